What follows belongs to an exercise in optimizing a design on an open flow for small area; a production flow would make more cautious choices.
At most, simulation tests tie the RTL to the original design; equivalence was not proved.
The runs stand in the order in which they began. Some may have run side by side, so a run need not build on the results above it, and the first need not be the original design.
The series may have gaps, and a smaller design here may also do less where the tests do not look.
For runs 2 and 3, only the layout was checked, not whether the RTL still works.

--- flow/flow/run.sh ---
#!/bin/bash
# Standard layout with each port buffered by the smallest buffer cell, and clock tree
# synthesis with larger sink clusters and no dummy loads. Full tool output goes to
# standard.log in the work folder.
set -e
export BUFFER_PORTS_ARGS="-buffer_cell sky130_fd_sc_hd__buf_1"
export CTS_ARGS="-sink_clustering_enable -repair_clock_nets -dont_use_dummy_load -buf_list sky130_fd_sc_hd__clkbuf_16 -sink_clustering_size 25 -sink_clustering_max_diameter 100"
bash standard.sh > standard.log 2>&1
--- flow/standard.sh ---
#!/bin/bash
# synth_recipe.tcl (not shown) runs the flow's synth.tcl, then flattens the netlist and writes it again
# the make line also repeats each setting of config.mk as NAME=value (left out here)
make -C /OpenROAD-flow-scripts/flow DESIGN_CONFIG=/design/flow/config.mk WORK_HOME=/design/flow/orfs CLKGATE_MAP_FILE= SYNTH_SCRIPT=/design/flow/synth_recipe.tcl "${@:-finish}"
--- flow/config.mk ---
export PLATFORM = sky130hd
export DESIGN_NAME = dct_1d_row
export DESIGN_NICKNAME = dct_1d_row
export VERILOG_FILES = /design/flow/design.v
export SDC_FILE = /design/flow/constraint.sdc
export NUM_CORES = 4
export LEC_CHECK = 0
export CAP_MARGIN = 20
export CORE_MARGIN = 2
export CORE_UTILIZATION = 55
export GPL_TIMING_DRIVEN = 0
export SLEW_MARGIN = 20
export SYNTH_HIERARCHICAL = 1
--- flow/constraint.sdc ---
create_clock -name core_clock -period 12.0 [get_ports {clk}]
set_input_delay 2.4000 -clock core_clock [delete_from_list [all_inputs] [get_ports {clk}]]
set_output_delay 2.4000 -clock core_clock [all_outputs]
set_load 0.01 [all_outputs]
--- flow/design.v ---
`timescale 1ns/1ns
package dct_pkg;
    localparam int N_POINTS    = 16;
    localparam int HALF_POINTS = N_POINTS / 2;
    localparam int PIXEL_W = 8;
    localparam int FOLD_W  = PIXEL_W + 1;
    localparam int COEF_W  = 7;
    localparam int ACC_W   = 19;
    localparam int OUT_W   = 11;
    typedef logic [PIXEL_W-1:0]            pixel_t;
    typedef logic [N_POINTS*PIXEL_W-1:0]   row_in_t;
    typedef logic signed [FOLD_W-1:0]      fold_t;
    typedef logic [COEF_W-1:0]             coef_t;
    typedef logic signed [ACC_W-1:0]       acc_t;
    typedef logic signed [OUT_W-1:0]       coef_out_t;
    typedef logic [N_POINTS*OUT_W-1:0]     row_out_t;
    function automatic coef_t dct_coef(input int idx);
        case (idx)
            0:       dct_coef = 7'd32;
            1:       dct_coef = 7'd45;
            2:       dct_coef = 7'd44;
            3:       dct_coef = 7'd43;
            4:       dct_coef = 7'd42;
            5:       dct_coef = 7'd40;
            6:       dct_coef = 7'd38;
            7:       dct_coef = 7'd35;
            8:       dct_coef = 7'd32;
            9:       dct_coef = 7'd29;
            10:      dct_coef = 7'd25;
            11:      dct_coef = 7'd21;
            12:      dct_coef = 7'd17;
            13:      dct_coef = 7'd13;
            14:      dct_coef = 7'd9;
            15:      dct_coef = 7'd4;
            default: dct_coef = 7'd0;
        endcase
    endfunction
endpackage
`timescale 1ns/1ns
module dct_1d_row (
    input  logic         clk,
    input  logic         rst_n,
    input  logic [127:0] x_n_in,
    output logic [175:0] x_k_out
);
    logic [127:0] x_q;
    logic [71:0]  s_q;
    logic [63:0]  dh_q;
    logic [71:0]  s_nxt;
    logic [63:0]  dh_nxt;
    logic [175:0] row_nxt;
    always_ff @(posedge clk or negedge rst_n) begin
        if (!rst_n) begin
            x_q     <= '0;
            s_q     <= '0;
            dh_q    <= '0;
            x_k_out <= '0;
        end else begin
            x_q     <= x_n_in;
            s_q     <= s_nxt;
            dh_q    <= dh_nxt;
            x_k_out <= row_nxt;
        end
    end
    wire bs1;
    wire bc2;
    dct_ha bu3 (.a(x_q[120]), .b(x_q[0]), .s(bs1), .co(bc2));
    wire bs4;
    wire bc5;
    dct_fa bu6 (.a(x_q[121]), .b(x_q[1]), .c(bc2), .s(bs4), .co(bc5));
    wire bs7;
    wire bc8;
    dct_fa bu9 (.a(x_q[122]), .b(x_q[2]), .c(bc5), .s(bs7), .co(bc8));
    wire bs10;
    wire bc11;
    dct_fa bu12 (.a(x_q[123]), .b(x_q[3]), .c(bc8), .s(bs10), .co(bc11));
    wire bs13;
    wire bc14;
    dct_fa bu15 (.a(x_q[124]), .b(x_q[4]), .c(bc11), .s(bs13), .co(bc14));
    wire bs16;
    wire bc17;
    dct_fa bu18 (.a(x_q[125]), .b(x_q[5]), .c(bc14), .s(bs16), .co(bc17));
    wire bs19;
    wire bc20;
    dct_fa bu21 (.a(x_q[126]), .b(x_q[6]), .c(bc17), .s(bs19), .co(bc20));
    wire bs22;
    wire bc23;
    dct_fa bu24 (.a(x_q[127]), .b(x_q[7]), .c(bc20), .s(bs22), .co(bc23));
    wire bs25;
    assign bs25 = ~(x_q[120] ^ ~x_q[0]);
    wire bc26;
    assign bc26 = x_q[120] | ~x_q[0];
    wire bn27;
    assign bn27 = ~x_q[1];
    wire bs28;
    wire bc29;
    dct_fa bu30 (.a(x_q[121]), .b(bn27), .c(bc26), .s(bs28), .co(bc29));
    wire bn31;
    assign bn31 = ~x_q[2];
    wire bs32;
    wire bc33;
    dct_fa bu34 (.a(x_q[122]), .b(bn31), .c(bc29), .s(bs32), .co(bc33));
    wire bn35;
    assign bn35 = ~x_q[3];
    wire bs36;
    wire bc37;
    dct_fa bu38 (.a(x_q[123]), .b(bn35), .c(bc33), .s(bs36), .co(bc37));
    wire bn39;
    assign bn39 = ~x_q[4];
    wire bs40;
    wire bc41;
    dct_fa bu42 (.a(x_q[124]), .b(bn39), .c(bc37), .s(bs40), .co(bc41));
    wire bn43;
    assign bn43 = ~x_q[5];
    wire bs44;
    wire bc45;
    dct_fa bu46 (.a(x_q[125]), .b(bn43), .c(bc41), .s(bs44), .co(bc45));
    wire bn47;
    assign bn47 = ~x_q[6];
    wire bs48;
    wire bc49;
    dct_fa bu50 (.a(x_q[126]), .b(bn47), .c(bc45), .s(bs48), .co(bc49));
    wire bn51;
    assign bn51 = ~x_q[7];
    wire bs52;
    wire bc53;
    dct_fa bu54 (.a(x_q[127]), .b(bn51), .c(bc49), .s(bs52), .co(bc53));
    wire bn55;
    assign bn55 = ~bc53;
    wire bs56;
    wire bc57;
    dct_ha bu58 (.a(x_q[112]), .b(x_q[8]), .s(bs56), .co(bc57));
    wire bs59;
    wire bc60;
    dct_fa bu61 (.a(x_q[113]), .b(x_q[9]), .c(bc57), .s(bs59), .co(bc60));
    wire bs62;
    wire bc63;
    dct_fa bu64 (.a(x_q[114]), .b(x_q[10]), .c(bc60), .s(bs62), .co(bc63));
    wire bs65;
    wire bc66;
    dct_fa bu67 (.a(x_q[115]), .b(x_q[11]), .c(bc63), .s(bs65), .co(bc66));
    wire bs68;
    wire bc69;
    dct_fa bu70 (.a(x_q[116]), .b(x_q[12]), .c(bc66), .s(bs68), .co(bc69));
    wire bs71;
    wire bc72;
    dct_fa bu73 (.a(x_q[117]), .b(x_q[13]), .c(bc69), .s(bs71), .co(bc72));
    wire bs74;
    wire bc75;
    dct_fa bu76 (.a(x_q[118]), .b(x_q[14]), .c(bc72), .s(bs74), .co(bc75));
    wire bs77;
    wire bc78;
    dct_fa bu79 (.a(x_q[119]), .b(x_q[15]), .c(bc75), .s(bs77), .co(bc78));
    wire bs80;
    assign bs80 = ~(x_q[112] ^ ~x_q[8]);
    wire bc81;
    assign bc81 = x_q[112] | ~x_q[8];
    wire bn82;
    assign bn82 = ~x_q[9];
    wire bs83;
    wire bc84;
    dct_fa bu85 (.a(x_q[113]), .b(bn82), .c(bc81), .s(bs83), .co(bc84));
    wire bn86;
    assign bn86 = ~x_q[10];
    wire bs87;
    wire bc88;
    dct_fa bu89 (.a(x_q[114]), .b(bn86), .c(bc84), .s(bs87), .co(bc88));
    wire bn90;
    assign bn90 = ~x_q[11];
    wire bs91;
    wire bc92;
    dct_fa bu93 (.a(x_q[115]), .b(bn90), .c(bc88), .s(bs91), .co(bc92));
    wire bn94;
    assign bn94 = ~x_q[12];
    wire bs95;
    wire bc96;
    dct_fa bu97 (.a(x_q[116]), .b(bn94), .c(bc92), .s(bs95), .co(bc96));
    wire bn98;
    assign bn98 = ~x_q[13];
    wire bs99;
    wire bc100;
    dct_fa bu101 (.a(x_q[117]), .b(bn98), .c(bc96), .s(bs99), .co(bc100));
    wire bn102;
    assign bn102 = ~x_q[14];
    wire bs103;
    wire bc104;
    dct_fa bu105 (.a(x_q[118]), .b(bn102), .c(bc100), .s(bs103), .co(bc104));
    wire bn106;
    assign bn106 = ~x_q[15];
    wire bs107;
    wire bc108;
    dct_fa bu109 (.a(x_q[119]), .b(bn106), .c(bc104), .s(bs107), .co(bc108));
    wire bn110;
    assign bn110 = ~bc108;
    wire bs111;
    wire bc112;
    dct_ha bu113 (.a(x_q[104]), .b(x_q[16]), .s(bs111), .co(bc112));
    wire bs114;
    wire bc115;
    dct_fa bu116 (.a(x_q[105]), .b(x_q[17]), .c(bc112), .s(bs114), .co(bc115));
    wire bs117;
    wire bc118;
    dct_fa bu119 (.a(x_q[106]), .b(x_q[18]), .c(bc115), .s(bs117), .co(bc118));
    wire bs120;
    wire bc121;
    dct_fa bu122 (.a(x_q[107]), .b(x_q[19]), .c(bc118), .s(bs120), .co(bc121));
    wire bs123;
    wire bc124;
    dct_fa bu125 (.a(x_q[108]), .b(x_q[20]), .c(bc121), .s(bs123), .co(bc124));
    wire bs126;
    wire bc127;
    dct_fa bu128 (.a(x_q[109]), .b(x_q[21]), .c(bc124), .s(bs126), .co(bc127));
    wire bs129;
    wire bc130;
    dct_fa bu131 (.a(x_q[110]), .b(x_q[22]), .c(bc127), .s(bs129), .co(bc130));
    wire bs132;
    wire bc133;
    dct_fa bu134 (.a(x_q[111]), .b(x_q[23]), .c(bc130), .s(bs132), .co(bc133));
    wire bs135;
    assign bs135 = ~(x_q[104] ^ ~x_q[16]);
    wire bc136;
    assign bc136 = x_q[104] | ~x_q[16];
    wire bn137;
    assign bn137 = ~x_q[17];
    wire bs138;
    wire bc139;
    dct_fa bu140 (.a(x_q[105]), .b(bn137), .c(bc136), .s(bs138), .co(bc139));
    wire bn141;
    assign bn141 = ~x_q[18];
    wire bs142;
    wire bc143;
    dct_fa bu144 (.a(x_q[106]), .b(bn141), .c(bc139), .s(bs142), .co(bc143));
    wire bn145;
    assign bn145 = ~x_q[19];
    wire bs146;
    wire bc147;
    dct_fa bu148 (.a(x_q[107]), .b(bn145), .c(bc143), .s(bs146), .co(bc147));
    wire bn149;
    assign bn149 = ~x_q[20];
    wire bs150;
    wire bc151;
    dct_fa bu152 (.a(x_q[108]), .b(bn149), .c(bc147), .s(bs150), .co(bc151));
    wire bn153;
    assign bn153 = ~x_q[21];
    wire bs154;
    wire bc155;
    dct_fa bu156 (.a(x_q[109]), .b(bn153), .c(bc151), .s(bs154), .co(bc155));
    wire bn157;
    assign bn157 = ~x_q[22];
    wire bs158;
    wire bc159;
    dct_fa bu160 (.a(x_q[110]), .b(bn157), .c(bc155), .s(bs158), .co(bc159));
    wire bn161;
    assign bn161 = ~x_q[23];
    wire bs162;
    wire bc163;
    dct_fa bu164 (.a(x_q[111]), .b(bn161), .c(bc159), .s(bs162), .co(bc163));
    wire bn165;
    assign bn165 = ~bc163;
    wire bs166;
    wire bc167;
    dct_ha bu168 (.a(x_q[96]), .b(x_q[24]), .s(bs166), .co(bc167));
    wire bs169;
    wire bc170;
    dct_fa bu171 (.a(x_q[97]), .b(x_q[25]), .c(bc167), .s(bs169), .co(bc170));
    wire bs172;
    wire bc173;
    dct_fa bu174 (.a(x_q[98]), .b(x_q[26]), .c(bc170), .s(bs172), .co(bc173));
    wire bs175;
    wire bc176;
    dct_fa bu177 (.a(x_q[99]), .b(x_q[27]), .c(bc173), .s(bs175), .co(bc176));
    wire bs178;
    wire bc179;
    dct_fa bu180 (.a(x_q[100]), .b(x_q[28]), .c(bc176), .s(bs178), .co(bc179));
    wire bs181;
    wire bc182;
    dct_fa bu183 (.a(x_q[101]), .b(x_q[29]), .c(bc179), .s(bs181), .co(bc182));
    wire bs184;
    wire bc185;
    dct_fa bu186 (.a(x_q[102]), .b(x_q[30]), .c(bc182), .s(bs184), .co(bc185));
    wire bs187;
    wire bc188;
    dct_fa bu189 (.a(x_q[103]), .b(x_q[31]), .c(bc185), .s(bs187), .co(bc188));
    wire bs190;
    assign bs190 = ~(x_q[96] ^ ~x_q[24]);
    wire bc191;
    assign bc191 = x_q[96] | ~x_q[24];
    wire bn192;
    assign bn192 = ~x_q[25];
    wire bs193;
    wire bc194;
    dct_fa bu195 (.a(x_q[97]), .b(bn192), .c(bc191), .s(bs193), .co(bc194));
    wire bn196;
    assign bn196 = ~x_q[26];
    wire bs197;
    wire bc198;
    dct_fa bu199 (.a(x_q[98]), .b(bn196), .c(bc194), .s(bs197), .co(bc198));
    wire bn200;
    assign bn200 = ~x_q[27];
    wire bs201;
    wire bc202;
    dct_fa bu203 (.a(x_q[99]), .b(bn200), .c(bc198), .s(bs201), .co(bc202));
    wire bn204;
    assign bn204 = ~x_q[28];
    wire bs205;
    wire bc206;
    dct_fa bu207 (.a(x_q[100]), .b(bn204), .c(bc202), .s(bs205), .co(bc206));
    wire bn208;
    assign bn208 = ~x_q[29];
    wire bs209;
    wire bc210;
    dct_fa bu211 (.a(x_q[101]), .b(bn208), .c(bc206), .s(bs209), .co(bc210));
    wire bn212;
    assign bn212 = ~x_q[30];
    wire bs213;
    wire bc214;
    dct_fa bu215 (.a(x_q[102]), .b(bn212), .c(bc210), .s(bs213), .co(bc214));
    wire bn216;
    assign bn216 = ~x_q[31];
    wire bs217;
    wire bc218;
    dct_fa bu219 (.a(x_q[103]), .b(bn216), .c(bc214), .s(bs217), .co(bc218));
    wire bn220;
    assign bn220 = ~bc218;
    wire bs221;
    wire bc222;
    dct_ha bu223 (.a(x_q[88]), .b(x_q[32]), .s(bs221), .co(bc222));
    wire bs224;
    wire bc225;
    dct_fa bu226 (.a(x_q[89]), .b(x_q[33]), .c(bc222), .s(bs224), .co(bc225));
    wire bs227;
    wire bc228;
    dct_fa bu229 (.a(x_q[90]), .b(x_q[34]), .c(bc225), .s(bs227), .co(bc228));
    wire bs230;
    wire bc231;
    dct_fa bu232 (.a(x_q[91]), .b(x_q[35]), .c(bc228), .s(bs230), .co(bc231));
    wire bs233;
    wire bc234;
    dct_fa bu235 (.a(x_q[92]), .b(x_q[36]), .c(bc231), .s(bs233), .co(bc234));
    wire bs236;
    wire bc237;
    dct_fa bu238 (.a(x_q[93]), .b(x_q[37]), .c(bc234), .s(bs236), .co(bc237));
    wire bs239;
    wire bc240;
    dct_fa bu241 (.a(x_q[94]), .b(x_q[38]), .c(bc237), .s(bs239), .co(bc240));
    wire bs242;
    wire bc243;
    dct_fa bu244 (.a(x_q[95]), .b(x_q[39]), .c(bc240), .s(bs242), .co(bc243));
    wire bs245;
    assign bs245 = ~(x_q[88] ^ ~x_q[32]);
    wire bc246;
    assign bc246 = x_q[88] | ~x_q[32];
    wire bn247;
    assign bn247 = ~x_q[33];
    wire bs248;
    wire bc249;
    dct_fa bu250 (.a(x_q[89]), .b(bn247), .c(bc246), .s(bs248), .co(bc249));
    wire bn251;
    assign bn251 = ~x_q[34];
    wire bs252;
    wire bc253;
    dct_fa bu254 (.a(x_q[90]), .b(bn251), .c(bc249), .s(bs252), .co(bc253));
    wire bn255;
    assign bn255 = ~x_q[35];
    wire bs256;
    wire bc257;
    dct_fa bu258 (.a(x_q[91]), .b(bn255), .c(bc253), .s(bs256), .co(bc257));
    wire bn259;
    assign bn259 = ~x_q[36];
    wire bs260;
    wire bc261;
    dct_fa bu262 (.a(x_q[92]), .b(bn259), .c(bc257), .s(bs260), .co(bc261));
    wire bn263;
    assign bn263 = ~x_q[37];
    wire bs264;
    wire bc265;
    dct_fa bu266 (.a(x_q[93]), .b(bn263), .c(bc261), .s(bs264), .co(bc265));
    wire bn267;
    assign bn267 = ~x_q[38];
    wire bs268;
    wire bc269;
    dct_fa bu270 (.a(x_q[94]), .b(bn267), .c(bc265), .s(bs268), .co(bc269));
    wire bn271;
    assign bn271 = ~x_q[39];
    wire bs272;
    wire bc273;
    dct_fa bu274 (.a(x_q[95]), .b(bn271), .c(bc269), .s(bs272), .co(bc273));
    wire bn275;
    assign bn275 = ~bc273;
    wire bs276;
    wire bc277;
    dct_ha bu278 (.a(x_q[80]), .b(x_q[40]), .s(bs276), .co(bc277));
    wire bs279;
    wire bc280;
    dct_fa bu281 (.a(x_q[81]), .b(x_q[41]), .c(bc277), .s(bs279), .co(bc280));
    wire bs282;
    wire bc283;
    dct_fa bu284 (.a(x_q[82]), .b(x_q[42]), .c(bc280), .s(bs282), .co(bc283));
    wire bs285;
    wire bc286;
    dct_fa bu287 (.a(x_q[83]), .b(x_q[43]), .c(bc283), .s(bs285), .co(bc286));
    wire bs288;
    wire bc289;
    dct_fa bu290 (.a(x_q[84]), .b(x_q[44]), .c(bc286), .s(bs288), .co(bc289));
    wire bs291;
    wire bc292;
    dct_fa bu293 (.a(x_q[85]), .b(x_q[45]), .c(bc289), .s(bs291), .co(bc292));
    wire bs294;
    wire bc295;
    dct_fa bu296 (.a(x_q[86]), .b(x_q[46]), .c(bc292), .s(bs294), .co(bc295));
    wire bs297;
    wire bc298;
    dct_fa bu299 (.a(x_q[87]), .b(x_q[47]), .c(bc295), .s(bs297), .co(bc298));
    wire bs300;
    assign bs300 = ~(x_q[80] ^ ~x_q[40]);
    wire bc301;
    assign bc301 = x_q[80] | ~x_q[40];
    wire bn302;
    assign bn302 = ~x_q[41];
    wire bs303;
    wire bc304;
    dct_fa bu305 (.a(x_q[81]), .b(bn302), .c(bc301), .s(bs303), .co(bc304));
    wire bn306;
    assign bn306 = ~x_q[42];
    wire bs307;
    wire bc308;
    dct_fa bu309 (.a(x_q[82]), .b(bn306), .c(bc304), .s(bs307), .co(bc308));
    wire bn310;
    assign bn310 = ~x_q[43];
    wire bs311;
    wire bc312;
    dct_fa bu313 (.a(x_q[83]), .b(bn310), .c(bc308), .s(bs311), .co(bc312));
    wire bn314;
    assign bn314 = ~x_q[44];
    wire bs315;
    wire bc316;
    dct_fa bu317 (.a(x_q[84]), .b(bn314), .c(bc312), .s(bs315), .co(bc316));
    wire bn318;
    assign bn318 = ~x_q[45];
    wire bs319;
    wire bc320;
    dct_fa bu321 (.a(x_q[85]), .b(bn318), .c(bc316), .s(bs319), .co(bc320));
    wire bn322;
    assign bn322 = ~x_q[46];
    wire bs323;
    wire bc324;
    dct_fa bu325 (.a(x_q[86]), .b(bn322), .c(bc320), .s(bs323), .co(bc324));
    wire bn326;
    assign bn326 = ~x_q[47];
    wire bs327;
    wire bc328;
    dct_fa bu329 (.a(x_q[87]), .b(bn326), .c(bc324), .s(bs327), .co(bc328));
    wire bn330;
    assign bn330 = ~bc328;
    wire bs331;
    wire bc332;
    dct_ha bu333 (.a(x_q[72]), .b(x_q[48]), .s(bs331), .co(bc332));
    wire bs334;
    wire bc335;
    dct_fa bu336 (.a(x_q[73]), .b(x_q[49]), .c(bc332), .s(bs334), .co(bc335));
    wire bs337;
    wire bc338;
    dct_fa bu339 (.a(x_q[74]), .b(x_q[50]), .c(bc335), .s(bs337), .co(bc338));
    wire bs340;
    wire bc341;
    dct_fa bu342 (.a(x_q[75]), .b(x_q[51]), .c(bc338), .s(bs340), .co(bc341));
    wire bs343;
    wire bc344;
    dct_fa bu345 (.a(x_q[76]), .b(x_q[52]), .c(bc341), .s(bs343), .co(bc344));
    wire bs346;
    wire bc347;
    dct_fa bu348 (.a(x_q[77]), .b(x_q[53]), .c(bc344), .s(bs346), .co(bc347));
    wire bs349;
    wire bc350;
    dct_fa bu351 (.a(x_q[78]), .b(x_q[54]), .c(bc347), .s(bs349), .co(bc350));
    wire bs352;
    wire bc353;
    dct_fa bu354 (.a(x_q[79]), .b(x_q[55]), .c(bc350), .s(bs352), .co(bc353));
    wire bs355;
    assign bs355 = ~(x_q[72] ^ ~x_q[48]);
    wire bc356;
    assign bc356 = x_q[72] | ~x_q[48];
    wire bn357;
    assign bn357 = ~x_q[49];
    wire bs358;
    wire bc359;
    dct_fa bu360 (.a(x_q[73]), .b(bn357), .c(bc356), .s(bs358), .co(bc359));
    wire bn361;
    assign bn361 = ~x_q[50];
    wire bs362;
    wire bc363;
    dct_fa bu364 (.a(x_q[74]), .b(bn361), .c(bc359), .s(bs362), .co(bc363));
    wire bn365;
    assign bn365 = ~x_q[51];
    wire bs366;
    wire bc367;
    dct_fa bu368 (.a(x_q[75]), .b(bn365), .c(bc363), .s(bs366), .co(bc367));
    wire bn369;
    assign bn369 = ~x_q[52];
    wire bs370;
    wire bc371;
    dct_fa bu372 (.a(x_q[76]), .b(bn369), .c(bc367), .s(bs370), .co(bc371));
    wire bn373;
    assign bn373 = ~x_q[53];
    wire bs374;
    wire bc375;
    dct_fa bu376 (.a(x_q[77]), .b(bn373), .c(bc371), .s(bs374), .co(bc375));
    wire bn377;
    assign bn377 = ~x_q[54];
    wire bs378;
    wire bc379;
    dct_fa bu380 (.a(x_q[78]), .b(bn377), .c(bc375), .s(bs378), .co(bc379));
    wire bn381;
    assign bn381 = ~x_q[55];
    wire bs382;
    wire bc383;
    dct_fa bu384 (.a(x_q[79]), .b(bn381), .c(bc379), .s(bs382), .co(bc383));
    wire bn385;
    assign bn385 = ~bc383;
    wire bs386;
    wire bc387;
    dct_ha bu388 (.a(x_q[64]), .b(x_q[56]), .s(bs386), .co(bc387));
    wire bs389;
    wire bc390;
    dct_fa bu391 (.a(x_q[65]), .b(x_q[57]), .c(bc387), .s(bs389), .co(bc390));
    wire bs392;
    wire bc393;
    dct_fa bu394 (.a(x_q[66]), .b(x_q[58]), .c(bc390), .s(bs392), .co(bc393));
    wire bs395;
    wire bc396;
    dct_fa bu397 (.a(x_q[67]), .b(x_q[59]), .c(bc393), .s(bs395), .co(bc396));
    wire bs398;
    wire bc399;
    dct_fa bu400 (.a(x_q[68]), .b(x_q[60]), .c(bc396), .s(bs398), .co(bc399));
    wire bs401;
    wire bc402;
    dct_fa bu403 (.a(x_q[69]), .b(x_q[61]), .c(bc399), .s(bs401), .co(bc402));
    wire bs404;
    wire bc405;
    dct_fa bu406 (.a(x_q[70]), .b(x_q[62]), .c(bc402), .s(bs404), .co(bc405));
    wire bs407;
    wire bc408;
    dct_fa bu409 (.a(x_q[71]), .b(x_q[63]), .c(bc405), .s(bs407), .co(bc408));
    wire bs410;
    assign bs410 = ~(x_q[64] ^ ~x_q[56]);
    wire bc411;
    assign bc411 = x_q[64] | ~x_q[56];
    wire bn412;
    assign bn412 = ~x_q[57];
    wire bs413;
    wire bc414;
    dct_fa bu415 (.a(x_q[65]), .b(bn412), .c(bc411), .s(bs413), .co(bc414));
    wire bn416;
    assign bn416 = ~x_q[58];
    wire bs417;
    wire bc418;
    dct_fa bu419 (.a(x_q[66]), .b(bn416), .c(bc414), .s(bs417), .co(bc418));
    wire bn420;
    assign bn420 = ~x_q[59];
    wire bs421;
    wire bc422;
    dct_fa bu423 (.a(x_q[67]), .b(bn420), .c(bc418), .s(bs421), .co(bc422));
    wire bn424;
    assign bn424 = ~x_q[60];
    wire bs425;
    wire bc426;
    dct_fa bu427 (.a(x_q[68]), .b(bn424), .c(bc422), .s(bs425), .co(bc426));
    wire bn428;
    assign bn428 = ~x_q[61];
    wire bs429;
    wire bc430;
    dct_fa bu431 (.a(x_q[69]), .b(bn428), .c(bc426), .s(bs429), .co(bc430));
    wire bn432;
    assign bn432 = ~x_q[62];
    wire bs433;
    wire bc434;
    dct_fa bu435 (.a(x_q[70]), .b(bn432), .c(bc430), .s(bs433), .co(bc434));
    wire bn436;
    assign bn436 = ~x_q[63];
    wire bs437;
    wire bc438;
    dct_fa bu439 (.a(x_q[71]), .b(bn436), .c(bc434), .s(bs437), .co(bc438));
    wire bn440;
    assign bn440 = ~bc438;
    assign s_nxt[0] = bs1;
    assign s_nxt[1] = bs4;
    assign s_nxt[2] = bs7;
    assign s_nxt[3] = bs10;
    assign s_nxt[4] = bs13;
    assign s_nxt[5] = bs16;
    assign s_nxt[6] = bs19;
    assign s_nxt[7] = bs22;
    assign s_nxt[8] = bc23;
    assign dh_nxt[0] = bs28;
    assign dh_nxt[1] = bs32;
    assign dh_nxt[2] = bs36;
    assign dh_nxt[3] = bs40;
    assign dh_nxt[4] = bs44;
    assign dh_nxt[5] = bs48;
    assign dh_nxt[6] = bs52;
    assign dh_nxt[7] = bn55;
    assign s_nxt[9] = bs56;
    assign s_nxt[10] = bs59;
    assign s_nxt[11] = bs62;
    assign s_nxt[12] = bs65;
    assign s_nxt[13] = bs68;
    assign s_nxt[14] = bs71;
    assign s_nxt[15] = bs74;
    assign s_nxt[16] = bs77;
    assign s_nxt[17] = bc78;
    assign dh_nxt[8] = bs83;
    assign dh_nxt[9] = bs87;
    assign dh_nxt[10] = bs91;
    assign dh_nxt[11] = bs95;
    assign dh_nxt[12] = bs99;
    assign dh_nxt[13] = bs103;
    assign dh_nxt[14] = bs107;
    assign dh_nxt[15] = bn110;
    assign s_nxt[18] = bs111;
    assign s_nxt[19] = bs114;
    assign s_nxt[20] = bs117;
    assign s_nxt[21] = bs120;
    assign s_nxt[22] = bs123;
    assign s_nxt[23] = bs126;
    assign s_nxt[24] = bs129;
    assign s_nxt[25] = bs132;
    assign s_nxt[26] = bc133;
    assign dh_nxt[16] = bs138;
    assign dh_nxt[17] = bs142;
    assign dh_nxt[18] = bs146;
    assign dh_nxt[19] = bs150;
    assign dh_nxt[20] = bs154;
    assign dh_nxt[21] = bs158;
    assign dh_nxt[22] = bs162;
    assign dh_nxt[23] = bn165;
    assign s_nxt[27] = bs166;
    assign s_nxt[28] = bs169;
    assign s_nxt[29] = bs172;
    assign s_nxt[30] = bs175;
    assign s_nxt[31] = bs178;
    assign s_nxt[32] = bs181;
    assign s_nxt[33] = bs184;
    assign s_nxt[34] = bs187;
    assign s_nxt[35] = bc188;
    assign dh_nxt[24] = bs193;
    assign dh_nxt[25] = bs197;
    assign dh_nxt[26] = bs201;
    assign dh_nxt[27] = bs205;
    assign dh_nxt[28] = bs209;
    assign dh_nxt[29] = bs213;
    assign dh_nxt[30] = bs217;
    assign dh_nxt[31] = bn220;
    assign s_nxt[36] = bs221;
    assign s_nxt[37] = bs224;
    assign s_nxt[38] = bs227;
    assign s_nxt[39] = bs230;
    assign s_nxt[40] = bs233;
    assign s_nxt[41] = bs236;
    assign s_nxt[42] = bs239;
    assign s_nxt[43] = bs242;
    assign s_nxt[44] = bc243;
    assign dh_nxt[32] = bs248;
    assign dh_nxt[33] = bs252;
    assign dh_nxt[34] = bs256;
    assign dh_nxt[35] = bs260;
    assign dh_nxt[36] = bs264;
    assign dh_nxt[37] = bs268;
    assign dh_nxt[38] = bs272;
    assign dh_nxt[39] = bn275;
    assign s_nxt[45] = bs276;
    assign s_nxt[46] = bs279;
    assign s_nxt[47] = bs282;
    assign s_nxt[48] = bs285;
    assign s_nxt[49] = bs288;
    assign s_nxt[50] = bs291;
    assign s_nxt[51] = bs294;
    assign s_nxt[52] = bs297;
    assign s_nxt[53] = bc298;
    assign dh_nxt[40] = bs303;
    assign dh_nxt[41] = bs307;
    assign dh_nxt[42] = bs311;
    assign dh_nxt[43] = bs315;
    assign dh_nxt[44] = bs319;
    assign dh_nxt[45] = bs323;
    assign dh_nxt[46] = bs327;
    assign dh_nxt[47] = bn330;
    assign s_nxt[54] = bs331;
    assign s_nxt[55] = bs334;
    assign s_nxt[56] = bs337;
    assign s_nxt[57] = bs340;
    assign s_nxt[58] = bs343;
    assign s_nxt[59] = bs346;
    assign s_nxt[60] = bs349;
    assign s_nxt[61] = bs352;
    assign s_nxt[62] = bc353;
    assign dh_nxt[48] = bs358;
    assign dh_nxt[49] = bs362;
    assign dh_nxt[50] = bs366;
    assign dh_nxt[51] = bs370;
    assign dh_nxt[52] = bs374;
    assign dh_nxt[53] = bs378;
    assign dh_nxt[54] = bs382;
    assign dh_nxt[55] = bn385;
    assign s_nxt[63] = bs386;
    assign s_nxt[64] = bs389;
    assign s_nxt[65] = bs392;
    assign s_nxt[66] = bs395;
    assign s_nxt[67] = bs398;
    assign s_nxt[68] = bs401;
    assign s_nxt[69] = bs404;
    assign s_nxt[70] = bs407;
    assign s_nxt[71] = bc408;
    assign dh_nxt[56] = bs413;
    assign dh_nxt[57] = bs417;
    assign dh_nxt[58] = bs421;
    assign dh_nxt[59] = bs425;
    assign dh_nxt[60] = bs429;
    assign dh_nxt[61] = bs433;
    assign dh_nxt[62] = bs437;
    assign dh_nxt[63] = bn440;
    wire cs1;
    wire cc2;
    dct_ha cu3 (.a(s_q[0]), .b(s_q[63]), .s(cs1), .co(cc2));
    wire cs4;
    wire cc5;
    dct_fa cu6 (.a(s_q[1]), .b(s_q[64]), .c(cc2), .s(cs4), .co(cc5));
    wire cs7;
    wire cc8;
    dct_fa cu9 (.a(s_q[2]), .b(s_q[65]), .c(cc5), .s(cs7), .co(cc8));
    wire cs10;
    wire cc11;
    dct_fa cu12 (.a(s_q[3]), .b(s_q[66]), .c(cc8), .s(cs10), .co(cc11));
    wire cs13;
    wire cc14;
    dct_fa cu15 (.a(s_q[4]), .b(s_q[67]), .c(cc11), .s(cs13), .co(cc14));
    wire cs16;
    wire cc17;
    dct_fa cu18 (.a(s_q[5]), .b(s_q[68]), .c(cc14), .s(cs16), .co(cc17));
    wire cs19;
    wire cc20;
    dct_fa cu21 (.a(s_q[6]), .b(s_q[69]), .c(cc17), .s(cs19), .co(cc20));
    wire cs22;
    wire cc23;
    dct_fa cu24 (.a(s_q[7]), .b(s_q[70]), .c(cc20), .s(cs22), .co(cc23));
    wire cs25;
    wire cc26;
    dct_fa cu27 (.a(s_q[8]), .b(s_q[71]), .c(cc23), .s(cs25), .co(cc26));
    wire cs28;
    wire cc29;
    dct_ha cu30 (.a(s_q[9]), .b(s_q[54]), .s(cs28), .co(cc29));
    wire cs31;
    wire cc32;
    dct_fa cu33 (.a(s_q[10]), .b(s_q[55]), .c(cc29), .s(cs31), .co(cc32));
    wire cs34;
    wire cc35;
    dct_fa cu36 (.a(s_q[11]), .b(s_q[56]), .c(cc32), .s(cs34), .co(cc35));
    wire cs37;
    wire cc38;
    dct_fa cu39 (.a(s_q[12]), .b(s_q[57]), .c(cc35), .s(cs37), .co(cc38));
    wire cs40;
    wire cc41;
    dct_fa cu42 (.a(s_q[13]), .b(s_q[58]), .c(cc38), .s(cs40), .co(cc41));
    wire cs43;
    wire cc44;
    dct_fa cu45 (.a(s_q[14]), .b(s_q[59]), .c(cc41), .s(cs43), .co(cc44));
    wire cs46;
    wire cc47;
    dct_fa cu48 (.a(s_q[15]), .b(s_q[60]), .c(cc44), .s(cs46), .co(cc47));
    wire cs49;
    wire cc50;
    dct_fa cu51 (.a(s_q[16]), .b(s_q[61]), .c(cc47), .s(cs49), .co(cc50));
    wire cs52;
    wire cc53;
    dct_fa cu54 (.a(s_q[17]), .b(s_q[62]), .c(cc50), .s(cs52), .co(cc53));
    wire cs55;
    wire cc56;
    dct_ha cu57 (.a(s_q[18]), .b(s_q[45]), .s(cs55), .co(cc56));
    wire cs58;
    wire cc59;
    dct_fa cu60 (.a(s_q[19]), .b(s_q[46]), .c(cc56), .s(cs58), .co(cc59));
    wire cs61;
    wire cc62;
    dct_fa cu63 (.a(s_q[20]), .b(s_q[47]), .c(cc59), .s(cs61), .co(cc62));
    wire cs64;
    wire cc65;
    dct_fa cu66 (.a(s_q[21]), .b(s_q[48]), .c(cc62), .s(cs64), .co(cc65));
    wire cs67;
    wire cc68;
    dct_fa cu69 (.a(s_q[22]), .b(s_q[49]), .c(cc65), .s(cs67), .co(cc68));
    wire cs70;
    wire cc71;
    dct_fa cu72 (.a(s_q[23]), .b(s_q[50]), .c(cc68), .s(cs70), .co(cc71));
    wire cs73;
    wire cc74;
    dct_fa cu75 (.a(s_q[24]), .b(s_q[51]), .c(cc71), .s(cs73), .co(cc74));
    wire cs76;
    wire cc77;
    dct_fa cu78 (.a(s_q[25]), .b(s_q[52]), .c(cc74), .s(cs76), .co(cc77));
    wire cs79;
    wire cc80;
    dct_fa cu81 (.a(s_q[26]), .b(s_q[53]), .c(cc77), .s(cs79), .co(cc80));
    wire cs82;
    wire cc83;
    dct_ha cu84 (.a(s_q[27]), .b(s_q[36]), .s(cs82), .co(cc83));
    wire cs85;
    wire cc86;
    dct_fa cu87 (.a(s_q[28]), .b(s_q[37]), .c(cc83), .s(cs85), .co(cc86));
    wire cs88;
    wire cc89;
    dct_fa cu90 (.a(s_q[29]), .b(s_q[38]), .c(cc86), .s(cs88), .co(cc89));
    wire cs91;
    wire cc92;
    dct_fa cu93 (.a(s_q[30]), .b(s_q[39]), .c(cc89), .s(cs91), .co(cc92));
    wire cs94;
    wire cc95;
    dct_fa cu96 (.a(s_q[31]), .b(s_q[40]), .c(cc92), .s(cs94), .co(cc95));
    wire cs97;
    wire cc98;
    dct_fa cu99 (.a(s_q[32]), .b(s_q[41]), .c(cc95), .s(cs97), .co(cc98));
    wire cs100;
    wire cc101;
    dct_fa cu102 (.a(s_q[33]), .b(s_q[42]), .c(cc98), .s(cs100), .co(cc101));
    wire cs103;
    wire cc104;
    dct_fa cu105 (.a(s_q[34]), .b(s_q[43]), .c(cc101), .s(cs103), .co(cc104));
    wire cs106;
    wire cc107;
    dct_fa cu108 (.a(s_q[35]), .b(s_q[44]), .c(cc104), .s(cs106), .co(cc107));
    wire cs109;
    assign cs109 = ~(s_q[0] ^ ~s_q[63]);
    wire cc110;
    assign cc110 = s_q[0] | ~s_q[63];
    wire cn111;
    assign cn111 = ~s_q[64];
    wire cs112;
    wire cc113;
    dct_fa cu114 (.a(s_q[1]), .b(cn111), .c(cc110), .s(cs112), .co(cc113));
    wire cn115;
    assign cn115 = ~s_q[65];
    wire cs116;
    wire cc117;
    dct_fa cu118 (.a(s_q[2]), .b(cn115), .c(cc113), .s(cs116), .co(cc117));
    wire cn119;
    assign cn119 = ~s_q[66];
    wire cs120;
    wire cc121;
    dct_fa cu122 (.a(s_q[3]), .b(cn119), .c(cc117), .s(cs120), .co(cc121));
    wire cn123;
    assign cn123 = ~s_q[67];
    wire cs124;
    wire cc125;
    dct_fa cu126 (.a(s_q[4]), .b(cn123), .c(cc121), .s(cs124), .co(cc125));
    wire cn127;
    assign cn127 = ~s_q[68];
    wire cs128;
    wire cc129;
    dct_fa cu130 (.a(s_q[5]), .b(cn127), .c(cc125), .s(cs128), .co(cc129));
    wire cn131;
    assign cn131 = ~s_q[69];
    wire cs132;
    wire cc133;
    dct_fa cu134 (.a(s_q[6]), .b(cn131), .c(cc129), .s(cs132), .co(cc133));
    wire cn135;
    assign cn135 = ~s_q[70];
    wire cs136;
    wire cc137;
    dct_fa cu138 (.a(s_q[7]), .b(cn135), .c(cc133), .s(cs136), .co(cc137));
    wire cn139;
    assign cn139 = ~s_q[71];
    wire cs140;
    wire cc141;
    dct_fa cu142 (.a(s_q[8]), .b(cn139), .c(cc137), .s(cs140), .co(cc141));
    wire cn143;
    assign cn143 = ~cc141;
    wire cs144;
    assign cs144 = ~(s_q[9] ^ ~s_q[54]);
    wire cc145;
    assign cc145 = s_q[9] | ~s_q[54];
    wire cn146;
    assign cn146 = ~s_q[55];
    wire cs147;
    wire cc148;
    dct_fa cu149 (.a(s_q[10]), .b(cn146), .c(cc145), .s(cs147), .co(cc148));
    wire cn150;
    assign cn150 = ~s_q[56];
    wire cs151;
    wire cc152;
    dct_fa cu153 (.a(s_q[11]), .b(cn150), .c(cc148), .s(cs151), .co(cc152));
    wire cn154;
    assign cn154 = ~s_q[57];
    wire cs155;
    wire cc156;
    dct_fa cu157 (.a(s_q[12]), .b(cn154), .c(cc152), .s(cs155), .co(cc156));
    wire cn158;
    assign cn158 = ~s_q[58];
    wire cs159;
    wire cc160;
    dct_fa cu161 (.a(s_q[13]), .b(cn158), .c(cc156), .s(cs159), .co(cc160));
    wire cn162;
    assign cn162 = ~s_q[59];
    wire cs163;
    wire cc164;
    dct_fa cu165 (.a(s_q[14]), .b(cn162), .c(cc160), .s(cs163), .co(cc164));
    wire cn166;
    assign cn166 = ~s_q[60];
    wire cs167;
    wire cc168;
    dct_fa cu169 (.a(s_q[15]), .b(cn166), .c(cc164), .s(cs167), .co(cc168));
    wire cn170;
    assign cn170 = ~s_q[61];
    wire cs171;
    wire cc172;
    dct_fa cu173 (.a(s_q[16]), .b(cn170), .c(cc168), .s(cs171), .co(cc172));
    wire cn174;
    assign cn174 = ~s_q[62];
    wire cs175;
    wire cc176;
    dct_fa cu177 (.a(s_q[17]), .b(cn174), .c(cc172), .s(cs175), .co(cc176));
    wire cn178;
    assign cn178 = ~cc176;
    wire cs179;
    assign cs179 = ~(s_q[18] ^ ~s_q[45]);
    wire cc180;
    assign cc180 = s_q[18] | ~s_q[45];
    wire cn181;
    assign cn181 = ~s_q[46];
    wire cs182;
    wire cc183;
    dct_fa cu184 (.a(s_q[19]), .b(cn181), .c(cc180), .s(cs182), .co(cc183));
    wire cn185;
    assign cn185 = ~s_q[47];
    wire cs186;
    wire cc187;
    dct_fa cu188 (.a(s_q[20]), .b(cn185), .c(cc183), .s(cs186), .co(cc187));
    wire cn189;
    assign cn189 = ~s_q[48];
    wire cs190;
    wire cc191;
    dct_fa cu192 (.a(s_q[21]), .b(cn189), .c(cc187), .s(cs190), .co(cc191));
    wire cn193;
    assign cn193 = ~s_q[49];
    wire cs194;
    wire cc195;
    dct_fa cu196 (.a(s_q[22]), .b(cn193), .c(cc191), .s(cs194), .co(cc195));
    wire cn197;
    assign cn197 = ~s_q[50];
    wire cs198;
    wire cc199;
    dct_fa cu200 (.a(s_q[23]), .b(cn197), .c(cc195), .s(cs198), .co(cc199));
    wire cn201;
    assign cn201 = ~s_q[51];
    wire cs202;
    wire cc203;
    dct_fa cu204 (.a(s_q[24]), .b(cn201), .c(cc199), .s(cs202), .co(cc203));
    wire cn205;
    assign cn205 = ~s_q[52];
    wire cs206;
    wire cc207;
    dct_fa cu208 (.a(s_q[25]), .b(cn205), .c(cc203), .s(cs206), .co(cc207));
    wire cn209;
    assign cn209 = ~s_q[53];
    wire cs210;
    wire cc211;
    dct_fa cu212 (.a(s_q[26]), .b(cn209), .c(cc207), .s(cs210), .co(cc211));
    wire cn213;
    assign cn213 = ~cc211;
    wire cs214;
    assign cs214 = ~(s_q[27] ^ ~s_q[36]);
    wire cc215;
    assign cc215 = s_q[27] | ~s_q[36];
    wire cn216;
    assign cn216 = ~s_q[37];
    wire cs217;
    wire cc218;
    dct_fa cu219 (.a(s_q[28]), .b(cn216), .c(cc215), .s(cs217), .co(cc218));
    wire cn220;
    assign cn220 = ~s_q[38];
    wire cs221;
    wire cc222;
    dct_fa cu223 (.a(s_q[29]), .b(cn220), .c(cc218), .s(cs221), .co(cc222));
    wire cn224;
    assign cn224 = ~s_q[39];
    wire cs225;
    wire cc226;
    dct_fa cu227 (.a(s_q[30]), .b(cn224), .c(cc222), .s(cs225), .co(cc226));
    wire cn228;
    assign cn228 = ~s_q[40];
    wire cs229;
    wire cc230;
    dct_fa cu231 (.a(s_q[31]), .b(cn228), .c(cc226), .s(cs229), .co(cc230));
    wire cn232;
    assign cn232 = ~s_q[41];
    wire cs233;
    wire cc234;
    dct_fa cu235 (.a(s_q[32]), .b(cn232), .c(cc230), .s(cs233), .co(cc234));
    wire cn236;
    assign cn236 = ~s_q[42];
    wire cs237;
    wire cc238;
    dct_fa cu239 (.a(s_q[33]), .b(cn236), .c(cc234), .s(cs237), .co(cc238));
    wire cn240;
    assign cn240 = ~s_q[43];
    wire cs241;
    wire cc242;
    dct_fa cu243 (.a(s_q[34]), .b(cn240), .c(cc238), .s(cs241), .co(cc242));
    wire cn244;
    assign cn244 = ~s_q[44];
    wire cs245;
    wire cc246;
    dct_fa cu247 (.a(s_q[35]), .b(cn244), .c(cc242), .s(cs245), .co(cc246));
    wire cn248;
    assign cn248 = ~cc246;
    wire cs249;
    wire cc250;
    dct_ha cu251 (.a(cs1), .b(cs82), .s(cs249), .co(cc250));
    wire cs252;
    wire cc253;
    dct_fa cu254 (.a(cc250), .b(cs4), .c(cs85), .s(cs252), .co(cc253));
    wire cs255;
    wire cc256;
    dct_fa cu257 (.a(cs7), .b(cs88), .c(cc253), .s(cs255), .co(cc256));
    wire cs258;
    wire cc259;
    dct_fa cu260 (.a(cc256), .b(cs10), .c(cs91), .s(cs258), .co(cc259));
    wire cs261;
    wire cc262;
    dct_fa cu263 (.a(cs13), .b(cs94), .c(cc259), .s(cs261), .co(cc262));
    wire cs264;
    wire cc265;
    dct_fa cu266 (.a(cs16), .b(cs97), .c(cc262), .s(cs264), .co(cc265));
    wire cs267;
    wire cc268;
    dct_fa cu269 (.a(cs19), .b(cs100), .c(cc265), .s(cs267), .co(cc268));
    wire cs270;
    wire cc271;
    dct_fa cu272 (.a(cs22), .b(cs103), .c(cc268), .s(cs270), .co(cc271));
    wire cs273;
    wire cc274;
    dct_fa cu275 (.a(cs25), .b(cs106), .c(cc271), .s(cs273), .co(cc274));
    wire cs276;
    wire cc277;
    dct_fa cu278 (.a(cc26), .b(cc107), .c(cc274), .s(cs276), .co(cc277));
    wire cs279;
    wire cc280;
    dct_ha cu281 (.a(cs28), .b(cs55), .s(cs279), .co(cc280));
    wire cs282;
    wire cc283;
    dct_fa cu284 (.a(cc280), .b(cs31), .c(cs58), .s(cs282), .co(cc283));
    wire cs285;
    wire cc286;
    dct_fa cu287 (.a(cs34), .b(cs61), .c(cc283), .s(cs285), .co(cc286));
    wire cs288;
    wire cc289;
    dct_fa cu290 (.a(cc286), .b(cs37), .c(cs64), .s(cs288), .co(cc289));
    wire cs291;
    wire cc292;
    dct_fa cu293 (.a(cs40), .b(cs67), .c(cc289), .s(cs291), .co(cc292));
    wire cs294;
    wire cc295;
    dct_fa cu296 (.a(cs43), .b(cs70), .c(cc292), .s(cs294), .co(cc295));
    wire cs297;
    wire cc298;
    dct_fa cu299 (.a(cs46), .b(cs73), .c(cc295), .s(cs297), .co(cc298));
    wire cs300;
    wire cc301;
    dct_fa cu302 (.a(cs49), .b(cs76), .c(cc298), .s(cs300), .co(cc301));
    wire cs303;
    wire cc304;
    dct_fa cu305 (.a(cs52), .b(cs79), .c(cc301), .s(cs303), .co(cc304));
    wire cs306;
    wire cc307;
    dct_fa cu308 (.a(cc53), .b(cc80), .c(cc304), .s(cs306), .co(cc307));
    wire cs309;
    assign cs309 = ~(cs1 ^ ~cs82);
    wire cc310;
    assign cc310 = cs1 | ~cs82;
    wire cn311;
    assign cn311 = ~cs85;
    wire cs312;
    wire cc313;
    dct_fa cu314 (.a(cc310), .b(cs4), .c(cn311), .s(cs312), .co(cc313));
    wire cn315;
    assign cn315 = ~cs88;
    wire cs316;
    wire cc317;
    dct_fa cu318 (.a(cs7), .b(cn315), .c(cc313), .s(cs316), .co(cc317));
    wire cn319;
    assign cn319 = ~cs91;
    wire cs320;
    wire cc321;
    dct_fa cu322 (.a(cs10), .b(cn319), .c(cc317), .s(cs320), .co(cc321));
    wire cn323;
    assign cn323 = ~cs94;
    wire cs324;
    wire cc325;
    dct_fa cu326 (.a(cs13), .b(cn323), .c(cc321), .s(cs324), .co(cc325));
    wire cn327;
    assign cn327 = ~cs97;
    wire cs328;
    wire cc329;
    dct_fa cu330 (.a(cs16), .b(cn327), .c(cc325), .s(cs328), .co(cc329));
    wire cn331;
    assign cn331 = ~cs100;
    wire cs332;
    wire cc333;
    dct_fa cu334 (.a(cs19), .b(cn331), .c(cc329), .s(cs332), .co(cc333));
    wire cn335;
    assign cn335 = ~cs103;
    wire cs336;
    wire cc337;
    dct_fa cu338 (.a(cs22), .b(cn335), .c(cc333), .s(cs336), .co(cc337));
    wire cn339;
    assign cn339 = ~cs106;
    wire cs340;
    wire cc341;
    dct_fa cu342 (.a(cs25), .b(cn339), .c(cc337), .s(cs340), .co(cc341));
    wire cn343;
    assign cn343 = ~cc107;
    wire cs344;
    wire cc345;
    dct_fa cu346 (.a(cc26), .b(cn343), .c(cc341), .s(cs344), .co(cc345));
    wire cn347;
    assign cn347 = ~cc345;
    wire cs348;
    assign cs348 = ~(cs28 ^ ~cs55);
    wire cc349;
    assign cc349 = cs28 | ~cs55;
    wire cn350;
    assign cn350 = ~cs58;
    wire cs351;
    wire cc352;
    dct_fa cu353 (.a(cc349), .b(cs31), .c(cn350), .s(cs351), .co(cc352));
    wire cn354;
    assign cn354 = ~cs61;
    wire cs355;
    wire cc356;
    dct_fa cu357 (.a(cs34), .b(cn354), .c(cc352), .s(cs355), .co(cc356));
    wire cn358;
    assign cn358 = ~cs64;
    wire cs359;
    wire cc360;
    dct_fa cu361 (.a(cs37), .b(cn358), .c(cc356), .s(cs359), .co(cc360));
    wire cn362;
    assign cn362 = ~cs67;
    wire cs363;
    wire cc364;
    dct_fa cu365 (.a(cs40), .b(cn362), .c(cc360), .s(cs363), .co(cc364));
    wire cn366;
    assign cn366 = ~cs70;
    wire cs367;
    wire cc368;
    dct_fa cu369 (.a(cs43), .b(cn366), .c(cc364), .s(cs367), .co(cc368));
    wire cn370;
    assign cn370 = ~cs73;
    wire cs371;
    wire cc372;
    dct_fa cu373 (.a(cs46), .b(cn370), .c(cc368), .s(cs371), .co(cc372));
    wire cn374;
    assign cn374 = ~cs76;
    wire cs375;
    wire cc376;
    dct_fa cu377 (.a(cs49), .b(cn374), .c(cc372), .s(cs375), .co(cc376));
    wire cn378;
    assign cn378 = ~cs79;
    wire cs379;
    wire cc380;
    dct_fa cu381 (.a(cs52), .b(cn378), .c(cc376), .s(cs379), .co(cc380));
    wire cn382;
    assign cn382 = ~cc80;
    wire cs383;
    wire cc384;
    dct_fa cu385 (.a(cc53), .b(cn382), .c(cc380), .s(cs383), .co(cc384));
    wire cn386;
    assign cn386 = ~cc384;
    wire cs387;
    assign cs387 = ~(cs312 ^ ~cs348);
    wire cc388;
    assign cc388 = cs312 | ~cs348;
    wire cn389;
    assign cn389 = ~cs351;
    wire cs390;
    wire cc391;
    dct_fa cu392 (.a(cn389), .b(cc388), .c(cs316), .s(cs390), .co(cc391));
    wire cn393;
    assign cn393 = ~cs355;
    wire cs394;
    wire cc395;
    dct_fa cu396 (.a(cn393), .b(cc391), .c(cs320), .s(cs394), .co(cc395));
    wire cn397;
    assign cn397 = ~cs359;
    wire cs398;
    wire cc399;
    dct_fa cu400 (.a(cn397), .b(cs324), .c(cc395), .s(cs398), .co(cc399));
    wire cn401;
    assign cn401 = ~cs363;
    wire cs402;
    wire cc403;
    dct_fa cu404 (.a(cn401), .b(cs328), .c(cc399), .s(cs402), .co(cc403));
    wire cn405;
    assign cn405 = ~cs367;
    wire cs406;
    wire cc407;
    dct_fa cu408 (.a(cn405), .b(cs332), .c(cc403), .s(cs406), .co(cc407));
    wire cn409;
    assign cn409 = ~cs371;
    wire cs410;
    wire cc411;
    dct_fa cu412 (.a(cn409), .b(cs336), .c(cc407), .s(cs410), .co(cc411));
    wire cn413;
    assign cn413 = ~cs375;
    wire cs414;
    wire cc415;
    dct_fa cu416 (.a(cn413), .b(cs340), .c(cc411), .s(cs414), .co(cc415));
    wire cn417;
    assign cn417 = ~cs379;
    wire cs418;
    wire cc419;
    dct_fa cu420 (.a(cn417), .b(cs344), .c(cc415), .s(cs418), .co(cc419));
    wire cn421;
    assign cn421 = ~cc419;
    wire cs422;
    wire cc423;
    dct_fa cu424 (.a(cn347), .b(cs383), .c(cn421), .s(cs422), .co(cc423));
    wire cn425;
    assign cn425 = ~cn386;
    wire cs426;
    wire cc427;
    dct_fa cu428 (.a(cn425), .b(cc423), .c(cs422), .s(cs426), .co(cc427));
    wire cn429;
    assign cn429 = ~cs426;
    wire cs430;
    wire cc431;
    dct_ha cu432 (.a(cs309), .b(cs351), .s(cs430), .co(cc431));
    wire cs433;
    wire cc434;
    dct_fa cu435 (.a(cs312), .b(cc431), .c(cs355), .s(cs433), .co(cc434));
    wire cs436;
    wire cc437;
    dct_fa cu438 (.a(cs316), .b(cc434), .c(cs359), .s(cs436), .co(cc437));
    wire cs439;
    wire cc440;
    dct_fa cu441 (.a(cs320), .b(cs363), .c(cc437), .s(cs439), .co(cc440));
    wire cs442;
    wire cc443;
    dct_fa cu444 (.a(cs324), .b(cs367), .c(cc440), .s(cs442), .co(cc443));
    wire cs445;
    wire cc446;
    dct_fa cu447 (.a(cs328), .b(cs371), .c(cc443), .s(cs445), .co(cc446));
    wire cs448;
    wire cc449;
    dct_fa cu450 (.a(cs332), .b(cs375), .c(cc446), .s(cs448), .co(cc449));
    wire cs451;
    wire cc452;
    dct_fa cu453 (.a(cs336), .b(cs379), .c(cc449), .s(cs451), .co(cc452));
    wire cs454;
    wire cc455;
    dct_fa cu456 (.a(cs340), .b(cs383), .c(cc452), .s(cs454), .co(cc455));
    wire cn457;
    assign cn457 = ~cn386;
    wire cs458;
    wire cc459;
    dct_fa cu460 (.a(cn457), .b(cs344), .c(cc455), .s(cs458), .co(cc459));
    wire cn461;
    assign cn461 = ~cs458;
    wire cn462;
    assign cn462 = ~cn347;
    wire cs463;
    wire cc464;
    dct_fa cu465 (.a(cn462), .b(cc459), .c(cs458), .s(cs463), .co(cc464));
    wire cn466;
    assign cn466 = ~cc464;
    wire cs467;
    wire cc468;
    dct_ha cu469 (.a(cs112), .b(cs214), .s(cs467), .co(cc468));
    wire cs470;
    wire cc471;
    dct_fa cu472 (.a(cs217), .b(cc468), .c(cs116), .s(cs470), .co(cc471));
    wire cs473;
    wire cc474;
    dct_fa cu475 (.a(cs221), .b(cc471), .c(cs120), .s(cs473), .co(cc474));
    wire cs476;
    wire cc477;
    dct_fa cu478 (.a(cs225), .b(cs124), .c(cc474), .s(cs476), .co(cc477));
    wire cs479;
    wire cc480;
    dct_fa cu481 (.a(cs229), .b(cs128), .c(cc477), .s(cs479), .co(cc480));
    wire cs482;
    wire cc483;
    dct_fa cu484 (.a(cs233), .b(cs132), .c(cc480), .s(cs482), .co(cc483));
    wire cs485;
    wire cc486;
    dct_fa cu487 (.a(cs237), .b(cs136), .c(cc483), .s(cs485), .co(cc486));
    wire cs488;
    wire cc489;
    dct_fa cu490 (.a(cs241), .b(cs140), .c(cc486), .s(cs488), .co(cc489));
    wire cn491;
    assign cn491 = ~cn143;
    wire cs492;
    wire cc493;
    dct_fa cu494 (.a(cn491), .b(cs245), .c(cc489), .s(cs492), .co(cc493));
    wire cn495;
    assign cn495 = ~cs492;
    wire cn496;
    assign cn496 = ~cn248;
    wire cs497;
    wire cc498;
    dct_fa cu499 (.a(cn496), .b(cc493), .c(cs492), .s(cs497), .co(cc498));
    wire cn500;
    assign cn500 = ~cc498;
    wire cs501;
    wire cc502;
    dct_ha cu503 (.a(cs109), .b(cs473), .s(cs501), .co(cc502));
    wire cs504;
    wire cc505;
    dct_fa cu506 (.a(cs112), .b(cc502), .c(cs476), .s(cs504), .co(cc505));
    wire cs507;
    wire cc508;
    dct_fa cu509 (.a(cs116), .b(cs479), .c(cc505), .s(cs507), .co(cc508));
    wire cs510;
    wire cc511;
    dct_fa cu512 (.a(cs120), .b(cs482), .c(cc508), .s(cs510), .co(cc511));
    wire cs513;
    wire cc514;
    dct_fa cu515 (.a(cs124), .b(cs485), .c(cc511), .s(cs513), .co(cc514));
    wire cs516;
    wire cc517;
    dct_fa cu518 (.a(cs128), .b(cs488), .c(cc514), .s(cs516), .co(cc517));
    wire cs519;
    wire cc520;
    dct_fa cu521 (.a(cs132), .b(cc517), .c(cn495), .s(cs519), .co(cc520));
    wire cs522;
    wire cc523;
    dct_fa cu524 (.a(cs136), .b(cc520), .c(cs497), .s(cs522), .co(cc523));
    wire cn525;
    assign cn525 = ~cn500;
    wire cs526;
    wire cc527;
    dct_fa cu528 (.a(cs140), .b(cn525), .c(cc523), .s(cs526), .co(cc527));
    wire cn529;
    assign cn529 = ~cs526;
    wire cn530;
    assign cn530 = ~cn143;
    wire cs531;
    wire cc532;
    dct_fa cu533 (.a(cn530), .b(cc527), .c(cs526), .s(cs531), .co(cc532));
    wire cn534;
    assign cn534 = ~cc532;
    wire cs535;
    assign cs535 = ~(cs147 ^ ~cs179);
    wire cc536;
    assign cc536 = cs147 | ~cs179;
    wire cn537;
    assign cn537 = ~cs182;
    wire cs538;
    wire cc539;
    dct_fa cu540 (.a(cn537), .b(cc536), .c(cs151), .s(cs538), .co(cc539));
    wire cn541;
    assign cn541 = ~cs186;
    wire cs542;
    wire cc543;
    dct_fa cu544 (.a(cn541), .b(cc539), .c(cs155), .s(cs542), .co(cc543));
    wire cn545;
    assign cn545 = ~cs190;
    wire cs546;
    wire cc547;
    dct_fa cu548 (.a(cn545), .b(cs159), .c(cc543), .s(cs546), .co(cc547));
    wire cn549;
    assign cn549 = ~cs194;
    wire cs550;
    wire cc551;
    dct_fa cu552 (.a(cn549), .b(cs163), .c(cc547), .s(cs550), .co(cc551));
    wire cn553;
    assign cn553 = ~cs198;
    wire cs554;
    wire cc555;
    dct_fa cu556 (.a(cn553), .b(cs167), .c(cc551), .s(cs554), .co(cc555));
    wire cn557;
    assign cn557 = ~cs202;
    wire cs558;
    wire cc559;
    dct_fa cu560 (.a(cn557), .b(cs171), .c(cc555), .s(cs558), .co(cc559));
    wire cn561;
    assign cn561 = ~cs206;
    wire cs562;
    wire cc563;
    dct_fa cu564 (.a(cn561), .b(cs175), .c(cc559), .s(cs562), .co(cc563));
    wire cn565;
    assign cn565 = ~cc563;
    wire cs566;
    wire cc567;
    dct_fa cu568 (.a(cn178), .b(cs210), .c(cn565), .s(cs566), .co(cc567));
    wire cn569;
    assign cn569 = ~cn213;
    wire cs570;
    wire cc571;
    dct_fa cu572 (.a(cn569), .b(cc567), .c(cs566), .s(cs570), .co(cc571));
    wire cn573;
    assign cn573 = ~cs570;
    wire cs574;
    wire cc575;
    dct_ha cu576 (.a(cs144), .b(cs542), .s(cs574), .co(cc575));
    wire cs577;
    wire cc578;
    dct_fa cu579 (.a(cs147), .b(cc575), .c(cs546), .s(cs577), .co(cc578));
    wire cs580;
    wire cc581;
    dct_fa cu582 (.a(cs151), .b(cs550), .c(cc578), .s(cs580), .co(cc581));
    wire cs583;
    wire cc584;
    dct_fa cu585 (.a(cs155), .b(cs554), .c(cc581), .s(cs583), .co(cc584));
    wire cs586;
    wire cc587;
    dct_fa cu588 (.a(cs159), .b(cs558), .c(cc584), .s(cs586), .co(cc587));
    wire cs589;
    wire cc590;
    dct_fa cu591 (.a(cs163), .b(cs562), .c(cc587), .s(cs589), .co(cc590));
    wire cs592;
    wire cc593;
    dct_fa cu594 (.a(cs167), .b(cc590), .c(cs566), .s(cs592), .co(cc593));
    wire cs595;
    wire cc596;
    dct_fa cu597 (.a(cs171), .b(cc593), .c(cn573), .s(cs595), .co(cc596));
    wire cn598;
    assign cn598 = ~cc571;
    wire cs599;
    wire cc600;
    dct_fa cu601 (.a(cs175), .b(cn598), .c(cc596), .s(cs599), .co(cc600));
    wire cn602;
    assign cn602 = ~cs599;
    wire cn603;
    assign cn603 = ~cn178;
    wire cs604;
    wire cc605;
    dct_fa cu606 (.a(cn603), .b(cc600), .c(cs599), .s(cs604), .co(cc605));
    wire cn607;
    assign cn607 = ~cc605;
    wire cs608;
    assign cs608 = ~(s_q[27] ^ ~s_q[45]);
    wire cc609;
    assign cc609 = s_q[27] | ~s_q[45];
    wire cn610;
    assign cn610 = ~dh_q[40];
    wire cs611;
    wire cc612;
    dct_fa cu613 (.a(dh_q[24]), .b(cn610), .c(cc609), .s(cs611), .co(cc612));
    wire cn614;
    assign cn614 = ~dh_q[41];
    wire cs615;
    wire cc616;
    dct_fa cu617 (.a(dh_q[25]), .b(cn614), .c(cc612), .s(cs615), .co(cc616));
    wire cn618;
    assign cn618 = ~dh_q[42];
    wire cs619;
    wire cc620;
    dct_fa cu621 (.a(dh_q[26]), .b(cn618), .c(cc616), .s(cs619), .co(cc620));
    wire cn622;
    assign cn622 = ~dh_q[43];
    wire cs623;
    wire cc624;
    dct_fa cu625 (.a(dh_q[27]), .b(cn622), .c(cc620), .s(cs623), .co(cc624));
    wire cn626;
    assign cn626 = ~dh_q[44];
    wire cs627;
    wire cc628;
    dct_fa cu629 (.a(dh_q[28]), .b(cn626), .c(cc624), .s(cs627), .co(cc628));
    wire cn630;
    assign cn630 = ~dh_q[45];
    wire cs631;
    wire cc632;
    dct_fa cu633 (.a(dh_q[29]), .b(cn630), .c(cc628), .s(cs631), .co(cc632));
    wire cn634;
    assign cn634 = ~dh_q[46];
    wire cs635;
    wire cc636;
    dct_fa cu637 (.a(dh_q[30]), .b(cn634), .c(cc632), .s(cs635), .co(cc636));
    wire cn638;
    assign cn638 = ~dh_q[31];
    wire cs639;
    wire cc640;
    dct_fa cu641 (.a(cn638), .b(dh_q[47]), .c(cc636), .s(cs639), .co(cc640));
    wire cn642;
    assign cn642 = ~cc640;
    wire cs643;
    wire cc644;
    dct_ha cu645 (.a(s_q[0]), .b(s_q[9]), .s(cs643), .co(cc644));
    wire cs646;
    wire cc647;
    dct_fa cu648 (.a(dh_q[0]), .b(dh_q[8]), .c(cc644), .s(cs646), .co(cc647));
    wire cs649;
    wire cc650;
    dct_fa cu651 (.a(dh_q[1]), .b(dh_q[9]), .c(cc647), .s(cs649), .co(cc650));
    wire cs652;
    wire cc653;
    dct_fa cu654 (.a(dh_q[2]), .b(dh_q[10]), .c(cc650), .s(cs652), .co(cc653));
    wire cs655;
    wire cc656;
    dct_fa cu657 (.a(dh_q[3]), .b(dh_q[11]), .c(cc653), .s(cs655), .co(cc656));
    wire cs658;
    wire cc659;
    dct_fa cu660 (.a(dh_q[4]), .b(dh_q[12]), .c(cc656), .s(cs658), .co(cc659));
    wire cs661;
    wire cc662;
    dct_fa cu663 (.a(dh_q[5]), .b(dh_q[13]), .c(cc659), .s(cs661), .co(cc662));
    wire cs664;
    wire cc665;
    dct_fa cu666 (.a(dh_q[6]), .b(dh_q[14]), .c(cc662), .s(cs664), .co(cc665));
    wire cn667;
    assign cn667 = ~cc665;
    wire cs668;
    wire cc669;
    dct_fa cu670 (.a(dh_q[7]), .b(dh_q[15]), .c(cn667), .s(cs668), .co(cc669));
    wire cn671;
    assign cn671 = ~cs668;
    wire cs672;
    assign cs672 = ~(s_q[18] ^ ~s_q[36]);
    wire cc673;
    assign cc673 = s_q[18] | ~s_q[36];
    wire cn674;
    assign cn674 = ~dh_q[32];
    wire cs675;
    wire cc676;
    dct_fa cu677 (.a(dh_q[16]), .b(cn674), .c(cc673), .s(cs675), .co(cc676));
    wire cn678;
    assign cn678 = ~dh_q[33];
    wire cs679;
    wire cc680;
    dct_fa cu681 (.a(dh_q[17]), .b(cn678), .c(cc676), .s(cs679), .co(cc680));
    wire cn682;
    assign cn682 = ~dh_q[34];
    wire cs683;
    wire cc684;
    dct_fa cu685 (.a(dh_q[18]), .b(cn682), .c(cc680), .s(cs683), .co(cc684));
    wire cn686;
    assign cn686 = ~dh_q[35];
    wire cs687;
    wire cc688;
    dct_fa cu689 (.a(dh_q[19]), .b(cn686), .c(cc684), .s(cs687), .co(cc688));
    wire cn690;
    assign cn690 = ~dh_q[36];
    wire cs691;
    wire cc692;
    dct_fa cu693 (.a(dh_q[20]), .b(cn690), .c(cc688), .s(cs691), .co(cc692));
    wire cn694;
    assign cn694 = ~dh_q[37];
    wire cs695;
    wire cc696;
    dct_fa cu697 (.a(dh_q[21]), .b(cn694), .c(cc692), .s(cs695), .co(cc696));
    wire cn698;
    assign cn698 = ~dh_q[38];
    wire cs699;
    wire cc700;
    dct_fa cu701 (.a(dh_q[22]), .b(cn698), .c(cc696), .s(cs699), .co(cc700));
    wire cn702;
    assign cn702 = ~dh_q[23];
    wire cs703;
    wire cc704;
    dct_fa cu705 (.a(cn702), .b(dh_q[39]), .c(cc700), .s(cs703), .co(cc704));
    wire cn706;
    assign cn706 = ~cc704;
    wire cs707;
    assign cs707 = ~(s_q[54] ^ ~s_q[63]);
    wire cc708;
    assign cc708 = s_q[54] | ~s_q[63];
    wire cn709;
    assign cn709 = ~dh_q[56];
    wire cs710;
    wire cc711;
    dct_fa cu712 (.a(dh_q[48]), .b(cn709), .c(cc708), .s(cs710), .co(cc711));
    wire cn713;
    assign cn713 = ~dh_q[57];
    wire cs714;
    wire cc715;
    dct_fa cu716 (.a(dh_q[49]), .b(cn713), .c(cc711), .s(cs714), .co(cc715));
    wire cn717;
    assign cn717 = ~dh_q[58];
    wire cs718;
    wire cc719;
    dct_fa cu720 (.a(dh_q[50]), .b(cn717), .c(cc715), .s(cs718), .co(cc719));
    wire cn721;
    assign cn721 = ~dh_q[59];
    wire cs722;
    wire cc723;
    dct_fa cu724 (.a(dh_q[51]), .b(cn721), .c(cc719), .s(cs722), .co(cc723));
    wire cn725;
    assign cn725 = ~dh_q[60];
    wire cs726;
    wire cc727;
    dct_fa cu728 (.a(dh_q[52]), .b(cn725), .c(cc723), .s(cs726), .co(cc727));
    wire cn729;
    assign cn729 = ~dh_q[61];
    wire cs730;
    wire cc731;
    dct_fa cu732 (.a(dh_q[53]), .b(cn729), .c(cc727), .s(cs730), .co(cc731));
    wire cn733;
    assign cn733 = ~dh_q[62];
    wire cs734;
    wire cc735;
    dct_fa cu736 (.a(dh_q[54]), .b(cn733), .c(cc731), .s(cs734), .co(cc735));
    wire cn737;
    assign cn737 = ~dh_q[55];
    wire cs738;
    wire cc739;
    dct_fa cu740 (.a(cn737), .b(dh_q[63]), .c(cc735), .s(cs738), .co(cc739));
    wire cn741;
    assign cn741 = ~cc739;
    wire cs742;
    assign cs742 = ~(s_q[0] ^ ~s_q[9]);
    wire cc743;
    assign cc743 = s_q[0] | ~s_q[9];
    wire cn744;
    assign cn744 = ~dh_q[8];
    wire cs745;
    wire cc746;
    dct_fa cu747 (.a(dh_q[0]), .b(cn744), .c(cc743), .s(cs745), .co(cc746));
    wire cn748;
    assign cn748 = ~dh_q[9];
    wire cs749;
    wire cc750;
    dct_fa cu751 (.a(dh_q[1]), .b(cn748), .c(cc746), .s(cs749), .co(cc750));
    wire cn752;
    assign cn752 = ~dh_q[10];
    wire cs753;
    wire cc754;
    dct_fa cu755 (.a(dh_q[2]), .b(cn752), .c(cc750), .s(cs753), .co(cc754));
    wire cn756;
    assign cn756 = ~dh_q[11];
    wire cs757;
    wire cc758;
    dct_fa cu759 (.a(dh_q[3]), .b(cn756), .c(cc754), .s(cs757), .co(cc758));
    wire cn760;
    assign cn760 = ~dh_q[12];
    wire cs761;
    wire cc762;
    dct_fa cu763 (.a(dh_q[4]), .b(cn760), .c(cc758), .s(cs761), .co(cc762));
    wire cn764;
    assign cn764 = ~dh_q[13];
    wire cs765;
    wire cc766;
    dct_fa cu767 (.a(dh_q[5]), .b(cn764), .c(cc762), .s(cs765), .co(cc766));
    wire cn768;
    assign cn768 = ~dh_q[14];
    wire cs769;
    wire cc770;
    dct_fa cu771 (.a(dh_q[6]), .b(cn768), .c(cc766), .s(cs769), .co(cc770));
    wire cn772;
    assign cn772 = ~dh_q[7];
    wire cs773;
    wire cc774;
    dct_fa cu775 (.a(cn772), .b(dh_q[15]), .c(cc770), .s(cs773), .co(cc774));
    wire cn776;
    assign cn776 = ~cc774;
    wire cs777;
    wire cc778;
    dct_ha cu779 (.a(s_q[18]), .b(s_q[36]), .s(cs777), .co(cc778));
    wire cs780;
    wire cc781;
    dct_fa cu782 (.a(dh_q[16]), .b(dh_q[32]), .c(cc778), .s(cs780), .co(cc781));
    wire cs783;
    wire cc784;
    dct_fa cu785 (.a(dh_q[17]), .b(dh_q[33]), .c(cc781), .s(cs783), .co(cc784));
    wire cs786;
    wire cc787;
    dct_fa cu788 (.a(dh_q[18]), .b(dh_q[34]), .c(cc784), .s(cs786), .co(cc787));
    wire cs789;
    wire cc790;
    dct_fa cu791 (.a(dh_q[19]), .b(dh_q[35]), .c(cc787), .s(cs789), .co(cc790));
    wire cs792;
    wire cc793;
    dct_fa cu794 (.a(dh_q[20]), .b(dh_q[36]), .c(cc790), .s(cs792), .co(cc793));
    wire cs795;
    wire cc796;
    dct_fa cu797 (.a(dh_q[21]), .b(dh_q[37]), .c(cc793), .s(cs795), .co(cc796));
    wire cs798;
    wire cc799;
    dct_fa cu800 (.a(dh_q[22]), .b(dh_q[38]), .c(cc796), .s(cs798), .co(cc799));
    wire cn801;
    assign cn801 = ~cc799;
    wire cs802;
    wire cc803;
    dct_fa cu804 (.a(dh_q[23]), .b(dh_q[39]), .c(cn801), .s(cs802), .co(cc803));
    wire cn805;
    assign cn805 = ~cs802;
    wire cs806;
    wire cc807;
    dct_ha cu808 (.a(s_q[27]), .b(s_q[45]), .s(cs806), .co(cc807));
    wire cs809;
    wire cc810;
    dct_fa cu811 (.a(dh_q[24]), .b(dh_q[40]), .c(cc807), .s(cs809), .co(cc810));
    wire cs812;
    wire cc813;
    dct_fa cu814 (.a(dh_q[25]), .b(dh_q[41]), .c(cc810), .s(cs812), .co(cc813));
    wire cs815;
    wire cc816;
    dct_fa cu817 (.a(dh_q[26]), .b(dh_q[42]), .c(cc813), .s(cs815), .co(cc816));
    wire cs818;
    wire cc819;
    dct_fa cu820 (.a(dh_q[27]), .b(dh_q[43]), .c(cc816), .s(cs818), .co(cc819));
    wire cs821;
    wire cc822;
    dct_fa cu823 (.a(dh_q[28]), .b(dh_q[44]), .c(cc819), .s(cs821), .co(cc822));
    wire cs824;
    wire cc825;
    dct_fa cu826 (.a(dh_q[29]), .b(dh_q[45]), .c(cc822), .s(cs824), .co(cc825));
    wire cs827;
    wire cc828;
    dct_fa cu829 (.a(dh_q[30]), .b(dh_q[46]), .c(cc825), .s(cs827), .co(cc828));
    wire cn830;
    assign cn830 = ~cc828;
    wire cs831;
    wire cc832;
    dct_fa cu833 (.a(dh_q[31]), .b(dh_q[47]), .c(cn830), .s(cs831), .co(cc832));
    wire cn834;
    assign cn834 = ~cs831;
    wire cs835;
    wire cc836;
    dct_ha cu837 (.a(s_q[54]), .b(s_q[63]), .s(cs835), .co(cc836));
    wire cs838;
    wire cc839;
    dct_fa cu840 (.a(dh_q[48]), .b(dh_q[56]), .c(cc836), .s(cs838), .co(cc839));
    wire cs841;
    wire cc842;
    dct_fa cu843 (.a(dh_q[49]), .b(dh_q[57]), .c(cc839), .s(cs841), .co(cc842));
    wire cs844;
    wire cc845;
    dct_fa cu846 (.a(dh_q[50]), .b(dh_q[58]), .c(cc842), .s(cs844), .co(cc845));
    wire cs847;
    wire cc848;
    dct_fa cu849 (.a(dh_q[51]), .b(dh_q[59]), .c(cc845), .s(cs847), .co(cc848));
    wire cs850;
    wire cc851;
    dct_fa cu852 (.a(dh_q[52]), .b(dh_q[60]), .c(cc848), .s(cs850), .co(cc851));
    wire cs853;
    wire cc854;
    dct_fa cu855 (.a(dh_q[53]), .b(dh_q[61]), .c(cc851), .s(cs853), .co(cc854));
    wire cs856;
    wire cc857;
    dct_fa cu858 (.a(dh_q[54]), .b(dh_q[62]), .c(cc854), .s(cs856), .co(cc857));
    wire cn859;
    assign cn859 = ~cc857;
    wire cs860;
    wire cc861;
    dct_fa cu862 (.a(dh_q[55]), .b(dh_q[63]), .c(cn859), .s(cs860), .co(cc861));
    wire cn863;
    assign cn863 = ~cs860;
    wire cs864;
    assign cs864 = ~(cs643 ^ ~s_q[45]);
    wire cc865;
    assign cc865 = cs643 | ~s_q[45];
    wire cn866;
    assign cn866 = ~dh_q[40];
    wire cs867;
    wire cc868;
    dct_fa cu869 (.a(cn866), .b(cc865), .c(cs646), .s(cs867), .co(cc868));
    wire cn870;
    assign cn870 = ~dh_q[41];
    wire cs871;
    wire cc872;
    dct_fa cu873 (.a(cn870), .b(cs649), .c(cc868), .s(cs871), .co(cc872));
    wire cn874;
    assign cn874 = ~dh_q[42];
    wire cs875;
    wire cc876;
    dct_fa cu877 (.a(cn874), .b(cc872), .c(cs652), .s(cs875), .co(cc876));
    wire cn878;
    assign cn878 = ~dh_q[43];
    wire cs879;
    wire cc880;
    dct_fa cu881 (.a(cn878), .b(cs655), .c(cc876), .s(cs879), .co(cc880));
    wire cn882;
    assign cn882 = ~dh_q[44];
    wire cs883;
    wire cc884;
    dct_fa cu885 (.a(cn882), .b(cs658), .c(cc880), .s(cs883), .co(cc884));
    wire cn886;
    assign cn886 = ~dh_q[45];
    wire cs887;
    wire cc888;
    dct_fa cu889 (.a(cn886), .b(cs661), .c(cc884), .s(cs887), .co(cc888));
    wire cn890;
    assign cn890 = ~dh_q[46];
    wire cs891;
    wire cc892;
    dct_fa cu893 (.a(cn890), .b(cs664), .c(cc888), .s(cs891), .co(cc892));
    wire cs894;
    wire cc895;
    dct_fa cu896 (.a(dh_q[47]), .b(cc892), .c(cn671), .s(cs894), .co(cc895));
    wire cn897;
    assign cn897 = ~cs894;
    wire cn898;
    assign cn898 = ~cc669;
    wire cs899;
    wire cc900;
    dct_fa cu901 (.a(cn898), .b(cc895), .c(cs894), .s(cs899), .co(cc900));
    wire cn902;
    assign cn902 = ~cc900;
    wire cs903;
    assign cs903 = ~(cs672 ^ ~s_q[9]);
    wire cc904;
    assign cc904 = cs672 | ~s_q[9];
    wire cn905;
    assign cn905 = ~dh_q[8];
    wire cs906;
    wire cc907;
    dct_fa cu908 (.a(cn905), .b(cc904), .c(cs675), .s(cs906), .co(cc907));
    wire cn909;
    assign cn909 = ~dh_q[9];
    wire cs910;
    wire cc911;
    dct_fa cu912 (.a(cn909), .b(cs679), .c(cc907), .s(cs910), .co(cc911));
    wire cn913;
    assign cn913 = ~dh_q[10];
    wire cs914;
    wire cc915;
    dct_fa cu916 (.a(cn913), .b(cc911), .c(cs683), .s(cs914), .co(cc915));
    wire cn917;
    assign cn917 = ~dh_q[11];
    wire cs918;
    wire cc919;
    dct_fa cu920 (.a(cn917), .b(cs687), .c(cc915), .s(cs918), .co(cc919));
    wire cn921;
    assign cn921 = ~dh_q[12];
    wire cs922;
    wire cc923;
    dct_fa cu924 (.a(cn921), .b(cs691), .c(cc919), .s(cs922), .co(cc923));
    wire cn925;
    assign cn925 = ~dh_q[13];
    wire cs926;
    wire cc927;
    dct_fa cu928 (.a(cn925), .b(cs695), .c(cc923), .s(cs926), .co(cc927));
    wire cn929;
    assign cn929 = ~dh_q[14];
    wire cs930;
    wire cc931;
    dct_fa cu932 (.a(cn929), .b(cs699), .c(cc927), .s(cs930), .co(cc931));
    wire cs933;
    wire cc934;
    dct_fa cu935 (.a(dh_q[15]), .b(cs703), .c(cc931), .s(cs933), .co(cc934));
    wire cn936;
    assign cn936 = ~cs933;
    wire cn937;
    assign cn937 = ~cn706;
    wire cs938;
    wire cc939;
    dct_fa cu940 (.a(cn937), .b(cc934), .c(cs933), .s(cs938), .co(cc939));
    wire cn941;
    assign cn941 = ~cc939;
    wire cs942;
    assign cs942 = ~(cs707 ^ ~s_q[18]);
    wire cc943;
    assign cc943 = cs707 | ~s_q[18];
    wire cn944;
    assign cn944 = ~dh_q[16];
    wire cs945;
    wire cc946;
    dct_fa cu947 (.a(cn944), .b(cc943), .c(cs710), .s(cs945), .co(cc946));
    wire cn948;
    assign cn948 = ~dh_q[17];
    wire cs949;
    wire cc950;
    dct_fa cu951 (.a(cn948), .b(cs714), .c(cc946), .s(cs949), .co(cc950));
    wire cn952;
    assign cn952 = ~dh_q[18];
    wire cs953;
    wire cc954;
    dct_fa cu955 (.a(cn952), .b(cc950), .c(cs718), .s(cs953), .co(cc954));
    wire cn956;
    assign cn956 = ~dh_q[19];
    wire cs957;
    wire cc958;
    dct_fa cu959 (.a(cn956), .b(cs722), .c(cc954), .s(cs957), .co(cc958));
    wire cn960;
    assign cn960 = ~dh_q[20];
    wire cs961;
    wire cc962;
    dct_fa cu963 (.a(cn960), .b(cs726), .c(cc958), .s(cs961), .co(cc962));
    wire cn964;
    assign cn964 = ~dh_q[21];
    wire cs965;
    wire cc966;
    dct_fa cu967 (.a(cn964), .b(cs730), .c(cc962), .s(cs965), .co(cc966));
    wire cn968;
    assign cn968 = ~dh_q[22];
    wire cs969;
    wire cc970;
    dct_fa cu971 (.a(cn968), .b(cs734), .c(cc966), .s(cs969), .co(cc970));
    wire cs972;
    wire cc973;
    dct_fa cu974 (.a(dh_q[23]), .b(cs738), .c(cc970), .s(cs972), .co(cc973));
    wire cn975;
    assign cn975 = ~cs972;
    wire cn976;
    assign cn976 = ~cn741;
    wire cs977;
    wire cc978;
    dct_fa cu979 (.a(cn976), .b(cc973), .c(cs972), .s(cs977), .co(cc978));
    wire cn980;
    assign cn980 = ~cc978;
    wire cs981;
    assign cs981 = ~(cs608 ^ ~s_q[54]);
    wire cc982;
    assign cc982 = cs608 | ~s_q[54];
    wire cn983;
    assign cn983 = ~dh_q[48];
    wire cs984;
    wire cc985;
    dct_fa cu986 (.a(cn983), .b(cc982), .c(cs611), .s(cs984), .co(cc985));
    wire cn987;
    assign cn987 = ~dh_q[49];
    wire cs988;
    wire cc989;
    dct_fa cu990 (.a(cn987), .b(cs615), .c(cc985), .s(cs988), .co(cc989));
    wire cn991;
    assign cn991 = ~dh_q[50];
    wire cs992;
    wire cc993;
    dct_fa cu994 (.a(cn991), .b(cc989), .c(cs619), .s(cs992), .co(cc993));
    wire cn995;
    assign cn995 = ~dh_q[51];
    wire cs996;
    wire cc997;
    dct_fa cu998 (.a(cn995), .b(cs623), .c(cc993), .s(cs996), .co(cc997));
    wire cn999;
    assign cn999 = ~dh_q[52];
    wire cs1000;
    wire cc1001;
    dct_fa cu1002 (.a(cn999), .b(cs627), .c(cc997), .s(cs1000), .co(cc1001));
    wire cn1003;
    assign cn1003 = ~dh_q[53];
    wire cs1004;
    wire cc1005;
    dct_fa cu1006 (.a(cn1003), .b(cs631), .c(cc1001), .s(cs1004), .co(cc1005));
    wire cn1007;
    assign cn1007 = ~dh_q[54];
    wire cs1008;
    wire cc1009;
    dct_fa cu1010 (.a(cn1007), .b(cs635), .c(cc1005), .s(cs1008), .co(cc1009));
    wire cs1011;
    wire cc1012;
    dct_fa cu1013 (.a(dh_q[55]), .b(cs639), .c(cc1009), .s(cs1011), .co(cc1012));
    wire cn1014;
    assign cn1014 = ~cs1011;
    wire cn1015;
    assign cn1015 = ~cn642;
    wire cs1016;
    wire cc1017;
    dct_fa cu1018 (.a(cn1015), .b(cc1012), .c(cs1011), .s(cs1016), .co(cc1017));
    wire cn1019;
    assign cn1019 = ~cc1017;
    wire cs1020;
    wire cc1021;
    dct_ha cu1022 (.a(cs643), .b(cs777), .s(cs1020), .co(cc1021));
    wire cs1023;
    wire cc1024;
    dct_fa cu1025 (.a(cc1021), .b(cs646), .c(cs780), .s(cs1023), .co(cc1024));
    wire cs1026;
    wire cc1027;
    dct_fa cu1028 (.a(cs649), .b(cs783), .c(cc1024), .s(cs1026), .co(cc1027));
    wire cs1029;
    wire cc1030;
    dct_fa cu1031 (.a(cc1027), .b(cs652), .c(cs786), .s(cs1029), .co(cc1030));
    wire cs1032;
    wire cc1033;
    dct_fa cu1034 (.a(cs655), .b(cs789), .c(cc1030), .s(cs1032), .co(cc1033));
    wire cs1035;
    wire cc1036;
    dct_fa cu1037 (.a(cs658), .b(cs792), .c(cc1033), .s(cs1035), .co(cc1036));
    wire cs1038;
    wire cc1039;
    dct_fa cu1040 (.a(cs661), .b(cs795), .c(cc1036), .s(cs1038), .co(cc1039));
    wire cs1041;
    wire cc1042;
    dct_fa cu1043 (.a(cs664), .b(cs798), .c(cc1039), .s(cs1041), .co(cc1042));
    wire cs1044;
    wire cc1045;
    dct_fa cu1046 (.a(cc1042), .b(cn671), .c(cn805), .s(cs1044), .co(cc1045));
    wire cn1047;
    assign cn1047 = ~cc1045;
    wire cs1048;
    wire cc1049;
    dct_fa cu1050 (.a(cc669), .b(cc803), .c(cn1047), .s(cs1048), .co(cc1049));
    wire cn1051;
    assign cn1051 = ~cs1048;
    wire cs1052;
    assign cs1052 = ~(cs707 ^ ~cs806);
    wire cc1053;
    assign cc1053 = cs707 | ~cs806;
    wire cn1054;
    assign cn1054 = ~cs809;
    wire cs1055;
    wire cc1056;
    dct_fa cu1057 (.a(cc1053), .b(cs710), .c(cn1054), .s(cs1055), .co(cc1056));
    wire cn1058;
    assign cn1058 = ~cs812;
    wire cs1059;
    wire cc1060;
    dct_fa cu1061 (.a(cs714), .b(cn1058), .c(cc1056), .s(cs1059), .co(cc1060));
    wire cn1062;
    assign cn1062 = ~cs815;
    wire cs1063;
    wire cc1064;
    dct_fa cu1065 (.a(cs718), .b(cn1062), .c(cc1060), .s(cs1063), .co(cc1064));
    wire cn1066;
    assign cn1066 = ~cs818;
    wire cs1067;
    wire cc1068;
    dct_fa cu1069 (.a(cs722), .b(cn1066), .c(cc1064), .s(cs1067), .co(cc1068));
    wire cn1070;
    assign cn1070 = ~cs821;
    wire cs1071;
    wire cc1072;
    dct_fa cu1073 (.a(cs726), .b(cn1070), .c(cc1068), .s(cs1071), .co(cc1072));
    wire cn1074;
    assign cn1074 = ~cs824;
    wire cs1075;
    wire cc1076;
    dct_fa cu1077 (.a(cs730), .b(cn1074), .c(cc1072), .s(cs1075), .co(cc1076));
    wire cn1078;
    assign cn1078 = ~cs827;
    wire cs1079;
    wire cc1080;
    dct_fa cu1081 (.a(cs734), .b(cn1078), .c(cc1076), .s(cs1079), .co(cc1080));
    wire cn1082;
    assign cn1082 = ~cn834;
    wire cs1083;
    wire cc1084;
    dct_fa cu1085 (.a(cs738), .b(cc1080), .c(cn1082), .s(cs1083), .co(cc1084));
    wire cn1086;
    assign cn1086 = ~cn741;
    wire cs1087;
    wire cc1088;
    dct_fa cu1089 (.a(cn1086), .b(cc832), .c(cc1084), .s(cs1087), .co(cc1088));
    wire cn1090;
    assign cn1090 = ~cc1088;
    wire cs1091;
    wire cc1092;
    dct_ha cu1093 (.a(cs672), .b(cs835), .s(cs1091), .co(cc1092));
    wire cs1094;
    wire cc1095;
    dct_fa cu1096 (.a(cc1092), .b(cs675), .c(cs838), .s(cs1094), .co(cc1095));
    wire cs1097;
    wire cc1098;
    dct_fa cu1099 (.a(cs679), .b(cs841), .c(cc1095), .s(cs1097), .co(cc1098));
    wire cs1100;
    wire cc1101;
    dct_fa cu1102 (.a(cc1098), .b(cs683), .c(cs844), .s(cs1100), .co(cc1101));
    wire cs1103;
    wire cc1104;
    dct_fa cu1105 (.a(cs687), .b(cs847), .c(cc1101), .s(cs1103), .co(cc1104));
    wire cs1106;
    wire cc1107;
    dct_fa cu1108 (.a(cs691), .b(cs850), .c(cc1104), .s(cs1106), .co(cc1107));
    wire cs1109;
    wire cc1110;
    dct_fa cu1111 (.a(cs695), .b(cs853), .c(cc1107), .s(cs1109), .co(cc1110));
    wire cs1112;
    wire cc1113;
    dct_fa cu1114 (.a(cs699), .b(cs856), .c(cc1110), .s(cs1112), .co(cc1113));
    wire cs1115;
    wire cc1116;
    dct_fa cu1117 (.a(cs703), .b(cc1113), .c(cn863), .s(cs1115), .co(cc1116));
    wire cn1118;
    assign cn1118 = ~cc1116;
    wire cs1119;
    wire cc1120;
    dct_fa cu1121 (.a(cn706), .b(cc861), .c(cn1118), .s(cs1119), .co(cc1120));
    wire cn1122;
    assign cn1122 = ~cs1119;
    wire cs1123;
    wire cc1124;
    dct_ha cu1125 (.a(cs611), .b(s_q[36]), .s(cs1123), .co(cc1124));
    wire cs1126;
    wire cc1127;
    dct_fa cu1128 (.a(dh_q[32]), .b(cc1124), .c(cs615), .s(cs1126), .co(cc1127));
    wire cs1129;
    wire cc1130;
    dct_fa cu1131 (.a(dh_q[33]), .b(cc1127), .c(cs619), .s(cs1129), .co(cc1130));
    wire cs1132;
    wire cc1133;
    dct_fa cu1134 (.a(dh_q[34]), .b(cs623), .c(cc1130), .s(cs1132), .co(cc1133));
    wire cs1135;
    wire cc1136;
    dct_fa cu1137 (.a(dh_q[35]), .b(cs627), .c(cc1133), .s(cs1135), .co(cc1136));
    wire cs1138;
    wire cc1139;
    dct_fa cu1140 (.a(dh_q[36]), .b(cs631), .c(cc1136), .s(cs1138), .co(cc1139));
    wire cs1141;
    wire cc1142;
    dct_fa cu1143 (.a(dh_q[37]), .b(cs635), .c(cc1139), .s(cs1141), .co(cc1142));
    wire cs1144;
    wire cc1145;
    dct_fa cu1146 (.a(dh_q[38]), .b(cs639), .c(cc1142), .s(cs1144), .co(cc1145));
    wire cn1147;
    assign cn1147 = ~cc1145;
    wire cs1148;
    wire cc1149;
    dct_fa cu1150 (.a(dh_q[39]), .b(cn642), .c(cn1147), .s(cs1148), .co(cc1149));
    wire cn1151;
    assign cn1151 = ~cs1148;
    wire cs1152;
    assign cs1152 = ~(cs646 ^ ~s_q[63]);
    wire cc1153;
    assign cc1153 = cs646 | ~s_q[63];
    wire cn1154;
    assign cn1154 = ~dh_q[56];
    wire cs1155;
    wire cc1156;
    dct_fa cu1157 (.a(cn1154), .b(cc1153), .c(cs649), .s(cs1155), .co(cc1156));
    wire cn1158;
    assign cn1158 = ~dh_q[57];
    wire cs1159;
    wire cc1160;
    dct_fa cu1161 (.a(cn1158), .b(cc1156), .c(cs652), .s(cs1159), .co(cc1160));
    wire cn1162;
    assign cn1162 = ~dh_q[58];
    wire cs1163;
    wire cc1164;
    dct_fa cu1165 (.a(cn1162), .b(cs655), .c(cc1160), .s(cs1163), .co(cc1164));
    wire cn1166;
    assign cn1166 = ~dh_q[59];
    wire cs1167;
    wire cc1168;
    dct_fa cu1169 (.a(cn1166), .b(cs658), .c(cc1164), .s(cs1167), .co(cc1168));
    wire cn1170;
    assign cn1170 = ~dh_q[60];
    wire cs1171;
    wire cc1172;
    dct_fa cu1173 (.a(cn1170), .b(cs661), .c(cc1168), .s(cs1171), .co(cc1172));
    wire cn1174;
    assign cn1174 = ~dh_q[61];
    wire cs1175;
    wire cc1176;
    dct_fa cu1177 (.a(cn1174), .b(cs664), .c(cc1172), .s(cs1175), .co(cc1176));
    wire cn1178;
    assign cn1178 = ~dh_q[62];
    wire cs1179;
    wire cc1180;
    dct_fa cu1181 (.a(cn1178), .b(cc1176), .c(cn671), .s(cs1179), .co(cc1180));
    wire cn1182;
    assign cn1182 = ~cc669;
    wire cs1183;
    wire cc1184;
    dct_fa cu1185 (.a(dh_q[63]), .b(cn1182), .c(cc1180), .s(cs1183), .co(cc1184));
    wire cn1186;
    assign cn1186 = ~cc1184;
    wire cs1187;
    wire cc1188;
    dct_ha cu1189 (.a(cs608), .b(cs742), .s(cs1187), .co(cc1188));
    wire cs1190;
    wire cc1191;
    dct_fa cu1192 (.a(cc1188), .b(cs611), .c(cs745), .s(cs1190), .co(cc1191));
    wire cs1193;
    wire cc1194;
    dct_fa cu1195 (.a(cs615), .b(cs749), .c(cc1191), .s(cs1193), .co(cc1194));
    wire cs1196;
    wire cc1197;
    dct_fa cu1198 (.a(cc1194), .b(cs619), .c(cs753), .s(cs1196), .co(cc1197));
    wire cs1199;
    wire cc1200;
    dct_fa cu1201 (.a(cs623), .b(cs757), .c(cc1197), .s(cs1199), .co(cc1200));
    wire cs1202;
    wire cc1203;
    dct_fa cu1204 (.a(cs627), .b(cs761), .c(cc1200), .s(cs1202), .co(cc1203));
    wire cs1205;
    wire cc1206;
    dct_fa cu1207 (.a(cs631), .b(cs765), .c(cc1203), .s(cs1205), .co(cc1206));
    wire cs1208;
    wire cc1209;
    dct_fa cu1210 (.a(cs635), .b(cs769), .c(cc1206), .s(cs1208), .co(cc1209));
    wire cs1211;
    wire cc1212;
    dct_fa cu1213 (.a(cs639), .b(cs773), .c(cc1209), .s(cs1211), .co(cc1212));
    wire cn1214;
    assign cn1214 = ~cc1212;
    wire cs1215;
    wire cc1216;
    dct_fa cu1217 (.a(cn642), .b(cn776), .c(cn1214), .s(cs1215), .co(cc1216));
    wire cn1218;
    assign cn1218 = ~cs1215;
    wire cs1219;
    assign cs1219 = ~(cs707 ^ ~s_q[27]);
    wire cc1220;
    assign cc1220 = cs707 | ~s_q[27];
    wire cn1221;
    assign cn1221 = ~dh_q[24];
    wire cs1222;
    wire cc1223;
    dct_fa cu1224 (.a(cn1221), .b(cc1220), .c(cs710), .s(cs1222), .co(cc1223));
    wire cn1225;
    assign cn1225 = ~dh_q[25];
    wire cs1226;
    wire cc1227;
    dct_fa cu1228 (.a(cn1225), .b(cs714), .c(cc1223), .s(cs1226), .co(cc1227));
    wire cn1229;
    assign cn1229 = ~dh_q[26];
    wire cs1230;
    wire cc1231;
    dct_fa cu1232 (.a(cn1229), .b(cc1227), .c(cs718), .s(cs1230), .co(cc1231));
    wire cn1233;
    assign cn1233 = ~dh_q[27];
    wire cs1234;
    wire cc1235;
    dct_fa cu1236 (.a(cn1233), .b(cs722), .c(cc1231), .s(cs1234), .co(cc1235));
    wire cn1237;
    assign cn1237 = ~dh_q[28];
    wire cs1238;
    wire cc1239;
    dct_fa cu1240 (.a(cn1237), .b(cs726), .c(cc1235), .s(cs1238), .co(cc1239));
    wire cn1241;
    assign cn1241 = ~dh_q[29];
    wire cs1242;
    wire cc1243;
    dct_fa cu1244 (.a(cn1241), .b(cs730), .c(cc1239), .s(cs1242), .co(cc1243));
    wire cn1245;
    assign cn1245 = ~dh_q[30];
    wire cs1246;
    wire cc1247;
    dct_fa cu1248 (.a(cn1245), .b(cs734), .c(cc1243), .s(cs1246), .co(cc1247));
    wire cs1249;
    wire cc1250;
    dct_fa cu1251 (.a(dh_q[31]), .b(cs738), .c(cc1247), .s(cs1249), .co(cc1250));
    wire cn1252;
    assign cn1252 = ~cs1249;
    wire cn1253;
    assign cn1253 = ~cn741;
    wire cs1254;
    wire cc1255;
    dct_fa cu1256 (.a(cn1253), .b(cc1250), .c(cs1249), .s(cs1254), .co(cc1255));
    wire cn1257;
    assign cn1257 = ~cc1255;
    wire cs1258;
    wire cc1259;
    dct_ha cu1260 (.a(cs675), .b(s_q[27]), .s(cs1258), .co(cc1259));
    wire cs1261;
    wire cc1262;
    dct_fa cu1263 (.a(dh_q[24]), .b(cc1259), .c(cs679), .s(cs1261), .co(cc1262));
    wire cs1264;
    wire cc1265;
    dct_fa cu1266 (.a(dh_q[25]), .b(cc1262), .c(cs683), .s(cs1264), .co(cc1265));
    wire cs1267;
    wire cc1268;
    dct_fa cu1269 (.a(dh_q[26]), .b(cs687), .c(cc1265), .s(cs1267), .co(cc1268));
    wire cs1270;
    wire cc1271;
    dct_fa cu1272 (.a(dh_q[27]), .b(cs691), .c(cc1268), .s(cs1270), .co(cc1271));
    wire cs1273;
    wire cc1274;
    dct_fa cu1275 (.a(dh_q[28]), .b(cs695), .c(cc1271), .s(cs1273), .co(cc1274));
    wire cs1276;
    wire cc1277;
    dct_fa cu1278 (.a(dh_q[29]), .b(cs699), .c(cc1274), .s(cs1276), .co(cc1277));
    wire cs1279;
    wire cc1280;
    dct_fa cu1281 (.a(dh_q[30]), .b(cs703), .c(cc1277), .s(cs1279), .co(cc1280));
    wire cn1282;
    assign cn1282 = ~cc1280;
    wire cs1283;
    wire cc1284;
    dct_fa cu1285 (.a(dh_q[31]), .b(cn706), .c(cn1282), .s(cs1283), .co(cc1284));
    wire cn1286;
    assign cn1286 = ~cs1283;
    wire cs1287;
    assign cs1287 = ~(cs914 ^ ~s_q[45]);
    wire cc1288;
    assign cc1288 = cs914 | ~s_q[45];
    wire cn1289;
    assign cn1289 = ~dh_q[40];
    wire cs1290;
    wire cc1291;
    dct_fa cu1292 (.a(cn1289), .b(cc1288), .c(cs918), .s(cs1290), .co(cc1291));
    wire cn1293;
    assign cn1293 = ~dh_q[41];
    wire cs1294;
    wire cc1295;
    dct_fa cu1296 (.a(cn1293), .b(cs922), .c(cc1291), .s(cs1294), .co(cc1295));
    wire cn1297;
    assign cn1297 = ~dh_q[42];
    wire cs1298;
    wire cc1299;
    dct_fa cu1300 (.a(cn1297), .b(cs926), .c(cc1295), .s(cs1298), .co(cc1299));
    wire cn1301;
    assign cn1301 = ~dh_q[43];
    wire cs1302;
    wire cc1303;
    dct_fa cu1304 (.a(cn1301), .b(cs930), .c(cc1299), .s(cs1302), .co(cc1303));
    wire cn1305;
    assign cn1305 = ~dh_q[44];
    wire cs1306;
    wire cc1307;
    dct_fa cu1308 (.a(cn1305), .b(cc1303), .c(cn936), .s(cs1306), .co(cc1307));
    wire cn1309;
    assign cn1309 = ~dh_q[45];
    wire cs1310;
    wire cc1311;
    dct_fa cu1312 (.a(cn1309), .b(cc1307), .c(cs938), .s(cs1310), .co(cc1311));
    wire cn1313;
    assign cn1313 = ~cc1311;
    wire cs1314;
    wire cc1315;
    dct_fa cu1316 (.a(dh_q[46]), .b(cn941), .c(cn1313), .s(cs1314), .co(cc1315));
    wire cn1317;
    assign cn1317 = ~dh_q[47];
    wire cs1318;
    wire cc1319;
    dct_fa cu1320 (.a(cn1317), .b(cc1315), .c(cs1314), .s(cs1318), .co(cc1319));
    wire cn1321;
    assign cn1321 = ~cs1318;
    wire cs1322;
    wire cc1323;
    dct_ha cu1324 (.a(cs875), .b(s_q[54]), .s(cs1322), .co(cc1323));
    wire cs1325;
    wire cc1326;
    dct_fa cu1327 (.a(dh_q[48]), .b(cc1323), .c(cs879), .s(cs1325), .co(cc1326));
    wire cs1328;
    wire cc1329;
    dct_fa cu1330 (.a(dh_q[49]), .b(cs883), .c(cc1326), .s(cs1328), .co(cc1329));
    wire cs1331;
    wire cc1332;
    dct_fa cu1333 (.a(dh_q[50]), .b(cs887), .c(cc1329), .s(cs1331), .co(cc1332));
    wire cs1334;
    wire cc1335;
    dct_fa cu1336 (.a(dh_q[51]), .b(cs891), .c(cc1332), .s(cs1334), .co(cc1335));
    wire cs1337;
    wire cc1338;
    dct_fa cu1339 (.a(dh_q[52]), .b(cc1335), .c(cn897), .s(cs1337), .co(cc1338));
    wire cs1340;
    wire cc1341;
    dct_fa cu1342 (.a(dh_q[53]), .b(cc1338), .c(cs899), .s(cs1340), .co(cc1341));
    wire cn1343;
    assign cn1343 = ~cn902;
    wire cs1344;
    wire cc1345;
    dct_fa cu1346 (.a(dh_q[54]), .b(cn1343), .c(cc1341), .s(cs1344), .co(cc1345));
    wire cn1347;
    assign cn1347 = ~cs1344;
    wire cn1348;
    assign cn1348 = ~dh_q[55];
    wire cs1349;
    wire cc1350;
    dct_fa cu1351 (.a(cn1348), .b(cc1345), .c(cs1344), .s(cs1349), .co(cc1350));
    wire cn1352;
    assign cn1352 = ~cc1350;
    wire cs1353;
    wire cc1354;
    dct_ha cu1355 (.a(dh_q[32]), .b(s_q[18]), .s(cs1353), .co(cc1354));
    wire cs1356;
    wire cc1357;
    dct_fa cu1358 (.a(dh_q[33]), .b(dh_q[16]), .c(cc1354), .s(cs1356), .co(cc1357));
    wire cs1359;
    wire cc1360;
    dct_fa cu1361 (.a(dh_q[34]), .b(dh_q[17]), .c(cc1357), .s(cs1359), .co(cc1360));
    wire cs1362;
    wire cc1363;
    dct_fa cu1364 (.a(dh_q[35]), .b(dh_q[18]), .c(cc1360), .s(cs1362), .co(cc1363));
    wire cs1365;
    wire cc1366;
    dct_fa cu1367 (.a(dh_q[36]), .b(dh_q[19]), .c(cc1363), .s(cs1365), .co(cc1366));
    wire cs1368;
    wire cc1369;
    dct_fa cu1370 (.a(dh_q[37]), .b(dh_q[20]), .c(cc1366), .s(cs1368), .co(cc1369));
    wire cs1371;
    wire cc1372;
    dct_fa cu1373 (.a(dh_q[38]), .b(dh_q[21]), .c(cc1369), .s(cs1371), .co(cc1372));
    wire cn1374;
    assign cn1374 = ~dh_q[39];
    wire cs1375;
    wire cc1376;
    dct_fa cu1377 (.a(cn1374), .b(dh_q[22]), .c(cc1372), .s(cs1375), .co(cc1376));
    wire cn1378;
    assign cn1378 = ~cs1375;
    wire cn1379;
    assign cn1379 = ~dh_q[23];
    wire cs1380;
    wire cc1381;
    dct_fa cu1382 (.a(cn1379), .b(cc1376), .c(cs1375), .s(cs1380), .co(cc1381));
    wire cn1383;
    assign cn1383 = ~cc1381;
    wire cs1384;
    assign cs1384 = ~(cs953 ^ ~s_q[9]);
    wire cc1385;
    assign cc1385 = cs953 | ~s_q[9];
    wire cn1386;
    assign cn1386 = ~dh_q[8];
    wire cs1387;
    wire cc1388;
    dct_fa cu1389 (.a(cn1386), .b(cc1385), .c(cs957), .s(cs1387), .co(cc1388));
    wire cn1390;
    assign cn1390 = ~dh_q[9];
    wire cs1391;
    wire cc1392;
    dct_fa cu1393 (.a(cn1390), .b(cs961), .c(cc1388), .s(cs1391), .co(cc1392));
    wire cn1394;
    assign cn1394 = ~dh_q[10];
    wire cs1395;
    wire cc1396;
    dct_fa cu1397 (.a(cn1394), .b(cs965), .c(cc1392), .s(cs1395), .co(cc1396));
    wire cn1398;
    assign cn1398 = ~dh_q[11];
    wire cs1399;
    wire cc1400;
    dct_fa cu1401 (.a(cn1398), .b(cs969), .c(cc1396), .s(cs1399), .co(cc1400));
    wire cn1402;
    assign cn1402 = ~dh_q[12];
    wire cs1403;
    wire cc1404;
    dct_fa cu1405 (.a(cn1402), .b(cc1400), .c(cn975), .s(cs1403), .co(cc1404));
    wire cn1406;
    assign cn1406 = ~dh_q[13];
    wire cs1407;
    wire cc1408;
    dct_fa cu1409 (.a(cn1406), .b(cc1404), .c(cs977), .s(cs1407), .co(cc1408));
    wire cn1410;
    assign cn1410 = ~cc1408;
    wire cs1411;
    wire cc1412;
    dct_fa cu1413 (.a(dh_q[14]), .b(cn980), .c(cn1410), .s(cs1411), .co(cc1412));
    wire cn1414;
    assign cn1414 = ~dh_q[15];
    wire cs1415;
    wire cc1416;
    dct_fa cu1417 (.a(cn1414), .b(cc1412), .c(cs1411), .s(cs1415), .co(cc1416));
    wire cn1418;
    assign cn1418 = ~cs1415;
    wire cs1419;
    wire cc1420;
    dct_ha cu1421 (.a(dh_q[0]), .b(s_q[54]), .s(cs1419), .co(cc1420));
    wire cs1422;
    wire cc1423;
    dct_fa cu1424 (.a(dh_q[1]), .b(dh_q[48]), .c(cc1420), .s(cs1422), .co(cc1423));
    wire cs1425;
    wire cc1426;
    dct_fa cu1427 (.a(dh_q[2]), .b(dh_q[49]), .c(cc1423), .s(cs1425), .co(cc1426));
    wire cs1428;
    wire cc1429;
    dct_fa cu1430 (.a(dh_q[3]), .b(dh_q[50]), .c(cc1426), .s(cs1428), .co(cc1429));
    wire cs1431;
    wire cc1432;
    dct_fa cu1433 (.a(dh_q[4]), .b(dh_q[51]), .c(cc1429), .s(cs1431), .co(cc1432));
    wire cs1434;
    wire cc1435;
    dct_fa cu1436 (.a(dh_q[5]), .b(dh_q[52]), .c(cc1432), .s(cs1434), .co(cc1435));
    wire cs1437;
    wire cc1438;
    dct_fa cu1439 (.a(dh_q[6]), .b(dh_q[53]), .c(cc1435), .s(cs1437), .co(cc1438));
    wire cn1440;
    assign cn1440 = ~dh_q[7];
    wire cs1441;
    wire cc1442;
    dct_fa cu1443 (.a(cn1440), .b(dh_q[54]), .c(cc1438), .s(cs1441), .co(cc1442));
    wire cn1444;
    assign cn1444 = ~cs1441;
    wire cn1445;
    assign cn1445 = ~dh_q[55];
    wire cs1446;
    wire cc1447;
    dct_fa cu1448 (.a(cn1445), .b(cc1442), .c(cs1441), .s(cs1446), .co(cc1447));
    wire cn1449;
    assign cn1449 = ~cc1447;
    wire cs1450;
    assign cs1450 = ~(dh_q[57] ^ ~s_q[63]);
    wire cc1451;
    assign cc1451 = dh_q[57] | ~s_q[63];
    wire cn1452;
    assign cn1452 = ~dh_q[56];
    wire cs1453;
    wire cc1454;
    dct_fa cu1455 (.a(dh_q[58]), .b(cn1452), .c(cc1451), .s(cs1453), .co(cc1454));
    wire cn1456;
    assign cn1456 = ~dh_q[57];
    wire cs1457;
    wire cc1458;
    dct_fa cu1459 (.a(dh_q[59]), .b(cn1456), .c(cc1454), .s(cs1457), .co(cc1458));
    wire cn1460;
    assign cn1460 = ~dh_q[58];
    wire cs1461;
    wire cc1462;
    dct_fa cu1463 (.a(dh_q[60]), .b(cn1460), .c(cc1458), .s(cs1461), .co(cc1462));
    wire cn1464;
    assign cn1464 = ~dh_q[59];
    wire cs1465;
    wire cc1466;
    dct_fa cu1467 (.a(dh_q[61]), .b(cn1464), .c(cc1462), .s(cs1465), .co(cc1466));
    wire cn1468;
    assign cn1468 = ~dh_q[60];
    wire cs1469;
    wire cc1470;
    dct_fa cu1471 (.a(dh_q[62]), .b(cn1468), .c(cc1466), .s(cs1469), .co(cc1470));
    wire cn1472;
    assign cn1472 = ~cc1470;
    wire cs1473;
    wire cc1474;
    dct_fa cu1475 (.a(dh_q[63]), .b(dh_q[61]), .c(cn1472), .s(cs1473), .co(cc1474));
    wire cs1476;
    wire cc1477;
    dct_fa cu1478 (.a(dh_q[62]), .b(cc1474), .c(cs1473), .s(cs1476), .co(cc1477));
    wire cn1479;
    assign cn1479 = ~dh_q[63];
    wire cs1480;
    wire cc1481;
    dct_fa cu1482 (.a(cn1479), .b(cc1477), .c(cs1476), .s(cs1480), .co(cc1481));
    wire cn1483;
    assign cn1483 = ~cs1480;
    wire cs1484;
    wire cc1485;
    dct_ha cu1486 (.a(dh_q[1]), .b(s_q[18]), .s(cs1484), .co(cc1485));
    wire cs1487;
    wire cc1488;
    dct_fa cu1489 (.a(dh_q[2]), .b(dh_q[16]), .c(cc1485), .s(cs1487), .co(cc1488));
    wire cs1490;
    wire cc1491;
    dct_fa cu1492 (.a(dh_q[3]), .b(dh_q[17]), .c(cc1488), .s(cs1490), .co(cc1491));
    wire cs1493;
    wire cc1494;
    dct_fa cu1495 (.a(dh_q[4]), .b(dh_q[18]), .c(cc1491), .s(cs1493), .co(cc1494));
    wire cs1496;
    wire cc1497;
    dct_fa cu1498 (.a(dh_q[5]), .b(dh_q[19]), .c(cc1494), .s(cs1496), .co(cc1497));
    wire cs1499;
    wire cc1500;
    dct_fa cu1501 (.a(dh_q[6]), .b(dh_q[20]), .c(cc1497), .s(cs1499), .co(cc1500));
    wire cn1502;
    assign cn1502 = ~dh_q[7];
    wire cs1503;
    wire cc1504;
    dct_fa cu1505 (.a(cn1502), .b(dh_q[21]), .c(cc1500), .s(cs1503), .co(cc1504));
    wire cn1506;
    assign cn1506 = ~cs1503;
    wire cs1507;
    wire cc1508;
    dct_fa cu1509 (.a(dh_q[22]), .b(cc1504), .c(cs1503), .s(cs1507), .co(cc1508));
    wire cn1510;
    assign cn1510 = ~cs1507;
    wire cn1511;
    assign cn1511 = ~dh_q[23];
    wire cs1512;
    wire cc1513;
    dct_fa cu1514 (.a(cn1511), .b(cc1508), .c(cs1507), .s(cs1512), .co(cc1513));
    wire cn1515;
    assign cn1515 = ~cc1513;
    wire cs1516;
    wire cc1517;
    dct_ha cu1518 (.a(cs249), .b(cs279), .s(cs1516), .co(cc1517));
    wire cs1519;
    wire cc1520;
    dct_fa cu1521 (.a(cc1517), .b(cs252), .c(cs282), .s(cs1519), .co(cc1520));
    wire cs1522;
    wire cc1523;
    dct_fa cu1524 (.a(cs255), .b(cs285), .c(cc1520), .s(cs1522), .co(cc1523));
    wire cs1525;
    wire cc1526;
    dct_fa cu1527 (.a(cs258), .b(cs288), .c(cc1523), .s(cs1525), .co(cc1526));
    wire cs1528;
    wire cc1529;
    dct_fa cu1530 (.a(cc1526), .b(cs261), .c(cs291), .s(cs1528), .co(cc1529));
    wire cs1531;
    wire cc1532;
    dct_fa cu1533 (.a(cs264), .b(cs294), .c(cc1529), .s(cs1531), .co(cc1532));
    wire cs1534;
    wire cc1535;
    dct_fa cu1536 (.a(cs267), .b(cs297), .c(cc1532), .s(cs1534), .co(cc1535));
    wire cs1537;
    wire cc1538;
    dct_fa cu1539 (.a(cs270), .b(cs300), .c(cc1535), .s(cs1537), .co(cc1538));
    wire cs1540;
    wire cc1541;
    dct_fa cu1542 (.a(cs273), .b(cs303), .c(cc1538), .s(cs1540), .co(cc1541));
    wire cs1543;
    wire cc1544;
    dct_fa cu1545 (.a(cs276), .b(cs306), .c(cc1541), .s(cs1543), .co(cc1544));
    wire cs1546;
    wire cc1547;
    dct_fa cu1548 (.a(cc277), .b(cc307), .c(cc1544), .s(cs1546), .co(cc1547));
    wire cn1549;
    assign cn1549 = ~cs981;
    wire cs1550;
    wire cc1551;
    dct_fa cu1552 (.a(s_q[36]), .b(cs742), .c(cn1549), .s(cs1550), .co(cc1551));
    wire cs1553;
    wire cc1554;
    dct_fa cu1555 (.a(dh_q[32]), .b(cs745), .c(cc1551), .s(cs1553), .co(cc1554));
    wire cn1556;
    assign cn1556 = ~cs984;
    wire cs1557;
    wire cc1558;
    dct_fa cu1559 (.a(cs1550), .b(cn1556), .c(cs1553), .s(cs1557), .co(cc1558));
    wire cn1560;
    assign cn1560 = ~dh_q[33];
    wire cs1561;
    wire cc1562;
    dct_fa cu1563 (.a(cn1560), .b(s_q[36]), .c(cs643), .s(cs1561), .co(cc1562));
    wire cn1564;
    assign cn1564 = ~cs749;
    wire cs1565;
    wire cc1566;
    dct_fa cu1567 (.a(cs1052), .b(cs1561), .c(cn1564), .s(cs1565), .co(cc1566));
    wire cn1568;
    assign cn1568 = ~cc1554;
    wire cs1569;
    wire cc1570;
    dct_fa cu1571 (.a(cn1568), .b(cs988), .c(cs1565), .s(cs1569), .co(cc1570));
    wire cs1572;
    assign cs1572 = ~(cc1558 ^ ~cs1569);
    wire cc1573;
    assign cc1573 = cc1558 | ~cs1569;
    wire cn1574;
    assign cn1574 = ~dh_q[32];
    wire cs1575;
    wire cc1576;
    dct_fa cu1577 (.a(s_q[18]), .b(dh_q[34]), .c(cn1574), .s(cs1575), .co(cc1576));
    wire cn1578;
    assign cn1578 = ~cs1575;
    wire cs1579;
    wire cc1580;
    dct_fa cu1581 (.a(cn1578), .b(cc1562), .c(cs646), .s(cs1579), .co(cc1580));
    wire cs1582;
    wire cc1583;
    dct_fa cu1584 (.a(cs1579), .b(cs1055), .c(cc1566), .s(cs1582), .co(cc1583));
    wire cs1585;
    wire cc1586;
    dct_fa cu1587 (.a(cs992), .b(cc1570), .c(cs1582), .s(cs1585), .co(cc1586));
    wire cn1588;
    assign cn1588 = ~cs1585;
    wire cs1589;
    wire cc1590;
    dct_fa cu1591 (.a(cs753), .b(cc1573), .c(cn1588), .s(cs1589), .co(cc1590));
    wire cs1592;
    wire cc1593;
    dct_fa cu1594 (.a(s_q[54]), .b(dh_q[16]), .c(dh_q[35]), .s(cs1592), .co(cc1593));
    wire cn1595;
    assign cn1595 = ~dh_q[33];
    wire cs1596;
    wire cc1597;
    dct_fa cu1598 (.a(cn1595), .b(cc1576), .c(cs1592), .s(cs1596), .co(cc1597));
    wire cs1599;
    wire cc1600;
    dct_fa cu1601 (.a(cs864), .b(cs649), .c(cc1580), .s(cs1599), .co(cc1600));
    wire cs1602;
    wire cc1603;
    dct_fa cu1604 (.a(cs1599), .b(cs1059), .c(cc1583), .s(cs1602), .co(cc1603));
    wire cs1605;
    wire cc1606;
    dct_fa cu1607 (.a(cs996), .b(cc1586), .c(cs1602), .s(cs1605), .co(cc1606));
    wire cs1608;
    wire cc1609;
    dct_fa cu1610 (.a(cs1596), .b(cs757), .c(cc1590), .s(cs1608), .co(cc1609));
    wire cn1611;
    assign cn1611 = ~cs1605;
    wire cs1612;
    wire cc1613;
    dct_fa cu1614 (.a(cn1611), .b(cs1589), .c(cs1608), .s(cs1612), .co(cc1613));
    wire cs1615;
    wire cc1616;
    dct_fa cu1617 (.a(dh_q[48]), .b(dh_q[17]), .c(s_q[27]), .s(cs1615), .co(cc1616));
    wire cs1618;
    wire cc1619;
    dct_fa cu1620 (.a(dh_q[36]), .b(cs777), .c(cc1593), .s(cs1618), .co(cc1619));
    wire cs1621;
    wire cc1622;
    dct_fa cu1623 (.a(cs1615), .b(cc1597), .c(cs1618), .s(cs1621), .co(cc1622));
    wire cs1624;
    wire cc1625;
    dct_fa cu1626 (.a(dh_q[34]), .b(cs867), .c(cc1600), .s(cs1624), .co(cc1625));
    wire cs1627;
    wire cc1628;
    dct_fa cu1629 (.a(cs652), .b(cs1624), .c(cs1063), .s(cs1627), .co(cc1628));
    wire cn1630;
    assign cn1630 = ~cc1603;
    wire cs1631;
    wire cc1632;
    dct_fa cu1633 (.a(cs1621), .b(cs761), .c(cn1630), .s(cs1631), .co(cc1632));
    wire cs1634;
    wire cc1635;
    dct_fa cu1636 (.a(cs1627), .b(cs1000), .c(cc1606), .s(cs1634), .co(cc1635));
    wire cn1637;
    assign cn1637 = ~cs1634;
    wire cs1638;
    wire cc1639;
    dct_fa cu1640 (.a(cs1631), .b(cn1637), .c(cc1609), .s(cs1638), .co(cc1639));
    wire cs1641;
    wire cc1642;
    dct_fa cu1643 (.a(cc1613), .b(cs1638), .c(cs1612), .s(cs1641), .co(cc1642));
    wire cs1644;
    wire cc1645;
    dct_fa cu1646 (.a(dh_q[49]), .b(dh_q[18]), .c(dh_q[24]), .s(cs1644), .co(cc1645));
    wire cs1647;
    wire cc1648;
    dct_fa cu1649 (.a(dh_q[37]), .b(cs643), .c(cc1616), .s(cs1647), .co(cc1648));
    wire cs1650;
    wire cc1651;
    dct_fa cu1652 (.a(cs1644), .b(cs780), .c(cc1619), .s(cs1650), .co(cc1651));
    wire cs1653;
    wire cc1654;
    dct_fa cu1655 (.a(cs1647), .b(cc1622), .c(cs1650), .s(cs1653), .co(cc1654));
    wire cs1656;
    wire cc1657;
    dct_fa cu1658 (.a(dh_q[35]), .b(cs871), .c(cc1625), .s(cs1656), .co(cc1657));
    wire cs1659;
    wire cc1660;
    dct_fa cu1661 (.a(cs655), .b(cs1656), .c(cs1067), .s(cs1659), .co(cc1660));
    wire cs1662;
    wire cc1663;
    dct_fa cu1664 (.a(cs1653), .b(cs765), .c(cc1632), .s(cs1662), .co(cc1663));
    wire cs1665;
    wire cc1666;
    dct_fa cu1667 (.a(cc1628), .b(cs1659), .c(cs1004), .s(cs1665), .co(cc1666));
    wire cn1668;
    assign cn1668 = ~cs1662;
    wire cs1669;
    wire cc1670;
    dct_fa cu1671 (.a(cc1635), .b(cn1668), .c(cs1665), .s(cs1669), .co(cc1670));
    wire cn1672;
    assign cn1672 = ~cs1669;
    wire cs1673;
    wire cc1674;
    dct_fa cu1675 (.a(cc1639), .b(cn1672), .c(cc1642), .s(cs1673), .co(cc1674));
    wire cs1676;
    wire cc1677;
    dct_fa cu1678 (.a(dh_q[50]), .b(dh_q[19]), .c(dh_q[25]), .s(cs1676), .co(cc1677));
    wire cs1679;
    wire cc1680;
    dct_fa cu1681 (.a(dh_q[38]), .b(cc1645), .c(cs1676), .s(cs1679), .co(cc1680));
    wire cs1682;
    wire cc1683;
    dct_fa cu1684 (.a(cs646), .b(cc1648), .c(cs1679), .s(cs1682), .co(cc1683));
    wire cn1685;
    assign cn1685 = ~dh_q[36];
    wire cs1686;
    wire cc1687;
    dct_fa cu1688 (.a(cn1685), .b(cs783), .c(cc1651), .s(cs1686), .co(cc1687));
    wire cs1689;
    wire cc1690;
    dct_fa cu1691 (.a(cs1682), .b(cc1654), .c(cs1686), .s(cs1689), .co(cc1690));
    wire cs1692;
    wire cc1693;
    dct_fa cu1694 (.a(cs875), .b(cc1657), .c(cs658), .s(cs1692), .co(cc1693));
    wire cs1695;
    wire cc1696;
    dct_fa cu1697 (.a(cs1692), .b(cs1071), .c(cc1660), .s(cs1695), .co(cc1696));
    wire cs1698;
    wire cc1699;
    dct_fa cu1700 (.a(cs1689), .b(cs769), .c(cc1663), .s(cs1698), .co(cc1699));
    wire cs1701;
    wire cc1702;
    dct_fa cu1703 (.a(cs1695), .b(cs1008), .c(cc1666), .s(cs1701), .co(cc1702));
    wire cn1704;
    assign cn1704 = ~cs1698;
    wire cs1705;
    wire cc1706;
    dct_fa cu1707 (.a(cn1704), .b(cc1670), .c(cs1701), .s(cs1705), .co(cc1706));
    wire cs1708;
    assign cs1708 = cc1674 ^ cs1705;
    wire cc1709;
    assign cc1709 = cc1674 & ~cs1705;
    wire cn1710;
    assign cn1710 = ~cs1708;
    wire cs1711;
    wire cc1712;
    dct_fa cu1713 (.a(dh_q[51]), .b(dh_q[20]), .c(dh_q[26]), .s(cs1711), .co(cc1712));
    wire cn1714;
    assign cn1714 = ~cc1677;
    wire cs1715;
    wire cc1716;
    dct_fa cu1717 (.a(dh_q[39]), .b(dh_q[37]), .c(cn1714), .s(cs1715), .co(cc1716));
    wire cs1718;
    wire cc1719;
    dct_fa cu1720 (.a(cs1711), .b(cc1680), .c(cs649), .s(cs1718), .co(cc1719));
    wire cs1721;
    wire cc1722;
    dct_fa cu1723 (.a(cc1683), .b(cs786), .c(cc1687), .s(cs1721), .co(cc1722));
    wire cs1724;
    wire cc1725;
    dct_fa cu1726 (.a(cs1718), .b(cc1690), .c(cs1721), .s(cs1724), .co(cc1725));
    wire cs1727;
    wire cc1728;
    dct_fa cu1729 (.a(cs1715), .b(cs879), .c(cs661), .s(cs1727), .co(cc1728));
    wire cs1730;
    wire cc1731;
    dct_fa cu1732 (.a(cc1693), .b(cs1727), .c(cs1075), .s(cs1730), .co(cc1731));
    wire cs1733;
    wire cc1734;
    dct_fa cu1735 (.a(cs1724), .b(cs773), .c(cc1699), .s(cs1733), .co(cc1734));
    wire cs1736;
    wire cc1737;
    dct_fa cu1738 (.a(cc1696), .b(cs1730), .c(cc1702), .s(cs1736), .co(cc1737));
    wire cs1739;
    wire cc1740;
    dct_fa cu1741 (.a(cn1014), .b(cs1736), .c(cc1706), .s(cs1739), .co(cc1740));
    wire cn1742;
    assign cn1742 = ~cs1739;
    wire cs1743;
    wire cc1744;
    dct_fa cu1745 (.a(cs1733), .b(cn1742), .c(cc1709), .s(cs1743), .co(cc1744));
    wire cn1746;
    assign cn1746 = ~cs1743;
    wire cs1747;
    wire cc1748;
    dct_fa cu1749 (.a(dh_q[52]), .b(dh_q[21]), .c(dh_q[27]), .s(cs1747), .co(cc1748));
    wire cn1750;
    assign cn1750 = ~dh_q[38];
    wire cs1751;
    wire cc1752;
    dct_fa cu1753 (.a(cn1750), .b(cc1712), .c(cs1747), .s(cs1751), .co(cc1752));
    wire cs1754;
    wire cc1755;
    dct_fa cu1756 (.a(cs1751), .b(cc1719), .c(cs652), .s(cs1754), .co(cc1755));
    wire cs1757;
    wire cc1758;
    dct_fa cu1759 (.a(cs789), .b(cc1722), .c(cs1754), .s(cs1757), .co(cc1758));
    wire cn1760;
    assign cn1760 = ~cc1716;
    wire cs1761;
    wire cc1762;
    dct_fa cu1763 (.a(cn1760), .b(cc1725), .c(cs1757), .s(cs1761), .co(cc1762));
    wire cs1764;
    wire cc1765;
    dct_fa cu1766 (.a(cs883), .b(cs664), .c(cc1728), .s(cs1764), .co(cc1765));
    wire cs1767;
    wire cc1768;
    dct_fa cu1769 (.a(cn776), .b(cs1764), .c(cs1079), .s(cs1767), .co(cc1768));
    wire cn1770;
    assign cn1770 = ~cc1731;
    wire cs1771;
    wire cc1772;
    dct_fa cu1773 (.a(cs1761), .b(cn1770), .c(cc1734), .s(cs1771), .co(cc1772));
    wire cs1774;
    wire cc1775;
    dct_fa cu1776 (.a(cs1767), .b(cc1737), .c(cs1016), .s(cs1774), .co(cc1775));
    wire cn1777;
    assign cn1777 = ~cs1771;
    wire cs1778;
    wire cc1779;
    dct_fa cu1780 (.a(cn1777), .b(cc1740), .c(cs1774), .s(cs1778), .co(cc1779));
    wire cn1781;
    assign cn1781 = ~cs1778;
    wire cs1782;
    wire cc1783;
    dct_fa cu1784 (.a(cc1744), .b(cn1781), .c(cs1743), .s(cs1782), .co(cc1783));
    wire cs1785;
    wire cc1786;
    dct_fa cu1787 (.a(dh_q[53]), .b(dh_q[22]), .c(dh_q[28]), .s(cs1785), .co(cc1786));
    wire cs1788;
    wire cc1789;
    dct_fa cu1790 (.a(dh_q[39]), .b(cc1748), .c(cs1785), .s(cs1788), .co(cc1789));
    wire cs1791;
    wire cc1792;
    dct_fa cu1793 (.a(cc1752), .b(cs1788), .c(cs655), .s(cs1791), .co(cc1792));
    wire cs1794;
    wire cc1795;
    dct_fa cu1796 (.a(cc1755), .b(cs792), .c(cc1758), .s(cs1794), .co(cc1795));
    wire cs1797;
    wire cc1798;
    dct_fa cu1799 (.a(cs1791), .b(cc1762), .c(cs1794), .s(cs1797), .co(cc1798));
    wire cs1800;
    wire cc1801;
    dct_fa cu1802 (.a(cs887), .b(cc1765), .c(cn671), .s(cs1800), .co(cc1801));
    wire cs1803;
    wire cc1804;
    dct_fa cu1805 (.a(cc1768), .b(cs1800), .c(cs1083), .s(cs1803), .co(cc1804));
    wire cs1806;
    wire cc1807;
    dct_fa cu1808 (.a(cs1797), .b(cc1772), .c(cn1019), .s(cs1806), .co(cc1807));
    wire cn1809;
    assign cn1809 = ~cs1806;
    wire cs1810;
    wire cc1811;
    dct_fa cu1812 (.a(cs1803), .b(cc1775), .c(cn1809), .s(cs1810), .co(cc1811));
    wire cn1813;
    assign cn1813 = ~cc1783;
    wire cs1814;
    wire cc1815;
    dct_fa cu1816 (.a(cc1779), .b(cs1810), .c(cn1813), .s(cs1814), .co(cc1815));
    wire cn1817;
    assign cn1817 = ~dh_q[23];
    wire cs1818;
    wire cc1819;
    dct_fa cu1820 (.a(dh_q[54]), .b(cn1817), .c(dh_q[29]), .s(cs1818), .co(cc1819));
    wire cs1821;
    wire cc1822;
    dct_fa cu1823 (.a(cc1786), .b(cs1818), .c(cc1789), .s(cs1821), .co(cc1822));
    wire cs1824;
    wire cc1825;
    dct_fa cu1826 (.a(cs1821), .b(cs658), .c(cc1792), .s(cs1824), .co(cc1825));
    wire cs1827;
    wire cc1828;
    dct_fa cu1829 (.a(cs795), .b(cc1795), .c(cs1824), .s(cs1827), .co(cc1828));
    wire cs1830;
    wire cc1831;
    dct_fa cu1832 (.a(cc1798), .b(cs1827), .c(cc669), .s(cs1830), .co(cc1831));
    wire cn1833;
    assign cn1833 = ~cs1830;
    wire cs1834;
    wire cc1835;
    dct_fa cu1836 (.a(cs891), .b(cn1833), .c(cc1801), .s(cs1834), .co(cc1835));
    wire cs1837;
    wire cc1838;
    dct_fa cu1839 (.a(cs1834), .b(cs1087), .c(cc1804), .s(cs1837), .co(cc1838));
    wire cn1840;
    assign cn1840 = ~cc1807;
    wire cs1841;
    wire cc1842;
    dct_fa cu1843 (.a(cn1840), .b(cs1837), .c(cc1811), .s(cs1841), .co(cc1842));
    wire cs1844;
    wire cc1845;
    dct_fa cu1846 (.a(cs1841), .b(cc1815), .c(cs1814), .s(cs1844), .co(cc1845));
    wire cn1847;
    assign cn1847 = ~cs1844;
    wire cn1848;
    assign cn1848 = ~dh_q[55];
    wire cs1849;
    wire cc1850;
    dct_fa cu1851 (.a(cn1848), .b(dh_q[30]), .c(cc1819), .s(cs1849), .co(cc1850));
    wire cs1852;
    wire cc1853;
    dct_fa cu1854 (.a(cs1849), .b(cc1822), .c(cs661), .s(cs1852), .co(cc1853));
    wire cs1855;
    wire cc1856;
    dct_fa cu1857 (.a(cc1825), .b(cs798), .c(cc1828), .s(cs1855), .co(cc1856));
    wire cs1858;
    wire cc1859;
    dct_fa cu1860 (.a(cs1852), .b(cs1855), .c(cc1831), .s(cs1858), .co(cc1859));
    wire cn1861;
    assign cn1861 = ~cs1858;
    wire cs1862;
    wire cc1863;
    dct_fa cu1864 (.a(cn897), .b(cn1861), .c(cc1835), .s(cs1862), .co(cc1863));
    wire cn1865;
    assign cn1865 = ~cn1090;
    wire cs1866;
    wire cc1867;
    dct_fa cu1868 (.a(cn1865), .b(cs1862), .c(cc1838), .s(cs1866), .co(cc1867));
    wire cs1869;
    wire cc1870;
    dct_fa cu1871 (.a(cs1866), .b(cc1842), .c(cc1845), .s(cs1869), .co(cc1870));
    wire cn1872;
    assign cn1872 = ~cs1869;
    wire cs1873;
    wire cc1874;
    dct_fa cu1875 (.a(cc1850), .b(cs664), .c(cc1853), .s(cs1873), .co(cc1874));
    wire cs1876;
    wire cc1877;
    dct_fa cu1878 (.a(cn805), .b(cc1856), .c(cs1873), .s(cs1876), .co(cc1877));
    wire cn1879;
    assign cn1879 = ~dh_q[31];
    wire cs1880;
    wire cc1881;
    dct_fa cu1882 (.a(cn1879), .b(cs1876), .c(cc1859), .s(cs1880), .co(cc1881));
    wire cn1883;
    assign cn1883 = ~cs1880;
    wire cs1884;
    wire cc1885;
    dct_fa cu1886 (.a(cs899), .b(cn1883), .c(cc1863), .s(cs1884), .co(cc1885));
    wire cs1887;
    wire cc1888;
    dct_fa cu1889 (.a(cs1884), .b(cc1867), .c(cc1870), .s(cs1887), .co(cc1888));
    wire cn1890;
    assign cn1890 = ~cc803;
    wire cs1891;
    wire cc1892;
    dct_fa cu1893 (.a(cn1890), .b(cc1874), .c(cn671), .s(cs1891), .co(cc1892));
    wire cs1894;
    wire cc1895;
    dct_fa cu1896 (.a(cc1877), .b(cs1891), .c(cn902), .s(cs1894), .co(cc1895));
    wire cn1897;
    assign cn1897 = ~cc1885;
    wire cs1898;
    wire cc1899;
    dct_fa cu1900 (.a(cc1881), .b(cs1894), .c(cn1897), .s(cs1898), .co(cc1899));
    wire cn1901;
    assign cn1901 = ~cs1898;
    wire cs1902;
    wire cc1903;
    dct_fa cu1904 (.a(cn1901), .b(cc1888), .c(cs1887), .s(cs1902), .co(cc1903));
    wire cn1905;
    assign cn1905 = ~cs1902;
    wire cn1906;
    assign cn1906 = ~cc669;
    wire cs1907;
    wire cc1908;
    dct_fa cu1909 (.a(cn1906), .b(cc1892), .c(cc1895), .s(cs1907), .co(cc1908));
    wire cn1910;
    assign cn1910 = ~cc1903;
    wire cs1911;
    wire cc1912;
    dct_fa cu1913 (.a(cs1907), .b(cc1899), .c(cn1910), .s(cs1911), .co(cc1912));
    wire cn1914;
    assign cn1914 = ~cs1911;
    wire cs1915;
    wire cc1916;
    dct_fa cu1917 (.a(cc1908), .b(cc1912), .c(cs1911), .s(cs1915), .co(cc1916));
    wire cn1918;
    assign cn1918 = ~cc1916;
    wire cs1919;
    wire cc1920;
    dct_ha cu1921 (.a(cs214), .b(cs179), .s(cs1919), .co(cc1920));
    wire cs1922;
    wire cc1923;
    dct_fa cu1924 (.a(cs144), .b(cc1920), .c(cs217), .s(cs1922), .co(cc1923));
    wire cs1925;
    wire cc1926;
    dct_ha cu1927 (.a(cs182), .b(cs1922), .s(cs1925), .co(cc1926));
    wire cs1928;
    wire cc1929;
    dct_fa cu1930 (.a(cs109), .b(cs144), .c(cs147), .s(cs1928), .co(cc1929));
    wire cs1931;
    wire cc1932;
    dct_fa cu1933 (.a(cs221), .b(cs186), .c(cc1923), .s(cs1931), .co(cc1932));
    wire cs1934;
    wire cc1935;
    dct_fa cu1936 (.a(cs1928), .b(cc1926), .c(cs1931), .s(cs1934), .co(cc1935));
    wire cs1937;
    wire cc1938;
    dct_fa cu1939 (.a(cs109), .b(cs467), .c(cs535), .s(cs1937), .co(cc1938));
    wire cs1940;
    wire cc1941;
    dct_fa cu1942 (.a(cs151), .b(cc1929), .c(cc1932), .s(cs1940), .co(cc1941));
    wire cs1943;
    wire cc1944;
    dct_fa cu1945 (.a(cs225), .b(cs190), .c(cs1937), .s(cs1943), .co(cc1944));
    wire cs1946;
    wire cc1947;
    dct_fa cu1948 (.a(cc1935), .b(cs1940), .c(cs1943), .s(cs1946), .co(cc1947));
    wire cs1949;
    wire cc1950;
    dct_fa cu1951 (.a(cs112), .b(cc1938), .c(cs155), .s(cs1949), .co(cc1950));
    wire cs1952;
    wire cc1953;
    dct_fa cu1954 (.a(cs470), .b(cs538), .c(cc1941), .s(cs1952), .co(cc1953));
    wire cs1955;
    wire cc1956;
    dct_fa cu1957 (.a(cs229), .b(cs194), .c(cc1944), .s(cs1955), .co(cc1956));
    wire cs1958;
    wire cc1959;
    dct_fa cu1960 (.a(cs1949), .b(cs1952), .c(cc1947), .s(cs1958), .co(cc1959));
    wire cs1961;
    wire cc1962;
    dct_ha cu1963 (.a(cs1955), .b(cs1958), .s(cs1961), .co(cc1962));
    wire cs1964;
    wire cc1965;
    dct_fa cu1966 (.a(cs179), .b(cs116), .c(cs159), .s(cs1964), .co(cc1965));
    wire cs1967;
    wire cc1968;
    dct_fa cu1969 (.a(cc1950), .b(cc1953), .c(cs233), .s(cs1967), .co(cc1968));
    wire cs1970;
    wire cc1971;
    dct_fa cu1972 (.a(cs198), .b(cs501), .c(cs574), .s(cs1970), .co(cc1971));
    wire cs1973;
    wire cc1974;
    dct_fa cu1975 (.a(cc1956), .b(cs1964), .c(cs1967), .s(cs1973), .co(cc1974));
    wire cs1976;
    wire cc1977;
    dct_fa cu1978 (.a(cs1970), .b(cc1959), .c(cc1962), .s(cs1976), .co(cc1977));
    wire cs1979;
    wire cc1980;
    dct_ha cu1981 (.a(cs1973), .b(cs1976), .s(cs1979), .co(cc1980));
    wire cs1982;
    wire cc1983;
    dct_fa cu1984 (.a(cs182), .b(cs120), .c(cs163), .s(cs1982), .co(cc1983));
    wire cs1985;
    wire cc1986;
    dct_fa cu1987 (.a(cc1965), .b(cs237), .c(cs202), .s(cs1985), .co(cc1986));
    wire cs1988;
    wire cc1989;
    dct_fa cu1990 (.a(cc1968), .b(cc1971), .c(cs1982), .s(cs1988), .co(cc1989));
    wire cs1991;
    wire cc1992;
    dct_fa cu1993 (.a(cs504), .b(cs577), .c(cc1974), .s(cs1991), .co(cc1992));
    wire cs1994;
    wire cc1995;
    dct_fa cu1996 (.a(cs1985), .b(cs1988), .c(cc1977), .s(cs1994), .co(cc1995));
    wire cs1997;
    wire cc1998;
    dct_fa cu1999 (.a(cs1991), .b(cc1980), .c(cs1994), .s(cs1997), .co(cc1998));
    wire cs2000;
    wire cc2001;
    dct_fa cu2002 (.a(cs186), .b(cs124), .c(cs167), .s(cs2000), .co(cc2001));
    wire cs2003;
    wire cc2004;
    dct_fa cu2005 (.a(cc1983), .b(cs241), .c(cs206), .s(cs2003), .co(cc2004));
    wire cs2006;
    wire cc2007;
    dct_fa cu2008 (.a(cc1986), .b(cc1989), .c(cs2000), .s(cs2006), .co(cc2007));
    wire cs2009;
    wire cc2010;
    dct_fa cu2011 (.a(cs507), .b(cs580), .c(cc1992), .s(cs2009), .co(cc2010));
    wire cs2012;
    wire cc2013;
    dct_fa cu2014 (.a(cs2003), .b(cs2006), .c(cc1995), .s(cs2012), .co(cc2013));
    wire cs2015;
    wire cc2016;
    dct_fa cu2017 (.a(cs2009), .b(cs2012), .c(cc1998), .s(cs2015), .co(cc2016));
    wire cs2018;
    wire cc2019;
    dct_fa cu2020 (.a(cs190), .b(cs128), .c(cs171), .s(cs2018), .co(cc2019));
    wire cs2021;
    wire cc2022;
    dct_fa cu2023 (.a(cc2001), .b(cs245), .c(cs210), .s(cs2021), .co(cc2022));
    wire cs2024;
    wire cc2025;
    dct_fa cu2026 (.a(cc2004), .b(cc2007), .c(cs2018), .s(cs2024), .co(cc2025));
    wire cs2027;
    wire cc2028;
    dct_fa cu2029 (.a(cs510), .b(cs583), .c(cc2010), .s(cs2027), .co(cc2028));
    wire cs2030;
    wire cc2031;
    dct_fa cu2032 (.a(cs2021), .b(cs2024), .c(cc2013), .s(cs2030), .co(cc2031));
    wire cs2033;
    wire cc2034;
    dct_fa cu2035 (.a(cs2027), .b(cs2030), .c(cc2016), .s(cs2033), .co(cc2034));
    wire cs2036;
    wire cc2037;
    dct_fa cu2038 (.a(cs194), .b(cs132), .c(cs175), .s(cs2036), .co(cc2037));
    wire cn2039;
    assign cn2039 = ~cc2019;
    wire cs2040;
    wire cc2041;
    dct_fa cu2042 (.a(cn248), .b(cn213), .c(cn2039), .s(cs2040), .co(cc2041));
    wire cs2043;
    wire cc2044;
    dct_fa cu2045 (.a(cc2022), .b(cc2025), .c(cs2036), .s(cs2043), .co(cc2044));
    wire cs2046;
    wire cc2047;
    dct_fa cu2048 (.a(cs513), .b(cs586), .c(cc2028), .s(cs2046), .co(cc2047));
    wire cs2049;
    wire cc2050;
    dct_fa cu2051 (.a(cs2043), .b(cc2031), .c(cs2046), .s(cs2049), .co(cc2050));
    wire cn2052;
    assign cn2052 = ~cs2040;
    wire cs2053;
    wire cc2054;
    dct_fa cu2055 (.a(cn2052), .b(cc2034), .c(cs2049), .s(cs2053), .co(cc2054));
    wire cn2056;
    assign cn2056 = ~cn178;
    wire cs2057;
    wire cc2058;
    dct_fa cu2059 (.a(cs198), .b(cs136), .c(cn2056), .s(cs2057), .co(cc2058));
    wire cn2060;
    assign cn2060 = ~cc2041;
    wire cs2061;
    wire cc2062;
    dct_fa cu2063 (.a(cc2037), .b(cn2060), .c(cs2057), .s(cs2061), .co(cc2062));
    wire cs2064;
    wire cc2065;
    dct_fa cu2066 (.a(cc2044), .b(cs516), .c(cs589), .s(cs2064), .co(cc2065));
    wire cs2067;
    wire cc2068;
    dct_fa cu2069 (.a(cs2061), .b(cc2047), .c(cs2064), .s(cs2067), .co(cc2068));
    wire cs2070;
    wire cc2071;
    dct_fa cu2072 (.a(cc2050), .b(cs2067), .c(cc2054), .s(cs2070), .co(cc2071));
    wire cs2073;
    wire cc2074;
    dct_fa cu2075 (.a(cs202), .b(cs140), .c(cc2058), .s(cs2073), .co(cc2074));
    wire cs2076;
    wire cc2077;
    dct_fa cu2078 (.a(cc2062), .b(cs2073), .c(cc2065), .s(cs2076), .co(cc2077));
    wire cs2079;
    wire cc2080;
    dct_fa cu2081 (.a(cs592), .b(cs519), .c(cc2068), .s(cs2079), .co(cc2080));
    wire cs2082;
    wire cc2083;
    dct_fa cu2084 (.a(cs2076), .b(cs2079), .c(cc2071), .s(cs2082), .co(cc2083));
    wire cn2085;
    assign cn2085 = ~cs2082;
    wire cn2086;
    assign cn2086 = ~cn143;
    wire cs2087;
    wire cc2088;
    dct_fa cu2089 (.a(cs206), .b(cn2086), .c(cc2074), .s(cs2087), .co(cc2088));
    wire cs2090;
    wire cc2091;
    dct_fa cu2092 (.a(cs2087), .b(cc2077), .c(cs522), .s(cs2090), .co(cc2091));
    wire cs2093;
    wire cc2094;
    dct_fa cu2095 (.a(cs595), .b(cc2080), .c(cs2090), .s(cs2093), .co(cc2094));
    wire cs2096;
    wire cc2097;
    dct_fa cu2098 (.a(cs2093), .b(cc2083), .c(cs2082), .s(cs2096), .co(cc2097));
    wire cs2099;
    wire cc2100;
    dct_fa cu2101 (.a(cs210), .b(cc2088), .c(cc2091), .s(cs2099), .co(cc2100));
    wire cs2102;
    wire cc2103;
    dct_fa cu2104 (.a(cn529), .b(cn602), .c(cc2094), .s(cs2102), .co(cc2103));
    wire cs2105;
    wire cc2106;
    dct_fa cu2107 (.a(cs2099), .b(cs2102), .c(cc2097), .s(cs2105), .co(cc2106));
    wire cn2108;
    assign cn2108 = ~cs2105;
    wire cs2109;
    wire cc2110;
    dct_fa cu2111 (.a(cc2100), .b(cs531), .c(cs604), .s(cs2109), .co(cc2110));
    wire cn2112;
    assign cn2112 = ~cn213;
    wire cs2113;
    wire cc2114;
    dct_fa cu2115 (.a(cn2112), .b(cc2103), .c(cs2109), .s(cs2113), .co(cc2114));
    wire cs2116;
    wire cc2117;
    dct_fa cu2118 (.a(cs2113), .b(cc2106), .c(cs2105), .s(cs2116), .co(cc2117));
    wire cn2119;
    assign cn2119 = ~cc2110;
    wire cs2120;
    wire cc2121;
    dct_fa cu2122 (.a(cn534), .b(cn607), .c(cn2119), .s(cs2120), .co(cc2121));
    wire cn2123;
    assign cn2123 = ~cs2120;
    wire cs2124;
    wire cc2125;
    dct_fa cu2126 (.a(cc2114), .b(cn2123), .c(cc2117), .s(cs2124), .co(cc2125));
    wire cn2127;
    assign cn2127 = ~cs2124;
    wire cn2128;
    assign cn2128 = ~cc2121;
    wire cs2129;
    wire cc2130;
    dct_fa cu2131 (.a(cn2128), .b(cc2125), .c(cs2124), .s(cs2129), .co(cc2130));
    wire cn2132;
    assign cn2132 = ~cc2130;
    wire cs2133;
    assign cs2133 = ~(~cs742 ^ cs1052);
    wire cc2134;
    assign cc2134 = ~cs742 | cs1052;
    wire cn2135;
    assign cn2135 = ~cs745;
    wire cs2136;
    wire cc2137;
    dct_fa cu2138 (.a(cn2135), .b(cc2134), .c(cs1055), .s(cs2136), .co(cc2137));
    wire cs2139;
    wire cc2140;
    dct_fa cu2141 (.a(cs643), .b(cs608), .c(cs942), .s(cs2139), .co(cc2140));
    wire cn2142;
    assign cn2142 = ~cs1059;
    wire cs2143;
    wire cc2144;
    dct_fa cu2145 (.a(cs2139), .b(cs749), .c(cn2142), .s(cs2143), .co(cc2144));
    wire cs2146;
    assign cs2146 = ~(cc2137 ^ ~cs2143);
    wire cc2147;
    assign cc2147 = cc2137 | ~cs2143;
    wire cs2148;
    wire cc2149;
    dct_fa cu2150 (.a(cs646), .b(cc2140), .c(cs1123), .s(cs2148), .co(cc2149));
    wire cs2151;
    wire cc2152;
    dct_fa cu2153 (.a(cs945), .b(cs753), .c(cs2148), .s(cs2151), .co(cc2152));
    wire cn2154;
    assign cn2154 = ~cs1063;
    wire cs2155;
    wire cc2156;
    dct_fa cu2157 (.a(cs2151), .b(cn2154), .c(cc2144), .s(cs2155), .co(cc2156));
    wire cs2158;
    assign cs2158 = ~(cc2147 ^ ~cs2155);
    wire cc2159;
    assign cc2159 = cc2147 | ~cs2155;
    wire cs2160;
    wire cc2161;
    dct_fa cu2162 (.a(s_q[63]), .b(s_q[0]), .c(cs608), .s(cs2160), .co(cc2161));
    wire cs2163;
    wire cc2164;
    dct_fa cu2165 (.a(cs2160), .b(cs649), .c(cc2149), .s(cs2163), .co(cc2164));
    wire cs2166;
    wire cc2167;
    dct_fa cu2168 (.a(cs1126), .b(cs949), .c(cs757), .s(cs2166), .co(cc2167));
    wire cs2169;
    wire cc2170;
    dct_fa cu2171 (.a(cc2152), .b(cs2163), .c(cs2166), .s(cs2169), .co(cc2170));
    wire cn2172;
    assign cn2172 = ~cc2156;
    wire cs2173;
    wire cc2174;
    dct_fa cu2175 (.a(cs1067), .b(cn2172), .c(cc2159), .s(cs2173), .co(cc2174));
    wire cs2176;
    assign cs2176 = ~(~cs2169 ^ cs2173);
    wire cc2177;
    assign cc2177 = ~cs2169 | cs2173;
    wire cs2178;
    wire cc2179;
    dct_fa cu2180 (.a(dh_q[56]), .b(cs1419), .c(cc2161), .s(cs2178), .co(cc2179));
    wire cs2181;
    wire cc2182;
    dct_fa cu2183 (.a(cs1123), .b(cs2178), .c(cs652), .s(cs2181), .co(cc2182));
    wire cs2184;
    wire cc2185;
    dct_fa cu2186 (.a(cc2164), .b(cs1129), .c(cs2181), .s(cs2184), .co(cc2185));
    wire cs2187;
    wire cc2188;
    dct_fa cu2189 (.a(cs761), .b(cc2167), .c(cs1384), .s(cs2187), .co(cc2188));
    wire cs2190;
    wire cc2191;
    dct_fa cu2192 (.a(cs2184), .b(cc2170), .c(cs2187), .s(cs2190), .co(cc2191));
    wire cn2193;
    assign cn2193 = ~cs2190;
    wire cs2194;
    wire cc2195;
    dct_fa cu2196 (.a(cs1071), .b(cc2174), .c(cn2193), .s(cs2194), .co(cc2195));
    wire cs2197;
    assign cs2197 = ~(cc2177 ^ cs2194);
    wire cc2198;
    assign cc2198 = cc2177 | cs2194;
    wire cn2199;
    assign cn2199 = ~s_q[0];
    wire cs2200;
    wire cc2201;
    dct_fa cu2202 (.a(cn2199), .b(dh_q[57]), .c(s_q[45]), .s(cs2200), .co(cc2201));
    wire cs2203;
    wire cc2204;
    dct_fa cu2205 (.a(cs2200), .b(cs1422), .c(cc2179), .s(cs2203), .co(cc2204));
    wire cs2206;
    wire cc2207;
    dct_fa cu2208 (.a(cs2203), .b(cs1126), .c(cs655), .s(cs2206), .co(cc2207));
    wire cs2209;
    wire cc2210;
    dct_fa cu2211 (.a(cc2182), .b(cc2185), .c(cs1132), .s(cs2209), .co(cc2210));
    wire cs2212;
    wire cc2213;
    dct_fa cu2214 (.a(cs2206), .b(cs765), .c(cc2188), .s(cs2212), .co(cc2213));
    wire cs2215;
    wire cc2216;
    dct_fa cu2217 (.a(cs1387), .b(cs2209), .c(cc2191), .s(cs2215), .co(cc2216));
    wire cn2218;
    assign cn2218 = ~cs1075;
    wire cs2219;
    wire cc2220;
    dct_fa cu2221 (.a(cs2212), .b(cn2218), .c(cs2215), .s(cs2219), .co(cc2220));
    wire cn2222;
    assign cn2222 = ~cs2219;
    wire cs2223;
    wire cc2224;
    dct_fa cu2225 (.a(cc2195), .b(cc2198), .c(cn2222), .s(cs2223), .co(cc2224));
    wire cn2226;
    assign cn2226 = ~dh_q[0];
    wire cs2227;
    wire cc2228;
    dct_fa cu2229 (.a(cn2226), .b(dh_q[58]), .c(dh_q[40]), .s(cs2227), .co(cc2228));
    wire cs2230;
    wire cc2231;
    dct_fa cu2232 (.a(cc2201), .b(cs2227), .c(cs1425), .s(cs2230), .co(cc2231));
    wire cs2233;
    wire cc2234;
    dct_fa cu2235 (.a(cc2204), .b(cs2230), .c(cs1129), .s(cs2233), .co(cc2234));
    wire cs2236;
    wire cc2237;
    dct_fa cu2238 (.a(cs658), .b(cc2207), .c(cs2233), .s(cs2236), .co(cc2237));
    wire cs2239;
    wire cc2240;
    dct_fa cu2241 (.a(cs1135), .b(cc2210), .c(cs2236), .s(cs2239), .co(cc2240));
    wire cs2242;
    wire cc2243;
    dct_fa cu2244 (.a(cs769), .b(cc2213), .c(cs1391), .s(cs2242), .co(cc2243));
    wire cs2245;
    wire cc2246;
    dct_fa cu2247 (.a(cs2239), .b(cc2216), .c(cs2242), .s(cs2245), .co(cc2246));
    wire cn2248;
    assign cn2248 = ~cs1079;
    wire cs2249;
    wire cc2250;
    dct_fa cu2251 (.a(cn2248), .b(cc2220), .c(cs2245), .s(cs2249), .co(cc2250));
    wire cn2252;
    assign cn2252 = ~cs2249;
    wire cs2253;
    wire cc2254;
    dct_fa cu2255 (.a(cc2224), .b(cs2223), .c(cn2252), .s(cs2253), .co(cc2254));
    wire cn2256;
    assign cn2256 = ~dh_q[1];
    wire cs2257;
    wire cc2258;
    dct_fa cu2259 (.a(cn2256), .b(dh_q[59]), .c(dh_q[41]), .s(cs2257), .co(cc2258));
    wire cs2260;
    wire cc2261;
    dct_fa cu2262 (.a(cc2228), .b(cs2257), .c(cc2231), .s(cs2260), .co(cc2261));
    wire cs2263;
    wire cc2264;
    dct_fa cu2265 (.a(cs1428), .b(cs2260), .c(cc2234), .s(cs2263), .co(cc2264));
    wire cs2266;
    wire cc2267;
    dct_fa cu2268 (.a(cs1132), .b(cs661), .c(cc2237), .s(cs2266), .co(cc2267));
    wire cs2269;
    wire cc2270;
    dct_fa cu2271 (.a(cs2263), .b(cs1138), .c(cc2240), .s(cs2269), .co(cc2270));
    wire cs2272;
    wire cc2273;
    dct_fa cu2274 (.a(cs2266), .b(cs773), .c(cs1395), .s(cs2272), .co(cc2273));
    wire cs2275;
    wire cc2276;
    dct_fa cu2277 (.a(cc2243), .b(cs2269), .c(cc2246), .s(cs2275), .co(cc2276));
    wire cs2278;
    wire cc2279;
    dct_fa cu2280 (.a(cs2272), .b(cs2275), .c(cc2250), .s(cs2278), .co(cc2279));
    wire cn2281;
    assign cn2281 = ~cs2278;
    wire cs2282;
    wire cc2283;
    dct_fa cu2284 (.a(cs1083), .b(cn2281), .c(cc2254), .s(cs2282), .co(cc2283));
    wire cn2285;
    assign cn2285 = ~dh_q[2];
    wire cs2286;
    wire cc2287;
    dct_fa cu2288 (.a(cn2285), .b(dh_q[60]), .c(dh_q[42]), .s(cs2286), .co(cc2287));
    wire cs2289;
    wire cc2290;
    dct_fa cu2291 (.a(cc2258), .b(cs2286), .c(cc2261), .s(cs2289), .co(cc2290));
    wire cs2292;
    wire cc2293;
    dct_fa cu2294 (.a(cs1431), .b(cs2289), .c(cc2264), .s(cs2292), .co(cc2293));
    wire cs2295;
    wire cc2296;
    dct_fa cu2297 (.a(cs1135), .b(cs664), .c(cc2267), .s(cs2295), .co(cc2296));
    wire cs2298;
    wire cc2299;
    dct_fa cu2300 (.a(cs2292), .b(cs1141), .c(cc2270), .s(cs2298), .co(cc2299));
    wire cs2301;
    wire cc2302;
    dct_fa cu2303 (.a(cs2295), .b(cs1399), .c(cc2273), .s(cs2301), .co(cc2302));
    wire cs2304;
    wire cc2305;
    dct_fa cu2306 (.a(cs2298), .b(cc2276), .c(cs2301), .s(cs2304), .co(cc2305));
    wire cn2307;
    assign cn2307 = ~cs2304;
    wire cs2308;
    wire cc2309;
    dct_fa cu2310 (.a(cn776), .b(cs1087), .c(cn2307), .s(cs2308), .co(cc2309));
    wire cn2311;
    assign cn2311 = ~cc2279;
    wire cs2312;
    wire cc2313;
    dct_fa cu2314 (.a(cn2311), .b(cs2308), .c(cc2283), .s(cs2312), .co(cc2313));
    wire cn2315;
    assign cn2315 = ~cs2312;
    wire cn2316;
    assign cn2316 = ~dh_q[3];
    wire cs2317;
    wire cc2318;
    dct_fa cu2319 (.a(cn2316), .b(dh_q[61]), .c(dh_q[43]), .s(cs2317), .co(cc2318));
    wire cs2320;
    wire cc2321;
    dct_fa cu2322 (.a(cc2287), .b(cs2317), .c(cc2290), .s(cs2320), .co(cc2321));
    wire cs2323;
    wire cc2324;
    dct_fa cu2325 (.a(cs1434), .b(cs2320), .c(cc2293), .s(cs2323), .co(cc2324));
    wire cs2326;
    wire cc2327;
    dct_fa cu2328 (.a(cs1138), .b(cn671), .c(cc2296), .s(cs2326), .co(cc2327));
    wire cs2329;
    wire cc2330;
    dct_fa cu2331 (.a(cs2323), .b(cs1144), .c(cc2299), .s(cs2329), .co(cc2330));
    wire cs2332;
    wire cc2333;
    dct_fa cu2334 (.a(cs2326), .b(cn1090), .c(cc2302), .s(cs2332), .co(cc2333));
    wire cs2335;
    wire cc2336;
    dct_fa cu2337 (.a(cs1403), .b(cs2329), .c(cc2305), .s(cs2335), .co(cc2336));
    wire cn2338;
    assign cn2338 = ~cc2309;
    wire cs2339;
    wire cc2340;
    dct_fa cu2341 (.a(cs2332), .b(cs2335), .c(cn2338), .s(cs2339), .co(cc2340));
    wire cn2342;
    assign cn2342 = ~cs2339;
    wire cs2343;
    wire cc2344;
    dct_fa cu2345 (.a(cc2313), .b(cn2342), .c(cs2312), .s(cs2343), .co(cc2344));
    wire cn2346;
    assign cn2346 = ~dh_q[4];
    wire cs2347;
    wire cc2348;
    dct_fa cu2349 (.a(cn2346), .b(dh_q[62]), .c(dh_q[44]), .s(cs2347), .co(cc2348));
    wire cs2350;
    wire cc2351;
    dct_fa cu2352 (.a(cc2318), .b(cs2347), .c(cc2321), .s(cs2350), .co(cc2351));
    wire cs2353;
    wire cc2354;
    dct_fa cu2355 (.a(cs1437), .b(cs2350), .c(cc2324), .s(cs2353), .co(cc2354));
    wire cs2356;
    wire cc2357;
    dct_fa cu2358 (.a(cs1141), .b(cs2353), .c(cc2327), .s(cs2356), .co(cc2357));
    wire cs2359;
    wire cc2360;
    dct_fa cu2361 (.a(cn1151), .b(cc2330), .c(cs2356), .s(cs2359), .co(cc2360));
    wire cs2362;
    wire cc2363;
    dct_fa cu2364 (.a(cc2333), .b(cs1407), .c(cs2359), .s(cs2362), .co(cc2363));
    wire cn2365;
    assign cn2365 = ~cc669;
    wire cs2366;
    wire cc2367;
    dct_fa cu2368 (.a(cn2365), .b(cc2336), .c(cs2362), .s(cs2366), .co(cc2367));
    wire cn2369;
    assign cn2369 = ~cc2344;
    wire cs2370;
    wire cc2371;
    dct_fa cu2372 (.a(cc2340), .b(cs2366), .c(cn2369), .s(cs2370), .co(cc2371));
    wire cn2373;
    assign cn2373 = ~cs2370;
    wire cn2374;
    assign cn2374 = ~dh_q[45];
    wire cs2375;
    wire cc2376;
    dct_fa cu2377 (.a(dh_q[5]), .b(dh_q[63]), .c(cn2374), .s(cs2375), .co(cc2376));
    wire cs2378;
    wire cc2379;
    dct_fa cu2380 (.a(cc2348), .b(cc2351), .c(cn1444), .s(cs2378), .co(cc2379));
    wire cs2381;
    wire cc2382;
    dct_fa cu2383 (.a(cs2378), .b(cs1144), .c(cc2354), .s(cs2381), .co(cc2382));
    wire cn2384;
    assign cn2384 = ~cs2381;
    wire cs2385;
    wire cc2386;
    dct_fa cu2387 (.a(cs2375), .b(cc1149), .c(cn2384), .s(cs2385), .co(cc2386));
    wire cn2388;
    assign cn2388 = ~cs2385;
    wire cs2389;
    wire cc2390;
    dct_fa cu2391 (.a(cc2357), .b(cc2360), .c(cn2388), .s(cs2389), .co(cc2390));
    wire cs2392;
    wire cc2393;
    dct_fa cu2394 (.a(cs1411), .b(cc2363), .c(cs2389), .s(cs2392), .co(cc2393));
    wire cs2395;
    wire cc2396;
    dct_fa cu2397 (.a(cc2367), .b(cs2392), .c(cc2371), .s(cs2395), .co(cc2396));
    wire cn2398;
    assign cn2398 = ~dh_q[46];
    wire cs2399;
    wire cc2400;
    dct_fa cu2401 (.a(dh_q[6]), .b(cn2398), .c(cc2376), .s(cs2399), .co(cc2400));
    wire cn2402;
    assign cn2402 = ~cs2399;
    wire cs2403;
    wire cc2404;
    dct_fa cu2405 (.a(cn2402), .b(cc2379), .c(cs1446), .s(cs2403), .co(cc2404));
    wire cs2406;
    wire cc2407;
    dct_fa cu2408 (.a(cs2403), .b(cc2382), .c(cn1151), .s(cs2406), .co(cc2407));
    wire cn2409;
    assign cn2409 = ~cc2386;
    wire cs2410;
    wire cc2411;
    dct_fa cu2412 (.a(cn2409), .b(cs2406), .c(cc2390), .s(cs2410), .co(cc2411));
    wire cs2413;
    wire cc2414;
    dct_fa cu2415 (.a(cn1418), .b(cc2393), .c(cs2410), .s(cs2413), .co(cc2414));
    wire cs2416;
    wire cc2417;
    dct_fa cu2418 (.a(cs2413), .b(cc2396), .c(cs2395), .s(cs2416), .co(cc2417));
    wire cn2419;
    assign cn2419 = ~cs2416;
    wire cn2420;
    assign cn2420 = ~dh_q[7];
    wire cs2421;
    wire cc2422;
    dct_fa cu2423 (.a(cn2420), .b(dh_q[47]), .c(cc2400), .s(cs2421), .co(cc2422));
    wire cn2424;
    assign cn2424 = ~cc2404;
    wire cs2425;
    wire cc2426;
    dct_fa cu2427 (.a(cs2421), .b(cn1449), .c(cn2424), .s(cs2425), .co(cc2426));
    wire cn2428;
    assign cn2428 = ~cc2407;
    wire cs2429;
    wire cc2430;
    dct_fa cu2431 (.a(cc1149), .b(cs2425), .c(cn2428), .s(cs2429), .co(cc2430));
    wire cn2432;
    assign cn2432 = ~cc2411;
    wire cs2433;
    wire cc2434;
    dct_fa cu2435 (.a(cs2429), .b(cc1416), .c(cn2432), .s(cs2433), .co(cc2434));
    wire cn2436;
    assign cn2436 = ~cs2433;
    wire cs2437;
    wire cc2438;
    dct_fa cu2439 (.a(cc2414), .b(cn2436), .c(cc2417), .s(cs2437), .co(cc2438));
    wire cn2440;
    assign cn2440 = ~cs2437;
    wire cs2441;
    wire cc2442;
    dct_fa cu2443 (.a(cc2422), .b(cc2426), .c(cc2430), .s(cs2441), .co(cc2442));
    wire cn2444;
    assign cn2444 = ~cc2438;
    wire cs2445;
    wire cc2446;
    dct_fa cu2447 (.a(cs2441), .b(cc2434), .c(cn2444), .s(cs2445), .co(cc2446));
    wire cn2448;
    assign cn2448 = ~cs2445;
    wire cs2449;
    wire cc2450;
    dct_fa cu2451 (.a(cc2442), .b(cc2446), .c(cs2445), .s(cs2449), .co(cc2450));
    wire cn2452;
    assign cn2452 = ~cc2450;
    wire cs2453;
    wire cc2454;
    dct_ha cu2455 (.a(cs309), .b(cs436), .s(cs2453), .co(cc2454));
    wire cs2456;
    wire cc2457;
    dct_fa cu2458 (.a(cs348), .b(cs312), .c(cc2454), .s(cs2456), .co(cc2457));
    wire cs2459;
    wire cc2460;
    dct_ha cu2461 (.a(cs439), .b(cs2456), .s(cs2459), .co(cc2460));
    wire cs2462;
    wire cc2463;
    dct_fa cu2464 (.a(cs430), .b(cs316), .c(cc2457), .s(cs2462), .co(cc2463));
    wire cs2465;
    wire cc2466;
    dct_fa cu2467 (.a(cs442), .b(cc2460), .c(cs2462), .s(cs2465), .co(cc2466));
    wire cs2468;
    wire cc2469;
    dct_fa cu2470 (.a(cs320), .b(cs433), .c(cc2463), .s(cs2468), .co(cc2469));
    wire cs2471;
    wire cc2472;
    dct_fa cu2473 (.a(cs445), .b(cc2466), .c(cs2468), .s(cs2471), .co(cc2472));
    wire cs2474;
    wire cc2475;
    dct_fa cu2476 (.a(cs324), .b(cs436), .c(cc2469), .s(cs2474), .co(cc2475));
    wire cs2477;
    wire cc2478;
    dct_fa cu2479 (.a(cs448), .b(cc2472), .c(cs2474), .s(cs2477), .co(cc2478));
    wire cs2480;
    wire cc2481;
    dct_fa cu2482 (.a(cs328), .b(cs439), .c(cc2475), .s(cs2480), .co(cc2481));
    wire cs2483;
    wire cc2484;
    dct_fa cu2485 (.a(cs451), .b(cc2478), .c(cs2480), .s(cs2483), .co(cc2484));
    wire cs2486;
    wire cc2487;
    dct_fa cu2488 (.a(cs332), .b(cs442), .c(cc2481), .s(cs2486), .co(cc2487));
    wire cs2489;
    wire cc2490;
    dct_fa cu2491 (.a(cs454), .b(cc2484), .c(cs2486), .s(cs2489), .co(cc2490));
    wire cs2492;
    wire cc2493;
    dct_fa cu2494 (.a(cs336), .b(cs445), .c(cc2487), .s(cs2492), .co(cc2493));
    wire cs2495;
    wire cc2496;
    dct_fa cu2497 (.a(cn461), .b(cc2490), .c(cs2492), .s(cs2495), .co(cc2496));
    wire cs2498;
    wire cc2499;
    dct_fa cu2500 (.a(cs340), .b(cs448), .c(cc2493), .s(cs2498), .co(cc2499));
    wire cs2501;
    wire cc2502;
    dct_fa cu2503 (.a(cs463), .b(cc2496), .c(cs2498), .s(cs2501), .co(cc2502));
    wire cs2504;
    wire cc2505;
    dct_fa cu2506 (.a(cs344), .b(cs451), .c(cc2499), .s(cs2504), .co(cc2505));
    wire cn2507;
    assign cn2507 = ~cn466;
    wire cs2508;
    wire cc2509;
    dct_fa cu2510 (.a(cn2507), .b(cc2502), .c(cs2504), .s(cs2508), .co(cc2509));
    wire cn2511;
    assign cn2511 = ~cs2508;
    wire cn2512;
    assign cn2512 = ~cn347;
    wire cs2513;
    wire cc2514;
    dct_fa cu2515 (.a(cn2512), .b(cs454), .c(cc2505), .s(cs2513), .co(cc2514));
    wire cs2516;
    wire cc2517;
    dct_fa cu2518 (.a(cc2509), .b(cs2513), .c(cs2508), .s(cs2516), .co(cc2517));
    wire cs2519;
    wire cc2520;
    dct_fa cu2521 (.a(cn461), .b(cc2514), .c(cc2517), .s(cs2519), .co(cc2520));
    wire cn2522;
    assign cn2522 = ~cs2519;
    wire cs2523;
    wire cc2524;
    dct_fa cu2525 (.a(cs463), .b(cc2520), .c(cs2519), .s(cs2523), .co(cc2524));
    wire cn2526;
    assign cn2526 = ~cs2523;
    wire cn2527;
    assign cn2527 = ~cn466;
    wire cs2528;
    wire cc2529;
    dct_fa cu2530 (.a(cn2527), .b(cc2524), .c(cs2523), .s(cs2528), .co(cc2529));
    wire cn2531;
    assign cn2531 = ~cc2529;
    wire cs2532;
    wire cc2533;
    dct_ha cu2534 (.a(cs806), .b(cs1091), .s(cs2532), .co(cc2533));
    wire cs2535;
    wire cc2536;
    dct_fa cu2537 (.a(cs809), .b(cc2533), .c(cs1094), .s(cs2535), .co(cc2536));
    wire cn2538;
    assign cn2538 = ~cs608;
    wire cs2539;
    wire cc2540;
    dct_fa cu2541 (.a(cn2538), .b(cs707), .c(cs903), .s(cs2539), .co(cc2540));
    wire cs2542;
    wire cc2543;
    dct_fa cu2544 (.a(cs812), .b(cs1097), .c(cc2536), .s(cs2542), .co(cc2543));
    wire cs2545;
    assign cs2545 = cs2539 ^ cs2542;
    wire cc2546;
    assign cc2546 = ~cs2539 & cs2542;
    wire cn2547;
    assign cn2547 = ~cs710;
    wire cs2548;
    wire cc2549;
    dct_fa cu2550 (.a(s_q[0]), .b(cs611), .c(cn2547), .s(cs2548), .co(cc2549));
    wire cn2551;
    assign cn2551 = ~cs2548;
    wire cs2552;
    wire cc2553;
    dct_fa cu2554 (.a(cc2540), .b(cs906), .c(cn2551), .s(cs2552), .co(cc2553));
    wire cs2555;
    wire cc2556;
    dct_fa cu2557 (.a(cs815), .b(cs1100), .c(cc2543), .s(cs2555), .co(cc2556));
    wire cn2558;
    assign cn2558 = ~cs2552;
    wire cs2559;
    wire cc2560;
    dct_fa cu2561 (.a(cn2558), .b(cc2546), .c(cs2555), .s(cs2559), .co(cc2560));
    wire cn2562;
    assign cn2562 = ~dh_q[0];
    wire cs2563;
    wire cc2564;
    dct_fa cu2565 (.a(cn2562), .b(s_q[36]), .c(cs1219), .s(cs2563), .co(cc2564));
    wire cn2566;
    assign cn2566 = ~cs615;
    wire cs2567;
    wire cc2568;
    dct_fa cu2569 (.a(cs2563), .b(cn2566), .c(cs714), .s(cs2567), .co(cc2568));
    wire cs2570;
    wire cc2571;
    dct_fa cu2572 (.a(cs910), .b(cs2567), .c(cc2553), .s(cs2570), .co(cc2571));
    wire cs2573;
    wire cc2574;
    dct_fa cu2575 (.a(cc2549), .b(cs818), .c(cc2556), .s(cs2573), .co(cc2574));
    wire cs2576;
    wire cc2577;
    dct_fa cu2578 (.a(cs1103), .b(cc2560), .c(cs2573), .s(cs2576), .co(cc2577));
    wire cn2579;
    assign cn2579 = ~cs2570;
    wire cs2580;
    wire cc2581;
    dct_fa cu2582 (.a(cn2579), .b(cs2559), .c(cs2576), .s(cs2580), .co(cc2581));
    wire cn2583;
    assign cn2583 = ~cs1353;
    wire cs2584;
    wire cc2585;
    dct_fa cu2586 (.a(dh_q[1]), .b(s_q[0]), .c(cn2583), .s(cs2584), .co(cc2585));
    wire cs2587;
    wire cc2588;
    dct_fa cu2589 (.a(cc2564), .b(cs1222), .c(cs718), .s(cs2587), .co(cc2588));
    wire cn2590;
    assign cn2590 = ~cc2568;
    wire cs2591;
    wire cc2592;
    dct_fa cu2593 (.a(cs2584), .b(cs619), .c(cn2590), .s(cs2591), .co(cc2592));
    wire cs2594;
    wire cc2595;
    dct_fa cu2596 (.a(cs2587), .b(cc2571), .c(cs1287), .s(cs2594), .co(cc2595));
    wire cs2597;
    wire cc2598;
    dct_fa cu2599 (.a(cs2591), .b(cs821), .c(cc2574), .s(cs2597), .co(cc2598));
    wire cs2600;
    wire cc2601;
    dct_fa cu2602 (.a(cs1106), .b(cc2577), .c(cs2597), .s(cs2600), .co(cc2601));
    wire cn2603;
    assign cn2603 = ~cs2594;
    wire cs2604;
    wire cc2605;
    dct_fa cu2606 (.a(cn2603), .b(cc2581), .c(cs2600), .s(cs2604), .co(cc2605));
    wire cn2607;
    assign cn2607 = ~s_q[27];
    wire cs2608;
    wire cc2609;
    dct_fa cu2610 (.a(dh_q[2]), .b(cn2607), .c(cs1419), .s(cs2608), .co(cc2609));
    wire cn2611;
    assign cn2611 = ~cs1356;
    wire cs2612;
    wire cc2613;
    dct_fa cu2614 (.a(cc2585), .b(cn2611), .c(cs2608), .s(cs2612), .co(cc2613));
    wire cs2615;
    wire cc2616;
    dct_fa cu2617 (.a(cs1226), .b(cs722), .c(cc2588), .s(cs2615), .co(cc2616));
    wire cs2618;
    wire cc2619;
    dct_fa cu2620 (.a(cs2612), .b(cs623), .c(cc2592), .s(cs2618), .co(cc2619));
    wire cs2621;
    wire cc2622;
    dct_fa cu2623 (.a(cs2615), .b(cc2595), .c(cs1290), .s(cs2621), .co(cc2622));
    wire cs2624;
    wire cc2625;
    dct_fa cu2626 (.a(cs2618), .b(cs824), .c(cc2598), .s(cs2624), .co(cc2625));
    wire cs2627;
    wire cc2628;
    dct_fa cu2629 (.a(cs1109), .b(cc2601), .c(cs2624), .s(cs2627), .co(cc2628));
    wire cs2630;
    wire cc2631;
    dct_fa cu2632 (.a(cc2605), .b(cs2627), .c(cs2604), .s(cs2630), .co(cc2631));
    wire cs2633;
    assign cs2633 = ~(~cs2621 ^ cs2630);
    wire cc2634;
    assign cc2634 = ~cs2621 | cs2630;
    wire cs2635;
    wire cc2636;
    dct_fa cu2637 (.a(dh_q[3]), .b(cc2609), .c(cs1422), .s(cs2635), .co(cc2636));
    wire cn2638;
    assign cn2638 = ~cc2613;
    wire cs2639;
    wire cc2640;
    dct_fa cu2641 (.a(dh_q[24]), .b(cs1359), .c(cn2638), .s(cs2639), .co(cc2640));
    wire cs2642;
    wire cc2643;
    dct_fa cu2644 (.a(cs2639), .b(cs1230), .c(cs726), .s(cs2642), .co(cc2643));
    wire cs2645;
    wire cc2646;
    dct_fa cu2647 (.a(cs2635), .b(cs627), .c(cc2619), .s(cs2645), .co(cc2646));
    wire cn2648;
    assign cn2648 = ~cs2645;
    wire cs2649;
    wire cc2650;
    dct_fa cu2651 (.a(cc2616), .b(cs2642), .c(cn2648), .s(cs2649), .co(cc2650));
    wire cs2652;
    wire cc2653;
    dct_fa cu2654 (.a(cs1294), .b(cc2622), .c(cs2649), .s(cs2652), .co(cc2653));
    wire cs2655;
    wire cc2656;
    dct_fa cu2657 (.a(cs827), .b(cc2625), .c(cs1112), .s(cs2655), .co(cc2656));
    wire cn2658;
    assign cn2658 = ~cs2652;
    wire cs2659;
    wire cc2660;
    dct_fa cu2661 (.a(cn2658), .b(cc2628), .c(cs2655), .s(cs2659), .co(cc2660));
    wire cs2662;
    wire cc2663;
    dct_fa cu2664 (.a(cs2659), .b(cc2631), .c(cc2634), .s(cs2662), .co(cc2663));
    wire cs2665;
    wire cc2666;
    dct_fa cu2667 (.a(dh_q[4]), .b(cs1425), .c(cc2636), .s(cs2665), .co(cc2666));
    wire cs2668;
    wire cc2669;
    dct_fa cu2670 (.a(dh_q[25]), .b(cs1362), .c(cc2640), .s(cs2668), .co(cc2669));
    wire cs2671;
    wire cc2672;
    dct_fa cu2673 (.a(cs2668), .b(cs1234), .c(cs730), .s(cs2671), .co(cc2672));
    wire cs2674;
    wire cc2675;
    dct_fa cu2676 (.a(cs2665), .b(cs631), .c(cc2646), .s(cs2674), .co(cc2675));
    wire cs2677;
    wire cc2678;
    dct_fa cu2679 (.a(cc2643), .b(cs2671), .c(cc2650), .s(cs2677), .co(cc2678));
    wire cs2680;
    wire cc2681;
    dct_fa cu2682 (.a(cs1298), .b(cc2653), .c(cs2677), .s(cs2680), .co(cc2681));
    wire cs2683;
    wire cc2684;
    dct_fa cu2685 (.a(cs2674), .b(cn834), .c(cc2656), .s(cs2683), .co(cc2684));
    wire cs2686;
    wire cc2687;
    dct_fa cu2688 (.a(cs1115), .b(cs2683), .c(cc2660), .s(cs2686), .co(cc2687));
    wire cn2689;
    assign cn2689 = ~cs2680;
    wire cs2690;
    wire cc2691;
    dct_fa cu2692 (.a(cn2689), .b(cs2686), .c(cc2663), .s(cs2690), .co(cc2691));
    wire cs2693;
    wire cc2694;
    dct_fa cu2695 (.a(dh_q[5]), .b(cc2666), .c(cs1428), .s(cs2693), .co(cc2694));
    wire cs2696;
    wire cc2697;
    dct_fa cu2698 (.a(dh_q[26]), .b(cs1365), .c(cc2669), .s(cs2696), .co(cc2697));
    wire cs2699;
    wire cc2700;
    dct_fa cu2701 (.a(cs2696), .b(cs1238), .c(cs734), .s(cs2699), .co(cc2700));
    wire cs2702;
    wire cc2703;
    dct_fa cu2704 (.a(cs2693), .b(cs635), .c(cc2675), .s(cs2702), .co(cc2703));
    wire cs2705;
    wire cc2706;
    dct_fa cu2707 (.a(cc2672), .b(cc832), .c(cs2699), .s(cs2705), .co(cc2706));
    wire cs2708;
    wire cc2709;
    dct_fa cu2710 (.a(cc2678), .b(cs1302), .c(cs2705), .s(cs2708), .co(cc2709));
    wire cs2711;
    wire cc2712;
    dct_fa cu2713 (.a(cs2702), .b(cc2684), .c(cn1122), .s(cs2711), .co(cc2712));
    wire cn2714;
    assign cn2714 = ~cc2687;
    wire cs2715;
    wire cc2716;
    dct_fa cu2717 (.a(cc2681), .b(cs2708), .c(cn2714), .s(cs2715), .co(cc2716));
    wire cn2718;
    assign cn2718 = ~cs2715;
    wire cs2719;
    wire cc2720;
    dct_fa cu2721 (.a(cs2711), .b(cn2718), .c(cc2691), .s(cs2719), .co(cc2720));
    wire cn2722;
    assign cn2722 = ~cs2719;
    wire cs2723;
    wire cc2724;
    dct_fa cu2725 (.a(dh_q[6]), .b(cs1431), .c(cc2694), .s(cs2723), .co(cc2724));
    wire cs2726;
    wire cc2727;
    dct_fa cu2728 (.a(dh_q[27]), .b(cs1368), .c(cc2697), .s(cs2726), .co(cc2727));
    wire cs2729;
    wire cc2730;
    dct_fa cu2731 (.a(cs2726), .b(cs1242), .c(cs738), .s(cs2729), .co(cc2730));
    wire cs2732;
    wire cc2733;
    dct_fa cu2734 (.a(cs2723), .b(cs639), .c(cc2703), .s(cs2732), .co(cc2733));
    wire cs2735;
    wire cc2736;
    dct_fa cu2737 (.a(cc2700), .b(cc2706), .c(cs2729), .s(cs2735), .co(cc2736));
    wire cs2738;
    wire cc2739;
    dct_fa cu2740 (.a(cc1120), .b(cs2735), .c(cc2709), .s(cs2738), .co(cc2739));
    wire cn2741;
    assign cn2741 = ~cs1306;
    wire cs2742;
    wire cc2743;
    dct_fa cu2744 (.a(cs2732), .b(cn2741), .c(cc2712), .s(cs2742), .co(cc2743));
    wire cn2745;
    assign cn2745 = ~cs2742;
    wire cs2746;
    wire cc2747;
    dct_fa cu2748 (.a(cs2738), .b(cc2716), .c(cn2745), .s(cs2746), .co(cc2747));
    wire cn2749;
    assign cn2749 = ~cs2746;
    wire cs2750;
    wire cc2751;
    dct_fa cu2752 (.a(cn2749), .b(cc2720), .c(cs2719), .s(cs2750), .co(cc2751));
    wire cn2753;
    assign cn2753 = ~cs1434;
    wire cs2754;
    wire cc2755;
    dct_fa cu2756 (.a(dh_q[7]), .b(dh_q[28]), .c(cn2753), .s(cs2754), .co(cc2755));
    wire cs2757;
    wire cc2758;
    dct_fa cu2759 (.a(cs1371), .b(cc2727), .c(cs2754), .s(cs2757), .co(cc2758));
    wire cs2760;
    wire cc2761;
    dct_fa cu2762 (.a(cs2757), .b(cn642), .c(cs1246), .s(cs2760), .co(cc2761));
    wire cs2763;
    wire cc2764;
    dct_fa cu2765 (.a(cc2724), .b(cn741), .c(cc2733), .s(cs2763), .co(cc2764));
    wire cs2766;
    wire cc2767;
    dct_fa cu2768 (.a(cc2730), .b(cs2760), .c(cc2736), .s(cs2766), .co(cc2767));
    wire cs2769;
    wire cc2770;
    dct_fa cu2771 (.a(cs2766), .b(cc2739), .c(cs1310), .s(cs2769), .co(cc2770));
    wire cn2772;
    assign cn2772 = ~cs2769;
    wire cs2773;
    wire cc2774;
    dct_fa cu2775 (.a(cs2763), .b(cc2743), .c(cn2772), .s(cs2773), .co(cc2774));
    wire cn2776;
    assign cn2776 = ~cc2747;
    wire cs2777;
    wire cc2778;
    dct_fa cu2779 (.a(cn2776), .b(cs2773), .c(cc2751), .s(cs2777), .co(cc2778));
    wire cn2780;
    assign cn2780 = ~cs1437;
    wire cs2781;
    wire cc2782;
    dct_fa cu2783 (.a(dh_q[29]), .b(cn2780), .c(cc2755), .s(cs2781), .co(cc2782));
    wire cs2784;
    wire cc2785;
    dct_fa cu2786 (.a(cn1378), .b(cc2758), .c(cs2781), .s(cs2784), .co(cc2785));
    wire cs2787;
    wire cc2788;
    dct_fa cu2789 (.a(cs2784), .b(cc2761), .c(cn1252), .s(cs2787), .co(cc2788));
    wire cn2790;
    assign cn2790 = ~cc2764;
    wire cs2791;
    wire cc2792;
    dct_fa cu2793 (.a(cn2790), .b(cs2787), .c(cc2767), .s(cs2791), .co(cc2792));
    wire cs2794;
    wire cc2795;
    dct_fa cu2796 (.a(cs2791), .b(cc2770), .c(cs1314), .s(cs2794), .co(cc2795));
    wire cn2797;
    assign cn2797 = ~cs2794;
    wire cs2798;
    wire cc2799;
    dct_fa cu2800 (.a(cc2774), .b(cn2797), .c(cc2778), .s(cs2798), .co(cc2799));
    wire cn2801;
    assign cn2801 = ~cn1444;
    wire cs2802;
    wire cc2803;
    dct_fa cu2804 (.a(dh_q[30]), .b(cn2801), .c(cc2782), .s(cs2802), .co(cc2803));
    wire cs2805;
    wire cc2806;
    dct_fa cu2807 (.a(cs1380), .b(cc2785), .c(cs2802), .s(cs2805), .co(cc2806));
    wire cs2808;
    wire cc2809;
    dct_fa cu2810 (.a(cs2805), .b(cc2788), .c(cs1254), .s(cs2808), .co(cc2809));
    wire cs2811;
    wire cc2812;
    dct_fa cu2813 (.a(cs2808), .b(cc2792), .c(cc2795), .s(cs2811), .co(cc2812));
    wire cn2814;
    assign cn2814 = ~cc2799;
    wire cs2815;
    wire cc2816;
    dct_fa cu2817 (.a(cn1321), .b(cs2811), .c(cn2814), .s(cs2815), .co(cc2816));
    wire cs2818;
    wire cc2819;
    dct_fa cu2820 (.a(dh_q[31]), .b(cn1383), .c(cs1446), .s(cs2818), .co(cc2819));
    wire cn2821;
    assign cn2821 = ~cs2818;
    wire cs2822;
    wire cc2823;
    dct_fa cu2824 (.a(cc2803), .b(cc2806), .c(cn2821), .s(cs2822), .co(cc2823));
    wire cn2825;
    assign cn2825 = ~cn1257;
    wire cs2826;
    wire cc2827;
    dct_fa cu2828 (.a(cn2825), .b(cs2822), .c(cc2809), .s(cs2826), .co(cc2827));
    wire cn2829;
    assign cn2829 = ~cc1319;
    wire cs2830;
    wire cc2831;
    dct_fa cu2832 (.a(cs2826), .b(cn2829), .c(cc2812), .s(cs2830), .co(cc2831));
    wire cs2833;
    wire cc2834;
    dct_fa cu2835 (.a(cs2830), .b(cc2816), .c(cs2815), .s(cs2833), .co(cc2834));
    wire cn2836;
    assign cn2836 = ~cc2819;
    wire cs2837;
    wire cc2838;
    dct_fa cu2839 (.a(cn1449), .b(cn2836), .c(cc2823), .s(cs2837), .co(cc2838));
    wire cs2840;
    wire cc2841;
    dct_fa cu2842 (.a(cs2837), .b(cc2827), .c(cc2831), .s(cs2840), .co(cc2841));
    wire cs2843;
    wire cc2844;
    dct_fa cu2845 (.a(cs2840), .b(cc2834), .c(cs2833), .s(cs2843), .co(cc2844));
    wire cn2846;
    assign cn2846 = ~cs2843;
    wire cs2847;
    wire cc2848;
    dct_fa cu2849 (.a(cc2838), .b(cc2841), .c(cc2844), .s(cs2847), .co(cc2848));
    wire cn2850;
    assign cn2850 = ~cs2847;
    wire cs2851;
    assign cs2851 = cs214 ^ cs144;
    wire cc2852;
    assign cc2852 = ~cs214 & ~cs144;
    wire cn2853;
    assign cn2853 = ~cs217;
    wire cs2854;
    wire cc2855;
    dct_fa cu2856 (.a(cs109), .b(cc2852), .c(cn2853), .s(cs2854), .co(cc2855));
    wire cs2857;
    assign cs2857 = ~(~cs147 ^ cs2854);
    wire cc2858;
    assign cc2858 = ~cs147 | cs2854;
    wire cs2859;
    wire cc2860;
    dct_fa cu2861 (.a(cs109), .b(cs179), .c(cs112), .s(cs2859), .co(cc2860));
    wire cn2862;
    assign cn2862 = ~cc2855;
    wire cs2863;
    wire cc2864;
    dct_fa cu2865 (.a(cs221), .b(cs151), .c(cn2862), .s(cs2863), .co(cc2864));
    wire cn2866;
    assign cn2866 = ~cs2863;
    wire cs2867;
    wire cc2868;
    dct_fa cu2869 (.a(cs2859), .b(cc2858), .c(cn2866), .s(cs2867), .co(cc2868));
    wire cs2870;
    wire cc2871;
    dct_fa cu2872 (.a(cs182), .b(cs467), .c(cs116), .s(cs2870), .co(cc2871));
    wire cs2873;
    wire cc2874;
    dct_fa cu2875 (.a(cs144), .b(cs225), .c(cs155), .s(cs2873), .co(cc2874));
    wire cn2876;
    assign cn2876 = ~cc2864;
    wire cs2877;
    wire cc2878;
    dct_fa cu2879 (.a(cc2860), .b(cn2876), .c(cs2870), .s(cs2877), .co(cc2878));
    wire cn2880;
    assign cn2880 = ~cs2873;
    wire cs2881;
    wire cc2882;
    dct_fa cu2883 (.a(cn2880), .b(cc2868), .c(cs2877), .s(cs2881), .co(cc2882));
    wire cs2884;
    wire cc2885;
    dct_fa cu2886 (.a(cs186), .b(cc2871), .c(cs120), .s(cs2884), .co(cc2885));
    wire cs2887;
    wire cc2888;
    dct_fa cu2889 (.a(cs535), .b(cs229), .c(cs159), .s(cs2887), .co(cc2888));
    wire cs2890;
    wire cc2891;
    dct_fa cu2892 (.a(cs470), .b(cs2884), .c(cc2878), .s(cs2890), .co(cc2891));
    wire cs2893;
    wire cc2894;
    dct_fa cu2895 (.a(cc2882), .b(cs2890), .c(cs2881), .s(cs2893), .co(cc2894));
    wire cn2896;
    assign cn2896 = ~cs2893;
    wire cs2897;
    wire cc2898;
    dct_fa cu2899 (.a(cc2874), .b(cs2887), .c(cn2896), .s(cs2897), .co(cc2898));
    wire cs2900;
    wire cc2901;
    dct_fa cu2902 (.a(cs190), .b(cs124), .c(cc2885), .s(cs2900), .co(cc2901));
    wire cs2903;
    wire cc2904;
    dct_fa cu2905 (.a(cs214), .b(cs538), .c(cs233), .s(cs2903), .co(cc2904));
    wire cs2906;
    wire cc2907;
    dct_fa cu2908 (.a(cs501), .b(cs2900), .c(cc2891), .s(cs2906), .co(cc2907));
    wire cs2909;
    wire cc2910;
    dct_fa cu2911 (.a(cs163), .b(cc2888), .c(cs2903), .s(cs2909), .co(cc2910));
    wire cn2912;
    assign cn2912 = ~cs2909;
    wire cs2913;
    wire cc2914;
    dct_fa cu2915 (.a(cs2906), .b(cc2894), .c(cn2912), .s(cs2913), .co(cc2914));
    wire cs2916;
    assign cs2916 = ~(~cc2898 ^ cs2913);
    wire cc2917;
    assign cc2917 = ~cc2898 | cs2913;
    wire cs2918;
    wire cc2919;
    dct_fa cu2920 (.a(cs179), .b(cs217), .c(cs542), .s(cs2918), .co(cc2919));
    wire cs2921;
    wire cc2922;
    dct_fa cu2923 (.a(cs194), .b(cs128), .c(cc2901), .s(cs2921), .co(cc2922));
    wire cs2924;
    wire cc2925;
    dct_fa cu2926 (.a(cs2918), .b(cs237), .c(cs167), .s(cs2924), .co(cc2925));
    wire cs2927;
    wire cc2928;
    dct_fa cu2929 (.a(cs2921), .b(cc2907), .c(cs504), .s(cs2927), .co(cc2928));
    wire cs2930;
    wire cc2931;
    dct_fa cu2932 (.a(cc2904), .b(cc2910), .c(cs2924), .s(cs2930), .co(cc2931));
    wire cn2933;
    assign cn2933 = ~cs2930;
    wire cs2934;
    wire cc2935;
    dct_fa cu2936 (.a(cs2927), .b(cn2933), .c(cc2914), .s(cs2934), .co(cc2935));
    wire cs2937;
    assign cs2937 = ~(cc2917 ^ cs2934);
    wire cc2938;
    assign cc2938 = cc2917 | cs2934;
    wire cs2939;
    wire cc2940;
    dct_fa cu2941 (.a(cs182), .b(cs221), .c(cc2919), .s(cs2939), .co(cc2940));
    wire cs2942;
    wire cc2943;
    dct_fa cu2944 (.a(cs198), .b(cs132), .c(cc2922), .s(cs2942), .co(cc2943));
    wire cs2945;
    wire cc2946;
    dct_fa cu2947 (.a(cs546), .b(cs2939), .c(cs241), .s(cs2945), .co(cc2946));
    wire cs2948;
    wire cc2949;
    dct_fa cu2950 (.a(cs2942), .b(cs507), .c(cc2928), .s(cs2948), .co(cc2949));
    wire cs2951;
    wire cc2952;
    dct_fa cu2953 (.a(cs171), .b(cc2925), .c(cc2931), .s(cs2951), .co(cc2952));
    wire cn2954;
    assign cn2954 = ~cs2948;
    wire cs2955;
    wire cc2956;
    dct_fa cu2957 (.a(cs2945), .b(cn2954), .c(cs2951), .s(cs2955), .co(cc2956));
    wire cn2958;
    assign cn2958 = ~cs2955;
    wire cs2959;
    wire cc2960;
    dct_fa cu2961 (.a(cc2935), .b(cc2938), .c(cn2958), .s(cs2959), .co(cc2960));
    wire cs2962;
    wire cc2963;
    dct_fa cu2964 (.a(cs186), .b(cs225), .c(cc2940), .s(cs2962), .co(cc2963));
    wire cs2965;
    wire cc2966;
    dct_fa cu2967 (.a(cs202), .b(cs136), .c(cc2943), .s(cs2965), .co(cc2966));
    wire cs2968;
    wire cc2969;
    dct_fa cu2970 (.a(cs550), .b(cs2962), .c(cs245), .s(cs2968), .co(cc2969));
    wire cs2971;
    wire cc2972;
    dct_fa cu2973 (.a(cs2965), .b(cs510), .c(cc2949), .s(cs2971), .co(cc2972));
    wire cs2974;
    wire cc2975;
    dct_fa cu2976 (.a(cs175), .b(cc2946), .c(cc2952), .s(cs2974), .co(cc2975));
    wire cs2977;
    wire cc2978;
    dct_fa cu2979 (.a(cs2968), .b(cs2974), .c(cc2956), .s(cs2977), .co(cc2978));
    wire cn2980;
    assign cn2980 = ~cs2977;
    wire cs2981;
    wire cc2982;
    dct_fa cu2983 (.a(cs2971), .b(cn2980), .c(cc2960), .s(cs2981), .co(cc2982));
    wire cs2984;
    wire cc2985;
    dct_fa cu2986 (.a(cs190), .b(cs229), .c(cc2963), .s(cs2984), .co(cc2985));
    wire cs2987;
    wire cc2988;
    dct_fa cu2989 (.a(cs206), .b(cn248), .c(cn178), .s(cs2987), .co(cc2988));
    wire cn2990;
    assign cn2990 = ~cs554;
    wire cs2991;
    wire cc2992;
    dct_fa cu2993 (.a(cn2990), .b(cs140), .c(cc2966), .s(cs2991), .co(cc2992));
    wire cs2994;
    wire cc2995;
    dct_fa cu2996 (.a(cs2987), .b(cs2991), .c(cs513), .s(cs2994), .co(cc2995));
    wire cs2997;
    wire cc2998;
    dct_fa cu2999 (.a(cs2984), .b(cc2969), .c(cc2975), .s(cs2997), .co(cc2998));
    wire cn3000;
    assign cn3000 = ~cs2997;
    wire cs3001;
    wire cc3002;
    dct_fa cu3003 (.a(cc2972), .b(cs2994), .c(cn3000), .s(cs3001), .co(cc3002));
    wire cn3004;
    assign cn3004 = ~cc2978;
    wire cs3005;
    wire cc3006;
    dct_fa cu3007 (.a(cn3004), .b(cs3001), .c(cc2982), .s(cs3005), .co(cc3006));
    wire cs3008;
    wire cc3009;
    dct_fa cu3010 (.a(cs194), .b(cs233), .c(cn143), .s(cs3008), .co(cc3009));
    wire cs3011;
    wire cc3012;
    dct_fa cu3013 (.a(cs210), .b(cc2988), .c(cc2992), .s(cs3011), .co(cc3012));
    wire cs3014;
    wire cc3015;
    dct_fa cu3016 (.a(cc2985), .b(cs558), .c(cs3008), .s(cs3014), .co(cc3015));
    wire cs3017;
    wire cc3018;
    dct_fa cu3019 (.a(cs3011), .b(cs516), .c(cc2995), .s(cs3017), .co(cc3018));
    wire cn3020;
    assign cn3020 = ~cs3017;
    wire cs3021;
    wire cc3022;
    dct_fa cu3023 (.a(cs3014), .b(cc2998), .c(cn3020), .s(cs3021), .co(cc3022));
    wire cn3024;
    assign cn3024 = ~cs3021;
    wire cs3025;
    wire cc3026;
    dct_fa cu3027 (.a(cc3002), .b(cn3024), .c(cc3006), .s(cs3025), .co(cc3026));
    wire cs3028;
    wire cc3029;
    dct_fa cu3030 (.a(cs198), .b(cs237), .c(cn213), .s(cs3028), .co(cc3029));
    wire cs3031;
    wire cc3032;
    dct_fa cu3033 (.a(cc3009), .b(cs3028), .c(cs562), .s(cs3031), .co(cc3032));
    wire cn3034;
    assign cn3034 = ~cc3012;
    wire cs3035;
    wire cc3036;
    dct_fa cu3037 (.a(cn3034), .b(cc3015), .c(cs3031), .s(cs3035), .co(cc3036));
    wire cn3038;
    assign cn3038 = ~cs3035;
    wire cs3039;
    wire cc3040;
    dct_fa cu3041 (.a(cc3018), .b(cs519), .c(cn3038), .s(cs3039), .co(cc3040));
    wire cn3042;
    assign cn3042 = ~cc3022;
    wire cs3043;
    wire cc3044;
    dct_fa cu3045 (.a(cn3042), .b(cs3039), .c(cc3026), .s(cs3043), .co(cc3044));
    wire cs3046;
    wire cc3047;
    dct_fa cu3048 (.a(cs202), .b(cs241), .c(cc3029), .s(cs3046), .co(cc3047));
    wire cs3049;
    wire cc3050;
    dct_fa cu3051 (.a(cs3046), .b(cc3032), .c(cs566), .s(cs3049), .co(cc3050));
    wire cn3052;
    assign cn3052 = ~cs522;
    wire cs3053;
    wire cc3054;
    dct_fa cu3055 (.a(cc3036), .b(cs3049), .c(cn3052), .s(cs3053), .co(cc3054));
    wire cn3056;
    assign cn3056 = ~cs3053;
    wire cs3057;
    wire cc3058;
    dct_fa cu3059 (.a(cc3040), .b(cn3056), .c(cc3044), .s(cs3057), .co(cc3058));
    wire cn3060;
    assign cn3060 = ~cs3057;
    wire cs3061;
    wire cc3062;
    dct_fa cu3063 (.a(cs206), .b(cs245), .c(cc3047), .s(cs3061), .co(cc3062));
    wire cs3064;
    wire cc3065;
    dct_fa cu3066 (.a(cs3061), .b(cc3050), .c(cn573), .s(cs3064), .co(cc3065));
    wire cn3067;
    assign cn3067 = ~cn529;
    wire cs3068;
    wire cc3069;
    dct_fa cu3070 (.a(cs3064), .b(cn3067), .c(cc3054), .s(cs3068), .co(cc3069));
    wire cn3071;
    assign cn3071 = ~cs3068;
    wire cs3072;
    wire cc3073;
    dct_fa cu3074 (.a(cn3071), .b(cc3058), .c(cs3057), .s(cs3072), .co(cc3073));
    wire cn3075;
    assign cn3075 = ~cs3072;
    wire cn3076;
    assign cn3076 = ~cn248;
    wire cs3077;
    wire cc3078;
    dct_fa cu3079 (.a(cn3076), .b(cs210), .c(cc3062), .s(cs3077), .co(cc3078));
    wire cn3080;
    assign cn3080 = ~cc571;
    wire cs3081;
    wire cc3082;
    dct_fa cu3083 (.a(cn3080), .b(cs3077), .c(cc3065), .s(cs3081), .co(cc3082));
    wire cn3084;
    assign cn3084 = ~cs531;
    wire cs3085;
    wire cc3086;
    dct_fa cu3087 (.a(cs3081), .b(cn3084), .c(cc3069), .s(cs3085), .co(cc3086));
    wire cn3088;
    assign cn3088 = ~cs3085;
    wire cs3089;
    wire cc3090;
    dct_fa cu3091 (.a(cn3088), .b(cc3073), .c(cs3072), .s(cs3089), .co(cc3090));
    wire cn3092;
    assign cn3092 = ~cs3089;
    wire cn3093;
    assign cn3093 = ~cn213;
    wire cs3094;
    wire cc3095;
    dct_fa cu3096 (.a(cn3093), .b(cc3078), .c(cc3082), .s(cs3094), .co(cc3095));
    wire cs3097;
    wire cc3098;
    dct_fa cu3099 (.a(cn534), .b(cs3094), .c(cc3086), .s(cs3097), .co(cc3098));
    wire cn3100;
    assign cn3100 = ~cs3097;
    wire cs3101;
    wire cc3102;
    dct_fa cu3103 (.a(cn3100), .b(cc3090), .c(cs3089), .s(cs3101), .co(cc3102));
    wire cn3104;
    assign cn3104 = ~cc3102;
    wire cs3105;
    wire cc3106;
    dct_fa cu3107 (.a(cc3095), .b(cc3098), .c(cn3104), .s(cs3105), .co(cc3106));
    wire cn3108;
    assign cn3108 = ~cs3105;
    wire cn3109;
    assign cn3109 = ~cs777;
    wire cs3110;
    wire cc3111;
    dct_fa cu3112 (.a(s_q[63]), .b(cn3109), .c(cs864), .s(cs3110), .co(cc3111));
    wire cs3113;
    wire cc3114;
    dct_fa cu3115 (.a(dh_q[56]), .b(cc3111), .c(cs867), .s(cs3113), .co(cc3114));
    wire cs3116;
    assign cs3116 = ~(cs780 ^ ~cs3113);
    wire cc3117;
    assign cc3117 = cs780 | ~cs3113;
    wire cn3118;
    assign cn3118 = ~cs1450;
    wire cs3119;
    wire cc3120;
    dct_fa cu3121 (.a(cs672), .b(cn3118), .c(cs1187), .s(cs3119), .co(cc3120));
    wire cn3122;
    assign cn3122 = ~cs871;
    wire cs3123;
    wire cc3124;
    dct_fa cu3125 (.a(cs3119), .b(cs783), .c(cn3122), .s(cs3123), .co(cc3124));
    wire cn3126;
    assign cn3126 = ~cc3114;
    wire cs3127;
    wire cc3128;
    dct_fa cu3129 (.a(cn3126), .b(cc3117), .c(cs3123), .s(cs3127), .co(cc3128));
    wire cs3130;
    wire cc3131;
    dct_fa cu3132 (.a(cs675), .b(cc3120), .c(cs1190), .s(cs3130), .co(cc3131));
    wire cn3133;
    assign cn3133 = ~cs1453;
    wire cs3134;
    wire cc3135;
    dct_fa cu3136 (.a(cn3133), .b(cs786), .c(cs3130), .s(cs3134), .co(cc3135));
    wire cs3137;
    wire cc3138;
    dct_fa cu3139 (.a(cc3124), .b(cs3134), .c(cc3128), .s(cs3137), .co(cc3138));
    wire cs3140;
    assign cs3140 = cs1322 ^ cs3137;
    wire cc3141;
    assign cc3141 = ~cs1322 & cs3137;
    wire cs3142;
    wire cc3143;
    dct_fa cu3144 (.a(s_q[45]), .b(cs903), .c(cs679), .s(cs3142), .co(cc3143));
    wire cs3145;
    wire cc3146;
    dct_fa cu3147 (.a(cs1193), .b(cc3131), .c(cs3142), .s(cs3145), .co(cc3146));
    wire cs3148;
    wire cc3149;
    dct_fa cu3150 (.a(cs789), .b(cc3135), .c(cs3145), .s(cs3148), .co(cc3149));
    wire cn3151;
    assign cn3151 = ~cs3148;
    wire cs3152;
    wire cc3153;
    dct_fa cu3154 (.a(cs1457), .b(cn3151), .c(cs1325), .s(cs3152), .co(cc3153));
    wire cn3155;
    assign cn3155 = ~cs3152;
    wire cs3156;
    wire cc3157;
    dct_fa cu3158 (.a(cc3138), .b(cc3141), .c(cn3155), .s(cs3156), .co(cc3157));
    wire cn3159;
    assign cn3159 = ~cs835;
    wire cs3160;
    wire cc3161;
    dct_fa cu3162 (.a(s_q[0]), .b(dh_q[40]), .c(cn3159), .s(cs3160), .co(cc3161));
    wire cs3163;
    wire cc3164;
    dct_fa cu3165 (.a(cs3160), .b(cs906), .c(cc3143), .s(cs3163), .co(cc3164));
    wire cs3166;
    wire cc3167;
    dct_fa cu3168 (.a(cs683), .b(cs1196), .c(cc3146), .s(cs3166), .co(cc3167));
    wire cs3169;
    wire cc3170;
    dct_fa cu3171 (.a(cs3163), .b(cs792), .c(cc3149), .s(cs3169), .co(cc3170));
    wire cs3172;
    wire cc3173;
    dct_fa cu3174 (.a(cs1461), .b(cs1328), .c(cc3153), .s(cs3172), .co(cc3173));
    wire cs3175;
    wire cc3176;
    dct_fa cu3177 (.a(cs3166), .b(cs3169), .c(cc3157), .s(cs3175), .co(cc3176));
    wire cs3178;
    assign cs3178 = ~(~cs3172 ^ cs3175);
    wire cc3179;
    assign cc3179 = ~cs3172 | cs3175;
    wire cn3180;
    assign cn3180 = ~cs672;
    wire cs3181;
    wire cc3182;
    dct_fa cu3183 (.a(dh_q[0]), .b(dh_q[41]), .c(cn3180), .s(cs3181), .co(cc3182));
    wire cn3184;
    assign cn3184 = ~cs838;
    wire cs3185;
    wire cc3186;
    dct_fa cu3187 (.a(cc3161), .b(cn3184), .c(cs3181), .s(cs3185), .co(cc3186));
    wire cs3188;
    wire cc3189;
    dct_fa cu3190 (.a(cs3185), .b(cs910), .c(cc3164), .s(cs3188), .co(cc3189));
    wire cs3191;
    wire cc3192;
    dct_fa cu3193 (.a(cs687), .b(cc3167), .c(cs3188), .s(cs3191), .co(cc3192));
    wire cs3194;
    wire cc3195;
    dct_fa cu3196 (.a(cs1199), .b(cs795), .c(cc3170), .s(cs3194), .co(cc3195));
    wire cs3197;
    wire cc3198;
    dct_fa cu3199 (.a(cs1465), .b(cs1331), .c(cc3173), .s(cs3197), .co(cc3198));
    wire cs3200;
    wire cc3201;
    dct_fa cu3202 (.a(cs3191), .b(cs3194), .c(cc3176), .s(cs3200), .co(cc3201));
    wire cn3203;
    assign cn3203 = ~cs3197;
    wire cs3204;
    wire cc3205;
    dct_fa cu3206 (.a(cn3203), .b(cc3179), .c(cs3200), .s(cs3204), .co(cc3205));
    wire cs3207;
    wire cc3208;
    dct_fa cu3209 (.a(dh_q[1]), .b(dh_q[42]), .c(cc3182), .s(cs3207), .co(cc3208));
    wire cn3210;
    assign cn3210 = ~cc3186;
    wire cs3211;
    wire cc3212;
    dct_fa cu3213 (.a(cs675), .b(cs841), .c(cn3210), .s(cs3211), .co(cc3212));
    wire cs3214;
    wire cc3215;
    dct_fa cu3216 (.a(cs3207), .b(cs914), .c(cc3189), .s(cs3214), .co(cc3215));
    wire cn3217;
    assign cn3217 = ~cs691;
    wire cs3218;
    wire cc3219;
    dct_fa cu3220 (.a(cs3211), .b(cn3217), .c(cs1469), .s(cs3218), .co(cc3219));
    wire cs3221;
    wire cc3222;
    dct_fa cu3223 (.a(cc3192), .b(cs3214), .c(cs1202), .s(cs3221), .co(cc3222));
    wire cs3224;
    wire cc3225;
    dct_fa cu3226 (.a(cs798), .b(cc3195), .c(cs3221), .s(cs3224), .co(cc3225));
    wire cs3227;
    wire cc3228;
    dct_fa cu3229 (.a(cs3218), .b(cs1334), .c(cc3198), .s(cs3227), .co(cc3228));
    wire cn3230;
    assign cn3230 = ~cs3227;
    wire cs3231;
    wire cc3232;
    dct_fa cu3233 (.a(cs3224), .b(cn3230), .c(cc3201), .s(cs3231), .co(cc3232));
    wire cs3234;
    wire cc3235;
    dct_fa cu3236 (.a(cc3205), .b(cs3231), .c(cs3204), .s(cs3234), .co(cc3235));
    wire cs3237;
    wire cc3238;
    dct_fa cu3239 (.a(dh_q[2]), .b(dh_q[43]), .c(cc3208), .s(cs3237), .co(cc3238));
    wire cs3240;
    wire cc3241;
    dct_fa cu3242 (.a(cs679), .b(cs844), .c(cc3212), .s(cs3240), .co(cc3241));
    wire cs3243;
    wire cc3244;
    dct_fa cu3245 (.a(cs3237), .b(cs918), .c(cc3215), .s(cs3243), .co(cc3244));
    wire cs3246;
    wire cc3247;
    dct_fa cu3248 (.a(cs3240), .b(cs1473), .c(cc3219), .s(cs3246), .co(cc3247));
    wire cs3249;
    wire cc3250;
    dct_fa cu3251 (.a(cs695), .b(cs3243), .c(cs1205), .s(cs3249), .co(cc3250));
    wire cs3252;
    wire cc3253;
    dct_fa cu3254 (.a(cc3222), .b(cn805), .c(cc3225), .s(cs3252), .co(cc3253));
    wire cn3255;
    assign cn3255 = ~cs3246;
    wire cs3256;
    wire cc3257;
    dct_fa cu3258 (.a(cn3255), .b(cs3249), .c(cs3252), .s(cs3256), .co(cc3257));
    wire cn3259;
    assign cn3259 = ~cs3256;
    wire cs3260;
    wire cc3261;
    dct_fa cu3262 (.a(cc3228), .b(cs1337), .c(cn3259), .s(cs3260), .co(cc3261));
    wire cn3263;
    assign cn3263 = ~cs3260;
    wire cs3264;
    wire cc3265;
    dct_fa cu3266 (.a(cc3232), .b(cn3263), .c(cc3235), .s(cs3264), .co(cc3265));
    wire cs3267;
    wire cc3268;
    dct_fa cu3269 (.a(dh_q[3]), .b(dh_q[44]), .c(cc3238), .s(cs3267), .co(cc3268));
    wire cs3270;
    wire cc3271;
    dct_fa cu3272 (.a(cs683), .b(cs847), .c(cc3241), .s(cs3270), .co(cc3271));
    wire cs3273;
    wire cc3274;
    dct_fa cu3275 (.a(cs3267), .b(cs922), .c(cc3244), .s(cs3273), .co(cc3274));
    wire cs3276;
    wire cc3277;
    dct_fa cu3278 (.a(cs3270), .b(cc3247), .c(cs1476), .s(cs3276), .co(cc3277));
    wire cs3279;
    wire cc3280;
    dct_fa cu3281 (.a(cs699), .b(cs3273), .c(cs1208), .s(cs3279), .co(cc3280));
    wire cn3282;
    assign cn3282 = ~cc3250;
    wire cs3283;
    wire cc3284;
    dct_fa cu3285 (.a(cc803), .b(cn3282), .c(cs3276), .s(cs3283), .co(cc3284));
    wire cn3286;
    assign cn3286 = ~cs3283;
    wire cs3287;
    wire cc3288;
    dct_fa cu3289 (.a(cc3253), .b(cs3279), .c(cn3286), .s(cs3287), .co(cc3288));
    wire cn3290;
    assign cn3290 = ~cs1340;
    wire cs3291;
    wire cc3292;
    dct_fa cu3293 (.a(cc3257), .b(cs3287), .c(cn3290), .s(cs3291), .co(cc3292));
    wire cn3294;
    assign cn3294 = ~cc3261;
    wire cs3295;
    wire cc3296;
    dct_fa cu3297 (.a(cn3294), .b(cs3291), .c(cc3265), .s(cs3295), .co(cc3296));
    wire cn3298;
    assign cn3298 = ~cs3295;
    wire cs3299;
    wire cc3300;
    dct_fa cu3301 (.a(dh_q[4]), .b(dh_q[45]), .c(cc3268), .s(cs3299), .co(cc3300));
    wire cs3302;
    wire cc3303;
    dct_fa cu3304 (.a(cs687), .b(cs850), .c(cc3271), .s(cs3302), .co(cc3303));
    wire cs3305;
    wire cc3306;
    dct_fa cu3307 (.a(cs3299), .b(cs926), .c(cc3274), .s(cs3305), .co(cc3306));
    wire cs3308;
    wire cc3309;
    dct_fa cu3310 (.a(cs3302), .b(cc3277), .c(cn1483), .s(cs3308), .co(cc3309));
    wire cs3311;
    wire cc3312;
    dct_fa cu3313 (.a(cs703), .b(cs1211), .c(cc3280), .s(cs3311), .co(cc3312));
    wire cn3314;
    assign cn3314 = ~cs3305;
    wire cs3315;
    wire cc3316;
    dct_fa cu3317 (.a(cn3314), .b(cc3284), .c(cs3308), .s(cs3315), .co(cc3316));
    wire cn3318;
    assign cn3318 = ~cs3315;
    wire cs3319;
    wire cc3320;
    dct_fa cu3321 (.a(cs3311), .b(cc3288), .c(cn3318), .s(cs3319), .co(cc3320));
    wire cn3322;
    assign cn3322 = ~cn1347;
    wire cs3323;
    wire cc3324;
    dct_fa cu3325 (.a(cs3319), .b(cn3322), .c(cc3292), .s(cs3323), .co(cc3324));
    wire cs3326;
    wire cc3327;
    dct_fa cu3328 (.a(cs3323), .b(cc3296), .c(cs3295), .s(cs3326), .co(cc3327));
    wire cn3329;
    assign cn3329 = ~cs3326;
    wire cs3330;
    wire cc3331;
    dct_fa cu3332 (.a(dh_q[5]), .b(dh_q[46]), .c(cc3300), .s(cs3330), .co(cc3331));
    wire cs3333;
    wire cc3334;
    dct_fa cu3335 (.a(cs691), .b(cs853), .c(cc3303), .s(cs3333), .co(cc3334));
    wire cs3336;
    wire cc3337;
    dct_fa cu3338 (.a(cs3330), .b(cs930), .c(cc1481), .s(cs3336), .co(cc3337));
    wire cn3339;
    assign cn3339 = ~cc3306;
    wire cs3340;
    wire cc3341;
    dct_fa cu3342 (.a(cs3333), .b(cn706), .c(cn3339), .s(cs3340), .co(cc3341));
    wire cs3343;
    wire cc3344;
    dct_fa cu3345 (.a(cs3336), .b(cc3312), .c(cn1218), .s(cs3343), .co(cc3344));
    wire cs3346;
    wire cc3347;
    dct_fa cu3348 (.a(cc3309), .b(cs3340), .c(cc3316), .s(cs3346), .co(cc3347));
    wire cn3349;
    assign cn3349 = ~cs3346;
    wire cs3350;
    wire cc3351;
    dct_fa cu3352 (.a(cs3343), .b(cn3349), .c(cc3320), .s(cs3350), .co(cc3351));
    wire cn3353;
    assign cn3353 = ~cs1349;
    wire cs3354;
    wire cc3355;
    dct_fa cu3356 (.a(cs3350), .b(cn3353), .c(cc3324), .s(cs3354), .co(cc3355));
    wire cs3357;
    wire cc3358;
    dct_fa cu3359 (.a(cs3354), .b(cc3327), .c(cs3326), .s(cs3357), .co(cc3358));
    wire cn3360;
    assign cn3360 = ~cs3357;
    wire cn3361;
    assign cn3361 = ~dh_q[47];
    wire cs3362;
    wire cc3363;
    dct_fa cu3364 (.a(dh_q[6]), .b(cn3361), .c(cc3331), .s(cs3362), .co(cc3363));
    wire cs3365;
    wire cc3366;
    dct_fa cu3367 (.a(cs695), .b(cs856), .c(cc3334), .s(cs3365), .co(cc3366));
    wire cs3368;
    wire cc3369;
    dct_fa cu3370 (.a(cs3362), .b(cn936), .c(cc3337), .s(cs3368), .co(cc3369));
    wire cs3371;
    wire cc3372;
    dct_fa cu3373 (.a(cs3365), .b(cc1216), .c(cc3341), .s(cs3371), .co(cc3372));
    wire cn3374;
    assign cn3374 = ~cs3371;
    wire cs3375;
    wire cc3376;
    dct_fa cu3377 (.a(cs3368), .b(cn3374), .c(cc3344), .s(cs3375), .co(cc3376));
    wire cs3378;
    wire cc3379;
    dct_fa cu3380 (.a(cs3375), .b(cc3351), .c(cn1352), .s(cs3378), .co(cc3379));
    wire cn3381;
    assign cn3381 = ~cc3347;
    wire cs3382;
    wire cc3383;
    dct_fa cu3384 (.a(cn3381), .b(cc3355), .c(cs3378), .s(cs3382), .co(cc3383));
    wire cs3385;
    wire cc3386;
    dct_fa cu3387 (.a(cs3382), .b(cc3358), .c(cs3357), .s(cs3385), .co(cc3386));
    wire cn3388;
    assign cn3388 = ~cs3385;
    wire cn3389;
    assign cn3389 = ~cc3363;
    wire cs3390;
    wire cc3391;
    dct_fa cu3392 (.a(dh_q[7]), .b(cn3389), .c(cs699), .s(cs3390), .co(cc3391));
    wire cs3393;
    wire cc3394;
    dct_fa cu3395 (.a(cn863), .b(cc3366), .c(cs3390), .s(cs3393), .co(cc3394));
    wire cn3396;
    assign cn3396 = ~cs3393;
    wire cs3397;
    wire cc3398;
    dct_fa cu3399 (.a(cn3396), .b(cc3369), .c(cs938), .s(cs3397), .co(cc3398));
    wire cn3400;
    assign cn3400 = ~cc3372;
    wire cs3401;
    wire cc3402;
    dct_fa cu3403 (.a(cn3400), .b(cs3397), .c(cc3376), .s(cs3401), .co(cc3402));
    wire cs3404;
    wire cc3405;
    dct_fa cu3406 (.a(cs3401), .b(cc3379), .c(cc3383), .s(cs3404), .co(cc3405));
    wire cs3407;
    wire cc3408;
    dct_fa cu3409 (.a(cs3404), .b(cc3386), .c(cs3385), .s(cs3407), .co(cc3408));
    wire cn3410;
    assign cn3410 = ~cc861;
    wire cs3411;
    wire cc3412;
    dct_fa cu3413 (.a(cn3410), .b(cs703), .c(cc3391), .s(cs3411), .co(cc3412));
    wire cs3414;
    wire cc3415;
    dct_fa cu3416 (.a(cc3394), .b(cs3411), .c(cn941), .s(cs3414), .co(cc3415));
    wire cn3417;
    assign cn3417 = ~cs3414;
    wire cs3418;
    wire cc3419;
    dct_fa cu3420 (.a(cc3398), .b(cn3417), .c(cc3402), .s(cs3418), .co(cc3419));
    wire cs3421;
    wire cc3422;
    dct_fa cu3423 (.a(cs3418), .b(cc3405), .c(cc3408), .s(cs3421), .co(cc3422));
    wire cn3424;
    assign cn3424 = ~cn706;
    wire cs3425;
    wire cc3426;
    dct_fa cu3427 (.a(cn3424), .b(cc3412), .c(cc3415), .s(cs3425), .co(cc3426));
    wire cn3428;
    assign cn3428 = ~cs3425;
    wire cs3429;
    wire cc3430;
    dct_fa cu3431 (.a(cn3428), .b(cc3419), .c(cc3422), .s(cs3429), .co(cc3430));
    wire cn3432;
    assign cn3432 = ~cs3429;
    wire cn3433;
    assign cn3433 = ~cc3426;
    wire cs3434;
    wire cc3435;
    dct_fa cu3436 (.a(cn3433), .b(cc3430), .c(cs3429), .s(cs3434), .co(cc3435));
    wire cn3437;
    assign cn3437 = ~cc3435;
    wire cs3438;
    assign cs3438 = ~(cs249 ^ ~cs279);
    wire cc3439;
    assign cc3439 = cs249 | ~cs279;
    wire cn3440;
    assign cn3440 = ~cs282;
    wire cs3441;
    wire cc3442;
    dct_fa cu3443 (.a(cc3439), .b(cs252), .c(cn3440), .s(cs3441), .co(cc3442));
    wire cn3444;
    assign cn3444 = ~cs285;
    wire cs3445;
    wire cc3446;
    dct_fa cu3447 (.a(cs255), .b(cn3444), .c(cc3442), .s(cs3445), .co(cc3446));
    wire cn3448;
    assign cn3448 = ~cs288;
    wire cs3449;
    wire cc3450;
    dct_fa cu3451 (.a(cs258), .b(cn3448), .c(cc3446), .s(cs3449), .co(cc3450));
    wire cn3452;
    assign cn3452 = ~cs291;
    wire cs3453;
    wire cc3454;
    dct_fa cu3455 (.a(cs261), .b(cn3452), .c(cc3450), .s(cs3453), .co(cc3454));
    wire cn3456;
    assign cn3456 = ~cs294;
    wire cs3457;
    wire cc3458;
    dct_fa cu3459 (.a(cs264), .b(cn3456), .c(cc3454), .s(cs3457), .co(cc3458));
    wire cn3460;
    assign cn3460 = ~cs297;
    wire cs3461;
    wire cc3462;
    dct_fa cu3463 (.a(cs267), .b(cn3460), .c(cc3458), .s(cs3461), .co(cc3462));
    wire cn3464;
    assign cn3464 = ~cs300;
    wire cs3465;
    wire cc3466;
    dct_fa cu3467 (.a(cs270), .b(cn3464), .c(cc3462), .s(cs3465), .co(cc3466));
    wire cn3468;
    assign cn3468 = ~cs303;
    wire cs3469;
    wire cc3470;
    dct_fa cu3471 (.a(cs273), .b(cn3468), .c(cc3466), .s(cs3469), .co(cc3470));
    wire cn3472;
    assign cn3472 = ~cs306;
    wire cs3473;
    wire cc3474;
    dct_fa cu3475 (.a(cs276), .b(cn3472), .c(cc3470), .s(cs3473), .co(cc3474));
    wire cn3476;
    assign cn3476 = ~cc307;
    wire cs3477;
    wire cc3478;
    dct_fa cu3479 (.a(cc277), .b(cn3476), .c(cc3474), .s(cs3477), .co(cc3478));
    wire cn3480;
    assign cn3480 = ~cc3478;
    wire cn3481;
    assign cn3481 = ~cc3478;
    wire cs3482;
    wire cc3483;
    dct_fa cu3484 (.a(s_q[0]), .b(cs806), .c(cs942), .s(cs3482), .co(cc3483));
    wire cs3485;
    wire cc3486;
    dct_fa cu3487 (.a(dh_q[0]), .b(cs809), .c(cc3483), .s(cs3485), .co(cc3486));
    wire cs3488;
    wire cc3489;
    dct_ha cu3490 (.a(cs945), .b(cs3485), .s(cs3488), .co(cc3489));
    wire cn3491;
    assign cn3491 = ~dh_q[1];
    wire cs3492;
    wire cc3493;
    dct_fa cu3494 (.a(cn3491), .b(s_q[0]), .c(cs608), .s(cs3492), .co(cc3493));
    wire cs3495;
    wire cc3496;
    dct_fa cu3497 (.a(cs1091), .b(cs812), .c(cc3486), .s(cs3495), .co(cc3496));
    wire cs3498;
    wire cc3499;
    dct_fa cu3500 (.a(cs949), .b(cc3489), .c(cs3495), .s(cs3498), .co(cc3499));
    wire cs3501;
    assign cs3501 = cs3492 ^ cs3498;
    wire cc3502;
    assign cc3502 = ~cs3492 & cs3498;
    wire cs3503;
    wire cc3504;
    dct_fa cu3505 (.a(dh_q[0]), .b(cc3493), .c(cs611), .s(cs3503), .co(cc3504));
    wire cs3506;
    wire cc3507;
    dct_fa cu3508 (.a(dh_q[2]), .b(cs1094), .c(cs815), .s(cs3506), .co(cc3507));
    wire cs3509;
    wire cc3510;
    dct_fa cu3511 (.a(cc3496), .b(cs3506), .c(cc3499), .s(cs3509), .co(cc3510));
    wire cs3512;
    wire cc3513;
    dct_fa cu3514 (.a(cs1384), .b(cc3502), .c(cs3509), .s(cs3512), .co(cc3513));
    wire cs3515;
    assign cs3515 = ~(~cs3503 ^ cs3512);
    wire cc3516;
    assign cc3516 = ~cs3503 | cs3512;
    wire cn3517;
    assign cn3517 = ~dh_q[3];
    wire cs3518;
    wire cc3519;
    dct_fa cu3520 (.a(cn3517), .b(cs1484), .c(cs981), .s(cs3518), .co(cc3519));
    wire cs3521;
    wire cc3522;
    dct_fa cu3523 (.a(cs3518), .b(cs615), .c(cc3504), .s(cs3521), .co(cc3522));
    wire cs3524;
    wire cc3525;
    dct_fa cu3526 (.a(cs1097), .b(cs818), .c(cc3507), .s(cs3524), .co(cc3525));
    wire cs3527;
    wire cc3528;
    dct_fa cu3529 (.a(cs3524), .b(cc3510), .c(cs1387), .s(cs3527), .co(cc3528));
    wire cs3530;
    wire cc3531;
    dct_fa cu3532 (.a(cc3513), .b(cs3527), .c(cc3516), .s(cs3530), .co(cc3531));
    wire cs3533;
    assign cs3533 = ~(~cs3521 ^ cs3530);
    wire cc3534;
    assign cc3534 = ~cs3521 | cs3530;
    wire cs3535;
    wire cc3536;
    dct_fa cu3537 (.a(dh_q[4]), .b(s_q[63]), .c(cs742), .s(cs3535), .co(cc3536));
    wire cs3538;
    wire cc3539;
    dct_fa cu3540 (.a(cs1487), .b(cc3519), .c(cs984), .s(cs3538), .co(cc3539));
    wire cs3541;
    wire cc3542;
    dct_fa cu3543 (.a(cc3522), .b(cs619), .c(cs3538), .s(cs3541), .co(cc3542));
    wire cs3544;
    wire cc3545;
    dct_fa cu3546 (.a(cs3535), .b(cs1100), .c(cs821), .s(cs3544), .co(cc3545));
    wire cn3547;
    assign cn3547 = ~cs3541;
    wire cs3548;
    wire cc3549;
    dct_fa cu3550 (.a(cn3547), .b(cc3525), .c(cs3544), .s(cs3548), .co(cc3549));
    wire cs3551;
    wire cc3552;
    dct_fa cu3553 (.a(cs1391), .b(cc3528), .c(cs3548), .s(cs3551), .co(cc3552));
    wire cs3554;
    wire cc3555;
    dct_fa cu3556 (.a(cs3551), .b(cc3531), .c(cc3534), .s(cs3554), .co(cc3555));
    wire cs3557;
    wire cc3558;
    dct_fa cu3559 (.a(dh_q[5]), .b(dh_q[56]), .c(cs608), .s(cs3557), .co(cc3558));
    wire cs3560;
    wire cc3561;
    dct_fa cu3562 (.a(cc3536), .b(cs745), .c(cs3557), .s(cs3560), .co(cc3561));
    wire cs3563;
    wire cc3564;
    dct_fa cu3565 (.a(cs1490), .b(cs988), .c(cc3539), .s(cs3563), .co(cc3564));
    wire cs3566;
    wire cc3567;
    dct_fa cu3568 (.a(cs623), .b(cc3542), .c(cs3563), .s(cs3566), .co(cc3567));
    wire cs3569;
    wire cc3570;
    dct_fa cu3571 (.a(cs3560), .b(cs1103), .c(cs824), .s(cs3569), .co(cc3570));
    wire cs3572;
    wire cc3573;
    dct_fa cu3574 (.a(cc3545), .b(cc3549), .c(cs3569), .s(cs3572), .co(cc3573));
    wire cs3575;
    wire cc3576;
    dct_fa cu3577 (.a(cs1395), .b(cc3552), .c(cs3572), .s(cs3575), .co(cc3576));
    wire cn3578;
    assign cn3578 = ~cs3566;
    wire cs3579;
    wire cc3580;
    dct_fa cu3581 (.a(cn3578), .b(cs3575), .c(cc3555), .s(cs3579), .co(cc3580));
    wire cs3582;
    wire cc3583;
    dct_fa cu3584 (.a(dh_q[6]), .b(dh_q[57]), .c(cc3558), .s(cs3582), .co(cc3583));
    wire cs3585;
    wire cc3586;
    dct_fa cu3587 (.a(cs611), .b(cs749), .c(cs3582), .s(cs3585), .co(cc3586));
    wire cn3588;
    assign cn3588 = ~cs1493;
    wire cs3589;
    wire cc3590;
    dct_fa cu3591 (.a(cc3561), .b(cn3588), .c(cs3585), .s(cs3589), .co(cc3590));
    wire cs3592;
    wire cc3593;
    dct_fa cu3594 (.a(cs992), .b(cc3564), .c(cs627), .s(cs3592), .co(cc3593));
    wire cs3595;
    wire cc3596;
    dct_fa cu3597 (.a(cs3589), .b(cs1106), .c(cs827), .s(cs3595), .co(cc3596));
    wire cn3598;
    assign cn3598 = ~cc3570;
    wire cs3599;
    wire cc3600;
    dct_fa cu3601 (.a(cc3567), .b(cs3592), .c(cn3598), .s(cs3599), .co(cc3600));
    wire cn3602;
    assign cn3602 = ~cs3599;
    wire cs3603;
    wire cc3604;
    dct_fa cu3605 (.a(cc3573), .b(cs3595), .c(cn3602), .s(cs3603), .co(cc3604));
    wire cs3606;
    wire cc3607;
    dct_fa cu3608 (.a(cs1399), .b(cc3576), .c(cs3603), .s(cs3606), .co(cc3607));
    wire cs3609;
    wire cc3610;
    dct_ha cu3611 (.a(cc3580), .b(cs3606), .s(cs3609), .co(cc3610));
    wire cs3612;
    wire cc3613;
    dct_fa cu3614 (.a(dh_q[58]), .b(cc3583), .c(cs615), .s(cs3612), .co(cc3613));
    wire cs3615;
    wire cc3616;
    dct_fa cu3617 (.a(cs753), .b(cc3586), .c(cs3612), .s(cs3615), .co(cc3616));
    wire cn3618;
    assign cn3618 = ~cc3590;
    wire cs3619;
    wire cc3620;
    dct_fa cu3621 (.a(dh_q[7]), .b(cs1496), .c(cn3618), .s(cs3619), .co(cc3620));
    wire cs3622;
    wire cc3623;
    dct_fa cu3624 (.a(cs996), .b(cs3619), .c(cs631), .s(cs3622), .co(cc3623));
    wire cs3625;
    wire cc3626;
    dct_fa cu3627 (.a(cs3615), .b(cs1109), .c(cc3596), .s(cs3625), .co(cc3626));
    wire cs3628;
    wire cc3629;
    dct_fa cu3630 (.a(cc3593), .b(cs3622), .c(cc3600), .s(cs3628), .co(cc3629));
    wire cs3631;
    wire cc3632;
    dct_fa cu3633 (.a(cn834), .b(cs3625), .c(cc3604), .s(cs3631), .co(cc3632));
    wire cs3634;
    wire cc3635;
    dct_fa cu3636 (.a(cs1403), .b(cc3607), .c(cs3631), .s(cs3634), .co(cc3635));
    wire cn3637;
    assign cn3637 = ~cs3628;
    wire cs3638;
    wire cc3639;
    dct_fa cu3640 (.a(cn3637), .b(cs3634), .c(cc3610), .s(cs3638), .co(cc3639));
    wire cn3641;
    assign cn3641 = ~cs3638;
    wire cs3642;
    wire cc3643;
    dct_fa cu3644 (.a(dh_q[59]), .b(cc3613), .c(cs619), .s(cs3642), .co(cc3643));
    wire cs3645;
    wire cc3646;
    dct_fa cu3647 (.a(cs757), .b(cc3616), .c(cs3642), .s(cs3645), .co(cc3646));
    wire cs3648;
    wire cc3649;
    dct_fa cu3650 (.a(cs1499), .b(cc3620), .c(cs1000), .s(cs3648), .co(cc3649));
    wire cs3651;
    wire cc3652;
    dct_fa cu3653 (.a(cs635), .b(cc3623), .c(cs3648), .s(cs3651), .co(cc3652));
    wire cs3654;
    wire cc3655;
    dct_fa cu3656 (.a(cs3645), .b(cs1112), .c(cc3626), .s(cs3654), .co(cc3655));
    wire cs3657;
    wire cc3658;
    dct_fa cu3659 (.a(cc832), .b(cs3651), .c(cc3629), .s(cs3657), .co(cc3658));
    wire cn3660;
    assign cn3660 = ~cs3657;
    wire cs3661;
    wire cc3662;
    dct_fa cu3663 (.a(cs3654), .b(cn3660), .c(cc3632), .s(cs3661), .co(cc3662));
    wire cs3664;
    wire cc3665;
    dct_fa cu3666 (.a(cs1407), .b(cc3635), .c(cs3661), .s(cs3664), .co(cc3665));
    wire cs3667;
    wire cc3668;
    dct_fa cu3669 (.a(cs3664), .b(cc3639), .c(cs3638), .s(cs3667), .co(cc3668));
    wire cs3670;
    wire cc3671;
    dct_fa cu3672 (.a(dh_q[60]), .b(cs623), .c(cc3643), .s(cs3670), .co(cc3671));
    wire cs3673;
    wire cc3674;
    dct_fa cu3675 (.a(cs761), .b(cc3646), .c(cs3670), .s(cs3673), .co(cc3674));
    wire cs3676;
    wire cc3677;
    dct_fa cu3678 (.a(cn1506), .b(cs1004), .c(cc3649), .s(cs3676), .co(cc3677));
    wire cs3679;
    wire cc3680;
    dct_fa cu3681 (.a(cs639), .b(cc3652), .c(cs3676), .s(cs3679), .co(cc3680));
    wire cs3682;
    wire cc3683;
    dct_fa cu3684 (.a(cs3673), .b(cs1115), .c(cc3655), .s(cs3682), .co(cc3683));
    wire cn3685;
    assign cn3685 = ~cs3682;
    wire cs3686;
    wire cc3687;
    dct_fa cu3688 (.a(cs3679), .b(cc3658), .c(cn3685), .s(cs3686), .co(cc3687));
    wire cs3689;
    wire cc3690;
    dct_fa cu3691 (.a(cc3662), .b(cc3665), .c(cs1411), .s(cs3689), .co(cc3690));
    wire cn3692;
    assign cn3692 = ~cs3686;
    wire cs3693;
    wire cc3694;
    dct_fa cu3695 (.a(cn3692), .b(cs3689), .c(cc3668), .s(cs3693), .co(cc3694));
    wire cn3696;
    assign cn3696 = ~cs3693;
    wire cs3697;
    wire cc3698;
    dct_fa cu3699 (.a(dh_q[61]), .b(cs627), .c(cc3671), .s(cs3697), .co(cc3698));
    wire cs3700;
    wire cc3701;
    dct_fa cu3702 (.a(cs765), .b(cc3674), .c(cs3697), .s(cs3700), .co(cc3701));
    wire cs3703;
    wire cc3704;
    dct_fa cu3705 (.a(cn1510), .b(cs1008), .c(cc3677), .s(cs3703), .co(cc3704));
    wire cn3706;
    assign cn3706 = ~cc3680;
    wire cs3707;
    wire cc3708;
    dct_fa cu3709 (.a(cs3700), .b(cn642), .c(cn3706), .s(cs3707), .co(cc3708));
    wire cs3710;
    wire cc3711;
    dct_fa cu3712 (.a(cn1122), .b(cc3683), .c(cs3707), .s(cs3710), .co(cc3711));
    wire cn3713;
    assign cn3713 = ~cs3710;
    wire cs3714;
    wire cc3715;
    dct_fa cu3716 (.a(cs3703), .b(cn3713), .c(cc3687), .s(cs3714), .co(cc3715));
    wire cn3717;
    assign cn3717 = ~cs3714;
    wire cs3718;
    wire cc3719;
    dct_fa cu3720 (.a(cn3717), .b(cc3690), .c(cn1418), .s(cs3718), .co(cc3719));
    wire cs3721;
    wire cc3722;
    dct_fa cu3723 (.a(cs3718), .b(cc3694), .c(cs3693), .s(cs3721), .co(cc3722));
    wire cs3724;
    wire cc3725;
    dct_fa cu3726 (.a(dh_q[62]), .b(cs631), .c(cc3698), .s(cs3724), .co(cc3725));
    wire cs3727;
    wire cc3728;
    dct_fa cu3729 (.a(cs769), .b(cc3701), .c(cs3724), .s(cs3727), .co(cc3728));
    wire cs3730;
    wire cc3731;
    dct_fa cu3732 (.a(cs1512), .b(cc3704), .c(cn1014), .s(cs3730), .co(cc3731));
    wire cn3733;
    assign cn3733 = ~cc1120;
    wire cs3734;
    wire cc3735;
    dct_fa cu3736 (.a(cs3727), .b(cn3733), .c(cc3708), .s(cs3734), .co(cc3735));
    wire cn3737;
    assign cn3737 = ~cs3730;
    wire cs3738;
    wire cc3739;
    dct_fa cu3740 (.a(cn3737), .b(cc3711), .c(cs3734), .s(cs3738), .co(cc3739));
    wire cn3741;
    assign cn3741 = ~cs3738;
    wire cs3742;
    wire cc3743;
    dct_fa cu3744 (.a(cn3741), .b(cc3715), .c(cc1416), .s(cs3742), .co(cc3743));
    wire cn3745;
    assign cn3745 = ~cs3742;
    wire cs3746;
    wire cc3747;
    dct_fa cu3748 (.a(cn3745), .b(cc3719), .c(cc3722), .s(cs3746), .co(cc3747));
    wire cn3749;
    assign cn3749 = ~cs3746;
    wire cn3750;
    assign cn3750 = ~dh_q[63];
    wire cs3751;
    wire cc3752;
    dct_fa cu3753 (.a(cn3750), .b(cs635), .c(cc3725), .s(cs3751), .co(cc3752));
    wire cs3754;
    wire cc3755;
    dct_fa cu3756 (.a(cs773), .b(cc3728), .c(cs3751), .s(cs3754), .co(cc3755));
    wire cn3757;
    assign cn3757 = ~cc3731;
    wire cs3758;
    wire cc3759;
    dct_fa cu3760 (.a(cn1515), .b(cs3754), .c(cn3757), .s(cs3758), .co(cc3759));
    wire cn3761;
    assign cn3761 = ~cs1016;
    wire cs3762;
    wire cc3763;
    dct_fa cu3764 (.a(cn3761), .b(cc3735), .c(cs3758), .s(cs3762), .co(cc3763));
    wire cn3765;
    assign cn3765 = ~cc3743;
    wire cs3766;
    wire cc3767;
    dct_fa cu3768 (.a(cc3739), .b(cs3762), .c(cn3765), .s(cs3766), .co(cc3767));
    wire cs3769;
    wire cc3770;
    dct_fa cu3771 (.a(cs3766), .b(cc3747), .c(cs3746), .s(cs3769), .co(cc3770));
    wire cn3772;
    assign cn3772 = ~cn776;
    wire cs3773;
    wire cc3774;
    dct_fa cu3775 (.a(cn3772), .b(cs639), .c(cc3752), .s(cs3773), .co(cc3774));
    wire cs3776;
    wire cc3777;
    dct_fa cu3778 (.a(cc3755), .b(cs3773), .c(cn1019), .s(cs3776), .co(cc3777));
    wire cs3779;
    wire cc3780;
    dct_fa cu3781 (.a(cc3759), .b(cs3776), .c(cc3763), .s(cs3779), .co(cc3780));
    wire cs3782;
    wire cc3783;
    dct_fa cu3784 (.a(cs3779), .b(cc3767), .c(cc3770), .s(cs3782), .co(cc3783));
    wire cn3785;
    assign cn3785 = ~cn642;
    wire cs3786;
    wire cc3787;
    dct_fa cu3788 (.a(cn3785), .b(cc3774), .c(cc3777), .s(cs3786), .co(cc3787));
    wire cs3789;
    wire cc3790;
    dct_fa cu3791 (.a(cs3786), .b(cc3780), .c(cc3783), .s(cs3789), .co(cc3790));
    wire cn3792;
    assign cn3792 = ~cs3789;
    wire cs3793;
    wire cc3794;
    dct_fa cu3795 (.a(cc3787), .b(cc3790), .c(cs3789), .s(cs3793), .co(cc3794));
    wire cn3796;
    assign cn3796 = ~cc3794;
    wire cs3797;
    wire cc3798;
    dct_ha cu3799 (.a(cs109), .b(cs179), .s(cs3797), .co(cc3798));
    wire cs3800;
    wire cc3801;
    dct_fa cu3802 (.a(cc3798), .b(cs182), .c(cs467), .s(cs3800), .co(cc3801));
    wire cn3803;
    assign cn3803 = ~cs144;
    wire cs3804;
    wire cc3805;
    dct_fa cu3806 (.a(cs214), .b(cn3803), .c(cs186), .s(cs3804), .co(cc3805));
    wire cs3807;
    wire cc3808;
    dct_fa cu3809 (.a(cc3801), .b(cs470), .c(cs3804), .s(cs3807), .co(cc3808));
    wire cn3810;
    assign cn3810 = ~cs217;
    wire cs3811;
    wire cc3812;
    dct_fa cu3813 (.a(cs144), .b(cn3810), .c(cs535), .s(cs3811), .co(cc3812));
    wire cn3814;
    assign cn3814 = ~cs3811;
    wire cs3815;
    wire cc3816;
    dct_fa cu3817 (.a(cc3805), .b(cs190), .c(cn3814), .s(cs3815), .co(cc3816));
    wire cs3818;
    wire cc3819;
    dct_fa cu3820 (.a(cc3808), .b(cs3815), .c(cs3807), .s(cs3818), .co(cc3819));
    wire cs3821;
    assign cs3821 = ~(cs501 ^ cs3818);
    wire cc3822;
    assign cc3822 = cs501 | cs3818;
    wire cn3823;
    assign cn3823 = ~cs147;
    wire cs3824;
    wire cc3825;
    dct_fa cu3826 (.a(cs109), .b(cn3823), .c(cs221), .s(cs3824), .co(cc3825));
    wire cn3827;
    assign cn3827 = ~cs3824;
    wire cs3828;
    wire cc3829;
    dct_fa cu3830 (.a(cc3812), .b(cs538), .c(cn3827), .s(cs3828), .co(cc3829));
    wire cn3831;
    assign cn3831 = ~cs3828;
    wire cs3832;
    wire cc3833;
    dct_fa cu3834 (.a(cs194), .b(cc3816), .c(cn3831), .s(cs3832), .co(cc3833));
    wire cs3835;
    wire cc3836;
    dct_fa cu3837 (.a(cc3819), .b(cs3832), .c(cc3822), .s(cs3835), .co(cc3836));
    wire cs3838;
    wire cc3839;
    dct_ha cu3840 (.a(cs504), .b(cs3835), .s(cs3838), .co(cc3839));
    wire cs3841;
    wire cc3842;
    dct_fa cu3843 (.a(cs467), .b(cc3825), .c(cs225), .s(cs3841), .co(cc3842));
    wire cs3844;
    wire cc3845;
    dct_fa cu3846 (.a(cs151), .b(cc3829), .c(cs574), .s(cs3844), .co(cc3845));
    wire cs3847;
    wire cc3848;
    dct_fa cu3849 (.a(cs3841), .b(cs198), .c(cc3833), .s(cs3847), .co(cc3848));
    wire cs3850;
    wire cc3851;
    dct_fa cu3852 (.a(cs3847), .b(cc3836), .c(cs507), .s(cs3850), .co(cc3851));
    wire cn3853;
    assign cn3853 = ~cs3844;
    wire cs3854;
    wire cc3855;
    dct_fa cu3856 (.a(cn3853), .b(cc3839), .c(cs3850), .s(cs3854), .co(cc3855));
    wire cs3857;
    wire cc3858;
    dct_fa cu3859 (.a(cs470), .b(cs229), .c(cc3842), .s(cs3857), .co(cc3858));
    wire cs3860;
    wire cc3861;
    dct_fa cu3862 (.a(cs155), .b(cc3845), .c(cs577), .s(cs3860), .co(cc3861));
    wire cs3863;
    wire cc3864;
    dct_fa cu3865 (.a(cs3857), .b(cs202), .c(cc3848), .s(cs3863), .co(cc3864));
    wire cs3866;
    wire cc3867;
    dct_fa cu3868 (.a(cs3863), .b(cs510), .c(cc3851), .s(cs3866), .co(cc3867));
    wire cn3869;
    assign cn3869 = ~cs3860;
    wire cs3870;
    wire cc3871;
    dct_fa cu3872 (.a(cn3869), .b(cc3855), .c(cs3866), .s(cs3870), .co(cc3871));
    wire cs3873;
    wire cc3874;
    dct_fa cu3875 (.a(cs473), .b(cs233), .c(cc3858), .s(cs3873), .co(cc3874));
    wire cs3876;
    wire cc3877;
    dct_fa cu3878 (.a(cs159), .b(cs580), .c(cc3861), .s(cs3876), .co(cc3877));
    wire cs3879;
    wire cc3880;
    dct_fa cu3881 (.a(cs3873), .b(cs206), .c(cc3864), .s(cs3879), .co(cc3880));
    wire cs3882;
    wire cc3883;
    dct_fa cu3884 (.a(cs3879), .b(cs513), .c(cc3867), .s(cs3882), .co(cc3883));
    wire cn3885;
    assign cn3885 = ~cs3876;
    wire cs3886;
    wire cc3887;
    dct_fa cu3888 (.a(cn3885), .b(cc3871), .c(cs3882), .s(cs3886), .co(cc3887));
    wire cs3889;
    wire cc3890;
    dct_fa cu3891 (.a(cs476), .b(cs237), .c(cc3874), .s(cs3889), .co(cc3890));
    wire cs3892;
    wire cc3893;
    dct_fa cu3894 (.a(cs163), .b(cs583), .c(cc3877), .s(cs3892), .co(cc3893));
    wire cs3895;
    wire cc3896;
    dct_fa cu3897 (.a(cs3889), .b(cs210), .c(cc3880), .s(cs3895), .co(cc3896));
    wire cs3898;
    wire cc3899;
    dct_fa cu3900 (.a(cs3895), .b(cs516), .c(cc3883), .s(cs3898), .co(cc3899));
    wire cn3901;
    assign cn3901 = ~cs3892;
    wire cs3902;
    wire cc3903;
    dct_fa cu3904 (.a(cn3901), .b(cc3887), .c(cs3898), .s(cs3902), .co(cc3903));
    wire cs3905;
    wire cc3906;
    dct_fa cu3907 (.a(cs479), .b(cs241), .c(cc3890), .s(cs3905), .co(cc3906));
    wire cn3908;
    assign cn3908 = ~cs3905;
    wire cs3909;
    wire cc3910;
    dct_fa cu3911 (.a(cs167), .b(cn213), .c(cn3908), .s(cs3909), .co(cc3910));
    wire cs3912;
    wire cc3913;
    dct_fa cu3914 (.a(cs586), .b(cc3893), .c(cs3909), .s(cs3912), .co(cc3913));
    wire cs3915;
    wire cc3916;
    dct_fa cu3917 (.a(cc3896), .b(cc3899), .c(cs519), .s(cs3915), .co(cc3916));
    wire cn3918;
    assign cn3918 = ~cs3912;
    wire cs3919;
    wire cc3920;
    dct_fa cu3921 (.a(cn3918), .b(cc3903), .c(cs3915), .s(cs3919), .co(cc3920));
    wire cn3922;
    assign cn3922 = ~cs3919;
    wire cs3923;
    wire cc3924;
    dct_fa cu3925 (.a(cs482), .b(cs245), .c(cc3906), .s(cs3923), .co(cc3924));
    wire cn3926;
    assign cn3926 = ~cs3923;
    wire cs3927;
    wire cc3928;
    dct_fa cu3929 (.a(cs171), .b(cn3926), .c(cc3910), .s(cs3927), .co(cc3928));
    wire cs3930;
    wire cc3931;
    dct_fa cu3932 (.a(cs589), .b(cc3913), .c(cs3927), .s(cs3930), .co(cc3931));
    wire cn3933;
    assign cn3933 = ~cs3930;
    wire cs3934;
    wire cc3935;
    dct_fa cu3936 (.a(cn3933), .b(cc3916), .c(cs522), .s(cs3934), .co(cc3935));
    wire cs3937;
    wire cc3938;
    dct_fa cu3939 (.a(cc3920), .b(cs3934), .c(cs3919), .s(cs3937), .co(cc3938));
    wire cn3940;
    assign cn3940 = ~cs3937;
    wire cn3941;
    assign cn3941 = ~cs485;
    wire cs3942;
    wire cc3943;
    dct_fa cu3944 (.a(cn248), .b(cs175), .c(cn3941), .s(cs3942), .co(cc3943));
    wire cn3945;
    assign cn3945 = ~cc3924;
    wire cs3946;
    wire cc3947;
    dct_fa cu3948 (.a(cn3945), .b(cs3942), .c(cc3928), .s(cs3946), .co(cc3947));
    wire cs3949;
    wire cc3950;
    dct_fa cu3951 (.a(cs592), .b(cc3931), .c(cs3946), .s(cs3949), .co(cc3950));
    wire cn3952;
    assign cn3952 = ~cs3949;
    wire cs3953;
    wire cc3954;
    dct_fa cu3955 (.a(cn3952), .b(cc3935), .c(cn529), .s(cs3953), .co(cc3954));
    wire cs3956;
    wire cc3957;
    dct_fa cu3958 (.a(cc3938), .b(cs3953), .c(cs3937), .s(cs3956), .co(cc3957));
    wire cn3959;
    assign cn3959 = ~cc3943;
    wire cs3960;
    wire cc3961;
    dct_fa cu3962 (.a(cn178), .b(cs488), .c(cn3959), .s(cs3960), .co(cc3961));
    wire cs3963;
    wire cc3964;
    dct_fa cu3965 (.a(cc3947), .b(cc3950), .c(cs595), .s(cs3963), .co(cc3964));
    wire cs3966;
    wire cc3967;
    dct_fa cu3968 (.a(cs3960), .b(cc3954), .c(cs531), .s(cs3966), .co(cc3967));
    wire cn3969;
    assign cn3969 = ~cs3963;
    wire cs3970;
    wire cc3971;
    dct_fa cu3972 (.a(cn3969), .b(cs3966), .c(cc3957), .s(cs3970), .co(cc3971));
    wire cn3973;
    assign cn3973 = ~cc3964;
    wire cs3974;
    wire cc3975;
    dct_fa cu3976 (.a(cn495), .b(cc3961), .c(cn3973), .s(cs3974), .co(cc3975));
    wire cn3977;
    assign cn3977 = ~cs3974;
    wire cs3978;
    wire cc3979;
    dct_fa cu3980 (.a(cn602), .b(cn534), .c(cn3977), .s(cs3978), .co(cc3979));
    wire cn3981;
    assign cn3981 = ~cs3978;
    wire cs3982;
    wire cc3983;
    dct_fa cu3984 (.a(cc3967), .b(cn3981), .c(cc3971), .s(cs3982), .co(cc3983));
    wire cn3985;
    assign cn3985 = ~cs604;
    wire cs3986;
    wire cc3987;
    dct_fa cu3988 (.a(cs497), .b(cc3975), .c(cn3985), .s(cs3986), .co(cc3987));
    wire cn3989;
    assign cn3989 = ~cc3979;
    wire cs3990;
    wire cc3991;
    dct_fa cu3992 (.a(cn3989), .b(cs3986), .c(cc3983), .s(cs3990), .co(cc3991));
    wire cn3993;
    assign cn3993 = ~cs3990;
    wire cn3994;
    assign cn3994 = ~cn500;
    wire cs3995;
    wire cc3996;
    dct_fa cu3997 (.a(cn3994), .b(cn607), .c(cc3987), .s(cs3995), .co(cc3996));
    wire cs3998;
    wire cc3999;
    dct_fa cu4000 (.a(cs3995), .b(cc3991), .c(cs3990), .s(cs3998), .co(cc3999));
    wire cn4001;
    assign cn4001 = ~cs3998;
    wire cs4002;
    wire cc4003;
    dct_fa cu4004 (.a(cc3996), .b(cc3999), .c(cs3998), .s(cs4002), .co(cc4003));
    wire cn4005;
    assign cn4005 = ~cc4003;
    wire cs4006;
    wire cc4007;
    dct_ha cu4008 (.a(cs777), .b(cs1187), .s(cs4006), .co(cc4007));
    wire cs4009;
    wire cc4010;
    dct_fa cu4011 (.a(cs780), .b(cc4007), .c(cs1190), .s(cs4009), .co(cc4010));
    wire cn4012;
    assign cn4012 = ~cs643;
    wire cs4013;
    wire cc4014;
    dct_fa cu4015 (.a(cs672), .b(cn4012), .c(cs981), .s(cs4013), .co(cc4014));
    wire cs4016;
    wire cc4017;
    dct_fa cu4018 (.a(cs783), .b(cs1193), .c(cc4010), .s(cs4016), .co(cc4017));
    wire cs4019;
    assign cs4019 = cs4013 ^ cs4016;
    wire cc4020;
    assign cc4020 = ~cs4013 & cs4016;
    wire cs4021;
    wire cc4022;
    dct_fa cu4023 (.a(cs675), .b(cc4014), .c(cs984), .s(cs4021), .co(cc4022));
    wire cs4024;
    wire cc4025;
    dct_fa cu4026 (.a(cs1152), .b(cs786), .c(cs1196), .s(cs4024), .co(cc4025));
    wire cs4027;
    wire cc4028;
    dct_fa cu4029 (.a(cc4017), .b(cc4020), .c(cs4024), .s(cs4027), .co(cc4028));
    wire cs4030;
    assign cs4030 = ~(~cs4021 ^ cs4027);
    wire cc4031;
    assign cc4031 = ~cs4021 | cs4027;
    wire cs4032;
    wire cc4033;
    dct_fa cu4034 (.a(s_q[27]), .b(s_q[36]), .c(cs643), .s(cs4032), .co(cc4033));
    wire cs4035;
    wire cc4036;
    dct_fa cu4037 (.a(cs679), .b(cs988), .c(cc4022), .s(cs4035), .co(cc4036));
    wire cs4038;
    wire cc4039;
    dct_fa cu4040 (.a(cs4032), .b(cs1155), .c(cs789), .s(cs4038), .co(cc4039));
    wire cs4041;
    wire cc4042;
    dct_fa cu4043 (.a(cc4025), .b(cs1199), .c(cs4038), .s(cs4041), .co(cc4042));
    wire cn4044;
    assign cn4044 = ~cs4035;
    wire cs4045;
    wire cc4046;
    dct_fa cu4047 (.a(cn4044), .b(cc4028), .c(cs4041), .s(cs4045), .co(cc4046));
    wire cs4048;
    wire cc4049;
    dct_ha cu4050 (.a(cc4031), .b(cs4045), .s(cs4048), .co(cc4049));
    wire cs4051;
    wire cc4052;
    dct_fa cu4053 (.a(s_q[45]), .b(dh_q[24]), .c(cs1353), .s(cs4051), .co(cc4052));
    wire cs4054;
    wire cc4055;
    dct_fa cu4056 (.a(cc4033), .b(cs4051), .c(cs1152), .s(cs4054), .co(cc4055));
    wire cs4057;
    wire cc4058;
    dct_fa cu4059 (.a(cs683), .b(cs992), .c(cc4036), .s(cs4057), .co(cc4058));
    wire cs4060;
    wire cc4061;
    dct_fa cu4062 (.a(cs4054), .b(cs1159), .c(cs792), .s(cs4060), .co(cc4061));
    wire cs4063;
    wire cc4064;
    dct_fa cu4065 (.a(cc4039), .b(cs1202), .c(cc4042), .s(cs4063), .co(cc4064));
    wire cs4066;
    wire cc4067;
    dct_fa cu4068 (.a(cs4060), .b(cc4046), .c(cs4063), .s(cs4066), .co(cc4067));
    wire cn4069;
    assign cn4069 = ~cs4057;
    wire cs4070;
    wire cc4071;
    dct_fa cu4072 (.a(cn4069), .b(cc4049), .c(cs4066), .s(cs4070), .co(cc4071));
    wire cn4073;
    assign cn4073 = ~s_q[9];
    wire cs4074;
    wire cc4075;
    dct_fa cu4076 (.a(cn4073), .b(dh_q[40]), .c(dh_q[25]), .s(cs4074), .co(cc4075));
    wire cs4077;
    wire cc4078;
    dct_fa cu4079 (.a(cs4074), .b(cc4052), .c(cs1356), .s(cs4077), .co(cc4078));
    wire cs4080;
    wire cc4081;
    dct_fa cu4082 (.a(cs4077), .b(cc4055), .c(cs1155), .s(cs4080), .co(cc4081));
    wire cs4083;
    wire cc4084;
    dct_fa cu4085 (.a(s_q[36]), .b(cs687), .c(cc4058), .s(cs4083), .co(cc4084));
    wire cs4086;
    wire cc4087;
    dct_fa cu4088 (.a(cs4080), .b(cs1163), .c(cs795), .s(cs4086), .co(cc4087));
    wire cs4089;
    wire cc4090;
    dct_fa cu4091 (.a(cc4061), .b(cs1205), .c(cc4064), .s(cs4089), .co(cc4090));
    wire cn4092;
    assign cn4092 = ~cs4086;
    wire cs4093;
    wire cc4094;
    dct_fa cu4095 (.a(cs996), .b(cs4083), .c(cn4092), .s(cs4093), .co(cc4094));
    wire cn4096;
    assign cn4096 = ~cs4093;
    wire cs4097;
    wire cc4098;
    dct_fa cu4099 (.a(cc4067), .b(cs4089), .c(cn4096), .s(cs4097), .co(cc4098));
    wire cs4100;
    wire cc4101;
    dct_ha cu4102 (.a(cc4071), .b(cs4097), .s(cs4100), .co(cc4101));
    wire cn4103;
    assign cn4103 = ~dh_q[8];
    wire cs4104;
    wire cc4105;
    dct_fa cu4106 (.a(cn4103), .b(dh_q[41]), .c(dh_q[26]), .s(cs4104), .co(cc4105));
    wire cn4107;
    assign cn4107 = ~dh_q[32];
    wire cs4108;
    wire cc4109;
    dct_fa cu4110 (.a(cn4107), .b(cc4075), .c(cs4104), .s(cs4108), .co(cc4109));
    wire cs4111;
    wire cc4112;
    dct_fa cu4113 (.a(cs4108), .b(cs1359), .c(cc4078), .s(cs4111), .co(cc4112));
    wire cs4114;
    wire cc4115;
    dct_fa cu4116 (.a(cs4111), .b(cs1159), .c(cc4081), .s(cs4114), .co(cc4115));
    wire cs4117;
    wire cc4118;
    dct_fa cu4119 (.a(cs691), .b(cc4084), .c(cs1000), .s(cs4117), .co(cc4118));
    wire cs4120;
    wire cc4121;
    dct_fa cu4122 (.a(cs4114), .b(cs1167), .c(cs798), .s(cs4120), .co(cc4121));
    wire cs4123;
    wire cc4124;
    dct_fa cu4125 (.a(cc4087), .b(cs1208), .c(cc4090), .s(cs4123), .co(cc4124));
    wire cn4126;
    assign cn4126 = ~cs4120;
    wire cs4127;
    wire cc4128;
    dct_fa cu4129 (.a(cs4117), .b(cn4126), .c(cc4094), .s(cs4127), .co(cc4128));
    wire cn4130;
    assign cn4130 = ~cs4127;
    wire cs4131;
    wire cc4132;
    dct_fa cu4133 (.a(cs4123), .b(cn4130), .c(cc4098), .s(cs4131), .co(cc4132));
    wire cs4134;
    assign cs4134 = ~(cc4101 ^ cs4131);
    wire cc4135;
    assign cc4135 = cc4101 | cs4131;
    wire cn4136;
    assign cn4136 = ~dh_q[9];
    wire cs4137;
    wire cc4138;
    dct_fa cu4139 (.a(cn4136), .b(dh_q[42]), .c(dh_q[27]), .s(cs4137), .co(cc4138));
    wire cn4140;
    assign cn4140 = ~dh_q[33];
    wire cs4141;
    wire cc4142;
    dct_fa cu4143 (.a(cn4140), .b(cc4105), .c(cs4137), .s(cs4141), .co(cc4142));
    wire cs4144;
    wire cc4145;
    dct_fa cu4146 (.a(cc4109), .b(cs4141), .c(cc4112), .s(cs4144), .co(cc4145));
    wire cs4147;
    wire cc4148;
    dct_fa cu4149 (.a(cs1362), .b(cs4144), .c(cc4115), .s(cs4147), .co(cc4148));
    wire cs4150;
    wire cc4151;
    dct_fa cu4152 (.a(cs1163), .b(cs4147), .c(cs1171), .s(cs4150), .co(cc4151));
    wire cs4153;
    wire cc4154;
    dct_fa cu4155 (.a(cs695), .b(cs1004), .c(cc4118), .s(cs4153), .co(cc4154));
    wire cs4156;
    wire cc4157;
    dct_fa cu4158 (.a(cc4121), .b(cn805), .c(cs4150), .s(cs4156), .co(cc4157));
    wire cs4159;
    wire cc4160;
    dct_fa cu4161 (.a(cs1211), .b(cc4124), .c(cs4156), .s(cs4159), .co(cc4160));
    wire cn4162;
    assign cn4162 = ~cc4132;
    wire cs4163;
    wire cc4164;
    dct_fa cu4165 (.a(cs4153), .b(cc4128), .c(cn4162), .s(cs4163), .co(cc4164));
    wire cn4166;
    assign cn4166 = ~cs4163;
    wire cs4167;
    wire cc4168;
    dct_fa cu4169 (.a(cs4159), .b(cc4135), .c(cn4166), .s(cs4167), .co(cc4168));
    wire cn4170;
    assign cn4170 = ~dh_q[10];
    wire cs4171;
    wire cc4172;
    dct_fa cu4173 (.a(cn4170), .b(dh_q[43]), .c(dh_q[28]), .s(cs4171), .co(cc4172));
    wire cn4174;
    assign cn4174 = ~dh_q[34];
    wire cs4175;
    wire cc4176;
    dct_fa cu4177 (.a(cn4174), .b(cc4138), .c(cs4171), .s(cs4175), .co(cc4176));
    wire cs4178;
    wire cc4179;
    dct_fa cu4180 (.a(cc4142), .b(cs4175), .c(cc4145), .s(cs4178), .co(cc4179));
    wire cs4181;
    wire cc4182;
    dct_fa cu4183 (.a(cs1365), .b(cs4178), .c(cc4148), .s(cs4181), .co(cc4182));
    wire cs4184;
    wire cc4185;
    dct_fa cu4186 (.a(cs699), .b(cc803), .c(cs1008), .s(cs4184), .co(cc4185));
    wire cs4187;
    wire cc4188;
    dct_fa cu4189 (.a(cs1167), .b(cs4181), .c(cs1175), .s(cs4187), .co(cc4188));
    wire cs4190;
    wire cc4191;
    dct_fa cu4192 (.a(cc4151), .b(cc4157), .c(cs4187), .s(cs4190), .co(cc4191));
    wire cs4193;
    wire cc4194;
    dct_fa cu4195 (.a(cn1218), .b(cc4160), .c(cs4190), .s(cs4193), .co(cc4194));
    wire cs4196;
    wire cc4197;
    dct_fa cu4198 (.a(cc4154), .b(cs4184), .c(cc4164), .s(cs4196), .co(cc4197));
    wire cn4199;
    assign cn4199 = ~cs4196;
    wire cs4200;
    wire cc4201;
    dct_fa cu4202 (.a(cs4193), .b(cn4199), .c(cc4168), .s(cs4200), .co(cc4201));
    wire cn4203;
    assign cn4203 = ~cs4200;
    wire cn4204;
    assign cn4204 = ~dh_q[11];
    wire cs4205;
    wire cc4206;
    dct_fa cu4207 (.a(cn4204), .b(dh_q[44]), .c(dh_q[29]), .s(cs4205), .co(cc4206));
    wire cn4208;
    assign cn4208 = ~dh_q[35];
    wire cs4209;
    wire cc4210;
    dct_fa cu4211 (.a(cn4208), .b(cc4172), .c(cs4205), .s(cs4209), .co(cc4210));
    wire cs4212;
    wire cc4213;
    dct_fa cu4214 (.a(cc4176), .b(cs4209), .c(cc4179), .s(cs4212), .co(cc4213));
    wire cs4215;
    wire cc4216;
    dct_fa cu4217 (.a(cs1368), .b(cs4212), .c(cc4182), .s(cs4215), .co(cc4216));
    wire cs4218;
    wire cc4219;
    dct_fa cu4220 (.a(cs1171), .b(cs4215), .c(cc4188), .s(cs4218), .co(cc4219));
    wire cs4221;
    wire cc4222;
    dct_fa cu4223 (.a(cs703), .b(cc4185), .c(cn1014), .s(cs4221), .co(cc4222));
    wire cs4224;
    wire cc4225;
    dct_fa cu4226 (.a(cs1179), .b(cs4218), .c(cc4191), .s(cs4224), .co(cc4225));
    wire cn4227;
    assign cn4227 = ~cc4194;
    wire cs4228;
    wire cc4229;
    dct_fa cu4230 (.a(cc1216), .b(cs4221), .c(cn4227), .s(cs4228), .co(cc4229));
    wire cn4231;
    assign cn4231 = ~cs4224;
    wire cs4232;
    wire cc4233;
    dct_fa cu4234 (.a(cn4231), .b(cc4197), .c(cs4228), .s(cs4232), .co(cc4233));
    wire cn4235;
    assign cn4235 = ~cs4232;
    wire cs4236;
    wire cc4237;
    dct_fa cu4238 (.a(cc4201), .b(cn4235), .c(cs4200), .s(cs4236), .co(cc4237));
    wire cn4239;
    assign cn4239 = ~dh_q[12];
    wire cs4240;
    wire cc4241;
    dct_fa cu4242 (.a(cn4239), .b(dh_q[45]), .c(dh_q[30]), .s(cs4240), .co(cc4241));
    wire cn4243;
    assign cn4243 = ~dh_q[36];
    wire cs4244;
    wire cc4245;
    dct_fa cu4246 (.a(cn4243), .b(cc4206), .c(cs4240), .s(cs4244), .co(cc4245));
    wire cs4247;
    wire cc4248;
    dct_fa cu4249 (.a(cc4210), .b(cs4244), .c(cc4213), .s(cs4247), .co(cc4248));
    wire cs4250;
    wire cc4251;
    dct_fa cu4252 (.a(cs1371), .b(cs4247), .c(cn706), .s(cs4250), .co(cc4251));
    wire cs4253;
    wire cc4254;
    dct_fa cu4255 (.a(cc4216), .b(cs1175), .c(cs4250), .s(cs4253), .co(cc4254));
    wire cs4256;
    wire cc4257;
    dct_fa cu4258 (.a(cc4219), .b(cs4253), .c(cs1183), .s(cs4256), .co(cc4257));
    wire cn4259;
    assign cn4259 = ~cc4225;
    wire cs4260;
    wire cc4261;
    dct_fa cu4262 (.a(cc4222), .b(cs1016), .c(cn4259), .s(cs4260), .co(cc4261));
    wire cn4263;
    assign cn4263 = ~cs4256;
    wire cs4264;
    wire cc4265;
    dct_fa cu4266 (.a(cn4263), .b(cs4260), .c(cc4229), .s(cs4264), .co(cc4265));
    wire cn4267;
    assign cn4267 = ~cc4237;
    wire cs4268;
    wire cc4269;
    dct_fa cu4270 (.a(cc4233), .b(cs4264), .c(cn4267), .s(cs4268), .co(cc4269));
    wire cn4271;
    assign cn4271 = ~cs4268;
    wire cs4272;
    wire cc4273;
    dct_fa cu4274 (.a(dh_q[13]), .b(dh_q[31]), .c(dh_q[37]), .s(cs4272), .co(cc4273));
    wire cn4275;
    assign cn4275 = ~cs4272;
    wire cs4276;
    wire cc4277;
    dct_fa cu4278 (.a(dh_q[46]), .b(cc4241), .c(cn4275), .s(cs4276), .co(cc4277));
    wire cs4279;
    wire cc4280;
    dct_fa cu4281 (.a(cc4245), .b(cs4276), .c(cc4248), .s(cs4279), .co(cc4280));
    wire cs4282;
    wire cc4283;
    dct_fa cu4284 (.a(cn1378), .b(cs4279), .c(cc4251), .s(cs4282), .co(cc4283));
    wire cs4285;
    wire cc4286;
    dct_fa cu4287 (.a(cs1179), .b(cc4254), .c(cs4282), .s(cs4285), .co(cc4286));
    wire cs4288;
    wire cc4289;
    dct_fa cu4290 (.a(cn1019), .b(cs4285), .c(cc4257), .s(cs4288), .co(cc4289));
    wire cn4291;
    assign cn4291 = ~cs4288;
    wire cs4292;
    wire cc4293;
    dct_fa cu4294 (.a(cn1186), .b(cc4261), .c(cn4291), .s(cs4292), .co(cc4293));
    wire cs4295;
    wire cc4296;
    dct_fa cu4297 (.a(cc4265), .b(cs4292), .c(cc4269), .s(cs4295), .co(cc4296));
    wire cn4298;
    assign cn4298 = ~cs4295;
    wire cs4299;
    wire cc4300;
    dct_fa cu4301 (.a(dh_q[14]), .b(dh_q[47]), .c(dh_q[38]), .s(cs4299), .co(cc4300));
    wire cn4302;
    assign cn4302 = ~cc4277;
    wire cs4303;
    wire cc4304;
    dct_fa cu4305 (.a(cc4273), .b(cs4299), .c(cn4302), .s(cs4303), .co(cc4304));
    wire cn4306;
    assign cn4306 = ~cs4303;
    wire cs4307;
    wire cc4308;
    dct_fa cu4309 (.a(cn4306), .b(cc4280), .c(cs1380), .s(cs4307), .co(cc4308));
    wire cs4310;
    wire cc4311;
    dct_fa cu4312 (.a(cs4307), .b(cc4283), .c(cs1183), .s(cs4310), .co(cc4311));
    wire cs4313;
    wire cc4314;
    dct_fa cu4315 (.a(cc4286), .b(cs4310), .c(cc4289), .s(cs4313), .co(cc4314));
    wire cn4316;
    assign cn4316 = ~cs4313;
    wire cs4317;
    wire cc4318;
    dct_fa cu4319 (.a(cn4316), .b(cc4293), .c(cc4296), .s(cs4317), .co(cc4318));
    wire cn4320;
    assign cn4320 = ~cc4300;
    wire cs4321;
    wire cc4322;
    dct_fa cu4323 (.a(dh_q[15]), .b(dh_q[39]), .c(cn4320), .s(cs4321), .co(cc4322));
    wire cn4324;
    assign cn4324 = ~cs4321;
    wire cs4325;
    wire cc4326;
    dct_fa cu4327 (.a(cn4324), .b(cc4304), .c(cn1383), .s(cs4325), .co(cc4326));
    wire cn4328;
    assign cn4328 = ~cc4308;
    wire cs4329;
    wire cc4330;
    dct_fa cu4331 (.a(cn4328), .b(cs4325), .c(cn1186), .s(cs4329), .co(cc4330));
    wire cn4332;
    assign cn4332 = ~cs4329;
    wire cs4333;
    wire cc4334;
    dct_fa cu4335 (.a(cc4311), .b(cn4332), .c(cc4314), .s(cs4333), .co(cc4334));
    wire cn4336;
    assign cn4336 = ~cs4333;
    wire cs4337;
    wire cc4338;
    dct_fa cu4339 (.a(cn4336), .b(cc4318), .c(cs4317), .s(cs4337), .co(cc4338));
    wire cn4340;
    assign cn4340 = ~cs4337;
    wire cn4341;
    assign cn4341 = ~cc4322;
    wire cs4342;
    wire cc4343;
    dct_fa cu4344 (.a(cn4341), .b(cc4326), .c(cc4330), .s(cs4342), .co(cc4343));
    wire cn4345;
    assign cn4345 = ~cc4334;
    wire cs4346;
    wire cc4347;
    dct_fa cu4348 (.a(cs4342), .b(cn4345), .c(cc4338), .s(cs4346), .co(cc4347));
    wire cs4349;
    wire cc4350;
    dct_fa cu4351 (.a(cc4343), .b(cc4347), .c(cs4346), .s(cs4349), .co(cc4350));
    wire cn4352;
    assign cn4352 = ~cs4349;
    wire cs4353;
    assign cs4353 = ~(~cs348 ^ cs394);
    wire cc4354;
    assign cc4354 = ~cs348 | cs394;
    wire cs4355;
    wire cc4356;
    dct_fa cu4357 (.a(cs309), .b(cc4354), .c(cs398), .s(cs4355), .co(cc4356));
    wire cs4358;
    assign cs4358 = cs351 ^ cs4355;
    wire cc4359;
    assign cc4359 = ~cs351 & cs4355;
    wire cs4360;
    wire cc4361;
    dct_fa cu4362 (.a(cs387), .b(cs402), .c(cc4356), .s(cs4360), .co(cc4361));
    wire cn4363;
    assign cn4363 = ~cs355;
    wire cs4364;
    wire cc4365;
    dct_fa cu4366 (.a(cn4363), .b(cc4359), .c(cs4360), .s(cs4364), .co(cc4365));
    wire cs4367;
    wire cc4368;
    dct_fa cu4369 (.a(cs390), .b(cs406), .c(cc4361), .s(cs4367), .co(cc4368));
    wire cn4370;
    assign cn4370 = ~cs359;
    wire cs4371;
    wire cc4372;
    dct_fa cu4373 (.a(cn4370), .b(cc4365), .c(cs4367), .s(cs4371), .co(cc4372));
    wire cs4374;
    wire cc4375;
    dct_fa cu4376 (.a(cs394), .b(cs410), .c(cc4368), .s(cs4374), .co(cc4375));
    wire cn4377;
    assign cn4377 = ~cs363;
    wire cs4378;
    wire cc4379;
    dct_fa cu4380 (.a(cn4377), .b(cc4372), .c(cs4374), .s(cs4378), .co(cc4379));
    wire cs4381;
    wire cc4382;
    dct_fa cu4383 (.a(cs398), .b(cs414), .c(cc4375), .s(cs4381), .co(cc4382));
    wire cn4384;
    assign cn4384 = ~cs367;
    wire cs4385;
    wire cc4386;
    dct_fa cu4387 (.a(cn4384), .b(cc4379), .c(cs4381), .s(cs4385), .co(cc4386));
    wire cs4388;
    wire cc4389;
    dct_fa cu4390 (.a(cs402), .b(cs418), .c(cc4382), .s(cs4388), .co(cc4389));
    wire cn4391;
    assign cn4391 = ~cs371;
    wire cs4392;
    wire cc4393;
    dct_fa cu4394 (.a(cn4391), .b(cc4386), .c(cs4388), .s(cs4392), .co(cc4393));
    wire cs4395;
    wire cc4396;
    dct_fa cu4397 (.a(cs406), .b(cc4389), .c(cs422), .s(cs4395), .co(cc4396));
    wire cn4398;
    assign cn4398 = ~cs375;
    wire cs4399;
    wire cc4400;
    dct_fa cu4401 (.a(cn4398), .b(cc4393), .c(cs4395), .s(cs4399), .co(cc4400));
    wire cs4402;
    wire cc4403;
    dct_fa cu4404 (.a(cs410), .b(cc4396), .c(cn429), .s(cs4402), .co(cc4403));
    wire cn4405;
    assign cn4405 = ~cs379;
    wire cs4406;
    wire cc4407;
    dct_fa cu4408 (.a(cn4405), .b(cc4400), .c(cs4402), .s(cs4406), .co(cc4407));
    wire cn4409;
    assign cn4409 = ~cs414;
    wire cs4410;
    wire cc4411;
    dct_fa cu4412 (.a(cs383), .b(cn4409), .c(cc427), .s(cs4410), .co(cc4411));
    wire cn4413;
    assign cn4413 = ~cs4410;
    wire cs4414;
    wire cc4415;
    dct_fa cu4416 (.a(cn4413), .b(cc4403), .c(cc4407), .s(cs4414), .co(cc4415));
    wire cn4417;
    assign cn4417 = ~cs4414;
    wire cn4418;
    assign cn4418 = ~cc4411;
    wire cs4419;
    wire cc4420;
    dct_fa cu4421 (.a(cn386), .b(cs418), .c(cn4418), .s(cs4419), .co(cc4420));
    wire cs4422;
    wire cc4423;
    dct_fa cu4424 (.a(cs4419), .b(cc4415), .c(cs4414), .s(cs4422), .co(cc4423));
    wire cs4425;
    wire cc4426;
    dct_fa cu4427 (.a(cs422), .b(cc4420), .c(cc4423), .s(cs4425), .co(cc4426));
    wire cn4428;
    assign cn4428 = ~cs4425;
    wire cs4429;
    wire cc4430;
    dct_fa cu4431 (.a(cn429), .b(cc4426), .c(cs4425), .s(cs4429), .co(cc4430));
    wire cn4432;
    assign cn4432 = ~cs4429;
    wire cn4433;
    assign cn4433 = ~cc427;
    wire cs4434;
    wire cc4435;
    dct_fa cu4436 (.a(cn4433), .b(cc4430), .c(cs4429), .s(cs4434), .co(cc4435));
    wire cn4437;
    assign cn4437 = ~cc4435;
    wire cs4438;
    assign cs4438 = ~(~cs835 ^ cs1020);
    wire cc4439;
    assign cc4439 = ~cs835 | cs1020;
    wire cn4440;
    assign cn4440 = ~cs838;
    wire cs4441;
    wire cc4442;
    dct_fa cu4443 (.a(cn4440), .b(cc4439), .c(cs1023), .s(cs4441), .co(cc4442));
    wire cn4444;
    assign cn4444 = ~cs707;
    wire cs4445;
    wire cc4446;
    dct_fa cu4447 (.a(cn4444), .b(cs672), .c(cs864), .s(cs4445), .co(cc4446));
    wire cn4448;
    assign cn4448 = ~cs1026;
    wire cs4449;
    wire cc4450;
    dct_fa cu4451 (.a(cs4445), .b(cs841), .c(cn4448), .s(cs4449), .co(cc4450));
    wire cs4452;
    assign cs4452 = cc4442 ^ cs4449;
    wire cc4453;
    assign cc4453 = cc4442 & ~cs4449;
    wire cs4454;
    wire cc4455;
    dct_fa cu4456 (.a(cc4446), .b(cs1258), .c(cs867), .s(cs4454), .co(cc4455));
    wire cn4457;
    assign cn4457 = ~cs710;
    wire cs4458;
    wire cc4459;
    dct_fa cu4460 (.a(cn4457), .b(cs844), .c(cs4454), .s(cs4458), .co(cc4459));
    wire cn4461;
    assign cn4461 = ~cs1029;
    wire cs4462;
    wire cc4463;
    dct_fa cu4464 (.a(cn4461), .b(cc4450), .c(cs4458), .s(cs4462), .co(cc4463));
    wire cs4465;
    assign cs4465 = ~(cc4453 ^ ~cs4462);
    wire cc4466;
    assign cc4466 = cc4453 | ~cs4462;
    wire cn4467;
    assign cn4467 = ~s_q[0];
    wire cs4468;
    wire cc4469;
    dct_fa cu4470 (.a(s_q[63]), .b(cn4467), .c(cs672), .s(cs4468), .co(cc4469));
    wire cs4471;
    wire cc4472;
    dct_fa cu4473 (.a(cs4468), .b(cs1261), .c(cs871), .s(cs4471), .co(cc4472));
    wire cs4474;
    wire cc4475;
    dct_fa cu4476 (.a(cc4455), .b(cs847), .c(cc4459), .s(cs4474), .co(cc4475));
    wire cs4477;
    wire cc4478;
    dct_fa cu4479 (.a(cs4471), .b(cc4463), .c(cs4474), .s(cs4477), .co(cc4478));
    wire cs4480;
    wire cc4481;
    dct_fa cu4482 (.a(cs714), .b(cs1032), .c(cc4466), .s(cs4480), .co(cc4481));
    wire cs4483;
    assign cs4483 = cs4477 ^ cs4480;
    wire cc4484;
    assign cc4484 = ~cs4477 & cs4480;
    wire cn4485;
    assign cn4485 = ~dh_q[0];
    wire cs4486;
    wire cc4487;
    dct_fa cu4488 (.a(s_q[9]), .b(dh_q[56]), .c(cn4485), .s(cs4486), .co(cc4487));
    wire cs4489;
    wire cc4490;
    dct_fa cu4491 (.a(cs4486), .b(cc4469), .c(cs1258), .s(cs4489), .co(cc4490));
    wire cs4492;
    wire cc4493;
    dct_fa cu4494 (.a(cs4489), .b(cs1264), .c(cc4472), .s(cs4492), .co(cc4493));
    wire cs4495;
    wire cc4496;
    dct_fa cu4497 (.a(cs850), .b(cs1322), .c(cc4475), .s(cs4495), .co(cc4496));
    wire cs4498;
    wire cc4499;
    dct_fa cu4500 (.a(cs4492), .b(cc4478), .c(cs4495), .s(cs4498), .co(cc4499));
    wire cs4501;
    wire cc4502;
    dct_fa cu4503 (.a(cs718), .b(cs1035), .c(cc4481), .s(cs4501), .co(cc4502));
    wire cn4504;
    assign cn4504 = ~cs4498;
    wire cs4505;
    wire cc4506;
    dct_fa cu4507 (.a(cn4504), .b(cc4484), .c(cs4501), .s(cs4505), .co(cc4506));
    wire cs4508;
    wire cc4509;
    dct_fa cu4510 (.a(dh_q[8]), .b(cs1450), .c(cc4487), .s(cs4508), .co(cc4509));
    wire cs4511;
    wire cc4512;
    dct_fa cu4513 (.a(cs4508), .b(cc4490), .c(cs1261), .s(cs4511), .co(cc4512));
    wire cs4514;
    wire cc4515;
    dct_fa cu4516 (.a(cs4511), .b(cc4493), .c(cs1267), .s(cs4514), .co(cc4515));
    wire cs4517;
    wire cc4518;
    dct_fa cu4519 (.a(cs853), .b(cc4496), .c(cs1325), .s(cs4517), .co(cc4518));
    wire cs4520;
    wire cc4521;
    dct_fa cu4522 (.a(cs1484), .b(cs722), .c(cs1038), .s(cs4520), .co(cc4521));
    wire cs4523;
    wire cc4524;
    dct_fa cu4525 (.a(cs4514), .b(cc4499), .c(cs4517), .s(cs4523), .co(cc4524));
    wire cn4526;
    assign cn4526 = ~cs4523;
    wire cs4527;
    wire cc4528;
    dct_fa cu4529 (.a(cs4520), .b(cc4502), .c(cn4526), .s(cs4527), .co(cc4528));
    wire cs4530;
    assign cs4530 = ~(cc4506 ^ cs4527);
    wire cc4531;
    assign cc4531 = cc4506 | cs4527;
    wire cs4532;
    wire cc4533;
    dct_fa cu4534 (.a(dh_q[9]), .b(cs1453), .c(cc4509), .s(cs4532), .co(cc4533));
    wire cs4535;
    wire cc4536;
    dct_fa cu4537 (.a(cs4532), .b(cs1264), .c(cc4512), .s(cs4535), .co(cc4536));
    wire cs4538;
    wire cc4539;
    dct_fa cu4540 (.a(cs4535), .b(cs1270), .c(cc4515), .s(cs4538), .co(cc4539));
    wire cs4541;
    wire cc4542;
    dct_fa cu4543 (.a(cs856), .b(cs1328), .c(cc4518), .s(cs4541), .co(cc4542));
    wire cs4544;
    wire cc4545;
    dct_fa cu4546 (.a(cs1487), .b(cs726), .c(cs1041), .s(cs4544), .co(cc4545));
    wire cs4547;
    wire cc4548;
    dct_fa cu4549 (.a(cs4538), .b(cc4524), .c(cs4541), .s(cs4547), .co(cc4548));
    wire cs4550;
    wire cc4551;
    dct_fa cu4552 (.a(cc4521), .b(cs4544), .c(cc4528), .s(cs4550), .co(cc4551));
    wire cn4553;
    assign cn4553 = ~cs4547;
    wire cs4554;
    wire cc4555;
    dct_fa cu4556 (.a(cn4553), .b(cc4531), .c(cs4550), .s(cs4554), .co(cc4555));
    wire cs4557;
    wire cc4558;
    dct_fa cu4559 (.a(dh_q[10]), .b(cs1457), .c(cc4533), .s(cs4557), .co(cc4558));
    wire cs4560;
    wire cc4561;
    dct_fa cu4562 (.a(cs4557), .b(cc4536), .c(cs1267), .s(cs4560), .co(cc4561));
    wire cs4563;
    wire cc4564;
    dct_fa cu4565 (.a(cs4560), .b(cs1273), .c(cc4539), .s(cs4563), .co(cc4564));
    wire cs4566;
    wire cc4567;
    dct_fa cu4568 (.a(cn863), .b(cs1331), .c(cc4542), .s(cs4566), .co(cc4567));
    wire cs4569;
    wire cc4570;
    dct_fa cu4571 (.a(cs1490), .b(cs730), .c(cc4545), .s(cs4569), .co(cc4570));
    wire cs4572;
    wire cc4573;
    dct_fa cu4574 (.a(cs4563), .b(cc4548), .c(cs4566), .s(cs4572), .co(cc4573));
    wire cs4575;
    wire cc4576;
    dct_fa cu4577 (.a(cs1044), .b(cs4569), .c(cc4551), .s(cs4575), .co(cc4576));
    wire cn4578;
    assign cn4578 = ~cs4572;
    wire cs4579;
    wire cc4580;
    dct_fa cu4581 (.a(cn4578), .b(cc4555), .c(cs4575), .s(cs4579), .co(cc4580));
    wire cs4582;
    wire cc4583;
    dct_fa cu4584 (.a(dh_q[11]), .b(cs1461), .c(cc4558), .s(cs4582), .co(cc4583));
    wire cs4585;
    wire cc4586;
    dct_fa cu4587 (.a(cs4582), .b(cs1270), .c(cc4561), .s(cs4585), .co(cc4586));
    wire cs4588;
    wire cc4589;
    dct_fa cu4590 (.a(cs1493), .b(cs734), .c(cc861), .s(cs4588), .co(cc4589));
    wire cs4591;
    wire cc4592;
    dct_fa cu4593 (.a(cs4585), .b(cs1276), .c(cc4564), .s(cs4591), .co(cc4592));
    wire cs4594;
    wire cc4595;
    dct_fa cu4596 (.a(cs1334), .b(cc4567), .c(cs4591), .s(cs4594), .co(cc4595));
    wire cs4597;
    wire cc4598;
    dct_fa cu4599 (.a(cs4588), .b(cc4570), .c(cn1051), .s(cs4597), .co(cc4598));
    wire cn4600;
    assign cn4600 = ~cs4597;
    wire cs4601;
    wire cc4602;
    dct_fa cu4603 (.a(cc4573), .b(cs4594), .c(cn4600), .s(cs4601), .co(cc4602));
    wire cn4604;
    assign cn4604 = ~cs4601;
    wire cs4605;
    wire cc4606;
    dct_fa cu4607 (.a(cc4576), .b(cn4604), .c(cc4580), .s(cs4605), .co(cc4606));
    wire cn4608;
    assign cn4608 = ~cs4605;
    wire cs4609;
    wire cc4610;
    dct_fa cu4611 (.a(dh_q[12]), .b(cs1465), .c(cc4583), .s(cs4609), .co(cc4610));
    wire cs4612;
    wire cc4613;
    dct_fa cu4614 (.a(cs4609), .b(cs1273), .c(cc4586), .s(cs4612), .co(cc4613));
    wire cs4615;
    wire cc4616;
    dct_fa cu4617 (.a(cs1496), .b(cs738), .c(cc4589), .s(cs4615), .co(cc4616));
    wire cs4618;
    wire cc4619;
    dct_fa cu4620 (.a(cs4612), .b(cs1279), .c(cc4592), .s(cs4618), .co(cc4619));
    wire cs4621;
    wire cc4622;
    dct_fa cu4623 (.a(cc1049), .b(cs4618), .c(cc4595), .s(cs4621), .co(cc4622));
    wire cn4624;
    assign cn4624 = ~cs1337;
    wire cs4625;
    wire cc4626;
    dct_fa cu4627 (.a(cs4615), .b(cn4624), .c(cc4598), .s(cs4625), .co(cc4626));
    wire cn4628;
    assign cn4628 = ~cs4625;
    wire cs4629;
    wire cc4630;
    dct_fa cu4631 (.a(cs4621), .b(cn4628), .c(cc4602), .s(cs4629), .co(cc4630));
    wire cn4632;
    assign cn4632 = ~cs4629;
    wire cs4633;
    wire cc4634;
    dct_fa cu4635 (.a(cn4632), .b(cc4606), .c(cs4605), .s(cs4633), .co(cc4634));
    wire cs4636;
    wire cc4637;
    dct_fa cu4638 (.a(dh_q[13]), .b(cs1469), .c(cc4610), .s(cs4636), .co(cc4637));
    wire cs4639;
    wire cc4640;
    dct_fa cu4641 (.a(cs4636), .b(cn741), .c(cs1276), .s(cs4639), .co(cc4640));
    wire cs4642;
    wire cc4643;
    dct_fa cu4644 (.a(cc4613), .b(cs4639), .c(cc4619), .s(cs4642), .co(cc4643));
    wire cn4645;
    assign cn4645 = ~cn1286;
    wire cs4646;
    wire cc4647;
    dct_fa cu4648 (.a(cs1499), .b(cc4616), .c(cn4645), .s(cs4646), .co(cc4647));
    wire cs4649;
    wire cc4650;
    dct_fa cu4651 (.a(cs4642), .b(cc4622), .c(cs1340), .s(cs4649), .co(cc4650));
    wire cn4652;
    assign cn4652 = ~cs4649;
    wire cs4653;
    wire cc4654;
    dct_fa cu4655 (.a(cs4646), .b(cc4626), .c(cn4652), .s(cs4653), .co(cc4654));
    wire cn4656;
    assign cn4656 = ~cc4630;
    wire cs4657;
    wire cc4658;
    dct_fa cu4659 (.a(cn4656), .b(cs4653), .c(cc4634), .s(cs4657), .co(cc4658));
    wire cs4660;
    wire cc4661;
    dct_fa cu4662 (.a(dh_q[14]), .b(cs1473), .c(cc4637), .s(cs4660), .co(cc4661));
    wire cs4663;
    wire cc4664;
    dct_fa cu4665 (.a(cs4660), .b(cs1279), .c(cc4640), .s(cs4663), .co(cc4664));
    wire cn4666;
    assign cn4666 = ~cs4663;
    wire cs4667;
    wire cc4668;
    dct_fa cu4669 (.a(cn1506), .b(cc1284), .c(cn4666), .s(cs4667), .co(cc4668));
    wire cn4670;
    assign cn4670 = ~cc4643;
    wire cs4671;
    wire cc4672;
    dct_fa cu4673 (.a(cn4670), .b(cc4647), .c(cs4667), .s(cs4671), .co(cc4672));
    wire cn4674;
    assign cn4674 = ~cs4671;
    wire cs4675;
    wire cc4676;
    dct_fa cu4677 (.a(cc4650), .b(cn4674), .c(cn1347), .s(cs4675), .co(cc4676));
    wire cn4678;
    assign cn4678 = ~cs4675;
    wire cs4679;
    wire cc4680;
    dct_fa cu4681 (.a(cc4654), .b(cn4678), .c(cc4658), .s(cs4679), .co(cc4680));
    wire cn4682;
    assign cn4682 = ~dh_q[15];
    wire cs4683;
    wire cc4684;
    dct_fa cu4685 (.a(cn4682), .b(cc4661), .c(cs1476), .s(cs4683), .co(cc4684));
    wire cs4686;
    wire cc4687;
    dct_fa cu4688 (.a(cs4683), .b(cc4664), .c(cn1286), .s(cs4686), .co(cc4687));
    wire cn4689;
    assign cn4689 = ~cs4686;
    wire cs4690;
    wire cc4691;
    dct_fa cu4692 (.a(cn1510), .b(cc4668), .c(cn4689), .s(cs4690), .co(cc4691));
    wire cn4693;
    assign cn4693 = ~cc4676;
    wire cs4694;
    wire cc4695;
    dct_fa cu4696 (.a(cc4672), .b(cs4690), .c(cn4693), .s(cs4694), .co(cc4695));
    wire cn4697;
    assign cn4697 = ~cs1349;
    wire cs4698;
    wire cc4699;
    dct_fa cu4700 (.a(cn4697), .b(cs4694), .c(cc4680), .s(cs4698), .co(cc4699));
    wire cn4701;
    assign cn4701 = ~cs1512;
    wire cs4702;
    wire cc4703;
    dct_fa cu4704 (.a(cc4684), .b(cn4701), .c(cn1483), .s(cs4702), .co(cc4703));
    wire cn4705;
    assign cn4705 = ~cc1284;
    wire cs4706;
    wire cc4707;
    dct_fa cu4708 (.a(cn4705), .b(cs4702), .c(cc4687), .s(cs4706), .co(cc4707));
    wire cn4709;
    assign cn4709 = ~cs4706;
    wire cs4710;
    wire cc4711;
    dct_fa cu4712 (.a(cn4709), .b(cc4691), .c(cn1352), .s(cs4710), .co(cc4711));
    wire cs4713;
    wire cc4714;
    dct_fa cu4715 (.a(cc4695), .b(cs4710), .c(cc4699), .s(cs4713), .co(cc4714));
    wire cn4716;
    assign cn4716 = ~cs4713;
    wire cn4717;
    assign cn4717 = ~cc1481;
    wire cs4718;
    wire cc4719;
    dct_fa cu4720 (.a(cn4717), .b(cn1515), .c(cc4703), .s(cs4718), .co(cc4719));
    wire cn4721;
    assign cn4721 = ~cc4711;
    wire cs4722;
    wire cc4723;
    dct_fa cu4724 (.a(cs4718), .b(cc4707), .c(cn4721), .s(cs4722), .co(cc4723));
    wire cn4725;
    assign cn4725 = ~cs4722;
    wire cs4726;
    wire cc4727;
    dct_fa cu4728 (.a(cn4725), .b(cc4714), .c(cs4713), .s(cs4726), .co(cc4727));
    wire cn4729;
    assign cn4729 = ~cc4727;
    wire cs4730;
    wire cc4731;
    dct_fa cu4732 (.a(cc4719), .b(cc4723), .c(cn4729), .s(cs4730), .co(cc4731));
    wire cn4733;
    assign cn4733 = ~cs4730;
    wire cs4734;
    assign cs4734 = ~(cs109 ^ ~cs144);
    wire cc4735;
    assign cc4735 = cs109 | ~cs144;
    wire cn4736;
    assign cn4736 = ~cs535;
    wire cs4737;
    wire cc4738;
    dct_fa cu4739 (.a(cc4735), .b(cs112), .c(cn4736), .s(cs4737), .co(cc4738));
    wire cs4740;
    wire cc4741;
    dct_fa cu4742 (.a(cs214), .b(cs179), .c(cs116), .s(cs4740), .co(cc4741));
    wire cn4743;
    assign cn4743 = ~cs538;
    wire cs4744;
    wire cc4745;
    dct_fa cu4746 (.a(cc4738), .b(cn4743), .c(cs4740), .s(cs4744), .co(cc4745));
    wire cs4747;
    wire cc4748;
    dct_fa cu4749 (.a(cs109), .b(cs217), .c(cs182), .s(cs4747), .co(cc4748));
    wire cs4750;
    wire cc4751;
    dct_fa cu4752 (.a(cs4747), .b(cc4741), .c(cs120), .s(cs4750), .co(cc4751));
    wire cn4753;
    assign cn4753 = ~cs574;
    wire cs4754;
    wire cc4755;
    dct_fa cu4756 (.a(cs4750), .b(cc4745), .c(cn4753), .s(cs4754), .co(cc4755));
    wire cs4757;
    wire cc4758;
    dct_fa cu4759 (.a(cs467), .b(cs221), .c(cs186), .s(cs4757), .co(cc4758));
    wire cs4760;
    wire cc4761;
    dct_fa cu4762 (.a(cc4748), .b(cs4757), .c(cs124), .s(cs4760), .co(cc4761));
    wire cn4763;
    assign cn4763 = ~cs144;
    wire cs4764;
    wire cc4765;
    dct_fa cu4766 (.a(cn4763), .b(cc4751), .c(cs4760), .s(cs4764), .co(cc4765));
    wire cn4767;
    assign cn4767 = ~cs577;
    wire cs4768;
    wire cc4769;
    dct_fa cu4770 (.a(cc4755), .b(cn4767), .c(cs4764), .s(cs4768), .co(cc4769));
    wire cs4771;
    wire cc4772;
    dct_fa cu4773 (.a(cc4758), .b(cs225), .c(cs190), .s(cs4771), .co(cc4772));
    wire cs4774;
    wire cc4775;
    dct_fa cu4776 (.a(cs470), .b(cs4771), .c(cs128), .s(cs4774), .co(cc4775));
    wire cs4777;
    wire cc4778;
    dct_fa cu4779 (.a(cc4761), .b(cc4765), .c(cs4774), .s(cs4777), .co(cc4778));
    wire cs4780;
    wire cc4781;
    dct_fa cu4782 (.a(cs4777), .b(cc4769), .c(cs4768), .s(cs4780), .co(cc4781));
    wire cn4783;
    assign cn4783 = ~cs4780;
    wire cs4784;
    wire cc4785;
    dct_fa cu4786 (.a(cs535), .b(cs580), .c(cn4783), .s(cs4784), .co(cc4785));
    wire cs4787;
    wire cc4788;
    dct_fa cu4789 (.a(cs229), .b(cs194), .c(cc4772), .s(cs4787), .co(cc4788));
    wire cn4790;
    assign cn4790 = ~cs473;
    wire cs4791;
    wire cc4792;
    dct_fa cu4793 (.a(cs214), .b(cs538), .c(cn4790), .s(cs4791), .co(cc4792));
    wire cs4794;
    wire cc4795;
    dct_fa cu4796 (.a(cs4787), .b(cs132), .c(cc4775), .s(cs4794), .co(cc4795));
    wire cn4797;
    assign cn4797 = ~cs4791;
    wire cs4798;
    wire cc4799;
    dct_fa cu4800 (.a(cn4797), .b(cc4778), .c(cs4794), .s(cs4798), .co(cc4799));
    wire cn4801;
    assign cn4801 = ~cs583;
    wire cs4802;
    wire cc4803;
    dct_fa cu4804 (.a(cn4801), .b(cs4798), .c(cc4781), .s(cs4802), .co(cc4803));
    wire cs4805;
    assign cs4805 = ~(~cc4785 ^ cs4802);
    wire cc4806;
    assign cc4806 = ~cc4785 | cs4802;
    wire cs4807;
    wire cc4808;
    dct_fa cu4809 (.a(cs233), .b(cs198), .c(cc4788), .s(cs4807), .co(cc4808));
    wire cs4810;
    wire cc4811;
    dct_fa cu4812 (.a(cs217), .b(cs542), .c(cc4792), .s(cs4810), .co(cc4811));
    wire cs4813;
    wire cc4814;
    dct_fa cu4815 (.a(cs476), .b(cs4807), .c(cs136), .s(cs4813), .co(cc4814));
    wire cs4816;
    wire cc4817;
    dct_fa cu4818 (.a(cc4795), .b(cc4799), .c(cs4813), .s(cs4816), .co(cc4817));
    wire cn4819;
    assign cn4819 = ~cs4816;
    wire cs4820;
    wire cc4821;
    dct_fa cu4822 (.a(cs4810), .b(cs586), .c(cn4819), .s(cs4820), .co(cc4821));
    wire cn4823;
    assign cn4823 = ~cs4820;
    wire cs4824;
    wire cc4825;
    dct_fa cu4826 (.a(cc4803), .b(cn4823), .c(cc4806), .s(cs4824), .co(cc4825));
    wire cs4827;
    wire cc4828;
    dct_fa cu4829 (.a(cs237), .b(cs202), .c(cc4808), .s(cs4827), .co(cc4828));
    wire cs4830;
    wire cc4831;
    dct_fa cu4832 (.a(cs221), .b(cs546), .c(cc4811), .s(cs4830), .co(cc4831));
    wire cs4833;
    wire cc4834;
    dct_fa cu4835 (.a(cs479), .b(cs4827), .c(cs140), .s(cs4833), .co(cc4834));
    wire cs4836;
    wire cc4837;
    dct_fa cu4838 (.a(cc4814), .b(cc4817), .c(cs4833), .s(cs4836), .co(cc4837));
    wire cs4839;
    wire cc4840;
    dct_fa cu4841 (.a(cs4830), .b(cs589), .c(cc4821), .s(cs4839), .co(cc4840));
    wire cn4842;
    assign cn4842 = ~cs4839;
    wire cs4843;
    wire cc4844;
    dct_fa cu4845 (.a(cs4836), .b(cn4842), .c(cc4825), .s(cs4843), .co(cc4844));
    wire cs4846;
    wire cc4847;
    dct_fa cu4848 (.a(cs241), .b(cs206), .c(cc4828), .s(cs4846), .co(cc4847));
    wire cs4849;
    wire cc4850;
    dct_fa cu4851 (.a(cs225), .b(cs550), .c(cc4831), .s(cs4849), .co(cc4850));
    wire cs4852;
    wire cc4853;
    dct_fa cu4854 (.a(cs482), .b(cs4846), .c(cc4834), .s(cs4852), .co(cc4853));
    wire cn4855;
    assign cn4855 = ~cc4837;
    wire cs4856;
    wire cc4857;
    dct_fa cu4858 (.a(cn143), .b(cs4849), .c(cn4855), .s(cs4856), .co(cc4857));
    wire cs4859;
    wire cc4860;
    dct_fa cu4861 (.a(cs592), .b(cc4840), .c(cs4856), .s(cs4859), .co(cc4860));
    wire cn4862;
    assign cn4862 = ~cs4859;
    wire cs4863;
    wire cc4864;
    dct_fa cu4865 (.a(cs4852), .b(cn4862), .c(cc4844), .s(cs4863), .co(cc4864));
    wire cn4866;
    assign cn4866 = ~cs4863;
    wire cs4867;
    wire cc4868;
    dct_fa cu4869 (.a(cs245), .b(cs210), .c(cc4847), .s(cs4867), .co(cc4868));
    wire cs4870;
    wire cc4871;
    dct_fa cu4872 (.a(cs229), .b(cs554), .c(cc4850), .s(cs4870), .co(cc4871));
    wire cs4873;
    wire cc4874;
    dct_fa cu4875 (.a(cs485), .b(cs4867), .c(cc4853), .s(cs4873), .co(cc4874));
    wire cn4876;
    assign cn4876 = ~cs4873;
    wire cs4877;
    wire cc4878;
    dct_fa cu4879 (.a(cs4870), .b(cn4876), .c(cc4857), .s(cs4877), .co(cc4878));
    wire cs4880;
    wire cc4881;
    dct_fa cu4882 (.a(cc4860), .b(cs4877), .c(cs595), .s(cs4880), .co(cc4881));
    wire cn4883;
    assign cn4883 = ~cs4880;
    wire cs4884;
    wire cc4885;
    dct_fa cu4886 (.a(cc4864), .b(cn4883), .c(cs4863), .s(cs4884), .co(cc4885));
    wire cn4887;
    assign cn4887 = ~cs4884;
    wire cs4888;
    wire cc4889;
    dct_fa cu4890 (.a(cs233), .b(cn248), .c(cn213), .s(cs4888), .co(cc4889));
    wire cs4891;
    wire cc4892;
    dct_fa cu4893 (.a(cs558), .b(cs4888), .c(cc4871), .s(cs4891), .co(cc4892));
    wire cs4894;
    wire cc4895;
    dct_fa cu4896 (.a(cc4868), .b(cs488), .c(cc4874), .s(cs4894), .co(cc4895));
    wire cn4897;
    assign cn4897 = ~cs4894;
    wire cs4898;
    wire cc4899;
    dct_fa cu4900 (.a(cs4891), .b(cn4897), .c(cc4878), .s(cs4898), .co(cc4899));
    wire cs4901;
    wire cc4902;
    dct_fa cu4903 (.a(cs4898), .b(cc4881), .c(cn602), .s(cs4901), .co(cc4902));
    wire cn4904;
    assign cn4904 = ~cs4901;
    wire cs4905;
    wire cc4906;
    dct_fa cu4907 (.a(cc4885), .b(cn4904), .c(cs4884), .s(cs4905), .co(cc4906));
    wire cn4908;
    assign cn4908 = ~cs4905;
    wire cs4909;
    wire cc4910;
    dct_fa cu4911 (.a(cs237), .b(cc4889), .c(cs562), .s(cs4909), .co(cc4910));
    wire cn4912;
    assign cn4912 = ~cn495;
    wire cs4913;
    wire cc4914;
    dct_fa cu4915 (.a(cn4912), .b(cc4892), .c(cs4909), .s(cs4913), .co(cc4914));
    wire cn4916;
    assign cn4916 = ~cc4895;
    wire cs4917;
    wire cc4918;
    dct_fa cu4919 (.a(cs4913), .b(cn4916), .c(cc4899), .s(cs4917), .co(cc4918));
    wire cs4920;
    wire cc4921;
    dct_fa cu4922 (.a(cs4917), .b(cc4902), .c(cs604), .s(cs4920), .co(cc4921));
    wire cn4923;
    assign cn4923 = ~cs4920;
    wire cs4924;
    wire cc4925;
    dct_fa cu4926 (.a(cn4923), .b(cc4906), .c(cs4905), .s(cs4924), .co(cc4925));
    wire cs4927;
    wire cc4928;
    dct_fa cu4929 (.a(cs241), .b(cc4910), .c(cs566), .s(cs4927), .co(cc4928));
    wire cn4930;
    assign cn4930 = ~cs497;
    wire cs4931;
    wire cc4932;
    dct_fa cu4933 (.a(cn4930), .b(cc4914), .c(cs4927), .s(cs4931), .co(cc4932));
    wire cn4934;
    assign cn4934 = ~cn607;
    wire cs4935;
    wire cc4936;
    dct_fa cu4937 (.a(cs4931), .b(cc4918), .c(cn4934), .s(cs4935), .co(cc4936));
    wire cn4938;
    assign cn4938 = ~cc4925;
    wire cs4939;
    wire cc4940;
    dct_fa cu4941 (.a(cc4921), .b(cs4935), .c(cn4938), .s(cs4939), .co(cc4940));
    wire cn4942;
    assign cn4942 = ~cs4939;
    wire cs4943;
    wire cc4944;
    dct_fa cu4945 (.a(cs245), .b(cc4928), .c(cn500), .s(cs4943), .co(cc4944));
    wire cs4946;
    wire cc4947;
    dct_fa cu4948 (.a(cn573), .b(cc4932), .c(cs4943), .s(cs4946), .co(cc4947));
    wire cs4949;
    wire cc4950;
    dct_fa cu4951 (.a(cs4946), .b(cc4936), .c(cc4940), .s(cs4949), .co(cc4950));
    wire cn4952;
    assign cn4952 = ~cs4949;
    wire cn4953;
    assign cn4953 = ~cc4944;
    wire cs4954;
    wire cc4955;
    dct_fa cu4956 (.a(cn248), .b(cc571), .c(cn4953), .s(cs4954), .co(cc4955));
    wire cn4957;
    assign cn4957 = ~cs4954;
    wire cs4958;
    wire cc4959;
    dct_fa cu4960 (.a(cc4947), .b(cn4957), .c(cc4950), .s(cs4958), .co(cc4959));
    wire cn4961;
    assign cn4961 = ~cc4955;
    wire cs4962;
    wire cc4963;
    dct_fa cu4964 (.a(cn4961), .b(cc4959), .c(cs4958), .s(cs4962), .co(cc4963));
    wire cn4965;
    assign cn4965 = ~cs4962;
    wire cn4966;
    assign cn4966 = ~cs903;
    wire cs4967;
    wire cc4968;
    dct_fa cu4969 (.a(s_q[27]), .b(cs835), .c(cn4966), .s(cs4967), .co(cc4968));
    wire cs4970;
    wire cc4971;
    dct_fa cu4972 (.a(dh_q[24]), .b(cs838), .c(cc4968), .s(cs4970), .co(cc4971));
    wire cs4973;
    assign cs4973 = ~(cs906 ^ ~cs4970);
    wire cc4974;
    assign cc4974 = cs906 | ~cs4970;
    wire cn4975;
    assign cn4975 = ~cs1020;
    wire cs4976;
    wire cc4977;
    dct_fa cu4978 (.a(dh_q[25]), .b(cn4975), .c(cs1219), .s(cs4976), .co(cc4977));
    wire cs4979;
    wire cc4980;
    dct_fa cu4981 (.a(cs841), .b(cs4976), .c(cc4971), .s(cs4979), .co(cc4980));
    wire cn4982;
    assign cn4982 = ~cs4979;
    wire cs4983;
    wire cc4984;
    dct_fa cu4985 (.a(cs910), .b(cc4974), .c(cn4982), .s(cs4983), .co(cc4984));
    wire cs4986;
    wire cc4987;
    dct_fa cu4988 (.a(dh_q[26]), .b(cc4977), .c(cs1222), .s(cs4986), .co(cc4987));
    wire cs4989;
    wire cc4990;
    dct_fa cu4991 (.a(cs844), .b(cs4986), .c(cc4980), .s(cs4989), .co(cc4990));
    wire cs4992;
    wire cc4993;
    dct_fa cu4994 (.a(cs1023), .b(cs1287), .c(cc4984), .s(cs4992), .co(cc4993));
    wire cn4995;
    assign cn4995 = ~cs4989;
    wire cs4996;
    wire cc4997;
    dct_fa cu4998 (.a(cn4995), .b(cs4983), .c(cs4992), .s(cs4996), .co(cc4997));
    wire cs4999;
    wire cc5000;
    dct_fa cu5001 (.a(s_q[9]), .b(dh_q[27]), .c(cs942), .s(cs4999), .co(cc5000));
    wire cs5002;
    wire cc5003;
    dct_fa cu5004 (.a(cs4999), .b(cs1226), .c(cc4987), .s(cs5002), .co(cc5003));
    wire cs5005;
    wire cc5006;
    dct_fa cu5007 (.a(cs847), .b(cs5002), .c(cc4990), .s(cs5005), .co(cc5006));
    wire cs5008;
    wire cc5009;
    dct_fa cu5010 (.a(cs1026), .b(cc4993), .c(cs1290), .s(cs5008), .co(cc5009));
    wire cn5011;
    assign cn5011 = ~cs5005;
    wire cs5012;
    wire cc5013;
    dct_fa cu5014 (.a(cn5011), .b(cc4997), .c(cs5008), .s(cs5012), .co(cc5013));
    wire cn5015;
    assign cn5015 = ~s_q[36];
    wire cs5016;
    wire cc5017;
    dct_fa cu5018 (.a(dh_q[8]), .b(dh_q[28]), .c(cn5015), .s(cs5016), .co(cc5017));
    wire cs5019;
    wire cc5020;
    dct_fa cu5021 (.a(cs806), .b(cs5016), .c(cc5000), .s(cs5019), .co(cc5020));
    wire cs5022;
    wire cc5023;
    dct_fa cu5024 (.a(cs945), .b(cs5019), .c(cs1230), .s(cs5022), .co(cc5023));
    wire cs5025;
    wire cc5026;
    dct_fa cu5027 (.a(cc5003), .b(cs850), .c(cs5022), .s(cs5025), .co(cc5026));
    wire cs5028;
    wire cc5029;
    dct_fa cu5030 (.a(cs1029), .b(cs1294), .c(cc5009), .s(cs5028), .co(cc5029));
    wire cn5031;
    assign cn5031 = ~cc5013;
    wire cs5032;
    wire cc5033;
    dct_fa cu5034 (.a(cc5006), .b(cs5025), .c(cn5031), .s(cs5032), .co(cc5033));
    wire cs5035;
    assign cs5035 = cs5028 ^ cs5032;
    wire cc5036;
    assign cc5036 = cs5028 & ~cs5032;
    wire cn5037;
    assign cn5037 = ~dh_q[32];
    wire cs5038;
    wire cc5039;
    dct_fa cu5040 (.a(dh_q[9]), .b(dh_q[29]), .c(cn5037), .s(cs5038), .co(cc5039));
    wire cs5041;
    wire cc5042;
    dct_fa cu5043 (.a(cc5017), .b(cs5038), .c(cs809), .s(cs5041), .co(cc5042));
    wire cs5044;
    wire cc5045;
    dct_fa cu5046 (.a(cs5041), .b(cc5020), .c(cs949), .s(cs5044), .co(cc5045));
    wire cs5047;
    wire cc5048;
    dct_fa cu5049 (.a(cs5044), .b(cc5023), .c(cs1234), .s(cs5047), .co(cc5048));
    wire cs5050;
    wire cc5051;
    dct_fa cu5052 (.a(cs853), .b(cc5026), .c(cs5047), .s(cs5050), .co(cc5051));
    wire cs5053;
    wire cc5054;
    dct_fa cu5055 (.a(cs707), .b(cs1032), .c(cs1298), .s(cs5053), .co(cc5054));
    wire cn5056;
    assign cn5056 = ~cs5050;
    wire cs5057;
    wire cc5058;
    dct_fa cu5059 (.a(cn5056), .b(cc5029), .c(cs5053), .s(cs5057), .co(cc5058));
    wire cn5060;
    assign cn5060 = ~cc5033;
    wire cs5061;
    wire cc5062;
    dct_fa cu5063 (.a(cn5060), .b(cc5036), .c(cs5057), .s(cs5061), .co(cc5062));
    wire cn5064;
    assign cn5064 = ~dh_q[33];
    wire cs5065;
    wire cc5066;
    dct_fa cu5067 (.a(dh_q[10]), .b(dh_q[30]), .c(cn5064), .s(cs5065), .co(cc5066));
    wire cn5068;
    assign cn5068 = ~cs710;
    wire cs5069;
    wire cc5070;
    dct_fa cu5071 (.a(cc5039), .b(cs5065), .c(cn5068), .s(cs5069), .co(cc5070));
    wire cs5072;
    wire cc5073;
    dct_fa cu5074 (.a(cs812), .b(cc5042), .c(cs5069), .s(cs5072), .co(cc5073));
    wire cs5075;
    wire cc5076;
    dct_fa cu5077 (.a(cs5072), .b(cs953), .c(cc5045), .s(cs5075), .co(cc5076));
    wire cs5078;
    wire cc5079;
    dct_fa cu5080 (.a(cs5075), .b(cs1238), .c(cc5048), .s(cs5078), .co(cc5079));
    wire cs5081;
    wire cc5082;
    dct_fa cu5083 (.a(cs856), .b(cc5051), .c(cs5078), .s(cs5081), .co(cc5082));
    wire cs5084;
    wire cc5085;
    dct_fa cu5086 (.a(cs1035), .b(cs1302), .c(cc5054), .s(cs5084), .co(cc5085));
    wire cn5087;
    assign cn5087 = ~cs5081;
    wire cs5088;
    wire cc5089;
    dct_fa cu5090 (.a(cn5087), .b(cc5058), .c(cs5084), .s(cs5088), .co(cc5089));
    wire cs5091;
    wire cc5092;
    dct_fa cu5093 (.a(cc5062), .b(cs5088), .c(cs5061), .s(cs5091), .co(cc5092));
    wire cn5094;
    assign cn5094 = ~dh_q[11];
    wire cs5095;
    wire cc5096;
    dct_fa cu5097 (.a(cn5094), .b(dh_q[31]), .c(dh_q[34]), .s(cs5095), .co(cc5096));
    wire cn5098;
    assign cn5098 = ~cc5066;
    wire cs5099;
    wire cc5100;
    dct_fa cu5101 (.a(cn5098), .b(cs5095), .c(cs714), .s(cs5099), .co(cc5100));
    wire cs5102;
    wire cc5103;
    dct_fa cu5104 (.a(cc5070), .b(cs815), .c(cc5073), .s(cs5102), .co(cc5103));
    wire cs5105;
    wire cc5106;
    dct_fa cu5107 (.a(cs5102), .b(cc5076), .c(cs957), .s(cs5105), .co(cc5106));
    wire cs5108;
    wire cc5109;
    dct_fa cu5110 (.a(cs5105), .b(cs1242), .c(cc5079), .s(cs5108), .co(cc5109));
    wire cs5111;
    wire cc5112;
    dct_fa cu5113 (.a(cn863), .b(cc5082), .c(cs5108), .s(cs5111), .co(cc5112));
    wire cs5114;
    wire cc5115;
    dct_fa cu5116 (.a(cs5099), .b(cs1038), .c(cc5085), .s(cs5114), .co(cc5115));
    wire cs5117;
    wire cc5118;
    dct_fa cu5119 (.a(cs1306), .b(cc5089), .c(cs5114), .s(cs5117), .co(cc5118));
    wire cn5120;
    assign cn5120 = ~cs5111;
    wire cs5121;
    wire cc5122;
    dct_fa cu5123 (.a(cn5120), .b(cs5117), .c(cc5092), .s(cs5121), .co(cc5122));
    wire cn5124;
    assign cn5124 = ~cs5121;
    wire cn5125;
    assign cn5125 = ~dh_q[12];
    wire cs5126;
    wire cc5127;
    dct_fa cu5128 (.a(cn5125), .b(dh_q[35]), .c(cc5096), .s(cs5126), .co(cc5127));
    wire cs5129;
    wire cc5130;
    dct_fa cu5131 (.a(cs5126), .b(cc5100), .c(cs718), .s(cs5129), .co(cc5130));
    wire cn5132;
    assign cn5132 = ~cs5129;
    wire cs5133;
    wire cc5134;
    dct_fa cu5135 (.a(cs818), .b(cn5132), .c(cc5103), .s(cs5133), .co(cc5134));
    wire cs5136;
    wire cc5137;
    dct_fa cu5138 (.a(cs5133), .b(cs961), .c(cc5106), .s(cs5136), .co(cc5137));
    wire cs5139;
    wire cc5140;
    dct_fa cu5141 (.a(cs5136), .b(cs1246), .c(cc5109), .s(cs5139), .co(cc5140));
    wire cn5142;
    assign cn5142 = ~cc5112;
    wire cs5143;
    wire cc5144;
    dct_fa cu5145 (.a(cc861), .b(cs1041), .c(cn5142), .s(cs5143), .co(cc5144));
    wire cs5146;
    wire cc5147;
    dct_fa cu5148 (.a(cs5143), .b(cc5115), .c(cs1310), .s(cs5146), .co(cc5147));
    wire cn5149;
    assign cn5149 = ~cs5139;
    wire cs5150;
    wire cc5151;
    dct_fa cu5152 (.a(cn5149), .b(cc5118), .c(cs5146), .s(cs5150), .co(cc5151));
    wire cs5153;
    wire cc5154;
    dct_fa cu5155 (.a(cs5150), .b(cc5122), .c(cs5121), .s(cs5153), .co(cc5154));
    wire cn5156;
    assign cn5156 = ~dh_q[13];
    wire cs5157;
    wire cc5158;
    dct_fa cu5159 (.a(cn5156), .b(dh_q[36]), .c(cc5127), .s(cs5157), .co(cc5158));
    wire cs5160;
    wire cc5161;
    dct_fa cu5162 (.a(cs5157), .b(cs722), .c(cc5130), .s(cs5160), .co(cc5161));
    wire cn5163;
    assign cn5163 = ~cs5160;
    wire cs5164;
    wire cc5165;
    dct_fa cu5166 (.a(cs821), .b(cn5163), .c(cc5134), .s(cs5164), .co(cc5165));
    wire cs5167;
    wire cc5168;
    dct_fa cu5169 (.a(cs5164), .b(cs965), .c(cc5137), .s(cs5167), .co(cc5168));
    wire cs5170;
    wire cc5171;
    dct_fa cu5172 (.a(cs5167), .b(cc5140), .c(cn1252), .s(cs5170), .co(cc5171));
    wire cn5173;
    assign cn5173 = ~cs5170;
    wire cs5174;
    wire cc5175;
    dct_fa cu5176 (.a(cs1044), .b(cc5144), .c(cn5173), .s(cs5174), .co(cc5175));
    wire cs5177;
    wire cc5178;
    dct_fa cu5179 (.a(cs5174), .b(cc5147), .c(cs1314), .s(cs5177), .co(cc5178));
    wire cs5180;
    wire cc5181;
    dct_fa cu5182 (.a(cc5151), .b(cs5177), .c(cc5154), .s(cs5180), .co(cc5181));
    wire cn5183;
    assign cn5183 = ~cs5180;
    wire cn5184;
    assign cn5184 = ~dh_q[14];
    wire cs5185;
    wire cc5186;
    dct_fa cu5187 (.a(cn5184), .b(dh_q[37]), .c(cc5158), .s(cs5185), .co(cc5186));
    wire cs5188;
    wire cc5189;
    dct_fa cu5190 (.a(cs5185), .b(cs726), .c(cc5161), .s(cs5188), .co(cc5189));
    wire cn5191;
    assign cn5191 = ~cs5188;
    wire cs5192;
    wire cc5193;
    dct_fa cu5194 (.a(cs824), .b(cn5191), .c(cc5165), .s(cs5192), .co(cc5193));
    wire cs5195;
    wire cc5196;
    dct_fa cu5197 (.a(cs5192), .b(cs969), .c(cc5168), .s(cs5195), .co(cc5196));
    wire cs5198;
    wire cc5199;
    dct_fa cu5200 (.a(cs5195), .b(cc5171), .c(cs1254), .s(cs5198), .co(cc5199));
    wire cn5201;
    assign cn5201 = ~cs5198;
    wire cs5202;
    wire cc5203;
    dct_fa cu5204 (.a(cn1051), .b(cn5201), .c(cc5175), .s(cs5202), .co(cc5203));
    wire cs5205;
    wire cc5206;
    dct_fa cu5207 (.a(cs5202), .b(cc5178), .c(cn1321), .s(cs5205), .co(cc5206));
    wire cs5208;
    wire cc5209;
    dct_fa cu5210 (.a(cs5205), .b(cc5181), .c(cs5180), .s(cs5208), .co(cc5209));
    wire cn5211;
    assign cn5211 = ~cs5208;
    wire cs5212;
    wire cc5213;
    dct_fa cu5214 (.a(dh_q[15]), .b(dh_q[38]), .c(cc5186), .s(cs5212), .co(cc5213));
    wire cs5215;
    wire cc5216;
    dct_fa cu5217 (.a(cs5212), .b(cs730), .c(cc5189), .s(cs5215), .co(cc5216));
    wire cn5218;
    assign cn5218 = ~cs5215;
    wire cs5219;
    wire cc5220;
    dct_fa cu5221 (.a(cs827), .b(cn5218), .c(cc5193), .s(cs5219), .co(cc5220));
    wire cs5222;
    wire cc5223;
    dct_fa cu5224 (.a(cs5219), .b(cc5196), .c(cn975), .s(cs5222), .co(cc5223));
    wire cn5225;
    assign cn5225 = ~cn1257;
    wire cs5226;
    wire cc5227;
    dct_fa cu5228 (.a(cc1049), .b(cn5225), .c(cs5222), .s(cs5226), .co(cc5227));
    wire cn5229;
    assign cn5229 = ~cc5203;
    wire cs5230;
    wire cc5231;
    dct_fa cu5232 (.a(cc5199), .b(cs5226), .c(cn5229), .s(cs5230), .co(cc5231));
    wire cn5233;
    assign cn5233 = ~cc5206;
    wire cs5234;
    wire cc5235;
    dct_fa cu5236 (.a(cc1319), .b(cs5230), .c(cn5233), .s(cs5234), .co(cc5235));
    wire cn5237;
    assign cn5237 = ~cs5234;
    wire cs5238;
    wire cc5239;
    dct_fa cu5240 (.a(cn5237), .b(cc5209), .c(cs5208), .s(cs5238), .co(cc5239));
    wire cn5241;
    assign cn5241 = ~cs5238;
    wire cs5242;
    wire cc5243;
    dct_fa cu5244 (.a(cc5213), .b(cs734), .c(cc5216), .s(cs5242), .co(cc5243));
    wire cs5245;
    wire cc5246;
    dct_fa cu5247 (.a(dh_q[39]), .b(cn834), .c(cc5220), .s(cs5245), .co(cc5246));
    wire cs5248;
    wire cc5249;
    dct_fa cu5250 (.a(cs5245), .b(cc5223), .c(cs977), .s(cs5248), .co(cc5249));
    wire cn5251;
    assign cn5251 = ~cs5242;
    wire cs5252;
    wire cc5253;
    dct_fa cu5254 (.a(cn5251), .b(cc5227), .c(cs5248), .s(cs5252), .co(cc5253));
    wire cs5255;
    wire cc5256;
    dct_fa cu5257 (.a(cs5252), .b(cc5231), .c(cc5235), .s(cs5255), .co(cc5256));
    wire cn5258;
    assign cn5258 = ~cs5255;
    wire cs5259;
    wire cc5260;
    dct_fa cu5261 (.a(cn5258), .b(cc5239), .c(cs5238), .s(cs5259), .co(cc5260));
    wire cs5262;
    wire cc5263;
    dct_fa cu5264 (.a(cc832), .b(cs738), .c(cc5243), .s(cs5262), .co(cc5263));
    wire cn5265;
    assign cn5265 = ~cc5246;
    wire cs5266;
    wire cc5267;
    dct_fa cu5268 (.a(cs5262), .b(cn5265), .c(cn980), .s(cs5266), .co(cc5267));
    wire cn5269;
    assign cn5269 = ~cs5266;
    wire cs5270;
    wire cc5271;
    dct_fa cu5272 (.a(cc5249), .b(cn5269), .c(cc5253), .s(cs5270), .co(cc5271));
    wire cn5273;
    assign cn5273 = ~cc5260;
    wire cs5274;
    wire cc5275;
    dct_fa cu5276 (.a(cs5270), .b(cc5256), .c(cn5273), .s(cs5274), .co(cc5275));
    wire cn5277;
    assign cn5277 = ~cs5274;
    wire cn5278;
    assign cn5278 = ~cn741;
    wire cs5279;
    wire cc5280;
    dct_fa cu5281 (.a(cn5278), .b(cc5263), .c(cc5267), .s(cs5279), .co(cc5280));
    wire cn5282;
    assign cn5282 = ~cs5279;
    wire cs5283;
    wire cc5284;
    dct_fa cu5285 (.a(cn5282), .b(cc5271), .c(cc5275), .s(cs5283), .co(cc5284));
    wire cn5286;
    assign cn5286 = ~cc5280;
    wire cs5287;
    wire cc5288;
    dct_fa cu5289 (.a(cn5286), .b(cc5284), .c(cs5283), .s(cs5287), .co(cc5288));
    wire cn5290;
    assign cn5290 = ~cs5287;
    assign row_nxt[165] = cs1522;
    assign row_nxt[166] = cs1525;
    assign row_nxt[167] = cs1528;
    assign row_nxt[168] = cs1531;
    assign row_nxt[169] = cs1534;
    assign row_nxt[170] = cs1537;
    assign row_nxt[171] = cs1540;
    assign row_nxt[172] = cs1543;
    assign row_nxt[173] = cs1546;
    assign row_nxt[174] = cc1547;
    assign row_nxt[175] = 1'b0;
    assign row_nxt[154] = cn1710;
    assign row_nxt[155] = cn1746;
    assign row_nxt[156] = cs1782;
    assign row_nxt[157] = cs1814;
    assign row_nxt[158] = cn1847;
    assign row_nxt[159] = cn1872;
    assign row_nxt[160] = cs1887;
    assign row_nxt[161] = cn1905;
    assign row_nxt[162] = cn1914;
    assign row_nxt[163] = cs1915;
    assign row_nxt[164] = cn1918;
    assign row_nxt[143] = cs2015;
    assign row_nxt[144] = cs2033;
    assign row_nxt[145] = cs2053;
    assign row_nxt[146] = cs2070;
    assign row_nxt[147] = cn2085;
    assign row_nxt[148] = cs2096;
    assign row_nxt[149] = cn2108;
    assign row_nxt[150] = cs2116;
    assign row_nxt[151] = cn2127;
    assign row_nxt[152] = cs2129;
    assign row_nxt[153] = cn2132;
    assign row_nxt[132] = cs2253;
    assign row_nxt[133] = cs2282;
    assign row_nxt[134] = cn2315;
    assign row_nxt[135] = cs2343;
    assign row_nxt[136] = cn2373;
    assign row_nxt[137] = cs2395;
    assign row_nxt[138] = cn2419;
    assign row_nxt[139] = cn2440;
    assign row_nxt[140] = cn2448;
    assign row_nxt[141] = cs2449;
    assign row_nxt[142] = cn2452;
    assign row_nxt[121] = cs2477;
    assign row_nxt[122] = cs2483;
    assign row_nxt[123] = cs2489;
    assign row_nxt[124] = cs2495;
    assign row_nxt[125] = cs2501;
    assign row_nxt[126] = cn2511;
    assign row_nxt[127] = cs2516;
    assign row_nxt[128] = cn2522;
    assign row_nxt[129] = cn2526;
    assign row_nxt[130] = cs2528;
    assign row_nxt[131] = cn2531;
    assign row_nxt[110] = cs2662;
    assign row_nxt[111] = cs2690;
    assign row_nxt[112] = cn2722;
    assign row_nxt[113] = cs2750;
    assign row_nxt[114] = cs2777;
    assign row_nxt[115] = cs2798;
    assign row_nxt[116] = cs2815;
    assign row_nxt[117] = cs2833;
    assign row_nxt[118] = cn2846;
    assign row_nxt[119] = cn2850;
    assign row_nxt[120] = cc2848;
    assign row_nxt[99] = cs2959;
    assign row_nxt[100] = cs2981;
    assign row_nxt[101] = cs3005;
    assign row_nxt[102] = cs3025;
    assign row_nxt[103] = cs3043;
    assign row_nxt[104] = cn3060;
    assign row_nxt[105] = cn3075;
    assign row_nxt[106] = cn3092;
    assign row_nxt[107] = cs3101;
    assign row_nxt[108] = cn3108;
    assign row_nxt[109] = cc3106;
    assign row_nxt[88] = cs3234;
    assign row_nxt[89] = cs3264;
    assign row_nxt[90] = cn3298;
    assign row_nxt[91] = cn3329;
    assign row_nxt[92] = cn3360;
    assign row_nxt[93] = cn3388;
    assign row_nxt[94] = cs3407;
    assign row_nxt[95] = cs3421;
    assign row_nxt[96] = cn3432;
    assign row_nxt[97] = cs3434;
    assign row_nxt[98] = cn3437;
    assign row_nxt[77] = cs3445;
    assign row_nxt[78] = cs3449;
    assign row_nxt[79] = cs3453;
    assign row_nxt[80] = cs3457;
    assign row_nxt[81] = cs3461;
    assign row_nxt[82] = cs3465;
    assign row_nxt[83] = cs3469;
    assign row_nxt[84] = cs3473;
    assign row_nxt[85] = cs3477;
    assign row_nxt[86] = cn3480;
    assign row_nxt[87] = cn3481;
    assign row_nxt[66] = cs3609;
    assign row_nxt[67] = cn3641;
    assign row_nxt[68] = cs3667;
    assign row_nxt[69] = cn3696;
    assign row_nxt[70] = cs3721;
    assign row_nxt[71] = cn3749;
    assign row_nxt[72] = cs3769;
    assign row_nxt[73] = cs3782;
    assign row_nxt[74] = cn3792;
    assign row_nxt[75] = cs3793;
    assign row_nxt[76] = cn3796;
    assign row_nxt[55] = cs3886;
    assign row_nxt[56] = cs3902;
    assign row_nxt[57] = cn3922;
    assign row_nxt[58] = cn3940;
    assign row_nxt[59] = cs3956;
    assign row_nxt[60] = cs3970;
    assign row_nxt[61] = cs3982;
    assign row_nxt[62] = cn3993;
    assign row_nxt[63] = cn4001;
    assign row_nxt[64] = cs4002;
    assign row_nxt[65] = cn4005;
    assign row_nxt[44] = cs4134;
    assign row_nxt[45] = cs4167;
    assign row_nxt[46] = cn4203;
    assign row_nxt[47] = cs4236;
    assign row_nxt[48] = cn4271;
    assign row_nxt[49] = cn4298;
    assign row_nxt[50] = cs4317;
    assign row_nxt[51] = cn4340;
    assign row_nxt[52] = cs4346;
    assign row_nxt[53] = cn4352;
    assign row_nxt[54] = cc4350;
    assign row_nxt[33] = cs4378;
    assign row_nxt[34] = cs4385;
    assign row_nxt[35] = cs4392;
    assign row_nxt[36] = cs4399;
    assign row_nxt[37] = cs4406;
    assign row_nxt[38] = cn4417;
    assign row_nxt[39] = cs4422;
    assign row_nxt[40] = cn4428;
    assign row_nxt[41] = cn4432;
    assign row_nxt[42] = cs4434;
    assign row_nxt[43] = cn4437;
    assign row_nxt[22] = cs4554;
    assign row_nxt[23] = cs4579;
    assign row_nxt[24] = cn4608;
    assign row_nxt[25] = cs4633;
    assign row_nxt[26] = cs4657;
    assign row_nxt[27] = cs4679;
    assign row_nxt[28] = cs4698;
    assign row_nxt[29] = cn4716;
    assign row_nxt[30] = cs4726;
    assign row_nxt[31] = cn4733;
    assign row_nxt[32] = cc4731;
    assign row_nxt[11] = cs4824;
    assign row_nxt[12] = cs4843;
    assign row_nxt[13] = cn4866;
    assign row_nxt[14] = cn4887;
    assign row_nxt[15] = cn4908;
    assign row_nxt[16] = cs4924;
    assign row_nxt[17] = cn4942;
    assign row_nxt[18] = cn4952;
    assign row_nxt[19] = cs4958;
    assign row_nxt[20] = cn4965;
    assign row_nxt[21] = cc4963;
    assign row_nxt[0] = cs5091;
    assign row_nxt[1] = cn5124;
    assign row_nxt[2] = cs5153;
    assign row_nxt[3] = cn5183;
    assign row_nxt[4] = cn5211;
    assign row_nxt[5] = cn5241;
    assign row_nxt[6] = cs5259;
    assign row_nxt[7] = cn5277;
    assign row_nxt[8] = cs5283;
    assign row_nxt[9] = cn5290;
    assign row_nxt[10] = cc5288;
endmodule
module dct_fa (input logic a, input logic b, input logic c, output logic s, output logic co);
    assign s  = a ^ b ^ c;
    assign co = (a & b) | (a & c) | (b & c);
endmodule
module dct_ha (input logic a, input logic b, output logic s, output logic co);
    assign s  = a ^ b;
    assign co = a & b;
endmodule
==> results of run 1 <==
## area by class of cell
class	instances	area share (%)
sequential	438	22.2
timing repair buffer	318	2.90
inverter	693	5.28
buffer	2	0.0304
tap	1070	2.71
antenna	1	0.00507
multi-input combinational	1672	65.6
clock buffer	24	1.22
## flip-flops by register name (all words and copies together) (netlist names)
name,flops
x_k_out,174
x_q,128
dh_q,64
s_q,72
## final timing paths
path / from / endpoint / slack (ns) / depth (start not counted)
max reg2reg: s_q[18]$_DFF_PN0_ / x_k_out[9]$_DFF_PN0_ / 0.19 / 26
min reg2reg: x_q[80]$_DFF_PN0_ / s_q[45]$_DFF_PN0_ / 0.52 / 1
max: s_q[18]$_DFF_PN0_ / x_k_out[9]$_DFF_PN0_ / 0.19 / 26
max in group asynchronous: rst_n / x_k_out[29]$_DFF_PN0_ / 8.46 / 7
min: x_q[80]$_DFF_PN0_ / s_q[45]$_DFF_PN0_ / 0.52 / 1
min in group asynchronous: rst_n / x_q[81]$_DFF_PN0_ / 1.73 / 1
## modules after synthesis (local to each module, per instance)
module      times used  flip-flops and latches  cells inside  cell area [µm²]
dct_1d_row           1                     438          1201            14100
dct_fa            1558                       0             1             20.0
dct_ha              46                       0             1             12.5
## Yosys cell counts
library cell,number,share of area [%]
buf_4,2,0.033
conb_1,1,0.0082
dfrtp_1,438,24
fa_1,1558,68
ha_1,70,1.9
inv_1,693,5.7
nand2_1,4,0.033
nand2b_1,19,0.26
nand3b_1,1,0.016
nor2_1,1,0.0082
nor2b_1,7,0.095
o21ai_0,1,0.011
or2_1,1,0.014
or2_2,4,0.054
or3b_2,2,0.038
xnor2_1,3,0.057
## timing repair
action,CTS,global route
setup endpoints to repair,4,6
setup buffers,0,0
gates resized for setup,5,16
endpoints found under the hold margin,0,0
## cells by family (layout without fill, tap and decap cells)
group | after synthesis | after routing
buffers and inverters | 695 | 1037
adders and majority gates | 1628 | 1628
AOI/OAI and AO/OA | 1 | 1
DFF | 438 | 438
other | 1 | 2
and+or+nand+nor | 39 | 39
xor gates and xnor gates | 3 | 3
## metrics by stage
step                hold slack [ns]  cells  utilization, %
global placement              0.483   4179            58.8
detailed placement            0.486   4193            59.1
CTS                           0.508   4217            59.8
floorplan                     0.467   2805               -
finish                        0.521   4218            59.9
global route                  0.549   4217            59.9
## per-layer routing
metal	vias to the layer above	routed length, µm
met2	1125	59200
met1	13200	60200
met5	-	7
met4	2	3980
met3	185	15400
li1	8476	-
## worst max-delay path, cell delays in order (launching register included)
cell	delay [ns]
dfrtp_2	0.59
inv_1	0.21
ha_1	0.25
inv_1	0.07
fa_2	0.56
fa_1	0.43
fa_1	0.49
fa_1	0.45
fa_1	0.40
fa_1	0.42
fa_1	0.71
fa_2	0.57
fa_1	0.47
fa_1	0.49
fa_1	0.61
fa_1	0.59
fa_1	0.59
fa_1	0.50
fa_1	0.58
fa_1	0.47
fa_1	0.55
fa_1	0.19
inv_1	0.05
fa_1	0.38
fa_1	0.50
fa_1	0.50
inv_1	0.04
==> impl_metrics.json, run 1 <==
{
  "clock_sinks": 438,
  "synth_seq_area_share_pct": 23.9,
  "hold_buffers": 0,
  "insertion_delay_ns": 0.64,
  "layout-drive-gt1-share_pct": 2.13,
  "postSynthAreaPerCell_um2": 16.4,
  "synth_compound_area_share_pct": 0.0109,
  "min_period_ns": 11.81,
  "antenna_left": 0,
  "drt-initial-drc-count": 1787,
  "initial_core_util_pct": 55.7,
  "criticalPathCategory": "reg -> reg",
  "dp_hpwl_um": 125000,
  "port-buffer-count": 304,
  "fin_crit_sh_pct": 98.4,
  "grt_use_met3_pct": 12.0,
  "grt-ovfl-total": 0,
  "path_max_fanout": 8,
  "cts_tree": "built",
  "mostFrequentLayoutCell": "fa_1",
  "syn_to_final_growth_pct": 7.44,
  "synth-simple-area-share_pct": 0.518,
  "die_h_um": 293,
  "required_ns": 12.51,
  "seqCellArea_um2": 11000,
  "nNetsFinal": 4907,
  "cp_data_arrival_time_ns": 12.33,
  "maxSlewHeadroom_pct": 28.3,
  "synth_cell_types": 16,
  "gr-usage-met1_pct": 56.0,
  "startpoint_type": "flip-flop",
  "synth.area.mux_share_pct": 0,
  "die_w_um": 293,
  "wire_per_inst_um": 32.9,
  "grt_pass1_vias": 28100,
  "die_area_um2": 85800,
  "grt.total_usage_pct": 35.7,
  "fin_worst_skew_ns": 0.0826,
  "viasPerCell": 5.46,
  "grt_max_degree": 38,
  "met2_usage_pct": 49.4,
  "fp-row-count": 105,
  "synthXorXnorAreaFrac_pct": 0.0572,
  "firstDrtPassIters": 7,
  "antenna_found_initial": 3,
  "ys_ff_latch": 438,
  "setup_viol": 0,
  "hold_class": "reg -> reg",
  "cts_buffer_depth": 3,
  "grt_pass1_wl_um": 207000,
  "synthCells": 2805,
  "final.setup.tns_ns": 0,
  "routed_wl_um": 139000,
  "tightest_slew_ns": 1.08,
  "boundaryPins": 306,
  "status": "finished clean",
  "clkTransAtPathRegs_ns": 0.10,
  "ys_warn_count": 7,
  "dpl_cell_area_um2": 48700,
  "h-tree-depth": 1,
  "core_um2": 82400,
  "dp_slack_ns": -0.200,
  "n_fill_cell": 6380,
  "worst_slack_ns": 0.188,
  "multiInputGateArea_um2": 32400,
  "fmax_mhz": 84.7,
  "fin_area_um2": 49300,
  "cp-end-kind": "flip-flop",
  "max_cap_violations": 0,
  "cts_made_buffers": 24,
  "grt-busiest-layer": "met1",
  "drc": 0,
  "rsz0062_at_grt": "no",
  "dr_total_vias": 23000,
  "timing.final.max_slew_violations": 0,
  "final_cell_mix": "fa_1, inv_1, dfrtp_1",
  "syn_area_um2": 45900,
  "place.gp.congestion": 1.01,
  "synth_comb_area_leader": "adder cells",
  "final-hold-violation-count": 0,
  "synth_nets": 4563,
  "root_buffer": "clkbuf_16",
  "synth_fa_ha_area_share_pct": 69.8
}
Power of run 1 is not shown: default switching activity piles up to over one toggle a cycle in this logic, so the estimate is an artifact.
--- run 2: outline of the changes from run 1 ---
flow/design.v: 7033 -> 6875 lines; modules unchanged: 2
  dct_1d_row: edited, 6986 -> 6828 lines, shown in part
==> module dct_1d_row as of run 2, first 62 of 6828 lines <==
module dct_1d_row (
    input  logic         clk,
    input  logic         rst_n,
    input  logic [127:0] x_n_in,
    output logic [175:0] x_k_out
);
    logic [127:0] x_q;
    logic [71:0]  s_q;
    logic [63:0]  dh_q;
    logic [71:0]  s_nxt;
    logic [63:0]  dh_nxt;
    logic [175:0] row_nxt;
    always_ff @(posedge clk or negedge rst_n) begin
        if (!rst_n) begin
            x_q     <= '0;
            s_q     <= '0;
            dh_q    <= '0;
            x_k_out <= '0;
        end else begin
            x_q     <= x_n_in;
            s_q     <= s_nxt;
            dh_q    <= dh_nxt;
            x_k_out <= row_nxt;
        end
    end
    wire bs1;
    wire bc2;
    dct_ha bu3 (.a(x_q[120]), .b(x_q[0]), .s(bs1), .co(bc2));
    wire bs4;
    wire bc5;
    dct_fa bu6 (.a(x_q[121]), .b(x_q[1]), .c(bc2), .s(bs4), .co(bc5));
    wire bs7;
    wire bc8;
    dct_fa bu9 (.a(x_q[122]), .b(x_q[2]), .c(bc5), .s(bs7), .co(bc8));
    wire bs10;
    wire bc11;
    dct_fa bu12 (.a(x_q[123]), .b(x_q[3]), .c(bc8), .s(bs10), .co(bc11));
    wire bs13;
    wire bc14;
    dct_fa bu15 (.a(x_q[124]), .b(x_q[4]), .c(bc11), .s(bs13), .co(bc14));
    wire bs16;
    wire bc17;
    dct_fa bu18 (.a(x_q[125]), .b(x_q[5]), .c(bc14), .s(bs16), .co(bc17));
    wire bs19;
    wire bc20;
    dct_fa bu21 (.a(x_q[126]), .b(x_q[6]), .c(bc17), .s(bs19), .co(bc20));
    wire bs22;
    wire bc23;
    dct_fa bu24 (.a(x_q[127]), .b(x_q[7]), .c(bc20), .s(bs22), .co(bc23));
    wire bs25;
    assign bs25 = ~(x_q[120] ^ ~x_q[0]);
    wire bc26;
    assign bc26 = x_q[120] | ~x_q[0];
    wire bn27;
    assign bn27 = ~x_q[1];
    wire bs28;
    wire bc29;
    dct_fa bu30 (.a(x_q[121]), .b(bn27), .c(bc26), .s(bs28), .co(bc29));
    wire bn31;
    assign bn31 = ~x_q[2];
    wire bs32;
    wire bc33;
==> flow/flow/run.sh (replaced) <==
#!/bin/bash
# Standard layout with each port buffered by the smallest buffer cell, and clock tree
# synthesis with larger sink clusters and no dummy loads. Full tool output goes to
# standard.log in the work folder.
set -e
export BUFFER_PORTS_ARGS="-buffer_cell sky130_fd_sc_hd__buf_1"
export CTS_ARGS="-sink_clustering_enable -repair_clock_nets -dont_use_dummy_load -buf_list sky130_fd_sc_hd__clkbuf_16 -sink_clustering_size 30 -sink_clustering_max_diameter 100"
bash standard.sh > standard.log 2>&1
==> run 2 against run 1 <==
  * Critical endpoint is now x_k_out[10]$_DFF_PN0_
  * Clock skew is 0.012 ns higher
  * Die area is 0.98% lower
  * Hold slack got worse by 0.0036 ns
  * Critical path type unchanged
  * Utilization fell by 0.35 points
  * Largest cell class unchanged
  * Via count is 2.5% lower
  * Flip-flop and latch count decreased by 14
==> impl_metrics.json, run 2 <==
{
  "reg2reg_depth": 26,
  "largest_register_ffs": 160,
  "reg2reg_to": "x_k_out[10]$_DFF_PN0_",
  "synthTopCellsByArea": "fa_1, dfrtp_1, inv_1, ha_1, xnor2_1",
  "cp_data_arrival_time_ns": 12.31,
  "synth_cell_types": 17,
  "die_w_um": 291,
  "synth_top_area_share_pct": 68.0,
  "syn_area_um2": 45500,
  "cp-end-kind": "flip-flop",
  "routed_wl_um": 137000,
  "hold_depth": 1,
  "synth_ff_type": "dfrtp_1",
  "die_area_um2": 85000,
  "timing.final.max_slew_violations": 0,
  "synthCells": 2772,
  "cpMaxStageDelayCell": "fa_1",
  "viasPerCell": 5.37,
  "clock_sinks": 424,
  "ys_ff_latch": 424,
  "status": "finished clean",
  "synth_nets": 4516,
  "diodes": 0,
  "async_flop_share_pct": 100,
  "core_um2": 82000,
  "cts_made_buffers": 24,
  "cp_slowest_stage_delay_ns": 0.81,
  "final_util_pct": 59.5,
  "tightest_slew_ns": 1.03,
  "yosys.area.top_type": "fa_1",
  "top_register": "x_k_out",
  "h-tree-depth": 1,
  "final-hold-violation-count": 0,
  "synth_commonest_cells": "fa_1, inv_1, dfrtp_1, ha_1, xnor2_1",
  "initial_core_util_pct": 55.5,
  "r2r-start": "s_q[18]$_DFF_PN0_",
  "fp-row-count": 105,
  "fin_crit_sh_pct": 98.2,
  "cpMostUsedCell": "fa_1",
  "antenna_left": 0,
  "clkTransAtPathRegs_ns": 0.12,
  "path_buf_inv": 3,
  "place.gp.congestion": 1.04,
  "path_max_fanout": 8,
  "wire_per_inst_um": 32.7,
  "n_fill_cell": 6491,
  "fmax_mhz": 84.9,
  "multiInputGateArea_um2": 32300,
  "grt_max_degree": 38,
  "maxSlewHeadroom_pct": 31.6,
  "seqCellArea_um2": 10600,
  "root_buffer": "clkbuf_16",
  "cp_top_family": "adder cells",
  "dr_total_vias": 22500,
  "fin_worst_skew_ns": 0.0948,
  "cts_tree": "built",
  "min_period_ns": 11.78,
  "die_h_um": 291,
  "grt.total_usage_pct": 35.5,
  "criticalPathCategory": "reg -> reg",
  "whs_ns": 0.518,
  "dp_hpwl_um": 123000,
  "grt_pass1_wl_um": 205000,
  "rsz0062_at_grt": "no",
  "firstDrtPassIters": 5,
  "r2r_slack_ns": 0.22,
  "port-buffer-count": 304,
  "mostFrequentLayoutCell": "fa_1",
  "hp-start": "x_q[72]$_DFF_PN0_",
  "synth_edf_count": 0,
  "max_cap_violations": 0,
  "postSynthAreaPerCell_um2": 16.4,
  "ys_warn_count": 7,
  "syn_to_final_growth_pct": 7.37,
  "hold_buffers": 0,
  "hold_class": "reg -> reg",
  "top_regs": "x_k_out: 160 flops, x_q: 128 flops, s_q: 72 flops",
  "synth_seq_area_share_pct": 23.3,
  "holdPathEnd": "s_q[54]$_DFF_PN0_",
  "setup_viol": 0,
  "cts_buffer_depth": 3,
  "nNetsFinal": 4859,
  "yosysMostFrequentCell": "fa_1",
  "insertion_delay_ns": 0.65,
  "drc": 0,
  "layout-drive-gt1-share_pct": 2.09,
  "antenna_found_initial": 2,
  "drt-initial-drc-count": 1699,
  "startpoint_type": "flip-flop",
  "grt_pass1_vias": 28000,
  "final_cell_mix": "fa_1, inv_1, dfrtp_1",
  "boundaryPins": 306,
  "grt-ovfl-total": 0,
  "required_ns": 12.53
}
[run 2: cell types whose count changed after synthesis]
cell     before   now
buf_4         2    16
dfrtp_1     438   424
fa_1       1558  1544
inv_1       693   646
xnor2_1       3    27
xor2_1        0     4
[run 2: metrics by stage]
stage	cells	setup TNS, ns	setup slack (ns)	cell area [µm²]
after floorplan	2772	0	1.86	45500
after global placement	4146	-5098.91	-12.10	47900
after detailed placement	4159	0	0.0515	48200
after CTS	4183	0	0.130	48800
after global routing	4183	0	0.0294	48800
final	4183	0	0.217	48800
[run 2: layout make-up]
class                      count  area share, %
sequential                   424           21.7
buffer                        16          0.246
inverter                     646           4.97
timing repair buffer         317           2.87
multi-input combinational   1686           66.2
tap                         1070           2.74
clock buffer                  24           1.23
[run 2: how the worst max path moves through the flow]
stage	from	depth (start not counted)	slack, ns	end
2_1_floorplan	s_q[0]$_DFF_PN0_	24	1.86	x_k_out[98]$_DFF_PN0_
3_3_place_gp	rst_n	1	-12.10	x_k_out[117]$_DFF_PN0_
3_5_place_dp	s_q[36]$_DFF_PN0_	25	0.05	x_k_out[10]$_DFF_PN0_
4_1_cts	s_q[27]$_DFF_PN0_	26	0.13	x_k_out[164]$_DFF_PN0_
5_1_grt	s_q[18]$_DFF_PN0_	26	0.03	x_k_out[10]$_DFF_PN0_
6_report	s_q[18]$_DFF_PN0_	26	0.22	x_k_out[10]$_DFF_PN0_
[run 2: cell families (layout without fill, tap and decap cells)]
family	Yosys count	count (layout)	synth area share, %
DFF	424	424	23.3
adders and majority gates	1614	1614	69.9
AOI/OAI and AO/OA	1	1	0.0110
xor gates and xnor gates	31	31	0.597
and+or+nand+nor	39	39	0.523
buffers and inverters	662	1003	5.60
other	1	1	0.00825
[run 2: metal layers]
layer / vias to the layer above / wire [µm] / share of wire, % / track usage [%]
met4: 4 / 4050 / 3.0 / 8.61
li1: 8411 / - / - / -
met5: - / 27 / 0.020 / 0
met1: 12800 / 58600 / 43 / 55.2
met3: 170 / 15200 / 11 / 12.1
met2: 1081 / 58800 / 43 / 49.2
[run 2: repair_timing]
item | 4_1_cts | 5_1_grt
setup endpoints to repair | 1 | 2
gates resized for setup | 1 | 4
setup buffers | 0 | 0
[run 2: modules after synthesis (local to each module, per instance)]
module / flops+latches / times used / cell area (µm²) / cells inside
dct_fa: 0 / 1544 / 20.0 / 1
dct_1d_row: 424 / 1 / 14000 / 1182
dct_ha: 0 / 46 / 12.5 / 1
Power of run 2 is left out for the same reason.
==> run 3: changes to the inputs <==
--- a/flow/design.v
+++ b/flow/design.v
@@ -51,15 +51,19 @@
     logic [175:0] row_nxt;
+    logic v1_q, v2_q;
     always_ff @(posedge clk or negedge rst_n) begin
         if (!rst_n) begin
-            x_q     <= '0;
-            s_q     <= '0;
-            dh_q    <= '0;
+            v1_q    <= 1'b0;
+            v2_q    <= 1'b0;
             x_k_out <= '0;
         end else begin
-            x_q     <= x_n_in;
-            s_q     <= s_nxt;
-            dh_q    <= dh_nxt;
-            x_k_out <= row_nxt;
+            v1_q    <= 1'b1;
+            v2_q    <= v1_q;
+            x_k_out <= v2_q ? row_nxt : '0;
         end
     end
+    always_ff @(posedge clk) begin
+        x_q  <= x_n_in;
+        s_q  <= s_nxt;
+        dh_q <= dh_nxt;
+    end
     wire bs1;
==> run 3 against run 2 <==
  * Largest cell class unchanged
  * Critical path depth shrank 2
  * Maximum frequency shrank 0.30%
  * Still clean
  * Cell area shrank 0.64%
  * Critical path type unchanged
  * Critical endpoint is now x_k_out[98]$_DFF_PN0_
  * Global-route usage grew 1.6 points
  * Synthesized cell count grew 4.0%
  * Die area shrank 0.37%
  * Sequential share of layout area shrank 2.5 points
==> impl_metrics.json, run 3 <==
{
  "syn_to_final_growth_pct": 7.08,
  "drt-initial-drc-count": 1664,
  "die_w_um": 291,
  "drc": 0,
  "setup.worst_path.end": "x_k_out[98]$_DFF_PN0_",
  "ys_warn_count": 7,
  "boundaryPins": 306,
  "setup_viol": 0,
  "cp-end-kind": "flip-flop",
  "fmax_mhz": 84.6,
  "die_h_um": 291,
  "min_period_ns": 11.82,
  "hold_buffers": 0,
  "syn_area_um2": 45300,
  "top_register": "x_k_out",
  "nNetsFinal": 4961,
  "h-tree-depth": 1,
  "status": "finished clean",
  "fin_crit_sh_pct": 98.5,
  "viasPerCell": 5.45,
  "place.gp.congestion": 1.02,
  "insertion_delay_ns": 0.65,
  "fp-row-count": 105,
  "synthTopCellsByArea": "fa_1, dfxtp_1, dfrtp_1, inv_1, ha_1",
  "synth_seq_area_share_pct": 20.6,
  "ys_ff_latch": 426,
  "worst-path-stages": 24,
  "dp_hpwl_um": 130000,
  "synth_nets": 4626,
  "cp_top_family": "adder cells",
  "final-hold-violation-count": 0,
  "layout-drive-gt1-share_pct": 2.40,
  "cp-startpoint": "s_q[9]$_DFF_P_",
  "rsz0062_at_grt": "no",
  "r2r_slack_ns": 0.18,
  "grt.total_usage_pct": 37.1,
  "max_cap_violations": 0,
  "dpl_cell_area_um2": 47900,
  "synthCells": 2882,
  "startpoint_type": "flip-flop",
  "final_cell_mix": "fa_1, inv_1, buf_1",
  "path_buf_inv": 1,
  "yosysMostFrequentCell": "fa_1",
  "grt-ovfl-total": 0,
  "antenna_found_initial": 6,
  "grt_pass1_vias": 28300,
  "cp_data_arrival_time_ns": 12.36,
  "antenna_left": 0,
  "criticalPathCategory": "reg -> reg",
  "die_area_um2": 84700,
  "mostFrequentLayoutCell": "fa_1",
  "path_cells": "ha_1, fa_1, fa_1, fa_1, fa_1, fa_1, fa_1, fa_1, inv_1, fa_1, fa_1, fa_1, fa_1, fa_1, fa_1, fa_1, fa_1, fa_1, fa_1, fa_1, fa_1, fa_1, xnor3_1, and2_1",
  "port-buffer-count": 304,
  "required_ns": 12.54,
  "synth_cell_types": 22,
  "cpMaxStageDelayCell": "fa_1",
  "timing.final.max_slew_violations": 0,
  "synth_top_area_share_pct": 68.3,
  "initial_core_util_pct": 55.3,
  "dr_total_vias": 23400,
  "cts_tree": "built",
  "fin_area_um2": 48500,
  "grt_max_degree": 36,
  "yosys.area.top_type": "fa_1",
  "r2r-start": "s_q[9]$_DFF_P_",
  "top_regs": "x_k_out: 160 flops, x_q: 128 flops, s_q: 72 flops",
  "wire_per_inst_um": 33.8,
  "core_um2": 81800,
  "reg2reg_depth": 24,
  "synth_edf_count": 0,
  "synth_ff_type": "dfxtp_1",
  "root_buffer": "clkbuf_16",
  "cpMostUsedCell": "fa_1",
  "reg2reg_to": "x_k_out[98]$_DFF_PN0_",
  "cts_made_buffers": 24,
  "clock_sinks": 426,
  "synth_commonest_cells": "fa_1, inv_1, dfxtp_1, dfrtp_1, and2_1",
  "fin_worst_skew_ns": 0.104,
  "routed_wl_um": 145000,
  "postSynthAreaPerCell_um2": 15.7,
  "firstDrtPassIters": 5,
  "tightest_slew_ns": 1.12,
  "cp_slowest_stage_delay_ns": 0.69,
  "clkTransAtPathRegs_ns": 0.11,
  "path_max_fanout": 9,
  "grt_pass1_wl_um": 213000,
  "cts_buffer_depth": 3,
  "hold_class": "reg -> reg",
  "maxSlewHeadroom_pct": 25.2,
  "final.setup.tns_ns": 0,
  "async_flop_share_pct": 38.0,
  "largest_register_ffs": 160
}
[run 3: changes by cell type in the layout (fill, tap and decap cells not counted), sizes merged, moves of 24 or more]
| cell | delta |
|---|---|
| and2 | +95 |
| and2b | +65 |
| dfrtp | -262 |
| dfxtp | +264 |
| inv | -56 |
| xnor2 | -24 |
[run 3: area by class of cell]
type                            instances  area, µm²
Buffer                                 33        274
Inverter                              590       2210
Clock buffer                           24        601
Fill cell                            6418      33400
Sequential cell                       426       9350
Tap cell                             1070       1340
Antenna cell                            1       2.50
Timing Repair Buffer                  309       1250
Multi-Input combinational cell       1833      33500
[run 3: worst min path at each step]
| stage | startpoint | end | cells past startpoint |
|---|---|---|---|
| detailed placement | v1_q$_DFF_PN0_ | v2_q$_DFF_PN0_ | 0 |
| global placement | v1_q$_DFF_PN0_ | v2_q$_DFF_PN0_ | 0 |
| global route | v1_q$_DFF_PN0_ | v2_q$_DFF_PN0_ | 0 |
| floorplan | v1_q$_DFF_PN0_ | v2_q$_DFF_PN0_ | 0 |
| CTS | v1_q$_DFF_PN0_ | v2_q$_DFF_PN0_ | 0 |
| finish | v1_q$_DFF_PN0_ | v2_q$_DFF_PN0_ | 0 |
[run 3: through the flow]
step,setup slack (ns),instances,utilization [%],hold WS (ns)
global placement,-0.113,4256,58.4,0.332
finish,0.181,4286,59.2,0.362
CTS,0.132,4285,59.2,0.363
global route,0.0237,4285,59.2,0.380
floorplan,1.78,2882,-,0.331
detailed placement,-0.106,4261,58.5,0.338
[run 3: cell families after synthesis]
| group | after synthesis | share of synthesized area, % |
|---|---|---|
| AOI/OAI and AO/OA | 1 | 0.0110 |
| xor gates and xnor gates | 17 | 0.754 |
| adders and majority gates | 1614 | 70.2 |
| buffers and inverters | 623 | 5.50 |
| DFF | 426 | 20.6 |
| other | 2 | 0.0166 |
| and+or+nand+nor | 199 | 2.91 |
[run 3: per-layer routing]
| layer | routed length, µm | vias to the layer above | global-route usage [%] |
|---|---|---|---|
| met2 | 64900 | 1096 | 54.1 |
| met4 | 4500 | 2 | 9.15 |
| met3 | 14900 | 187 | 11.4 |
| met5 | 13 | - | 0 |
| li1 | - | 8776 | - |
| met1 | 60700 | 13300 | 55.6 |
[run 3: Yosys stat by module, one instance, submodules excluded]
module | flip-flops and latches | times used | cells
dct_ha | 0 | 46 | 1
dct_1d_row | 426 | 1 | 1292
dct_fa | 0 | 1544 | 1
[run 3: what timing repair did]
item / CTS / global route
gates resized for setup: 4 / 5
setup endpoints to repair: 2 / 2
setup buffers: 0 / 0
Power of run 3 is left out for the same reason.
--- run 4: outline of the changes from run 3 ---
flow/design.v: 6879 -> 6893 lines; modules unchanged: 2
  dct_1d_row: edited, 6832 -> 6846 lines, shown in part
==> module dct_1d_row as of run 4, first 61 of 6846 lines <==
module dct_1d_row (
    input  logic         clk,
    input  logic         rst_n,
    input  logic [127:0] x_n_in,
    output logic [175:0] x_k_out
);
    logic [127:0] x_q;
    logic [71:0]  s_q;
    logic [63:0]  dh_q;
    logic [71:0]  s_nxt;
    logic [63:0]  dh_nxt;
    logic [175:0] row_nxt;
    logic v1_q, v2_q;
    always_ff @(posedge clk or negedge rst_n) begin
        if (!rst_n) begin
            v1_q    <= 1'b0;
            v2_q    <= 1'b0;
            x_k_out <= '0;
        end else begin
            v1_q    <= 1'b1;
            v2_q    <= v1_q;
            x_k_out <= v2_q ? row_nxt : '0;
        end
    end
    always_ff @(posedge clk) begin
        x_q  <= x_n_in;
        s_q  <= s_nxt;
        dh_q <= dh_nxt;
    end
    wire bs1;
    wire bc2;
    dct_ha bu3 (.a(x_q[120]), .b(x_q[0]), .s(bs1), .co(bc2));
    wire bs4;
    wire bc5;
    dct_fa bu6 (.a(x_q[121]), .b(x_q[1]), .c(bc2), .s(bs4), .co(bc5));
    wire bs7;
    wire bc8;
    dct_fa bu9 (.a(x_q[122]), .b(x_q[2]), .c(bc5), .s(bs7), .co(bc8));
    wire bs10;
    wire bc11;
    dct_fa bu12 (.a(x_q[123]), .b(x_q[3]), .c(bc8), .s(bs10), .co(bc11));
    wire bs13;
    wire bc14;
    dct_fa bu15 (.a(x_q[124]), .b(x_q[4]), .c(bc11), .s(bs13), .co(bc14));
    wire bs16;
    wire bc17;
    dct_fa bu18 (.a(x_q[125]), .b(x_q[5]), .c(bc14), .s(bs16), .co(bc17));
    wire bs19;
    wire bc20;
    dct_fa bu21 (.a(x_q[126]), .b(x_q[6]), .c(bc17), .s(bs19), .co(bc20));
    wire bs22;
    wire bc23;
    dct_fa bu24 (.a(x_q[127]), .b(x_q[7]), .c(bc20), .s(bs22), .co(bc23));
    wire bs25;
    assign bs25 = ~(x_q[120] ^ ~x_q[0]);
    wire bc26;
    assign bc26 = x_q[120] | ~x_q[0];
    wire bn27;
    assign bn27 = ~x_q[1];
    wire bs28;
    wire bc29;
==> flow/flow/run.sh (replaced) <==
#!/bin/bash
# Standard layout with each port buffered by the smallest buffer cell, and clock tree
# synthesis with larger sink clusters and no dummy loads. Full tool output goes to
# standard.log in the work folder.
set -e
export BUFFER_PORTS_ARGS="-buffer_cell sky130_fd_sc_hd__buf_1"
export CTS_ARGS="-sink_clustering_enable -repair_clock_nets -dont_use_dummy_load -buf_list sky130_fd_sc_hd__clkbuf_16 -sink_clustering_size 25 -sink_clustering_max_diameter 100"
bash standard.sh > standard.log 2>&1
==> run 4 against run 3 <==
  * Synthesized cell count grew 0.14%
  * Via count shrank 0.70%
  * Largest cell class unchanged
  * Sequential share of layout area is essentially flat
  * Maximum frequency shrank 0.11%
  * Routed wire length shrank 1.0%
  * Highest routed layer unchanged
  * Synthesized area shrank 0.20%
==> impl_metrics.json, run 4 <==
{
  "n_fill_cell": 6506,
  "top_register": "x_k_out",
  "die_w_um": 291,
  "mostFrequentLayoutCell": "fa_1",
  "nNetsFinal": 4980,
  "tightest_slew_ns": 1.11,
  "criticalPathCategory": "reg -> reg",
  "synth_seq_area_share_pct": 20.7,
  "synth_edf_count": 0,
  "final_cell_count_no_fill": 4295,
  "h-tree-depth": 1,
  "timing.final.max_slew_violations": 0,
  "max_cap_violations": 0,
  "cp-end-kind": "flip-flop",
  "final-hold-violation-count": 0,
  "dpl_cell_area_um2": 47800,
  "setup_viol": 0,
  "top_regs": "x_k_out: 160 flops, x_q: 128 flops, s_q: 72 flops",
  "dp_slack_ns": -0.0378,
  "dp_cells": 4265,
  "startpoint_type": "flip-flop",
  "synth_nets": 4644,
  "synthTopCellsByArea": "fa_1, dfxtp_1, dfrtp_1, inv_1, ha_1",
  "grt_pass1_wl_um": 212000,
  "worst_slack_ns": 0.168,
  "die_h_um": 291,
  "min_period_ns": 11.83,
  "routed_wl_um": 144000,
  "syn_to_final_growth_pct": 7.15,
  "cts_made_buffers": 25,
  "viasPerCell": 5.40,
  "async_flop_share_pct": 38.0,
  "fin_worst_skew_ns": 0.0645,
  "fin_crit_sh_pct": 98.6,
  "seqCellArea_um2": 9350,
  "status": "finished clean",
  "initial_core_util_pct": 55.3,
  "grt_pass1_vias": 28000,
  "clkTransAtPathRegs_ns": 0.09,
  "place.gp.congestion": 1.03,
  "clock_sinks": 426,
  "synthCells": 2886,
  "synth_cell_types": 22,
  "port-buffer-count": 304,
  "fin_area_um2": 48400,
  "ys_ff_latch": 426,
  "postCtsSetupBuffers": 0,
  "largest_register_ffs": 160,
  "dp_hpwl_um": 129000,
  "cts_tree": "built",
  "antenna_found_initial": 12,
  "fp-row-count": 105,
  "syn_area_um2": 45200,
  "yosys.area.top_type": "fa_1",
  "postSynthAreaPerCell_um2": 15.7,
  "layout-drive-gt1-share_pct": 2.33,
  "root_buffer": "clkbuf_16",
  "core_um2": 81700,
  "synth_top_area_share_pct": 69.0,
  "path_max_fanout": 11,
  "dr_total_vias": 23200,
  "cts_buffer_depth": 3,
  "ys_warn_count": 7,
  "whs_ns": 0.357,
  "fmax_mhz": 84.5,
  "grt-ovfl-total": 0,
  "wire_per_inst_um": 33.4,
  "multiInputGateArea_um2": 33400,
  "boundaryPins": 306,
  "maxSlewHeadroom_pct": 26.1,
  "synth_ff_type": "dfxtp_1",
  "drc": 0,
  "die_area_um2": 84500,
  "insertion_delay_ns": 0.64,
  "required_ns": 12.51,
  "cp_data_arrival_time_ns": 12.34,
  "synth_commonest_cells": "fa_1, inv_1, dfxtp_1, dfrtp_1, and2_1",
  "grt.total_usage_pct": 36.9,
  "drt-initial-drc-count": 1972,
  "grt_max_degree": 33,
  "firstDrtPassIters": 7,
  "rsz0062_at_grt": "yes",
  "final_cell_mix": "fa_1, inv_1, buf_1",
  "antenna_left": 0,
  "hold_class": "reg -> reg",
  "yosysMostFrequentCell": "fa_1"
}
## run 4: cell types whose count changed after synthesis, sizes merged
| cell | delta |
|---|---|
| fa | +14 |
| xnor3 | -14 |
| buf | -7 |
| clkbuf | +7 |
| inv | +4 |
| and2 | +2 |
| and2b | -2 |
## run 4: kinds of logic (layout without fill, tap and decap cells)
group,after synthesis,after routing,synth area share [%]
compound gates,1,1,0.0111
xor+xnor,3,3,0.0581
fa+ha+maj,1628,1628,71.0
buf+inv,627,961,5.38
flops,426,426,20.7
other cells,2,7,0.0166
simple gates,199,199,2.92
## run 4: metal layers
metal | global-route usage [%] | wire, µm | up-vias | part of all wire [%]
li1 | - | - | 8765 | -
met2 | 51.6 | 62100 | 1113 | 43
met4 | 9.31 | 4590 | 10 | 3.2
met3 | 12.5 | 15900 | 177 | 11
met5 | 0 | 63 | - | 0.044
met1 | 56.3 | 60800 | 13100 | 42
## run 4: final timing paths
kind | cells after the start | startpoint | to | slack, ns
worst max-delay path | 25 | s_q[36]$_DFF_P_ | x_k_out[10]$_DFF_PN0_ | 0.17
worst min-delay path | 0 | v1_q$_DFF_PN0_ | v2_q$_DFF_PN0_ | 0.36
worst max register to register | 25 | s_q[36]$_DFF_P_ | x_k_out[10]$_DFF_PN0_ | 0.17
worst min register to register | 0 | v1_q$_DFF_PN0_ | v2_q$_DFF_PN0_ | 0.36
max in group asynchronous | 4 | rst_n | x_k_out[154]$_DFF_PN0_ | 9.22
min in group asynchronous | 1 | rst_n | x_k_out[15]$_DFF_PN0_ | 1.71
## run 4: repair_timing
action	4_1_cts	5_1_grt
endpoints found under the setup margin	2	3
hold buffers	0	0
resized for setup	2	4
## run 4: layout make-up
class,instances,area share (%)
Sequential cell,426,19.3
Multi-Input combinational cell,1833,69.0
Clock buffer,25,1.29
Tap cell,1070,2.76
Timing Repair Buffer,309,2.57
Antenna cell,5,0.0258
Inverter,594,4.60
Buffer,33,0.424
## run 4: stage by stage
stage          setup TNS [ns]  utilization (%)
5_1_grt               -0.0220             59.2
3_5_place_dp          -0.0714             58.5
6_report                    0             59.3
2_1_floorplan               0                -
3_3_place_gp           -0.318             58.3
4_1_cts                     0             59.2
## run 4: worst max-delay path, cell delays in order (launching register included)
cell and delay, ns:
dfxtp_2 0.76, ha_1 0.26, inv_1 0.05, fa_1 0.38
fa_1 0.49, fa_1 0.46, fa_2 0.36, fa_1 0.38
fa_1 0.94, fa_1 0.65, fa_1 0.66, fa_1 0.47
fa_1 0.52, fa_1 0.44, fa_1 0.55, fa_1 0.57
fa_1 0.43, fa_1 0.55, fa_1 0.47, fa_1 0.54
fa_1 0.17, inv_1 0.05, fa_1 0.37, fa_1 0.48
fa_1 0.50, and2b_1 0.17
## run 4: modules after synthesis, one instance, submodules excluded
module	cells inside	times used	flip-flops and latches
dct_1d_row	1282	1	426
dct_ha	1	46	0
dct_fa	1	1558	0
Power of run 4 is left out for the same reason.
==> run 5: changes to the inputs <==
==> flow/flow/run.sh (replaced) <==
#!/bin/bash
# Standard layout with each port buffered by the smallest buffer cell, and clock tree
# synthesis with smaller sink clusters, two buffer sizes and no dummy loads. Full tool
# output goes to standard.log in the work folder.
set -e
export BUFFER_PORTS_ARGS="-buffer_cell sky130_fd_sc_hd__buf_1"
export CTS_ARGS='-sink_clustering_enable -repair_clock_nets -dont_use_dummy_load -buf_list {sky130_fd_sc_hd__clkbuf_8 sky130_fd_sc_hd__clkbuf_16} -sink_clustering_size 20 -sink_clustering_max_diameter 60'
bash standard.sh > standard.log 2>&1
==> run 5 against run 4 <==
  * Still clean on timing, DRC and antenna
  * Non-clock buffer count increased by 3
  * Final cell count rose by 0.40%
  * Clock-buffer cell count is 13 higher
  * Utilization increased by 0.43 points
  * Clock skew grew 0.037 ns
  * Synthesized area stayed put
  * Flip-flop and latch count unchanged
  * Via count up 0.16%
  * Critical endpoint unchanged
  * Largest cell class unchanged
  * Highest routed layer unchanged
==> impl_metrics.json, run 5 <==
{
  "status": "finished clean",
  "synthTopCellsByArea": "fa_1, dfxtp_1, dfrtp_1, inv_1, ha_1",
  "reg2reg_depth": 25,
  "max_cap_violations": 0,
  "fin_area_um2": 48800,
  "grt-ovfl-total": 0,
  "synth_cell_types": 22,
  "root_buffer": "clkbuf_16",
  "ys_warn_count": 7,
  "synth_nets": 4644,
  "fin_worst_skew_ns": 0.102,
  "routed_wl_um": 144000,
  "antenna_left": 0,
  "r2r_slack_ns": 0.15,
  "grt_pass1_wl_um": 212000,
  "place.gp.congestion": 1.03,
  "ys_ff_latch": 426,
  "synth_edf_count": 0,
  "grt.total_usage_pct": 37.0,
  "final_cell_mix": "fa_1, inv_1, buf_1",
  "die_w_um": 291,
  "setup_viol": 0,
  "cp_top_family": "adder cells",
  "path_buf_inv": 2,
  "dr_total_vias": 23200,
  "cp_data_arrival_time_ns": 12.32,
  "yosysMostFrequentCell": "fa_1",
  "fin_crit_sh_pct": 98.8,
  "drc": 0,
  "synth_seq_area_share_pct": 20.7,
  "die_h_um": 291,
  "fmax_mhz": 84.4,
  "criticalPathCategory": "reg -> reg",
  "clkTransAtPathRegs_ns": 0.07,
  "path_max_fanout": 11,
  "initial_core_util_pct": 55.3,
  "viasPerCell": 5.39,
  "mostFrequentLayoutCell": "fa_1",
  "hp-start": "v1_q$_DFF_PN0_",
  "r2r-start": "s_q[36]$_DFF_P_",
  "die_area_um2": 84500,
  "port-buffer-count": 304,
  "tightest_slew_ns": 1.22,
  "cts_made_buffers": 38,
  "cp_slowest_stage_delay_ns": 0.93,
  "largest_register_ffs": 160,
  "final-hold-violation-count": 0,
  "postSynthAreaPerCell_um2": 15.7,
  "grt_max_degree": 33,
  "hold_depth": 0,
  "holdPathEnd": "v2_q$_DFF_PN0_",
  "cts_buffer_depth": 3,
  "dpl_cell_area_um2": 47800,
  "rsz0062_at_grt": "no",
  "cpMaxStageDelayCell": "fa_1",
  "cp-end-kind": "flip-flop",
  "grt_pass1_vias": 28100,
  "synth_commonest_cells": "fa_1, inv_1, dfxtp_1, dfrtp_1, and2_1",
  "reg2reg_to": "x_k_out[10]$_DFF_PN0_",
  "startpoint_type": "flip-flop",
  "top_register": "x_k_out",
  "syn_area_um2": 45200,
  "antenna_found_initial": 10,
  "layout-drive-gt1-share_pct": 2.81,
  "required_ns": 12.46,
  "cts_tree": "built",
  "timing.final.max_slew_violations": 0,
  "wire_per_inst_um": 33.4,
  "dp_hpwl_um": 129000,
  "cpMostUsedCell": "fa_1",
  "hold_class": "reg -> reg",
  "synthCells": 2886,
  "drt-initial-drc-count": 1847,
  "boundaryPins": 306,
  "h-tree-depth": 2,
  "insertion_delay_ns": 0.63,
  "syn_to_final_growth_pct": 7.93,
  "maxSlewHeadroom_pct": 18.5,
  "async_flop_share_pct": 38.0,
  "yosys.area.top_type": "fa_1",
  "top_regs": "x_k_out: 160 flops, x_q: 128 flops, s_q: 72 flops",
  "fp-row-count": 105,
  "synth_top_area_share_pct": 69.0,
  "min_period_ns": 11.85,
  "core_um2": 81700,
  "clock_sinks": 426,
  "firstDrtPassIters": 5,
  "synth_ff_type": "dfxtp_1",
  "nNetsFinal": 4996
}
==> run 5: cell counts after synthesis <==
No cell type changed its count.
==> run 5: how the worst max path moves through the flow <==
stage                     slack (ns)  depth (start not counted)            start               endpoint
after floorplan                 1.57                         24   s_q[0]$_DFF_P_  x_k_out[98]$_DFF_PN0_
after global placement         -0.23                         25  s_q[36]$_DFF_P_  x_k_out[10]$_DFF_PN0_
after detailed placement       -0.04                         26   s_q[0]$_DFF_P_  x_k_out[98]$_DFF_PN0_
after CTS                       0.06                         26  s_q[27]$_DFF_P_  x_k_out[98]$_DFF_PN0_
after global routing           0.006                         26  s_q[63]$_DFF_P_  x_k_out[21]$_DFF_PN0_
final                           0.15                         25  s_q[36]$_DFF_P_  x_k_out[10]$_DFF_PN0_
==> run 5: cell type report <==
class	instances	area, µm²
Sequential cell	426	9350
Fill cell	6460	32900
Inverter	594	2230
Antenna cell	6	15.0
Buffer	33	204
Tap cell	1070	1340
Timing Repair Buffer	312	1260
Clock buffer	38	951
Multi-Input combinational cell	1833	33400
==> run 5: metrics by stage <==
stage	hold WS [ns]	setup TNS, ns	worst slack [ns]	utilization (%)	cells
6_report	0.353	0	0.149	59.7	4312
5_1_grt	0.361	0	0.00568	59.7	4306
4_1_cts	0.354	0	0.0608	59.6	4303
3_5_place_dp	0.338	-0.0714	-0.0378	58.5	4265
3_3_place_gp	0.334	-0.318	-0.232	58.3	4260
2_1_floorplan	0.331	0	1.57	-	2886
==> run 5: repair_timing <==
| item | CTS | global route |
|---|---|---|
| endpoints found under the setup margin | 2 | 4 |
| setup buffers | 0 | 3 |
| resized for setup | 2 | 5 |
| hold buffers | 0 | 0 |
==> run 5: per-module statistics from Yosys, one instance, submodules excluded <==
module	area [µm²]	cells inside
dct_fa	20.0	1
dct_ha	12.5	1
dct_1d_row	13400	1282
==> run 5: cell families (layout without fill, tap and decap cells) <==
kind of cell / count (synthesis) / after routing / synth area share [%]
AO/OA/AOI/OAI: 1 / 1 / 0.0111
XOR/XNOR: 3 / 3 / 0.0581
adder cells (fa/ha/maj): 1628 / 1628 / 71.0
buffers and inverters: 627 / 977 / 5.38
flip-flops: 426 / 426 / 20.7
other: 2 / 8 / 0.0166
AND/OR/NAND/NOR: 199 / 199 / 2.92
==> run 5: metal layers <==
layer  wire length, µm  global-route usage, %  share of wire [%]
met5                49                      0              0.034
met4              4950                   10.4                3.4
met3             16100                   13.1                 11
met2             62200                   51.5                 43
met1             60700                   56.0                 42
Power of run 5 is left out for the same reason.
==> run 6: too many edits to list; what changed since run 5 <==
flow/design.v: 6893 -> 6909 lines; modules unchanged: 2
  dct_1d_row: edited, 6846 -> 6862 lines, shown in part
==> module dct_1d_row, changes in run 6, first 51 of 9903 lines <==
@@ -1358,122 +1358,122 @@
     wire cs586;
-    assign cs586 = ~(s_q[27] ^ ~s_q[45]);
     wire cc587;
-    assign cc587 = s_q[27] | ~s_q[45];
-    wire cn588;
-    assign cn588 = ~dh_q[40];
+    dct_ha cu588 (.a(s_q[0]), .b(s_q[9]), .s(cs586), .co(cc587));
     wire cs589;
     wire cc590;
-    dct_fa cu591 (.a(dh_q[24]), .b(cn588), .c(cc587), .s(cs589), .co(cc590));
-    wire cn592;
-    assign cn592 = ~dh_q[41];
-    wire cs593;
-    wire cc594;
-    dct_fa cu595 (.a(dh_q[25]), .b(cn592), .c(cc590), .s(cs593), .co(cc594));
-    wire cn596;
-    assign cn596 = ~dh_q[42];
-    wire cs597;
-    wire cc598;
-    dct_fa cu599 (.a(dh_q[26]), .b(cn596), .c(cc594), .s(cs597), .co(cc598));
-    wire cn600;
-    assign cn600 = ~dh_q[43];
+    dct_fa cu591 (.a(dh_q[0]), .b(dh_q[8]), .c(cc587), .s(cs589), .co(cc590));
+    wire cs592;
+    wire cc593;
+    dct_fa cu594 (.a(dh_q[1]), .b(dh_q[9]), .c(cc590), .s(cs592), .co(cc593));
+    wire cs595;
+    wire cc596;
+    dct_fa cu597 (.a(dh_q[2]), .b(dh_q[10]), .c(cc593), .s(cs595), .co(cc596));
+    wire cs598;
+    wire cc599;
+    dct_fa cu600 (.a(dh_q[3]), .b(dh_q[11]), .c(cc596), .s(cs598), .co(cc599));
     wire cs601;
     wire cc602;
-    dct_fa cu603 (.a(dh_q[27]), .b(cn600), .c(cc598), .s(cs601), .co(cc602));
-    wire cn604;
-    assign cn604 = ~dh_q[44];
-    wire cs605;
-    wire cc606;
-    dct_fa cu607 (.a(dh_q[28]), .b(cn604), .c(cc602), .s(cs605), .co(cc606));
-    wire cn608;
-    assign cn608 = ~dh_q[45];
-    wire cs609;
-    wire cc610;
-    dct_fa cu611 (.a(dh_q[29]), .b(cn608), .c(cc606), .s(cs609), .co(cc610));
-    wire cn612;
-    assign cn612 = ~dh_q[46];
-    wire cs613;
-    wire cc614;
-    dct_fa cu615 (.a(dh_q[30]), .b(cn612), .c(cc610), .s(cs613), .co(cc614));
==> flow/flow/run.sh (replaced) <==
#!/bin/bash
# Standard layout with each port buffered by the smallest buffer cell, and clock tree
# synthesis with larger sink clusters and no dummy loads. Full tool output goes to
# standard.log in the work folder.
set -e
export BUFFER_PORTS_ARGS="-buffer_cell sky130_fd_sc_hd__buf_1"
export CTS_ARGS="-sink_clustering_enable -repair_clock_nets -dont_use_dummy_load -buf_list sky130_fd_sc_hd__clkbuf_16 -sink_clustering_size 25 -sink_clustering_max_diameter 100"
bash standard.sh > standard.log 2>&1
==> run 6 against run 5 <==
  * Synthesized cell count increased by 0.35%
  * Via count decreased by 1.1%
  * Cell area decreased by 1.3%
  * Critical endpoint is now x_k_out[32]$_DFF_PN0_
  * Routed wire length decreased by 1.9%
  * Die area decreased by 0.64%
  * Synthesized area decreased by 0.65%
  * Critical path type unchanged
==> impl_metrics.json, run 6 <==
{
  "syn_area_um2": 44900,
  "cp_top_family": "adder cells",
  "root_buffer": "clkbuf_16",
  "core_um2": 80700,
  "multiInputGateArea_um2": 33000,
  "cp_data_arrival_time_ns": 12.22,
  "grt.total_usage_pct": 37.0,
  "insertion_delay_ns": 0.62,
  "cpMostUsedCell": "fa_1",
  "synthCells": 2896,
  "tightest_slew_ns": 1.06,
  "die_area_um2": 83900,
  "grt_pass1_wl_um": 210000,
  "cts_tree": "built",
  "ys_warn_count": 7,
  "fin_worst_skew_ns": 0.0918,
  "grt_pass1_vias": 28400,
  "maxSlewHeadroom_pct": 29.5,
  "grt-ovfl-total": 0,
  "syn_to_final_growth_pct": 7.19,
  "dr_total_vias": 23000,
  "boundaryPins": 306,
  "synth_top_area_share_pct": 68.6,
  "clkTransAtPathRegs_ns": 0.10,
  "setup_viol": 0,
  "fmax_mhz": 85.1,
  "cpMaxStageDelayCell": "fa_1",
  "synth_nets": 4636,
  "yosysMostFrequentCell": "fa_1",
  "timing.final.max_slew_violations": 0,
  "n_fill_cell": 6306,
  "cp_slowest_stage_delay_ns": 1.20,
  "cts_buffer_depth": 3,
  "final_cell_mix": "fa_1, inv_1, buf_1",
  "fin_area_um2": 48100,
  "synthTopCellsByArea": "fa_1, dfxtp_1, dfrtp_1, inv_1, ha_1",
  "wire_per_inst_um": 32.9,
  "top_layer_used": "met5",
  "final-hold-violation-count": 0,
  "cts_made_buffers": 25,
  "viasPerCell": 5.36,
  "yosys.area.top_type": "fa_1",
  "dp_hpwl_um": 127000,
  "synth_commonest_cells": "fa_1, inv_1, dfxtp_1, dfrtp_1, and2_1",
  "dpl_cell_area_um2": 47500,
  "synth_edf_count": 0,
  "largest_register_ffs": 160,
  "met3_length_um": 13000,
  "antenna_left": 0,
  "synth_seq_area_share_pct": 20.8,
  "antenna_found_initial": 3,
  "layout-drive-gt1-share_pct": 2.51,
  "mostFrequentLayoutCell": "fa_1",
  "required_ns": 12.47,
  "path_cells": "ha_1, fa_1, fa_1, fa_1, fa_1, fa_1, fa_1, fa_1, fa_1, fa_1, fa_1, inv_1, fa_1, inv_1, fa_1, fa_1, fa_1, fa_1, fa_1, fa_1, fa_1, fa_1, fa_1, and2_1",
  "hold_buffers": 0,
  "seqCellArea_um2": 9350,
  "status": "finished clean",
  "initial_core_util_pct": 55.7,
  "die_w_um": 290,
  "clock_sinks": 426,
  "async_flop_share_pct": 38.0,
  "path_max_fanout": 8,
  "fp-row-count": 104,
  "drt-initial-drc-count": 1612,
  "min_period_ns": 11.75,
  "synth_cell_types": 22,
  "ys_ff_latch": 426,
  "wl_met1_um": 59200,
  "max_cap_violations": 0,
  "criticalPathCategory": "reg -> reg",
  "top_regs": "x_k_out: 160 flops, x_q: 128 flops, s_q: 72 flops",
  "top_register": "x_k_out",
  "wl_met2_um": 63700,
  "port-buffer-count": 304,
  "h-tree-depth": 1,
  "path_buf_inv": 2,
  "hold_class": "reg -> reg",
  "routed_wl_um": 141000,
  "nNetsFinal": 4972,
  "synth_ff_type": "dfxtp_1",
  "drc": 0,
  "place.gp.congestion": 1.06,
  "die_h_um": 290,
  "firstDrtPassIters": 7,
  "postSynthAreaPerCell_um2": 15.5,
  "startpoint_type": "flip-flop",
  "cp-end-kind": "flip-flop",
  "rsz0062_at_grt": "no",
  "fin_crit_sh_pct": 97.9,
  "postCtsSetupBuffers": 0,
  "grt_max_degree": 36
}
-- run 6: cell count changes after synthesis, sizes merged, moves of 2 or more --
cell    change
xnor2       -3
nand2b      -4
nand2       -2
buf         +3
ha          +2
and2b       -8
inv        +36
and2        +4
nor2b       +2
fa         -20
clkbuf      -3
-- run 6: Yosys stat by module, one instance, submodules excluded --
module | area (µm²) | flip-flops and latches
dct_1d_row | 13500 | 426
dct_fa | 20.0 | 0
dct_ha | 12.5 | 0
-- run 6: cell type report --
class / count / area share (%)
buffer: 33 / 0.439
timing repair buffer: 309 / 2.60
clock buffer: 25 / 1.30
inverter: 630 / 4.91
sequential: 426 / 19.4
multi-input combinational: 1807 / 68.6
antenna: 1 / 0.00520
tap: 1060 / 2.76
-- run 6: cell families after synthesis --
kind of cell,after synthesis,synth area share (%)
DFF,426,20.8
buffers and inverters,663,5.74
other,2,0.0167
AOI/OAI and AO/OA,3,0.0418
adders and majority gates,1610,70.6
and+or+nand+nor,192,2.82
-- run 6: path summary, 6_finish.rpt --
path	start	endpoint	slack, ns	cells after the start
max in group asynchronous	rst_n	x_k_out[46]$_DFF_PN0_	8.63	6
worst max register to register	s_q[9]$_DFF_P_	x_k_out[32]$_DFF_PN0_	0.25	24
worst max-delay path	s_q[9]$_DFF_P_	x_k_out[32]$_DFF_PN0_	0.25	24
worst min register to register	v1_q$_DFF_PN0_	v2_q$_DFF_PN0_	0.36	0
min in group asynchronous	rst_n	x_k_out[78]$_DFF_PN0_	1.76	1
worst min-delay path	v1_q$_DFF_PN0_	v2_q$_DFF_PN0_	0.36	0
-- run 6: layer usage --
metal	GRT usage, %	vias up
li1	-	8761
met4	10.6	2
met2	54.7	1070
met1	54.7	12900
met3	10.5	206
met5	0	-
-- run 6: per-stage QoR --
stage                     std cells  util, %  setup slack [ns]  hold slack [ns]  TNS [ns]
final                          4291     59.7             0.253            0.356         0
after global routing           4290     59.7           0.00143            0.367         0
after CTS                      4290     59.6            0.0684            0.360         0
after detailed placement       4265     58.8            -0.132            0.343    -0.195
after global placement         4260     58.7            -0.138            0.332    -0.227
after floorplan                2896        -              1.48            0.331         0
-- run 6: what timing repair did --
item / CTS / global route
gates resized for setup: 5 / 7
endpoints found under the hold margin: 0 / 0
endpoints found under the setup margin: 2 / 2
Power of run 6 is left out for the same reason.
==> run 7: too many edits to list; what changed since run 6 <==
flow/design.v: 6909 -> 6792 lines; modules unchanged: 2
  dct_1d_row: edited, 6862 -> 6745 lines, shown in part
==> module dct_1d_row, changes in run 7, first 55 of 7516 lines <==
@@ -13,2 +13,3 @@
     logic v1_q, v2_q;
+    logic v2n_q;
     always_ff @(posedge clk or negedge rst_n) begin
@@ -17,2 +18,3 @@
             v2_q    <= 1'b0;
+            v2n_q   <= 1'b1;
             x_k_out <= '0;
@@ -21,3 +23,4 @@
             v2_q    <= v1_q;
-            x_k_out <= v2_q ? row_nxt : '0;
+            v2n_q   <= ~v1_q;
+            x_k_out <= row_nxt;
         end
@@ -2777,603 +2780,594 @@
     dct_fa cu1793 (.a(cc1771), .b(cn1790), .c(cc1775), .s(cs1791), .co(cc1792));
-    wire cn1794;
-    assign cn1794 = ~cs1791;
-    wire cs1795;
-    wire cc1796;
-    dct_fa cu1797 (.a(cs604), .b(cs911), .c(cc1778), .s(cs1795), .co(cc1796));
-    wire cn1798;
-    assign cn1798 = ~cs1795;
-    wire cs1799;
-    wire cc1800;
-    dct_fa cu1801 (.a(cs1359), .b(cn1798), .c(cc1781), .s(cs1799), .co(cc1800));
-    wire cs1802;
-    wire cc1803;
-    dct_fa cu1804 (.a(cs1366), .b(cs1169), .c(cc1784), .s(cs1802), .co(cc1803));
-    wire cn1805;
-    assign cn1805 = ~cs1802;
-    wire cs1806;
-    wire cc1807;
-    dct_fa cu1808 (.a(cs1799), .b(cn1805), .c(cc1788), .s(cs1806), .co(cc1807));
-    wire cn1809;
-    assign cn1809 = ~cs1806;
-    wire cs1810;
-    wire cc1811;
-    dct_fa cu1812 (.a(cn1809), .b(cc1792), .c(cs1791), .s(cs1810), .co(cc1811));
-    wire cn1813;
-    assign cn1813 = ~cs1810;
-    wire cn1814;
-    assign cn1814 = ~cs915;
-    wire cs1815;
-    wire cc1816;
-    dct_fa cu1817 (.a(cs607), .b(cn1814), .c(cc1796), .s(cs1815), .co(cc1816));
-    wire cs1818;
-    wire cc1819;
-    dct_fa cu1820 (.a(cc1367), .b(cs1815), .c(cc1170), .s(cs1818), .co(cc1819));
-    wire cn1821;
-    assign cn1821 = ~cc1803;
-    wire cs1822;
-    wire cc1823;
-    dct_fa cu1824 (.a(cs1363), .b(cc1800), .c(cn1821), .s(cs1822), .co(cc1823));
-    wire cn1825;
==> run 7 against run 6 <==
  * Hold slack improved by 0.036 ns
  * Sequential share of layout area increased by 0.12 points
  * First-iteration DRC count grew 20%
  * Die area fell by 0.32%
  * Critical path depth unchanged
  * Highest routed layer unchanged
  * Synthesized cell count rose by 0.10%
  * Flip-flop and latch count grew 1
  * Maximum frequency fell by 0.59%
  * Global-route usage up 0.25 points
  * Cell area is 0.39% lower
==> impl_metrics.json, run 7 <==
{
  "synth_compound_area_share_pct": 0.0419,
  "ys_ff_latch": 427,
  "cp_data_arrival_time_ns": 12.34,
  "grt-busiest-layer": "met1",
  "path_max_fanout": 7,
  "syn_area_um2": 44800,
  "clkTransAtPathRegs_ns": 0.10,
  "fin_worst_skew_ns": 0.0714,
  "cts_buffer_depth": 3,
  "status": "finished clean",
  "viasPerCell": 5.38,
  "gr-usage-met1_pct": 57.3,
  "synth_fa_ha_area_share_pct": 70.8,
  "grt_max_degree": 37,
  "boundaryPins": 306,
  "ys_warn_count": 7,
  "antenna_found_initial": 3,
  "root_buffer": "clkbuf_16",
  "yosys.area.top_type": "fa_1",
  "fmax_mhz": 84.6,
  "place.gp.congestion": 1.05,
  "h-tree-depth": 1,
  "rsz0062_at_grt": "no",
  "timing.final.max_slew_violations": 0,
  "grt.total_usage_pct": 37.3,
  "cts_tree": "built",
  "fin_crit_sh_pct": 98.5,
  "fp-row-count": 104,
  "syn_to_final_growth_pct": 7.12,
  "synth_cell_types": 23,
  "tightest_slew_ns": 1.15,
  "grt-ovfl-total": 0,
  "final-hold-violation-count": 0,
  "synthCells": 2899,
  "final_cell_count_no_fill": 4295,
  "synth_ff_type": "dfxtp_1",
  "whs_ns": 0.392,
  "drc": 0,
  "max_cap_violations": 0,
  "hold_class": "reg -> reg",
  "synth_top_area_share_pct": 68.8,
  "core_um2": 80500,
  "synth-simple-area-share_pct": 2.35,
  "mostFrequentLayoutCell": "fa_1",
  "min_period_ns": 11.82,
  "postCtsSetupBuffers": 0,
  "synthTopCellsByArea": "fa_1, dfxtp_1, dfrtp_1, inv_1, ha_1",
  "maxSlewHeadroom_pct": 23.2,
  "port-buffer-count": 304,
  "top_register": "x_k_out",
  "met2_usage_pct": 52.4,
  "top_regs": "x_k_out: 160 flops, x_q: 128 flops, s_q: 72 flops",
  "wire_per_inst_um": 33.0,
  "grt_pass1_vias": 28000,
  "die_w_um": 289,
  "synth_commonest_cells": "fa_1, inv_1, dfxtp_1, dfrtp_1, and2_1",
  "grt_use_met3_pct": 11.6,
  "cts_made_buffers": 25,
  "routed_wl_um": 142000,
  "dpl_cell_area_um2": 47300,
  "nNetsFinal": 4974,
  "startpoint_type": "flip-flop",
  "async_flop_share_pct": 38.2,
  "cp-end-kind": "flip-flop",
  "layout-drive-gt1-share_pct": 2.32,
  "final_cell_mix": "fa_1, inv_1, buf_1",
  "antenna_left": 0,
  "synth_seq_area_share_pct": 20.9,
  "fin_area_um2": 47900,
  "yosysMostFrequentCell": "fa_1",
  "synth_nets": 4639,
  "synth_edf_count": 0,
  "setup_viol": 0,
  "initial_core_util_pct": 55.6,
  "dp_hpwl_um": 127000,
  "worst_slack_ns": 0.183,
  "die_area_um2": 83700,
  "synth_comb_area_leader": "adder cells",
  "firstDrtPassIters": 5,
  "postSynthAreaPerCell_um2": 15.4,
  "dp_slack_ns": -0.0932,
  "clock_sinks": 427,
  "drt-initial-drc-count": 1927,
  "largest_register_ffs": 160,
  "criticalPathCategory": "reg -> reg",
  "synthXorXnorAreaFrac_pct": 0,
  "insertion_delay_ns": 0.64,
  "required_ns": 12.52,
  "die_h_um": 289,
  "dr_total_vias": 23100,
  "synth.area.mux_share_pct": 0,
  "dp_cells": 4267,
  "grt_pass1_wl_um": 209000
}
run 7: cell count changes in the layout (fill, tap and decap cells not counted), sizes merged:
cell | before | now
and2b | 55 | 0
clkbuf | 29 | 32
dfstp | 0 | 1
and2 | 101 | 100
nor2 | 2 | 61
nor2b | 9 | 6
diode | 1 | 3
inv | 630 | 631
buf | 338 | 335
run 7: metal layers:
layer,vias up,wire length (µm)
met5,-,16
met4,2,4210
met3,182,14400
met2,1057,61700
met1,13100,61500
li1,8773,-
run 7: final cells by class:
type / count / area, µm²
Buffer: 34 / 250
Sequential cell: 427 / 9370
Tap cell: 1060 / 1330
Clock buffer: 25 / 626
Timing Repair Buffer: 308 / 1220
Antenna cell: 3 / 7.51
Fill cell: 6315 / 32600
Inverter: 631 / 2370
Multi-Input combinational cell: 1807 / 32800
run 7: cells by family after synthesis:
group,Yosys count
fa+ha+maj,1610
buf+inv,665
flops,427
simple gates,192
compound gates,3
other cells,2
run 7: final timing paths:
path	end	cells after the start	start	slack, ns
worst min-delay path	v2_q$_DFF_PN0_	0	v1_q$_DFF_PN0_	0.39
worst max-delay path	x_k_out[76]$_DFF_PN0_	24	dh_q[41]$_DFF_P_	0.18
min in group asynchronous	x_k_out[107]$_DFF_PN0_	1	rst_n	1.80
worst max register to register	x_k_out[76]$_DFF_PN0_	24	dh_q[41]$_DFF_P_	0.18
max in group asynchronous	x_k_out[44]$_DFF_PN0_	4	rst_n	8.98
worst min register to register	v2_q$_DFF_PN0_	0	v1_q$_DFF_PN0_	0.39
run 7: through the flow:
stage	TNS, ns	util, %
2_1_floorplan	0	-
3_3_place_gp	0	58.6
3_5_place_dp	-0.0932	58.7
4_1_cts	0	59.5
5_1_grt	0	59.5
6_report	0	59.5
run 7: per-module statistics from Yosys, one instance, submodules excluded:
module,cell area (µm²),copies in the design,flip-flops and latches,cells inside
dct_1d_row,13400,1,427,1315
dct_fa,20.0,1538,0,1
dct_ha,12.5,46,0,1
run 7: critical path, stage by stage (launching register included):
cell and delay [ns]:
dfxtp_1 1.08, inv_1 0.23, fa_1 0.52, fa_1 0.44
fa_1 0.41, fa_1 0.43, fa_1 1.05, fa_1 0.78
fa_1 0.61, fa_1 0.50, inv_1 0.05, fa_1 0.47
inv_1 0.05, fa_1 0.48, inv_1 0.06, fa_1 0.59
fa_1 0.42, fa_1 0.56, fa_1 0.48, fa_1 0.50
fa_1 0.41, fa_1 0.39, fa_1 0.54, fa_1 0.43
and2_1 0.18
run 7: repair_timing:
item / in CTS / in global routing
gates cloned: 0 / 0
setup endpoints to repair: 1 / 2
gates resized for setup: 2 / 1
hold buffers: 0 / 0
Power of run 7 is left out for the same reason.
## Run 8: large edit since run 7, in outline
flow/design.v: 6792 -> 6671 lines; modules unchanged: 2
  dct_1d_row: edited, 6745 -> 6624 lines, shown in part
==> module dct_1d_row, changes in run 8, first 48 of 7380 lines <==
@@ -2615,206 +2615,200 @@
     dct_fa cu1649 (.a(cn1646), .b(cs1637), .c(cs1643), .s(cs1647), .co(cc1648));
-    wire cn1650;
-    assign cn1650 = ~cs1144;
-    wire cs1651;
-    wire cc1652;
-    dct_fa cu1653 (.a(cs1328), .b(cs1335), .c(cn1650), .s(cs1651), .co(cc1652));
-    wire cn1654;
-    assign cn1654 = ~cs835;
-    wire cs1655;
-    wire cc1656;
-    dct_fa cu1657 (.a(cn1654), .b(cs1510), .c(cc1641), .s(cs1655), .co(cc1656));
-    wire cn1658;
-    assign cn1658 = ~cs1655;
+    wire cs1650;
+    wire cc1651;
+    dct_fa cu1652 (.a(cs1328), .b(cs1335), .c(cs835), .s(cs1650), .co(cc1651));
+    wire cs1653;
+    wire cc1654;
+    dct_fa cu1655 (.a(cs1144), .b(cs1510), .c(cc1641), .s(cs1653), .co(cc1654));
+    wire cs1656;
+    wire cc1657;
+    dct_fa cu1658 (.a(cs1650), .b(cc1644), .c(cc1648), .s(cs1656), .co(cc1657));
     wire cs1659;
+    assign cs1659 = ~(cs1653 ^ ~cs1656);
     wire cc1660;
-    dct_fa cu1661 (.a(cs1651), .b(cn1658), .c(cc1644), .s(cs1659), .co(cc1660));
+    assign cc1660 = cs1653 | ~cs1656;
+    wire cn1661;
+    assign cn1661 = ~cs890;
     wire cs1662;
-    assign cs1662 = ~(~cc1648 ^ ~cs1659);
     wire cc1663;
-    assign cc1663 = ~cc1648 | ~cs1659;
-    wire cn1664;
-    assign cn1664 = ~cs890;
+    dct_fa cu1664 (.a(cn1661), .b(cs1331), .c(cs1339), .s(cs1662), .co(cc1663));
     wire cs1665;
     wire cc1666;
-    dct_fa cu1667 (.a(cn1664), .b(cs1331), .c(cs1339), .s(cs1665), .co(cc1666));
+    dct_fa cu1667 (.a(cs1662), .b(cs839), .c(cc1651), .s(cs1665), .co(cc1666));
     wire cs1668;
     wire cc1669;
-    dct_fa cu1670 (.a(cc1652), .b(cs1665), .c(cs839), .s(cs1668), .co(cc1669));
-    wire cs1671;
-    wire cc1672;
-    dct_fa cu1673 (.a(cs1147), .b(cs1513), .c(cc1656), .s(cs1671), .co(cc1672));
-    wire cn1674;
==> run 8 against run 7 <==
  * Still clean on timing, DRC and antenna
  * Non-clock buffer count grew 1
  * Worst setup slack lost 0.038 ns
  * Utilization is essentially flat
  * Clock skew grew 0.028 ns
  * Cell area shrank 0.34%
  * First-iteration DRC count shrank 13%
  * Critical path type unchanged
  * Largest cell class unchanged
==> impl_metrics.json, run 8 <==
{
  "synth_compound_area_share_pct": 0.0309,
  "async_flop_share_pct": 38.2,
  "cp_data_arrival_time_ns": 12.35,
  "cp_top_family": "adder cells",
  "place.gp.congestion": 1.02,
  "min_period_ns": 11.86,
  "die_area_um2": 83300,
  "setup_viol": 0,
  "fmax_mhz": 84.4,
  "mostFrequentLayoutCell": "fa_1",
  "synth_ff_type": "dfxtp_1",
  "postSynthAreaPerCell_um2": 15.6,
  "insertion_delay_ns": 0.65,
  "firstDrtPassIters": 5,
  "synth_fa_ha_area_share_pct": 71.1,
  "r2r-start": "s_q[45]$_DFF_P_",
  "top_regs": "x_k_out: 160 flops, x_q: 128 flops, s_q: 72 flops",
  "port-buffer-count": 304,
  "hp-start": "v1_q$_DFF_PN0_",
  "n_fill_cell": 6264,
  "synthXorXnorAreaFrac_pct": 0,
  "fin_crit_sh_pct": 98.8,
  "routed_wl_um": 143000,
  "criticalPathCategory": "reg -> reg",
  "timing.final.max_slew_violations": 0,
  "ys_ff_latch": 427,
  "hold_buffers": 0,
  "root_buffer": "clkbuf_16",
  "fp-row-count": 104,
  "hold_depth": 0,
  "yosysMostFrequentCell": "fa_1",
  "clock_sinks": 427,
  "cpMostUsedCell": "fa_1",
  "final-hold-violation-count": 0,
  "drc": 0,
  "reg2reg_depth": 26,
  "yosys.area.top_type": "fa_1",
  "synth_edf_count": 0,
  "antenna_left": 0,
  "path_max_fanout": 11,
  "h-tree-depth": 1,
  "worst-path-stages": 26,
  "final_util_pct": 59.5,
  "holdPathEnd": "v2_q$_DFF_PN0_",
  "syn_to_final_growth_pct": 7.26,
  "synth_cell_types": 23,
  "final_cell_mix": "fa_1, inv_1, buf_1",
  "reg2reg_to": "x_k_out[76]$_DFF_PN0_",
  "grt.total_usage_pct": 37.7,
  "clkTransAtPathRegs_ns": 0.10,
  "cp_slowest_stage_delay_ns": 1.07,
  "core_um2": 80300,
  "nNetsFinal": 4924,
  "grt_max_degree": 36,
  "synthCells": 2849,
  "status": "finished clean",
  "postCtsSetupBuffers": 0,
  "dp_hpwl_um": 128000,
  "synth_comb_area_leader": "adder cells",
  "grt_pass1_wl_um": 209000,
  "viasPerCell": 5.35,
  "die_w_um": 289,
  "wire_per_inst_um": 33.7,
  "startpoint_type": "flip-flop",
  "boundaryPins": 306,
  "required_ns": 12.50,
  "synth_seq_area_share_pct": 21.0,
  "max_cap_violations": 0,
  "layout-drive-gt1-share_pct": 2.58,
  "path_buf_inv": 4,
  "drt-initial-drc-count": 1667,
  "syn_area_um2": 44500,
  "tightest_slew_ns": 1.15,
  "rsz0062_at_grt": "no",
  "cp-end-kind": "flip-flop",
  "top_register": "x_k_out",
  "synth-simple-area-share_pct": 2.40,
  "largest_register_ffs": 160,
  "final.setup.tns_ns": 0,
  "cts_made_buffers": 25,
  "hold_class": "reg -> reg",
  "initial_core_util_pct": 55.5,
  "dr_total_vias": 22700,
  "die_h_um": 289,
  "cpMaxStageDelayCell": "fa_1",
  "cts_buffer_depth": 3,
  "maxSlewHeadroom_pct": 23.5,
  "fin_worst_skew_ns": 0.0997,
  "r2r_slack_ns": 0.14,
  "synth_commonest_cells": "fa_1, inv_1, dfxtp_1, dfrtp_1, and2_1",
  "synth.area.mux_share_pct": 0,
  "synth_nets": 4588,
  "whs_ns": 0.399,
  "synth_top_area_share_pct": 69.1,
  "grt-ovfl-total": 0,
  "antenna_found_initial": 4,
  "cts_tree": "built",
  "ys_warn_count": 7,
  "grt_pass1_vias": 27600,
  "synthTopCellsByArea": "fa_1, dfxtp_1, dfrtp_1, inv_1, ha_1"
}
## run 8: Yosys stat by module, one instance, submodules excluded
module,times used,flip-flops and latches
dct_fa,1538,0
dct_ha,45,0
dct_1d_row,1,427
## run 8: area by class of cell
type                       instances  area [µm²]  share of cell area (%)
multi-input combinational       1808       32800                    68.6
sequential                       427        9370                    19.6
inverter                         580        2180                    4.56
tap                             1060        1330                    2.78
timing repair buffer             309        1250                    2.62
clock buffer                      25         626                    1.31
buffer                            34         231                   0.484
antenna                            5        12.5                  0.0262
## run 8: worst max path at each step
stage	slack, ns	end	from
after floorplan	1.63	x_k_out[142]$_DFF_PN0_	s_q[63]$_DFF_P_
after global placement	-0.18	x_k_out[76]$_DFF_PN0_	s_q[45]$_DFF_P_
after detailed placement	-0.19	x_k_out[76]$_DFF_PN0_	s_q[45]$_DFF_P_
after CTS	0.04	x_k_out[76]$_DFF_PN0_	s_q[63]$_DFF_P_
after global routing	0.003	x_k_out[76]$_DFF_PN0_	s_q[45]$_DFF_P_
final	0.14	x_k_out[76]$_DFF_PN0_	s_q[45]$_DFF_P_
## run 8: timing repair
action,4_1_cts,5_1_grt
gates resized for setup,2,8
endpoints found under the setup margin,1,2
cloned,0,0
## run 8: routing by layer
metal / share of wire (%) / GRT usage (%) / vias to the layer above
met3: 12 / 15.8 / 174
met2: 42 / 51.8 / 1260
met1: 42 / 56.5 / 12600
met4: 3.0 / 9.34 / 2
li1: - / - / 8676
met5: 0.0091 / 0 / -
## run 8: stage by stage
step | area, µm² | instances | setup WS [ns]
finish | 47800 | 4248 | 0.145
global route | 47800 | 4243 | 0.00264
CTS | 47700 | 4243 | 0.0416
detailed placement | 47100 | 4218 | -0.190
global placement | 47000 | 4213 | -0.184
floorplan | 44500 | 2849 | 1.63
## run 8: cells by family (layout without fill, tap and decap cells)
logic type / Yosys count / in the layout
fa+ha+maj: 1609 / 1609
buf+inv: 614 / 948
flops: 427 / 427
other cells: 2 / 7
simple gates: 195 / 195
compound gates: 2 / 2
Power of run 8 is left out for the same reason.
--- run 9: outline of the changes from run 8 ---
flow/design.v: 6671 -> 6509 lines; modules unchanged: 2
  dct_1d_row: edited, 6624 -> 6462 lines, shown in part
==> module dct_1d_row as of run 9, first 62 of 6462 lines <==
module dct_1d_row (
    input  logic         clk,
    input  logic         rst_n,
    input  logic [127:0] x_n_in,
    output logic [175:0] x_k_out
);
    logic [127:0] x_q;
    logic [71:0]  s_q;
    logic [63:0]  dh_q;
    logic [71:0]  s_nxt;
    logic [63:0]  dh_nxt;
    logic [175:0] row_nxt;
    logic v1_q, v2_q;
    logic v2n_q;
    always_ff @(posedge clk or negedge rst_n) begin
        if (!rst_n) begin
            v1_q    <= 1'b0;
            v2_q    <= 1'b0;
            v2n_q   <= 1'b1;
            x_k_out <= '0;
        end else begin
            v1_q    <= 1'b1;
            v2_q    <= v1_q;
            v2n_q   <= ~v1_q;
            x_k_out <= row_nxt;
        end
    end
    always_ff @(posedge clk) begin
        x_q  <= x_n_in;
        s_q  <= s_nxt;
        dh_q <= dh_nxt;
    end
    wire bs1;
    wire bc2;
    dct_ha bu3 (.a(x_q[120]), .b(x_q[0]), .s(bs1), .co(bc2));
    wire bs4;
    wire bc5;
    dct_fa bu6 (.a(x_q[121]), .b(x_q[1]), .c(bc2), .s(bs4), .co(bc5));
    wire bs7;
    wire bc8;
    dct_fa bu9 (.a(x_q[122]), .b(x_q[2]), .c(bc5), .s(bs7), .co(bc8));
    wire bs10;
    wire bc11;
    dct_fa bu12 (.a(x_q[123]), .b(x_q[3]), .c(bc8), .s(bs10), .co(bc11));
    wire bs13;
    wire bc14;
    dct_fa bu15 (.a(x_q[124]), .b(x_q[4]), .c(bc11), .s(bs13), .co(bc14));
    wire bs16;
    wire bc17;
    dct_fa bu18 (.a(x_q[125]), .b(x_q[5]), .c(bc14), .s(bs16), .co(bc17));
    wire bs19;
    wire bc20;
    dct_fa bu21 (.a(x_q[126]), .b(x_q[6]), .c(bc17), .s(bs19), .co(bc20));
    wire bs22;
    wire bc23;
    dct_fa bu24 (.a(x_q[127]), .b(x_q[7]), .c(bc20), .s(bs22), .co(bc23));
    wire bc25;
    assign bc25 = x_q[120] | ~x_q[0];
    wire bn26;
    assign bn26 = ~x_q[1];
    wire bs27;
    wire bc28;
==> run 9 against run 8 <==
  * Non-clock buffer count down 1
  * Still clean on timing, DRC and antenna
  * Utilization up 0.25 points
  * Clock skew shrank 0.029 ns
  * Hold slack lost 0.020 ns
  * Global-route usage decreased by 0.61 points
==> impl_metrics.json, run 9 <==
{
  "status": "finished clean",
  "cts_tree": "built",
  "cts_buffer_depth": 3,
  "synth_seq_area_share_pct": 21.2,
  "max_cap_violations": 0,
  "top_regs": "x_k_out: 160 flops, x_q: 128 flops, s_q: 72 flops",
  "dpl_cell_area_um2": 46700,
  "cp_top_family": "adder cells",
  "drt-initial-drc-count": 1626,
  "dr_total_vias": 23100,
  "synth_top_area_share_pct": 68.2,
  "syn_area_um2": 44100,
  "nNetsFinal": 4897,
  "n_fill_cell": 6255,
  "firstDrtPassIters": 5,
  "synth_edf_count": 0,
  "wire_per_inst_um": 32.9,
  "dp_hpwl_um": 124000,
  "mostFrequentLayoutCell": "fa_1",
  "viasPerCell": 5.43,
  "grt_pass1_wl_um": 207000,
  "boundaryPins": 306,
  "final_cell_mix": "fa_1, inv_1, buf_1",
  "final-hold-violation-count": 0,
  "routed_wl_um": 140000,
  "syn_to_final_growth_pct": 7.23,
  "yosysMostFrequentCell": "fa_1",
  "grt-ovfl-total": 0,
  "min_period_ns": 11.82,
  "grt_max_degree": 35,
  "grt_pass1_vias": 28100,
  "fin_area_um2": 47300,
  "timing.final.max_slew_violations": 0,
  "synth_commonest_cells": "fa_1, inv_1, dfxtp_1, dfrtp_1, and2_1",
  "place.gp.congestion": 1.01,
  "synthTopCellsByArea": "fa_1, dfxtp_1, dfrtp_1, inv_1, ha_1",
  "setup_viol": 0,
  "hold_class": "reg -> reg",
  "port-buffer-count": 304,
  "die_area_um2": 82500,
  "root_buffer": "clkbuf_16",
  "fp-row-count": 103,
  "layout-drive-gt1-share_pct": 2.46,
  "fin_crit_sh_pct": 98.5,
  "initial_core_util_pct": 55.7,
  "grt.total_usage_pct": 37.1,
  "synth_cell_types": 34,
  "clkTransAtPathRegs_ns": 0.09,
  "seqCellArea_um2": 9370,
  "antenna_found_initial": 1,
  "drc": 0,
  "top_register": "x_k_out",
  "largest_register_ffs": 160,
  "required_ns": 12.47,
  "multiInputGateArea_um2": 32400,
  "core_um2": 79100,
  "maxSlewHeadroom_pct": 24.9,
  "ys_warn_count": 7,
  "startpoint_type": "flip-flop",
  "criticalPathCategory": "reg -> reg",
  "path_buf_inv": 4,
  "insertion_delay_ns": 0.63,
  "die_w_um": 287,
  "cts_made_buffers": 24,
  "async_flop_share_pct": 38.2,
  "cp_slowest_stage_delay_ns": 0.89,
  "path_max_fanout": 11,
  "clock_sinks": 427,
  "die_h_um": 287,
  "cpMaxStageDelayCell": "fa_1",
  "yosys.area.top_type": "fa_1",
  "synth_nets": 4562,
  "cp_data_arrival_time_ns": 12.29,
  "cpMostUsedCell": "fa_1",
  "cp-end-kind": "flip-flop",
  "postSynthAreaPerCell_um2": 15.4,
  "fin_worst_skew_ns": 0.0707,
  "tightest_slew_ns": 1.12,
  "synth_ff_type": "dfxtp_1",
  "synthCells": 2872,
  "antenna_left": 0,
  "ys_ff_latch": 427,
  "h-tree-depth": 1,
  "rsz0062_at_grt": "no",
  "final_util_pct": 59.8,
  "fmax_mhz": 84.6,
  "postCtsSetupBuffers": 0
}
run 9: cell count changes in the layout (fill, tap and decap cells not counted), sizes merged, moves of 6 or more:
cell   before   now
ha         71    58
nor2       59    71
maj3        0    18
nand2       4    11
inv       580   587
fa       1538  1502
o21ai       0     6
run 9: layout make-up:
type,instances,area share (%)
Antenna cell,1,0.00529
Buffer,33,0.418
Clock buffer,24,1.27
Inverter,587,4.66
Multi-Input combinational cell,1825,68.4
Sequential cell,427,19.8
Tap cell,1050,2.78
Timing Repair Buffer,309,2.63
run 9: per-layer routing:
| metal | global-route usage (%) | vias to the layer above | wire (µm) |
|---|---|---|---|
| li1 | - | 8829 | - |
| met1 | 54.6 | 13000 | 58200 |
| met2 | 54.2 | 1116 | 62700 |
| met3 | 12.8 | 188 | 15000 |
| met4 | 8.62 | 0 | 4060 |
| met5 | 0 | - | 0 |
run 9: logic make-up after synthesis:
family,count (synthesis),synth area share [%]
flip-flops,427,21.2
other,2,0.0170
buffers and inverters,620,5.44
adder cells (fa/ha/maj),1578,70.3
AO/OA/AOI/OAI,29,0.448
AND/OR/NAND/NOR,216,2.60
run 9: metrics by stage:
stage	hold WS (ns)	setup WS (ns)	setup TNS, ns	std cells
floorplan	0.354	1.66	0	2872
global placement	0.357	-0.427	-0.443	4226
detailed placement	0.359	-0.292	-0.308	4231
CTS	0.379	0.0750	0	4255
global route	0.395	0.00574	0	4255
finish	0.379	0.182	0	4256
run 9: worst paths after layout:
check | slack (ns) | to | start | depth (start not counted)
max in group asynchronous | 9.37 | x_k_out[44]$_DFF_PN0_ | rst_n | 4
min in group asynchronous | 1.63 | x_k_out[15]$_DFF_PN0_ | rst_n | 1
min | 0.38 | v2n_q$_DFF_PN1_ | v1_q$_DFF_PN0_ | 1
max reg2reg | 0.18 | x_k_out[76]$_DFF_PN0_ | s_q[45]$_DFF_P_ | 26
max | 0.18 | x_k_out[76]$_DFF_PN0_ | s_q[45]$_DFF_P_ | 26
min reg2reg | 0.38 | v2n_q$_DFF_PN1_ | v1_q$_DFF_PN0_ | 1
run 9: Yosys stat by module, one instance, submodules excluded:
module,copies in the design,cells,flip-flops and latches
dct_ha,33,1,0
dct_fa,1502,1,0
dct_1d_row,1,1337,427
run 9: worst register-to-register path, cell delays in order (launching register included):
cell and delay, ns:
dfxtp_2 0.71, ha_1 0.30, inv_1 0.07, fa_2 0.33
fa_2 0.35, fa_1 0.89, fa_1 0.74, fa_1 0.50
fa_1 0.49, fa_1 0.44, fa_1 0.48, fa_1 0.50
inv_1 0.05, fa_1 0.49, inv_1 0.05, fa_1 0.47
inv_1 0.05, fa_1 0.57, fa_1 0.44, fa_1 0.60
fa_1 0.51, fa_1 0.52, fa_1 0.42, fa_1 0.40
fa_1 0.62, fa_1 0.45, and2_1 0.22
run 9: timing repair:
item,4_1_cts,5_1_grt
resized for setup,5,8
hold buffers,0,0
endpoints found under the setup margin,2,3
Power of run 9 is left out for the same reason.
==> run 10: changes to the inputs <==
--- a/flow/config.mk
+++ b/flow/config.mk
@@ -11,2 +11,3 @@
 export GPL_TIMING_DRIVEN = 0
+export SETUP_SLACK_MARGIN = 0.1
 export SLEW_MARGIN = 20
==> run 10 against run 9 <==
  * Worst setup slack improved by 0.079 ns
  * Register-to-register slack improved by 0.08 ns
  * Final cell count about the same
  * Cell area about the same
  * Global-route usage unchanged
  * Critical endpoint unchanged
  * First-iteration DRC count increased by 1.8%
  * Largest cell class unchanged
  * Utilization about the same
  * Synthesized area unchanged
  * Critical path depth unchanged
  * Routed wire length about the same
  * Via count about the same
  * Still clean on timing, DRC and antenna
==> impl_metrics.json, run 10 <==
{
  "status": "finished clean",
  "synth_top_area_share_pct": 68.2,
  "mostFrequentLayoutCell": "fa_1",
  "final-hold-violation-count": 0,
  "clkTransAtPathRegs_ns": 0.09,
  "multiInputGateArea_um2": 32400,
  "layout-drive-gt1-share_pct": 2.59,
  "synthTopCellsByArea": "fa_1, dfxtp_1, dfrtp_1, inv_1, ha_1",
  "synth_nets": 4562,
  "setup_viol": 0,
  "place.gp.congestion": 1.01,
  "die_w_um": 287,
  "required_ns": 12.46,
  "top_regs": "x_k_out: 160 flops, x_q: 128 flops, s_q: 72 flops",
  "hold_class": "reg -> reg",
  "synth_cell_types": 34,
  "worst_slack_ns": 0.261,
  "cts_resized": 6,
  "dpl_cell_area_um2": 46700,
  "synth_commonest_cells": "fa_1, inv_1, dfxtp_1, dfrtp_1, and2_1",
  "die_h_um": 287,
  "viasPerCell": 5.43,
  "grt_pass1_vias": 28100,
  "yosys.area.top_type": "fa_1",
  "synth_edf_count": 0,
  "dp_cells": 4231,
  "insertion_delay_ns": 0.63,
  "grt_pass1_wl_um": 207000,
  "min_period_ns": 11.74,
  "root_buffer": "clkbuf_16",
  "ys_warn_count": 7,
  "postCtsSetupBuffers": 0,
  "top_register": "x_k_out",
  "fin_crit_sh_pct": 97.8,
  "fin_worst_skew_ns": 0.0722,
  "ys_ff_latch": 427,
  "fp-row-count": 103,
  "syn_area_um2": 44100,
  "postSynthAreaPerCell_um2": 15.4,
  "synth_ff_type": "dfxtp_1",
  "fin_area_um2": 47300,
  "nNetsFinal": 4897,
  "port-buffer-count": 304,
  "dp_hpwl_um": 124000,
  "syn_to_final_growth_pct": 7.24,
  "final.setup.tns_ns": 0,
  "yosysMostFrequentCell": "fa_1",
  "routed_wl_um": 140000,
  "antenna_found_initial": 1,
  "timing.final.max_slew_violations": 0,
  "cp_data_arrival_time_ns": 12.20,
  "grt_max_degree": 35,
  "hold_buffers": 0,
  "drt-initial-drc-count": 1656,
  "core_um2": 79100,
  "final_cell_mix": "fa_1, inv_1, buf_1",
  "die_area_um2": 82500,
  "dr_total_vias": 23100,
  "cts_tree": "built",
  "drc": 0,
  "cpMostUsedCell": "fa_1",
  "async_flop_share_pct": 38.2,
  "rsz0062_at_grt": "yes",
  "cts_buffer_depth": 3,
  "boundaryPins": 306,
  "wire_per_inst_um": 32.9,
  "n_fill_cell": 6257,
  "reg2reg_depth": 26,
  "fmax_mhz": 85.2,
  "synthCells": 2872,
  "cpMaxStageDelayCell": "fa_2",
  "startpoint_type": "flip-flop",
  "cp_slowest_stage_delay_ns": 0.81,
  "cp-end-kind": "flip-flop",
  "tightest_slew_ns": 1.14,
  "criticalPathCategory": "reg -> reg",
  "hold_depth": 1,
  "firstDrtPassIters": 5,
  "grt.total_usage_pct": 37.1,
  "diodes": 0,
  "h-tree-depth": 1,
  "grt-ovfl-total": 0,
  "largest_register_ffs": 160,
  "clock_sinks": 427,
  "maxSlewHeadroom_pct": 24.1,
  "synth_seq_area_share_pct": 21.2,
  "antenna_left": 0,
  "path_max_fanout": 11,
  "max_cap_violations": 0,
  "dp_slack_ns": -0.292,
  "cts_made_buffers": 24,
  "seqCellArea_um2": 9380,
  "final_cell_count_no_fill": 4255,
  "initial_core_util_pct": 55.7
}
## run 10: cell counts after synthesis
Identical to the previous run, type by type.
## run 10: per-module statistics from Yosys, one instance, submodules excluded
module      cell area (µm²)  times used  flops+latches
dct_1d_row            13600           1            427
dct_fa                 20.0        1502              0
dct_ha                 12.5          33              0
## run 10: cells by family (layout without fill, tap and decap cells)
family                   Yosys count  after routing  synth area share (%)
adder cells (fa/ha/maj)         1578           1578                  70.3
buffers and inverters            620            953                  5.44
other                              2              2                0.0170
flip-flops                       427            427                  21.2
AND/OR/NAND/NOR                  216            216                  2.60
AO/OA/AOI/OAI                     29             29                 0.448
## run 10: final cells by class
class	instances	share of cell area (%)
Multi-Input combinational cell	1825	68.4
Tap cell	1050	2.78
Inverter	587	4.66
Clock buffer	24	1.27
Timing Repair Buffer	309	2.63
Buffer	33	0.418
Sequential cell	427	19.8
## run 10: path summary, 6_finish.rpt
check | start | end | slack, ns
hold / removal | v1_q$_DFF_PN0_ | v2n_q$_DFF_PN1_ | 0.38
min in group asynchronous | rst_n | x_k_out[15]$_DFF_PN0_ | 1.63
hold reg to reg | v1_q$_DFF_PN0_ | v2n_q$_DFF_PN1_ | 0.38
max in group asynchronous | rst_n | x_k_out[44]$_DFF_PN0_ | 9.37
setup / recovery | s_q[45]$_DFF_P_ | x_k_out[76]$_DFF_PN0_ | 0.26
setup reg to reg | s_q[45]$_DFF_P_ | x_k_out[76]$_DFF_PN0_ | 0.26
## run 10: worst max-delay path: cells and delay by family, from the launching register on
family,cells,cell delay (ns)
and+or+nand+nor,1,0.22
buffers and inverters,4,0.21
DFF,1,0.71
adders and majority gates,21,10.40
## run 10: through the flow
stage | hold slack (ns) | utilization, %
final | 0.380 | 59.8
after global routing | 0.395 | 59.8
after CTS | 0.379 | 59.7
after detailed placement | 0.359 | 59.0
after global placement | 0.357 | 58.8
after floorplan | 0.354 | -
## run 10: routing by layer
metal  part of all wire, %  track usage, %
met1                    41            54.6
met2                    45            54.2
met3                    11            12.8
met4                   2.9            8.62
met5                     0               0
Power of run 10 is left out for the same reason.
## Run 11: large edit since run 10, in outline
flow/design.v: 6509 -> 6348 lines; modules unchanged: 2
  dct_1d_row: edited, 6462 -> 6298 lines, shown in part
  dct_x2: new, 3 lines
==> module dct_1d_row, changes in run 11, first 52 of 11549 lines <==
@@ -93,445 +93,463 @@
     dct_fa bu53 (.a(x_q[127]), .b(bn50), .c(bc48), .s(bs51), .co(bc52));
-    wire bn54;
-    assign bn54 = ~bc52;
-    wire bs55;
-    wire bc56;
-    dct_ha bu57 (.a(x_q[112]), .b(x_q[8]), .s(bs55), .co(bc56));
+    wire bs54;
+    wire bc55;
+    dct_ha bu56 (.a(x_q[112]), .b(x_q[8]), .s(bs54), .co(bc55));
+    wire bn57;
+    assign bn57 = ~bs54;
     wire bs58;
     wire bc59;
-    dct_fa bu60 (.a(x_q[113]), .b(x_q[9]), .c(bc56), .s(bs58), .co(bc59));
-    wire bs61;
-    wire bc62;
-    dct_fa bu63 (.a(x_q[114]), .b(x_q[10]), .c(bc59), .s(bs61), .co(bc62));
-    wire bs64;
-    wire bc65;
-    dct_fa bu66 (.a(x_q[115]), .b(x_q[11]), .c(bc62), .s(bs64), .co(bc65));
-    wire bs67;
-    wire bc68;
-    dct_fa bu69 (.a(x_q[116]), .b(x_q[12]), .c(bc65), .s(bs67), .co(bc68));
+    dct_fa bu60 (.a(x_q[113]), .b(x_q[9]), .c(bc55), .s(bs58), .co(bc59));
+    wire bn61;
+    assign bn61 = ~bs58;
+    wire bs62;
+    wire bc63;
+    dct_fa bu64 (.a(x_q[114]), .b(x_q[10]), .c(bc59), .s(bs62), .co(bc63));
+    wire bn65;
+    assign bn65 = ~bs62;
+    wire bs66;
+    wire bc67;
+    dct_fa bu68 (.a(x_q[115]), .b(x_q[11]), .c(bc63), .s(bs66), .co(bc67));
+    wire bn69;
+    assign bn69 = ~bs66;
     wire bs70;
     wire bc71;
-    dct_fa bu72 (.a(x_q[117]), .b(x_q[13]), .c(bc68), .s(bs70), .co(bc71));
-    wire bs73;
-    wire bc74;
-    dct_fa bu75 (.a(x_q[118]), .b(x_q[14]), .c(bc71), .s(bs73), .co(bc74));
-    wire bs76;
-    wire bc77;
-    dct_fa bu78 (.a(x_q[119]), .b(x_q[15]), .c(bc74), .s(bs76), .co(bc77));
+    dct_fa bu72 (.a(x_q[116]), .b(x_q[12]), .c(bc67), .s(bs70), .co(bc71));
+    wire bn73;
+    assign bn73 = ~bs70;
+    wire bs74;
+    wire bc75;
+    dct_fa bu76 (.a(x_q[117]), .b(x_q[13]), .c(bc71), .s(bs74), .co(bc75));
==> module dct_x2 as of run 11 <==
module dct_x2 (input logic a, input logic b, output logic s);
    assign s = a ^ b;
endmodule
==> run 11 against run 10 <==
  * First-iteration DRC count rose by 33%
  * Global-route usage rose by 0.32 points
  * Non-clock buffer count did not move
  * Worst setup slack got worse by 0.0018 ns
  * Clock skew rose by 0.036 ns
  * Routed wire length rose by 0.92%
  * Register-to-register slack barely moved
==> impl_metrics.json, run 11 <==
{
  "root_buffer": "clkbuf_16",
  "status": "finished clean",
  "synth_commonest_cells": "fa_1, inv_1, dfxtp_1, dfrtp_1, and2_1",
  "fin_worst_skew_ns": 0.108,
  "synthTopCellsByArea": "fa_1, dfxtp_1, dfrtp_1, inv_1, ha_1",
  "startpoint_type": "flip-flop",
  "yosysMostFrequentCell": "fa_1",
  "final-hold-violation-count": 0,
  "firstDrtPassIters": 7,
  "cts_made_buffers": 24,
  "layout-drive-gt1-share_pct": 2.05,
  "cts_tree": "built",
  "largest_register_ffs": 160,
  "top_regs": "x_k_out: 160 flops, x_q: 128 flops, s_q: 72 flops",
  "postSynthAreaPerCell_um2": 15.6,
  "grt-ovfl-total": 0,
  "path_max_fanout": 8,
  "syn_area_um2": 43700,
  "synth_nets": 4465,
  "die_area_um2": 81700,
  "die_w_um": 286,
  "criticalPathCategory": "reg -> reg",
  "dp_hpwl_um": 126000,
  "ys_ff_latch": 427,
  "cts_buffer_depth": 3,
  "tightest_slew_ns": 1.15,
  "grt_pass1_wl_um": 206000,
  "hold_class": "reg -> reg",
  "clock_sinks": 427,
  "final_util_pct": 59.4,
  "final.setup.tns_ns": 0,
  "fp-row-count": 103,
  "synth_cell_types": 34,
  "insertion_delay_ns": 0.65,
  "n_fill_cell": 6253,
  "ys_warn_count": 7,
  "viasPerCell": 5.50,
  "top_register": "x_k_out",
  "async_flop_share_pct": 38.2,
  "initial_core_util_pct": 55.4,
  "dr_total_vias": 23000,
  "cts_resized": 0,
  "grt_max_degree": 35,
  "required_ns": 12.49,
  "core_um2": 78900,
  "grt_pass1_vias": 27500,
  "die_h_um": 286,
  "synth_edf_count": 0,
  "nNetsFinal": 4800,
  "hold_buffers": 0,
  "fmax_mhz": 85.2,
  "antenna_found_initial": 2,
  "synth_seq_area_share_pct": 21.4,
  "drt-initial-drc-count": 2206,
  "min_period_ns": 11.74,
  "h-tree-depth": 1,
  "clkTransAtPathRegs_ns": 0.10,
  "port-buffer-count": 304,
  "fin_crit_sh_pct": 97.8,
  "yosys.area.top_type": "fa_1",
  "antenna_left": 0,
  "routed_wl_um": 141000,
  "boundaryPins": 306,
  "wire_per_inst_um": 33.8,
  "final_cell_mix": "fa_1, inv_1, buf_1",
  "cp-end-kind": "flip-flop",
  "syn_to_final_growth_pct": 7.28,
  "timing.final.max_slew_violations": 0,
  "rsz0062_at_grt": "no",
  "setup_viol": 0,
  "drc": 0,
  "synth_top_area_share_pct": 68.1,
  "maxSlewHeadroom_pct": 23.5,
  "place.gp.congestion": 1.04,
  "postCtsSetupBuffers": 0,
  "synth_ff_type": "dfxtp_1",
  "cp_data_arrival_time_ns": 12.23,
  "mostFrequentLayoutCell": "fa_1",
  "grt.total_usage_pct": 37.4,
  "max_cap_violations": 0,
  "synthCells": 2792
}
## run 11: layout make-up
cell class	instances	area, µm²	area share, %
antenna	6	15.0	0.0320
buffer	33	190	0.406
clock buffer	24	601	1.28
inverter	496	1860	3.97
multi-input combinational	1836	32300	68.9
sequential	427	9370	20.0
tap	1050	1310	2.80
timing repair buffer	309	1240	2.65
## run 11: stage by stage
stage / instances / hold slack, ns / setup slack (ns) / instance area (µm²)
final: 4181 / 0.384 / 0.259 / 46900
after global routing: 4175 / 0.400 / 0.127 / 46900
after CTS: 4175 / 0.387 / 0.367 / 46900
after detailed placement: 4151 / 0.366 / 0.430 / 46300
after global placement: 4146 / 0.361 / 0.456 / 46100
after floorplan: 2792 / 0.354 / 1.96 / 43700
## run 11: critical path: stages, from the launching register on
cell	delay (ns)
dfxtp_1	0.69
inv_1	0.37
ha_1	0.82
inv_1	0.49
ha_1	0.36
fa_1	0.42
fa_1	0.41
fa_1	0.42
fa_1	0.44
fa_1	0.55
fa_1	0.55
inv_1	0.06
fa_1	0.45
fa_1	0.41
fa_1	0.42
fa_1	0.51
inv_1	0.06
fa_1	0.45
fa_1	0.40
fa_1	0.41
fa_1	0.59
fa_1	0.50
fa_1	0.58
fa_1	0.47
fa_1	0.39
xor2_1	0.16
and2_1	0.16
## run 11: worst paths after layout
| kind | startpoint | end | slack (ns) | cells past startpoint |
|---|---|---|---|---|
| worst max-delay path | s_q[0]$_DFF_P_ | x_k_out[164]$_DFF_PN0_ | 0.26 | 26 |
| worst min-delay path | v1_q$_DFF_PN0_ | v2_q$_DFF_PN0_ | 0.38 | 0 |
| worst max register to register | s_q[0]$_DFF_P_ | x_k_out[164]$_DFF_PN0_ | 0.26 | 26 |
| worst min register to register | v1_q$_DFF_PN0_ | v2_q$_DFF_PN0_ | 0.38 | 0 |
| max in group asynchronous | rst_n | x_k_out[133]$_DFF_PN0_ | 9.36 | 4 |
| min in group asynchronous | rst_n | x_k_out[41]$_DFF_PN0_ | 1.65 | 1 |
## run 11: cells by family (layout without fill, tap and decap cells)
family | after synthesis | after routing | share of synthesized area (%)
adder cells (fa/ha/maj) | 1565 | 1565 | 70.3
buffers and inverters | 529 | 862 | 4.68
flip-flops | 427 | 427 | 21.4
AND/OR/NAND/NOR | 213 | 213 | 2.61
XOR/XNOR | 31 | 31 | 0.621
AO/OA/AOI/OAI | 25 | 25 | 0.369
other | 2 | 8 | 0.0172
## run 11: metal layers
layer / wire length (µm) / vias up / part of all wire [%] / global-route usage, %
li1: - / 8678 / - / -
met1: 60600 / 13000 / 43 / 57.4
met2: 61300 / 1144 / 43 / 52.8
met4: 5190 / 2 / 3.7 / 10.6
met3: 14100 / 202 / 10 / 11.0
met5: 13 / - / 0.0092 / 0
## run 11: per-module statistics from Yosys, one instance, submodules excluded
module	cell area, µm²	flip-flops and latches
dct_ha	12.5	0
dct_x2	8.76	0
dct_1d_row	13300	427
dct_fa	20.0	0
Power of run 11 is left out for the same reason.
==> run 12: changes to the inputs <==
--- a/flow/config.mk
+++ b/flow/config.mk
@@ -9,3 +9,3 @@
 export CORE_MARGIN = 2
-export CORE_UTILIZATION = 55
+export CORE_UTILIZATION = 65
 export GPL_TIMING_DRIVEN = 0
==> run 12 against run 11 <==
  * Still clean on timing, DRC and antenna
  * Utilization up 10 points
  * Critical path depth down 2
  * Flip-flop and latch count unchanged
  * Worst setup slack better by 0.095 ns
  * Clock skew up 0.0092 ns
  * Sequential share of layout area up 0.097 points
  * Routed wire length down 1.3%
  * Synthesized area unchanged
  * First-iteration DRC count down 2.5%
  * Global-route usage up 6.7 points
==> impl_metrics.json, run 12 <==
{
  "synthTopCellsByArea": "fa_1, dfxtp_1, dfrtp_1, inv_1, ha_1",
  "setup.worst_path.end": "x_k_out[32]$_DFF_PN0_",
  "hold_buffers": 0,
  "initial_core_util_pct": 65.4,
  "timing.final.max_slew_violations": 0,
  "grt_max_degree": 38,
  "clock_sinks": 427,
  "synthCells": 2792,
  "viasPerCell": 5.94,
  "status": "finished clean",
  "die_area_um2": 69300,
  "final_util_pct": 69.8,
  "synth_edf_count": 0,
  "yosysMostFrequentCell": "fa_1",
  "setup_viol": 0,
  "r2r_slack_ns": 0.35,
  "hold_class": "reg -> reg",
  "cts_tree": "built",
  "reg2reg_depth": 24,
  "firstDrtPassIters": 5,
  "grt_pass1_vias": 28600,
  "dr_total_vias": 23800,
  "drc": 0,
  "port-buffer-count": 304,
  "h-tree-depth": 1,
  "required_ns": 12.49,
  "startpoint_type": "flip-flop",
  "async_flop_share_pct": 38.2,
  "met3_length_um": 17800,
  "final.setup.tns_ns": 0,
  "clkTransAtPathRegs_ns": 0.09,
  "fin_crit_sh_pct": 97.0,
  "fp-row-count": 95,
  "insertion_delay_ns": 0.66,
  "synth_cell_types": 34,
  "grt.total_usage_pct": 44.1,
  "grt-ovfl-total": 0,
  "die_w_um": 263,
  "grt_pass1_wl_um": 207000,
  "top_layer_used": "met5",
  "r2r-start": "dh_q[57]$_DFF_P_",
  "antenna_left": 0,
  "yosys.area.top_type": "fa_1",
  "postSynthAreaPerCell_um2": 15.6,
  "reg2reg_to": "x_k_out[32]$_DFF_PN0_",
  "fin_worst_skew_ns": 0.117,
  "syn_area_um2": 43700,
  "wire_per_inst_um": 34.8,
  "min_period_ns": 11.65,
  "layout-drive-gt1-share_pct": 1.95,
  "cts_buffer_depth": 3,
  "ys_warn_count": 7,
  "hp-start": "v1_q$_DFF_PN0_",
  "rsz0062_at_grt": "no",
  "root_buffer": "clkbuf_16",
  "wl_met2_um": 61200,
  "max_cap_violations": 0,
  "synth_seq_area_share_pct": 21.4,
  "cts_made_buffers": 24,
  "cp-startpoint": "dh_q[57]$_DFF_P_",
  "boundaryPins": 306,
  "antenna_found_initial": 4,
  "place.gp.congestion": 1.03,
  "wl_met1_um": 53400,
  "mostFrequentLayoutCell": "fa_1",
  "die_h_um": 263,
  "final-hold-violation-count": 0,
  "maxSlewHeadroom_pct": 21.3,
  "fmax_mhz": 85.9,
  "routed_wl_um": 139000,
  "nNetsFinal": 4800,
  "postCtsSetupBuffers": 0,
  "ys_ff_latch": 427,
  "syn_to_final_growth_pct": 6.75,
  "synth_ff_type": "dfxtp_1",
  "synth_commonest_cells": "fa_1, inv_1, dfxtp_1, dfrtp_1, and2_1",
  "largest_register_ffs": 160,
  "cp-end-kind": "flip-flop",
  "final_cell_mix": "fa_1, inv_1, buf_1",
  "path_max_fanout": 6,
  "tightest_slew_ns": 1.18,
  "drt-initial-drc-count": 2151,
  "dp_hpwl_um": 124000,
  "core_um2": 66800,
  "top_register": "x_k_out",
  "worst_slack_ns": 0.355,
  "synth_nets": 4465,
  "dp_slack_ns": 0.289,
  "criticalPathCategory": "reg -> reg",
  "synth_top_area_share_pct": 68.1,
  "cp_data_arrival_time_ns": 12.14,
  "top_regs": "x_k_out: 160 flops, x_q: 128 flops, s_q: 72 flops"
}
run 12: changes by cell type in the layout (fill, tap and decap cells not counted):
cell / delta
clkbuf_1: +2
dfxtp_2: -1
clkbuf_2: -2
dfxtp_1: +1
diode_2: -3
run 12: kinds of logic (layout without fill, tap and decap cells):
group | Yosys count | after routing | share of synthesized area (%)
DFF | 427 | 427 | 21.4
other | 2 | 5 | 0.0172
xor gates and xnor gates | 31 | 31 | 0.621
buffers and inverters | 529 | 862 | 4.68
and+or+nand+nor | 213 | 213 | 2.61
adders and majority gates | 1565 | 1565 | 70.3
AOI/OAI and AO/OA | 25 | 25 | 0.369
run 12: how the worst min path moves through the flow:
stage                                 to  slack (ns)  depth (start not counted)
after floorplan           v2_q$_DFF_PN0_        0.35                          0
after global placement    v2_q$_DFF_PN0_        0.36                          0
after detailed placement  v2_q$_DFF_PN0_        0.38                          0
after CTS                 v2_q$_DFF_PN0_        0.40                          0
after global routing      v2_q$_DFF_PN0_        0.40                          0
final                     v2_q$_DFF_PN0_        0.41                          0
run 12: layer usage:
metal | vias to the layer above | GRT usage (%)
li1 | 8669 | -
met1 | 13200 | 63.9
met2 | 1544 | 62.1
met3 | 325 | 16.3
met4 | 6 | 17.4
met5 | - | 0
run 12: through the flow:
step,std cells,hold WS [ns],instance area (µm²)
final,4001,0.410,46600
after global routing,3998,0.405,46600
after CTS,3998,0.402,46600
after detailed placement,3974,0.381,46000
after global placement,3969,0.361,45900
after floorplan,2792,0.354,43700
run 12: per-module statistics from Yosys (local to each module, per instance):
| module | area (µm²) | flip-flops and latches |
|---|---|---|
| dct_ha | 12.5 | 0 |
| dct_1d_row | 13300 | 427 |
| dct_fa | 20.0 | 0 |
| dct_x2 | 8.76 | 0 |
run 12: final cells by class:
cell class | count | area (µm²)
multi-input cells | 1836 | 32300
fillers | 4549 | 20200
flip-flops and latches | 427 | 9370
inverters | 496 | 1860
repair buffers | 309 | 1240
well taps | 873 | 1090
clock buffers | 24 | 601
plain buffers | 33 | 188
diodes | 3 | 7.51
run 12: worst max-delay path, stage by stage, from the launching register on:
cell and delay [ns]:
dfxtp_1 0.99, inv_1 0.32, fa_1 0.49, fa_1 0.51, fa_1 0.52, inv_1 0.33, fa_1 0.63, fa_1 0.45
fa_1 0.49, inv_1 0.10, fa_1 0.81, fa_1 0.52, fa_1 0.54, fa_1 0.44, fa_1 0.45, fa_1 0.67
fa_1 0.53, fa_1 0.56, fa_1 0.47, fa_1 0.40, fa_1 0.39, fa_1 0.39, xor2_1 0.18, xor2_1 0.14
and2_1 0.16
run 12: repair_timing:
| action | CTS | global route |
|---|---|---|
| resized for setup | 0 | 2 |
| setup endpoints to repair | 0 | 3 |
| endpoints found under the hold margin | 0 | 0 |
Power of run 12 is left out for the same reason.
==> run 13: changes to the inputs <==
==> flow/flow/run.sh (replaced) <==
#!/bin/bash
# Standard layout with each port buffered by the smallest buffer cell, and clock tree
# synthesis with larger sink clusters and no dummy loads. Full tool output goes to
# standard.log in the work folder.
set -e
export BUFFER_PORTS_ARGS="-buffer_cell sky130_fd_sc_hd__buf_1"
export CTS_ARGS="-sink_clustering_enable -repair_clock_nets -dont_use_dummy_load -buf_list sky130_fd_sc_hd__clkbuf_16 -sink_clustering_size 30 -sink_clustering_max_diameter 80"
bash standard.sh > standard.log 2>&1
==> run 13 against run 12 <==
  * Still clean
  * Synthesized area stayed put
  * Sequential share of layout area hardly changed
  * Utilization hardly changed
  * Clock-buffer cell count stayed put
  * Cell area hardly changed
  * Hold slack better by 0.036 ns
  * Synthesized cell count stayed put
  * Die area stayed put
  * Critical path depth stayed put
  * Routed wire length is 0.20% higher
  * Largest cell class unchanged
==> impl_metrics.json, run 13 <==
{
  "place.gp.congestion": 1.03,
  "boundaryPins": 306,
  "path_cells": "inv_1, fa_1, fa_1, fa_1, inv_1, fa_1, fa_1, fa_1, inv_1, fa_1, fa_1, fa_1, fa_1, fa_1, fa_1, fa_1, fa_1, fa_1, fa_1, fa_1, fa_1, xor2_1, xor2_1, and2_1",
  "dr_total_vias": 23800,
  "clkTransAtPathRegs_ns": 0.11,
  "wire_per_inst_um": 34.9,
  "synth_commonest_cells": "fa_1, inv_1, dfxtp_1, dfrtp_1, and2_1",
  "timing.final.max_slew_violations": 0,
  "largest_register_ffs": 160,
  "die_h_um": 263,
  "top_regs": "x_k_out: 160 flops, x_q: 128 flops, s_q: 72 flops",
  "cpMostUsedCell": "fa_1",
  "cts_buffer_depth": 3,
  "criticalPathCategory": "reg -> reg",
  "initial_core_util_pct": 65.4,
  "antenna_found_initial": 3,
  "antenna_left": 0,
  "clock_sinks": 427,
  "path_buf_inv": 3,
  "cp_slowest_stage_delay_ns": 0.97,
  "h-tree-depth": 1,
  "rsz0062_at_grt": "no",
  "viasPerCell": 5.95,
  "dp_hpwl_um": 124000,
  "die_w_um": 263,
  "root_buffer": "clkbuf_16",
  "top_register": "x_k_out",
  "drc": 0,
  "final.setup.tns_ns": 0,
  "die_area_um2": 69300,
  "hold_class": "reg -> reg",
  "mostFrequentLayoutCell": "fa_1",
  "max_cap_violations": 0,
  "multiInputGateArea_um2": 32300,
  "setup_viol": 0,
  "required_ns": 12.49,
  "synthTopCellsByArea": "fa_1, dfxtp_1, dfrtp_1, inv_1, ha_1",
  "postSynthAreaPerCell_um2": 15.6,
  "fmax_mhz": 86.5,
  "yosys.area.top_type": "fa_1",
  "synth_seq_area_share_pct": 21.4,
  "synth_top_area_share_pct": 68.1,
  "grt_max_degree": 38,
  "cpMaxStageDelayCell": "dfxtp_1",
  "maxSlewHeadroom_pct": 19.6,
  "fin_crit_sh_pct": 96.3,
  "ys_warn_count": 7,
  "synthCells": 2792,
  "cp-end-kind": "flip-flop",
  "routed_wl_um": 140000,
  "final-hold-violation-count": 0,
  "fin_worst_skew_ns": 0.0992,
  "min_period_ns": 11.56,
  "layout-drive-gt1-share_pct": 2.02,
  "syn_area_um2": 43700,
  "path_max_fanout": 6,
  "nNetsFinal": 4801,
  "synth_ff_type": "dfxtp_1",
  "ys_ff_latch": 427,
  "synth_nets": 4465,
  "async_flop_share_pct": 38.2,
  "cp_data_arrival_time_ns": 12.06,
  "n_fill_cell": 4537,
  "drt-initial-drc-count": 2160,
  "final_cell_mix": "fa_1, inv_1, buf_1",
  "core_um2": 66800,
  "seqCellArea_um2": 9370,
  "grt_pass1_vias": 28700,
  "tightest_slew_ns": 1.21,
  "grt_pass1_wl_um": 207000,
  "fp-row-count": 95,
  "cp_top_family": "adder cells",
  "insertion_delay_ns": 0.64,
  "grt.total_usage_pct": 44.2,
  "firstDrtPassIters": 5,
  "cts_tree": "built",
  "cts_made_buffers": 24,
  "startpoint_type": "flip-flop",
  "grt-ovfl-total": 0,
  "port-buffer-count": 304,
  "status": "finished clean",
  "yosysMostFrequentCell": "fa_1",
  "syn_to_final_growth_pct": 6.78,
  "synth_edf_count": 0,
  "synth_cell_types": 34
}
[run 13: cell counts after synthesis]
Identical to the previous run, type by type.
[run 13: logic make-up (layout without fill, tap and decap cells)]
family          Yosys count  after routing  synth area share (%)
flops                   427            427                  21.4
compound gates           25             25                 0.369
xor+xnor                 31             31                 0.621
buf+inv                 529            863                  4.68
simple gates            213            213                  2.61
fa+ha+maj              1565           1565                  70.3
other cells               2              5                0.0172
[run 13: worst paths after layout]
kind / from / to / slack, ns / depth (start not counted)
max: dh_q[57]$_DFF_P_ / x_k_out[32]$_DFF_PN0_ / 0.44 / 24
min: v1_q$_DFF_PN0_ / v2_q$_DFF_PN0_ / 0.45 / 0
max reg2reg: dh_q[57]$_DFF_P_ / x_k_out[32]$_DFF_PN0_ / 0.44 / 24
min reg2reg: v1_q$_DFF_PN0_ / v2_q$_DFF_PN0_ / 0.45 / 0
max in group asynchronous: rst_n / v2n_q$_DFF_PN1_ / 9.19 / 5
min in group asynchronous: rst_n / x_k_out[100]$_DFF_PN0_ / 1.57 / 1
[run 13: repair_timing]
item,CTS,global route
setup endpoints to repair,0,4
setup buffers,0,0
hold buffers,0,0
gates resized for setup,0,3
[run 13: final cells by class]
class | count | area share, %
clock buffers | 24 | 1.29
flip-flops and latches | 427 | 20.1
plain buffers | 33 | 0.402
well taps | 873 | 2.34
inverters | 496 | 3.99
multi-input cells | 1836 | 69.2
diodes | 3 | 0.0161
repair buffers | 310 | 2.69
[run 13: per-layer routing]
metal | track usage (%) | routed length (µm) | vias to the layer above
met2 | 61.7 | 60500 | 1591
li1 | - | - | 8684
met5 | 0 | 27 | -
met3 | 16.5 | 18400 | 343
met4 | 18.9 | 7840 | 4
met1 | 63.8 | 52900 | 13200
[run 13: metrics by stage]
step           instances  hold slack, ns  util (%)  worst slack (ns)  area, µm²
3_3_place_gp        3969           0.361      68.7             0.394      45900
5_1_grt             3999           0.440      69.8             0.114      46600
2_1_floorplan       2792           0.354         -              1.96      43700
4_1_cts             3998           0.445      69.8             0.210      46600
3_5_place_dp        3974           0.381      68.9             0.289      46000
6_report            4002           0.447      69.8             0.438      46700
[run 13: modules after synthesis, one instance, submodules excluded]
module,cells,area [µm²],copies in the design
dct_fa,1,20.0,1487
dct_1d_row,1247,13300,1
dct_ha,1,12.5,28
dct_x2,1,8.76,30
Power of run 13 is left out for the same reason.

## port drivers added, routing unchanged
In the flow no input, the clock included, has a driving cell. The finished layouts below were timed again as built, in two steps.
Step 1 assumes that a clkbuf_16 drives the clock port and a buf_2 every other input.
Step 2 also shifts input and output timing later by t, the mid clock arrival at the registers, as if the neighbouring blocks saw the same clock.
Slacks: ideal ports / drivers / drivers and shift; pairs: ideal ports / drivers.
| run | shift t [ns] | setup slack, ns | hold slack, ns | slew at the worst register clock pin (ns) | worst data-port slew with drivers (ns) |
|---|---|---|---|---|---|
| run 1 | 0.668 | 0.188 / 0.188 / 0.188 | 0.521 / 0.521 / 0.521 | 0.10 / 0.10 | 0.10 |
| run 2 | 0.673 | 0.217 / 0.217 / 0.217 | 0.518 / 0.518 / 0.518 | 0.12 / 0.12 | 0.10 |
| run 3 | 0.660 | 0.181 / 0.181 / 0.181 | 0.362 / 0.362 / 0.362 | 0.11 / 0.11 | 0.05 |
| run 4 | 0.674 | 0.168 / 0.168 / 0.168 | 0.357 / 0.357 / 0.357 | 0.10 / 0.10 | 0.08 |
| run 5 | 0.652 | 0.149 / 0.149 / 0.149 | 0.353 / 0.353 / 0.353 | 0.08 / 0.08 | 0.08 |
| run 6 | 0.646 | 0.253 / 0.253 / 0.253 | 0.356 / 0.356 / 0.356 | 0.10 / 0.10 | 0.05 |
| run 7 | 0.674 | 0.183 / 0.183 / 0.183 | 0.392 / 0.392 / 0.392 | 0.10 / 0.10 | 0.06 |
| run 8 | 0.665 | 0.145 / 0.145 / 0.145 | 0.399 / 0.399 / 0.399 | 0.10 / 0.10 | 0.04 |
| run 9 | 0.669 | 0.182 / 0.182 / 0.182 | 0.379 / 0.379 / 0.379 | 0.10 / 0.10 | 0.06 |
| run 10 | 0.673 | 0.261 / 0.261 / 0.261 | 0.380 / 0.380 / 0.380 | 0.10 / 0.10 | 0.06 |
| run 11 | 0.661 | 0.259 / 0.259 / 0.259 | 0.384 / 0.384 / 0.384 | 0.11 / 0.11 | 0.04 |
| run 12 | 0.665 | 0.355 / 0.355 / 0.355 | 0.410 / 0.410 / 0.410 | 0.10 / 0.10 | 0.04 |
| run 13 | 0.659 | 0.438 / 0.438 / 0.438 | 0.447 / 0.447 / 0.447 | 0.11 / 0.11 | 0.06 |
After both steps every run listed still meets setup and hold.
